This design comes from an exercise in tuning for small area on the open sky130 flow, not from production work. Only simulation tests tie the RTL to the original design; equivalence was not proved. The runs stand in the order in which they began. Some may have run side by side, so a run need not build on the results above it, and the first need not be the original design. The series may have gaps, and a smaller design here may also do less where the tests do not look. The clock cells of runs 7 to 9 come from the design's own scripts or RTL, not from TritonCTS. No driver is modelled on the clock port, so clock power and skew are understated where the tree is cut down; a real chip needs a root buffer or a tree.

===== flow/design.v =====
package lsp_pkg;
	typedef logic [16-1:0] lsp_t;
	typedef logic [$clog2(16)-1:0] lsp_index_t;
	function automatic lsp_t lsp_codebook(input int row, input int entry);
		lsp_codebook = 16'hffff;
		case (row)
			0:
				case (entry)
					0: lsp_codebook = 800;
					1: lsp_codebook = 1000;
					2: lsp_codebook = 1200;
					3: lsp_codebook = 1400;
					4: lsp_codebook = 1600;
					5: lsp_codebook = 1800;
					6: lsp_codebook = 2000;
					7: lsp_codebook = 2200;
					8: lsp_codebook = 2400;
					9: lsp_codebook = 2600;
					10: lsp_codebook = 2800;
					11: lsp_codebook = 3000;
					12: lsp_codebook = 3200;
					13: lsp_codebook = 3400;
					14: lsp_codebook = 3600;
					15: lsp_codebook = 3800;
					default: lsp_codebook = 16'hffff;
				endcase
			1:
				case (entry)
					0: lsp_codebook = 1600;
					1: lsp_codebook = 1900;
					2: lsp_codebook = 2200;
					3: lsp_codebook = 2500;
					4: lsp_codebook = 2800;
					5: lsp_codebook = 3100;
					6: lsp_codebook = 3400;
					7: lsp_codebook = 3700;
					8: lsp_codebook = 4000;
					9: lsp_codebook = 4300;
					10: lsp_codebook = 4600;
					11: lsp_codebook = 4900;
					12: lsp_codebook = 5200;
					13: lsp_codebook = 5500;
					14: lsp_codebook = 5800;
					15: lsp_codebook = 6100;
					default: lsp_codebook = 16'hffff;
				endcase
			2:
				case (entry)
					0: lsp_codebook = 3000;
					1: lsp_codebook = 3400;
					2: lsp_codebook = 3800;
					3: lsp_codebook = 4200;
					4: lsp_codebook = 4600;
					5: lsp_codebook = 5000;
					6: lsp_codebook = 5400;
					7: lsp_codebook = 5800;
					8: lsp_codebook = 6200;
					9: lsp_codebook = 6600;
					10: lsp_codebook = 7000;
					11: lsp_codebook = 7400;
					12: lsp_codebook = 7800;
					13: lsp_codebook = 8200;
					14: lsp_codebook = 8600;
					15: lsp_codebook = 9000;
					default: lsp_codebook = 16'hffff;
				endcase
			3:
				case (entry)
					0: lsp_codebook = 4000;
					1: lsp_codebook = 4500;
					2: lsp_codebook = 5000;
					3: lsp_codebook = 5500;
					4: lsp_codebook = 6000;
					5: lsp_codebook = 6500;
					6: lsp_codebook = 7000;
					7: lsp_codebook = 7500;
					8: lsp_codebook = 8000;
					9: lsp_codebook = 8500;
					10: lsp_codebook = 9000;
					11: lsp_codebook = 9500;
					12: lsp_codebook = 10000;
					13: lsp_codebook = 10500;
					14: lsp_codebook = 11000;
					15: lsp_codebook = 11500;
					default: lsp_codebook = 16'hffff;
				endcase
			4:
				case (entry)
					0: lsp_codebook = 6000;
					1: lsp_codebook = 6600;
					2: lsp_codebook = 7200;
					3: lsp_codebook = 7800;
					4: lsp_codebook = 8400;
					5: lsp_codebook = 9000;
					6: lsp_codebook = 9600;
					7: lsp_codebook = 10200;
					8: lsp_codebook = 10800;
					9: lsp_codebook = 11400;
					10: lsp_codebook = 12000;
					11: lsp_codebook = 12600;
					12: lsp_codebook = 13200;
					13: lsp_codebook = 13800;
					14: lsp_codebook = 14400;
					15: lsp_codebook = 15000;
					default: lsp_codebook = 16'hffff;
				endcase
			5:
				case (entry)
					0: lsp_codebook = 8000;
					1: lsp_codebook = 8700;
					2: lsp_codebook = 9400;
					3: lsp_codebook = 10100;
					4: lsp_codebook = 10800;
					5: lsp_codebook = 11500;
					6: lsp_codebook = 12200;
					7: lsp_codebook = 12900;
					8: lsp_codebook = 13600;
					9: lsp_codebook = 14300;
					10: lsp_codebook = 15000;
					11: lsp_codebook = 15700;
					12: lsp_codebook = 16400;
					13: lsp_codebook = 17100;
					14: lsp_codebook = 17800;
					15: lsp_codebook = 18500;
					default: lsp_codebook = 16'hffff;
				endcase
			6:
				case (entry)
					0: lsp_codebook = 10000;
					1: lsp_codebook = 10800;
					2: lsp_codebook = 11600;
					3: lsp_codebook = 12400;
					4: lsp_codebook = 13200;
					5: lsp_codebook = 14000;
					6: lsp_codebook = 14800;
					7: lsp_codebook = 15600;
					8: lsp_codebook = 16400;
					9: lsp_codebook = 17200;
					10: lsp_codebook = 18000;
					11: lsp_codebook = 18800;
					12: lsp_codebook = 19600;
					13: lsp_codebook = 20400;
					14: lsp_codebook = 21200;
					15: lsp_codebook = 22000;
					default: lsp_codebook = 16'hffff;
				endcase
			7:
				case (entry)
					0: lsp_codebook = 14000;
					1: lsp_codebook = 15200;
					2: lsp_codebook = 16400;
					3: lsp_codebook = 17600;
					4: lsp_codebook = 18800;
					5: lsp_codebook = 20000;
					6: lsp_codebook = 21200;
					7: lsp_codebook = 22400;
					default: lsp_codebook = 16'hffff;
				endcase
			8:
				case (entry)
					0: lsp_codebook = 18000;
					1: lsp_codebook = 19500;
					2: lsp_codebook = 21000;
					3: lsp_codebook = 22500;
					4: lsp_codebook = 24000;
					5: lsp_codebook = 25500;
					6: lsp_codebook = 27000;
					7: lsp_codebook = 28500;
					default: lsp_codebook = 16'hffff;
				endcase
			9:
				case (entry)
					0: lsp_codebook = 24000;
					1: lsp_codebook = 28000;
					2: lsp_codebook = 32000;
					3: lsp_codebook = 36000;
					default: lsp_codebook = 16'hffff;
				endcase
			default: lsp_codebook = 16'hffff;
		endcase
	endfunction
	function automatic int lsp_cb_size(input int row);
		if (row < 7)
			lsp_cb_size = 16;
		else if (row < 9)
			lsp_cb_size = 8;
		else
			lsp_cb_size = 4;
	endfunction
	function automatic int lsp_index_bits(input int row);
		if (row < 7)
			lsp_index_bits = 4;
		else if (row < 9)
			lsp_index_bits = 3;
		else
			lsp_index_bits = 2;
	endfunction
endpackage
package frame_pkg;
	typedef enum logic [1:0]
	{
		IDLE,
		QUANT,
		DONE
	} enc_state_t;
	typedef logic [48-1:0] frame_bits_t;
	typedef logic [8-1:0] woe_index_t;
endpackage
module lsp_loader
(
	input  logic clk,
	input  logic rst,
	input  logic start,
	input  logic [10*16-1:0] lsp_in,
	input  logic voiced_first,
	input  logic voiced_second,
	input  frame_pkg::woe_index_t woe_index,
	input  logic frame_complete,
	output logic lane_start,
	output logic [10*16-1:0] lane_value,
	output logic voiced_first_q,
	output logic voiced_second_q,
	output frame_pkg::woe_index_t woe_index_q
);
	frame_pkg::enc_state_t state;
	logic accept;
	logic [10*16-1:0] lsp_q;
	assign accept = start && (state != frame_pkg::QUANT);
	always_ff @(posedge clk or negedge rst)
	begin
		if (!rst)
		begin
			state <= frame_pkg::IDLE;
			lane_start <= 1'b0;
		end
		else
		begin
			lane_start <= accept;
			if (accept)
				state <= frame_pkg::QUANT;
			else if (state == frame_pkg::QUANT && frame_complete)
				state <= frame_pkg::DONE;
		end
	end
	always_ff @(posedge clk)
	begin
		if (accept)
		begin
			lsp_q <= lsp_in;
			voiced_first_q <= voiced_first;
			voiced_second_q <= voiced_second;
			woe_index_q <= woe_index;
		end
	end
	assign lane_value = lsp_q;
endmodule
module lsp_scalar_quantizer
#(
	parameter int unsigned lane_num = 0
)
(
	input  logic clk,
	input  logic rst,
	input  logic start,
	input  lsp_pkg::lsp_t value,
	output lsp_pkg::lsp_index_t index,
	output logic done
);
	localparam int unsigned entries = lsp_pkg::lsp_cb_size(lane_num);
	localparam logic [$clog2(16)-1:0] last_ptr = entries - 1;
	logic busy;
	logic last;
	logic better;
	lsp_pkg::lsp_index_t ptr;
	lsp_pkg::lsp_index_t best_idx;
	lsp_pkg::lsp_t best_diff;
	lsp_pkg::lsp_t first_diff;
	lsp_pkg::lsp_t cur_diff;
	lsp_pkg::lsp_t first_entry;
	lsp_pkg::lsp_t cur_entry;
	assign first_entry = lsp_pkg::lsp_codebook(lane_num, 0);
	assign cur_entry = lsp_pkg::lsp_codebook(lane_num, ptr);
	assign first_diff = (value >= first_entry) ? value - first_entry :
		first_entry - value;
	assign cur_diff = (value >= cur_entry) ? value - cur_entry :
		cur_entry - value;
	assign better = cur_diff < best_diff;
	assign last = busy && (ptr == last_ptr);
	always_ff @(posedge clk or negedge rst)
	begin
		if (!rst)
		begin
			busy <= 1'b0;
			ptr <= '0;
			done <= 1'b0;
		end
		else
		begin
			done <= last;
			if (start)
			begin
				busy <= 1'b1;
				ptr <= 1;
			end
			else if (last)
			begin
				busy <= 1'b0;
				ptr <= '0;
			end
			else if (busy)
				ptr <= ptr + 1'b1;
		end
	end
	always_ff @(posedge clk)
	begin
		if (start)
		begin
			best_idx <= '0;
			best_diff <= first_diff;
		end
		else if (busy && better)
		begin
			best_idx <= ptr;
			best_diff <= cur_diff;
		end
		if (last)
			index <= better ? ptr : best_idx;
	end
endmodule
module frame_packer
(
	input  logic clk,
	input  logic rst,
	input  logic lane_start,
	input  logic [10*$clog2(16)-1:0] lane_index,
	input  logic [10-1:0] lane_done,
	input  logic voiced_first_q,
	input  logic voiced_second_q,
	input  frame_pkg::woe_index_t woe_index_q,
	output frame_pkg::frame_bits_t encoded_bits,
	output logic done_frame,
	output logic frame_complete
);
	localparam int iw = $clog2(16);
	logic [10-1:0] reported;
	logic [10*iw-1:0] held_index;
	frame_pkg::frame_bits_t frame_word;
	logic all_held;
	assign all_held = &reported;
	always_ff @(posedge clk)
	begin
		for (int l = 0; l < 10; l++)
		begin
			if (lane_done[l])
				held_index[l*iw +: iw] <= lane_index[l*iw +: iw];
		end
	end
	always_comb
	begin
		int pos;
		lsp_pkg::lsp_index_t idx;
		lsp_pkg::lsp_index_t gray;
		frame_word = '0;
		frame_word[48-1] = voiced_first_q;
		frame_word[48-2] = voiced_second_q;
		frame_word[48-3 -: 8] = woe_index_q ^ (woe_index_q >> 1);
		pos = 48 - 2 - 8;
		for (int l = 0; l < 10; l++)
		begin
			idx = held_index[l*iw +: iw];
			gray = idx ^ (idx >> 1);
			pos = pos - lsp_pkg::lsp_index_bits(l);
			for (int b = 0; b < lsp_pkg::lsp_index_bits(l); b++)
				frame_word[pos + b] = gray[b];
		end
	end
	always_ff @(posedge clk or negedge rst)
	begin
		if (!rst)
		begin
			reported <= '0;
			frame_complete <= 1'b0;
			done_frame <= 1'b0;
			encoded_bits <= '0;
		end
		else
		begin
			if (lane_start || all_held)
				reported <= '0;
			else
				reported <= reported | lane_done;
			frame_complete <= all_held;
			if (all_held)
				encoded_bits <= frame_word;
			if (lane_start)
				done_frame <= 1'b0;
			else if (frame_complete)
				done_frame <= 1'b1;
		end
	end
endmodule
module codec2_frame_encoder
(
	input  logic clk,
	input  logic rst,
	input  logic start,
	input  logic [10*16-1:0] lsp_in,
	input  logic voiced_first,
	input  logic voiced_second,
	input  frame_pkg::woe_index_t woe_index,
	output frame_pkg::frame_bits_t encoded_bits,
	output logic done_frame
);
	logic voiced_first_q;
	logic voiced_second_q;
	frame_pkg::woe_index_t woe_index_q;
	logic frame_complete;
	logic lane_start;
	logic [10*16-1:0] lane_value;
	logic [10*$clog2(16)-1:0] lane_index;
	logic [10-1:0] lane_done;
	lsp_loader u_loader
	(
		.clk (clk),
		.rst (rst),
		.start (start),
		.lsp_in (lsp_in),
		.voiced_first (voiced_first),
		.voiced_second (voiced_second),
		.woe_index (woe_index),
		.frame_complete (frame_complete),
		.lane_start (lane_start),
		.lane_value (lane_value),
		.voiced_first_q (voiced_first_q),
		.voiced_second_q (voiced_second_q),
		.woe_index_q (woe_index_q)
	);
	for (genvar g = 0; g < 10; g++)
	begin : g_lane
		lsp_scalar_quantizer #(.lane_num(g)) u_quant
		(
			.clk (clk),
			.rst (rst),
			.start (lane_start),
			.value (lane_value[g*16 +: 16]),
			.index (lane_index[g*$clog2(16) +: $clog2(16)]),
			.done (lane_done[g])
		);
	end
	frame_packer u_packer
	(
		.clk (clk),
		.rst (rst),
		.lane_start (lane_start),
		.lane_index (lane_index),
		.lane_done (lane_done),
		.voiced_first_q (voiced_first_q),
		.voiced_second_q (voiced_second_q),
		.woe_index_q (woe_index_q),
		.encoded_bits (encoded_bits),
		.done_frame (done_frame),
		.frame_complete (frame_complete)
	);
endmodule

===== flow/config.mk =====
export PLATFORM = sky130hd
export DESIGN_NAME = codec2_frame_encoder
export DESIGN_NICKNAME = codec2_frame_encoder
export VERILOG_FILES = /design/flow/design.v
export SDC_FILE = /design/flow/constraint.sdc
export NUM_CORES = 4
export LEC_CHECK = 0
export CAP_MARGIN = 20
export CORE_MARGIN = 2
export CORE_UTILIZATION = 40
export SLEW_MARGIN = 20

===== flow/constraint.sdc =====
create_clock -name core_clock -period 8.0 [get_ports {clk}]
set_input_delay 1.6000 -clock core_clock [delete_from_list [all_inputs] [get_ports {clk}]]
set_output_delay 1.6000 -clock core_clock [all_outputs]
set_load 0.01 [all_outputs]

===== flow/run.sh =====
#!/bin/bash
# synth_recipe.tcl (not shown) runs the flow's synth.tcl, then flattens the netlist and writes it again
# the make line also repeats each setting of config.mk as NAME=value (left out here)
make -C /OpenROAD-flow-scripts/flow DESIGN_CONFIG=/design/flow/config.mk WORK_HOME=/design/flow/orfs CLKGATE_MAP_FILE= SYNTH_SCRIPT=/design/flow/synth_recipe.tcl finish

==> results.json, run 1 <==
{
  "status": "timing/DRC/antenna clean",
  "via_per_inst": 5.379,
  "dr.first_iter.drc_count": 2520,
  "crit_slowest_cell": "dfrtp_1",
  "drc_errors": 0,
  "synth-edff-count": 408,
  "n_antenna_cell": 0,
  "critPathKind": "register to register",
  "post_cts_buffers": 0,
  "drt_first_pass_iters": 5,
  "cts_resized": 0,
  "syn_area_um2": 43570,
  "nNetsFinal": 5479,
  "period_minus_slack_ps": 6780,
  "cp.required_ps": 8190,
  "ys_top_cells_by_area": "edfxtp_1 (28%), ha_1 (14%), dfrtp_1 (6.9%)",
  "crit_fanout": 16,
  "row_count": 121,
  "vias": 33852,
  "ys_ff_latch": 568,
  "max_clock_freq_ghz": 0.1475,
  "cts-htree-levels": 3,
  "coreArea_um2": 108400,
  "slew_headroom": 0.3442,
  "cts.clk_slew.worst_paths_ps": 60,
  "cts_buffers": 73,
  "setup_tns_ps": 0,
  "clk-insertion-delay-late_ps": 650,
  "rsz0062_at_grt": "false",
  "ant_nets": 0,
  "die_w_um": 334.0,
  "final_common_cell": "inv_1",
  "first_global_vias": 32690,
  "worstHoldPathType": "register to register",
  "period_share": 0.8476,
  "dp_hpwl_mm": 83.74,
  "final-setup-viol-count": 0,
  "synth_cell_types": 96,
  "max_cap_violations": 0,
  "worst_pin_slew_ps": 971.0,
  "initial_core_util": 0.4019,
  "grt-ovfl-total": 0,
  "start_kind": "register",
  "rrSetupSlack_ps": 1220,
  "finClkSkew_ps": 34.49,
  "track_usage": 0.1956,
  "yosysWarnings": 12,
  "cts_sinks": 568,
  "fillers": 10412,
  "crit_arrival_ps": 6970,
  "grt_pass1_wl_mm": 177.5,
  "final_cell_mix": "inv_1 (484), ha_1 (475), edfxtp_1 (408)",
  "area_growth_pct": 13.75,
  "drv_slew": 0,
  "synthArstFlopShare": 0.2130,
  "endpoint_kind": "register",
  "routed_wl_mm": 110.9,
  "syn_avg_cell_area_um2": 9.272,
  "ioPinCount": 222,
  "synthCells": 4699,
  "antenna_found_initial": 1,
  "ctsHoldBuffers": 0,
  "cp_common_cell": "ha_1",
  "synth_top_area_cell": "edfxtp_1",
  "ys.flop_type": "edfxtp_1",
  "drive_gt1_frac": 0.07215,
  "crit_chain": "inv_1, ha_1, mux4_2, ha_1, and3_1, and2_1, a21boi_0, nor2_1, a21oi_1, buf_4, nor4b_1, nor3_1, or2_2, ha_1, nand2_1, nor2_1, o21ai_0, o21ai_0, o211ai_1, a31oi_1, nand2_1",
  "slowest_delay_ps": 660,
  "hold_violations": 0,
  "avgRoutedWirePerCell_um": 17.63,
  "cts_tree": "done",
  "ys_seq_area_frac": 0.3686,
  "clock_path_buffers": 3,
  "portBuffers": 219,
  "yosysTopAreaCellShare": 0.2812,
  "clk_root_buffer_cell": "clkbuf_16",
  "grt_max_degree": 151,
  "gp_congestion": 0.9263,
  "dieArea_um2": 111600,
  "dieHeight_um": 334.0
}
logic make-up (layout without fill, tap and decap cells):
family / after synthesis / after routing / share of synthesized area
AO/OA/AOI/OAI: 1214 / 1214 / 0.1780
buffers and inverters: 693 / 872 / 0.06194
adder cells (fa/ha/maj): 488 / 488 / 0.1424
other: 1 / 2 / 0.00008607
flip-flops: 568 / 568 / 0.3686
XOR/XNOR: 298 / 298 / 0.05990
multiplexers: 238 / 238 / 0.05850
AND/OR/NAND/NOR: 1199 / 1199 / 0.1306
worst max-delay path, delay by kind of cell (launching register included):
family | cells | cell delay [ps]
buffers and inverters | 2 | 360
adder cells (fa/ha/maj) | 3 | 1210
AND/OR/NAND/NOR | 9 | 2280
multiplexers | 1 | 560
AO/OA/AOI/OAI | 6 | 1260
flip-flops | 1 | 660
synth_stat cells (121+ instances only):
master      n
a21o_1    132
a21oi_1   387
clkbuf_1  158
dfrtp_1   121
edfxtp_1  408
ha_1      475
inv_1     484
mux2_2    123
nand2_1   332
nor2_1    341
o21ai_0   239
xnor2_1   235
registers in the layout, summed over array words and instances, names as in the netlist:
signal	flops
g_lane.u_quant.best_idx	39
u_loader.woe_index_q	8
u_packer.encoded_bits	46
u_loader.voiced_second_q	1
g_lane.u_quant.done	10
u_loader.lane_start	1
g_lane.u_quant.busy	10
g_lane.u_quant.index	39
u_packer.held_index	39
u_packer.reported	10
g_lane.u_quant.ptr	40
u_packer.done_frame	1
u_loader.voiced_first_q	1
u_loader.lsp_q	160
u_loader.state	2
u_packer.frame_complete	1
g_lane.u_quant.best_diff	160
per-stage QoR:
step / utilization / setup WS [ps] / cell area [um^2] / hold WS, ps / std cells
2_1_floorplan: - / 1296 / 43580 / 400.3 / 4700
3_3_place_gp: 0.4332 / 1376 / 46960 / 401.0 / 6157
3_5_place_dp: 0.4332 / 1221 / 46960 / 404.5 / 6157
4_1_cts: 0.4570 / 1189 / 49540 / 416.0 / 6293
5_1_grt: 0.4572 / 730.2 / 49560 / 420.7 / 6293
6_report: 0.4572 / 1220 / 49560 / 407.5 / 6293
cell type report:
| type | instances | area, um^2 | area share |
|---|---|---|---|
| Sequential cell | 568 | 16060 | 0.3241 |
| Tap cell | 1414 | 1769 | 0.03570 |
| Inverter | 486 | 1826 | 0.03683 |
| Clock inverter | 40 | 504.2 | 0.01017 |
| Timing Repair Buffer | 250 | 2451 | 0.04946 |
| Multi-Input combinational cell | 3439 | 24870 | 0.5018 |
| Clock buffer | 96 | 2077 | 0.04191 |
metal layers:
| metal | wire, um | global-route usage | vias to the layer above |
|---|---|---|---|
| met5 | 0 | 0 | - |
| met4 | 2215 | 0.05310 | 0 |
| met3 | 5150 | 0.02598 | 122 |
| met2 | 50630 | 0.3193 | 739 |
| met1 | 52940 | 0.2715 | 15983 |
| li1 | - | - | 17008 |
final timing paths:
check	from	cells after the start	end
max	g_lane[4].u_quant.ptr[0]	21	g_lane[4].u_quant.best_diff[2]
min	g_lane[3].u_quant.index[0]	0	u_packer.held_index[12]
max reg2reg	g_lane[4].u_quant.ptr[0]	21	g_lane[4].u_quant.best_diff[2]
min reg2reg	g_lane[3].u_quant.index[0]	0	u_packer.held_index[12]
max in group asynchronous	rst	2	g_lane[0].u_quant.done
min in group asynchronous	rst	1	g_lane[7].u_quant.ptr[2]
Power of run 1 is not shown: the default activity estimate is doubtful for this run.
==> run 2: changes to the inputs <==
==> flow/design.v (replaced) <==
package lsp_pkg;
	typedef logic [16-1:0] lsp_t;
	typedef logic [$clog2(16)-1:0] lsp_index_t;
	function automatic lsp_t lsp_codebook(input int row, input int entry);
		lsp_codebook = 16'hffff;
		case (row)
			0:
				case (entry)
					0: lsp_codebook = 800;
					1: lsp_codebook = 1000;
					2: lsp_codebook = 1200;
					3: lsp_codebook = 1400;
					4: lsp_codebook = 1600;
					5: lsp_codebook = 1800;
					6: lsp_codebook = 2000;
					7: lsp_codebook = 2200;
					8: lsp_codebook = 2400;
					9: lsp_codebook = 2600;
					10: lsp_codebook = 2800;
					11: lsp_codebook = 3000;
					12: lsp_codebook = 3200;
					13: lsp_codebook = 3400;
					14: lsp_codebook = 3600;
					15: lsp_codebook = 3800;
					default: lsp_codebook = 16'hffff;
				endcase
			1:
				case (entry)
					0: lsp_codebook = 1600;
					1: lsp_codebook = 1900;
					2: lsp_codebook = 2200;
					3: lsp_codebook = 2500;
					4: lsp_codebook = 2800;
					5: lsp_codebook = 3100;
					6: lsp_codebook = 3400;
					7: lsp_codebook = 3700;
					8: lsp_codebook = 4000;
					9: lsp_codebook = 4300;
					10: lsp_codebook = 4600;
					11: lsp_codebook = 4900;
					12: lsp_codebook = 5200;
					13: lsp_codebook = 5500;
					14: lsp_codebook = 5800;
					15: lsp_codebook = 6100;
					default: lsp_codebook = 16'hffff;
				endcase
			2:
				case (entry)
					0: lsp_codebook = 3000;
					1: lsp_codebook = 3400;
					2: lsp_codebook = 3800;
					3: lsp_codebook = 4200;
					4: lsp_codebook = 4600;
					5: lsp_codebook = 5000;
					6: lsp_codebook = 5400;
					7: lsp_codebook = 5800;
					8: lsp_codebook = 6200;
					9: lsp_codebook = 6600;
					10: lsp_codebook = 7000;
					11: lsp_codebook = 7400;
					12: lsp_codebook = 7800;
					13: lsp_codebook = 8200;
					14: lsp_codebook = 8600;
					15: lsp_codebook = 9000;
					default: lsp_codebook = 16'hffff;
				endcase
			3:
				case (entry)
					0: lsp_codebook = 4000;
					1: lsp_codebook = 4500;
					2: lsp_codebook = 5000;
					3: lsp_codebook = 5500;
					4: lsp_codebook = 6000;
					5: lsp_codebook = 6500;
					6: lsp_codebook = 7000;
					7: lsp_codebook = 7500;
					8: lsp_codebook = 8000;
					9: lsp_codebook = 8500;
					10: lsp_codebook = 9000;
					11: lsp_codebook = 9500;
					12: lsp_codebook = 10000;
					13: lsp_codebook = 10500;
					14: lsp_codebook = 11000;
					15: lsp_codebook = 11500;
					default: lsp_codebook = 16'hffff;
				endcase
			4:
				case (entry)
					0: lsp_codebook = 6000;
					1: lsp_codebook = 6600;
					2: lsp_codebook = 7200;
					3: lsp_codebook = 7800;
					4: lsp_codebook = 8400;
					5: lsp_codebook = 9000;
					6: lsp_codebook = 9600;
					7: lsp_codebook = 10200;
					8: lsp_codebook = 10800;
					9: lsp_codebook = 11400;
					10: lsp_codebook = 12000;
					11: lsp_codebook = 12600;
					12: lsp_codebook = 13200;
					13: lsp_codebook = 13800;
					14: lsp_codebook = 14400;
					15: lsp_codebook = 15000;
					default: lsp_codebook = 16'hffff;
				endcase
			5:
				case (entry)
					0: lsp_codebook = 8000;
					1: lsp_codebook = 8700;
					2: lsp_codebook = 9400;
					3: lsp_codebook = 10100;
					4: lsp_codebook = 10800;
					5: lsp_codebook = 11500;
					6: lsp_codebook = 12200;
					7: lsp_codebook = 12900;
					8: lsp_codebook = 13600;
					9: lsp_codebook = 14300;
					10: lsp_codebook = 15000;
					11: lsp_codebook = 15700;
					12: lsp_codebook = 16400;
					13: lsp_codebook = 17100;
					14: lsp_codebook = 17800;
					15: lsp_codebook = 18500;
					default: lsp_codebook = 16'hffff;
				endcase
			6:
				case (entry)
					0: lsp_codebook = 10000;
					1: lsp_codebook = 10800;
					2: lsp_codebook = 11600;
					3: lsp_codebook = 12400;
					4: lsp_codebook = 13200;
					5: lsp_codebook = 14000;
					6: lsp_codebook = 14800;
					7: lsp_codebook = 15600;
					8: lsp_codebook = 16400;
					9: lsp_codebook = 17200;
					10: lsp_codebook = 18000;
					11: lsp_codebook = 18800;
					12: lsp_codebook = 19600;
					13: lsp_codebook = 20400;
					14: lsp_codebook = 21200;
					15: lsp_codebook = 22000;
					default: lsp_codebook = 16'hffff;
				endcase
			7:
				case (entry)
					0: lsp_codebook = 14000;
					1: lsp_codebook = 15200;
					2: lsp_codebook = 16400;
					3: lsp_codebook = 17600;
					4: lsp_codebook = 18800;
					5: lsp_codebook = 20000;
					6: lsp_codebook = 21200;
					7: lsp_codebook = 22400;
					default: lsp_codebook = 16'hffff;
				endcase
			8:
				case (entry)
					0: lsp_codebook = 18000;
					1: lsp_codebook = 19500;
					2: lsp_codebook = 21000;
					3: lsp_codebook = 22500;
					4: lsp_codebook = 24000;
					5: lsp_codebook = 25500;
					6: lsp_codebook = 27000;
					7: lsp_codebook = 28500;
					default: lsp_codebook = 16'hffff;
				endcase
			9:
				case (entry)
					0: lsp_codebook = 24000;
					1: lsp_codebook = 28000;
					2: lsp_codebook = 32000;
					3: lsp_codebook = 36000;
					default: lsp_codebook = 16'hffff;
				endcase
			default: lsp_codebook = 16'hffff;
		endcase
	endfunction
	function automatic int lsp_cb_size(input int row);
		if (row < 7)
			lsp_cb_size = 16;
		else if (row < 9)
			lsp_cb_size = 8;
		else
			lsp_cb_size = 4;
	endfunction
	function automatic int lsp_index_bits(input int row);
		if (row < 7)
			lsp_index_bits = 4;
		else if (row < 9)
			lsp_index_bits = 3;
		else
			lsp_index_bits = 2;
	endfunction
endpackage
package frame_pkg;
	typedef enum logic [1:0]
	{
		IDLE,
		QUANT,
		DONE
	} enc_state_t;
	typedef logic [48-1:0] frame_bits_t;
	typedef logic [8-1:0] woe_index_t;
endpackage
module lsp_scalar_quantizer
#(
	parameter int unsigned lane_num = 0
)
(
	input  lsp_pkg::lsp_t value,
	output lsp_pkg::lsp_index_t gray
);
	if (lane_num == 0)
	begin : g_lane0
		logic n000, n001, n002, n003, n004, n005, n006, n007, n008, n009, n010, n011;
		logic n012, n013, n014, n015, n016, n017, n018, n019, n020, n021, n022, n023;
		logic n024, n025, n026, n027, n028, n029, n030, n031, n032, n033, n034, n035;
		logic n036, n037, n038, n039, n040, n041, n042, n043, n044, n045, n046, n047;
		logic n048, n049, n050, n051, n052, n053, n054, n055, n056, n057, n058, n059;
		logic n060, n061, n062, n063, n064, n065, n066, n067, n068, n069, n070, n071;
		logic n072, n073, n074, n075, n076, n077, n078, n079, n080, n081, n082, n083;
		logic n084, n085, n086, n087, n088, n089, n090, n091, n092, n093, n094, n095;
		logic n096, n097, n098, n099, n100, n101, n102, n103, n104, n105, n106, n107;
		logic n108, n109, n110, n111, n112, n113, n114, n115, n116, n117, n118, n119;
		logic n120, n121, n122, n123, n124, n125, n126, n127, n128, n129, n130, n131;
		logic n132, n133, n134, n135, n136, n137, n138, n139, n140, n141, n142, n143;
		logic n144, n145, n146, n147, n148, n149, n150, n151, n152, n153, n154, n155;
		logic n156, n157, n158;
		assign n081 = ~value[13];
		assign n082 = ~value[15];
		assign n083 = n082 & n081;
		assign n084 = ~value[14];
		assign n085 = ~value[12];
		assign n086 = n085 & n084;
		assign n087 = n086 & n083;
		assign n088 = ~value[0];
		assign n089 = ~value[1];
		assign n090 = n089 & n088;
		assign n091 = ~n090;
		assign n092 = n091 & value[2];
		assign n093 = n092 & value[3];
		assign n094 = n093 & value[4];
		assign n095 = ~n094;
		assign n096 = ~value[9];
		assign n097 = ~value[5];
		assign n098 = n097 & n096;
		assign n099 = n098 & n095;
		assign n100 = ~n099;
		assign n101 = ~value[11];
		assign n102 = value[10] & n101;
		assign n103 = value[6] & value[7];
		assign n104 = n103 & value[8];
		assign n105 = ~n104;
		assign n106 = n105 & n096;
		assign n107 = ~n106;
		assign n108 = n107 & n102;
		assign n109 = n108 & n100;
		assign n110 = ~n109;
		assign n111 = ~value[6];
		assign n112 = ~value[7];
		assign n113 = ~value[8];
		assign n114 = value[11] & n113;
		assign n115 = n114 & n112;
		assign n116 = n115 & n111;
		assign n117 = n116 & n099;
		assign n118 = ~n117;
		assign n119 = ~value[10];
		assign n120 = n119 & value[11];
		assign n121 = ~n120;
		assign n122 = n121 & n118;
		assign n123 = n122 & n110;
		assign n124 = ~n123;
		assign gray[2] = n124 & n087;
		assign n125 = value[7] & value[8];
		assign n126 = ~value[4];
		assign n127 = ~n093;
		assign n128 = n127 & n126;
		assign n129 = ~n128;
		assign n130 = n129 & value[5];
		assign n131 = ~n130;
		assign n132 = n131 & n111;
		assign n133 = ~n132;
		assign n134 = n133 & n125;
		assign n135 = ~n134;
		assign n136 = value[10] & n096;
		assign n137 = n136 & value[11];
		assign n138 = n137 & n135;
		assign n139 = ~n138;
		assign n140 = n128 & n097;
		assign n141 = ~n140;
		assign n142 = n141 & value[6];
		assign n143 = ~n142;
		assign n144 = n096 & n113;
		assign n145 = n144 & n112;
		assign n146 = n145 & n143;
		assign n147 = ~n146;
		assign n148 = value[9] & value[8];
		assign n149 = n148 & value[6];
		assign n150 = n149 & n130;
		assign n151 = ~n150;
		assign n152 = n125 & value[9];
		assign n153 = ~n152;
		assign n154 = n153 & n102;
		assign n155 = n154 & n151;
		assign n156 = n155 & n147;
		assign n157 = ~n156;
		assign n158 = n141 & value[7];
		assign n000 = ~n158;
		assign n001 = ~value[3];
		assign n002 = ~n092;
		assign n003 = n002 & n001;
		assign n004 = n003 & n126;
		assign n005 = ~n004;
		assign n006 = value[5] & value[7];
		assign n007 = n006 & n005;
		assign n008 = ~n007;
		assign n009 = ~n103;
		assign n010 = n009 & n113;
		assign n011 = n010 & n008;
		assign n012 = n011 & n000;
		assign n013 = ~n012;
		assign n014 = n120 & value[9];
		assign n015 = n014 & n013;
		assign n016 = ~n015;
		assign n017 = n016 & n157;
		assign n018 = n017 & n139;
		assign n019 = ~n018;
		assign gray[1] = n019 & n087;
		assign n020 = n007 & value[6];
		assign n021 = ~n020;
		assign n022 = n021 & n114;
		assign n023 = ~n022;
		assign n024 = ~n003;
		assign n025 = n024 & value[4];
		assign n026 = ~n025;
		assign n027 = n111 & n097;
		assign n028 = n027 & n112;
		assign n029 = n028 & n026;
		assign n030 = ~n029;
		assign n031 = n101 & value[8];
		assign n032 = n031 & n030;
		assign n033 = ~n032;
		assign n034 = n033 & n136;
		assign n035 = n034 & n023;
		assign n036 = ~n035;
		assign n037 = n025 & value[5];
		assign n038 = n037 & value[6];
		assign n039 = ~n038;
		assign n040 = n115 & value[9];
		assign n041 = n040 & n039;
		assign n042 = ~n041;
		assign n043 = n027 & n004;
		assign n044 = ~n043;
		assign n045 = n152 & n101;
		assign n046 = n045 & n044;
		assign n047 = ~n046;
		assign n048 = ~n037;
		assign n049 = n116 & n119;
		assign n050 = n049 & n048;
		assign n051 = ~n050;
		assign n052 = n051 & n047;
		assign n053 = n052 & n042;
		assign n054 = ~n011;
		assign n055 = n102 & value[9];
		assign n056 = n055 & n054;
		assign n057 = ~n056;
		assign n058 = n026 & n097;
		assign n059 = ~n058;
		assign n060 = n059 & n149;
		assign n061 = ~n060;
		assign n062 = n004 & n098;
		assign n063 = ~n062;
		assign n064 = n153 & n120;
		assign n065 = n064 & n107;
		assign n066 = n065 & n063;
		assign n067 = n066 & n061;
		assign n068 = ~n067;
		assign n069 = n068 & n057;
		assign n070 = n069 & n053;
		assign n071 = n070 & n036;
		assign n072 = ~n071;
		assign gray[0] = n072 & n087;
		assign n073 = n020 & n094;
		assign n074 = ~n073;
		assign n075 = n144 & n119;
		assign n076 = n075 & n074;
		assign n077 = ~n076;
		assign n078 = n077 & value[11];
		assign n079 = ~n078;
		assign n080 = n079 & n087;
		assign gray[3] = ~n080;
	end
	else if (lane_num == 1)
	begin : g_lane1
		logic n000, n001, n002, n003, n004, n005, n006, n007, n008, n009, n010, n011;
		logic n012, n013, n014, n015, n016, n017, n018, n019, n020, n021, n022, n023;
		logic n024, n025, n026, n027, n028, n029, n030, n031, n032, n033, n034, n035;
		logic n036, n037, n038, n039, n040, n041, n042, n043, n044, n045, n046, n047;
		logic n048, n049, n050, n051, n052, n053, n054, n055, n056, n057, n058, n059;
		logic n060, n061, n062, n063, n064, n065, n066, n067, n068, n069, n070, n071;
		logic n072, n073, n074, n075, n076, n077, n078, n079, n080, n081, n082, n083;
		logic n084, n085, n086, n087, n088, n089, n090, n091, n092, n093, n094, n095;
		logic n096, n097, n098, n099, n100, n101, n102, n103, n104, n105, n106, n107;
		logic n108, n109, n110, n111, n112, n113, n114, n115, n116, n117, n118, n119;
		logic n120, n121, n122, n123, n124, n125, n126, n127, n128, n129, n130, n131;
		logic n132, n133, n134, n135, n136, n137, n138, n139, n140, n141, n142, n143;
		logic n144, n145, n146, n147, n148, n149, n150, n151, n152, n153, n154, n155;
		logic n156, n157, n158, n159, n160, n161, n162, n163, n164, n165, n166, n167;
		logic n168, n169, n170, n171, n172, n173, n174, n175, n176, n177, n178, n179;
		logic n180, n181, n182, n183, n184, n185;
		assign n108 = ~value[12];
		assign n109 = ~value[14];
		assign n110 = ~value[15];
		assign n111 = ~value[13];
		assign n112 = n111 & n110;
		assign n113 = n112 & n109;
		assign n114 = n113 & n108;
		assign n115 = n114 & value[11];
		assign n116 = ~value[10];
		assign n117 = ~value[7];
		assign n118 = ~value[8];
		assign n119 = n118 & n117;
		assign n120 = ~value[5];
		assign n121 = ~value[2];
		assign n122 = value[0] & value[1];
		assign n123 = ~n122;
		assign n124 = n123 & n121;
		assign n125 = ~n124;
		assign n126 = n125 & value[3];
		assign n127 = n126 & value[4];
		assign n128 = ~n127;
		assign n129 = n128 & n120;
		assign n130 = ~n129;
		assign n131 = n130 & value[6];
		assign n132 = ~n131;
		assign n133 = n132 & n119;
		assign n134 = ~n133;
		assign n135 = n134 & value[9];
		assign n136 = ~n135;
		assign n137 = n136 & n116;
		assign n138 = ~n137;
		assign n139 = n138 & n115;
		assign n140 = ~n139;
		assign n141 = value[4] & value[5];
		assign n142 = n141 & value[7];
		assign n143 = n142 & n126;
		assign n144 = ~n143;
		assign n145 = value[6] & value[7];
		assign n146 = ~n145;
		assign n147 = n146 & n144;
		assign n148 = ~n147;
		assign n149 = value[8] & value[9];
		assign n150 = n149 & n148;
		assign n151 = ~n150;
		assign n152 = ~value[11];
		assign n153 = n152 & value[12];
		assign n154 = n153 & n113;
		assign n155 = n154 & n116;
		assign n156 = n155 & n151;
		assign n157 = ~n156;
		assign n158 = n157 & n140;
		assign gray[2] = ~n158;
		assign n159 = ~n154;
		assign n160 = n122 & value[2];
		assign n161 = n160 & value[3];
		assign n162 = n161 & n141;
		assign n163 = ~n162;
		assign n164 = ~value[6];
		assign n165 = n164 & n117;
		assign n166 = n165 & value[10];
		assign n167 = n166 & n163;
		assign n168 = ~n167;
		assign n169 = n168 & n149;
		assign n170 = ~n169;
		assign n171 = n145 & value[5];
		assign n172 = ~value[4];
		assign n173 = ~value[3];
		assign n174 = ~n160;
		assign n175 = n174 & n173;
		assign n176 = n175 & n172;
		assign n177 = ~n176;
		assign n178 = n177 & n171;
		assign n179 = ~n178;
		assign n180 = ~value[9];
		assign n181 = n118 & n180;
		assign n182 = n181 & n179;
		assign n183 = ~n182;
		assign n184 = n183 & n170;
		assign n185 = ~n184;
		assign n000 = n124 & n173;
		assign n001 = ~n000;
		assign n002 = n001 & n142;
		assign n003 = ~n002;
		assign n004 = n003 & n146;
		assign n005 = n004 & n185;
		assign n006 = ~n005;
		assign n007 = n006 & value[10];
		assign n008 = ~n007;
		assign n009 = n008 & n115;
		assign n010 = ~n009;
		assign n011 = n010 & n159;
		assign n012 = ~n011;
		assign n013 = value[10] & value[9];
		assign n014 = n001 & value[4];
		assign n015 = ~n014;
		assign n016 = n164 & n120;
		assign n017 = n016 & n119;
		assign n018 = n017 & n015;
		assign n019 = ~n018;
		assign n020 = n019 & n013;
		assign n021 = ~n020;
		assign n022 = n019 & n108;
		assign n023 = ~n022;
		assign n024 = n000 & n172;
		assign n025 = ~n024;
		assign n026 = ~n115;
		assign n027 = value[6] & value[5];
		assign n028 = n027 & value[8];
		assign n029 = ~n028;
		assign n030 = n029 & n026;
		assign n031 = ~n030;
		assign n032 = n031 & n025;
		assign n033 = ~n032;
		assign n034 = n116 & n180;
		assign n035 = n116 & value[7];
		assign n036 = n035 & value[8];
		assign n037 = ~n036;
		assign n038 = n037 & n034;
		assign n039 = n038 & n033;
		assign n040 = n039 & n023;
		assign n041 = ~n040;
		assign n042 = n041 & n021;
		assign gray[1] = n042 & n012;
		assign n043 = ~n161;
		assign n044 = n043 & n172;
		assign n045 = n044 & n016;
		assign n046 = ~n045;
		assign n047 = n046 & n035;
		assign n048 = ~n047;
		assign n049 = n048 & n184;
		assign n050 = ~n049;
		assign n051 = ~n175;
		assign n052 = n051 & n141;
		assign n053 = ~n052;
		assign n054 = n053 & n165;
		assign n055 = ~n054;
		assign n056 = n055 & n034;
		assign n057 = ~n056;
		assign n058 = n057 & n050;
		assign n059 = ~n058;
		assign n060 = n059 & n154;
		assign n061 = ~n060;
		assign n062 = n016 & n176;
		assign n063 = ~n062;
		assign n064 = n063 & n036;
		assign n065 = ~n064;
		assign n066 = value[9] & value[11];
		assign n067 = n066 & n065;
		assign n068 = ~n067;
		assign n069 = n145 & value[4];
		assign n070 = n069 & n051;
		assign n071 = ~n070;
		assign n072 = ~n171;
		assign n073 = n072 & n118;
		assign n074 = n073 & n071;
		assign n075 = ~n074;
		assign n076 = n013 & n114;
		assign n077 = n076 & n075;
		assign n078 = ~n077;
		assign n079 = n078 & n026;
		assign n080 = ~n079;
		assign n081 = ~n044;
		assign n082 = n081 & value[5];
		assign n083 = ~n082;
		assign n084 = n083 & n165;
		assign n085 = ~n084;
		assign n086 = n069 & n161;
		assign n087 = ~n086;
		assign n088 = n072 & value[10];
		assign n089 = n088 & n087;
		assign n090 = ~n089;
		assign n091 = value[8] & n180;
		assign n092 = n091 & n090;
		assign n093 = n092 & n085;
		assign n094 = ~n093;
		assign n095 = n094 & n080;
		assign n096 = n095 & n068;
		assign n097 = ~n096;
		assign n098 = n097 & n061;
		assign gray[0] = ~n098;
		assign n099 = ~n126;
		assign n100 = n099 & n117;
		assign n101 = n100 & n045;
		assign n102 = ~n101;
		assign n103 = value[8] & value[11];
		assign n104 = n103 & n013;
		assign n105 = n104 & n102;
		assign n106 = ~n105;
		assign n107 = n106 & n114;
		assign gray[3] = ~n107;
	end
	else if (lane_num == 2)
	begin : g_lane2
		logic n000, n001, n002, n003, n004, n005, n006, n007, n008, n009, n010, n011;
		logic n012, n013, n014, n015, n016, n017, n018, n019, n020, n021, n022, n023;
		logic n024, n025, n026, n027, n028, n029, n030, n031, n032, n033, n034, n035;
		logic n036, n037, n038, n039, n040, n041, n042, n043, n044, n045, n046, n047;
		logic n048, n049, n050, n051, n052, n053, n054, n055, n056, n057, n058, n059;
		logic n060, n061, n062, n063, n064, n065, n066, n067, n068, n069, n070, n071;
		logic n072, n073, n074, n075, n076, n077, n078, n079, n080, n081, n082, n083;
		logic n084, n085, n086, n087, n088, n089, n090, n091, n092, n093, n094, n095;
		logic n096, n097, n098, n099, n100, n101, n102, n103, n104, n105, n106, n107;
		logic n108, n109, n110, n111, n112, n113, n114, n115, n116, n117, n118, n119;
		logic n120, n121, n122, n123, n124, n125, n126, n127, n128, n129, n130, n131;
		logic n132, n133, n134, n135, n136, n137, n138, n139, n140, n141, n142, n143;
		logic n144, n145, n146, n147, n148, n149, n150, n151, n152, n153, n154, n155;
		logic n156, n157, n158, n159, n160, n161, n162, n163, n164, n165, n166, n167;
		logic n168, n169, n170, n171, n172, n173, n174, n175, n176, n177, n178, n179;
		logic n180, n181, n182, n183, n184, n185, n186, n187, n188, n189, n190, n191;
		logic n192, n193, n194;
		assign n108 = ~value[11];
		assign n118 = ~value[10];
		assign n119 = n118 & n108;
		assign n120 = ~value[9];
		assign n121 = ~value[8];
		assign n122 = n121 & n120;
		assign n123 = ~n122;
		assign n124 = ~value[7];
		assign n125 = ~value[0];
		assign n126 = ~value[3];
		assign n127 = n126 & n125;
		assign n128 = ~value[2];
		assign n129 = ~value[1];
		assign n130 = n129 & n128;
		assign n131 = n130 & n127;
		assign n132 = ~n131;
		assign n133 = n132 & value[4];
		assign n134 = n133 & value[5];
		assign n135 = ~n134;
		assign n136 = ~value[6];
		assign n137 = n136 & n120;
		assign n138 = n137 & n135;
		assign n139 = n138 & n124;
		assign n140 = ~n139;
		assign n141 = n140 & n123;
		assign n142 = ~n141;
		assign n143 = n142 & n119;
		assign n144 = ~n143;
		assign n145 = ~n138;
		assign n146 = value[10] & value[11];
		assign n147 = value[7] & value[8];
		assign n148 = ~n147;
		assign n149 = n148 & n120;
		assign n150 = ~n149;
		assign n151 = n150 & n146;
		assign n152 = n151 & n145;
		assign n153 = ~n152;
		assign n154 = ~value[13];
		assign n155 = ~value[15];
		assign n156 = ~value[14];
		assign n157 = n156 & n155;
		assign n158 = n157 & n154;
		assign n159 = n158 & value[12];
		assign n160 = n159 & n153;
		assign gray[2] = n160 & n144;
		assign n161 = ~n146;
		assign n162 = n118 & value[9];
		assign n163 = n162 & value[7];
		assign n164 = ~n163;
		assign n165 = n164 & n161;
		assign n166 = ~n165;
		assign n167 = n166 & n159;
		assign n168 = ~n167;
		assign n169 = ~value[12];
		assign n170 = n169 & value[13];
		assign n171 = n170 & n119;
		assign n172 = n171 & n157;
		assign n173 = n172 & n122;
		assign n174 = ~n173;
		assign n175 = n174 & n168;
		assign n176 = ~n175;
		assign n177 = ~n133;
		assign n178 = ~value[5];
		assign n179 = n178 & n121;
		assign n180 = n179 & n177;
		assign n181 = n180 & value[9];
		assign n182 = n181 & n136;
		assign n183 = ~n182;
		assign n184 = value[6] & value[7];
		assign n185 = ~n180;
		assign n186 = n185 & n120;
		assign n187 = n186 & n184;
		assign n188 = ~n187;
		assign n189 = n188 & n183;
		assign n190 = ~n189;
		assign n191 = n190 & n118;
		assign n192 = ~n191;
		assign n193 = n192 & n176;
		assign n194 = ~n193;
		assign n000 = n158 & n146;
		assign n001 = n000 & value[9];
		assign n002 = ~n001;
		assign n003 = n123 & value[10];
		assign n004 = ~n003;
		assign n005 = value[8] & value[9];
		assign n006 = ~n005;
		assign n007 = n006 & value[11];
		assign n008 = ~n007;
		assign n009 = n008 & n004;
		assign n010 = n009 & n159;
		assign n011 = ~n010;
		assign n012 = n011 & n002;
		assign n013 = ~n012;
		assign n014 = ~n181;
		assign n015 = n136 & n124;
		assign n016 = n015 & n014;
		assign n017 = ~n016;
		assign n018 = ~n186;
		assign n019 = ~n015;
		assign n020 = value[7] & n120;
		assign n021 = ~n020;
		assign n022 = n021 & n019;
		assign n023 = n022 & n018;
		assign n024 = ~n023;
		assign n025 = n024 & value[10];
		assign n026 = n025 & n017;
		assign n027 = ~n026;
		assign n028 = n027 & n013;
		assign n029 = ~n028;
		assign n030 = n029 & n194;
		assign gray[1] = ~n030;
		assign n031 = n006 & n108;
		assign n032 = ~n031;
		assign n033 = n123 & n118;
		assign n034 = n033 & n032;
		assign n035 = ~n034;
		assign n036 = n019 & value[11];
		assign n037 = n036 & n005;
		assign n038 = ~n037;
		assign n039 = n038 & n035;
		assign n040 = ~n039;
		assign n041 = n145 & n118;
		assign n042 = ~n041;
		assign n043 = ~value[4];
		assign n044 = n131 & n043;
		assign n045 = n044 & n178;
		assign n046 = n045 & n124;
		assign n047 = n046 & n042;
		assign n048 = ~n047;
		assign n049 = n048 & n040;
		assign n050 = ~n049;
		assign n051 = value[10] & n120;
		assign n052 = ~n051;
		assign n053 = ~n045;
		assign n054 = n184 & n162;
		assign n055 = n054 & n053;
		assign n056 = ~n055;
		assign n057 = n056 & n052;
		assign n058 = ~n057;
		assign n059 = n147 & value[6];
		assign n060 = ~n059;
		assign n061 = n060 & n108;
		assign n062 = ~n061;
		assign n063 = ~n044;
		assign n064 = n063 & value[5];
		assign n065 = n064 & n062;
		assign n066 = ~n065;
		assign n067 = ~n036;
		assign n068 = value[11] & value[8];
		assign n069 = ~n068;
		assign n070 = n069 & n067;
		assign n071 = n070 & n066;
		assign n072 = n071 & n058;
		assign n073 = ~n072;
		assign n074 = n073 & n159;
		assign n075 = n074 & n050;
		assign n076 = ~n075;
		assign n077 = n064 & value[6];
		assign n078 = ~n077;
		assign n079 = n124 & n121;
		assign n080 = n079 & n078;
		assign n081 = ~n080;
		assign n082 = n081 & value[9];
		assign n083 = ~n082;
		assign n084 = n083 & n172;
		assign n085 = ~n084;
		assign n086 = ~n159;
		assign n087 = n053 & value[7];
		assign n088 = ~n087;
		assign n089 = ~n184;
		assign n090 = n089 & n122;
		assign n091 = n090 & n088;
		assign n092 = ~n091;
		assign n093 = ~n064;
		assign n094 = n093 & n136;
		assign n095 = ~n094;
		assign n096 = n147 & value[9];
		assign n097 = n096 & n095;
		assign n098 = ~n097;
		assign n099 = n098 & n000;
		assign n100 = n099 & n092;
		assign n101 = ~n100;
		assign n102 = n101 & n086;
		assign n103 = n102 & n085;
		assign n104 = ~n103;
		assign gray[0] = n104 & n076;
		assign n105 = n135 & n124;
		assign n106 = ~n105;
		assign n107 = n019 & n005;
		assign n109 = n107 & n106;
		assign n110 = ~n109;
		assign n111 = n110 & n108;
		assign n112 = ~n111;
		assign n113 = ~n119;
		assign n114 = n113 & value[12];
		assign n115 = n114 & n112;
		assign n116 = ~n115;
		assign n117 = n116 & n158;
		assign gray[3] = ~n117;
	end
	else if (lane_num == 3)
	begin : g_lane3
		logic n000, n001, n002, n003, n004, n005, n006, n007, n008, n009, n010, n011;
		logic n012, n013, n014, n015, n016, n017, n018, n019, n020, n021, n022, n023;
		logic n024, n025, n026, n027, n028, n029, n030, n031, n032, n033, n034, n035;
		logic n036, n037, n038, n039, n040, n041, n042, n043, n044, n045, n046, n047;
		logic n048, n049, n050, n051, n052, n053, n054, n055, n056, n057, n058, n059;
		logic n060, n061, n062, n063, n064, n065, n066, n067, n068, n069, n070, n071;
		logic n072, n073, n074, n075, n076, n077, n078, n079, n080, n081, n082, n083;
		logic n084, n085, n086, n087, n088, n089, n090, n091, n092, n093, n094, n095;
		logic n096, n097, n098, n099, n100, n101, n102, n103, n104, n105, n106, n107;
		logic n108, n109, n110, n111, n112, n113, n114, n115, n116, n117, n118, n119;
		logic n120, n121, n122, n123, n124, n125, n126, n127, n128, n129, n130, n131;
		logic n132, n133, n134, n135, n136, n137, n138, n139, n140, n141, n142, n143;
		logic n144, n145, n146, n147, n148, n149, n150, n151, n152, n153, n154, n155;
		logic n156, n157, n158, n159, n160, n161, n162, n163, n164, n165, n166, n167;
		logic n168, n169, n170, n171, n172, n173, n174, n175, n176, n177, n178, n179;
		logic n180, n181, n182, n183, n184, n185, n186, n187;
		assign n108 = ~value[13];
		assign n111 = ~value[14];
		assign n112 = ~value[15];
		assign n113 = n112 & n111;
		assign n114 = n113 & n108;
		assign n115 = n114 & value[12];
		assign n116 = ~value[11];
		assign n117 = value[9] & value[10];
		assign n118 = ~value[7];
		assign n119 = ~value[8];
		assign n120 = n119 & n118;
		assign n121 = ~value[3];
		assign n122 = value[0] & value[1];
		assign n123 = n122 & value[2];
		assign n124 = ~n123;
		assign n125 = n124 & n121;
		assign n126 = ~n125;
		assign n127 = n126 & value[4];
		assign n128 = ~n127;
		assign n129 = n128 & n120;
		assign n130 = ~n129;
		assign n131 = n130 & n117;
		assign n132 = value[6] & value[5];
		assign n133 = ~n132;
		assign n134 = n133 & n120;
		assign n135 = ~n134;
		assign n136 = n135 & n131;
		assign n137 = ~n136;
		assign n138 = n137 & n116;
		assign n139 = ~n138;
		assign n140 = n139 & n115;
		assign n141 = ~n140;
		assign n142 = ~n131;
		assign n143 = ~value[12];
		assign n144 = n113 & n143;
		assign n145 = n144 & value[13];
		assign n146 = n145 & n116;
		assign n147 = ~value[5];
		assign n148 = ~value[6];
		assign n149 = n148 & n147;
		assign n150 = ~n149;
		assign n151 = n150 & n117;
		assign n152 = ~n151;
		assign n153 = n152 & n146;
		assign n154 = n153 & n142;
		assign n155 = ~n154;
		assign n156 = n155 & n141;
		assign gray[2] = ~n156;
		assign n157 = ~value[9];
		assign n158 = n123 & value[3];
		assign n159 = value[4] & value[6];
		assign n160 = n159 & n158;
		assign n161 = value[7] & value[5];
		assign n162 = n161 & value[8];
		assign n163 = n162 & n160;
		assign n164 = ~n163;
		assign n165 = n164 & n157;
		assign n166 = ~n165;
		assign n167 = n166 & value[11];
		assign n168 = ~n167;
		assign n169 = n168 & n145;
		assign n170 = ~n169;
		assign n171 = ~value[10];
		assign n172 = n120 & n116;
		assign n173 = ~n172;
		assign n174 = ~value[4];
		assign n175 = ~n158;
		assign n176 = n175 & n174;
		assign n177 = n149 & n116;
		assign n178 = n177 & n119;
		assign n179 = n178 & n176;
		assign n180 = ~n179;
		assign n181 = n180 & n173;
		assign n182 = ~n181;
		assign n183 = n182 & n171;
		assign n184 = ~n183;
		assign n185 = n184 & n115;
		assign n186 = ~n185;
		assign n187 = n186 & n170;
		assign n000 = ~n187;
		assign n001 = ~n176;
		assign n002 = n001 & value[5];
		assign n003 = ~n002;
		assign n004 = n120 & n148;
		assign n005 = n004 & n171;
		assign n006 = n005 & n003;
		assign n007 = ~n006;
		assign n008 = n157 & n171;
		assign n009 = ~n008;
		assign n010 = n009 & n116;
		assign n011 = n010 & n007;
		assign n012 = ~n011;
		assign n013 = ~n160;
		assign n014 = n013 & n134;
		assign n015 = ~n014;
		assign n016 = n015 & value[9];
		assign n017 = ~n016;
		assign n018 = n171 & value[11];
		assign n019 = n018 & n017;
		assign n020 = ~n019;
		assign n021 = n020 & n012;
		assign n022 = ~n021;
		assign gray[1] = n022 & n000;
		assign n023 = ~value[2];
		assign n024 = ~n122;
		assign n025 = n024 & n023;
		assign n026 = n025 & n121;
		assign n027 = ~n026;
		assign n028 = n027 & n159;
		assign n029 = ~n028;
		assign n030 = n029 & n133;
		assign n031 = ~n030;
		assign n032 = n031 & value[11];
		assign n033 = ~n032;
		assign n034 = n033 & n118;
		assign n035 = ~n034;
		assign n036 = n026 & n174;
		assign n037 = n036 & n177;
		assign n038 = ~n037;
		assign n039 = n038 & value[10];
		assign n040 = n039 & n035;
		assign n041 = ~n040;
		assign n042 = ~n025;
		assign n043 = n042 & value[3];
		assign n044 = n043 & value[4];
		assign n045 = ~n044;
		assign n046 = n045 & n178;
		assign n047 = ~n046;
		assign n048 = ~n043;
		assign n049 = n120 & n174;
		assign n050 = n049 & n048;
		assign n051 = ~n050;
		assign n052 = n173 & n135;
		assign n053 = n052 & n051;
		assign n054 = n053 & n047;
		assign n055 = ~n054;
		assign n056 = n055 & n008;
		assign n057 = ~n056;
		assign n058 = n057 & value[12];
		assign n059 = n058 & n041;
		assign n060 = ~n059;
		assign n061 = n060 & n114;
		assign n062 = ~n061;
		assign n063 = ~n036;
		assign n064 = n063 & value[5];
		assign n065 = ~n064;
		assign n066 = n065 & n004;
		assign n067 = ~n066;
		assign n068 = n114 & n119;
		assign n069 = ~n068;
		assign n070 = n069 & value[10];
		assign n071 = n070 & n067;
		assign n072 = ~n071;
		assign n073 = ~n117;
		assign n074 = ~n114;
		assign n075 = ~n146;
		assign n076 = n075 & n074;
		assign n077 = ~n076;
		assign n078 = n077 & n073;
		assign n079 = n078 & n072;
		assign n080 = ~n079;
		assign n081 = n149 & n157;
		assign n082 = n081 & n050;
		assign n083 = ~n082;
		assign n084 = n162 & value[9];
		assign n085 = n084 & n028;
		assign n086 = ~n085;
		assign n087 = n144 & n171;
		assign n088 = n087 & n086;
		assign n089 = n088 & n083;
		assign n090 = ~n089;
		assign n091 = n090 & n080;
		assign n092 = ~n091;
		assign n093 = n044 & value[5];
		assign n094 = ~n093;
		assign n095 = n008 & n004;
		assign n096 = n095 & n094;
		assign n097 = n096 & n079;
		assign n098 = ~n097;
		assign n099 = n098 & n092;
		assign gray[0] = n099 & n062;
		assign n100 = n049 & n147;
		assign n101 = n100 & n125;
		assign n102 = ~n101;
		assign n103 = ~n004;
		assign n104 = value[12] & value[11];
		assign n105 = n104 & n117;
		assign n106 = n105 & n103;
		assign n107 = n106 & n102;
		assign n109 = ~n107;
		assign n110 = n109 & n114;
		assign gray[3] = ~n110;
	end
	else if (lane_num == 4)
	begin : g_lane4
		logic n000, n001, n002, n003, n004, n005, n006, n007, n008, n009, n010, n011;
		logic n012, n013, n014, n015, n016, n017, n018, n019, n020, n021, n022, n023;
		logic n024, n025, n026, n027, n028, n029, n030, n031, n032, n033, n034, n035;
		logic n036, n037, n038, n039, n040, n041, n042, n043, n044, n045, n046, n047;
		logic n048, n049, n050, n051, n052, n053, n054, n055, n056, n057, n058, n059;
		logic n060, n061, n062, n063, n064, n065, n066, n067, n068, n069, n070, n071;
		logic n072, n073, n074, n075, n076, n077, n078, n079, n080, n081, n082, n083;
		logic n084, n085, n086, n087, n088, n089, n090, n091, n092, n093, n094, n095;
		logic n096, n097, n098, n099, n100, n101, n102, n103, n104, n105, n106, n107;
		logic n108, n109, n110, n111, n112, n113, n114, n115, n116, n117, n118, n119;
		logic n120, n121, n122, n123, n124, n125, n126, n127, n128, n129, n130, n131;
		logic n132, n133, n134, n135, n136, n137, n138, n139, n140, n141, n142, n143;
		logic n144, n145, n146, n147, n148, n149, n150, n151, n152, n153, n154, n155;
		logic n156, n157, n158, n159, n160, n161, n162, n163, n164, n165, n166, n167;
		logic n168, n169, n170, n171, n172, n173, n174, n175, n176, n177, n178, n179;
		logic n180, n181, n182, n183, n184, n185, n186, n187, n188, n189, n190, n191;
		logic n192, n193;
		assign n108 = ~value[3];
		assign n117 = ~value[1];
		assign n118 = ~value[0];
		assign n119 = n118 & n117;
		assign n120 = ~n119;
		assign n121 = n120 & value[2];
		assign n122 = ~n121;
		assign n123 = n122 & n108;
		assign n124 = ~value[6];
		assign n125 = ~value[4];
		assign n126 = n121 & value[3];
		assign n127 = ~n126;
		assign n128 = n127 & n125;
		assign n129 = n128 & n124;
		assign n130 = n129 & n123;
		assign n131 = ~n130;
		assign n132 = ~value[5];
		assign n133 = n124 & n132;
		assign n134 = ~n133;
		assign n135 = n134 & value[7];
		assign n136 = n135 & value[10];
		assign n137 = n136 & n131;
		assign n138 = value[9] & value[8];
		assign n139 = value[12] & value[11];
		assign n140 = ~value[13];
		assign n141 = ~value[15];
		assign n142 = ~value[14];
		assign n143 = n142 & n141;
		assign n144 = n143 & n140;
		assign n145 = n144 & n139;
		assign n146 = n145 & n138;
		assign n147 = n146 & n137;
		assign n148 = ~n147;
		assign n149 = ~value[10];
		assign n150 = ~n138;
		assign n151 = n150 & n149;
		assign n152 = ~value[7];
		assign n153 = n128 & n152;
		assign n154 = n153 & n123;
		assign n155 = ~n154;
		assign n156 = value[6] & value[5];
		assign n157 = ~n156;
		assign n158 = n157 & n152;
		assign n159 = ~n158;
		assign n160 = n159 & value[9];
		assign n161 = n160 & n155;
		assign n162 = ~n161;
		assign n163 = n162 & n151;
		assign n164 = ~n163;
		assign n165 = n164 & value[12];
		assign n166 = ~n165;
		assign n167 = ~n139;
		assign n168 = n143 & value[13];
		assign n169 = n168 & n167;
		assign n170 = n169 & n166;
		assign n171 = ~n170;
		assign n172 = n171 & n148;
		assign gray[2] = ~n172;
		assign n173 = ~n123;
		assign n174 = n173 & value[4];
		assign n175 = n174 & value[6];
		assign n176 = value[5] & value[7];
		assign n177 = n176 & value[9];
		assign n178 = n177 & n175;
		assign n179 = ~n178;
		assign n180 = n179 & n151;
		assign n181 = ~n180;
		assign n182 = n181 & n145;
		assign n183 = ~n182;
		assign n184 = ~value[11];
		assign n185 = ~n175;
		assign n186 = ~value[8];
		assign n187 = ~value[9];
		assign n188 = n187 & n186;
		assign n189 = n188 & n158;
		assign n190 = n189 & n185;
		assign n191 = ~n190;
		assign n192 = ~n174;
		assign n193 = value[12] & n152;
		assign n000 = n193 & n133;
		assign n001 = n000 & n192;
		assign n002 = ~n001;
		assign n003 = n150 & value[12];
		assign n004 = ~n003;
		assign n005 = n004 & value[10];
		assign n006 = n005 & n002;
		assign n007 = n006 & n191;
		assign n008 = ~n007;
		assign n009 = n008 & n184;
		assign n010 = ~n009;
		assign n011 = n192 & n124;
		assign n012 = ~n011;
		assign n013 = n012 & n135;
		assign n014 = ~n013;
		assign n015 = n014 & n187;
		assign n016 = ~n015;
		assign n017 = ~value[12];
		assign n018 = n017 & value[11];
		assign n019 = ~n188;
		assign n020 = n019 & value[10];
		assign n021 = n020 & n018;
		assign n022 = n021 & n016;
		assign n023 = ~n022;
		assign n024 = n023 & n010;
		assign n025 = ~n024;
		assign n026 = n025 & n168;
		assign n027 = ~n026;
		assign n028 = n027 & n183;
		assign gray[1] = ~n028;
		assign n029 = n126 & value[4];
		assign n030 = ~n029;
		assign n031 = n030 & n124;
		assign n032 = ~n031;
		assign n033 = n032 & n137;
		assign n034 = ~n033;
		assign n035 = ~n020;
		assign n036 = n035 & n184;
		assign n037 = n036 & n034;
		assign n038 = ~n037;
		assign n039 = ~n153;
		assign n040 = value[8] & value[11];
		assign n041 = n040 & n159;
		assign n042 = n041 & n039;
		assign n043 = ~n042;
		assign n044 = n149 & n187;
		assign n045 = ~n044;
		assign n046 = n045 & value[11];
		assign n047 = ~n046;
		assign n048 = n047 & value[12];
		assign n049 = n048 & n043;
		assign n050 = n049 & n038;
		assign n051 = ~n050;
		assign n052 = ~n129;
		assign n053 = n135 & n052;
		assign n054 = ~n053;
		assign n055 = n054 & n186;
		assign n056 = ~n055;
		assign n057 = value[10] & value[9];
		assign n058 = n057 & n056;
		assign n059 = ~n058;
		assign n060 = n029 & value[6];
		assign n061 = n176 & value[8];
		assign n062 = n061 & n060;
		assign n063 = ~n062;
		assign n064 = n063 & n044;
		assign n065 = ~n064;
		assign n066 = n017 & n184;
		assign n067 = n066 & n065;
		assign n068 = n067 & n059;
		assign n069 = ~n068;
		assign n070 = ~n060;
		assign n071 = n158 & n149;
		assign n072 = n071 & n070;
		assign n073 = ~n072;
		assign n074 = ~n151;
		assign n075 = n018 & n074;
		assign n076 = n075 & n073;
		assign n077 = ~n076;
		assign n078 = n044 & n186;
		assign n079 = n078 & n000;
		assign n080 = n079 & n128;
		assign n081 = ~n080;
		assign n082 = n081 & n077;
		assign n083 = n082 & n069;
		assign n084 = n083 & n051;
		assign n085 = ~n084;
		assign n086 = n085 & n168;
		assign n087 = ~n086;
		assign n088 = ~n128;
		assign n089 = n088 & value[6];
		assign n090 = ~n089;
		assign n091 = n158 & n187;
		assign n092 = n091 & n090;
		assign n093 = ~n092;
		assign n094 = n093 & n020;
		assign n095 = ~n094;
		assign n096 = n029 & value[7];
		assign n097 = ~n096;
		assign n098 = ~n135;
		assign n099 = n078 & n098;
		assign n100 = n099 & n097;
		assign n101 = ~n100;
		assign n102 = n101 & n145;
		assign n103 = n102 & n095;
		assign n104 = ~n103;
		assign n105 = n104 & n087;
		assign gray[0] = ~n105;
		assign n106 = n154 & n133;
		assign n107 = ~n106;
		assign n109 = n107 & n040;
		assign n110 = ~n109;
		assign n111 = n047 & n017;
		assign n112 = n111 & n110;
		assign n113 = ~n112;
		assign n114 = n113 & value[13];
		assign n115 = ~n114;
		assign n116 = n115 & n143;
		assign gray[3] = ~n116;
	end
	else if (lane_num == 5)
	begin : g_lane5
		logic n000, n001, n002, n003, n004, n005, n006, n007, n008, n009, n010, n011;
		logic n012, n013, n014, n015, n016, n017, n018, n019, n020, n021, n022, n023;
		logic n024, n025, n026, n027, n028, n029, n030, n031, n032, n033, n034, n035;
		logic n036, n037, n038, n039, n040, n041, n042, n043, n044, n045, n046, n047;
		logic n048, n049, n050, n051, n052, n053, n054, n055, n056, n057, n058, n059;
		logic n060, n061, n062, n063, n064, n065, n066, n067, n068, n069, n070, n071;
		logic n072, n073, n074, n075, n076, n077, n078, n079, n080, n081, n082, n083;
		logic n084, n085, n086, n087, n088, n089, n090, n091, n092, n093, n094, n095;
		logic n096, n097, n098, n099, n100, n101, n102, n103, n104, n105, n106, n107;
		logic n108, n109, n110, n111, n112, n113, n114, n115, n116, n117, n118, n119;
		logic n120, n121, n122, n123, n124, n125, n126, n127, n128, n129, n130, n131;
		logic n132, n133, n134, n135, n136, n137, n138, n139, n140, n141, n142, n143;
		logic n144, n145, n146, n147, n148, n149, n150, n151, n152, n153, n154, n155;
		logic n156, n157, n158, n159, n160, n161, n162, n163, n164, n165, n166, n167;
		logic n168, n169, n170, n171, n172, n173, n174, n175, n176, n177, n178, n179;
		logic n180, n181, n182, n183, n184, n185, n186, n187, n188, n189, n190, n191;
		logic n192, n193, n194, n195, n196, n197, n198, n199, n200, n201, n202, n203;
		logic n204, n205, n206, n207, n208;
		assign n109 = value[7] & value[6];
		assign n120 = ~value[5];
		assign n130 = ~value[3];
		assign n134 = ~value[2];
		assign n135 = value[0] & value[1];
		assign n136 = ~n135;
		assign n137 = n136 & n134;
		assign n138 = n137 & n130;
		assign n139 = ~n138;
		assign n140 = n139 & value[4];
		assign n141 = ~n140;
		assign n142 = n141 & n120;
		assign n143 = ~n142;
		assign n144 = n143 & n109;
		assign n145 = ~n144;
		assign n146 = ~value[8];
		assign n147 = ~value[9];
		assign n148 = ~value[10];
		assign n149 = n148 & n147;
		assign n150 = n149 & n146;
		assign n151 = n150 & n145;
		assign n152 = ~n151;
		assign n153 = ~value[15];
		assign n154 = ~value[12];
		assign n155 = n154 & n153;
		assign n156 = ~value[14];
		assign n157 = n156 & value[13];
		assign n158 = n157 & n155;
		assign n159 = n158 & value[11];
		assign n160 = n159 & n152;
		assign n161 = ~n160;
		assign n162 = n156 & n153;
		assign n163 = value[13] & value[12];
		assign n164 = n163 & n162;
		assign n165 = value[10] & value[9];
		assign n166 = n165 & value[11];
		assign n167 = value[7] & value[5];
		assign n168 = n167 & n140;
		assign n169 = ~n168;
		assign n170 = ~n109;
		assign n171 = n170 & n146;
		assign n172 = n171 & n169;
		assign n173 = ~n172;
		assign n174 = n173 & n166;
		assign n175 = ~n174;
		assign n176 = n175 & n164;
		assign n177 = ~n176;
		assign n178 = n177 & n161;
		assign gray[2] = ~n178;
		assign n179 = ~n137;
		assign n180 = n179 & value[3];
		assign n181 = n180 & value[4];
		assign n182 = ~n181;
		assign n183 = n182 & n120;
		assign n184 = ~n183;
		assign n185 = value[8] & value[9];
		assign n186 = n185 & value[6];
		assign n187 = n186 & n184;
		assign n188 = ~n187;
		assign n189 = n185 & value[7];
		assign n190 = ~n189;
		assign n191 = ~value[11];
		assign n192 = n148 & n191;
		assign n193 = n192 & n190;
		assign n194 = n193 & n188;
		assign n195 = ~n194;
		assign n196 = ~n180;
		assign n197 = ~value[7];
		assign n198 = n146 & n197;
		assign n199 = ~value[4];
		assign n200 = n199 & n120;
		assign n201 = n200 & n198;
		assign n202 = n201 & n196;
		assign n203 = ~n202;
		assign n204 = ~value[6];
		assign n205 = n198 & n204;
		assign n206 = ~n205;
		assign n207 = n206 & n166;
		assign n208 = n207 & n203;
		assign n000 = ~n208;
		assign n001 = n000 & n158;
		assign n002 = n001 & n195;
		assign n003 = ~n002;
		assign n004 = n181 & value[5];
		assign n005 = ~n004;
		assign n006 = n149 & n197;
		assign n007 = n006 & n204;
		assign n008 = n007 & n005;
		assign n009 = ~n008;
		assign n010 = ~n150;
		assign n011 = n164 & value[11];
		assign n012 = n011 & n010;
		assign n013 = n012 & n009;
		assign n014 = ~n013;
		assign n015 = n196 & n199;
		assign n016 = ~n015;
		assign n017 = n016 & value[5];
		assign n018 = ~n017;
		assign n019 = n018 & n205;
		assign n020 = ~n019;
		assign n021 = n020 & value[10];
		assign n022 = ~n021;
		assign n023 = ~value[13];
		assign n024 = value[14] & n023;
		assign n025 = n024 & n155;
		assign n026 = ~n165;
		assign n027 = n026 & n191;
		assign n028 = n027 & n025;
		assign n029 = n028 & n022;
		assign n030 = ~n029;
		assign n031 = n030 & n014;
		assign n032 = n031 & n003;
		assign gray[1] = ~n032;
		assign n033 = n204 & n120;
		assign n034 = n135 & value[2];
		assign n035 = n034 & value[3];
		assign n036 = ~n035;
		assign n037 = n036 & n199;
		assign n038 = n037 & n033;
		assign n039 = ~n038;
		assign n040 = n039 & n189;
		assign n041 = ~n040;
		assign n042 = n041 & n148;
		assign n043 = ~n042;
		assign n044 = n043 & n160;
		assign n045 = ~n044;
		assign n046 = n164 & n149;
		assign n047 = ~n046;
		assign n048 = n047 & n045;
		assign n049 = ~n048;
		assign n050 = n033 & n197;
		assign n051 = ~n034;
		assign n052 = n051 & n130;
		assign n053 = n052 & n199;
		assign n054 = n053 & n050;
		assign n055 = ~n054;
		assign n056 = n149 & value[8];
		assign n057 = n056 & n055;
		assign n058 = ~n057;
		assign n059 = n058 & n049;
		assign n060 = ~n059;
		assign n061 = n035 & value[4];
		assign n062 = ~n061;
		assign n063 = n062 & n033;
		assign n064 = ~n063;
		assign n065 = n064 & value[7];
		assign n066 = ~n065;
		assign n067 = n066 & n150;
		assign n068 = ~n067;
		assign n069 = ~n052;
		assign n070 = n069 & value[4];
		assign n071 = ~n070;
		assign n072 = n071 & n050;
		assign n073 = ~n072;
		assign n074 = n073 & n165;
		assign n075 = ~n074;
		assign n076 = n075 & n158;
		assign n077 = n076 & n068;
		assign n078 = ~n077;
		assign n079 = ~n037;
		assign n080 = value[6] & value[5];
		assign n081 = n080 & n079;
		assign n082 = ~n081;
		assign n083 = n082 & n006;
		assign n084 = ~n083;
		assign n085 = ~n053;
		assign n086 = n165 & value[6];
		assign n087 = n086 & n167;
		assign n088 = n087 & n085;
		assign n089 = ~n088;
		assign n090 = n025 & n010;
		assign n091 = n090 & n089;
		assign n092 = n091 & n084;
		assign n093 = ~n092;
		assign n094 = n093 & n078;
		assign n095 = ~n094;
		assign n096 = ~n192;
		assign n097 = ~n185;
		assign n098 = n097 & n191;
		assign n099 = ~n098;
		assign n100 = n099 & n096;
		assign n101 = ~n100;
		assign n102 = n101 & n095;
		assign n103 = ~n102;
		assign n104 = n080 & n061;
		assign n105 = ~n104;
		assign n106 = n105 & n198;
		assign n107 = ~n106;
		assign n108 = n165 & n191;
		assign n110 = n108 & n164;
		assign n111 = n110 & n107;
		assign n112 = ~n111;
		assign n113 = n186 & n167;
		assign n114 = n113 & n070;
		assign n115 = ~n114;
		assign n116 = n011 & n148;
		assign n117 = n116 & n115;
		assign n118 = ~n117;
		assign n119 = n118 & n112;
		assign n121 = n119 & n103;
		assign n122 = n121 & n060;
		assign gray[0] = ~n122;
		assign n123 = n200 & n138;
		assign n124 = ~n123;
		assign n125 = n189 & value[6];
		assign n126 = n125 & n124;
		assign n127 = ~n126;
		assign n128 = n127 & n192;
		assign n129 = ~n128;
		assign n131 = n129 & n163;
		assign n132 = ~n131;
		assign n133 = n132 & n162;
		assign gray[3] = ~n133;
	end
	else if (lane_num == 6)
	begin : g_lane6
		logic n000, n001, n002, n003, n004, n005, n006, n007, n008, n009, n010, n011;
		logic n012, n013, n014, n015, n016, n017, n018, n019, n020, n021, n022, n023;
		logic n024, n025, n026, n027, n028, n029, n030, n031, n032, n033, n034, n035;
		logic n036, n037, n038, n039, n040, n041, n042, n043, n044, n045, n046, n047;
		logic n048, n049, n050, n051, n052, n053, n054, n055, n056, n057, n058, n059;
		logic n060, n061, n062, n063, n064, n065, n066, n067, n068, n069, n070, n071;
		logic n072, n073, n074, n075, n076, n077, n078, n079, n080, n081, n082, n083;
		logic n084, n085, n086, n087, n088, n089, n090, n091, n092, n093, n094, n095;
		logic n096, n097, n098, n099, n100, n101, n102, n103, n104, n105, n106, n107;
		logic n108, n109, n110, n111, n112, n113, n114, n115, n116, n117, n118, n119;
		logic n120, n121, n122, n123, n124, n125, n126, n127, n128, n129, n130, n131;
		logic n132, n133, n134, n135, n136, n137, n138, n139, n140, n141, n142, n143;
		logic n144, n145, n146, n147, n148, n149, n150, n151, n152, n153, n154, n155;
		logic n156, n157, n158, n159, n160, n161, n162, n163;
		assign n086 = ~value[14];
		assign n087 = ~value[15];
		assign n088 = n087 & n086;
		assign n089 = value[12] & value[13];
		assign n090 = n089 & n088;
		assign n091 = ~value[10];
		assign n092 = ~value[11];
		assign n093 = n092 & n091;
		assign n094 = ~value[8];
		assign n095 = ~value[7];
		assign n096 = ~value[6];
		assign n097 = ~value[5];
		assign n098 = ~value[4];
		assign n099 = ~value[2];
		assign n100 = n099 & n098;
		assign n101 = ~value[1];
		assign n102 = ~value[3];
		assign n103 = ~value[0];
		assign n104 = n103 & n102;
		assign n105 = n104 & n101;
		assign n106 = n105 & n100;
		assign n107 = n106 & n097;
		assign n108 = n107 & n096;
		assign n109 = n108 & n095;
		assign n110 = n109 & n094;
		assign n111 = ~n110;
		assign n112 = n111 & value[9];
		assign n113 = ~n112;
		assign n114 = n113 & n093;
		assign n115 = ~n114;
		assign n116 = n115 & n090;
		assign n117 = ~n116;
		assign n118 = ~value[12];
		assign n119 = ~value[13];
		assign n120 = value[14] & n119;
		assign n121 = n120 & n087;
		assign n122 = n121 & n118;
		assign n123 = ~n109;
		assign n124 = value[9] & value[8];
		assign n125 = n124 & n123;
		assign n126 = ~n125;
		assign n127 = n126 & n091;
		assign n128 = ~n127;
		assign n129 = n128 & value[11];
		assign n130 = ~n129;
		assign n131 = n130 & n122;
		assign n132 = ~n131;
		assign n133 = n132 & n117;
		assign gray[2] = ~n133;
		assign n134 = ~n093;
		assign n135 = ~value[9];
		assign n136 = n092 & n135;
		assign n137 = n136 & n094;
		assign n138 = ~n137;
		assign n139 = n138 & n134;
		assign n140 = ~n139;
		assign n141 = ~n107;
		assign n142 = n141 & value[6];
		assign n143 = n142 & value[7];
		assign n144 = n143 & value[10];
		assign n145 = ~n144;
		assign n146 = n145 & n140;
		assign n147 = ~n146;
		assign n148 = n147 & n122;
		assign n149 = ~n148;
		assign n150 = ~n142;
		assign n151 = n150 & n095;
		assign n152 = ~n151;
		assign n153 = n152 & value[8];
		assign n154 = ~n153;
		assign n155 = n135 & n091;
		assign n156 = n121 & value[12];
		assign n157 = n156 & n140;
		assign n158 = n157 & n155;
		assign n159 = n158 & n154;
		assign n160 = ~n159;
		assign n161 = n160 & n149;
		assign n162 = n143 & n124;
		assign n163 = ~n162;
		assign n000 = n163 & n091;
		assign n001 = ~n000;
		assign n002 = n118 & value[13];
		assign n003 = n002 & value[11];
		assign n004 = n003 & n088;
		assign n005 = n004 & n001;
		assign n006 = ~n005;
		assign n007 = n155 & n094;
		assign n008 = n007 & n151;
		assign n009 = ~n008;
		assign n010 = n009 & value[11];
		assign n011 = ~n010;
		assign n012 = n011 & n090;
		assign n013 = ~n012;
		assign n014 = n013 & n006;
		assign n015 = n014 & n161;
		assign gray[1] = ~n015;
		assign n016 = ~n106;
		assign n017 = n016 & value[5];
		assign n018 = n017 & value[6];
		assign n019 = ~n018;
		assign n020 = n019 & n095;
		assign n021 = n020 & n091;
		assign n022 = ~n021;
		assign n023 = n022 & n129;
		assign n024 = ~n023;
		assign n025 = ~n017;
		assign n026 = n025 & n096;
		assign n027 = n026 & n095;
		assign n028 = n027 & n136;
		assign n029 = ~n028;
		assign n030 = n139 & n090;
		assign n031 = n030 & n029;
		assign n032 = n031 & n024;
		assign n033 = ~n032;
		assign n034 = n019 & n094;
		assign n035 = ~n034;
		assign n036 = ~n108;
		assign n037 = n036 & value[7];
		assign n038 = ~n037;
		assign n039 = n038 & n094;
		assign n040 = ~n039;
		assign n041 = value[9] & value[10];
		assign n042 = n041 & value[11];
		assign n043 = n042 & n040;
		assign n044 = n043 & n035;
		assign n045 = ~n044;
		assign n046 = ~n026;
		assign n047 = n046 & value[7];
		assign n048 = ~n047;
		assign n049 = n048 & n007;
		assign n050 = ~n049;
		assign n051 = n050 & n004;
		assign n052 = n051 & n045;
		assign n053 = ~n052;
		assign n054 = n017 & n124;
		assign n055 = n054 & n144;
		assign n056 = ~n055;
		assign n057 = n047 & value[8];
		assign n058 = ~n057;
		assign n059 = n058 & n155;
		assign n060 = ~n059;
		assign n061 = n122 & n092;
		assign n062 = n061 & n060;
		assign n063 = n062 & n056;
		assign n064 = ~n063;
		assign n065 = ~n020;
		assign n066 = n092 & value[10];
		assign n067 = n066 & n065;
		assign n068 = ~n067;
		assign n069 = ~n157;
		assign n070 = n041 & n122;
		assign n071 = ~n070;
		assign n072 = n071 & n069;
		assign n073 = ~n072;
		assign n074 = value[11] & n094;
		assign n075 = n074 & n027;
		assign n076 = ~n075;
		assign n077 = n076 & n073;
		assign n078 = n077 & n068;
		assign n079 = ~n078;
		assign n080 = n079 & n064;
		assign n081 = n080 & n053;
		assign n082 = n081 & n033;
		assign gray[0] = ~n082;
		assign n083 = n043 & n089;
		assign n084 = ~n083;
		assign n085 = n084 & n088;
		assign gray[3] = ~n085;
	end
	else if (lane_num == 7)
	begin : g_lane7
		assign gray[$clog2(16)-1:3] = '0;
		logic n000, n001, n002, n003, n004, n005, n006, n007, n008, n009, n010, n011;
		logic n012, n013, n014, n015, n016, n017, n018, n019, n020, n021, n022, n023;
		logic n024, n025, n026, n027, n028, n029, n030, n031, n032, n033, n034, n035;
		logic n036, n037, n038, n039, n040, n041, n042, n043, n044, n045, n046, n047;
		logic n048, n049, n050, n051, n052, n053, n054, n055, n056, n057, n058, n059;
		logic n060, n061, n062, n063, n064, n065, n066, n067, n068, n069, n070, n071;
		logic n072, n073, n074, n075, n076, n077, n078, n079, n080, n081, n082, n083;
		logic n084, n085, n086, n087, n088, n089, n090, n091, n092, n093, n094, n095;
		logic n096, n097, n098, n099, n100, n101, n102, n103, n104, n105, n106, n107;
		logic n108, n109, n110, n111, n112;
		assign n033 = ~value[9];
		assign n034 = ~value[10];
		assign n035 = n034 & n033;
		assign n036 = ~value[4];
		assign n037 = ~value[0];
		assign n038 = ~value[1];
		assign n039 = ~value[2];
		assign n040 = n039 & n038;
		assign n041 = n040 & n037;
		assign n042 = ~n041;
		assign n043 = n042 & value[3];
		assign n044 = ~n043;
		assign n045 = n044 & n036;
		assign n046 = ~value[5];
		assign n047 = ~value[6];
		assign n048 = ~value[7];
		assign n049 = n048 & n047;
		assign n050 = n049 & n046;
		assign n051 = n050 & n045;
		assign n052 = ~n051;
		assign n053 = n052 & value[8];
		assign n054 = ~n053;
		assign n055 = n054 & n035;
		assign n056 = ~n055;
		assign n057 = ~value[15];
		assign n058 = ~value[14];
		assign n059 = n058 & n057;
		assign n060 = value[12] & value[13];
		assign n061 = n060 & n059;
		assign n062 = n061 & n056;
		assign n063 = ~n062;
		assign n064 = ~value[12];
		assign n065 = ~value[13];
		assign n066 = n057 & n065;
		assign n067 = n066 & value[14];
		assign n068 = n067 & n064;
		assign n069 = n045 & n046;
		assign n070 = ~n069;
		assign n071 = value[8] & value[7];
		assign n072 = n071 & value[6];
		assign n073 = n072 & value[9];
		assign n074 = n073 & n070;
		assign n075 = ~n074;
		assign n076 = n075 & n034;
		assign n077 = ~n076;
		assign n078 = n077 & n068;
		assign n079 = ~n078;
		assign n080 = n079 & n063;
		assign n081 = ~n080;
		assign n082 = n081 & value[11];
		assign n083 = ~n082;
		assign n084 = ~n045;
		assign n085 = n084 & value[5];
		assign n086 = ~n085;
		assign n087 = n086 & n049;
		assign n088 = ~n087;
		assign n089 = value[8] & n033;
		assign n090 = n089 & n088;
		assign n091 = ~n090;
		assign n092 = value[10] & value[9];
		assign n093 = ~n092;
		assign n094 = n093 & value[12];
		assign n095 = n094 & n091;
		assign n096 = ~n095;
		assign n097 = ~n035;
		assign n098 = n085 & value[6];
		assign n099 = ~n098;
		assign n100 = ~value[8];
		assign n101 = n100 & n048;
		assign n102 = n101 & n034;
		assign n103 = n102 & n099;
		assign n104 = ~n103;
		assign n105 = n104 & n097;
		assign n106 = n105 & n096;
		assign n107 = ~n106;
		assign n108 = ~value[11];
		assign n109 = n067 & n108;
		assign n110 = n109 & n107;
		assign n111 = ~n110;
		assign n112 = n111 & n083;
		assign gray[0] = ~n112;
		assign n000 = ~n072;
		assign n001 = n043 & value[4];
		assign n002 = n001 & value[5];
		assign n003 = n002 & n071;
		assign n004 = ~n003;
		assign n005 = n004 & n000;
		assign n006 = ~n005;
		assign n007 = n006 & value[10];
		assign n008 = ~n007;
		assign n009 = n008 & n093;
		assign n010 = ~n009;
		assign n011 = n010 & gray[0];
		assign n012 = ~n011;
		assign n013 = ~n068;
		assign n014 = n002 & value[6];
		assign n015 = ~n014;
		assign n016 = n101 & n035;
		assign n017 = n016 & n109;
		assign n018 = n017 & n015;
		assign n019 = ~n018;
		assign n020 = n019 & n013;
		assign n021 = n020 & n012;
		assign gray[1] = ~n021;
		assign n022 = ~n059;
		assign n023 = ~n001;
		assign n024 = n023 & n050;
		assign n025 = ~n024;
		assign n026 = n092 & value[8];
		assign n027 = n026 & n025;
		assign n028 = ~n027;
		assign n029 = n064 & n108;
		assign n030 = n029 & n066;
		assign n031 = n030 & n028;
		assign n032 = ~n031;
		assign gray[2] = n032 & n022;
	end
	else if (lane_num == 8)
	begin : g_lane8
		assign gray[$clog2(16)-1:3] = '0;
		logic n000, n001, n002, n003, n004, n005, n006, n007, n008, n009, n010, n011;
		logic n012, n013, n014, n015, n016, n017, n018, n019, n020, n021, n022, n023;
		logic n024, n025, n026, n027, n028, n029, n030, n031, n032, n033, n034, n035;
		logic n036, n037, n038, n039, n040, n041, n042, n043, n044, n045, n046, n047;
		logic n048, n049, n050, n051, n052, n053, n054, n055, n056, n057, n058, n059;
		logic n060, n061, n062, n063, n064, n065, n066, n067, n068, n069, n070, n071;
		logic n072, n073, n074, n075, n076, n077, n078, n079, n080, n081, n082, n083;
		logic n084, n085, n086, n087, n088, n089, n090, n091, n092, n093, n094, n095;
		logic n096, n097, n098, n099, n100, n101, n102, n103, n104, n105, n106, n107;
		logic n108, n109, n110, n111, n112, n113, n114, n115, n116, n117, n118, n119;
		logic n120, n121, n122, n123, n124, n125, n126, n127, n128, n129, n130, n131;
		assign n053 = ~value[13];
		assign n054 = ~value[15];
		assign n055 = value[14] & n054;
		assign n056 = n055 & n053;
		assign n057 = ~value[12];
		assign n058 = ~value[7];
		assign n059 = ~value[6];
		assign n060 = n059 & n058;
		assign n061 = ~value[5];
		assign n062 = ~value[2];
		assign n063 = value[0] & value[1];
		assign n064 = ~n063;
		assign n065 = n064 & n062;
		assign n066 = ~n065;
		assign n067 = n066 & value[3];
		assign n068 = ~n067;
		assign n069 = n068 & n061;
		assign n070 = ~n069;
		assign n071 = ~value[3];
		assign n072 = n065 & n071;
		assign n073 = ~n072;
		assign n074 = n073 & value[4];
		assign n075 = ~n074;
		assign n076 = n075 & n061;
		assign n077 = ~n076;
		assign n078 = n077 & n070;
		assign n079 = ~n078;
		assign n080 = n079 & n060;
		assign n081 = ~n080;
		assign n082 = value[8] & value[11];
		assign n083 = value[9] & value[10];
		assign n084 = n083 & n082;
		assign n085 = n084 & n081;
		assign n086 = ~n085;
		assign n087 = n086 & n057;
		assign n088 = ~n087;
		assign n089 = n088 & n056;
		assign n090 = ~n089;
		assign n091 = ~value[8];
		assign n092 = ~value[4];
		assign n093 = n059 & n092;
		assign n094 = n093 & n069;
		assign n095 = ~n094;
		assign n096 = n095 & value[7];
		assign n097 = ~n096;
		assign n098 = n097 & n091;
		assign n099 = ~n098;
		assign n100 = n099 & n083;
		assign n101 = ~n100;
		assign n102 = ~value[11];
		assign n103 = n057 & value[13];
		assign n104 = n103 & n055;
		assign n105 = n104 & n102;
		assign n106 = n105 & n101;
		assign n107 = ~n106;
		assign n108 = n107 & n090;
		assign gray[1] = ~n108;
		assign n109 = n063 & value[2];
		assign n110 = ~n109;
		assign n111 = n110 & n071;
		assign n112 = n111 & n092;
		assign n113 = ~n112;
		assign n114 = value[6] & value[5];
		assign n115 = n114 & n113;
		assign n116 = ~n115;
		assign n117 = ~value[9];
		assign n118 = n091 & n117;
		assign n119 = n118 & n058;
		assign n120 = n119 & n116;
		assign n121 = ~n120;
		assign n122 = value[10] & value[11];
		assign n123 = n122 & n121;
		assign n124 = ~n123;
		assign n125 = n109 & value[3];
		assign n126 = ~n125;
		assign n127 = n126 & n092;
		assign n128 = ~n127;
		assign n129 = value[7] & value[5];
		assign n130 = n129 & n128;
		assign n131 = ~n130;
		assign n000 = value[6] & value[7];
		assign n001 = ~n000;
		assign n002 = ~value[10];
		assign n003 = n002 & n102;
		assign n004 = n003 & n118;
		assign n005 = n004 & n001;
		assign n006 = n005 & n131;
		assign n007 = ~n006;
		assign n008 = n007 & n104;
		assign n009 = n008 & n124;
		assign n010 = ~n009;
		assign n011 = value[4] & value[5];
		assign n012 = n011 & n125;
		assign n013 = ~n012;
		assign n014 = n013 & n060;
		assign n015 = ~n014;
		assign n016 = n015 & n082;
		assign n017 = ~n016;
		assign n018 = n117 & n002;
		assign n019 = ~n018;
		assign n020 = n019 & value[11];
		assign n021 = ~n020;
		assign n022 = n021 & n057;
		assign n023 = n022 & n017;
		assign n024 = ~n023;
		assign n025 = ~n111;
		assign n026 = n011 & n000;
		assign n027 = n026 & n025;
		assign n028 = ~n027;
		assign n029 = n118 & n102;
		assign n030 = n029 & n028;
		assign n031 = ~n030;
		assign n032 = ~n003;
		assign n033 = n032 & value[12];
		assign n034 = n033 & n031;
		assign n035 = ~n034;
		assign n036 = n035 & n056;
		assign n037 = n036 & n024;
		assign n038 = ~n037;
		assign n039 = n038 & n010;
		assign gray[0] = ~n039;
		assign n040 = n000 & n077;
		assign n041 = ~n040;
		assign n042 = n091 & n002;
		assign n043 = n042 & n041;
		assign n044 = ~n043;
		assign n045 = n020 & value[12];
		assign n046 = n045 & n044;
		assign n047 = ~n046;
		assign n048 = n047 & n053;
		assign n049 = ~n048;
		assign n050 = n049 & value[14];
		assign n051 = ~n050;
		assign n052 = n051 & n054;
		assign gray[2] = ~n052;
	end
	else if (lane_num == 9)
	begin : g_lane9
		assign gray[$clog2(16)-1:2] = '0;
		logic n000, n001, n002, n003, n004, n005, n006, n007, n008, n009, n010, n011;
		logic n012, n013, n014, n015, n016, n017, n018, n019, n020, n021, n022, n023;
		logic n024, n025, n026, n027, n028, n029, n030, n031, n032, n033, n034, n035;
		logic n036, n037, n038, n039, n040, n041, n042, n043, n044, n045, n046, n047;
		logic n048, n049, n050, n051, n052, n053, n054, n055, n056, n057, n058, n059;
		logic n060;
		assign n056 = ~n055;
		assign n057 = n042 & value[12];
		assign n058 = n057 & n056;
		assign n059 = ~n058;
		assign n060 = n059 & n041;
		assign gray[1] = ~n060;
		assign n000 = ~value[5];
		assign n001 = ~value[3];
		assign n002 = ~value[0];
		assign n003 = n002 & n001;
		assign n004 = ~value[2];
		assign n005 = ~value[1];
		assign n006 = n005 & n004;
		assign n007 = n006 & n003;
		assign n008 = ~n007;
		assign n009 = n008 & value[4];
		assign n010 = ~n009;
		assign n011 = n010 & n000;
		assign n012 = ~n011;
		assign n013 = value[6] & value[7];
		assign n014 = n013 & value[10];
		assign n015 = n014 & n012;
		assign n016 = ~n015;
		assign n017 = ~value[12];
		assign n018 = ~value[11];
		assign n019 = value[10] & value[9];
		assign n020 = ~n019;
		assign n021 = n020 & n018;
		assign n022 = n021 & n017;
		assign n023 = value[10] & value[8];
		assign n024 = ~n023;
		assign n025 = ~value[14];
		assign n026 = ~value[13];
		assign n027 = value[15] & n026;
		assign n028 = n027 & n025;
		assign n029 = n028 & n024;
		assign n030 = n029 & n022;
		assign n031 = n030 & n016;
		assign n032 = ~n031;
		assign n033 = ~value[6];
		assign n034 = n011 & n033;
		assign n035 = ~n034;
		assign n036 = n023 & value[7];
		assign n037 = n036 & n035;
		assign n038 = ~n037;
		assign n039 = n038 & n022;
		assign n040 = ~n039;
		assign n041 = ~value[15];
		assign n042 = value[14] & value[13];
		assign n043 = n042 & n041;
		assign n044 = n043 & n040;
		assign n045 = ~n044;
		assign n046 = n045 & n032;
		assign gray[0] = ~n046;
		assign n047 = n009 & value[5];
		assign n048 = ~n047;
		assign n049 = ~value[7];
		assign n050 = n033 & n049;
		assign n051 = n050 & n048;
		assign n052 = ~n051;
		assign n053 = n052 & n023;
		assign n054 = ~n053;
		assign n055 = n054 & n021;
	end
endmodule
module frame_packer
(
	input  logic voiced_first,
	input  logic voiced_second,
	input  frame_pkg::woe_index_t woe_index,
	input  logic [10*$clog2(16)-1:0] lane_gray,
	output frame_pkg::frame_bits_t frame_word
);
	localparam int iw = $clog2(16);
	always_comb
	begin
		int pos;
		frame_word = '0;
		frame_word[48-1] = voiced_first;
		frame_word[48-2] = voiced_second;
		frame_word[48-3 -: 8] = woe_index ^ (woe_index >> 1);
		pos = 48 - 2 - 8;
		for (int l = 0; l < 10; l++)
		begin
			pos = pos - lsp_pkg::lsp_index_bits(l);
			for (int b = 0; b < lsp_pkg::lsp_index_bits(l); b++)
				frame_word[pos + b] = lane_gray[l*iw + b];
		end
	end
endmodule
module codec2_frame_encoder
(
	input  logic clk,
	input  logic rst,
	input  logic start,
	input  logic [10*16-1:0] lsp_in,
	input  logic voiced_first,
	input  logic voiced_second,
	input  frame_pkg::woe_index_t woe_index,
	output frame_pkg::frame_bits_t encoded_bits,
	output logic done_frame
);
	logic busy;
	logic accept;
	logic [10*$clog2(16)-1:0] lane_gray;
	frame_pkg::frame_bits_t frame_word;
	assign accept = start && !busy;
	for (genvar g = 0; g < 10; g++)
	begin : g_lane
		lsp_scalar_quantizer #(.lane_num(g)) u_quant
		(
			.value (lsp_in[g*16 +: 16]),
			.gray (lane_gray[g*$clog2(16) +: $clog2(16)])
		);
	end
	frame_packer u_packer
	(
		.voiced_first (voiced_first),
		.voiced_second (voiced_second),
		.woe_index (woe_index),
		.lane_gray (lane_gray),
		.frame_word (frame_word)
	);
	always_ff @(posedge clk or negedge rst)
	begin
		if (!rst)
		begin
			busy <= 1'b0;
			done_frame <= 1'b0;
			encoded_bits <= '0;
		end
		else
		begin
			busy <= accept;
			if (start)
				done_frame <= 1'b1;
			if (accept)
				encoded_bits <= frame_word;
		end
	end
endmodule
==> run 2 against run 1 <==
  * Via count decreased by 80%
  * Highest routed layer unchanged
  * Area after synthesis fell by 88%
  * Critical endpoint is now encoded_bits[27]
  * Non-clock buffer count fell by 28
  * Critical path type is now input port to register
  * Utilization rose by 14 points
  * Routed wire length is 83% lower
  * Largest cell class unchanged
  * Global-route usage rose by 6.4 points
  * First-iteration DRC count is 65% lower
  * Final cell count decreased by 83%
  * Flip-flop and latch count is 520 lower
  * Register-to-register slack better by 5000 ps
==> results.json, run 2 <==
{
  "status": "timing/DRC/antenna clean",
  "clock_path_buffers": 2,
  "dieHeight_um": 118.1,
  "critPathKind": "input port to register",
  "hp-start": "done_frame",
  "ant_nets": 0,
  "yosysWarnings": 2,
  "ff2ff_path_depth": 5,
  "grt_max_degree": 57,
  "first_global_vias": 6318,
  "crit_slowest_cell": "or4_1",
  "syn_avg_cell_area_um2": 6.902,
  "routed_wl_mm": 18.85,
  "setup_tns_ps": 0,
  "max_cap_violations": 0,
  "via_per_inst": 6.214,
  "clk_root_buffer_cell": "clkbuf_16",
  "largest_register_ffs": 46,
  "synth-edff-count": 0,
  "rsz0062_at_grt": "false",
  "max_clock_freq_ghz": 0.2923,
  "synthArstFlopShare": 1.000,
  "period_share": 0.4276,
  "n_antenna_cell": 0,
  "netlist_top_cells_count": "nand2_1 (96), nor2_1 (75), o21ai_0 (68), dfrtp_1 (48)",
  "grt-ovfl-total": 0,
  "cts-htree-levels": 2,
  "slowest_delay_ps": 650,
  "r2r_end": "encoded_bits[35]",
  "post_cts_buffers": 0,
  "yosysMostFrequentCell": "nand2_1",
  "drt_first_pass_iters": 5,
  "hold_path_end": "done_frame",
  "vias": 6842,
  "ioPinCount": 222,
  "crit_family": "compound AO/OA/AOI/OAI gates",
  "cts.clk_slew.worst_paths_ps": 70,
  "slew_headroom": 0.5132,
  "cts_sinks": 48,
  "r2r-start": "busy",
  "multiInputGateArea_um2": 3726,
  "endpoint_kind": "register",
  "dr.first_iter.drc_count": 889,
  "final_cell_mix": "clkdlybuf4s50_1 (218), nand2_1 (96), nor2_1 (75)",
  "nNetsFinal": 1101,
  "worst_pin_slew_ps": 723.5,
  "cts_tree": "done",
  "cts_resized": 0,
  "synthCells": 754,
  "syn_area_um2": 5204,
  "initial_core_util": 0.4107,
  "ys_seq_area_frac": 0.2308,
  "holdWs_ps": 475.8,
  "antenna_found_initial": 0,
  "ys.flop_type": "dfrtp_1",
  "final-setup-viol-count": 0,
  "start_kind": "input port",
  "clk-insertion-delay-late_ps": 300,
  "yosysTopAreaCellShare": 0.2308,
  "ys_top_cells_by_area": "dfrtp_1 (23%), nand2_1 (6.9%), o21ai_0 (6.5%)",
  "max_flop_register": "encoded_bits",
  "hold_violations": 0,
  "gp_congestion": 0.9046,
  "dieArea_um2": 13940,
  "avgRoutedWirePerCell_um": 17.12,
  "crit_chain": "clkdlybuf4s50_1, or4_1, a211oi_2, a31oi_1, a2111oi_0, a21oi_1",
  "synth_cell_types": 76,
  "final_common_cell": "clkdlybuf4s50_1",
  "ctsHoldBuffers": 0,
  "worstHoldPathType": "register to register",
  "largestRegisters": "encoded_bits: 46 flops, busy: 1 flops, done_frame: 1 flops",
  "dp_hpwl_mm": 14.25,
  "finClkSkew_ps": 10.10,
  "drv_slew": 0,
  "track_usage": 0.2600,
  "area_growth_pct": 45.25,
  "crit_arrival_ps": 3590,
  "period_minus_slack_ps": 3421,
  "rrSetupSlack_ps": 6220,
  "min_path_cells": 1,
  "ys_ff_latch": 48,
  "coreArea_um2": 12670,
  "layout.area.seq_um2": 1201,
  "row_count": 41,
  "fillers": 1170,
  "path_buf_inv": 1,
  "synth_top_area_cell": "dfrtp_1",
  "cts_buffers": 5,
  "grt_pass1_wl_mm": 30.83,
  "portBuffers": 219,
  "drc_errors": 0,
  "drive_gt1_frac": 0.02906,
  "cp.required_ps": 8170,
  "crit_fanout": 6,
  "die_w_um": 118.1
}
-- run 2: cell types whose count changed after synthesis, sizes merged, moves of 120 or more --
cell / change
ha: -475
inv: -470
edfxtp: -408
a21oi: -343
nor2: -267
nand2: -236
xnor2: -228
o21ai: -172
mux2: -123
a21o: -120
-- run 2: final cells by class --
cell class / instances / share of cell area
inverters: 14 / 0.006952
repair buffers: 222 / 0.2923
multi-input cells: 637 / 0.4930
clock buffers: 6 / 0.01837
well taps: 172 / 0.02847
clock inverters: 2 / 0.001986
flip-flops and latches: 48 / 0.1589
-- run 2: cells by family after synthesis --
family | share of synthesized area
compound gates | 0.3765
xor+xnor | 0.01178
buf+inv | 0.05434
flops | 0.2308
other cells | 0.0007206
simple gates | 0.3258
-- run 2: worst register-to-register path, cell delays in order, from the launching register on --
cell and delay [ps]:
dfrtp_1 370, nand2b_2 180, inv_1 50, buf_4 400, nand2_1 270, o311ai_0 400
-- run 2: routing by layer --
| layer | wire length (um) | global-route usage | part of all wire |
|---|---|---|---|
| met5 | 0 | 0 | 0 |
| met4 | 420 | 0.07681 | 0.022 |
| met3 | 1599 | 0.05233 | 0.085 |
| met2 | 8733 | 0.4252 | 0.46 |
| met1 | 8095 | 0.3454 | 0.43 |
-- run 2: metrics by stage --
| stage | instances | util | cell area, um^2 | setup slack [ps] |
|---|---|---|---|---|
| after floorplan | 755 | - | 5207 | 4804 |
| after global placement | 1093 | 0.5844 | 7405 | 4270 |
| after detailed placement | 1093 | 0.5844 | 7405 | 4248 |
| after CTS | 1101 | 0.5965 | 7559 | 4564 |
| after global routing | 1101 | 0.5965 | 7559 | 4389 |
| final | 1101 | 0.5965 | 7559 | 4579 |
-- run 2: how the worst max path moves through the flow --
stage           startpoint               end  slack, ps  cells past startpoint
2_1_floorplan  lsp_in[145]   encoded_bits[3]       4800                      6
3_3_place_gp    lsp_in[33]  encoded_bits[27]       4270                      6
3_5_place_dp    lsp_in[33]  encoded_bits[27]       4250                      6
4_1_cts         lsp_in[33]  encoded_bits[27]       4560                      6
5_1_grt         lsp_in[33]  encoded_bits[27]       4390                      6
6_report        lsp_in[33]  encoded_bits[27]       4580                      6
Power of run 2 is not shown: the default activity estimate is doubtful for this run.
==> run 3: too many edits to list; what changed since run 2 <==
flow/design.v: 2102 -> 2052 lines; modules unchanged: 2
  lsp_scalar_quantizer: edited, 1818 -> 1768 lines, shown in part
==> module lsp_scalar_quantizer, changes in run 3, first 61 of 2389 lines <==
@@ -41,144 +41,144 @@
 		assign n097 = ~value[5];
 		assign n098 = n097 & n096;
 		assign n099 = n098 & n095;
-		assign n100 = ~n099;
-		assign n101 = ~value[11];
-		assign n102 = value[10] & n101;
-		assign n103 = value[6] & value[7];
-		assign n104 = n103 & value[8];
-		assign n105 = ~n104;
-		assign n106 = n105 & n096;
+		assign n100 = ~value[6];
+		assign n101 = ~value[8];
+		assign n102 = ~value[7];
+		assign n103 = n102 & n101;
+		assign n104 = n103 & n100;
+		assign n105 = n104 & value[11];
+		assign n106 = n105 & n099;
 		assign n107 = ~n106;
-		assign n108 = n107 & n102;
-		assign n109 = n108 & n100;
-		assign n110 = ~n109;
-		assign n111 = ~value[6];
-		assign n112 = ~value[7];
-		assign n113 = ~value[8];
-		assign n114 = value[11] & n113;
-		assign n115 = n114 & n112;
-		assign n116 = n115 & n111;
-		assign n117 = n116 & n099;
+		assign n108 = ~n099;
+		assign n109 = value[7] & value[8];
+		assign n110 = n109 & value[6];
+		assign n111 = ~n110;
+		assign n112 = n111 & n096;
+		assign n113 = ~n112;
+		assign n114 = ~value[11];
+		assign n115 = value[10] & n114;
+		assign n116 = n115 & n113;
+		assign n117 = n116 & n108;
 		assign n118 = ~n117;
 		assign n119 = ~value[10];
 		assign n120 = n119 & value[11];
 		assign n121 = ~n120;
 		assign n122 = n121 & n118;
-		assign n123 = n122 & n110;
+		assign n123 = n122 & n107;
 		assign n124 = ~n123;
 		assign gray[2] = n124 & n087;
-		assign n125 = value[7] & value[8];
-		assign n126 = ~value[4];
-		assign n127 = ~n093;
-		assign n128 = n127 & n126;
-		assign n129 = ~n128;
-		assign n130 = n129 & value[5];
+		assign n125 = ~value[4];
+		assign n126 = ~n093;
+		assign n127 = n126 & n125;
+		assign n128 = n097 & n101;
+		assign n129 = n128 & n127;
+		assign n130 = n129 & n100;
 		assign n131 = ~n130;
removed: flow/run.sh
==> flow/flow/run.sh (new file) <==
#!/bin/bash
# Layout: the standard flow (standard.sh), with two changes to how the
# layout is made:
#  - synthesis maps the logic with an area-oriented ABC script
#    (flow/abc_map.script) in place of ORFS's delay-oriented one; the rest
#    of the standard synthesis script is unchanged, so the registers are the
#    standard synthesis's;
#  - every input and output port still gets its own buffer, made from the
#    smallest buffer cell (sky130_fd_sc_hd__buf_1);
#  - clock tree synthesis builds its tree from sky130_fd_sc_hd__clkbuf_8 and
#    adds no dummy loads.
# Each step's full output goes to a log file of its own in this folder.
set -euo pipefail
here=$(pwd)
rm -rf "$here/scripts_area"
cp -r "$FLOW_HOME/scripts" "$here/scripts_area"
cp "$here/flow/abc_map.script" "$here/scripts_area/abc_speed.script"
export BUFFER_PORTS_ARGS="-buffer_cell sky130_fd_sc_hd__buf_1"
export CTS_ARGS="-sink_clustering_enable -repair_clock_nets -buf_list sky130_fd_sc_hd__clkbuf_8 -dont_use_dummy_load"
SCRIPTS_DIR="$here/scripts_area" bash standard.sh synth > "$here/synth.log" 2>&1
bash standard.sh > "$here/layout.log" 2>&1
==> flow/flow/abc_map.script (new file) <==
strash
&get -n
&dch -f
&nf -R 1000
&put
strash
&get -n
&dch -f
&nf -R 1000
&put
==> flow/standard.sh (new file) <==
#!/bin/bash
# synth_recipe.tcl (not shown) runs the flow's synth.tcl, then flattens the netlist and writes it again
# the make line also repeats each setting of config.mk as NAME=value (left out here)
make -C /OpenROAD-flow-scripts/flow DESIGN_CONFIG=/design/flow/config.mk WORK_HOME=/design/flow/orfs CLKGATE_MAP_FILE= SYNTH_SCRIPT=/design/flow/synth_recipe.tcl "${@:-finish}"
==> run 3 against run 2 <==
  * Still clean on timing, DRC and antenna
  * Clock skew up 2.9 ps
  * Count of clock-buffer cells in the layout down 1
  * Fmax down 5.8%
  * Synthesized cell count down 13%
  * First-iteration DRC count down 26%
  * Area after synthesis down 13%
  * Final cell count down 7.5%
  * Non-clock buffer count down 1
  * Cell area down 26%
  * Via count down 11%
  * Utilization down 8.7 points
  * Register-to-register slack worse by 770 ps
  * Critical path type unchanged
  * Critical endpoint unchanged
==> results.json, run 3 <==
{
  "status": "timing/DRC/antenna clean",
  "place_area_um2": 5508,
  "n_antenna_cell": 0,
  "start_kind": "input port",
  "design_area_um2": 5577,
  "hold_violations": 0,
  "max_flop_register": "encoded_bits",
  "vias": 6081,
  "crit_arrival_ps": 3850,
  "nNetsFinal": 1055,
  "clock_path_buffers": 2,
  "finClkSkew_ps": 12.97,
  "max_cap_violations": 0,
  "dieArea_um2": 12120,
  "synth-simple-area-share": 0.3487,
  "cts.clk_slew.worst_paths_ps": 80,
  "cts_sinks": 48,
  "syn_avg_cell_area_um2": 6.896,
  "synthCells": 653,
  "drv_slew": 0,
  "rsz0062_at_grt": "false",
  "first_global_vias": 5439,
  "dieHeight_um": 110.1,
  "dp_hpwl_mm": 12.09,
  "synth_fa_ha_area_frac": 0.005557,
  "dr.first_iter.drc_count": 654,
  "track_usage": 0.2426,
  "muxShareOfSynthArea": 0,
  "routed_wl_mm": 15.48,
  "critPathKind": "input port to register",
  "setup_tns_ps": 0,
  "grt_max_degree": 53,
  "via_per_inst": 5.973,
  "area_growth_pct": 23.84,
  "row_count": 38,
  "crit_fanout": 5,
  "drc_errors": 0,
  "final_common_cell": "buf_1",
  "coreArea_um2": 10940,
  "worst_pin_slew_ps": 964.8,
  "slowest_delay_ps": 600,
  "synth_top_area_cell": "dfrtp_1",
  "avgRoutedWirePerCell_um": 15.20,
  "clk-insertion-delay-late_ps": 290,
  "initial_core_util": 0.4118,
  "cp.required_ps": 8210,
  "period_minus_slack_ps": 3632,
  "grt.met3_usage": 0.03527,
  "cts-htree-levels": 2,
  "slew_headroom": 0.3568,
  "grt_pass1_wl_mm": 24.16,
  "synth-edff-count": 0,
  "crit_family": "compound AO/OA/AOI/OAI gates",
  "crit_slowest_cell": "or4_1",
  "largest_register_ffs": 46,
  "die_w_um": 110.1,
  "post_cts_buffers": 0,
  "max_clock_freq_ghz": 0.2753,
  "met2_usage": 0.4373,
  "grt-ovfl-total": 0,
  "path_buf_inv": 1,
  "synth_comb_area_leader": "compound AO/OA/AOI/OAI gates",
  "ctsHoldBuffers": 0,
  "yosysMostFrequentCell": "nand2_1",
  "netlist_top_cells_count": "nand2_1 (90), nor2_1 (88), o21ai_0 (65), a21oi_1 (50)",
  "ys_top_cells_by_area": "dfrtp_1 (27%), nand2_1 (7.5%), nor2_1 (7.3%)",
  "ys.flop_type": "dfrtp_1",
  "crit_chain": "buf_1, or4_1, o31a_1, nor2_1, o21ai_0, a31oi_1, nor2_1, a211o_1, o21ai_0, nand4_1, a31oi_1",
  "ioPinCount": 222,
  "cts_buffers": 5,
  "drt_first_pass_iters": 5,
  "drive_gt1_frac": 0.01025,
  "synth_cell_types": 54,
  "endpoint_kind": "register",
  "period_share": 0.4540,
  "ant_nets": 0,
  "final_cell_mix": "buf_1 (218), nand2_1 (90), nor2_1 (88)",
  "antenna_found_initial": 0,
  "portBuffers": 219,
  "synth-xor-area-share": 0.01556,
  "cts_tree": "done",
  "met1_usage": 0.2967,
  "gp_congestion": 0.9075,
  "yosysTopAreaCellShare": 0.2667,
  "ys_seq_area_frac": 0.2667,
  "cts_resized": 0,
  "final-setup-viol-count": 0,
  "top_usage_layer": "met2",
  "clk_root_buffer_cell": "clkbuf_8",
  "syn_area_um2": 4503,
  "synth_compound_area_frac": 0.3501,
  "yosysWarnings": 2,
  "ys_ff_latch": 48,
  "worstHoldPathType": "register to register",
  "synthArstFlopShare": 1.000,
  "largestRegisters": "encoded_bits: 46 flops, busy: 1 flops, done_frame: 1 flops"
}
-- run 3: cell families after synthesis --
group                      count (synthesis)
adders and majority gates                  2
xor gates and xnor gates                   8
and+or+nand+nor                          335
other                                      1
DFF                                       48
buffers and inverters                     13
AOI/OAI and AO/OA                        246
-- run 3: area by class of cell --
cell class | count | area, um^2
fill | 1170 | 5359
multi-input combinational | 593 | 3252
sequential | 48 | 1201
timing repair buffer | 221 | 838.3
tap | 140 | 175.2
clock buffer | 5 | 68.82
inverter | 11 | 41.29
-- run 3: metrics by stage --
step	worst slack [ps]	hold WS, ps	utilization	std cells
floorplan	3902	508.5	-	654
global placement	4127	462.1	0.5037	1013
detailed placement	4088	463.5	0.5037	1013
CTS	4380	479.7	0.5100	1018
global route	4148	492.9	0.5100	1018
finish	4368	477.3	0.5100	1018
-- run 3: path summary, 6_finish.rpt --
| check | startpoint | end | slack, ps | cells past startpoint |
|---|---|---|---|---|
| max | lsp_in[33] | encoded_bits[27] | 4370 | 11 |
| min | encoded_bits[5] | encoded_bits[5] | 480 | 1 |
| max reg2reg | busy | encoded_bits[8] | 5450 | 6 |
| min reg2reg | encoded_bits[5] | encoded_bits[5] | 480 | 1 |
| max in group asynchronous | rst | encoded_bits[9] | 6190 | 2 |
| min in group asynchronous | rst | encoded_bits[28] | 1400 | 2 |
-- run 3: layer usage --
layer / part of all wire / routed length [um]
met5: 0 / 0
met3: 0.075 / 1161
met1: 0.41 / 6365
met2: 0.50 / 7693
met4: 0.017 / 257
Power of run 3 is not shown: the default activity estimate is doubtful for this run.
==> run 4: changes to the inputs <==
==> flow/design.v (replaced) <==
package lsp_pkg;
	typedef logic [16-1:0] lsp_t;
	typedef logic [$clog2(16)-1:0] lsp_index_t;
	function automatic lsp_t lsp_codebook(input int row, input int entry);
		lsp_codebook = 16'hffff;
		case (row)
			0:
				case (entry)
					0: lsp_codebook = 800;
					1: lsp_codebook = 1000;
					2: lsp_codebook = 1200;
					3: lsp_codebook = 1400;
					4: lsp_codebook = 1600;
					5: lsp_codebook = 1800;
					6: lsp_codebook = 2000;
					7: lsp_codebook = 2200;
					8: lsp_codebook = 2400;
					9: lsp_codebook = 2600;
					10: lsp_codebook = 2800;
					11: lsp_codebook = 3000;
					12: lsp_codebook = 3200;
					13: lsp_codebook = 3400;
					14: lsp_codebook = 3600;
					15: lsp_codebook = 3800;
					default: lsp_codebook = 16'hffff;
				endcase
			1:
				case (entry)
					0: lsp_codebook = 1600;
					1: lsp_codebook = 1900;
					2: lsp_codebook = 2200;
					3: lsp_codebook = 2500;
					4: lsp_codebook = 2800;
					5: lsp_codebook = 3100;
					6: lsp_codebook = 3400;
					7: lsp_codebook = 3700;
					8: lsp_codebook = 4000;
					9: lsp_codebook = 4300;
					10: lsp_codebook = 4600;
					11: lsp_codebook = 4900;
					12: lsp_codebook = 5200;
					13: lsp_codebook = 5500;
					14: lsp_codebook = 5800;
					15: lsp_codebook = 6100;
					default: lsp_codebook = 16'hffff;
				endcase
			2:
				case (entry)
					0: lsp_codebook = 3000;
					1: lsp_codebook = 3400;
					2: lsp_codebook = 3800;
					3: lsp_codebook = 4200;
					4: lsp_codebook = 4600;
					5: lsp_codebook = 5000;
					6: lsp_codebook = 5400;
					7: lsp_codebook = 5800;
					8: lsp_codebook = 6200;
					9: lsp_codebook = 6600;
					10: lsp_codebook = 7000;
					11: lsp_codebook = 7400;
					12: lsp_codebook = 7800;
					13: lsp_codebook = 8200;
					14: lsp_codebook = 8600;
					15: lsp_codebook = 9000;
					default: lsp_codebook = 16'hffff;
				endcase
			3:
				case (entry)
					0: lsp_codebook = 4000;
					1: lsp_codebook = 4500;
					2: lsp_codebook = 5000;
					3: lsp_codebook = 5500;
					4: lsp_codebook = 6000;
					5: lsp_codebook = 6500;
					6: lsp_codebook = 7000;
					7: lsp_codebook = 7500;
					8: lsp_codebook = 8000;
					9: lsp_codebook = 8500;
					10: lsp_codebook = 9000;
					11: lsp_codebook = 9500;
					12: lsp_codebook = 10000;
					13: lsp_codebook = 10500;
					14: lsp_codebook = 11000;
					15: lsp_codebook = 11500;
					default: lsp_codebook = 16'hffff;
				endcase
			4:
				case (entry)
					0: lsp_codebook = 6000;
					1: lsp_codebook = 6600;
					2: lsp_codebook = 7200;
					3: lsp_codebook = 7800;
					4: lsp_codebook = 8400;
					5: lsp_codebook = 9000;
					6: lsp_codebook = 9600;
					7: lsp_codebook = 10200;
					8: lsp_codebook = 10800;
					9: lsp_codebook = 11400;
					10: lsp_codebook = 12000;
					11: lsp_codebook = 12600;
					12: lsp_codebook = 13200;
					13: lsp_codebook = 13800;
					14: lsp_codebook = 14400;
					15: lsp_codebook = 15000;
					default: lsp_codebook = 16'hffff;
				endcase
			5:
				case (entry)
					0: lsp_codebook = 8000;
					1: lsp_codebook = 8700;
					2: lsp_codebook = 9400;
					3: lsp_codebook = 10100;
					4: lsp_codebook = 10800;
					5: lsp_codebook = 11500;
					6: lsp_codebook = 12200;
					7: lsp_codebook = 12900;
					8: lsp_codebook = 13600;
					9: lsp_codebook = 14300;
					10: lsp_codebook = 15000;
					11: lsp_codebook = 15700;
					12: lsp_codebook = 16400;
					13: lsp_codebook = 17100;
					14: lsp_codebook = 17800;
					15: lsp_codebook = 18500;
					default: lsp_codebook = 16'hffff;
				endcase
			6:
				case (entry)
					0: lsp_codebook = 10000;
					1: lsp_codebook = 10800;
					2: lsp_codebook = 11600;
					3: lsp_codebook = 12400;
					4: lsp_codebook = 13200;
					5: lsp_codebook = 14000;
					6: lsp_codebook = 14800;
					7: lsp_codebook = 15600;
					8: lsp_codebook = 16400;
					9: lsp_codebook = 17200;
					10: lsp_codebook = 18000;
					11: lsp_codebook = 18800;
					12: lsp_codebook = 19600;
					13: lsp_codebook = 20400;
					14: lsp_codebook = 21200;
					15: lsp_codebook = 22000;
					default: lsp_codebook = 16'hffff;
				endcase
			7:
				case (entry)
					0: lsp_codebook = 14000;
					1: lsp_codebook = 15200;
					2: lsp_codebook = 16400;
					3: lsp_codebook = 17600;
					4: lsp_codebook = 18800;
					5: lsp_codebook = 20000;
					6: lsp_codebook = 21200;
					7: lsp_codebook = 22400;
					default: lsp_codebook = 16'hffff;
				endcase
			8:
				case (entry)
					0: lsp_codebook = 18000;
					1: lsp_codebook = 19500;
					2: lsp_codebook = 21000;
					3: lsp_codebook = 22500;
					4: lsp_codebook = 24000;
					5: lsp_codebook = 25500;
					6: lsp_codebook = 27000;
					7: lsp_codebook = 28500;
					default: lsp_codebook = 16'hffff;
				endcase
			9:
				case (entry)
					0: lsp_codebook = 24000;
					1: lsp_codebook = 28000;
					2: lsp_codebook = 32000;
					3: lsp_codebook = 36000;
					default: lsp_codebook = 16'hffff;
				endcase
			default: lsp_codebook = 16'hffff;
		endcase
	endfunction
	function automatic int lsp_cb_size(input int row);
		if (row < 7)
			lsp_cb_size = 16;
		else if (row < 9)
			lsp_cb_size = 8;
		else
			lsp_cb_size = 4;
	endfunction
	function automatic int lsp_index_bits(input int row);
		if (row < 7)
			lsp_index_bits = 4;
		else if (row < 9)
			lsp_index_bits = 3;
		else
			lsp_index_bits = 2;
	endfunction
endpackage
package frame_pkg;
	typedef enum logic [1:0]
	{
		IDLE,
		QUANT,
		DONE
	} enc_state_t;
	typedef logic [48-1:0] frame_bits_t;
	typedef logic [8-1:0] woe_index_t;
endpackage
module lsp_scalar_quantizer
#(
	parameter int unsigned lane_num = 0
)
(
	input  lsp_pkg::lsp_t value,
	output lsp_pkg::lsp_index_t gray
);
	if (lane_num == 0)
	begin : g_lane0
		logic n000, n001, n002, n003, n004, n005, n006, n007, n008, n009, n010, n011;
		logic n012, n013, n014, n015, n016, n017, n018, n019, n020, n021, n022, n023;
		logic n024, n025, n026, n027, n028, n029, n030, n031, n032, n033, n034, n035;
		logic n036, n037, n038, n039, n040, n041, n042, n043, n044, n045, n046, n047;
		logic n048, n049, n050, n051, n052, n053, n054, n055, n056, n057, n058, n059;
		logic n060, n061, n062, n063, n064, n065, n066, n067, n068, n069, n070, n071;
		logic n072, n073, n074, n075, n076, n077, n078, n079, n080, n081, n082, n083;
		logic n084, n085, n086, n087, n088, n089, n090, n091, n092, n093, n094, n095;
		logic n096, n097, n098, n099, n100, n101, n102, n103, n104, n105, n106, n107;
		logic n108, n109, n110, n111, n112, n113, n114, n115, n116, n117, n118, n119;
		logic n120, n121, n122, n123, n124, n125, n126, n127, n128, n129, n130, n131;
		logic n132, n133, n134, n135, n136, n137, n138, n139, n140, n141, n142, n143;
		logic n144, n145, n146, n147, n148, n149;
		assign n071 = ~value[8];
		assign n072 = ~value[7];
		assign n073 = ~value[9];
		assign n074 = n073 & n072;
		assign n075 = n074 & n071;
		assign n076 = ~value[11];
		assign n077 = n076 & n071;
		assign n078 = ~n077;
		assign n079 = n078 & n074;
		assign n080 = ~n079;
		assign n081 = value[9] & value[7];
		assign n082 = ~n081;
		assign n083 = value[10] & value[8];
		assign n084 = n083 & value[11];
		assign n085 = ~n084;
		assign n086 = n085 & n082;
		assign n087 = n086 & n080;
		assign n088 = ~n087;
		assign n089 = n088 & value[6];
		assign n090 = ~n089;
		assign n091 = ~value[6];
		assign n092 = n087 & n091;
		assign n093 = ~n092;
		assign n094 = ~value[10];
		assign n095 = n094 & n071;
		assign n096 = n095 & n073;
		assign n097 = ~n096;
		assign n098 = ~n075;
		assign n099 = n076 & n073;
		assign n100 = ~n099;
		assign n101 = n100 & n098;
		assign n102 = n101 & value[10];
		assign n103 = ~n102;
		assign n104 = n103 & n097;
		assign n105 = n104 & value[5];
		assign n106 = ~n105;
		assign n107 = ~value[5];
		assign n108 = ~n104;
		assign n109 = n108 & n107;
		assign n110 = ~n109;
		assign n111 = ~n095;
		assign n112 = value[11] & value[9];
		assign n113 = n112 & n111;
		assign n114 = ~n113;
		assign n115 = n114 & n097;
		assign n116 = n115 & n101;
		assign n117 = ~n116;
		assign n118 = n117 & n078;
		assign n119 = ~n118;
		assign n120 = n119 & value[4];
		assign n121 = ~n120;
		assign n122 = ~value[4];
		assign n123 = n118 & n122;
		assign n124 = ~n123;
		assign n125 = ~value[3];
		assign n126 = ~n083;
		assign n127 = n111 & n126;
		assign n128 = ~n127;
		assign n129 = n128 & n074;
		assign n130 = ~n129;
		assign n131 = ~n074;
		assign n132 = n127 & n131;
		assign n133 = ~n132;
		assign n134 = n133 & n130;
		assign n135 = n134 & n125;
		assign n136 = ~n135;
		assign n137 = ~n134;
		assign n138 = n137 & value[3];
		assign n139 = ~n138;
		assign n140 = ~value[1];
		assign n141 = ~value[0];
		assign n142 = n141 & n140;
		assign n143 = ~n142;
		assign n144 = n143 & value[2];
		assign n145 = ~n144;
		assign n146 = n145 & n139;
		assign n147 = ~n146;
		assign n148 = n147 & n136;
		assign n149 = n148 & n124;
		assign n000 = ~n149;
		assign n001 = n000 & n121;
		assign n002 = ~n001;
		assign n003 = n002 & n110;
		assign n004 = ~n003;
		assign n005 = n004 & n106;
		assign n006 = ~n005;
		assign n007 = n006 & n093;
		assign n008 = ~n007;
		assign n009 = n008 & n090;
		assign n010 = n009 & n075;
		assign n011 = ~n010;
		assign n012 = n009 & n072;
		assign n013 = ~n012;
		assign n014 = value[9] & value[8];
		assign n015 = n014 & n013;
		assign n016 = ~n015;
		assign n017 = n016 & n011;
		assign n018 = n017 & value[10];
		assign n019 = ~n018;
		assign n020 = n019 & value[11];
		assign n021 = ~n020;
		assign n022 = ~n009;
		assign n023 = n022 & value[7];
		assign n024 = n023 & value[8];
		assign n025 = ~n024;
		assign n026 = n025 & n073;
		assign n027 = ~n026;
		assign n028 = n027 & value[10];
		assign n029 = ~n028;
		assign n030 = n029 & n021;
		assign n031 = ~n030;
		assign n032 = n028 & value[11];
		assign n033 = ~n032;
		assign n034 = ~value[13];
		assign n035 = ~value[14];
		assign n036 = n035 & n034;
		assign n037 = ~value[15];
		assign n038 = ~value[12];
		assign n039 = n038 & n037;
		assign n040 = n039 & n036;
		assign n041 = n040 & n033;
		assign gray[2] = n041 & n031;
		assign n042 = ~n017;
		assign n043 = n042 & n076;
		assign n044 = ~n043;
		assign n045 = ~n023;
		assign n046 = n045 & n071;
		assign n047 = ~n046;
		assign n048 = n047 & n112;
		assign n049 = ~n048;
		assign n050 = n049 & n094;
		assign n051 = ~n050;
		assign n052 = n051 & n044;
		assign gray[1] = n052 & n041;
		assign n053 = n012 & n137;
		assign n054 = ~n053;
		assign n055 = n054 & n118;
		assign n056 = ~n055;
		assign n057 = ~n112;
		assign n058 = n057 & n126;
		assign n059 = n058 & n116;
		assign n060 = n059 & n045;
		assign n061 = ~n060;
		assign n062 = n095 & n076;
		assign n063 = ~n062;
		assign n064 = n063 & n040;
		assign n065 = n064 & n061;
		assign gray[0] = n065 & n056;
		assign n066 = n045 & n096;
		assign n067 = ~n066;
		assign n068 = n067 & value[11];
		assign n069 = ~n068;
		assign n070 = n069 & n040;
		assign gray[3] = ~n070;
	end
	else if (lane_num == 1)
	begin : g_lane1
		logic n000, n001, n002, n003, n004, n005, n006, n007, n008, n009, n010, n011;
		logic n012, n013, n014, n015, n016, n017, n018, n019, n020, n021, n022, n023;
		logic n024, n025, n026, n027, n028, n029, n030, n031, n032, n033, n034, n035;
		logic n036, n037, n038, n039, n040, n041, n042, n043, n044, n045, n046, n047;
		logic n048, n049, n050, n051, n052, n053, n054, n055, n056, n057, n058, n059;
		logic n060, n061, n062, n063, n064, n065, n066, n067, n068, n069, n070, n071;
		logic n072, n073, n074, n075, n076, n077, n078, n079, n080, n081, n082, n083;
		logic n084, n085, n086, n087, n088, n089, n090, n091, n092, n093, n094, n095;
		logic n096, n097, n098, n099, n100, n101, n102, n103, n104, n105, n106, n107;
		logic n108, n109, n110, n111, n112, n113, n114, n115, n116, n117, n118, n119;
		logic n120, n121, n122, n123, n124, n125, n126, n127, n128, n129, n130, n131;
		logic n132, n133, n134, n135, n136, n137, n138, n139, n140, n141, n142, n143;
		logic n144, n145, n146, n147, n148, n149, n150, n151, n152, n153, n154, n155;
		logic n156, n157, n158, n159, n160, n161, n162, n163, n164, n165, n166, n167;
		logic n168, n169, n170, n171, n172, n173, n174, n175, n176, n177, n178, n179;
		assign n101 = ~value[12];
		assign n102 = ~value[15];
		assign n103 = ~value[13];
		assign n104 = ~value[14];
		assign n105 = n104 & n103;
		assign n106 = n105 & n102;
		assign n107 = n106 & n101;
		assign n108 = n107 & value[11];
		assign n109 = ~value[10];
		assign n110 = value[9] & value[8];
		assign n111 = ~n110;
		assign n112 = value[12] & value[9];
		assign n113 = ~n112;
		assign n114 = n113 & n111;
		assign n115 = n114 & n109;
		assign n116 = ~value[11];
		assign n117 = ~value[8];
		assign n118 = value[10] & n117;
		assign n119 = ~n118;
		assign n120 = n119 & n112;
		assign n121 = ~n120;
		assign n122 = n121 & n116;
		assign n123 = ~n122;
		assign n124 = value[10] & value[9];
		assign n125 = ~n124;
		assign n126 = n125 & n101;
		assign n127 = ~value[9];
		assign n128 = n127 & n117;
		assign n129 = ~n128;
		assign n130 = n129 & n111;
		assign n131 = ~n130;
		assign n132 = n131 & n126;
		assign n133 = ~n132;
		assign n134 = n133 & n123;
		assign n135 = n106 & n116;
		assign n136 = n135 & value[12];
		assign n137 = ~n136;
		assign n138 = n137 & n124;
		assign n139 = ~n138;
		assign n140 = ~n107;
		assign n141 = n125 & n140;
		assign n142 = ~n141;
		assign n143 = n142 & value[8];
		assign n144 = n143 & n139;
		assign n145 = ~n144;
		assign n146 = ~n114;
		assign n147 = n146 & value[10];
		assign n148 = ~n147;
		assign n149 = n135 & n117;
		assign n150 = n149 & n148;
		assign n151 = ~n150;
		assign n152 = n151 & n145;
		assign n153 = ~value[2];
		assign n154 = value[0] & value[1];
		assign n155 = ~n154;
		assign n156 = n155 & n153;
		assign n157 = ~n156;
		assign n158 = n157 & n152;
		assign n159 = ~n158;
		assign n160 = ~n134;
		assign n161 = n160 & value[3];
		assign n162 = ~n161;
		assign n163 = n154 & value[2];
		assign n164 = ~n163;
		assign n165 = n164 & n162;
		assign n166 = n165 & n159;
		assign n167 = ~n166;
		assign n168 = ~value[3];
		assign n169 = n134 & n168;
		assign n170 = ~n169;
		assign n171 = ~value[4];
		assign n172 = n109 & n117;
		assign n173 = ~n172;
		assign n174 = n173 & n127;
		assign n175 = ~n174;
		assign n176 = n175 & value[12];
		assign n177 = n172 & value[9];
		assign n178 = ~n177;
		assign n179 = n178 & n176;
		assign n000 = ~n179;
		assign n001 = n109 & n127;
		assign n002 = ~n001;
		assign n003 = n002 & n111;
		assign n004 = n003 & n101;
		assign n005 = ~n004;
		assign n006 = n005 & n000;
		assign n007 = ~n006;
		assign n008 = n007 & n171;
		assign n009 = ~n008;
		assign n010 = n009 & n170;
		assign n011 = n010 & n167;
		assign n012 = ~n011;
		assign n013 = n175 & n101;
		assign n014 = ~n013;
		assign n015 = n003 & n129;
		assign n016 = ~n015;
		assign n017 = n016 & n014;
		assign n018 = ~n017;
		assign n019 = n018 & value[5];
		assign n020 = ~n019;
		assign n021 = n006 & value[4];
		assign n022 = ~n021;
		assign n023 = n022 & n020;
		assign n024 = n023 & n012;
		assign n025 = ~n024;
		assign n026 = ~value[6];
		assign n027 = ~n176;
		assign n028 = n016 & n101;
		assign n029 = ~n028;
		assign n030 = n029 & n027;
		assign n031 = n030 & n026;
		assign n032 = ~n031;
		assign n033 = ~value[5];
		assign n034 = n017 & n033;
		assign n035 = ~n034;
		assign n036 = n035 & n032;
		assign n037 = n036 & n025;
		assign n038 = ~n037;
		assign n039 = ~n115;
		assign n040 = n148 & n039;
		assign n041 = ~n040;
		assign n042 = n041 & value[7];
		assign n043 = ~n042;
		assign n044 = ~n030;
		assign n045 = n044 & value[6];
		assign n046 = ~n045;
		assign n047 = n046 & n043;
		assign n048 = n047 & n038;
		assign n049 = ~n048;
		assign n050 = ~n126;
		assign n051 = n017 & n050;
		assign n052 = ~n051;
		assign n053 = n050 & n117;
		assign n054 = ~n053;
		assign n055 = n054 & n116;
		assign n056 = n055 & n052;
		assign n057 = ~n056;
		assign n058 = n053 & value[11];
		assign n059 = ~n058;
		assign n060 = ~value[7];
		assign n061 = n040 & n060;
		assign n062 = ~n061;
		assign n063 = n062 & n059;
		assign n064 = n063 & n057;
		assign n065 = n064 & n049;
		assign n066 = n065 & n152;
		assign n067 = n066 & n134;
		assign n068 = ~n067;
		assign n069 = n068 & n115;
		assign n070 = ~n069;
		assign n071 = n070 & n108;
		assign n072 = ~n071;
		assign n073 = n136 & n109;
		assign n074 = n073 & n068;
		assign n075 = ~n074;
		assign n076 = n075 & n072;
		assign gray[2] = ~n076;
		assign n077 = ~n066;
		assign n078 = n077 & n160;
		assign n079 = n078 & n001;
		assign n080 = ~n079;
		assign n081 = ~n108;
		assign n082 = n137 & n081;
		assign n083 = ~n082;
		assign n084 = ~n078;
		assign n085 = n084 & value[10];
		assign n086 = ~n085;
		assign n087 = n086 & n083;
		assign gray[1] = n087 & n080;
		assign n088 = ~n152;
		assign n089 = ~n065;
		assign n090 = n089 & n088;
		assign n091 = n090 & n134;
		assign n092 = ~n091;
		assign n093 = ~n090;
		assign n094 = n160 & n106;
		assign n095 = n094 & n093;
		assign n096 = ~n095;
		assign n097 = n096 & n092;
		assign gray[0] = ~n097;
		assign n098 = n067 & value[10];
		assign n099 = ~n098;
		assign n100 = n099 & n107;
		assign gray[3] = ~n100;
	end
	else if (lane_num == 2)
	begin : g_lane2
		logic n000, n001, n002, n003, n004, n005, n006, n007, n008, n009, n010, n011;
		logic n012, n013, n014, n015, n016, n017, n018, n019, n020, n021, n022, n023;
		logic n024, n025, n026, n027, n028, n029, n030, n031, n032, n033, n034, n035;
		logic n036, n037, n038, n039, n040, n041, n042, n043, n044, n045, n046, n047;
		logic n048, n049, n050, n051, n052, n053, n054, n055, n056, n057, n058, n059;
		logic n060, n061, n062, n063, n064, n065, n066, n067, n068, n069, n070, n071;
		logic n072, n073, n074, n075, n076, n077, n078, n079, n080, n081, n082, n083;
		logic n084, n085, n086, n087, n088, n089, n090, n091, n092, n093, n094, n095;
		logic n096, n097, n098, n099, n100, n101, n102, n103, n104, n105, n106, n107;
		logic n108, n109, n110, n111, n112, n113, n114, n115, n116, n117, n118, n119;
		logic n120, n121, n122, n123, n124, n125, n126, n127, n128, n129, n130, n131;
		logic n132, n133, n134, n135, n136, n137, n138, n139, n140, n141, n142, n143;
		logic n144, n145, n146, n147, n148, n149, n150, n151, n152, n153, n154, n155;
		logic n156, n157, n158, n159, n160, n161, n162, n163, n164;
		assign gray[1] = ~n073;
		assign n074 = ~n053;
		assign n075 = n074 & n139;
		assign n076 = ~n075;
		assign n077 = n009 & n025;
		assign n078 = n077 & n076;
		assign n079 = ~n078;
		assign n080 = n075 & n123;
		assign n081 = ~n080;
		assign n082 = n081 & n079;
		assign gray[0] = ~n082;
		assign n083 = n055 & value[10];
		assign n084 = ~n083;
		assign n085 = n084 & n060;
		assign gray[3] = ~n085;
		assign n086 = ~value[13];
		assign n087 = ~value[15];
		assign n088 = ~value[14];
		assign n089 = n088 & n087;
		assign n090 = n089 & n086;
		assign n091 = ~value[9];
		assign n092 = ~value[10];
		assign n093 = n092 & n091;
		assign n094 = ~n093;
		assign n095 = n092 & value[9];
		assign n096 = ~n095;
		assign n097 = value[10] & n091;
		assign n098 = ~n097;
		assign n099 = n098 & value[12];
		assign n100 = n099 & n096;
		assign n101 = ~n100;
		assign n102 = ~value[11];
		assign n103 = value[12] & n102;
		assign n104 = ~n103;
		assign n105 = n104 & n101;
		assign n106 = ~n105;
		assign n107 = n106 & n094;
		assign n108 = ~n107;
		assign n109 = n108 & n090;
		assign n110 = ~value[12];
		assign n111 = n110 & n102;
		assign n112 = n111 & n089;
		assign n113 = n112 & n093;
		assign n114 = ~n113;
		assign n115 = n100 & n102;
		assign n116 = ~n115;
		assign n117 = value[12] & value[11];
		assign n118 = n117 & n097;
		assign n119 = ~n118;
		assign n120 = n119 & n090;
		assign n121 = n120 & n116;
		assign n122 = ~n121;
		assign n123 = n122 & n114;
		assign n124 = n112 & n095;
		assign n125 = ~n124;
		assign n126 = value[11] & value[10];
		assign n127 = ~n126;
		assign n128 = n127 & n110;
		assign n129 = ~n128;
		assign n130 = n129 & value[9];
		assign n131 = n130 & n105;
		assign n132 = ~n131;
		assign n133 = n103 & n096;
		assign n134 = ~n133;
		assign n135 = n134 & n090;
		assign n136 = n135 & n132;
		assign n137 = ~n136;
		assign n138 = n137 & n125;
		assign n139 = ~n138;
		assign n140 = ~value[4];
		assign n141 = ~value[3];
		assign n142 = ~value[2];
		assign n143 = n142 & n141;
		assign n144 = ~value[1];
		assign n145 = ~value[0];
		assign n146 = n145 & n144;
		assign n147 = n146 & n143;
		assign n148 = n147 & n140;
		assign n149 = ~n148;
		assign n150 = ~value[6];
		assign n151 = value[12] & n150;
		assign n152 = ~n151;
		assign n153 = n152 & n149;
		assign n154 = ~n153;
		assign n155 = ~n147;
		assign n156 = n155 & value[4];
		assign n157 = n156 & value[11];
		assign n158 = ~n157;
		assign n159 = n158 & n154;
		assign n160 = ~n159;
		assign n161 = n160 & value[5];
		assign n162 = ~n161;
		assign n163 = value[11] & value[6];
		assign n164 = ~n163;
		assign n000 = n164 & n162;
		assign n001 = ~n000;
		assign n002 = ~n099;
		assign n003 = n110 & n091;
		assign n004 = ~n003;
		assign n005 = n004 & n002;
		assign n006 = n005 & value[7];
		assign n007 = n006 & value[8];
		assign n008 = n007 & n001;
		assign n009 = ~n008;
		assign n010 = n009 & n139;
		assign n011 = ~n010;
		assign n012 = n128 & n086;
		assign n013 = ~n012;
		assign n014 = ~n156;
		assign n015 = n014 & n138;
		assign n016 = ~n015;
		assign n017 = ~value[5];
		assign n018 = n123 & n017;
		assign n019 = ~n018;
		assign n020 = n019 & n149;
		assign n021 = n020 & n016;
		assign n022 = ~n021;
		assign n023 = n109 & value[6];
		assign n024 = ~n023;
		assign n025 = ~n123;
		assign n026 = n025 & value[5];
		assign n027 = ~n026;
		assign n028 = n027 & n024;
		assign n029 = n028 & n022;
		assign n030 = ~n029;
		assign n031 = ~n109;
		assign n032 = n031 & n150;
		assign n033 = ~n032;
		assign n034 = n101 & value[7];
		assign n035 = ~n034;
		assign n036 = ~value[8];
		assign n037 = ~n005;
		assign n038 = n037 & n036;
		assign n039 = n038 & n035;
		assign n040 = ~n039;
		assign n041 = n040 & n033;
		assign n042 = n041 & n030;
		assign n043 = ~n042;
		assign n044 = ~n006;
		assign n045 = ~value[7];
		assign n046 = n100 & n045;
		assign n047 = ~n046;
		assign n048 = n047 & value[8];
		assign n049 = ~n048;
		assign n050 = n049 & n044;
		assign n051 = n050 & n043;
		assign n052 = ~n051;
		assign n053 = n052 & n013;
		assign n054 = n053 & n011;
		assign n055 = n054 & n123;
		assign n056 = ~n055;
		assign n057 = n056 & n109;
		assign n058 = ~n057;
		assign n059 = ~n117;
		assign n060 = n059 & n090;
		assign n061 = n060 & n058;
		assign n062 = ~n061;
		assign n063 = n057 & n117;
		assign n064 = ~n063;
		assign n065 = n064 & n062;
		assign gray[2] = ~n065;
		assign n066 = ~n054;
		assign n067 = n066 & n025;
		assign n068 = n067 & n031;
		assign n069 = ~n068;
		assign n070 = ~n067;
		assign n071 = n070 & n109;
		assign n072 = ~n071;
		assign n073 = n072 & n069;
	end
	else if (lane_num == 3)
	begin : g_lane3
		logic n000, n001, n002, n003, n004, n005, n006, n007, n008, n009, n010, n011;
		logic n012, n013, n014, n015, n016, n017, n018, n019, n020, n021, n022, n023;
		logic n024, n025, n026, n027, n028, n029, n030, n031, n032, n033, n034, n035;
		logic n036, n037, n038, n039, n040, n041, n042, n043, n044, n045, n046, n047;
		logic n048, n049, n050, n051, n052, n053, n054, n055, n056, n057, n058, n059;
		logic n060, n061, n062, n063, n064, n065, n066, n067, n068, n069, n070, n071;
		logic n072, n073, n074, n075, n076, n077, n078, n079, n080, n081, n082, n083;
		logic n084, n085, n086, n087, n088, n089, n090, n091, n092, n093, n094, n095;
		logic n096, n097, n098, n099, n100, n101, n102, n103, n104, n105, n106, n107;
		logic n108, n109, n110, n111, n112, n113, n114, n115, n116, n117, n118, n119;
		logic n120, n121, n122, n123, n124, n125, n126, n127, n128, n129, n130, n131;
		logic n132, n133, n134, n135, n136, n137, n138, n139, n140, n141, n142, n143;
		logic n144, n145, n146, n147;
		assign n069 = ~value[11];
		assign n070 = value[10] & value[9];
		assign n071 = ~value[8];
		assign n072 = ~value[7];
		assign n073 = ~value[13];
		assign n074 = n073 & n072;
		assign n075 = ~n074;
		assign n076 = n075 & n071;
		assign n077 = ~n076;
		assign n078 = value[13] & value[7];
		assign n079 = ~n078;
		assign n080 = n079 & value[8];
		assign n081 = ~n080;
		assign n082 = ~n070;
		assign n083 = n082 & n069;
		assign n084 = ~n083;
		assign n085 = n084 & value[6];
		assign n086 = n085 & n081;
		assign n087 = ~n086;
		assign n088 = n087 & n077;
		assign n089 = ~n088;
		assign n090 = ~value[5];
		assign n091 = value[11] & value[10];
		assign n092 = ~n091;
		assign n093 = ~value[9];
		assign n094 = n093 & n071;
		assign n095 = ~n094;
		assign n096 = n095 & value[10];
		assign n097 = ~n096;
		assign n098 = ~value[10];
		assign n099 = n094 & n098;
		assign n100 = ~n099;
		assign n101 = n100 & n097;
		assign n102 = ~n101;
		assign n103 = n102 & value[11];
		assign n104 = ~n103;
		assign n105 = n104 & n097;
		assign n106 = ~n105;
		assign n107 = n106 & n092;
		assign n108 = n107 & value[13];
		assign n109 = ~n108;
		assign n110 = ~n107;
		assign n111 = n110 & n073;
		assign n112 = ~n111;
		assign n113 = n112 & n109;
		assign n114 = n113 & n090;
		assign n115 = ~n114;
		assign n116 = value[9] & value[8];
		assign n117 = ~n116;
		assign n118 = n117 & n098;
		assign n119 = ~n118;
		assign n120 = n119 & value[3];
		assign n121 = ~n120;
		assign n122 = ~value[3];
		assign n123 = n118 & n122;
		assign n124 = ~n123;
		assign n125 = ~value[2];
		assign n126 = n117 & n095;
		assign n127 = n126 & n125;
		assign n128 = ~n127;
		assign n129 = value[0] & value[1];
		assign n130 = n129 & n128;
		assign n131 = ~n130;
		assign n132 = ~n126;
		assign n133 = n132 & value[2];
		assign n134 = ~n133;
		assign n135 = n134 & n131;
		assign n136 = ~n135;
		assign n137 = n136 & n124;
		assign n138 = ~n137;
		assign n139 = n138 & n121;
		assign n140 = ~n139;
		assign n141 = n140 & value[4];
		assign n142 = ~n141;
		assign n143 = n101 & n069;
		assign n144 = ~n143;
		assign n145 = n144 & n104;
		assign n146 = n145 & n142;
		assign n147 = ~n146;
		assign n000 = ~value[4];
		assign n001 = n139 & n000;
		assign n002 = ~n001;
		assign n003 = n002 & n147;
		assign n004 = n003 & n115;
		assign n005 = ~n004;
		assign n006 = ~n113;
		assign n007 = n006 & value[5];
		assign n008 = ~n007;
		assign n009 = ~value[6];
		assign n010 = n083 & n073;
		assign n011 = ~n010;
		assign n012 = n011 & value[7];
		assign n013 = ~n012;
		assign n014 = n013 & n009;
		assign n015 = ~n014;
		assign n016 = n015 & n076;
		assign n017 = ~n016;
		assign n018 = n017 & n008;
		assign n019 = n018 & n005;
		assign n020 = ~n019;
		assign n021 = n020 & n089;
		assign n022 = ~n021;
		assign n023 = n022 & n071;
		assign n024 = ~n023;
		assign n025 = n024 & n070;
		assign n026 = ~n025;
		assign n027 = n026 & n069;
		assign n028 = ~n027;
		assign n029 = ~value[14];
		assign n030 = ~value[15];
		assign n031 = n030 & n029;
		assign n032 = n031 & n073;
		assign n033 = n032 & value[12];
		assign n034 = n033 & n028;
		assign n035 = ~n034;
		assign n036 = ~value[12];
		assign n037 = value[13] & n036;
		assign n038 = n037 & n031;
		assign n039 = n038 & n027;
		assign n040 = ~n039;
		assign n041 = n040 & n035;
		assign gray[2] = ~n041;
		assign n042 = n021 & n095;
		assign n043 = ~n042;
		assign n044 = n043 & n118;
		assign n045 = value[13] & value[9];
		assign n046 = ~n045;
		assign n047 = n046 & value[11];
		assign n048 = ~n047;
		assign n049 = n048 & n044;
		assign n050 = ~n049;
		assign n051 = ~n044;
		assign n052 = n051 & value[11];
		assign n053 = ~n052;
		assign n054 = ~n033;
		assign n055 = n038 & n092;
		assign n056 = ~n055;
		assign n057 = n056 & n054;
		assign n058 = ~n057;
		assign n059 = n058 & n053;
		assign gray[1] = n059 & n050;
		assign n060 = n021 & n119;
		assign n061 = ~n060;
		assign n062 = n022 & n102;
		assign n063 = ~n062;
		assign n064 = n063 & n058;
		assign gray[0] = n064 & n061;
		assign n065 = value[12] & value[11];
		assign n066 = n065 & n025;
		assign n067 = ~n066;
		assign n068 = n067 & n032;
		assign gray[3] = ~n068;
	end
	else if (lane_num == 4)
	begin : g_lane4
		logic n000, n001, n002, n003, n004, n005, n006, n007, n008, n009, n010, n011;
		logic n012, n013, n014, n015, n016, n017, n018, n019, n020, n021, n022, n023;
		logic n024, n025, n026, n027, n028, n029, n030, n031, n032, n033, n034, n035;
		logic n036, n037, n038, n039, n040, n041, n042, n043, n044, n045, n046, n047;
		logic n048, n049, n050, n051, n052, n053, n054, n055, n056, n057, n058, n059;
		logic n060, n061, n062, n063, n064, n065, n066, n067, n068, n069, n070, n071;
		logic n072, n073, n074, n075, n076, n077, n078, n079, n080, n081, n082, n083;
		logic n084, n085, n086, n087, n088, n089, n090, n091, n092, n093, n094, n095;
		logic n096, n097, n098, n099, n100, n101, n102, n103, n104, n105, n106, n107;
		logic n108, n109, n110, n111, n112, n113, n114, n115, n116, n117, n118, n119;
		logic n120, n121, n122, n123, n124, n125, n126, n127, n128, n129, n130, n131;
		logic n132, n133, n134, n135, n136, n137, n138, n139, n140, n141, n142, n143;
		logic n144, n145, n146, n147, n148, n149, n150, n151, n152, n153, n154, n155;
		logic n156, n157, n158, n159, n160, n161, n162, n163, n164, n165, n166, n167;
		logic n168, n169, n170, n171, n172, n173, n174, n175;
		assign n097 = ~value[10];
		assign n098 = ~value[11];
		assign n099 = n098 & n097;
		assign n100 = value[12] & value[10];
		assign n101 = n100 & value[11];
		assign n102 = ~n101;
		assign n103 = ~n100;
		assign n104 = ~value[12];
		assign n105 = n104 & n097;
		assign n106 = ~n105;
		assign n107 = n106 & n103;
		assign n108 = ~n107;
		assign n109 = ~n099;
		assign n110 = ~value[9];
		assign n111 = value[13] & n110;
		assign n112 = n111 & n109;
		assign n113 = ~n112;
		assign n114 = n113 & n108;
		assign n115 = ~n114;
		assign n116 = value[10] & n110;
		assign n117 = ~n116;
		assign n118 = n117 & value[13];
		assign n119 = n118 & n115;
		assign n120 = ~n119;
		assign n121 = n120 & n102;
		assign n122 = ~n121;
		assign n123 = n099 & value[9];
		assign n124 = ~n123;
		assign n125 = n124 & n102;
		assign n126 = ~n125;
		assign n127 = n126 & value[13];
		assign n128 = ~n127;
		assign n129 = ~value[13];
		assign n130 = n129 & n098;
		assign n131 = ~n130;
		assign n132 = n131 & value[12];
		assign n133 = ~n132;
		assign n134 = n133 & n113;
		assign n135 = ~n134;
		assign n136 = value[12] & n110;
		assign n137 = ~n136;
		assign n138 = n137 & n135;
		assign n139 = ~n138;
		assign n140 = n139 & n128;
		assign n141 = ~n140;
		assign n142 = ~value[3];
		assign n143 = n140 & n142;
		assign n144 = ~n143;
		assign n145 = ~value[1];
		assign n146 = ~value[0];
		assign n147 = n146 & n145;
		assign n148 = ~n147;
		assign n149 = n148 & value[2];
		assign n150 = n149 & n144;
		assign n151 = ~n150;
		assign n152 = n122 & value[4];
		assign n153 = ~n152;
		assign n154 = n141 & value[3];
		assign n155 = ~n154;
		assign n156 = n155 & n153;
		assign n157 = n156 & n151;
		assign n158 = ~n157;
		assign n159 = ~value[5];
		assign n160 = n108 & value[13];
		assign n161 = ~n160;
		assign n162 = value[13] & value[11];
		assign n163 = ~n162;
		assign n164 = n163 & n110;
		assign n165 = n164 & n161;
		assign n166 = ~n165;
		assign n167 = ~n164;
		assign n168 = n167 & n160;
		assign n169 = ~n168;
		assign n170 = n169 & n166;
		assign n171 = n170 & n159;
		assign n172 = ~n171;
		assign n173 = ~value[4];
		assign n174 = n121 & n173;
		assign n175 = ~n174;
		assign n000 = n175 & n172;
		assign n001 = n000 & n158;
		assign n002 = ~n001;
		assign n003 = ~n170;
		assign n004 = n003 & n110;
		assign n005 = n004 & value[10];
		assign n006 = ~n005;
		assign n007 = ~n004;
		assign n008 = n007 & n097;
		assign n009 = ~n008;
		assign n010 = n009 & n006;
		assign n011 = n010 & value[6];
		assign n012 = ~n011;
		assign n013 = n003 & value[5];
		assign n014 = ~n013;
		assign n015 = n014 & n012;
		assign n016 = n015 & n002;
		assign n017 = ~n016;
		assign n018 = ~value[7];
		assign n019 = n104 & n098;
		assign n020 = ~n019;
		assign n021 = n020 & n118;
		assign n022 = ~n021;
		assign n023 = n022 & n006;
		assign n024 = n023 & n018;
		assign n025 = ~n024;
		assign n026 = ~value[6];
		assign n027 = ~n010;
		assign n028 = n027 & n026;
		assign n029 = ~n028;
		assign n030 = n029 & n025;
		assign n031 = n030 & n017;
		assign n032 = ~n031;
		assign n033 = n163 & n115;
		assign n034 = n033 & value[8];
		assign n035 = ~n034;
		assign n036 = ~n023;
		assign n037 = n036 & value[7];
		assign n038 = ~n037;
		assign n039 = n038 & n035;
		assign n040 = n039 & n032;
		assign n041 = ~n040;
		assign n042 = value[13] & n098;
		assign n043 = ~n042;
		assign n044 = n043 & n161;
		assign n045 = n044 & n134;
		assign n046 = ~n045;
		assign n047 = ~value[8];
		assign n048 = ~n033;
		assign n049 = n048 & n047;
		assign n050 = ~n049;
		assign n051 = n050 & n046;
		assign n052 = n051 & n041;
		assign n053 = n052 & n141;
		assign n054 = n053 & n122;
		assign n055 = ~n054;
		assign n056 = n055 & n099;
		assign n057 = ~n056;
		assign n058 = value[13] & value[12];
		assign n059 = n058 & n057;
		assign n060 = ~n059;
		assign n061 = n055 & n129;
		assign n062 = ~n061;
		assign n063 = ~value[14];
		assign n064 = ~value[15];
		assign n065 = n064 & n063;
		assign n066 = n065 & n062;
		assign gray[2] = n066 & n060;
		assign n067 = ~n053;
		assign n068 = n067 & n121;
		assign n069 = n068 & n043;
		assign n070 = ~n069;
		assign n071 = ~n068;
		assign n072 = ~n058;
		assign n073 = n072 & n044;
		assign n074 = ~n073;
		assign n075 = n074 & n109;
		assign n076 = n075 & n071;
		assign n077 = ~n076;
		assign n078 = n077 & n065;
		assign gray[1] = n078 & n070;
		assign n079 = ~n052;
		assign n080 = n079 & n140;
		assign n081 = ~n080;
		assign n082 = n081 & n121;
		assign n083 = ~n082;
		assign n084 = n080 & n122;
		assign n085 = ~n084;
		assign n086 = n085 & n083;
		assign n087 = ~n086;
		assign gray[0] = n087 & n065;
		assign n088 = n105 & n110;
		assign n089 = ~n088;
		assign n090 = n089 & n020;
		assign n091 = ~n090;
		assign n092 = n091 & n055;
		assign n093 = ~n092;
		assign n094 = n093 & value[13];
		assign n095 = ~n094;
		assign n096 = n095 & n065;
		assign gray[3] = ~n096;
	end
	else if (lane_num == 5)
	begin : g_lane5
		logic n000, n001, n002, n003, n004, n005, n006, n007, n008, n009, n010, n011;
		logic n012, n013, n014, n015, n016, n017, n018, n019, n020, n021, n022, n023;
		logic n024, n025, n026, n027, n028, n029, n030, n031, n032, n033, n034, n035;
		logic n036, n037, n038, n039, n040, n041, n042, n043, n044, n045, n046, n047;
		logic n048, n049, n050, n051, n052, n053, n054, n055, n056, n057, n058, n059;
		logic n060, n061, n062, n063, n064, n065, n066, n067, n068, n069, n070, n071;
		logic n072, n073, n074, n075, n076, n077, n078, n079, n080, n081, n082, n083;
		logic n084, n085, n086, n087, n088, n089, n090, n091, n092, n093, n094, n095;
		logic n096, n097, n098, n099, n100, n101, n102, n103, n104, n105, n106, n107;
		logic n108, n109, n110, n111, n112, n113, n114, n115, n116, n117, n118, n119;
		logic n120, n121, n122, n123, n124, n125, n126, n127, n128, n129, n130, n131;
		logic n132, n133, n134, n135, n136, n137, n138, n139, n140, n141, n142, n143;
		logic n144, n145, n146, n147, n148, n149, n150, n151, n152, n153, n154, n155;
		logic n156, n157, n158, n159, n160, n161, n162, n163, n164, n165, n166, n167;
		logic n168, n169, n170, n171, n172, n173, n174, n175, n176, n177, n178, n179;
		logic n180, n181;
		assign n064 = n063 & value[13];
		assign n065 = ~n064;
		assign n066 = n065 & n061;
		assign n067 = ~n066;
		assign n068 = n067 & n059;
		assign n069 = n068 & n056;
		assign n070 = n069 & n135;
		assign n071 = n070 & value[11];
		assign n072 = ~n071;
		assign n073 = n072 & n113;
		assign n074 = ~n073;
		assign n075 = n175 & n112;
		assign n076 = n075 & n071;
		assign n077 = ~n076;
		assign n078 = ~value[15];
		assign n079 = n078 & n114;
		assign n080 = n079 & n077;
		assign gray[2] = n080 & n074;
		assign n081 = ~n070;
		assign n082 = n081 & n176;
		assign n083 = n082 & n013;
		assign n084 = ~n083;
		assign n085 = ~n082;
		assign n086 = n085 & n014;
		assign n087 = ~n086;
		assign n088 = n087 & n078;
		assign gray[1] = n088 & n084;
		assign n089 = ~n069;
		assign n090 = n171 & n135;
		assign n091 = ~n090;
		assign n092 = n091 & n089;
		assign n093 = n092 & n176;
		assign n094 = ~n093;
		assign n095 = ~n092;
		assign n096 = n095 & n175;
		assign n097 = ~n096;
		assign n098 = n097 & n078;
		assign gray[0] = n098 & n094;
		assign n099 = n070 & value[12];
		assign n100 = ~n099;
		assign n101 = n162 & n078;
		assign n102 = n101 & n100;
		assign gray[3] = ~n102;
		assign n103 = ~value[12];
		assign n104 = ~value[9];
		assign n105 = ~value[10];
		assign n106 = n105 & n104;
		assign n107 = ~n106;
		assign n108 = n107 & value[11];
		assign n109 = ~n108;
		assign n110 = n109 & n103;
		assign n111 = ~n110;
		assign n112 = n111 & value[13];
		assign n113 = ~n112;
		assign n114 = ~value[14];
		assign n115 = n105 & value[9];
		assign n116 = n115 & value[11];
		assign n117 = ~n116;
		assign n118 = ~value[11];
		assign n119 = ~n115;
		assign n120 = n119 & n118;
		assign n121 = ~n120;
		assign n122 = n121 & n117;
		assign n123 = ~n122;
		assign n124 = n123 & n114;
		assign n125 = ~n124;
		assign n126 = ~value[13];
		assign n127 = n103 & n118;
		assign n128 = n127 & n126;
		assign n129 = value[10] & value[9];
		assign n130 = ~n129;
		assign n131 = n130 & n107;
		assign n132 = ~n131;
		assign n133 = n132 & n128;
		assign n134 = ~n133;
		assign n135 = n134 & n125;
		assign n136 = n103 & n104;
		assign n137 = n136 & n114;
		assign n138 = ~n137;
		assign n139 = n138 & n105;
		assign n140 = ~n139;
		assign n141 = n140 & value[8];
		assign n142 = ~n141;
		assign n143 = ~value[7];
		assign n144 = n118 & n105;
		assign n145 = ~n144;
		assign n146 = n145 & n109;
		assign n147 = ~n146;
		assign n148 = n147 & value[12];
		assign n149 = ~n148;
		assign n150 = n149 & n114;
		assign n151 = ~n150;
		assign n152 = n151 & value[9];
		assign n153 = ~n152;
		assign n154 = n138 & n117;
		assign n155 = n154 & n153;
		assign n156 = ~n155;
		assign n157 = n156 & n143;
		assign n158 = ~n157;
		assign n159 = n145 & value[12];
		assign n160 = n159 & value[13];
		assign n161 = ~n160;
		assign n162 = n161 & n114;
		assign n163 = n162 & value[5];
		assign n164 = ~n163;
		assign n165 = ~value[3];
		assign n166 = n146 & n103;
		assign n167 = ~n166;
		assign n168 = n167 & n150;
		assign n169 = ~n168;
		assign n170 = n114 & n126;
		assign n171 = ~n170;
		assign n172 = n130 & n128;
		assign n173 = ~n172;
		assign n174 = n173 & n171;
		assign n175 = n174 & n169;
		assign n176 = ~n175;
		assign n177 = n176 & n165;
		assign n178 = ~n177;
		assign n179 = value[0] & value[1];
		assign n180 = n179 & value[2];
		assign n181 = ~n180;
		assign n000 = ~value[2];
		assign n001 = ~n179;
		assign n002 = n001 & n000;
		assign n003 = ~n002;
		assign n004 = n003 & n135;
		assign n005 = ~n004;
		assign n006 = n005 & n181;
		assign n007 = ~n006;
		assign n008 = n007 & n178;
		assign n009 = ~n008;
		assign n010 = ~n159;
		assign n011 = n010 & n112;
		assign n012 = ~n011;
		assign n013 = n012 & n114;
		assign n014 = ~n013;
		assign n015 = n014 & value[4];
		assign n016 = ~n015;
		assign n017 = n175 & value[3];
		assign n018 = ~n017;
		assign n019 = n018 & n016;
		assign n020 = n019 & n009;
		assign n021 = ~n020;
		assign n022 = ~value[4];
		assign n023 = n013 & n022;
		assign n024 = ~n023;
		assign n025 = ~value[5];
		assign n026 = ~n162;
		assign n027 = n026 & n025;
		assign n028 = ~n027;
		assign n029 = n028 & n024;
		assign n030 = n029 & n021;
		assign n031 = ~n030;
		assign n032 = n031 & n164;
		assign n033 = ~n032;
		assign n034 = ~value[6];
		assign n035 = ~n135;
		assign n036 = n162 & n035;
		assign n037 = ~n036;
		assign n038 = n026 & n135;
		assign n039 = ~n038;
		assign n040 = n039 & n037;
		assign n041 = n040 & n034;
		assign n042 = ~n041;
		assign n043 = n042 & n033;
		assign n044 = ~n043;
		assign n045 = ~n040;
		assign n046 = n045 & value[6];
		assign n047 = ~n046;
		assign n048 = n155 & value[7];
		assign n049 = ~n048;
		assign n050 = n049 & n047;
		assign n051 = n050 & n044;
		assign n052 = ~n051;
		assign n053 = n052 & n158;
		assign n054 = ~n053;
		assign n055 = n054 & n142;
		assign n056 = ~n055;
		assign n057 = ~value[8];
		assign n058 = n139 & n057;
		assign n059 = ~n058;
		assign n060 = n119 & value[14];
		assign n061 = ~n060;
		assign n062 = value[10] & n104;
		assign n063 = ~n062;
	end
	else if (lane_num == 6)
	begin : g_lane6
		logic n000, n001, n002, n003, n004, n005, n006, n007, n008, n009, n010, n011;
		logic n012, n013, n014, n015, n016, n017, n018, n019, n020, n021, n022, n023;
		logic n024, n025, n026, n027, n028, n029, n030, n031, n032, n033, n034, n035;
		logic n036, n037, n038, n039, n040, n041, n042, n043, n044, n045, n046, n047;
		logic n048, n049, n050, n051, n052, n053, n054, n055, n056, n057, n058, n059;
		logic n060, n061, n062, n063, n064, n065, n066, n067, n068, n069, n070, n071;
		logic n072, n073, n074, n075, n076, n077, n078, n079, n080, n081, n082, n083;
		logic n084, n085, n086, n087, n088, n089, n090, n091, n092, n093, n094, n095;
		logic n096, n097, n098, n099, n100, n101, n102, n103, n104, n105, n106, n107;
		logic n108, n109, n110, n111, n112, n113, n114, n115, n116, n117, n118, n119;
		logic n120, n121, n122, n123, n124, n125, n126, n127, n128, n129, n130, n131;
		logic n132, n133, n134, n135, n136, n137, n138, n139, n140, n141, n142, n143;
		logic n144, n145, n146, n147, n148, n149, n150;
		assign n072 = ~value[10];
		assign n073 = ~value[11];
		assign n074 = n073 & n072;
		assign n075 = ~value[8];
		assign n076 = value[11] & value[10];
		assign n077 = ~n076;
		assign n078 = ~n074;
		assign n079 = ~value[14];
		assign n080 = n079 & n073;
		assign n081 = ~n080;
		assign n082 = n081 & n078;
		assign n083 = n082 & n077;
		assign n084 = n083 & value[9];
		assign n085 = ~n084;
		assign n086 = ~value[9];
		assign n087 = ~n083;
		assign n088 = n087 & n086;
		assign n089 = ~n088;
		assign n090 = n089 & n085;
		assign n091 = ~n090;
		assign n092 = n091 & n075;
		assign n093 = ~n092;
		assign n094 = n090 & value[8];
		assign n095 = ~n094;
		assign n096 = ~value[7];
		assign n097 = value[14] & value[11];
		assign n098 = ~n097;
		assign n099 = n077 & value[12];
		assign n100 = ~n099;
		assign n101 = n100 & n098;
		assign n102 = n101 & n096;
		assign n103 = ~n102;
		assign n104 = ~n101;
		assign n105 = n104 & value[7];
		assign n106 = ~n105;
		assign n107 = ~value[6];
		assign n108 = n098 & n081;
		assign n109 = value[14] & value[10];
		assign n110 = ~n109;
		assign n111 = value[12] & value[10];
		assign n112 = ~n111;
		assign n113 = ~value[12];
		assign n114 = n113 & n072;
		assign n115 = ~n114;
		assign n116 = n115 & n112;
		assign n117 = ~n116;
		assign n118 = n117 & n086;
		assign n119 = ~n118;
		assign n120 = n119 & n112;
		assign n121 = ~n120;
		assign n122 = n121 & n110;
		assign n123 = ~n122;
		assign n124 = n123 & n108;
		assign n125 = n124 & n107;
		assign n126 = ~n125;
		assign n127 = ~n124;
		assign n128 = n127 & value[6];
		assign n129 = ~n128;
		assign n130 = ~value[5];
		assign n131 = ~value[3];
		assign n132 = ~value[2];
		assign n133 = n132 & n131;
		assign n134 = ~value[4];
		assign n135 = ~value[1];
		assign n136 = ~value[0];
		assign n137 = n136 & n135;
		assign n138 = n137 & n134;
		assign n139 = n138 & n133;
		assign n140 = n139 & n130;
		assign n141 = ~n140;
		assign n142 = n078 & value[9];
		assign n143 = n142 & n116;
		assign n144 = ~n143;
		assign n145 = n144 & n119;
		assign n146 = n145 & n141;
		assign n147 = ~n146;
		assign n148 = ~n139;
		assign n149 = n148 & value[5];
		assign n150 = ~n149;
		assign n000 = n150 & n147;
		assign n001 = n000 & n129;
		assign n002 = ~n001;
		assign n003 = n002 & n126;
		assign n004 = ~n003;
		assign n005 = n004 & n106;
		assign n006 = ~n005;
		assign n007 = n006 & n103;
		assign n008 = ~n007;
		assign n009 = n008 & n095;
		assign n010 = ~n009;
		assign n011 = n010 & n093;
		assign n012 = n011 & value[9];
		assign n013 = ~n012;
		assign n014 = n013 & n074;
		assign n015 = ~n014;
		assign n016 = ~value[15];
		assign n017 = n016 & n079;
		assign n018 = n017 & value[13];
		assign n019 = n018 & value[12];
		assign n020 = n019 & n015;
		assign n021 = ~n020;
		assign n022 = n012 & value[11];
		assign n023 = ~n022;
		assign n024 = n023 & n077;
		assign n025 = ~value[13];
		assign n026 = value[14] & n025;
		assign n027 = n026 & n016;
		assign n028 = n027 & n113;
		assign n029 = n028 & n024;
		assign n030 = ~n029;
		assign n031 = n030 & n021;
		assign gray[2] = ~n031;
		assign n032 = ~n011;
		assign n033 = n032 & n086;
		assign n034 = ~n033;
		assign n035 = n034 & n109;
		assign n036 = ~n035;
		assign n037 = n036 & n024;
		assign n038 = n037 & n101;
		assign n039 = ~n038;
		assign n040 = n098 & n072;
		assign n041 = n040 & n033;
		assign n042 = ~n041;
		assign n043 = n081 & value[12];
		assign n044 = n043 & n042;
		assign n045 = ~n044;
		assign n046 = ~n018;
		assign n047 = ~n027;
		assign n048 = n047 & n046;
		assign n049 = ~n048;
		assign n050 = n049 & n045;
		assign gray[1] = n050 & n039;
		assign n051 = ~n037;
		assign n052 = n051 & value[12];
		assign n053 = ~n052;
		assign n054 = n012 & value[10];
		assign n055 = ~n054;
		assign n056 = n055 & n097;
		assign n057 = ~n056;
		assign n058 = n054 & n108;
		assign n059 = ~n058;
		assign n060 = n033 & n127;
		assign n061 = ~n060;
		assign n062 = n112 & n080;
		assign n063 = ~n062;
		assign n064 = n063 & n049;
		assign n065 = n064 & n061;
		assign n066 = n065 & n059;
		assign n067 = n066 & n057;
		assign gray[0] = n067 & n053;
		assign n068 = n111 & value[13];
		assign n069 = n068 & n022;
		assign n070 = ~n069;
		assign n071 = n070 & n017;
		assign gray[3] = ~n071;
	end
	else if (lane_num == 7)
	begin : g_lane7
		assign gray[$clog2(16)-1:3] = '0;
		logic n000, n001, n002, n003, n004, n005, n006, n007, n008, n009, n010, n011;
		logic n012, n013, n014, n015, n016, n017, n018, n019, n020, n021, n022, n023;
		logic n024, n025, n026, n027, n028, n029, n030, n031, n032, n033, n034, n035;
		logic n036, n037, n038, n039, n040, n041, n042, n043, n044, n045, n046, n047;
		logic n048, n049, n050, n051, n052, n053, n054, n055, n056, n057, n058, n059;
		logic n060, n061, n062, n063, n064, n065, n066, n067, n068, n069, n070, n071;
		logic n072, n073, n074, n075, n076, n077, n078, n079, n080, n081, n082, n083;
		logic n084, n085, n086, n087, n088, n089, n090, n091, n092, n093, n094, n095;
		logic n096, n097, n098, n099, n100, n101, n102, n103, n104, n105, n106, n107;
		logic n108, n109, n110, n111, n112, n113;
		assign n034 = ~value[12];
		assign n035 = ~value[13];
		assign n036 = ~value[15];
		assign n037 = n036 & n035;
		assign n038 = n037 & value[14];
		assign n039 = n038 & n034;
		assign n040 = ~n039;
		assign n041 = value[12] & value[9];
		assign n042 = ~n041;
		assign n043 = ~value[4];
		assign n044 = ~value[2];
		assign n045 = ~value[1];
		assign n046 = ~value[0];
		assign n047 = n046 & n045;
		assign n048 = n047 & n044;
		assign n049 = ~n048;
		assign n050 = n049 & value[3];
		assign n051 = ~n050;
		assign n052 = n051 & n043;
		assign n053 = ~n052;
		assign n054 = n053 & value[5];
		assign n055 = ~n054;
		assign n056 = ~value[6];
		assign n057 = ~value[7];
		assign n058 = n057 & n056;
		assign n059 = n058 & n055;
		assign n060 = ~n059;
		assign n061 = n060 & n035;
		assign n062 = ~n061;
		assign n063 = n050 & value[4];
		assign n064 = value[7] & value[5];
		assign n065 = ~n064;
		assign n066 = n065 & value[12];
		assign n067 = ~n066;
		assign n068 = n067 & n063;
		assign n069 = ~n068;
		assign n070 = n034 & value[5];
		assign n071 = ~n070;
		assign n072 = value[7] & value[6];
		assign n073 = ~n072;
		assign n074 = n073 & n071;
		assign n075 = n074 & n069;
		assign n076 = n075 & n062;
		assign n077 = ~n076;
		assign n078 = n077 & value[8];
		assign n079 = ~n078;
		assign n080 = n079 & n042;
		assign n081 = ~n080;
		assign n082 = n081 & value[10];
		assign n083 = ~n082;
		assign n084 = ~n063;
		assign n085 = n084 & value[12];
		assign n086 = ~n085;
		assign n087 = n054 & value[6];
		assign n088 = n087 & n086;
		assign n089 = ~n088;
		assign n090 = ~value[8];
		assign n091 = n057 & n090;
		assign n092 = n091 & n089;
		assign n093 = ~n092;
		assign n094 = ~value[11];
		assign n095 = ~value[9];
		assign n096 = n034 & n095;
		assign n097 = ~n096;
		assign n098 = n097 & n094;
		assign n099 = n098 & n093;
		assign n100 = ~n099;
		assign n101 = ~value[5];
		assign n102 = ~n058;
		assign n103 = n102 & value[12];
		assign n104 = ~n103;
		assign n105 = n104 & n101;
		assign n106 = n105 & n052;
		assign n107 = ~n106;
		assign n108 = n072 & value[9];
		assign n109 = ~n108;
		assign n110 = n109 & n034;
		assign n111 = ~n110;
		assign n112 = n111 & value[8];
		assign n113 = n112 & n107;
		assign n000 = ~n113;
		assign n001 = ~value[10];
		assign n002 = n042 & n001;
		assign n003 = n002 & n000;
		assign n004 = n003 & n100;
		assign n005 = ~n004;
		assign n006 = n005 & n083;
		assign n007 = ~n006;
		assign n008 = ~value[14];
		assign n009 = n008 & n036;
		assign n010 = value[12] & value[13];
		assign n011 = n010 & n009;
		assign n012 = ~n011;
		assign n013 = n012 & n040;
		assign n014 = ~n013;
		assign n015 = n014 & n005;
		assign n016 = n015 & value[11];
		assign n017 = ~n016;
		assign n018 = ~n015;
		assign n019 = n038 & n094;
		assign n020 = n019 & n083;
		assign n021 = n020 & n018;
		assign n022 = ~n021;
		assign n023 = n022 & n017;
		assign gray[0] = ~n023;
		assign n024 = gray[0] & n007;
		assign n025 = ~n024;
		assign n026 = n025 & n040;
		assign gray[1] = ~n026;
		assign n027 = ~n009;
		assign n028 = n082 & value[9];
		assign n029 = ~n028;
		assign n030 = n034 & n094;
		assign n031 = n030 & n037;
		assign n032 = n031 & n029;
		assign n033 = ~n032;
		assign gray[2] = n033 & n027;
	end
	else if (lane_num == 8)
	begin : g_lane8
		assign gray[$clog2(16)-1:3] = '0;
		logic n000, n001, n002, n003, n004, n005, n006, n007, n008, n009, n010, n011;
		logic n012, n013, n014, n015, n016, n017, n018, n019, n020, n021, n022, n023;
		logic n024, n025, n026, n027, n028, n029, n030, n031, n032, n033, n034, n035;
		logic n036, n037, n038, n039, n040, n041, n042, n043, n044, n045, n046, n047;
		logic n048, n049, n050, n051, n052, n053, n054, n055, n056, n057, n058, n059;
		logic n060, n061, n062, n063, n064, n065, n066, n067, n068, n069, n070, n071;
		logic n072, n073, n074, n075, n076, n077, n078, n079, n080, n081, n082, n083;
		logic n084, n085, n086, n087, n088, n089, n090, n091, n092, n093, n094, n095;
		logic n096, n097, n098, n099, n100, n101, n102, n103, n104, n105, n106, n107;
		logic n108, n109, n110, n111, n112;
		assign n033 = ~value[12];
		assign n034 = value[2] & value[9];
		assign n035 = ~n034;
		assign n036 = value[0] & value[1];
		assign n037 = ~n036;
		assign n038 = n037 & n035;
		assign n039 = ~n038;
		assign n040 = ~value[9];
		assign n041 = ~value[2];
		assign n042 = n041 & n040;
		assign n043 = ~n042;
		assign n044 = ~value[6];
		assign n045 = ~value[3];
		assign n046 = n045 & n044;
		assign n047 = ~n046;
		assign n048 = n047 & n043;
		assign n049 = n048 & n039;
		assign n050 = ~n049;
		assign n051 = value[3] & value[6];
		assign n052 = ~n051;
		assign n053 = value[13] & value[4];
		assign n054 = ~n053;
		assign n055 = n054 & n052;
		assign n056 = n055 & n050;
		assign n057 = ~n056;
		assign n058 = value[13] & value[11];
		assign n059 = ~n058;
		assign n060 = n059 & n033;
		assign n061 = ~n060;
		assign n062 = n061 & n044;
		assign n063 = ~n062;
		assign n064 = ~value[4];
		assign n065 = ~value[13];
		assign n066 = n065 & n064;
		assign n067 = ~n066;
		assign n068 = ~value[5];
		assign n069 = n068 & n040;
		assign n070 = ~n069;
		assign n071 = n070 & n067;
		assign n072 = n071 & n063;
		assign n073 = n072 & n057;
		assign n074 = ~n073;
		assign n075 = n065 & n033;
		assign n076 = ~n075;
		assign n077 = n076 & value[8];
		assign n078 = ~n077;
		assign n079 = n068 & n044;
		assign n080 = ~n079;
		assign n081 = value[10] & value[9];
		assign n082 = n081 & n080;
		assign n083 = ~n082;
		assign n084 = n068 & value[9];
		assign n085 = ~n084;
		assign n086 = ~value[10];
		assign n087 = n086 & value[6];
		assign n088 = n087 & n085;
		assign n089 = ~n088;
		assign n090 = n089 & n083;
		assign n091 = n090 & n078;
		assign n092 = n091 & n074;
		assign n093 = ~n092;
		assign n094 = n076 & value[7];
		assign n095 = n094 & n093;
		assign n096 = ~n095;
		assign n097 = ~value[8];
		assign n098 = n059 & n097;
		assign n099 = n098 & n096;
		assign n100 = ~n099;
		assign n101 = ~value[7];
		assign n102 = n092 & n101;
		assign n103 = ~n102;
		assign n104 = n103 & n100;
		assign n105 = n104 & value[9];
		assign n106 = n105 & value[10];
		assign n107 = ~n106;
		assign n108 = n107 & n033;
		assign n109 = ~n108;
		assign n110 = n109 & value[13];
		assign n111 = ~n110;
		assign n112 = n108 & value[11];
		assign n000 = ~n112;
		assign n001 = ~value[11];
		assign n002 = n065 & n001;
		assign n003 = n002 & n033;
		assign n004 = ~n003;
		assign n005 = ~value[15];
		assign n006 = n005 & value[14];
		assign n007 = n006 & n004;
		assign n008 = n007 & n000;
		assign gray[1] = n008 & n111;
		assign n009 = ~n104;
		assign n010 = n009 & n040;
		assign n011 = n060 & n086;
		assign n012 = n011 & n010;
		assign n013 = ~n012;
		assign n014 = ~n010;
		assign n015 = n061 & value[10];
		assign n016 = n015 & n014;
		assign n017 = ~n016;
		assign n018 = ~n002;
		assign n019 = n018 & value[12];
		assign n020 = ~n019;
		assign n021 = n020 & n007;
		assign n022 = n021 & n017;
		assign gray[0] = n022 & n013;
		assign n023 = ~n105;
		assign n024 = n023 & n086;
		assign n025 = ~n024;
		assign n026 = n025 & n019;
		assign n027 = ~n026;
		assign n028 = n027 & n065;
		assign n029 = ~n028;
		assign n030 = n029 & value[14];
		assign n031 = ~n030;
		assign n032 = n031 & n005;
		assign gray[2] = ~n032;
	end
	else if (lane_num == 9)
	begin : g_lane9
		assign gray[$clog2(16)-1:2] = '0;
		logic n000, n001, n002, n003, n004, n005, n006, n007, n008, n009, n010, n011;
		logic n012, n013, n014, n015, n016, n017, n018, n019, n020, n021, n022, n023;
		logic n024, n025, n026, n027, n028, n029, n030, n031, n032, n033, n034, n035;
		logic n036, n037, n038, n039, n040, n041, n042, n043, n044, n045, n046, n047;
		logic n048, n049, n050, n051, n052, n053, n054, n055, n056, n057, n058, n059;
		logic n060;
		assign n000 = ~value[12];
		assign n001 = ~value[11];
		assign n002 = value[9] & value[10];
		assign n003 = ~n002;
		assign n004 = n003 & n001;
		assign n005 = n004 & n000;
		assign n006 = ~value[6];
		assign n007 = ~value[5];
		assign n008 = ~value[3];
		assign n009 = ~value[2];
		assign n010 = n009 & n008;
		assign n011 = ~value[1];
		assign n012 = ~value[0];
		assign n013 = n012 & n011;
		assign n014 = n013 & n010;
		assign n015 = ~n014;
		assign n016 = n015 & value[4];
		assign n017 = ~n016;
		assign n018 = n017 & n007;
		assign n019 = n018 & n006;
		assign n020 = ~n019;
		assign n021 = value[10] & value[8];
		assign n022 = n021 & value[7];
		assign n023 = n022 & n020;
		assign n024 = ~n023;
		assign n025 = n024 & n005;
		assign n026 = ~n025;
		assign n027 = ~value[15];
		assign n028 = value[14] & value[13];
		assign n029 = n028 & n027;
		assign n030 = n029 & n026;
		assign n031 = ~n030;
		assign n032 = ~n018;
		assign n033 = value[7] & value[6];
		assign n034 = n033 & value[10];
		assign n035 = n034 & n032;
		assign n036 = ~n035;
		assign n037 = ~n021;
		assign n038 = ~value[14];
		assign n039 = ~value[13];
		assign n040 = value[15] & n039;
		assign n041 = n040 & n038;
		assign n042 = n041 & n037;
		assign n043 = n042 & n005;
		assign n044 = n043 & n036;
		assign n045 = ~n044;
		assign n046 = n045 & n031;
		assign gray[0] = ~n046;
		assign n047 = n016 & value[5];
		assign n048 = ~n047;
		assign n049 = ~value[7];
		assign n050 = n049 & n006;
		assign n051 = n050 & n048;
		assign n052 = ~n051;
		assign n053 = n052 & n021;
		assign n054 = ~n053;
		assign n055 = n054 & n004;
		assign n056 = ~n055;
		assign n057 = n028 & value[12];
		assign n058 = n057 & n056;
		assign n059 = ~n058;
		assign n060 = n059 & n027;
		assign gray[1] = ~n060;
	end
endmodule
module frame_packer
(
	input  logic voiced_first,
	input  logic voiced_second,
	input  frame_pkg::woe_index_t woe_index,
	input  logic [10*$clog2(16)-1:0] lane_gray,
	output frame_pkg::frame_bits_t frame_word
);
	localparam int iw = $clog2(16);
	always_comb
	begin
		int pos;
		frame_word = '0;
		frame_word[48-1] = voiced_first;
		frame_word[48-2] = voiced_second;
		frame_word[48-3 -: 8] = woe_index ^ (woe_index >> 1);
		pos = 48 - 2 - 8;
		for (int l = 0; l < 10; l++)
		begin
			pos = pos - lsp_pkg::lsp_index_bits(l);
			for (int b = 0; b < lsp_pkg::lsp_index_bits(l); b++)
				frame_word[pos + b] = lane_gray[l*iw + b];
		end
	end
endmodule
module codec2_frame_encoder
(
	input  logic clk,
	input  logic rst,
	input  logic start,
	input  logic [10*16-1:0] lsp_in,
	input  logic voiced_first,
	input  logic voiced_second,
	input  frame_pkg::woe_index_t woe_index,
	output frame_pkg::frame_bits_t encoded_bits,
	output logic done_frame
);
	logic busy;
	logic accept;
	logic [10*$clog2(16)-1:0] lane_gray;
	frame_pkg::frame_bits_t frame_word;
	assign accept = start && !busy;
	for (genvar g = 0; g < 10; g++)
	begin : g_lane
		lsp_scalar_quantizer #(.lane_num(g)) u_quant
		(
			.value (lsp_in[g*16 +: 16]),
			.gray (lane_gray[g*$clog2(16) +: $clog2(16)])
		);
	end
	frame_packer u_packer
	(
		.voiced_first (voiced_first),
		.voiced_second (voiced_second),
		.woe_index (woe_index),
		.lane_gray (lane_gray),
		.frame_word (frame_word)
	);
	always_ff @(posedge clk or negedge rst)
	begin
		if (!rst)
		begin
			busy <= 1'b0;
			done_frame <= 1'b0;
			encoded_bits <= '0;
		end
		else
		begin
			busy <= accept;
			if (start)
				done_frame <= 1'b1;
			if (accept)
				encoded_bits <= frame_word;
		end
	end
endmodule
==> flow/flow/run.sh (replaced) <==
#!/bin/bash
# Layout: the standard flow (standard.sh), with these changes to how the
# layout is made:
#  - synthesis maps the logic with an area-oriented ABC script
#    (flow/abc_map.script) in place of ORFS's delay-oriented one, and leaves
#    half/full adders to ABC instead of extracting them into adder cells
#    first; the rest of the standard synthesis script is unchanged, so the
#    registers are the standard synthesis's;
#  - every input and output port still gets its own buffer, made from the
#    smallest buffer cell (sky130_fd_sc_hd__buf_1);
#  - clock tree synthesis builds its tree from sky130_fd_sc_hd__clkbuf_8 and
#    adds no dummy loads.
# Each step's full output goes to a log file of its own in this folder.
set -euo pipefail
here=$(pwd)
rm -rf "$here/scripts_area"
cp -r "$FLOW_HOME/scripts" "$here/scripts_area"
cp "$here/flow/abc_map.script" "$here/scripts_area/abc_speed.script"
export BUFFER_PORTS_ARGS="-buffer_cell sky130_fd_sc_hd__buf_1"
export CTS_ARGS="-sink_clustering_enable -repair_clock_nets -buf_list sky130_fd_sc_hd__clkbuf_8 -dont_use_dummy_load"
SCRIPTS_DIR="$here/scripts_area" ADDER_MAP_FILE= bash standard.sh synth > "$here/synth.log" 2>&1
bash standard.sh > "$here/layout.log" 2>&1
==> run 4 against run 3 <==
  * Sequential share of layout area up 1.6 points
  * Via count down 16%
  * Utilization up 0.11 points
  * Register-to-register slack better by 890 ps
  * Non-clock buffer count unchanged
  * Area after synthesis down 8.7%
  * Global-route usage down 3.5 points
==> results.json, run 4 <==
{
  "rrSetupSlack_ps": 6340,
  "yosysTopAreaCellShare": 0.2921,
  "syn_area_um2": 4113,
  "n_antenna_cell": 0,
  "dieArea_um2": 11110,
  "via_per_inst": 5.481,
  "crit_arrival_ps": 4670,
  "max_cap_violations": 0,
  "clock_path_buffers": 2,
  "row_count": 37,
  "synth_fa_ha_area_frac": 0.02190,
  "start_kind": "input port",
  "final-setup-viol-count": 0,
  "final_cell_mix": "buf_1 (218), nand2_1 (96), o21ai_0 (73)",
  "synth-simple-area-share": 0.2574,
  "first_global_vias": 4418,
  "netlist_top_cells_count": "nand2_1 (96), o21ai_0 (73), nor2_1 (57), a21oi_1 (50), dfrtp_1 (48)",
  "r2r_end": "encoded_bits[34]",
  "setup_tns_ps": 0,
  "nNetsFinal": 969,
  "dp_hpwl_mm": 9.752,
  "grt_max_degree": 57,
  "slowest_delay_ps": 400,
  "area_growth_pct": 25.98,
  "synthCells": 569,
  "synth_compound_area_frac": 0.3456,
  "max_clock_freq_ghz": 0.2215,
  "vias": 5097,
  "yosysWarnings": 2,
  "ctsHoldBuffers": 0,
  "worst_pin_slew_ps": 830.0,
  "crit_slowest_cell": "maj3_1",
  "clk_root_buffer_cell": "clkbuf_8",
  "ff2ff_path_depth": 4,
  "routed_wl_mm": 12.10,
  "yosysMostFrequentCell": "nand2_1",
  "largest_register_ffs": 46,
  "ys.flop_type": "dfrtp_1",
  "avgRoutedWirePerCell_um": 13.01,
  "ant_nets": 0,
  "cp_common_cell": "o21ai_0",
  "period_minus_slack_ps": 4515,
  "cts.clk_slew.worst_paths_ps": 80,
  "place_area_um2": 5112,
  "syn_avg_cell_area_um2": 7.228,
  "crit_chain": "buf_1, nor2b_1, or2_0, a21boi_0, nand2_1, o21ai_0, o21ai_0, maj3_1, maj3_1, a21oi_1, o22ai_1, nand2_1, a21o_1, nor2_1, o21ai_0, o31a_1, o21ai_0",
  "synth_cell_types": 49,
  "status": "timing/DRC/antenna clean",
  "endpoint_kind": "register",
  "min_path_cells": 2,
  "design_area_um2": 5181,
  "cts_tree": "done",
  "cts_sinks": 48,
  "synth-edff-count": 0,
  "synth_comb_area_leader": "compound AO/OA/AOI/OAI gates",
  "portBuffers": 219,
  "slew_headroom": 0.4433,
  "cp.required_ps": 8160,
  "max_flop_register": "encoded_bits",
  "gp_congestion": 0.9339,
  "antenna_found_initial": 0,
  "rsz0062_at_grt": "false",
  "drc_errors": 0,
  "synth_top_area_cell": "dfrtp_1",
  "die_w_um": 105.4,
  "final_common_cell": "buf_1",
  "worstHoldPathType": "register to register",
  "hold_path_end": "encoded_bits[24]",
  "track_usage": 0.2077,
  "initial_core_util": 0.4057,
  "largestRegisters": "encoded_bits: 46 flops, busy: 1 flops, done_frame: 1 flops",
  "period_share": 0.5643,
  "hp-start": "encoded_bits[24]",
  "muxShareOfSynthArea": 0.01217,
  "drv_slew": 0,
  "grt_pass1_wl_mm": 19.52,
  "r2r-start": "busy",
  "ys_top_cells_by_area": "dfrtp_1 (29%), o21ai_0 (8.9%), nand2_1 (8.8%)",
  "ioPinCount": 222,
  "coreArea_um2": 10140,
  "ys_seq_area_frac": 0.2921,
  "synthArstFlopShare": 1.000,
  "finClkSkew_ps": 21.15,
  "clk-insertion-delay-late_ps": 300,
  "post_cts_buffers": 0,
  "dieHeight_um": 105.4,
  "critPathKind": "input port to register",
  "synth-xor-area-share": 0.04898,
  "drt_first_pass_iters": 5,
  "cts-htree-levels": 2,
  "dr.first_iter.drc_count": 289,
  "drive_gt1_frac": 0.01134,
  "crit_fanout": 5,
  "cts_resized": 0,
  "grt-ovfl-total": 0,
  "cts_buffers": 5,
  "hold_violations": 0,
  "ys_ff_latch": 48
}
## run 4: changes by cell type after synthesis, sizes merged, moves of 12 or more
cell	change
a22oi	+12
a31oi	-25
nand3	-22
nor2	-31
nor3	-29
## run 4: through the flow
step             util  hold slack [ps]  setup slack, ps  std cells
2_1_floorplan       -            507.0             3737        570
3_3_place_gp   0.5043            450.9             3430        925
3_5_place_dp   0.5043            455.4             3256        925
4_1_cts        0.5110            475.1             3551        930
5_1_grt        0.5110            492.6             3136        930
6_report       0.5110            469.8             3485        930
## run 4: logic make-up after synthesis
group                    after synthesis
multiplexers                           5
AO/OA/AOI/OAI                        228
flip-flops                            48
XOR/XNOR                              23
other                                  1
adder cells (fa/ha/maj)                9
buffers and inverters                 21
AND/OR/NAND/NOR                      234
## run 4: final cells by class
type                       instances  area [um^2]
sequential                        48         1201
tap                              136        170.2
timing repair buffer             221        838.3
fill                            1095         4957
clock buffer                       5        68.82
multi-input combinational        501         2831
inverter                          19        71.32
## run 4: critical path, delay by kind of cell
family | cells | cell delay [ps]
adders and majority gates | 2 | 750
buffers and inverters | 1 | 170
and+or+nand+nor | 5 | 780
AOI/OAI and AO/OA | 9 | 1370
## run 4: how the worst max path moves through the flow
stage,start,endpoint,cells past startpoint
after floorplan,lsp_in[41],encoded_bits[28],17
after global placement,lsp_in[41],encoded_bits[28],17
after detailed placement,lsp_in[41],encoded_bits[28],17
after CTS,lsp_in[41],encoded_bits[28],17
after global routing,lsp_in[41],encoded_bits[28],17
final,lsp_in[41],encoded_bits[28],17
## run 4: metal layers
metal	global-route usage	vias up	wire, um
met5	0	-	0
met4	0.05333	0	243
met3	0.03092	19	800
met2	0.3594	190	5715
met1	0.2706	2301	5340
li1	-	2587	-
Power of run 4 is not shown: the default activity estimate is doubtful for this run.
==> run 5: changes to the inputs <==
==> flow/design.v (replaced) <==
package lsp_pkg;
	typedef logic [16-1:0] lsp_t;
	typedef logic [$clog2(16)-1:0] lsp_index_t;
	function automatic lsp_t lsp_codebook(input int row, input int entry);
		lsp_codebook = 16'hffff;
		case (row)
			0:
				case (entry)
					0: lsp_codebook = 800;
					1: lsp_codebook = 1000;
					2: lsp_codebook = 1200;
					3: lsp_codebook = 1400;
					4: lsp_codebook = 1600;
					5: lsp_codebook = 1800;
					6: lsp_codebook = 2000;
					7: lsp_codebook = 2200;
					8: lsp_codebook = 2400;
					9: lsp_codebook = 2600;
					10: lsp_codebook = 2800;
					11: lsp_codebook = 3000;
					12: lsp_codebook = 3200;
					13: lsp_codebook = 3400;
					14: lsp_codebook = 3600;
					15: lsp_codebook = 3800;
					default: lsp_codebook = 16'hffff;
				endcase
			1:
				case (entry)
					0: lsp_codebook = 1600;
					1: lsp_codebook = 1900;
					2: lsp_codebook = 2200;
					3: lsp_codebook = 2500;
					4: lsp_codebook = 2800;
					5: lsp_codebook = 3100;
					6: lsp_codebook = 3400;
					7: lsp_codebook = 3700;
					8: lsp_codebook = 4000;
					9: lsp_codebook = 4300;
					10: lsp_codebook = 4600;
					11: lsp_codebook = 4900;
					12: lsp_codebook = 5200;
					13: lsp_codebook = 5500;
					14: lsp_codebook = 5800;
					15: lsp_codebook = 6100;
					default: lsp_codebook = 16'hffff;
				endcase
			2:
				case (entry)
					0: lsp_codebook = 3000;
					1: lsp_codebook = 3400;
					2: lsp_codebook = 3800;
					3: lsp_codebook = 4200;
					4: lsp_codebook = 4600;
					5: lsp_codebook = 5000;
					6: lsp_codebook = 5400;
					7: lsp_codebook = 5800;
					8: lsp_codebook = 6200;
					9: lsp_codebook = 6600;
					10: lsp_codebook = 7000;
					11: lsp_codebook = 7400;
					12: lsp_codebook = 7800;
					13: lsp_codebook = 8200;
					14: lsp_codebook = 8600;
					15: lsp_codebook = 9000;
					default: lsp_codebook = 16'hffff;
				endcase
			3:
				case (entry)
					0: lsp_codebook = 4000;
					1: lsp_codebook = 4500;
					2: lsp_codebook = 5000;
					3: lsp_codebook = 5500;
					4: lsp_codebook = 6000;
					5: lsp_codebook = 6500;
					6: lsp_codebook = 7000;
					7: lsp_codebook = 7500;
					8: lsp_codebook = 8000;
					9: lsp_codebook = 8500;
					10: lsp_codebook = 9000;
					11: lsp_codebook = 9500;
					12: lsp_codebook = 10000;
					13: lsp_codebook = 10500;
					14: lsp_codebook = 11000;
					15: lsp_codebook = 11500;
					default: lsp_codebook = 16'hffff;
				endcase
			4:
				case (entry)
					0: lsp_codebook = 6000;
					1: lsp_codebook = 6600;
					2: lsp_codebook = 7200;
					3: lsp_codebook = 7800;
					4: lsp_codebook = 8400;
					5: lsp_codebook = 9000;
					6: lsp_codebook = 9600;
					7: lsp_codebook = 10200;
					8: lsp_codebook = 10800;
					9: lsp_codebook = 11400;
					10: lsp_codebook = 12000;
					11: lsp_codebook = 12600;
					12: lsp_codebook = 13200;
					13: lsp_codebook = 13800;
					14: lsp_codebook = 14400;
					15: lsp_codebook = 15000;
					default: lsp_codebook = 16'hffff;
				endcase
			5:
				case (entry)
					0: lsp_codebook = 8000;
					1: lsp_codebook = 8700;
					2: lsp_codebook = 9400;
					3: lsp_codebook = 10100;
					4: lsp_codebook = 10800;
					5: lsp_codebook = 11500;
					6: lsp_codebook = 12200;
					7: lsp_codebook = 12900;
					8: lsp_codebook = 13600;
					9: lsp_codebook = 14300;
					10: lsp_codebook = 15000;
					11: lsp_codebook = 15700;
					12: lsp_codebook = 16400;
					13: lsp_codebook = 17100;
					14: lsp_codebook = 17800;
					15: lsp_codebook = 18500;
					default: lsp_codebook = 16'hffff;
				endcase
			6:
				case (entry)
					0: lsp_codebook = 10000;
					1: lsp_codebook = 10800;
					2: lsp_codebook = 11600;
					3: lsp_codebook = 12400;
					4: lsp_codebook = 13200;
					5: lsp_codebook = 14000;
					6: lsp_codebook = 14800;
					7: lsp_codebook = 15600;
					8: lsp_codebook = 16400;
					9: lsp_codebook = 17200;
					10: lsp_codebook = 18000;
					11: lsp_codebook = 18800;
					12: lsp_codebook = 19600;
					13: lsp_codebook = 20400;
					14: lsp_codebook = 21200;
					15: lsp_codebook = 22000;
					default: lsp_codebook = 16'hffff;
				endcase
			7:
				case (entry)
					0: lsp_codebook = 14000;
					1: lsp_codebook = 15200;
					2: lsp_codebook = 16400;
					3: lsp_codebook = 17600;
					4: lsp_codebook = 18800;
					5: lsp_codebook = 20000;
					6: lsp_codebook = 21200;
					7: lsp_codebook = 22400;
					default: lsp_codebook = 16'hffff;
				endcase
			8:
				case (entry)
					0: lsp_codebook = 18000;
					1: lsp_codebook = 19500;
					2: lsp_codebook = 21000;
					3: lsp_codebook = 22500;
					4: lsp_codebook = 24000;
					5: lsp_codebook = 25500;
					6: lsp_codebook = 27000;
					7: lsp_codebook = 28500;
					default: lsp_codebook = 16'hffff;
				endcase
			9:
				case (entry)
					0: lsp_codebook = 24000;
					1: lsp_codebook = 28000;
					2: lsp_codebook = 32000;
					3: lsp_codebook = 36000;
					default: lsp_codebook = 16'hffff;
				endcase
			default: lsp_codebook = 16'hffff;
		endcase
	endfunction
	function automatic int lsp_cb_size(input int row);
		if (row < 7)
			lsp_cb_size = 16;
		else if (row < 9)
			lsp_cb_size = 8;
		else
			lsp_cb_size = 4;
	endfunction
	function automatic int lsp_index_bits(input int row);
		if (row < 7)
			lsp_index_bits = 4;
		else if (row < 9)
			lsp_index_bits = 3;
		else
			lsp_index_bits = 2;
	endfunction
endpackage
package frame_pkg;
	typedef enum logic [1:0]
	{
		IDLE,
		QUANT,
		DONE
	} enc_state_t;
	typedef logic [48-1:0] frame_bits_t;
	typedef logic [8-1:0] woe_index_t;
endpackage
module lsp_scalar_quantizer
#(
	parameter int unsigned lane_num = 0
)
(
	input  lsp_pkg::lsp_t value,
	output lsp_pkg::lsp_index_t gray
);
	if (lane_num == 0)
	begin : g_lane0
		logic n000, n001, n002, n003, n004, n005, n006, n007, n008, n009, n010, n011;
		logic n012, n013, n014, n015, n016, n017, n018, n019, n020, n021, n022, n023;
		logic n024, n025, n026, n027, n028, n029, n030, n031, n032, n033, n034, n035;
		logic n036, n037, n038, n039, n040, n041, n042, n043, n044, n045, n046, n047;
		logic n048, n049, n050, n051, n052, n053, n054, n055, n056, n057, n058, n059;
		logic n060, n061, n062, n063, n064, n065, n066, n067, n068, n069, n070, n071;
		logic n072, n073, n074, n075, n076, n077, n078, n079, n080, n081, n082, n083;
		logic n084, n085, n086, n087, n088, n089, n090, n091, n092, n093, n094, n095;
		logic n096, n097, n098, n099, n100, n101, n102, n103, n104, n105, n106, n107;
		logic n108, n109, n110, n111, n112, n113, n114, n115, n116, n117, n118, n119;
		logic n120, n121, n122, n123, n124, n125, n126, n127, n128, n129, n130, n131;
		logic n132, n133, n134, n135, n136, n137, n138, n139, n140, n141, n142, n143;
		logic n144, n145, n146, n147;
		assign n069 = ~value[12];
		assign n070 = ~value[15];
		assign n071 = n070 & n069;
		assign n072 = ~value[14];
		assign n073 = ~value[13];
		assign n074 = n073 & n072;
		assign n075 = n074 & n071;
		assign n076 = ~value[9];
		assign n077 = ~value[10];
		assign n078 = ~value[8];
		assign n079 = n078 & n077;
		assign n080 = n079 & n076;
		assign n081 = value[8] & value[10];
		assign n082 = n081 & value[11];
		assign n083 = ~n082;
		assign n084 = ~value[7];
		assign n085 = n076 & n084;
		assign n086 = ~value[11];
		assign n087 = n078 & n086;
		assign n088 = ~n087;
		assign n089 = n088 & n085;
		assign n090 = ~n089;
		assign n091 = value[9] & value[7];
		assign n092 = ~n091;
		assign n093 = n092 & n090;
		assign n094 = n093 & n083;
		assign n095 = ~n094;
		assign n096 = n095 & value[6];
		assign n097 = ~n096;
		assign n098 = ~value[6];
		assign n099 = n094 & n098;
		assign n100 = ~n099;
		assign n101 = ~n080;
		assign n102 = n085 & n078;
		assign n103 = ~n102;
		assign n104 = n076 & n086;
		assign n105 = ~n104;
		assign n106 = n105 & n103;
		assign n107 = n106 & value[10];
		assign n108 = ~n107;
		assign n109 = n108 & n101;
		assign n110 = n109 & value[5];
		assign n111 = ~n110;
		assign n112 = ~value[5];
		assign n113 = ~n109;
		assign n114 = n113 & n112;
		assign n115 = ~n114;
		assign n116 = ~n079;
		assign n117 = value[9] & value[11];
		assign n118 = n117 & n116;
		assign n119 = ~n118;
		assign n120 = n119 & n101;
		assign n121 = n120 & n106;
		assign n122 = ~n121;
		assign n123 = n122 & n088;
		assign n124 = ~n123;
		assign n125 = n124 & value[4];
		assign n126 = ~n125;
		assign n127 = ~value[4];
		assign n128 = n123 & n127;
		assign n129 = ~n128;
		assign n130 = ~n081;
		assign n131 = n130 & n116;
		assign n132 = ~n131;
		assign n133 = n132 & n085;
		assign n134 = ~n133;
		assign n135 = ~n085;
		assign n136 = n131 & n135;
		assign n137 = ~n136;
		assign n138 = n137 & n134;
		assign n139 = ~value[0];
		assign n140 = ~value[1];
		assign n141 = n140 & n139;
		assign n142 = ~n141;
		assign n143 = n142 & value[2];
		assign n144 = n143 & value[3];
		assign n145 = ~n144;
		assign n146 = n145 & n138;
		assign n147 = ~n146;
		assign n000 = ~value[3];
		assign n001 = ~n143;
		assign n002 = n001 & n000;
		assign n003 = ~n002;
		assign n004 = n003 & n147;
		assign n005 = n004 & n129;
		assign n006 = ~n005;
		assign n007 = n006 & n126;
		assign n008 = ~n007;
		assign n009 = n008 & n115;
		assign n010 = ~n009;
		assign n011 = n010 & n111;
		assign n012 = ~n011;
		assign n013 = n012 & n100;
		assign n014 = ~n013;
		assign n015 = n014 & n097;
		assign n016 = ~n015;
		assign n017 = n016 & value[7];
		assign n018 = ~n017;
		assign n019 = n018 & n080;
		assign n020 = ~n019;
		assign n021 = n020 & value[11];
		assign n022 = ~n021;
		assign n023 = n022 & n075;
		assign gray[3] = ~n023;
		assign n024 = ~n138;
		assign n025 = n015 & n084;
		assign n026 = n025 & n024;
		assign n027 = ~n026;
		assign n028 = n027 & n123;
		assign n029 = ~n028;
		assign n030 = n131 & n121;
		assign n031 = n030 & n018;
		assign n032 = ~n031;
		assign n033 = n079 & n086;
		assign n034 = ~n033;
		assign n035 = n034 & n075;
		assign n036 = n035 & n032;
		assign gray[0] = n036 & n029;
		assign n037 = n017 & value[8];
		assign n038 = ~n037;
		assign n039 = n038 & n076;
		assign n040 = ~n039;
		assign n041 = n040 & value[10];
		assign n042 = n041 & value[11];
		assign n043 = ~n042;
		assign n044 = n043 & n075;
		assign n045 = n018 & n078;
		assign n046 = ~n045;
		assign n047 = n046 & n117;
		assign n048 = ~n047;
		assign n049 = n048 & n077;
		assign n050 = ~n049;
		assign n051 = n015 & n102;
		assign n052 = ~n051;
		assign n053 = ~n025;
		assign n054 = value[9] & value[8];
		assign n055 = n054 & n053;
		assign n056 = ~n055;
		assign n057 = n056 & n052;
		assign n058 = ~n057;
		assign n059 = n058 & n086;
		assign n060 = ~n059;
		assign n061 = n060 & n050;
		assign gray[1] = n061 & n044;
		assign n062 = ~n041;
		assign n063 = n057 & value[10];
		assign n064 = ~n063;
		assign n065 = n064 & value[11];
		assign n066 = ~n065;
		assign n067 = n066 & n062;
		assign n068 = ~n067;
		assign gray[2] = n068 & n044;
	end
	else if (lane_num == 1)
	begin : g_lane1
		logic n000, n001, n002, n003, n004, n005, n006, n007, n008, n009, n010, n011;
		logic n012, n013, n014, n015, n016, n017, n018, n019, n020, n021, n022, n023;
		logic n024, n025, n026, n027, n028, n029, n030, n031, n032, n033, n034, n035;
		logic n036, n037, n038, n039, n040, n041, n042, n043, n044, n045, n046, n047;
		logic n048, n049, n050, n051, n052, n053, n054, n055, n056, n057, n058, n059;
		logic n060, n061, n062, n063, n064, n065, n066, n067, n068, n069, n070, n071;
		logic n072, n073, n074, n075, n076, n077, n078, n079, n080, n081, n082, n083;
		logic n084, n085, n086, n087, n088, n089, n090, n091, n092, n093, n094, n095;
		logic n096, n097, n098, n099, n100, n101, n102, n103, n104, n105, n106, n107;
		logic n108, n109, n110, n111, n112, n113, n114, n115, n116, n117, n118, n119;
		logic n120, n121, n122, n123, n124, n125, n126, n127, n128, n129, n130, n131;
		logic n132, n133, n134, n135, n136, n137, n138, n139, n140, n141, n142, n143;
		logic n144, n145, n146, n147, n148, n149, n150, n151, n152, n153, n154, n155;
		logic n156, n157, n158, n159, n160, n161, n162, n163, n164, n165, n166, n167;
		logic n168, n169, n170, n171, n172, n173;
		assign n095 = ~value[12];
		assign n096 = value[8] & n095;
		assign n097 = n096 & value[9];
		assign n098 = ~n097;
		assign n099 = ~value[10];
		assign n100 = ~value[9];
		assign n101 = ~value[8];
		assign n102 = n101 & n095;
		assign n103 = n102 & n100;
		assign n104 = ~n103;
		assign n105 = n097 & n099;
		assign n106 = ~n105;
		assign n107 = n106 & n104;
		assign n108 = ~value[11];
		assign n109 = value[8] & value[12];
		assign n110 = ~n109;
		assign n111 = ~n102;
		assign n112 = value[9] & value[10];
		assign n113 = n112 & n111;
		assign n114 = ~n113;
		assign n115 = n111 & value[9];
		assign n116 = ~n115;
		assign n117 = n116 & n099;
		assign n118 = ~n117;
		assign n119 = n118 & n114;
		assign n120 = n101 & value[12];
		assign n121 = n120 & n119;
		assign n122 = ~n121;
		assign n123 = n122 & n110;
		assign n124 = ~n123;
		assign n125 = n124 & value[9];
		assign n126 = ~n125;
		assign n127 = n126 & n108;
		assign n128 = ~n127;
		assign n129 = n128 & n107;
		assign n130 = n114 & n104;
		assign n131 = n110 & n111;
		assign n132 = ~n131;
		assign n133 = n132 & n099;
		assign n134 = ~n133;
		assign n135 = n134 & n130;
		assign n136 = ~n135;
		assign n137 = ~value[7];
		assign n138 = n119 & n137;
		assign n139 = ~n138;
		assign n140 = ~n112;
		assign n141 = n108 & n095;
		assign n142 = n141 & n140;
		assign n143 = ~n142;
		assign n144 = n143 & n139;
		assign n145 = ~n119;
		assign n146 = n145 & value[7];
		assign n147 = ~n146;
		assign n148 = n100 & n101;
		assign n149 = ~n148;
		assign n150 = n100 & n099;
		assign n151 = ~n150;
		assign n152 = n151 & n149;
		assign n153 = ~n152;
		assign n154 = n153 & n123;
		assign n155 = ~n154;
		assign n156 = n155 & n116;
		assign n157 = ~n156;
		assign n158 = n157 & value[6];
		assign n159 = ~n158;
		assign n160 = n159 & n147;
		assign n161 = ~value[5];
		assign n162 = n153 & n134;
		assign n163 = ~n162;
		assign n164 = n163 & n110;
		assign n165 = ~n164;
		assign n166 = n165 & n161;
		assign n167 = ~n166;
		assign n168 = ~value[6];
		assign n169 = n156 & n168;
		assign n170 = ~n169;
		assign n171 = n170 & n167;
		assign n172 = n164 & value[5];
		assign n173 = ~n172;
		assign n000 = ~n120;
		assign n001 = n150 & n000;
		assign n002 = ~n001;
		assign n003 = n002 & n098;
		assign n004 = n003 & n122;
		assign n005 = ~n004;
		assign n006 = n005 & value[4];
		assign n007 = ~n006;
		assign n008 = n007 & n173;
		assign n009 = ~value[3];
		assign n010 = value[0] & value[1];
		assign n011 = ~n010;
		assign n012 = n113 & n110;
		assign n013 = ~n012;
		assign n014 = ~n096;
		assign n015 = n140 & value[8];
		assign n016 = ~n015;
		assign n017 = n016 & n108;
		assign n018 = ~n017;
		assign n019 = n018 & n014;
		assign n020 = ~n019;
		assign n021 = n020 & n013;
		assign n022 = ~n021;
		assign n023 = n022 & value[2];
		assign n024 = ~n023;
		assign n025 = n024 & n011;
		assign n026 = ~n025;
		assign n027 = ~value[2];
		assign n028 = n021 & n027;
		assign n029 = ~n028;
		assign n030 = n029 & n026;
		assign n031 = ~n030;
		assign n032 = n031 & n009;
		assign n033 = ~n032;
		assign n034 = ~value[4];
		assign n035 = n004 & n034;
		assign n036 = ~n035;
		assign n037 = n036 & n033;
		assign n038 = n030 & value[3];
		assign n039 = ~n038;
		assign n040 = n039 & n129;
		assign n041 = ~n040;
		assign n042 = n041 & n037;
		assign n043 = ~n042;
		assign n044 = n043 & n008;
		assign n045 = ~n044;
		assign n046 = n045 & n171;
		assign n047 = ~n046;
		assign n048 = n047 & n160;
		assign n049 = ~n048;
		assign n050 = n049 & n144;
		assign n051 = n050 & n136;
		assign n052 = n051 & n129;
		assign n053 = ~n052;
		assign n054 = n053 & n099;
		assign n055 = n054 & value[12];
		assign n056 = ~n055;
		assign n057 = n056 & n098;
		assign n058 = ~n054;
		assign n059 = n058 & n095;
		assign n060 = ~n059;
		assign n061 = n060 & n057;
		assign n062 = ~n061;
		assign n063 = ~n141;
		assign n064 = value[11] & value[12];
		assign n065 = ~n064;
		assign n066 = n065 & n063;
		assign n067 = ~value[15];
		assign n068 = ~value[13];
		assign n069 = ~value[14];
		assign n070 = n069 & n068;
		assign n071 = n070 & n067;
		assign n072 = n071 & n066;
		assign gray[2] = n072 & n062;
		assign n073 = ~n129;
		assign n074 = ~n051;
		assign n075 = n074 & n073;
		assign n076 = n075 & n150;
		assign n077 = ~n076;
		assign n078 = n077 & n072;
		assign n079 = ~n075;
		assign n080 = n079 & value[10];
		assign n081 = ~n080;
		assign gray[1] = n081 & n078;
		assign n082 = ~n050;
		assign n083 = n082 & n021;
		assign n084 = n083 & n129;
		assign n085 = ~n084;
		assign n086 = ~n083;
		assign n087 = n086 & n073;
		assign n088 = ~n087;
		assign n089 = n088 & n085;
		assign n090 = ~n089;
		assign gray[0] = n090 & n071;
		assign n091 = n071 & n095;
		assign n092 = n052 & value[10];
		assign n093 = ~n092;
		assign n094 = n093 & n091;
		assign gray[3] = ~n094;
	end
	else if (lane_num == 2)
	begin : g_lane2
		logic n000, n001, n002, n003, n004, n005, n006, n007, n008, n009, n010, n011;
		logic n012, n013, n014, n015, n016, n017, n018, n019, n020, n021, n022, n023;
		logic n024, n025, n026, n027, n028, n029, n030, n031, n032, n033, n034, n035;
		logic n036, n037, n038, n039, n040, n041, n042, n043, n044, n045, n046, n047;
		logic n048, n049, n050, n051, n052, n053, n054, n055, n056, n057, n058, n059;
		logic n060, n061, n062, n063, n064, n065, n066, n067, n068, n069, n070, n071;
		logic n072, n073, n074, n075, n076, n077, n078, n079, n080, n081, n082, n083;
		logic n084, n085, n086, n087, n088, n089, n090, n091, n092, n093, n094, n095;
		logic n096, n097, n098, n099, n100, n101, n102, n103, n104, n105, n106, n107;
		logic n108, n109, n110, n111, n112, n113, n114, n115, n116, n117, n118, n119;
		logic n120, n121, n122, n123, n124, n125, n126, n127, n128, n129, n130, n131;
		logic n132, n133, n134, n135, n136, n137, n138, n139, n140, n141, n142, n143;
		logic n144, n145, n146, n147, n148, n149, n150, n151, n152, n153, n154, n155;
		logic n156, n157, n158, n159, n160, n161, n162, n163, n164, n165, n166;
		assign n088 = ~value[9];
		assign n089 = n088 & value[10];
		assign n090 = ~n089;
		assign n091 = n090 & value[12];
		assign n092 = ~value[10];
		assign n093 = value[9] & n092;
		assign n094 = ~n093;
		assign n095 = n094 & n091;
		assign n096 = ~n095;
		assign n097 = ~value[11];
		assign n098 = value[12] & n097;
		assign n099 = ~n098;
		assign n100 = n099 & n096;
		assign n101 = ~n100;
		assign n102 = n088 & n092;
		assign n103 = ~n102;
		assign n104 = n103 & n101;
		assign n105 = ~n104;
		assign n106 = ~value[13];
		assign n107 = ~value[15];
		assign n108 = ~value[14];
		assign n109 = n108 & n107;
		assign n110 = n109 & n106;
		assign n111 = n110 & n105;
		assign n112 = ~n111;
		assign n113 = value[12] & value[11];
		assign n114 = ~n113;
		assign n115 = n114 & n110;
		assign n116 = ~n115;
		assign n117 = n116 & n089;
		assign n118 = ~n117;
		assign n119 = ~value[12];
		assign n120 = n119 & n097;
		assign n121 = n120 & n109;
		assign n122 = ~n121;
		assign n123 = n122 & n092;
		assign n124 = ~n123;
		assign n125 = n124 & n088;
		assign n126 = ~n125;
		assign n127 = n098 & n094;
		assign n128 = ~n127;
		assign n129 = n128 & n110;
		assign n130 = ~n129;
		assign n131 = n130 & n126;
		assign n132 = ~n131;
		assign n133 = n132 & n118;
		assign n134 = ~value[7];
		assign n135 = n095 & n134;
		assign n136 = ~n135;
		assign n137 = n136 & value[8];
		assign n138 = ~n137;
		assign n139 = ~n091;
		assign n140 = n088 & n119;
		assign n141 = ~n140;
		assign n142 = n141 & n139;
		assign n143 = n142 & value[7];
		assign n144 = ~n143;
		assign n145 = n144 & n138;
		assign n146 = ~value[6];
		assign n147 = n112 & n146;
		assign n148 = ~n147;
		assign n149 = ~value[8];
		assign n150 = ~n142;
		assign n151 = n150 & n149;
		assign n152 = n096 & value[7];
		assign n153 = ~n152;
		assign n154 = n153 & n151;
		assign n155 = ~n154;
		assign n156 = n155 & n148;
		assign n157 = n133 & value[5];
		assign n158 = ~n157;
		assign n159 = n111 & value[6];
		assign n160 = ~n159;
		assign n161 = n160 & n158;
		assign n162 = ~value[5];
		assign n163 = ~n133;
		assign n164 = n163 & n162;
		assign n165 = ~n164;
		assign n166 = ~value[4];
		assign n000 = ~value[3];
		assign n001 = ~value[2];
		assign n002 = n001 & n000;
		assign n003 = ~value[1];
		assign n004 = ~value[0];
		assign n005 = n004 & n003;
		assign n006 = n005 & n002;
		assign n007 = n006 & n166;
		assign n008 = ~n007;
		assign n009 = n008 & n165;
		assign n010 = ~n006;
		assign n011 = n010 & value[4];
		assign n012 = ~n011;
		assign n013 = value[11] & value[10];
		assign n014 = ~n013;
		assign n015 = n014 & n119;
		assign n016 = ~n015;
		assign n017 = n016 & value[9];
		assign n018 = n017 & n100;
		assign n019 = ~n018;
		assign n020 = n019 & n129;
		assign n021 = ~n020;
		assign n022 = n121 & n093;
		assign n023 = ~n022;
		assign n024 = n023 & n021;
		assign n025 = n024 & n012;
		assign n026 = ~n025;
		assign n027 = n026 & n009;
		assign n028 = ~n027;
		assign n029 = n028 & n161;
		assign n030 = ~n029;
		assign n031 = n030 & n156;
		assign n032 = ~n031;
		assign n033 = n032 & n145;
		assign n034 = ~n033;
		assign n035 = n015 & n106;
		assign n036 = ~n035;
		assign n037 = n036 & n034;
		assign n038 = ~n024;
		assign n039 = n143 & value[8];
		assign n040 = value[11] & value[6];
		assign n041 = ~n040;
		assign n042 = n011 & value[11];
		assign n043 = ~n042;
		assign n044 = value[12] & n146;
		assign n045 = ~n044;
		assign n046 = n045 & n008;
		assign n047 = ~n046;
		assign n048 = n047 & n043;
		assign n049 = ~n048;
		assign n050 = n049 & value[5];
		assign n051 = ~n050;
		assign n052 = n051 & n041;
		assign n053 = ~n052;
		assign n054 = n053 & n039;
		assign n055 = ~n054;
		assign n056 = n055 & n038;
		assign n057 = ~n056;
		assign n058 = n057 & n037;
		assign n059 = ~n058;
		assign n060 = n059 & n133;
		assign n061 = n060 & n112;
		assign n062 = ~n061;
		assign n063 = ~n060;
		assign n064 = n063 & n111;
		assign n065 = ~n064;
		assign n066 = n065 & n062;
		assign gray[1] = ~n066;
		assign n067 = ~n037;
		assign n068 = n067 & n038;
		assign n069 = n068 & n133;
		assign n070 = ~n069;
		assign n071 = ~n068;
		assign n072 = n055 & n133;
		assign n073 = ~n072;
		assign n074 = n073 & n071;
		assign n075 = ~n074;
		assign gray[0] = n075 & n070;
		assign n076 = n058 & n163;
		assign n077 = n076 & value[10];
		assign n078 = ~n077;
		assign n079 = n078 & n115;
		assign gray[3] = ~n079;
		assign n080 = ~n076;
		assign n081 = n080 & n111;
		assign n082 = n081 & n113;
		assign n083 = ~n082;
		assign n084 = ~n081;
		assign n085 = n084 & n115;
		assign n086 = ~n085;
		assign n087 = n086 & n083;
		assign gray[2] = ~n087;
	end
	else if (lane_num == 3)
	begin : g_lane3
		logic n000, n001, n002, n003, n004, n005, n006, n007, n008, n009, n010, n011;
		logic n012, n013, n014, n015, n016, n017, n018, n019, n020, n021, n022, n023;
		logic n024, n025, n026, n027, n028, n029, n030, n031, n032, n033, n034, n035;
		logic n036, n037, n038, n039, n040, n041, n042, n043, n044, n045, n046, n047;
		logic n048, n049, n050, n051, n052, n053, n054, n055, n056, n057, n058, n059;
		logic n060, n061, n062, n063, n064, n065, n066, n067, n068, n069, n070, n071;
		logic n072, n073, n074, n075, n076, n077, n078, n079, n080, n081, n082, n083;
		logic n084, n085, n086, n087, n088, n089, n090, n091, n092, n093, n094, n095;
		logic n096, n097, n098, n099, n100, n101, n102, n103, n104, n105, n106, n107;
		logic n108, n109, n110, n111, n112, n113, n114, n115, n116, n117, n118, n119;
		logic n120, n121, n122, n123, n124, n125, n126, n127, n128, n129, n130, n131;
		logic n132, n133, n134, n135, n136, n137, n138, n139, n140, n141, n142, n143;
		logic n144, n145, n146, n147;
		assign n069 = value[11] & value[12];
		assign n070 = value[10] & value[9];
		assign n071 = ~value[8];
		assign n072 = ~value[6];
		assign n073 = ~value[13];
		assign n074 = ~value[11];
		assign n075 = ~n070;
		assign n076 = n075 & n074;
		assign n077 = n076 & n073;
		assign n078 = ~n077;
		assign n079 = n078 & value[7];
		assign n080 = ~n079;
		assign n081 = n080 & n072;
		assign n082 = ~n081;
		assign n083 = ~value[7];
		assign n084 = n083 & n073;
		assign n085 = ~n084;
		assign n086 = n085 & n071;
		assign n087 = n086 & n082;
		assign n088 = ~n087;
		assign n089 = ~value[9];
		assign n090 = n071 & n089;
		assign n091 = ~n090;
		assign n092 = n091 & value[10];
		assign n093 = ~n092;
		assign n094 = ~value[10];
		assign n095 = n090 & n094;
		assign n096 = ~n095;
		assign n097 = n096 & n093;
		assign n098 = ~n097;
		assign n099 = n098 & value[11];
		assign n100 = ~n099;
		assign n101 = n100 & n093;
		assign n102 = ~n101;
		assign n103 = value[10] & value[11];
		assign n104 = ~n103;
		assign n105 = n104 & n102;
		assign n106 = ~n105;
		assign n107 = n106 & n073;
		assign n108 = ~n107;
		assign n109 = n105 & value[13];
		assign n110 = ~n109;
		assign n111 = n110 & n108;
		assign n112 = ~n111;
		assign n113 = n112 & value[5];
		assign n114 = ~n113;
		assign n115 = n114 & n088;
		assign n116 = ~value[4];
		assign n117 = value[8] & value[9];
		assign n118 = ~n117;
		assign n119 = n118 & n091;
		assign n120 = ~n119;
		assign n121 = n120 & value[2];
		assign n122 = ~n121;
		assign n123 = value[1] & value[0];
		assign n124 = ~value[2];
		assign n125 = n119 & n124;
		assign n126 = ~n125;
		assign n127 = n126 & n123;
		assign n128 = ~n127;
		assign n129 = n128 & n122;
		assign n130 = ~n129;
		assign n131 = ~value[3];
		assign n132 = n118 & n094;
		assign n133 = n132 & n131;
		assign n134 = ~n133;
		assign n135 = n134 & n130;
		assign n136 = ~n135;
		assign n137 = ~n132;
		assign n138 = n137 & value[3];
		assign n139 = ~n138;
		assign n140 = n139 & n136;
		assign n141 = n140 & n116;
		assign n142 = ~n141;
		assign n143 = n097 & n074;
		assign n144 = ~n143;
		assign n145 = n144 & n100;
		assign n146 = ~n140;
		assign n147 = n146 & value[4];
		assign n000 = ~n147;
		assign n001 = n000 & n145;
		assign n002 = ~n001;
		assign n003 = n002 & n142;
		assign n004 = ~value[5];
		assign n005 = n111 & n004;
		assign n006 = ~n005;
		assign n007 = n006 & n003;
		assign n008 = ~n007;
		assign n009 = n008 & n115;
		assign n010 = ~n009;
		assign n011 = ~n086;
		assign n012 = ~n076;
		assign n013 = n012 & value[6];
		assign n014 = value[7] & value[13];
		assign n015 = ~n014;
		assign n016 = n015 & value[8];
		assign n017 = ~n016;
		assign n018 = n017 & n013;
		assign n019 = ~n018;
		assign n020 = n019 & n011;
		assign n021 = ~n020;
		assign n022 = n021 & n010;
		assign n023 = ~n022;
		assign n024 = n023 & n071;
		assign n025 = ~n024;
		assign n026 = n025 & n070;
		assign n027 = n026 & n069;
		assign n028 = ~n027;
		assign n029 = ~value[15];
		assign n030 = ~value[14];
		assign n031 = n030 & n029;
		assign n032 = n031 & n073;
		assign n033 = n032 & n028;
		assign gray[3] = ~n033;
		assign n034 = n023 & n098;
		assign n035 = ~n034;
		assign n036 = ~value[12];
		assign n037 = value[13] & n036;
		assign n038 = n037 & n031;
		assign n039 = n038 & n104;
		assign n040 = ~n039;
		assign n041 = n032 & value[12];
		assign n042 = ~n041;
		assign n043 = n042 & n040;
		assign n044 = ~n043;
		assign n045 = n044 & n035;
		assign n046 = n022 & n137;
		assign n047 = ~n046;
		assign gray[0] = n047 & n045;
		assign n048 = n022 & n091;
		assign n049 = ~n048;
		assign n050 = n049 & n132;
		assign n051 = ~n050;
		assign n052 = n051 & value[11];
		assign n053 = ~n052;
		assign n054 = n053 & n044;
		assign n055 = value[9] & value[13];
		assign n056 = ~n055;
		assign n057 = n056 & value[11];
		assign n058 = ~n057;
		assign n059 = n058 & n050;
		assign n060 = ~n059;
		assign gray[1] = n060 & n054;
		assign n061 = ~n026;
		assign n062 = n061 & n074;
		assign n063 = n062 & n038;
		assign n064 = ~n063;
		assign n065 = ~n062;
		assign n066 = n065 & n041;
		assign n067 = ~n066;
		assign n068 = n067 & n064;
		assign gray[2] = ~n068;
	end
	else if (lane_num == 4)
	begin : g_lane4
		logic n000, n001, n002, n003, n004, n005, n006, n007, n008, n009, n010, n011;
		logic n012, n013, n014, n015, n016, n017, n018, n019, n020, n021, n022, n023;
		logic n024, n025, n026, n027, n028, n029, n030, n031, n032, n033, n034, n035;
		logic n036, n037, n038, n039, n040, n041, n042, n043, n044, n045, n046, n047;
		logic n048, n049, n050, n051, n052, n053, n054, n055, n056, n057, n058, n059;
		logic n060, n061, n062, n063, n064, n065, n066, n067, n068, n069, n070, n071;
		logic n072, n073, n074, n075, n076, n077, n078, n079, n080, n081, n082, n083;
		logic n084, n085, n086, n087, n088, n089, n090, n091, n092, n093, n094, n095;
		logic n096, n097, n098, n099, n100, n101, n102, n103, n104, n105, n106, n107;
		logic n108, n109, n110, n111, n112, n113, n114, n115, n116, n117, n118, n119;
		logic n120, n121, n122, n123, n124, n125, n126, n127, n128, n129, n130, n131;
		logic n132, n133, n134, n135, n136, n137, n138, n139, n140, n141, n142, n143;
		logic n144, n145, n146, n147, n148, n149, n150, n151, n152, n153, n154, n155;
		logic n156, n157, n158, n159, n160, n161, n162, n163, n164, n165, n166, n167;
		logic n168, n169, n170, n171;
		assign n093 = value[12] & value[13];
		assign n094 = ~n093;
		assign n095 = value[11] & value[13];
		assign n096 = ~n095;
		assign n097 = n096 & n094;
		assign n098 = ~n097;
		assign n099 = ~value[8];
		assign n100 = ~value[9];
		assign n101 = n100 & value[13];
		assign n102 = ~n101;
		assign n103 = n102 & value[10];
		assign n104 = n103 & value[12];
		assign n105 = ~n104;
		assign n106 = ~value[12];
		assign n107 = ~value[10];
		assign n108 = n107 & n106;
		assign n109 = ~n108;
		assign n110 = n109 & n096;
		assign n111 = n110 & n105;
		assign n112 = ~n111;
		assign n113 = n112 & n099;
		assign n114 = ~n113;
		assign n115 = n100 & value[10];
		assign n116 = n115 & n097;
		assign n117 = ~n116;
		assign n118 = n100 & n107;
		assign n119 = n118 & n111;
		assign n120 = ~n119;
		assign n121 = ~n115;
		assign n122 = n121 & n098;
		assign n123 = ~n122;
		assign n124 = n123 & n117;
		assign n125 = ~n124;
		assign n126 = n093 & n107;
		assign n127 = ~n126;
		assign n128 = n127 & n125;
		assign n129 = ~n128;
		assign n130 = n129 & n120;
		assign n131 = ~n130;
		assign n132 = n131 & n100;
		assign n133 = ~n132;
		assign n134 = n133 & n107;
		assign n135 = ~n134;
		assign n136 = n135 & n117;
		assign n137 = n136 & value[6];
		assign n138 = ~n137;
		assign n139 = n131 & value[5];
		assign n140 = ~n139;
		assign n141 = ~value[5];
		assign n142 = n130 & n141;
		assign n143 = ~n142;
		assign n144 = ~value[4];
		assign n145 = n118 & n098;
		assign n146 = ~n145;
		assign n147 = n103 & n094;
		assign n148 = ~n147;
		assign n149 = n148 & n127;
		assign n150 = n149 & n146;
		assign n151 = n150 & n144;
		assign n152 = ~n151;
		assign n153 = ~value[11];
		assign n154 = n153 & n107;
		assign n155 = ~n154;
		assign n156 = n155 & n106;
		assign n157 = n156 & n100;
		assign n158 = ~n157;
		assign n159 = ~n156;
		assign n160 = n159 & value[9];
		assign n161 = ~n160;
		assign n162 = n161 & n158;
		assign n163 = ~n162;
		assign n164 = ~value[3];
		assign n165 = ~value[0];
		assign n166 = ~value[1];
		assign n167 = n166 & n165;
		assign n168 = ~n167;
		assign n169 = n168 & value[2];
		assign n170 = ~n169;
		assign n171 = n170 & n164;
		assign n000 = ~n171;
		assign n001 = n000 & n163;
		assign n002 = ~n001;
		assign n003 = n169 & value[3];
		assign n004 = ~n003;
		assign n005 = n004 & n002;
		assign n006 = ~n005;
		assign n007 = n006 & n152;
		assign n008 = ~n007;
		assign n009 = ~n150;
		assign n010 = n009 & value[4];
		assign n011 = ~n010;
		assign n012 = n011 & n008;
		assign n013 = ~n012;
		assign n014 = n013 & n143;
		assign n015 = ~n014;
		assign n016 = n015 & n140;
		assign n017 = n016 & n138;
		assign n018 = ~n017;
		assign n019 = ~value[7];
		assign n020 = n124 & n019;
		assign n021 = ~n020;
		assign n022 = ~value[6];
		assign n023 = ~n136;
		assign n024 = n023 & n022;
		assign n025 = ~n024;
		assign n026 = n025 & n021;
		assign n027 = n026 & n018;
		assign n028 = ~n027;
		assign n029 = n125 & value[7];
		assign n030 = ~n029;
		assign n031 = n111 & value[8];
		assign n032 = ~n031;
		assign n033 = n032 & n030;
		assign n034 = n033 & n028;
		assign n035 = ~n034;
		assign n036 = n035 & n114;
		assign n037 = ~n036;
		assign n038 = n118 & n106;
		assign n039 = n038 & n037;
		assign n040 = ~n039;
		assign n041 = n040 & n098;
		assign n042 = ~n041;
		assign n043 = ~value[15];
		assign n044 = ~value[14];
		assign n045 = n044 & n043;
		assign n046 = n045 & n042;
		assign gray[3] = ~n046;
		assign n047 = n037 & n162;
		assign n048 = n047 & n150;
		assign n049 = ~n048;
		assign n050 = ~n047;
		assign n051 = value[11] & value[10];
		assign n052 = n051 & value[13];
		assign n053 = ~n052;
		assign n054 = n053 & n009;
		assign n055 = n054 & n050;
		assign n056 = ~n055;
		assign n057 = n051 & n093;
		assign n058 = ~n057;
		assign n059 = ~value[13];
		assign n060 = value[11] & value[12];
		assign n061 = ~n060;
		assign n062 = n061 & n059;
		assign n063 = ~n062;
		assign n064 = n063 & n045;
		assign n065 = n064 & n058;
		assign n066 = n065 & n056;
		assign gray[0] = n066 & n049;
		assign n067 = n036 & value[9];
		assign n068 = ~n067;
		assign n069 = n068 & value[12];
		assign n070 = ~n069;
		assign n071 = ~n103;
		assign n072 = n037 & n071;
		assign n073 = ~n072;
		assign n074 = value[9] & n059;
		assign n075 = ~n074;
		assign n076 = n075 & n107;
		assign n077 = ~n076;
		assign n078 = n077 & n073;
		assign n079 = n078 & n153;
		assign n080 = n079 & n070;
		assign n081 = ~n080;
		assign n082 = ~n078;
		assign n083 = n082 & value[11];
		assign n084 = ~n083;
		assign n085 = n084 & n065;
		assign gray[1] = n085 & n081;
		assign n086 = n067 & n051;
		assign n087 = ~n086;
		assign n088 = n068 & n154;
		assign n089 = ~n088;
		assign n090 = n089 & value[12];
		assign n091 = n090 & n087;
		assign n092 = ~n091;
		assign gray[2] = n092 & n065;
	end
	else if (lane_num == 5)
	begin : g_lane5
		logic n000, n001, n002, n003, n004, n005, n006, n007, n008, n009, n010, n011;
		logic n012, n013, n014, n015, n016, n017, n018, n019, n020, n021, n022, n023;
		logic n024, n025, n026, n027, n028, n029, n030, n031, n032, n033, n034, n035;
		logic n036, n037, n038, n039, n040, n041, n042, n043, n044, n045, n046, n047;
		logic n048, n049, n050, n051, n052, n053, n054, n055, n056, n057, n058, n059;
		logic n060, n061, n062, n063, n064, n065, n066, n067, n068, n069, n070, n071;
		logic n072, n073, n074, n075, n076, n077, n078, n079, n080, n081, n082, n083;
		logic n084, n085, n086, n087, n088, n089, n090, n091, n092, n093, n094, n095;
		logic n096, n097, n098, n099, n100, n101, n102, n103, n104, n105, n106, n107;
		logic n108, n109, n110, n111, n112, n113, n114, n115, n116, n117, n118, n119;
		logic n120, n121, n122, n123, n124, n125, n126, n127, n128, n129, n130, n131;
		logic n132, n133, n134, n135, n136, n137, n138, n139, n140, n141, n142, n143;
		logic n144, n145, n146, n147, n148, n149, n150, n151, n152, n153, n154, n155;
		logic n156, n157, n158, n159, n160, n161, n162, n163, n164, n165, n166, n167;
		logic n168, n169, n170, n171, n172, n173, n174, n175, n176, n177, n178, n179;
		logic n180, n181;
		assign n103 = ~value[12];
		assign n104 = ~value[9];
		assign n105 = ~value[10];
		assign n106 = n105 & n104;
		assign n107 = ~n106;
		assign n108 = n107 & value[11];
		assign n109 = ~n108;
		assign n110 = n109 & n103;
		assign n111 = ~n110;
		assign n112 = n111 & value[13];
		assign n113 = ~n112;
		assign n114 = ~value[14];
		assign n115 = n105 & value[9];
		assign n116 = n115 & value[11];
		assign n117 = ~n116;
		assign n118 = ~value[11];
		assign n119 = ~n115;
		assign n120 = n119 & n118;
		assign n121 = ~n120;
		assign n122 = n121 & n117;
		assign n123 = ~n122;
		assign n124 = n123 & n114;
		assign n125 = ~n124;
		assign n126 = ~value[13];
		assign n127 = n103 & n118;
		assign n128 = n127 & n126;
		assign n129 = value[10] & value[9];
		assign n130 = ~n129;
		assign n131 = n130 & n107;
		assign n132 = ~n131;
		assign n133 = n132 & n128;
		assign n134 = ~n133;
		assign n135 = n134 & n125;
		assign n136 = n104 & n103;
		assign n137 = n136 & n114;
		assign n138 = ~n137;
		assign n139 = n138 & n105;
		assign n140 = ~n139;
		assign n141 = n140 & value[8];
		assign n142 = ~n141;
		assign n143 = ~value[7];
		assign n144 = n105 & n118;
		assign n145 = ~n144;
		assign n146 = n145 & n109;
		assign n147 = ~n146;
		assign n148 = n147 & value[12];
		assign n149 = ~n148;
		assign n150 = n149 & n114;
		assign n151 = ~n150;
		assign n152 = n151 & value[9];
		assign n153 = ~n152;
		assign n154 = n138 & n117;
		assign n155 = n154 & n153;
		assign n156 = ~n155;
		assign n157 = n156 & n143;
		assign n158 = ~n157;
		assign n159 = n145 & value[12];
		assign n160 = n159 & value[13];
		assign n161 = ~n160;
		assign n162 = n161 & n114;
		assign n163 = n162 & value[5];
		assign n164 = ~n163;
		assign n165 = ~value[3];
		assign n166 = n146 & n103;
		assign n167 = ~n166;
		assign n168 = n167 & n150;
		assign n169 = ~n168;
		assign n170 = n114 & n126;
		assign n171 = ~n170;
		assign n172 = n130 & n128;
		assign n173 = ~n172;
		assign n174 = n173 & n171;
		assign n175 = n174 & n169;
		assign n176 = ~n175;
		assign n177 = n176 & n165;
		assign n178 = ~n177;
		assign n179 = value[0] & value[1];
		assign n180 = n179 & value[2];
		assign n181 = ~n180;
		assign n000 = ~value[2];
		assign n001 = ~n179;
		assign n002 = n001 & n000;
		assign n003 = ~n002;
		assign n004 = n003 & n135;
		assign n005 = ~n004;
		assign n006 = n005 & n181;
		assign n007 = ~n006;
		assign n008 = n007 & n178;
		assign n009 = ~n008;
		assign n010 = ~n159;
		assign n011 = n010 & n112;
		assign n012 = ~n011;
		assign n013 = n012 & n114;
		assign n014 = ~n013;
		assign n015 = n014 & value[4];
		assign n016 = ~n015;
		assign n017 = n175 & value[3];
		assign n018 = ~n017;
		assign n019 = n018 & n016;
		assign n020 = n019 & n009;
		assign n021 = ~n020;
		assign n022 = ~value[4];
		assign n023 = n013 & n022;
		assign n024 = ~n023;
		assign n025 = ~value[5];
		assign n026 = ~n162;
		assign n027 = n026 & n025;
		assign n028 = ~n027;
		assign n029 = n028 & n024;
		assign n030 = n029 & n021;
		assign n031 = ~n030;
		assign n032 = n031 & n164;
		assign n033 = ~n032;
		assign n034 = ~value[6];
		assign n035 = ~n135;
		assign n036 = n162 & n035;
		assign n037 = ~n036;
		assign n038 = n026 & n135;
		assign n039 = ~n038;
		assign n040 = n039 & n037;
		assign n041 = n040 & n034;
		assign n042 = ~n041;
		assign n043 = n042 & n033;
		assign n044 = ~n043;
		assign n045 = ~n040;
		assign n046 = n045 & value[6];
		assign n047 = ~n046;
		assign n048 = n155 & value[7];
		assign n049 = ~n048;
		assign n050 = n049 & n047;
		assign n051 = n050 & n044;
		assign n052 = ~n051;
		assign n053 = n052 & n158;
		assign n054 = ~n053;
		assign n055 = n054 & n142;
		assign n056 = ~n055;
		assign n057 = ~value[8];
		assign n058 = n139 & n057;
		assign n059 = ~n058;
		assign n060 = n119 & value[14];
		assign n061 = ~n060;
		assign n062 = value[10] & n104;
		assign n063 = ~n062;
		assign n064 = n063 & value[13];
		assign n065 = ~n064;
		assign n066 = n065 & n061;
		assign n067 = ~n066;
		assign n068 = n067 & n059;
		assign n069 = n068 & n056;
		assign n070 = n069 & n135;
		assign n071 = n070 & value[11];
		assign n072 = ~n071;
		assign n073 = n072 & n113;
		assign n074 = ~n073;
		assign n075 = n175 & n112;
		assign n076 = n075 & n071;
		assign n077 = ~n076;
		assign n078 = ~value[15];
		assign n079 = n078 & n114;
		assign n080 = n079 & n077;
		assign gray[2] = n080 & n074;
		assign n081 = ~n070;
		assign n082 = n081 & n176;
		assign n083 = n082 & n013;
		assign n084 = ~n083;
		assign n085 = ~n082;
		assign n086 = n085 & n014;
		assign n087 = ~n086;
		assign n088 = n087 & n078;
		assign gray[1] = n088 & n084;
		assign n089 = ~n069;
		assign n090 = n171 & n135;
		assign n091 = ~n090;
		assign n092 = n091 & n089;
		assign n093 = n092 & n176;
		assign n094 = ~n093;
		assign n095 = ~n092;
		assign n096 = n095 & n175;
		assign n097 = ~n096;
		assign n098 = n097 & n078;
		assign gray[0] = n098 & n094;
		assign n099 = n070 & value[12];
		assign n100 = ~n099;
		assign n101 = n162 & n078;
		assign n102 = n101 & n100;
		assign gray[3] = ~n102;
	end
	else if (lane_num == 6)
	begin : g_lane6
		logic n000, n001, n002, n003, n004, n005, n006, n007, n008, n009, n010, n011;
		logic n012, n013, n014, n015, n016, n017, n018, n019, n020, n021, n022, n023;
		logic n024, n025, n026, n027, n028, n029, n030, n031, n032, n033, n034, n035;
		logic n036, n037, n038, n039, n040, n041, n042, n043, n044, n045, n046, n047;
		logic n048, n049, n050, n051, n052, n053, n054, n055, n056, n057, n058, n059;
		logic n060, n061, n062, n063, n064, n065, n066, n067, n068, n069, n070, n071;
		logic n072, n073, n074, n075, n076, n077, n078, n079, n080, n081, n082, n083;
		logic n084, n085, n086, n087, n088, n089, n090, n091, n092, n093, n094, n095;
		logic n096, n097, n098, n099, n100, n101, n102, n103, n104, n105, n106, n107;
		logic n108, n109, n110, n111, n112, n113, n114, n115, n116, n117, n118, n119;
		logic n120, n121, n122, n123, n124, n125, n126, n127, n128, n129, n130, n131;
		logic n132, n133, n134, n135, n136, n137, n138, n139, n140, n141, n142, n143;
		logic n144, n145, n146, n147, n148, n149, n150;
		assign n072 = ~value[10];
		assign n073 = ~value[11];
		assign n074 = n073 & n072;
		assign n075 = ~value[8];
		assign n076 = ~value[7];
		assign n077 = value[11] & value[14];
		assign n078 = ~n077;
		assign n079 = value[11] & value[10];
		assign n080 = ~n079;
		assign n081 = n080 & value[12];
		assign n082 = ~n081;
		assign n083 = n082 & n078;
		assign n084 = n083 & n076;
		assign n085 = ~n084;
		assign n086 = ~n083;
		assign n087 = n086 & value[7];
		assign n088 = ~n087;
		assign n089 = ~value[6];
		assign n090 = value[9] & value[10];
		assign n091 = n090 & value[12];
		assign n092 = ~n091;
		assign n093 = ~value[12];
		assign n094 = ~value[9];
		assign n095 = n094 & n072;
		assign n096 = n095 & n093;
		assign n097 = ~n096;
		assign n098 = ~value[14];
		assign n099 = n073 & n098;
		assign n100 = ~n099;
		assign n101 = n100 & n078;
		assign n102 = n101 & n097;
		assign n103 = n102 & n092;
		assign n104 = n103 & n089;
		assign n105 = ~n104;
		assign n106 = ~n103;
		assign n107 = n106 & value[6];
		assign n108 = ~n107;
		assign n109 = ~value[5];
		assign n110 = ~value[3];
		assign n111 = ~value[2];
		assign n112 = n111 & n110;
		assign n113 = ~value[4];
		assign n114 = ~value[1];
		assign n115 = ~value[0];
		assign n116 = n115 & n114;
		assign n117 = n116 & n113;
		assign n118 = n117 & n112;
		assign n119 = n118 & n109;
		assign n120 = ~n119;
		assign n121 = ~n118;
		assign n122 = n121 & value[5];
		assign n123 = ~n122;
		assign n124 = ~n090;
		assign n125 = ~n095;
		assign n126 = n125 & n124;
		assign n127 = ~n126;
		assign n128 = n127 & n093;
		assign n129 = ~n128;
		assign n130 = ~n074;
		assign n131 = n130 & value[12];
		assign n132 = n131 & n126;
		assign n133 = ~n132;
		assign n134 = n133 & n129;
		assign n135 = ~n134;
		assign n136 = n135 & n123;
		assign n137 = ~n136;
		assign n138 = n137 & n120;
		assign n139 = ~n138;
		assign n140 = n139 & n108;
		assign n141 = ~n140;
		assign n142 = n141 & n105;
		assign n143 = ~n142;
		assign n144 = n143 & n088;
		assign n145 = ~n144;
		assign n146 = n145 & n085;
		assign n147 = ~n146;
		assign n148 = n147 & n075;
		assign n149 = ~n148;
		assign n150 = n149 & value[9];
		assign n000 = ~n150;
		assign n001 = n000 & n074;
		assign n002 = ~n001;
		assign n003 = ~value[15];
		assign n004 = n003 & n098;
		assign n005 = n004 & value[13];
		assign n006 = n005 & n002;
		assign n007 = n006 & value[12];
		assign n008 = ~n007;
		assign n009 = ~n006;
		assign n010 = n146 & value[8];
		assign n011 = value[9] & value[11];
		assign n012 = n011 & n010;
		assign n013 = ~n012;
		assign n014 = n013 & n080;
		assign n015 = ~n005;
		assign n016 = ~value[13];
		assign n017 = value[14] & n016;
		assign n018 = n017 & n003;
		assign n019 = ~n018;
		assign n020 = n019 & n015;
		assign n021 = ~n020;
		assign n022 = ~n131;
		assign n023 = n022 & n099;
		assign n024 = ~n023;
		assign n025 = n024 & n021;
		assign n026 = n025 & n093;
		assign n027 = n026 & n014;
		assign n028 = n027 & n009;
		assign n029 = ~n028;
		assign n030 = n029 & n008;
		assign gray[2] = ~n030;
		assign n031 = n148 & n094;
		assign n032 = ~n031;
		assign n033 = value[14] & value[10];
		assign n034 = n033 & n032;
		assign n035 = ~n034;
		assign n036 = n035 & n014;
		assign n037 = n036 & n083;
		assign n038 = ~n037;
		assign n039 = ~n010;
		assign n040 = n149 & value[11];
		assign n041 = ~n040;
		assign n042 = n041 & n039;
		assign n043 = n095 & n078;
		assign n044 = n043 & n042;
		assign n045 = ~n044;
		assign n046 = n100 & value[12];
		assign n047 = n046 & n045;
		assign n048 = ~n047;
		assign n049 = n048 & n021;
		assign gray[1] = n049 & n038;
		assign n050 = n042 & n094;
		assign n051 = ~n050;
		assign n052 = ~n042;
		assign n053 = n052 & n090;
		assign n054 = ~n053;
		assign n055 = n054 & n077;
		assign n056 = ~n055;
		assign n057 = n056 & n051;
		assign n058 = ~n057;
		assign n059 = n058 & n106;
		assign n060 = ~n059;
		assign n061 = n053 & n103;
		assign n062 = ~n061;
		assign n063 = ~n036;
		assign n064 = n063 & value[12];
		assign n065 = ~n064;
		assign n066 = n065 & n025;
		assign n067 = n066 & n062;
		assign gray[0] = n067 & n060;
		assign n068 = n091 & value[13];
		assign n069 = n068 & n040;
		assign n070 = ~n069;
		assign n071 = n070 & n004;
		assign gray[3] = ~n071;
	end
	else if (lane_num == 7)
	begin : g_lane7
		assign gray[$clog2(16)-1:3] = '0;
		logic n000, n001, n002, n003, n004, n005, n006, n007, n008, n009, n010, n011;
		logic n012, n013, n014, n015, n016, n017, n018, n019, n020, n021, n022, n023;
		logic n024, n025, n026, n027, n028, n029, n030, n031, n032, n033, n034, n035;
		logic n036, n037, n038, n039, n040, n041, n042, n043, n044, n045, n046, n047;
		logic n048, n049, n050, n051, n052, n053, n054, n055, n056, n057, n058, n059;
		logic n060, n061, n062, n063, n064, n065, n066, n067, n068, n069, n070, n071;
		logic n072, n073, n074, n075, n076, n077, n078, n079, n080, n081, n082, n083;
		logic n084, n085, n086, n087, n088, n089, n090, n091, n092, n093, n094, n095;
		logic n096, n097, n098, n099, n100, n101, n102, n103, n104, n105, n106, n107;
		logic n108, n109, n110, n111, n112, n113;
		assign n034 = ~value[12];
		assign n035 = ~value[13];
		assign n036 = ~value[15];
		assign n037 = n036 & n035;
		assign n038 = n037 & value[14];
		assign n039 = n038 & n034;
		assign n040 = ~n039;
		assign n041 = ~value[2];
		assign n042 = ~value[1];
		assign n043 = ~value[0];
		assign n044 = n043 & n042;
		assign n045 = n044 & n041;
		assign n046 = ~n045;
		assign n047 = n046 & value[3];
		assign n048 = n047 & value[4];
		assign n049 = ~n048;
		assign n050 = n049 & value[12];
		assign n051 = ~n050;
		assign n052 = ~value[4];
		assign n053 = ~n047;
		assign n054 = n053 & n052;
		assign n055 = ~n054;
		assign n056 = n055 & value[5];
		assign n057 = n056 & value[6];
		assign n058 = n057 & n051;
		assign n059 = ~n058;
		assign n060 = ~value[8];
		assign n061 = ~value[7];
		assign n062 = n061 & n060;
		assign n063 = n062 & n059;
		assign n064 = ~n063;
		assign n065 = ~value[11];
		assign n066 = ~value[9];
		assign n067 = n066 & n034;
		assign n068 = ~n067;
		assign n069 = n068 & n065;
		assign n070 = n069 & n064;
		assign n071 = ~n070;
		assign n072 = ~value[5];
		assign n073 = ~value[6];
		assign n074 = n061 & n073;
		assign n075 = ~n074;
		assign n076 = n075 & value[12];
		assign n077 = ~n076;
		assign n078 = n077 & n072;
		assign n079 = n078 & n054;
		assign n080 = ~n079;
		assign n081 = value[7] & value[6];
		assign n082 = n081 & value[9];
		assign n083 = ~n082;
		assign n084 = n083 & n034;
		assign n085 = ~n084;
		assign n086 = n085 & value[8];
		assign n087 = n086 & n080;
		assign n088 = ~n087;
		assign n089 = ~value[10];
		assign n090 = value[9] & value[12];
		assign n091 = ~n090;
		assign n092 = n091 & n089;
		assign n093 = n092 & n088;
		assign n094 = n093 & n071;
		assign n095 = ~n094;
		assign n096 = ~n056;
		assign n097 = n074 & n096;
		assign n098 = ~n097;
		assign n099 = n098 & n035;
		assign n100 = ~n099;
		assign n101 = value[7] & value[5];
		assign n102 = ~n101;
		assign n103 = n102 & value[12];
		assign n104 = ~n103;
		assign n105 = n104 & n048;
		assign n106 = ~n105;
		assign n107 = ~n081;
		assign n108 = value[5] & n034;
		assign n109 = ~n108;
		assign n110 = n109 & n107;
		assign n111 = n110 & n106;
		assign n112 = n111 & n100;
		assign n113 = ~n112;
		assign n000 = n113 & value[8];
		assign n001 = ~n000;
		assign n002 = n001 & n091;
		assign n003 = ~n002;
		assign n004 = n003 & value[10];
		assign n005 = ~n004;
		assign n006 = n005 & n095;
		assign n007 = ~n006;
		assign n008 = value[13] & value[12];
		assign n009 = ~value[14];
		assign n010 = n036 & n009;
		assign n011 = n010 & n008;
		assign n012 = ~n011;
		assign n013 = n012 & n040;
		assign n014 = ~n013;
		assign n015 = n014 & n095;
		assign n016 = n015 & value[11];
		assign n017 = ~n016;
		assign n018 = ~n015;
		assign n019 = n038 & n065;
		assign n020 = n019 & n005;
		assign n021 = n020 & n018;
		assign n022 = ~n021;
		assign n023 = n022 & n017;
		assign gray[0] = ~n023;
		assign n024 = gray[0] & n007;
		assign n025 = ~n024;
		assign n026 = n025 & n040;
		assign gray[1] = ~n026;
		assign n027 = ~n010;
		assign n028 = n004 & value[9];
		assign n029 = ~n028;
		assign n030 = n034 & n065;
		assign n031 = n030 & n037;
		assign n032 = n031 & n029;
		assign n033 = ~n032;
		assign gray[2] = n033 & n027;
	end
	else if (lane_num == 8)
	begin : g_lane8
		assign gray[$clog2(16)-1:3] = '0;
		logic n000, n001, n002, n003, n004, n005, n006, n007, n008, n009, n010, n011;
		logic n012, n013, n014, n015, n016, n017, n018, n019, n020, n021, n022, n023;
		logic n024, n025, n026, n027, n028, n029, n030, n031, n032, n033, n034, n035;
		logic n036, n037, n038, n039, n040, n041, n042, n043, n044, n045, n046, n047;
		logic n048, n049, n050, n051, n052, n053, n054, n055, n056, n057, n058, n059;
		logic n060, n061, n062, n063, n064, n065, n066, n067, n068, n069, n070, n071;
		logic n072, n073, n074, n075, n076, n077, n078, n079, n080, n081, n082, n083;
		logic n084, n085, n086, n087, n088, n089, n090, n091, n092, n093, n094, n095;
		logic n096, n097, n098, n099, n100, n101, n102, n103, n104, n105, n106, n107;
		logic n108, n109, n110, n111, n112, n113;
		assign n034 = ~value[15];
		assign n035 = ~value[13];
		assign n036 = ~value[11];
		assign n037 = n035 & n036;
		assign n038 = ~n037;
		assign n039 = n038 & value[12];
		assign n040 = ~value[10];
		assign n041 = value[1] & value[0];
		assign n042 = ~n041;
		assign n043 = value[2] & value[9];
		assign n044 = ~n043;
		assign n045 = n044 & n042;
		assign n046 = ~n045;
		assign n047 = ~value[9];
		assign n048 = ~value[2];
		assign n049 = n048 & n047;
		assign n050 = ~n049;
		assign n051 = ~value[6];
		assign n052 = ~value[3];
		assign n053 = n052 & n051;
		assign n054 = ~n053;
		assign n055 = n054 & n050;
		assign n056 = n055 & n046;
		assign n057 = ~n056;
		assign n058 = value[4] & value[13];
		assign n059 = ~n058;
		assign n060 = value[3] & value[6];
		assign n061 = ~n060;
		assign n062 = n061 & n059;
		assign n063 = n062 & n057;
		assign n064 = ~n063;
		assign n065 = ~value[4];
		assign n066 = n065 & n035;
		assign n067 = ~n066;
		assign n068 = ~value[5];
		assign n069 = n068 & n047;
		assign n070 = ~n069;
		assign n071 = n070 & n067;
		assign n072 = n071 & n064;
		assign n073 = ~n072;
		assign n074 = n047 & n040;
		assign n075 = ~n074;
		assign n076 = value[9] & value[10];
		assign n077 = ~n076;
		assign n078 = n077 & n075;
		assign n079 = ~n078;
		assign n080 = n079 & value[6];
		assign n081 = ~n080;
		assign n082 = value[5] & value[9];
		assign n083 = ~n082;
		assign n084 = n083 & n081;
		assign n085 = n084 & n073;
		assign n086 = ~n085;
		assign n087 = n078 & n051;
		assign n088 = ~n087;
		assign n089 = ~value[8];
		assign n090 = value[13] & value[11];
		assign n091 = ~n090;
		assign n092 = n091 & n089;
		assign n093 = ~value[12];
		assign n094 = n035 & n093;
		assign n095 = ~n094;
		assign n096 = n095 & value[7];
		assign n097 = ~n096;
		assign n098 = n097 & n092;
		assign n099 = ~n098;
		assign n100 = n099 & n088;
		assign n101 = n100 & n086;
		assign n102 = ~n101;
		assign n103 = n095 & value[8];
		assign n104 = ~n103;
		assign n105 = ~n092;
		assign n106 = n105 & value[7];
		assign n107 = ~n106;
		assign n108 = n107 & n104;
		assign n109 = n108 & n102;
		assign n110 = ~n109;
		assign n111 = n110 & value[9];
		assign n112 = ~n111;
		assign n113 = n112 & n040;
		assign n000 = ~n113;
		assign n001 = n000 & n039;
		assign n002 = ~n001;
		assign n003 = n002 & n035;
		assign n004 = ~n003;
		assign n005 = n004 & value[14];
		assign n006 = ~n005;
		assign n007 = n006 & n034;
		assign gray[2] = ~n007;
		assign n008 = n109 & n047;
		assign n009 = ~n008;
		assign n010 = n091 & n038;
		assign n011 = ~n010;
		assign n012 = n011 & value[10];
		assign n013 = n012 & n009;
		assign n014 = ~n013;
		assign n015 = n010 & n074;
		assign n016 = n015 & n109;
		assign n017 = ~n016;
		assign n018 = ~n039;
		assign n019 = n037 & n093;
		assign n020 = ~n019;
		assign n021 = n034 & value[14];
		assign n022 = n021 & n020;
		assign n023 = n022 & n018;
		assign n024 = n023 & n017;
		assign gray[0] = n024 & n014;
		assign n025 = n111 & value[10];
		assign n026 = ~n025;
		assign n027 = n026 & n093;
		assign n028 = ~n027;
		assign n029 = n028 & value[13];
		assign n030 = ~n029;
		assign n031 = n027 & value[11];
		assign n032 = ~n031;
		assign n033 = n032 & n022;
		assign gray[1] = n033 & n030;
	end
	else if (lane_num == 9)
	begin : g_lane9
		assign gray[$clog2(16)-1:2] = '0;
		logic n000, n001, n002, n003, n004, n005, n006, n007, n008, n009, n010, n011;
		logic n012, n013, n014, n015, n016, n017, n018, n019, n020, n021, n022, n023;
		logic n024, n025, n026, n027, n028, n029, n030, n031, n032, n033, n034, n035;
		logic n036, n037, n038, n039, n040, n041, n042, n043, n044, n045, n046, n047;
		logic n048, n049, n050, n051, n052, n053, n054, n055, n056, n057, n058, n059;
		logic n060;
		assign n000 = ~value[15];
		assign n001 = value[14] & value[13];
		assign n002 = n001 & value[12];
		assign n003 = ~value[7];
		assign n004 = ~value[6];
		assign n005 = n004 & n003;
		assign n006 = ~value[0];
		assign n007 = ~value[1];
		assign n008 = n007 & n006;
		assign n009 = ~value[2];
		assign n010 = ~value[3];
		assign n011 = n010 & n009;
		assign n012 = n011 & n008;
		assign n013 = ~n012;
		assign n014 = n013 & value[4];
		assign n015 = n014 & value[5];
		assign n016 = ~n015;
		assign n017 = n016 & n005;
		assign n018 = ~n017;
		assign n019 = value[8] & value[10];
		assign n020 = n019 & n018;
		assign n021 = ~n020;
		assign n022 = ~value[11];
		assign n023 = value[9] & value[10];
		assign n024 = ~n023;
		assign n025 = n024 & n022;
		assign n026 = n025 & n021;
		assign n027 = ~n026;
		assign n028 = n027 & n002;
		assign n029 = ~n028;
		assign n030 = n029 & n000;
		assign gray[1] = ~n030;
		assign n031 = ~n019;
		assign n032 = ~value[14];
		assign n033 = ~value[13];
		assign n034 = n033 & value[15];
		assign n035 = n034 & n032;
		assign n036 = n035 & n031;
		assign n037 = ~value[12];
		assign n038 = n025 & n037;
		assign n039 = n038 & n036;
		assign n040 = value[6] & value[7];
		assign n041 = n040 & value[10];
		assign n042 = ~value[5];
		assign n043 = ~n014;
		assign n044 = n043 & n042;
		assign n045 = ~n044;
		assign n046 = n045 & n041;
		assign n047 = ~n046;
		assign n048 = n047 & n039;
		assign n049 = ~n048;
		assign n050 = n001 & n000;
		assign n051 = n019 & value[7];
		assign n052 = n044 & n004;
		assign n053 = ~n052;
		assign n054 = n053 & n051;
		assign n055 = ~n054;
		assign n056 = n055 & n038;
		assign n057 = ~n056;
		assign n058 = n057 & n050;
		assign n059 = ~n058;
		assign n060 = n059 & n049;
		assign gray[0] = ~n060;
	end
endmodule
module frame_packer
(
	input  logic voiced_first,
	input  logic voiced_second,
	input  frame_pkg::woe_index_t woe_index,
	input  logic [10*$clog2(16)-1:0] lane_gray,
	output frame_pkg::frame_bits_t frame_word
);
	localparam int iw = $clog2(16);
	always_comb
	begin
		int pos;
		frame_word = '0;
		frame_word[48-1] = voiced_first;
		frame_word[48-2] = voiced_second;
		frame_word[48-3 -: 8] = woe_index ^ (woe_index >> 1);
		pos = 48 - 2 - 8;
		for (int l = 0; l < 10; l++)
		begin
			pos = pos - lsp_pkg::lsp_index_bits(l);
			for (int b = 0; b < lsp_pkg::lsp_index_bits(l); b++)
				frame_word[pos + b] = lane_gray[l*iw + b];
		end
	end
endmodule
module codec2_frame_encoder
(
	input  logic clk,
	input  logic rst,
	input  logic start,
	input  logic [10*16-1:0] lsp_in,
	input  logic voiced_first,
	input  logic voiced_second,
	input  frame_pkg::woe_index_t woe_index,
	output frame_pkg::frame_bits_t encoded_bits,
	output logic done_frame
);
	logic busy;
	logic accept;
	logic [10*$clog2(16)-1:0] lane_gray;
	frame_pkg::frame_bits_t frame_word;
	assign accept = start && !busy;
	for (genvar g = 0; g < 10; g++)
	begin : g_lane
		lsp_scalar_quantizer #(.lane_num(g)) u_quant
		(
			.value (lsp_in[g*16 +: 16]),
			.gray (lane_gray[g*$clog2(16) +: $clog2(16)])
		);
	end
	frame_packer u_packer
	(
		.voiced_first (voiced_first),
		.voiced_second (voiced_second),
		.woe_index (woe_index),
		.lane_gray (lane_gray),
		.frame_word (frame_word)
	);
	always_ff @(posedge clk or negedge rst)
	begin
		if (!rst)
		begin
			busy <= 1'b0;
			done_frame <= 1'b0;
			encoded_bits <= '0;
		end
		else
		begin
			busy <= accept;
			if (start)
				done_frame <= 1'b1;
			if (accept)
				encoded_bits <= frame_word;
		end
	end
endmodule
==> flow/flow/abc_map.script (replaced) <==
strash
&get -n
&dch -f
&nf -R 1000 -p -C 32
&put
strash
&get -n
&dch -f
&nf -R 1000 -p -C 32
&put
==> run 5 against run 4 <==
  * Global-route usage rose by 1.5 points
  * Synthesized cell count fell by 3.9%
  * Critical path depth grew 1
  * Hold slack better by 5.3 ps
  * Critical path type unchanged
  * Largest cell class unchanged
  * Highest routed layer unchanged
==> results.json, run 5 <==
{
  "syn_avg_cell_area_um2": 7.354,
  "synthCells": 547,
  "hold_violations": 0,
  "grt_max_degree": 49,
  "cts.clk_slew.worst_paths_ps": 90,
  "area_growth_pct": 26.47,
  "clk_root_buffer_cell": "clkbuf_8",
  "drive_gt1_frac": 0.01166,
  "synth-edff-count": 0,
  "hold_path_end": "encoded_bits[47]",
  "nNetsFinal": 947,
  "synth_top_area_cell": "dfrtp_1",
  "ys_ff_latch": 48,
  "drt_first_pass_iters": 5,
  "start_kind": "input port",
  "crit_fanout": 6,
  "finClkSkew_ps": 8.355,
  "final_common_cell": "buf_1",
  "crit_chain": "buf_1, clkinv_1, a21oi_1, a21o_1, a21oi_1, o21a_1, nor3_1, maj3_1, a21oi_1, o21ai_0, o21ai_0, nand2_1, o21ai_0, a221oi_1, nor2b_1, nand2_1, a2111oi_0, a22o_1",
  "n_antenna_cell": 0,
  "ant_nets": 0,
  "period_share": 0.5996,
  "dp_hpwl_mm": 10.14,
  "avgRoutedWirePerCell_um": 13.81,
  "crit_slowest_cell": "nor3_1",
  "largest_register_ffs": 46,
  "crit_arrival_ps": 5030,
  "largestRegisters": "encoded_bits: 46 flops, busy: 1 flops, done_frame: 1 flops",
  "endpoint_kind": "register",
  "yosysTopAreaCellShare": 0.2986,
  "critPathKind": "input port to register",
  "min_path_cells": 2,
  "period_minus_slack_ps": 4797,
  "ys_seq_area_frac": 0.2986,
  "hp-start": "encoded_bits[47]",
  "drc_errors": 0,
  "cts-htree-levels": 2,
  "syn_area_um2": 4023,
  "slew_headroom": 0.5061,
  "cts_resized": 0,
  "ff2ff_path_depth": 4,
  "rsz0062_at_grt": "false",
  "yosysMostFrequentCell": "nand2_1",
  "synth_cell_types": 55,
  "track_usage": 0.2228,
  "cts_sinks": 48,
  "first_global_vias": 4616,
  "clk-insertion-delay-late_ps": 290,
  "r2r_end": "encoded_bits[21]",
  "grt-ovfl-total": 0,
  "yosysWarnings": 2,
  "dieArea_um2": 10870,
  "ctsHoldBuffers": 0,
  "r2r-start": "busy",
  "cts_tree": "done",
  "status": "timing/DRC/antenna clean",
  "initial_core_util": 0.4115,
  "cts_buffers": 5,
  "ys.flop_type": "dfrtp_1",
  "synthArstFlopShare": 1.000,
  "vias": 4969,
  "antenna_found_initial": 0,
  "max_clock_freq_ghz": 0.2085,
  "post_cts_buffers": 0,
  "gp_congestion": 0.9351,
  "ioPinCount": 222,
  "grt_pass1_wl_mm": 20.78,
  "worst_pin_slew_ps": 731.6,
  "via_per_inst": 5.491,
  "coreArea_um2": 9774,
  "setup_tns_ps": 0,
  "row_count": 36,
  "max_flop_register": "encoded_bits",
  "clock_path_buffers": 2,
  "path_buf_inv": 2,
  "netlist_top_cells_count": "nand2_1 (93), nor2_1 (65), o21ai_0 (59), dfrtp_1 (48), a21oi_1 (45)",
  "final-setup-viol-count": 0,
  "drv_slew": 0,
  "ys_top_cells_by_area": "dfrtp_1 (30%), nand2_1 (8.7%), o21ai_0 (7.3%)",
  "fillers": 1052,
  "die_w_um": 104.3,
  "portBuffers": 219,
  "slowest_delay_ps": 510,
  "max_cap_violations": 0,
  "dieHeight_um": 104.3,
  "cp.required_ps": 8230,
  "dr.first_iter.drc_count": 261,
  "final_cell_mix": "buf_1 (218), nand2_1 (93), nor2_1 (65)",
  "crit_family": "compound AO/OA/AOI/OAI gates",
  "worstHoldPathType": "register to register",
  "rrSetupSlack_ps": 5690,
  "routed_wl_mm": 12.50
}
run 5: layout make-up:
class | count | area (um^2) | share of cell area
sequential | 48 | 1201 | 0.2361
multi-input combinational | 485 | 2764 | 0.5433
clock buffer | 5 | 68.82 | 0.01353
timing repair buffer | 221 | 838.3 | 0.1648
tap | 133 | 166.4 | 0.03271
inverter | 13 | 48.80 | 0.009592
run 5: per-layer routing:
| layer | up-vias | track usage | wire (um) |
|---|---|---|---|
| li1 | 2509 | - | - |
| met1 | 2254 | 0.2761 | 5363 |
| met2 | 190 | 0.4006 | 6094 |
| met3 | 16 | 0.03070 | 813 |
| met4 | 0 | 0.06467 | 229 |
| met5 | - | 0 | 0 |
run 5: cells by family after synthesis:
| group | synth area share |
|---|---|
| AOI/OAI and AO/OA | 0.3462 |
| xor gates and xnor gates | 0.05443 |
| adders and majority gates | 0.01991 |
| buffers and inverters | 0.01586 |
| DFF | 0.2986 |
| muxes | 0.01058 |
| other | 0.0009322 |
| and+or+nand+nor | 0.2535 |
run 5: stage by stage:
stage               std cells  hold slack, ps  utilization  setup slack (ps)  instance area, um^2
global route              905           501.7       0.5205              2632                 5087
detailed placement        900           464.6       0.5134              2915                 5019
floorplan                 548           508.5            -              3693                 4026
global placement          900           456.5       0.5134              3103                 5019
finish                    905           475.0       0.5205              3203                 5087
CTS                       905           484.4       0.5205              3228                 5087
run 5: how the worst max path moves through the flow:
stage / startpoint / to / slack (ps) / cells past startpoint
after floorplan: lsp_in[90] / encoded_bits[16] / 3690 / 17
after global placement: lsp_in[90] / encoded_bits[16] / 3100 / 18
after detailed placement: lsp_in[90] / encoded_bits[16] / 2920 / 18
after CTS: lsp_in[90] / encoded_bits[16] / 3230 / 18
after global routing: lsp_in[91] / encoded_bits[16] / 2630 / 18
final: lsp_in[90] / encoded_bits[16] / 3200 / 18
run 5: worst min-delay path: stages, from the launching register on:
cell and delay, ps:
dfrtp_1 340, nand2_1 50, nand2_1 60
Power of run 5 is not shown: the default activity estimate is doubtful for this run.
==> run 6: changes to the inputs <==
--- a/flow/flow/run.sh
+++ b/flow/flow/run.sh
@@ -8,15 +8,30 @@
 #    registers are the standard synthesis's;
 #  - every input and output port still gets its own buffer, made from the
 #    smallest buffer cell (sky130_fd_sc_hd__buf_1);
-#  - clock tree synthesis builds its tree from sky130_fd_sc_hd__clkbuf_8 and
-#    adds no dummy loads.
+#  - the clock step (ORFS's cts.tcl, otherwise unchanged) distributes the
+#    clock through CLK_GROUPS buffers of type CLK_BUF, each driving the clock
+#    pins of one group of nearby flip-flops (flow/clock_buffer.tcl), instead
+#    of TritonCTS's H-tree; every register has one buffer on its clock path.
 # Each step's full output goes to a log file of its own in this folder.
 set -euo pipefail
+CLK_GROUPS=1
+CLK_BUF=sky130_fd_sc_hd__clkbuf_16
 here=$(pwd)
-rm -rf "$here/scripts_area"
+rm -rf "$here/scripts_area" "$here/scripts_clock"
 cp -r "$FLOW_HOME/scripts" "$here/scripts_area"
 cp "$here/flow/abc_map.script" "$here/scripts_area/abc_speed.script"
+cp -r "$FLOW_HOME/scripts" "$here/scripts_clock"
+python3 - "$here/scripts_clock/cts.tcl" "$here/flow/clock_buffer.tcl" "$CLK_GROUPS" "$CLK_BUF" <<'PY'
+import sys
+p, proc, groups, buf = sys.argv[1:5]
+s = open(p).read()
+old = 'log_cmd clock_tree_synthesis {*}$cts_args'
+assert s.count(old) == 1
+s = s.replace(old, f'source {proc}\nbench_clock_buffer {groups} {buf}')
+open(p, 'w').write(s)
+PY
 export BUFFER_PORTS_ARGS="-buffer_cell sky130_fd_sc_hd__buf_1"
-export CTS_ARGS="-sink_clustering_enable -repair_clock_nets -buf_list sky130_fd_sc_hd__clkbuf_8 -dont_use_dummy_load"
 SCRIPTS_DIR="$here/scripts_area" ADDER_MAP_FILE= bash standard.sh synth > "$here/synth.log" 2>&1
+bash standard.sh floorplan place > "$here/place.log" 2>&1
+SCRIPTS_DIR="$here/scripts_clock" bash standard.sh cts > "$here/cts.log" 2>&1
 bash standard.sh > "$here/layout.log" 2>&1
==> flow/flow/clock_buffer.tcl (new file) <==
# Clock distribution used in place of TritonCTS's tree: the flip-flops are
# split into FLOW_CLK_GROUPS groups by position (k-means on their
# centres), each group gets one FLOW_CLK_BUF buffer at its centre that
# drives all of the group's clock pins, and the clock port drives only those
# buffers. Every register sees one buffer between the port and its clock pin.
proc my_clock_buffer { groups bufcell } {
  set block [ord::get_db_block]
  set clk [$block findNet clk]
  set master [[ord::get_db] findMaster $bufcell]
  set sinks [$clk getITerms]
  set pts {}
  foreach it $sinks {
    set bb [[$it getInst] getBBox]
    lappend pts [list [expr { ([$bb xMin] + [$bb xMax]) / 2.0 }] [expr { ([$bb yMin] + [$bb yMax]) / 2.0 }]]
  }
  set n [llength $pts]
  # initial centres: spread along the sorted x order
  set order [lsort -real -index 0 $pts]
  set cs {}
  for { set k 0 } { $k < $groups } { incr k } {
    lappend cs [lindex $order [expr { int(($k + 0.5) * $n / $groups) }]]
  }
  for { set iter 0 } { $iter < 50 } { incr iter } {
    set asg {}
    foreach p $pts {
      set best 0
      set bd 1e30
      for { set k 0 } { $k < $groups } { incr k } {
        set c [lindex $cs $k]
        set d [expr { abs([lindex $p 0] - [lindex $c 0]) + abs([lindex $p 1] - [lindex $c 1]) }]
        if { $d < $bd } { set bd $d; set best $k }
      }
      lappend asg $best
    }
    set ncs {}
    for { set k 0 } { $k < $groups } { incr k } {
      set sx 0.0; set sy 0.0; set m 0
      foreach p $pts a $asg {
        if { $a == $k } { set sx [expr { $sx + [lindex $p 0] }]; set sy [expr { $sy + [lindex $p 1] }]; incr m }
      }
      if { $m > 0 } { lappend ncs [list [expr { $sx / $m }] [expr { $sy / $m }]] } else { lappend ncs [lindex $cs $k] }
    }
    set cs $ncs
  }
  for { set k 0 } { $k < $groups } { incr k } {
    set inst [odb::dbInst_create $block $master clkbuf_$k]
    set net [odb::dbNet_create $block clknet_$k]
    $net setSigType CLOCK
    set m 0
    foreach it $sinks a $asg {
      if { $a == $k } { $it disconnect; $it connect $net; incr m }
    }
    [$inst findITerm A] connect $clk
    [$inst findITerm X] connect $net
    set c [lindex $cs $k]
    $inst setLocation [expr { int([lindex $c 0]) }] [expr { int([lindex $c 1]) }]
    $inst setPlacementStatus PLACED
    puts "my_clock_buffer: clkbuf_$k ($bufcell) drives $m clock pins"
  }
}
--- a/flow/config.mk
+++ b/flow/config.mk
@@ -7,5 +7,5 @@
 export LEC_CHECK = 0
 export CAP_MARGIN = 20
 export CORE_MARGIN = 2
-export CORE_UTILIZATION = 40
+export CORE_UTILIZATION = 70
 export SLEW_MARGIN = 20
==> run 6 against run 5 <==
  * The run now fails in global placement
  * Area after synthesis unchanged
  * Synthesized cell count unchanged
==> results.json, run 6 <==
{
  "status": "did not finish",
  "failed_stage": "global placement",
  "stop_error": "[ERROR GPL-0301] Utilization 100.128 % exceeds 100%.",
  "synth_top_area_cell": "dfrtp_1",
  "yosysTopAreaCellShare": 0.2986,
  "yosysWarnings": 2,
  "syn_avg_cell_area_um2": 7.354,
  "die_w_um": 79.81,
  "ys_seq_area_frac": 0.2986,
  "syn_area_um2": 4023,
  "ys_top_cells_by_area": "dfrtp_1 (30%), nand2_1 (8.7%), o21ai_0 (7.3%)",
  "ys.flop_type": "dfrtp_1",
  "netlist_top_cells_count": "nand2_1 (93), nor2_1 (65), o21ai_0 (59), dfrtp_1 (48), a21oi_1 (45)",
  "portBuffers": 219,
  "synth_fa_ha_area_frac": 0.01991,
  "synth-simple-area-share": 0.2535,
  "synth-edff-count": 0,
  "synth_compound_area_frac": 0.3462,
  "row_count": 27,
  "muxShareOfSynthArea": 0.01058,
  "synth-xor-area-share": 0.05443,
  "synthArstFlopShare": 1.000,
  "synth_cell_types": 55,
  "synth_comb_area_leader": "compound AO/OA/AOI/OAI gates",
  "synthCells": 547,
  "dieHeight_um": 79.81,
  "yosysMostFrequentCell": "nand2_1",
  "initial_core_util": 0.7261,
  "ioPinCount": 222,
  "ys_ff_latch": 48
}
-- run 6: cell counts after synthesis --
No cell type changed its count.
-- run 6: cells by family after synthesis --
family,after synthesis
AND/OR/NAND/NOR,229
AO/OA/AOI/OAI,217
flip-flops,48
XOR/XNOR,25
buffers and inverters,15
adder cells (fa/ha/maj),8
multiplexers,4
other,1
==> run 7: changes to the inputs <==
--- a/flow/flow/run.sh
+++ b/flow/flow/run.sh
@@ -14,7 +14,7 @@
 #    of TritonCTS's H-tree; every register has one buffer on its clock path.
 # Each step's full output goes to a log file of its own in this folder.
 set -euo pipefail
-CLK_GROUPS=1
+CLK_GROUPS=2
 CLK_BUF=sky130_fd_sc_hd__clkbuf_16
 here=$(pwd)
 rm -rf "$here/scripts_area" "$here/scripts_clock"
--- a/flow/config.mk
+++ b/flow/config.mk
@@ -7,5 +7,5 @@
 export LEC_CHECK = 0
 export CAP_MARGIN = 20
 export CORE_MARGIN = 2
-export CORE_UTILIZATION = 70
+export CORE_UTILIZATION = 40
 export SLEW_MARGIN = 20
==> run 7 against run 6 <==
  * The run now finishes clean
  * Synthesized cell count is the same
  * Area after synthesis unchanged
==> results.json, run 7 <==
{
  "endpoint_kind": "register",
  "worst_pin_slew_ps": 743.4,
  "drt_first_pass_iters": 6,
  "initial_core_util": 0.4115,
  "post_cts_buffers": 0,
  "hold_violations": 0,
  "ys.flop_type": "dfrtp_1",
  "setup_tns_ps": 0,
  "die_w_um": 104.3,
  "dp_hpwl_mm": 10.14,
  "coreArea_um2": 9774,
  "start_kind": "input port",
  "final_common_cell": "buf_1",
  "ys_ff_latch": 48,
  "area_growth_pct": 26.00,
  "grt_max_degree": 49,
  "clk-insertion-delay-late_ps": 160,
  "gp_congestion": 0.9351,
  "period_minus_slack_ps": 4929,
  "syn_avg_cell_area_um2": 7.354,
  "drc_errors": 0,
  "dr.first_iter.drc_count": 269,
  "period_share": 0.6161,
  "crit_arrival_ps": 5030,
  "routed_wl_mm": 12.43,
  "final-setup-viol-count": 0,
  "grt-ovfl-total": 0,
  "crit_slowest_cell": "nor3_1",
  "netlist_top_cells_count": "nand2_1 (93), nor2_1 (65), o21ai_0 (59), dfrtp_1 (48), a21oi_1 (45)",
  "synth_top_area_cell": "dfrtp_1",
  "cts_resized": 0,
  "worstHoldPathType": "register to register",
  "portBuffers": 219,
  "yosysTopAreaCellShare": 0.2986,
  "ctsHoldBuffers": 0,
  "crit_fanout": 6,
  "ys_seq_area_frac": 0.2986,
  "slowest_delay_ps": 510,
  "antenna_found_initial": 0,
  "ioPinCount": 222,
  "synth-edff-count": 0,
  "via_per_inst": 5.521,
  "dieArea_um2": 10870,
  "first_global_vias": 4590,
  "avgRoutedWirePerCell_um": 13.78,
  "wl_met2_mm": 6.097,
  "status": "timing/DRC/antenna clean",
  "design_area_um2": 5069,
  "crit_chain": "buf_1, clkinv_1, a21oi_1, a21o_1, a21oi_1, o21a_1, nor3_1, maj3_1, a21oi_1, o21ai_0, o21ai_0, nand2_1, o21ai_0, a221oi_1, nor2b_1, nand2_1, a2111oi_0, a22o_1",
  "max_cap_violations": 0,
  "largest_register_ffs": 46,
  "syn_area_um2": 4023,
  "critPathKind": "input port to register",
  "yosysWarnings": 2,
  "ys_top_cells_by_area": "dfrtp_1 (30%), nand2_1 (8.7%), o21ai_0 (7.3%)",
  "grt_pass1_wl_mm": 20.81,
  "n_antenna_cell": 0,
  "drive_gt1_frac": 0.007802,
  "fillers": 1050,
  "drv_slew": 0,
  "cts.clk_slew.worst_paths_ps": 100,
  "synthArstFlopShare": 1.000,
  "synthCells": 547,
  "vias": 4980,
  "nNetsFinal": 944,
  "largestRegisters": "encoded_bits: 46 flops, busy: 1 flops, done_frame: 1 flops",
  "row_count": 36,
  "met3WireLength_um": 835,
  "synth_cell_types": 55,
  "routed.top_layer": "met4",
  "finClkSkew_ps": 5.049,
  "slew_headroom": 0.4981,
  "dieHeight_um": 104.3,
  "place_area_um2": 5019,
  "track_usage": 0.2182,
  "rsz0062_at_grt": "false",
  "max_flop_register": "encoded_bits",
  "wl_met1_mm": 5.298,
  "ant_nets": 0,
  "max_clock_freq_ghz": 0.2029,
  "final_cell_mix": "buf_1 (218), nand2_1 (93), nor2_1 (65)",
  "cp.required_ps": 8100,
  "yosysMostFrequentCell": "nand2_1"
}
run 7: critical path: cells and delay by family:
kind	cells	cell delay (ps)
simple gates	4	970
compound gates	11	1820
buf+inv	2	380
fa+ha+maj	1	260
run 7: final cells by class:
type                    instances  area [um^2]  share of cell area
plain buffers                   2        50.05            0.009874
inverters                      13        48.80            0.009627
multi-input cells             485         2764              0.5453
flip-flops and latches         48         1201              0.2370
well taps                     133        166.4             0.03283
repair buffers                221        838.3              0.1654
run 7: metrics by stage:
stage               cells  setup slack [ps]  hold slack (ps)    util
global placement      900              3103            456.5  0.5134
global route          902              2497            504.8  0.5186
CTS                   902              2915            466.3  0.5186
floorplan             548              3693            508.5       -
finish                902              3071            480.0  0.5186
detailed placement    900              2915            464.6  0.5134
run 7: cells by family after synthesis:
kind of cell / Yosys count / share of synthesized area
xor+xnor: 25 / 0.05443
fa+ha+maj: 8 / 0.01991
buf+inv: 15 / 0.01586
compound gates: 217 / 0.3462
flops: 48 / 0.2986
mux: 4 / 0.01058
simple gates: 229 / 0.2535
other cells: 1 / 0.0009322
run 7: final timing paths:
kind / from / end / slack, ps / cells past startpoint
hold / removal: encoded_bits[47] / encoded_bits[47] / 480 / 2
setup reg to reg: busy / encoded_bits[21] / 5680 / 4
setup / recovery: lsp_in[90] / encoded_bits[16] / 3070 / 18
max in group asynchronous: rst / encoded_bits[14] / 6040 / 2
hold reg to reg: encoded_bits[47] / encoded_bits[47] / 480 / 2
min in group asynchronous: rst / encoded_bits[31] / 1520 / 2
run 7: routing by layer:
layer,vias to the layer above,global-route usage
li1,2503,-
met1,2263,0.2769
met2,200,0.4043
met3,14,0.02318
met4,0,0.03282
met5,-,0
Power of run 7 is not shown: the default activity estimate is doubtful for this run.
==> run 8: changes to the inputs <==
--- a/flow/design.v
+++ b/flow/design.v
@@ -398,185 +398,191 @@
 		logic n132, n133, n134, n135, n136, n137, n138, n139, n140, n141, n142, n143;
 		logic n144, n145, n146, n147, n148, n149, n150, n151, n152, n153, n154, n155;
 		logic n156, n157, n158, n159, n160, n161, n162, n163, n164, n165, n166, n167;
-		logic n168, n169, n170, n171, n172, n173;
-		assign n095 = ~value[12];
-		assign n096 = value[8] & n095;
-		assign n097 = n096 & value[9];
-		assign n098 = ~n097;
-		assign n099 = ~value[10];
-		assign n100 = ~value[9];
-		assign n101 = ~value[8];
-		assign n102 = n101 & n095;
-		assign n103 = n102 & n100;
-		assign n104 = ~n103;
-		assign n105 = n097 & n099;
-		assign n106 = ~n105;
-		assign n107 = n106 & n104;
-		assign n108 = ~value[11];
-		assign n109 = value[8] & value[12];
-		assign n110 = ~n109;
-		assign n111 = ~n102;
-		assign n112 = value[9] & value[10];
-		assign n113 = n112 & n111;
-		assign n114 = ~n113;
-		assign n115 = n111 & value[9];
-		assign n116 = ~n115;
-		assign n117 = n116 & n099;
-		assign n118 = ~n117;
-		assign n119 = n118 & n114;
-		assign n120 = n101 & value[12];
-		assign n121 = n120 & n119;
-		assign n122 = ~n121;
-		assign n123 = n122 & n110;
-		assign n124 = ~n123;
-		assign n125 = n124 & value[9];
-		assign n126 = ~n125;
-		assign n127 = n126 & n108;
-		assign n128 = ~n127;
-		assign n129 = n128 & n107;
-		assign n130 = n114 & n104;
-		assign n131 = n110 & n111;
-		assign n132 = ~n131;
-		assign n133 = n132 & n099;
-		assign n134 = ~n133;
-		assign n135 = n134 & n130;
-		assign n136 = ~n135;
-		assign n137 = ~value[7];
-		assign n138 = n119 & n137;
+		logic n168, n169, n170, n171, n172, n173, n174, n175, n176, n177, n178, n179;
+		assign n101 = ~value[12];
+		assign n102 = ~value[15];
+		assign n103 = ~value[13];
+		assign n104 = ~value[14];
+		assign n105 = n104 & n103;
+		assign n106 = n105 & n102;
+		assign n107 = n106 & n101;
+		assign n108 = n107 & value[11];
+		assign n109 = ~value[10];
+		assign n110 = value[9] & value[8];
+		assign n111 = ~n110;
+		assign n112 = value[12] & value[9];
+		assign n113 = ~n112;
+		assign n114 = n113 & n111;
+		assign n115 = n114 & n109;
+		assign n116 = ~value[11];
+		assign n117 = ~value[8];
+		assign n118 = value[10] & n117;
+		assign n119 = ~n118;
+		assign n120 = n119 & n112;
+		assign n121 = ~n120;
+		assign n122 = n121 & n116;
+		assign n123 = ~n122;
+		assign n124 = value[10] & value[9];
+		assign n125 = ~n124;
+		assign n126 = n125 & n101;
+		assign n127 = ~value[9];
+		assign n128 = n127 & n117;
+		assign n129 = ~n128;
+		assign n130 = n129 & n111;
+		assign n131 = ~n130;
+		assign n132 = n131 & n126;
+		assign n133 = ~n132;
+		assign n134 = n133 & n123;
+		assign n135 = n106 & n116;
+		assign n136 = n135 & value[12];
+		assign n137 = ~n136;
+		assign n138 = n137 & n124;
 		assign n139 = ~n138;
-		assign n140 = ~n112;
-		assign n141 = n108 & n095;
-		assign n142 = n141 & n140;
-		assign n143 = ~n142;
+		assign n140 = ~n107;
+		assign n141 = n125 & n140;
+		assign n142 = ~n141;
+		assign n143 = n142 & value[8];
 		assign n144 = n143 & n139;
-		assign n145 = ~n119;
-		assign n146 = n145 & value[7];
-		assign n147 = ~n146;
-		assign n148 = n100 & n101;
-		assign n149 = ~n148;
-		assign n150 = n100 & n099;
+		assign n145 = ~n144;
+		assign n146 = ~n114;
+		assign n147 = n146 & value[10];
+		assign n148 = ~n147;
+		assign n149 = n135 & n117;
+		assign n150 = n149 & n148;
 		assign n151 = ~n150;
-		assign n152 = n151 & n149;
-		assign n153 = ~n152;
-		assign n154 = n153 & n123;
+		assign n152 = n151 & n145;
+		assign n153 = ~value[2];
+		assign n154 = value[0] & value[1];
 		assign n155 = ~n154;
-		assign n156 = n155 & n116;
+		assign n156 = n155 & n153;
 		assign n157 = ~n156;
-		assign n158 = n157 & value[6];
+		assign n158 = n157 & n152;
 		assign n159 = ~n158;
-		assign n160 = n159 & n147;
-		assign n161 = ~value[5];
-		assign n162 = n153 & n134;
-		assign n163 = ~n162;
-		assign n164 = n163 & n110;
-		assign n165 = ~n164;
-		assign n166 = n165 & n161;
+		assign n160 = ~n134;
+		assign n161 = n160 & value[3];
+		assign n162 = ~n161;
+		assign n163 = n154 & value[2];
+		assign n164 = ~n163;
+		assign n165 = n164 & n162;
+		assign n166 = n165 & n159;
 		assign n167 = ~n166;
-		assign n168 = ~value[6];
-		assign n169 = n156 & n168;
+		assign n168 = ~value[3];
+		assign n169 = n134 & n168;
 		assign n170 = ~n169;
-		assign n171 = n170 & n167;
-		assign n172 = n164 & value[5];
+		assign n171 = ~value[4];
+		assign n172 = n109 & n117;
 		assign n173 = ~n172;
-		assign n000 = ~n120;
-		assign n001 = n150 & n000;
+		assign n174 = n173 & n127;
+		assign n175 = ~n174;
+		assign n176 = n175 & value[12];
+		assign n177 = n172 & value[9];
+		assign n178 = ~n177;
+		assign n179 = n178 & n176;
+		assign n000 = ~n179;
+		assign n001 = n109 & n127;
 		assign n002 = ~n001;
-		assign n003 = n002 & n098;
-		assign n004 = n003 & n122;
+		assign n003 = n002 & n111;
+		assign n004 = n003 & n101;
 		assign n005 = ~n004;
-		assign n006 = n005 & value[4];
+		assign n006 = n005 & n000;
 		assign n007 = ~n006;
-		assign n008 = n007 & n173;
-		assign n009 = ~value[3];
-		assign n010 = value[0] & value[1];
-		assign n011 = ~n010;
-		assign n012 = n113 & n110;
-		assign n013 = ~n012;
-		assign n014 = ~n096;
-		assign n015 = n140 & value[8];
+		assign n008 = n007 & n171;
+		assign n009 = ~n008;
+		assign n010 = n009 & n170;
+		assign n011 = n010 & n167;
+		assign n012 = ~n011;
+		assign n013 = n175 & n101;
+		assign n014 = ~n013;
+		assign n015 = n003 & n129;
 		assign n016 = ~n015;
-		assign n017 = n016 & n108;
+		assign n017 = n016 & n014;
 		assign n018 = ~n017;
-		assign n019 = n018 & n014;
+		assign n019 = n018 & value[5];
 		assign n020 = ~n019;
-		assign n021 = n020 & n013;
+		assign n021 = n006 & value[4];
 		assign n022 = ~n021;
-		assign n023 = n022 & value[2];
-		assign n024 = ~n023;
-		assign n025 = n024 & n011;
-		assign n026 = ~n025;
-		assign n027 = ~value[2];
-		assign n028 = n021 & n027;
+		assign n023 = n022 & n020;
+		assign n024 = n023 & n012;
+		assign n025 = ~n024;
+		assign n026 = ~value[6];
+		assign n027 = ~n176;
+		assign n028 = n016 & n101;
 		assign n029 = ~n028;
-		assign n030 = n029 & n026;
-		assign n031 = ~n030;
-		assign n032 = n031 & n009;
-		assign n033 = ~n032;
-		assign n034 = ~value[4];
-		assign n035 = n004 & n034;
-		assign n036 = ~n035;
-		assign n037 = n036 & n033;
-		assign n038 = n030 & value[3];
-		assign n039 = ~n038;
-		assign n040 = n039 & n129;
+		assign n030 = n029 & n027;
+		assign n031 = n030 & n026;
+		assign n032 = ~n031;
+		assign n033 = ~value[5];
+		assign n034 = n017 & n033;
+		assign n035 = ~n034;
+		assign n036 = n035 & n032;
+		assign n037 = n036 & n025;
+		assign n038 = ~n037;
+		assign n039 = ~n115;
+		assign n040 = n148 & n039;
 		assign n041 = ~n040;
-		assign n042 = n041 & n037;
+		assign n042 = n041 & value[7];
 		assign n043 = ~n042;
-		assign n044 = n043 & n008;
-		assign n045 = ~n044;
-		assign n046 = n045 & n171;
-		assign n047 = ~n046;
-		assign n048 = n047 & n160;
+		assign n044 = ~n030;
+		assign n045 = n044 & value[6];
+		assign n046 = ~n045;
+		assign n047 = n046 & n043;
+		assign n048 = n047 & n038;
 		assign n049 = ~n048;
-		assign n050 = n049 & n144;
-		assign n051 = n050 & n136;
-		assign n052 = n051 & n129;
-		assign n053 = ~n052;
-		assign n054 = n053 & n099;
-		assign n055 = n054 & value[12];
-		assign n056 = ~n055;
-		assign n057 = n056 & n098;
-		assign n058 = ~n054;
-		assign n059 = n058 & n095;
-		assign n060 = ~n059;
-		assign n061 = n060 & n057;
+		assign n050 = ~n126;
+		assign n051 = n017 & n050;
+		assign n052 = ~n051;
+		assign n053 = n050 & n117;
+		assign n054 = ~n053;
+		assign n055 = n054 & n116;
+		assign n056 = n055 & n052;
+		assign n057 = ~n056;
+		assign n058 = n053 & value[11];
+		assign n059 = ~n058;
+		assign n060 = ~value[7];
+		assign n061 = n040 & n060;
 		assign n062 = ~n061;
-		assign n063 = ~n141;
-		assign n064 = value[11] & value[12];
-		assign n065 = ~n064;
-		assign n066 = n065 & n063;
-		assign n067 = ~value[15];
-		assign n068 = ~value[13];
-		assign n069 = ~value[14];
-		assign n070 = n069 & n068;
-		assign n071 = n070 & n067;
-		assign n072 = n071 & n066;
-		assign gray[2] = n072 & n062;
-		assign n073 = ~n129;
-		assign n074 = ~n051;
-		assign n075 = n074 & n073;
-		assign n076 = n075 & n150;
-		assign n077 = ~n076;
-		assign n078 = n077 & n072;
-		assign n079 = ~n075;
-		assign n080 = n079 & value[10];
-		assign n081 = ~n080;
-		assign gray[1] = n081 & n078;
-		assign n082 = ~n050;
-		assign n083 = n082 & n021;
-		assign n084 = n083 & n129;
-		assign n085 = ~n084;
-		assign n086 = ~n083;
-		assign n087 = n086 & n073;
-		assign n088 = ~n087;
-		assign n089 = n088 & n085;
-		assign n090 = ~n089;
-		assign gray[0] = n090 & n071;
-		assign n091 = n071 & n095;
-		assign n092 = n052 & value[10];
-		assign n093 = ~n092;
-		assign n094 = n093 & n091;
-		assign gray[3] = ~n094;
+		assign n063 = n062 & n059;
+		assign n064 = n063 & n057;
+		assign n065 = n064 & n049;
+		assign n066 = n065 & n152;
+		assign n067 = n066 & n134;
+		assign n068 = ~n067;
+		assign n069 = n068 & n115;
+		assign n070 = ~n069;
+		assign n071 = n070 & n108;
+		assign n072 = ~n071;
+		assign n073 = n136 & n109;
+		assign n074 = n073 & n068;
+		assign n075 = ~n074;
+		assign n076 = n075 & n072;
+		assign gray[2] = ~n076;
+		assign n077 = ~n066;
+		assign n078 = n077 & n160;
+		assign n079 = n078 & n001;
+		assign n080 = ~n079;
+		assign n081 = ~n108;
+		assign n082 = n137 & n081;
+		assign n083 = ~n082;
+		assign n084 = ~n078;
+		assign n085 = n084 & value[10];
+		assign n086 = ~n085;
+		assign n087 = n086 & n083;
+		assign gray[1] = n087 & n080;
+		assign n088 = ~n152;
+		assign n089 = ~n065;
+		assign n090 = n089 & n088;
+		assign n091 = n090 & n134;
+		assign n092 = ~n091;
+		assign n093 = ~n090;
+		assign n094 = n160 & n106;
+		assign n095 = n094 & n093;
+		assign n096 = ~n095;
+		assign n097 = n096 & n092;
+		assign gray[0] = ~n097;
+		assign n098 = n067 & value[10];
+		assign n099 = ~n098;
+		assign n100 = n099 & n107;
+		assign gray[3] = ~n100;
 	end
 	else if (lane_num == 2)
 	begin : g_lane2
@@ -593,178 +599,169 @@
 		logic n120, n121, n122, n123, n124, n125, n126, n127, n128, n129, n130, n131;
 		logic n132, n133, n134, n135, n136, n137, n138, n139, n140, n141, n142, n143;
 		logic n144, n145, n146, n147, n148, n149, n150, n151, n152, n153, n154, n155;
-		logic n156, n157, n158, n159, n160, n161, n162, n163, n164, n165, n166;
-		assign n088 = ~value[9];
-		assign n089 = n088 & value[10];
-		assign n090 = ~n089;
-		assign n091 = n090 & value[12];
-		assign n092 = ~value[10];
-		assign n093 = value[9] & n092;
-		assign n094 = ~n093;
-		assign n095 = n094 & n091;
-		assign n096 = ~n095;
-		assign n097 = ~value[11];
-		assign n098 = value[12] & n097;
-		assign n099 = ~n098;
-		assign n100 = n099 & n096;
-		assign n101 = ~n100;
-		assign n102 = n088 & n092;
-		assign n103 = ~n102;
-		assign n104 = n103 & n101;
+		logic n156, n157;
+		assign n079 = ~value[11];
+		assign n080 = ~value[10];
+		assign n081 = n080 & n079;
+		assign n082 = ~value[9];
+		assign n083 = ~value[12];
+		assign n084 = value[10] & value[8];
+		assign n085 = n084 & value[9];
+		assign n086 = ~n085;
+		assign n087 = ~n084;
+		assign n088 = n087 & n082;
+		assign n089 = ~n088;
+		assign n090 = n089 & n086;
+		assign n091 = ~n090;
+		assign n092 = n091 & n083;
+		assign n093 = ~n092;
+		assign n094 = n090 & value[12];
+		assign n095 = ~n094;
+		assign n096 = n095 & n093;
+		assign n097 = n096 & value[7];
+		assign n098 = ~n097;
+		assign n099 = ~value[7];
+		assign n100 = ~n096;
+		assign n101 = n100 & n099;
+		assign n102 = ~n101;
+		assign n103 = ~n081;
+		assign n104 = value[10] & value[11];
 		assign n105 = ~n104;
-		assign n106 = ~value[13];
-		assign n107 = ~value[15];
-		assign n108 = ~value[14];
-		assign n109 = n108 & n107;
-		assign n110 = n109 & n106;
-		assign n111 = n110 & n105;
-		assign n112 = ~n111;
-		assign n113 = value[12] & value[11];
-		assign n114 = ~n113;
-		assign n115 = n114 & n110;
-		assign n116 = ~n115;
-		assign n117 = n116 & n089;
-		assign n118 = ~n117;
-		assign n119 = ~value[12];
-		assign n120 = n119 & n097;
-		assign n121 = n120 & n109;
+		assign n106 = n105 & n103;
+		assign n107 = ~n106;
+		assign n108 = n107 & value[12];
+		assign n109 = ~n108;
+		assign n110 = n109 & value[11];
+		assign n111 = ~n110;
+		assign n112 = n108 & n082;
+		assign n113 = ~n112;
+		assign n114 = n113 & n111;
+		assign n115 = ~n114;
+		assign n116 = n115 & value[6];
+		assign n117 = ~n116;
+		assign n118 = ~value[6];
+		assign n119 = n114 & n118;
+		assign n120 = ~n119;
+		assign n121 = n091 & n079;
 		assign n122 = ~n121;
-		assign n123 = n122 & n092;
+		assign n123 = n090 & value[11];
 		assign n124 = ~n123;
-		assign n125 = n124 & n088;
-		assign n126 = ~n125;
-		assign n127 = n098 & n094;
-		assign n128 = ~n127;
-		assign n129 = n128 & n110;
-		assign n130 = ~n129;
-		assign n131 = n130 & n126;
+		assign n125 = n124 & n122;
+		assign n126 = n125 & n096;
+		assign n127 = ~n126;
+		assign n128 = n127 & value[8];
+		assign n129 = ~n128;
+		assign n130 = ~value[8];
+		assign n131 = n126 & n130;
 		assign n132 = ~n131;
-		assign n133 = n132 & n118;
-		assign n134 = ~value[7];
-		assign n135 = n095 & n134;
-		assign n136 = ~n135;
-		assign n137 = n136 & value[8];
-		assign n138 = ~n137;
-		assign n139 = ~n091;
-		assign n140 = n088 & n119;
-		assign n141 = ~n140;
-		assign n142 = n141 & n139;
-		assign n143 = n142 & value[7];
-		assign n144 = ~n143;
-		assign n145 = n144 & n138;
-		assign n146 = ~value[6];
-		assign n147 = n112 & n146;
-		assign n148 = ~n147;
-		assign n149 = ~value[8];
-		assign n150 = ~n142;
-		assign n151 = n150 & n149;
-		assign n152 = n096 & value[7];
-		assign n153 = ~n152;
-		assign n154 = n153 & n151;
-		assign n155 = ~n154;
-		assign n156 = n155 & n148;
-		assign n157 = n133 & value[5];
-		assign n158 = ~n157;
-		assign n159 = n111 & value[6];
-		assign n160 = ~n159;
-		assign n161 = n160 & n158;
-		assign n162 = ~value[5];
-		assign n163 = ~n133;
-		assign n164 = n163 & n162;
-		assign n165 = ~n164;
-		assign n166 = ~value[4];
-		assign n000 = ~value[3];
-		assign n001 = ~value[2];
-		assign n002 = n001 & n000;
-		assign n003 = ~value[1];
-		assign n004 = ~value[0];
-		assign n005 = n004 & n003;
-		assign n006 = n005 & n002;
-		assign n007 = n006 & n166;
+		assign n133 = n132 & n129;
+		assign n134 = n133 & value[5];
+		assign n135 = ~n134;
+		assign n136 = ~value[5];
+		assign n137 = ~n133;
+		assign n138 = n137 & n136;
+		assign n139 = ~n138;
+		assign n140 = ~n125;
+		assign n141 = ~value[3];
+		assign n142 = ~value[2];
+		assign n143 = n142 & n141;
+		assign n144 = ~value[1];
+		assign n145 = ~value[0];
+		assign n146 = n145 & n144;
+		assign n147 = n146 & n143;
+		assign n148 = n147 & n140;
+		assign n149 = ~n148;
+		assign n150 = n149 & value[4];
+		assign n151 = ~n150;
+		assign n152 = ~n147;
+		assign n153 = n152 & n125;
+		assign n154 = ~n153;
+		assign n155 = n154 & n151;
+		assign n156 = ~n155;
+		assign n157 = n156 & n139;
+		assign n000 = ~n157;
+		assign n001 = n000 & n135;
+		assign n002 = ~n001;
+		assign n003 = n002 & n120;
+		assign n004 = ~n003;
+		assign n005 = n004 & n117;
+		assign n006 = ~n005;
+		assign n007 = n006 & n102;
 		assign n008 = ~n007;
-		assign n009 = n008 & n165;
-		assign n010 = ~n006;
-		assign n011 = n010 & value[4];
+		assign n009 = n008 & n098;
+		assign n010 = ~n009;
+		assign n011 = n010 & value[8];
 		assign n012 = ~n011;
-		assign n013 = value[11] & value[10];
-		assign n014 = ~n013;
-		assign n015 = n014 & n119;
-		assign n016 = ~n015;
-		assign n017 = n016 & value[9];
-		assign n018 = n017 & n100;
-		assign n019 = ~n018;
-		assign n020 = n019 & n129;
-		assign n021 = ~n020;
-		assign n022 = n121 & n093;
-		assign n023 = ~n022;
-		assign n024 = n023 & n021;
-		assign n025 = n024 & n012;
-		assign n026 = ~n025;
-		assign n027 = n026 & n009;
-		assign n028 = ~n027;
-		assign n029 = n028 & n161;
-		assign n030 = ~n029;
-		assign n031 = n030 & n156;
-		assign n032 = ~n031;
-		assign n033 = n032 & n145;
-		assign n034 = ~n033;
-		assign n035 = n015 & n106;
-		assign n036 = ~n035;
-		assign n037 = n036 & n034;
-		assign n038 = ~n024;
-		assign n039 = n143 & value[8];
-		assign n040 = value[11] & value[6];
-		assign n041 = ~n040;
-		assign n042 = n011 & value[11];
+		assign n013 = n012 & n082;
+		assign n014 = n013 & n081;
+		assign n015 = ~n014;
+		assign n016 = ~n013;
+		assign n017 = n016 & n104;
+		assign n018 = ~n017;
+		assign n019 = ~value[13];
+		assign n020 = ~value[14];
+		assign n021 = ~value[15];
+		assign n022 = n021 & n020;
+		assign n023 = n022 & n019;
+		assign n024 = n023 & value[12];
+		assign n025 = n024 & n018;
+		assign gray[2] = n025 & n015;
+		assign n026 = n009 & n130;
+		assign n027 = ~n026;
+		assign n028 = n027 & value[9];
+		assign n029 = ~n028;
+		assign n030 = n026 & n082;
+		assign n031 = ~n030;
+		assign n032 = n031 & n029;
+		assign n033 = ~n032;
+		assign n034 = n016 & n103;
+		assign n035 = ~n034;
+		assign n036 = n027 & n104;
+		assign n037 = ~n036;
+		assign n038 = n037 & n029;
+		assign n039 = n038 & n035;
+		assign n040 = ~n039;
+		assign n041 = n085 & value[11];
+		assign n042 = n041 & n010;
 		assign n043 = ~n042;
-		assign n044 = value[12] & n146;
-		assign n045 = ~n044;
-		assign n046 = n045 & n008;
-		assign n047 = ~n046;
-		assign n048 = n047 & n043;
-		assign n049 = ~n048;
-		assign n050 = n049 & value[5];
-		assign n051 = ~n050;
-		assign n052 = n051 & n041;
-		assign n053 = ~n052;
-		assign n054 = n053 & n039;
+		assign n044 = n043 & n040;
+		assign n045 = n105 & n083;
+		assign n046 = ~n045;
+		assign n047 = value[10] & value[12];
+		assign n048 = ~n047;
+		assign n049 = n048 & n023;
+		assign n050 = n049 & n046;
+		assign n051 = n050 & n044;
+		assign n052 = ~n051;
+		assign n053 = ~n044;
+		assign n054 = n081 & n083;
 		assign n055 = ~n054;
-		assign n056 = n055 & n038;
+		assign n056 = n055 & value[13];
 		assign n057 = ~n056;
-		assign n058 = n057 & n037;
-		assign n059 = ~n058;
-		assign n060 = n059 & n133;
-		assign n061 = n060 & n112;
+		assign n058 = ~n049;
+		assign n059 = n058 & n022;
+		assign n060 = n059 & n057;
+		assign n061 = n060 & n053;
 		assign n062 = ~n061;
-		assign n063 = ~n060;
-		assign n064 = n063 & n111;
+		assign n063 = n062 & n052;
+		assign gray[0] = ~n063;
+		assign n064 = gray[0] & n033;
 		assign n065 = ~n064;
-		assign n066 = n065 & n062;
-		assign gray[1] = ~n066;
-		assign n067 = ~n037;
-		assign n068 = n067 & n038;
-		assign n069 = n068 & n133;
+		assign n066 = ~n041;
+		assign n067 = n066 & n109;
+		assign n068 = ~n067;
+		assign n069 = n068 & n023;
 		assign n070 = ~n069;
-		assign n071 = ~n068;
-		assign n072 = n055 & n133;
+		assign n071 = n070 & n065;
+		assign gray[1] = ~n071;
+		assign n072 = n010 & n085;
 		assign n073 = ~n072;
-		assign n074 = n073 & n071;
+		assign n074 = n073 & n079;
 		assign n075 = ~n074;
-		assign gray[0] = n075 & n070;
-		assign n076 = n058 & n163;
-		assign n077 = n076 & value[10];
-		assign n078 = ~n077;
-		assign n079 = n078 & n115;
-		assign gray[3] = ~n079;
-		assign n080 = ~n076;
-		assign n081 = n080 & n111;
-		assign n082 = n081 & n113;
-		assign n083 = ~n082;
-		assign n084 = ~n081;
-		assign n085 = n084 & n115;
-		assign n086 = ~n085;
-		assign n087 = n086 & n083;
-		assign gray[2] = ~n087;
+		assign n076 = n075 & value[12];
+		assign n077 = ~n076;
+		assign n078 = n077 & n023;
+		assign gray[3] = ~n078;
 	end
 	else if (lane_num == 3)
 	begin : g_lane3
@@ -951,182 +948,182 @@
 		logic n144, n145, n146, n147, n148, n149, n150, n151, n152, n153, n154, n155;
 		logic n156, n157, n158, n159, n160, n161, n162, n163, n164, n165, n166, n167;
 		logic n168, n169, n170, n171;
-		assign n093 = value[12] & value[13];
-		assign n094 = ~n093;
-		assign n095 = value[11] & value[13];
-		assign n096 = ~n095;
-		assign n097 = n096 & n094;
+		assign n093 = ~value[11];
+		assign n094 = ~value[10];
+		assign n095 = n094 & n093;
+		assign n096 = ~value[12];
+		assign n097 = n094 & n096;
 		assign n098 = ~n097;
-		assign n099 = ~value[8];
-		assign n100 = ~value[9];
-		assign n101 = n100 & value[13];
-		assign n102 = ~n101;
-		assign n103 = n102 & value[10];
-		assign n104 = n103 & value[12];
-		assign n105 = ~n104;
-		assign n106 = ~value[12];
-		assign n107 = ~value[10];
-		assign n108 = n107 & n106;
-		assign n109 = ~n108;
-		assign n110 = n109 & n096;
-		assign n111 = n110 & n105;
+		assign n099 = value[13] & value[11];
+		assign n100 = ~n099;
+		assign n101 = n100 & n098;
+		assign n102 = ~value[9];
+		assign n103 = value[13] & n102;
+		assign n104 = ~n103;
+		assign n105 = n104 & value[10];
+		assign n106 = n105 & value[12];
+		assign n107 = ~n106;
+		assign n108 = n107 & n101;
+		assign n109 = n108 & value[8];
+		assign n110 = ~n109;
+		assign n111 = value[10] & n102;
 		assign n112 = ~n111;
-		assign n113 = n112 & n099;
+		assign n113 = value[13] & value[12];
 		assign n114 = ~n113;
-		assign n115 = n100 & value[10];
-		assign n116 = n115 & n097;
-		assign n117 = ~n116;
-		assign n118 = n100 & n107;
-		assign n119 = n118 & n111;
+		assign n115 = n114 & n100;
+		assign n116 = ~n115;
+		assign n117 = n116 & n112;
+		assign n118 = ~n117;
+		assign n119 = n115 & n111;
 		assign n120 = ~n119;
-		assign n121 = ~n115;
-		assign n122 = n121 & n098;
-		assign n123 = ~n122;
-		assign n124 = n123 & n117;
-		assign n125 = ~n124;
-		assign n126 = n093 & n107;
-		assign n127 = ~n126;
-		assign n128 = n127 & n125;
-		assign n129 = ~n128;
-		assign n130 = n129 & n120;
-		assign n131 = ~n130;
-		assign n132 = n131 & n100;
+		assign n121 = n120 & n118;
+		assign n122 = ~n121;
+		assign n123 = n122 & value[7];
+		assign n124 = ~n123;
+		assign n125 = n124 & n110;
+		assign n126 = ~value[6];
+		assign n127 = n113 & n094;
+		assign n128 = ~n127;
+		assign n129 = n128 & n122;
+		assign n130 = ~n129;
+		assign n131 = n094 & n102;
+		assign n132 = n131 & n108;
 		assign n133 = ~n132;
-		assign n134 = n133 & n107;
+		assign n134 = n133 & n130;
 		assign n135 = ~n134;
-		assign n136 = n135 & n117;
-		assign n137 = n136 & value[6];
-		assign n138 = ~n137;
-		assign n139 = n131 & value[5];
-		assign n140 = ~n139;
-		assign n141 = ~value[5];
-		assign n142 = n130 & n141;
+		assign n136 = n135 & n102;
+		assign n137 = ~n136;
+		assign n138 = n137 & n094;
+		assign n139 = ~n138;
+		assign n140 = n139 & n120;
+		assign n141 = ~n140;
+		assign n142 = n141 & n126;
 		assign n143 = ~n142;
-		assign n144 = ~value[4];
-		assign n145 = n118 & n098;
+		assign n144 = ~value[7];
+		assign n145 = n121 & n144;
 		assign n146 = ~n145;
-		assign n147 = n103 & n094;
-		assign n148 = ~n147;
-		assign n149 = n148 & n127;
-		assign n150 = n149 & n146;
-		assign n151 = n150 & n144;
+		assign n147 = n146 & n143;
+		assign n148 = n114 & n105;
+		assign n149 = ~n148;
+		assign n150 = n149 & n128;
+		assign n151 = n131 & n116;
 		assign n152 = ~n151;
-		assign n153 = ~value[11];
-		assign n154 = n153 & n107;
-		assign n155 = ~n154;
-		assign n156 = n155 & n106;
-		assign n157 = n156 & n100;
-		assign n158 = ~n157;
-		assign n159 = ~n156;
-		assign n160 = n159 & value[9];
-		assign n161 = ~n160;
-		assign n162 = n161 & n158;
+		assign n153 = n152 & n150;
+		assign n154 = ~n153;
+		assign n155 = n154 & value[4];
+		assign n156 = ~n155;
+		assign n157 = ~value[1];
+		assign n158 = ~value[0];
+		assign n159 = n158 & n157;
+		assign n160 = ~n159;
+		assign n161 = n160 & value[2];
+		assign n162 = n161 & value[3];
 		assign n163 = ~n162;
 		assign n164 = ~value[3];
-		assign n165 = ~value[0];
-		assign n166 = ~value[1];
-		assign n167 = n166 & n165;
-		assign n168 = ~n167;
-		assign n169 = n168 & value[2];
+		assign n165 = ~n161;
+		assign n166 = n165 & n164;
+		assign n167 = ~n166;
+		assign n168 = ~n095;
+		assign n169 = n168 & n096;
 		assign n170 = ~n169;
-		assign n171 = n170 & n164;
+		assign n171 = n170 & value[9];
 		assign n000 = ~n171;
-		assign n001 = n000 & n163;
+		assign n001 = n169 & n102;
 		assign n002 = ~n001;
-		assign n003 = n169 & value[3];
+		assign n003 = n002 & n000;
 		assign n004 = ~n003;
-		assign n005 = n004 & n002;
+		assign n005 = n004 & n167;
 		assign n006 = ~n005;
-		assign n007 = n006 & n152;
+		assign n007 = n006 & n163;
 		assign n008 = ~n007;
-		assign n009 = ~n150;
-		assign n010 = n009 & value[4];
+		assign n009 = ~value[4];
+		assign n010 = n153 & n009;
 		assign n011 = ~n010;
 		assign n012 = n011 & n008;
 		assign n013 = ~n012;
-		assign n014 = n013 & n143;
+		assign n014 = n013 & n156;
 		assign n015 = ~n014;
-		assign n016 = n015 & n140;
-		assign n017 = n016 & n138;
+		assign n016 = ~value[5];
+		assign n017 = n134 & n016;
 		assign n018 = ~n017;
-		assign n019 = ~value[7];
-		assign n020 = n124 & n019;
-		assign n021 = ~n020;
-		assign n022 = ~value[6];
-		assign n023 = ~n136;
-		assign n024 = n023 & n022;
+		assign n019 = n018 & n015;
+		assign n020 = ~n019;
+		assign n021 = n135 & value[5];
+		assign n022 = ~n021;
+		assign n023 = n022 & n020;
+		assign n024 = n140 & value[6];
 		assign n025 = ~n024;
-		assign n026 = n025 & n021;
-		assign n027 = n026 & n018;
-		assign n028 = ~n027;
-		assign n029 = n125 & value[7];
-		assign n030 = ~n029;
-		assign n031 = n111 & value[8];
-		assign n032 = ~n031;
-		assign n033 = n032 & n030;
-		assign n034 = n033 & n028;
+		assign n026 = n025 & n023;
+		assign n027 = ~n026;
+		assign n028 = n027 & n147;
+		assign n029 = ~n028;
+		assign n030 = n029 & n125;
+		assign n031 = ~n030;
+		assign n032 = ~value[8];
+		assign n033 = ~n108;
+		assign n034 = n033 & n032;
 		assign n035 = ~n034;
-		assign n036 = n035 & n114;
-		assign n037 = ~n036;
-		assign n038 = n118 & n106;
-		assign n039 = n038 & n037;
+		assign n036 = n035 & n031;
+		assign n037 = n036 & value[9];
+		assign n038 = ~n037;
+		assign n039 = n038 & n095;
 		assign n040 = ~n039;
-		assign n041 = n040 & n098;
-		assign n042 = ~n041;
-		assign n043 = ~value[15];
-		assign n044 = ~value[14];
-		assign n045 = n044 & n043;
-		assign n046 = n045 & n042;
-		assign gray[3] = ~n046;
-		assign n047 = n037 & n162;
-		assign n048 = n047 & n150;
+		assign n041 = n040 & value[12];
+		assign n042 = value[10] & value[11];
+		assign n043 = n042 & n037;
+		assign n044 = ~n043;
+		assign n045 = n044 & n041;
+		assign n046 = ~n045;
+		assign n047 = ~value[13];
+		assign n048 = value[11] & value[12];
 		assign n049 = ~n048;
-		assign n050 = ~n047;
-		assign n051 = value[11] & value[10];
-		assign n052 = n051 & value[13];
-		assign n053 = ~n052;
-		assign n054 = n053 & n009;
-		assign n055 = n054 & n050;
-		assign n056 = ~n055;
-		assign n057 = n051 & n093;
-		assign n058 = ~n057;
-		assign n059 = ~value[13];
-		assign n060 = value[11] & value[12];
-		assign n061 = ~n060;
-		assign n062 = n061 & n059;
-		assign n063 = ~n062;
-		assign n064 = n063 & n045;
-		assign n065 = n064 & n058;
-		assign n066 = n065 & n056;
-		assign gray[0] = n066 & n049;
-		assign n067 = n036 & value[9];
+		assign n050 = n049 & n047;
+		assign n051 = ~n050;
+		assign n052 = ~value[14];
+		assign n053 = ~value[15];
+		assign n054 = n053 & n052;
+		assign n055 = n054 & n051;
+		assign n056 = n042 & n113;
+		assign n057 = ~n056;
+		assign n058 = n057 & n055;
+		assign gray[2] = n058 & n046;
+		assign n059 = n047 & value[9];
+		assign n060 = ~n059;
+		assign n061 = n060 & n094;
+		assign n062 = ~n061;
+		assign n063 = ~n105;
+		assign n064 = ~n036;
+		assign n065 = n064 & n063;
+		assign n066 = ~n065;
+		assign n067 = n066 & n062;
 		assign n068 = ~n067;
-		assign n069 = n068 & value[12];
+		assign n069 = n068 & value[11];
 		assign n070 = ~n069;
-		assign n071 = ~n103;
-		assign n072 = n037 & n071;
-		assign n073 = ~n072;
-		assign n074 = value[9] & n059;
-		assign n075 = ~n074;
-		assign n076 = n075 & n107;
-		assign n077 = ~n076;
-		assign n078 = n077 & n073;
-		assign n079 = n078 & n153;
-		assign n080 = n079 & n070;
+		assign n071 = n070 & n058;
+		assign n072 = n067 & n093;
+		assign n073 = n038 & value[12];
+		assign n074 = ~n073;
+		assign n075 = n074 & n072;
+		assign n076 = ~n075;
+		assign gray[1] = n076 & n071;
+		assign n077 = n042 & value[13];
+		assign n078 = ~n077;
+		assign n079 = n078 & n154;
+		assign n080 = n064 & n003;
 		assign n081 = ~n080;
-		assign n082 = ~n078;
-		assign n083 = n082 & value[11];
-		assign n084 = ~n083;
-		assign n085 = n084 & n065;
-		assign gray[1] = n085 & n081;
-		assign n086 = n067 & n051;
-		assign n087 = ~n086;
-		assign n088 = n068 & n154;
+		assign n082 = n081 & n079;
+		assign n083 = ~n082;
+		assign n084 = n083 & n058;
+		assign n085 = n080 & n153;
+		assign n086 = ~n085;
+		assign gray[0] = n086 & n084;
+		assign n087 = n131 & n096;
+		assign n088 = n087 & n064;
 		assign n089 = ~n088;
-		assign n090 = n089 & value[12];
-		assign n091 = n090 & n087;
-		assign n092 = ~n091;
-		assign gray[2] = n092 & n065;
+		assign n090 = n089 & n116;
+		assign n091 = ~n090;
+		assign n092 = n091 & n054;
+		assign gray[3] = ~n092;
 	end
 	else if (lane_num == 5)
 	begin : g_lane5
@@ -1144,194 +1141,178 @@
 		logic n132, n133, n134, n135, n136, n137, n138, n139, n140, n141, n142, n143;
 		logic n144, n145, n146, n147, n148, n149, n150, n151, n152, n153, n154, n155;
 		logic n156, n157, n158, n159, n160, n161, n162, n163, n164, n165, n166, n167;
-		logic n168, n169, n170, n171, n172, n173, n174, n175, n176, n177, n178, n179;
-		logic n180, n181;
-		assign n103 = ~value[12];
-		assign n104 = ~value[9];
-		assign n105 = ~value[10];
-		assign n106 = n105 & n104;
-		assign n107 = ~n106;
-		assign n108 = n107 & value[11];
-		assign n109 = ~n108;
-		assign n110 = n109 & n103;
-		assign n111 = ~n110;
-		assign n112 = n111 & value[13];
-		assign n113 = ~n112;
-		assign n114 = ~value[14];
-		assign n115 = n105 & value[9];
-		assign n116 = n115 & value[11];
-		assign n117 = ~n116;
-		assign n118 = ~value[11];
-		assign n119 = ~n115;
-		assign n120 = n119 & n118;
+		assign n089 = ~value[10];
+		assign n090 = ~value[11];
+		assign n091 = n090 & n089;
+		assign n092 = ~value[8];
+		assign n093 = ~value[9];
+		assign n094 = ~value[12];
+		assign n095 = n094 & value[13];
+		assign n096 = n095 & n093;
+		assign n097 = ~n096;
+		assign n098 = n097 & n089;
+		assign n099 = n098 & n092;
+		assign n100 = ~n099;
+		assign n101 = n090 & value[9];
+		assign n102 = ~n101;
+		assign n103 = n102 & n089;
+		assign n104 = n103 & n095;
+		assign n105 = ~n104;
+		assign n106 = n089 & n093;
+		assign n107 = n106 & value[11];
+		assign n108 = ~n107;
+		assign n109 = n101 & value[10];
+		assign n110 = ~n109;
+		assign n111 = n110 & n108;
+		assign n112 = ~n111;
+		assign n113 = n112 & value[12];
+		assign n114 = ~n113;
+		assign n115 = n111 & n094;
+		assign n116 = ~n115;
+		assign n117 = n116 & n114;
+		assign n118 = ~n095;
+		assign n119 = n118 & value[9];
+		assign n120 = n119 & n117;
 		assign n121 = ~n120;
-		assign n122 = n121 & n117;
-		assign n123 = ~n122;
-		assign n124 = n123 & n114;
-		assign n125 = ~n124;
-		assign n126 = ~value[13];
-		assign n127 = n103 & n118;
-		assign n128 = n127 & n126;
-		assign n129 = value[10] & value[9];
-		assign n130 = ~n129;
-		assign n131 = n130 & n107;
+		assign n122 = n121 & n105;
+		assign n123 = ~value[7];
+		assign n124 = ~value[6];
+		assign n125 = ~n103;
+		assign n126 = n110 & n125;
+		assign n127 = ~n126;
+		assign n128 = n127 & n108;
+		assign n129 = ~value[14];
+		assign n130 = ~n091;
+		assign n131 = n130 & value[12];
 		assign n132 = ~n131;
-		assign n133 = n132 & n128;
+		assign n133 = n132 & n129;
 		assign n134 = ~n133;
-		assign n135 = n134 & n125;
-		assign n136 = n104 & n103;
-		assign n137 = n136 & n114;
-		assign n138 = ~n137;
-		assign n139 = n138 & n105;
-		assign n140 = ~n139;
-		assign n141 = n140 & value[8];
-		assign n142 = ~n141;
-		assign n143 = ~value[7];
-		assign n144 = n105 & n118;
+		assign n135 = n134 & n128;
+		assign n136 = ~n135;
+		assign n137 = ~n128;
+		assign n138 = n133 & n137;
+		assign n139 = ~n138;
+		assign n140 = n139 & n136;
+		assign n141 = ~n140;
+		assign n142 = n141 & n124;
+		assign n143 = ~n142;
+		assign n144 = value[11] & value[9];
 		assign n145 = ~n144;
-		assign n146 = n145 & n109;
+		assign n146 = n145 & n095;
 		assign n147 = ~n146;
-		assign n148 = n147 & value[12];
-		assign n149 = ~n148;
-		assign n150 = n149 & n114;
-		assign n151 = ~n150;
-		assign n152 = n151 & value[9];
-		assign n153 = ~n152;
-		assign n154 = n138 & n117;
-		assign n155 = n154 & n153;
+		assign n148 = n147 & n132;
+		assign n149 = n148 & value[4];
+		assign n150 = ~n149;
+		assign n151 = ~value[3];
+		assign n152 = ~n117;
+		assign n153 = n152 & n151;
+		assign n154 = ~n153;
+		assign n155 = n117 & value[3];
 		assign n156 = ~n155;
-		assign n157 = n156 & n143;
+		assign n157 = value[1] & value[0];
 		assign n158 = ~n157;
-		assign n159 = n145 & value[12];
-		assign n160 = n159 & value[13];
-		assign n161 = ~n160;
-		assign n162 = n161 & n114;
-		assign n163 = n162 & value[5];
-		assign n164 = ~n163;
-		assign n165 = ~value[3];
-		assign n166 = n146 & n103;
+		assign n159 = n137 & value[2];
+		assign n160 = ~n159;
+		assign n161 = n160 & n158;
+		assign n162 = ~n161;
+		assign n163 = ~value[2];
+		assign n164 = n128 & n163;
+		assign n165 = ~n164;
+		assign n166 = n165 & n162;
 		assign n167 = ~n166;
-		assign n168 = n167 & n150;
-		assign n169 = ~n168;
-		assign n170 = n114 & n126;
-		assign n171 = ~n170;
-		assign n172 = n130 & n128;
-		assign n173 = ~n172;
-		assign n174 = n173 & n171;
-		assign n175 = n174 & n169;
-		assign n176 = ~n175;
-		assign n177 = n176 & n165;
-		assign n178 = ~n177;
-		assign n179 = value[0] & value[1];
-		assign n180 = n179 & value[2];
-		assign n181 = ~n180;
-		assign n000 = ~value[2];
-		assign n001 = ~n179;
-		assign n002 = n001 & n000;
+		assign n000 = n167 & n156;
+		assign n001 = ~n000;
+		assign n002 = n001 & n154;
 		assign n003 = ~n002;
-		assign n004 = n003 & n135;
+		assign n004 = n003 & n150;
 		assign n005 = ~n004;
-		assign n006 = n005 & n181;
-		assign n007 = ~n006;
-		assign n008 = n007 & n178;
+		assign n006 = ~value[4];
+		assign n007 = ~n148;
+		assign n008 = n007 & n006;
 		assign n009 = ~n008;
-		assign n010 = ~n159;
-		assign n011 = n010 & n112;
+		assign n010 = ~value[5];
+		assign n011 = n134 & n010;
 		assign n012 = ~n011;
-		assign n013 = n012 & n114;
-		assign n014 = ~n013;
-		assign n015 = n014 & value[4];
-		assign n016 = ~n015;
-		assign n017 = n175 & value[3];
-		assign n018 = ~n017;
-		assign n019 = n018 & n016;
-		assign n020 = n019 & n009;
-		assign n021 = ~n020;
-		assign n022 = ~value[4];
-		assign n023 = n013 & n022;
+		assign n013 = n012 & n009;
+		assign n014 = n013 & n005;
+		assign n015 = ~n014;
+		assign n016 = n140 & value[6];
+		assign n017 = ~n016;
+		assign n018 = n133 & value[5];
+		assign n019 = ~n018;
+		assign n020 = n019 & n017;
+		assign n021 = n020 & n015;
+		assign n022 = ~n021;
+		assign n023 = n022 & n143;
 		assign n024 = ~n023;
-		assign n025 = ~value[5];
-		assign n026 = ~n162;
-		assign n027 = n026 & n025;
+		assign n025 = n024 & n123;
+		assign n026 = ~n025;
+		assign n027 = n026 & n122;
 		assign n028 = ~n027;
-		assign n029 = n028 & n024;
-		assign n030 = n029 & n021;
+		assign n029 = ~n098;
+		assign n030 = n029 & value[8];
 		assign n031 = ~n030;
-		assign n032 = n031 & n164;
+		assign n032 = n023 & value[7];
 		assign n033 = ~n032;
-		assign n034 = ~value[6];
-		assign n035 = ~n135;
-		assign n036 = n162 & n035;
-		assign n037 = ~n036;
-		assign n038 = n026 & n135;
+		assign n034 = n033 & n031;
+		assign n035 = n034 & n028;
+		assign n036 = ~n035;
+		assign n037 = n036 & n100;
+		assign n038 = n037 & value[9];
 		assign n039 = ~n038;
-		assign n040 = n039 & n037;
-		assign n041 = n040 & n034;
-		assign n042 = ~n041;
-		assign n043 = n042 & n033;
+		assign n040 = n039 & n091;
+		assign n041 = ~n040;
+		assign n042 = value[12] & value[13];
+		assign n043 = n042 & n041;
 		assign n044 = ~n043;
-		assign n045 = ~n040;
-		assign n046 = n045 & value[6];
-		assign n047 = ~n046;
-		assign n048 = n155 & value[7];
+		assign n045 = ~value[15];
+		assign n046 = n045 & n129;
+		assign n047 = n046 & n044;
+		assign gray[3] = ~n047;
+		assign n048 = n129 & value[13];
 		assign n049 = ~n048;
-		assign n050 = n049 & n047;
-		assign n051 = n050 & n044;
-		assign n052 = ~n051;
-		assign n053 = n052 & n158;
+		assign n050 = ~value[13];
+		assign n051 = n094 & n050;
+		assign n052 = n090 & value[14];
+		assign n053 = n052 & n051;
 		assign n054 = ~n053;
-		assign n055 = n054 & n142;
+		assign n055 = n054 & n049;
 		assign n056 = ~n055;
-		assign n057 = ~value[8];
-		assign n058 = n139 & n057;
-		assign n059 = ~n058;
-		assign n060 = n119 & value[14];
-		assign n061 = ~n060;
-		assign n062 = value[10] & n104;
-		assign n063 = ~n062;
-		assign n064 = n063 & value[13];
-		assign n065 = ~n064;
-		assign n066 = n065 & n061;
-		assign n067 = ~n066;
-		assign n068 = n067 & n059;
-		assign n069 = n068 & n056;
-		assign n070 = n069 & n135;
+		assign n057 = n056 & n045;
+		assign n058 = ~n037;
+		assign n059 = n058 & n128;
+		assign n060 = ~n059;
+		assign n061 = n060 & n152;
+		assign n062 = ~n061;
+		assign n063 = n059 & n117;
+		assign n064 = ~n063;
+		assign n065 = n064 & n062;
+		assign n066 = ~n065;
+		assign gray[0] = n066 & n057;
+		assign n067 = n040 & n146;
+		assign n068 = ~n067;
+		assign n069 = n058 & n106;
+		assign n070 = ~n069;
 		assign n071 = n070 & value[11];
 		assign n072 = ~n071;
-		assign n073 = n072 & n113;
+		assign n073 = n072 & value[12];
 		assign n074 = ~n073;
-		assign n075 = n175 & n112;
-		assign n076 = n075 & n071;
-		assign n077 = ~n076;
-		assign n078 = ~value[15];
-		assign n079 = n078 & n114;
-		assign n080 = n079 & n077;
-		assign gray[2] = n080 & n074;
-		assign n081 = ~n070;
-		assign n082 = n081 & n176;
-		assign n083 = n082 & n013;
+		assign n075 = n036 & value[10];
+		assign n076 = ~n075;
+		assign n077 = n076 & n111;
+		assign n078 = ~n077;
+		assign n079 = n078 & n148;
+		assign n080 = ~n079;
+		assign n081 = n080 & n057;
+		assign n082 = n081 & n074;
+		assign gray[1] = n082 & n068;
+		assign n083 = n072 & n094;
 		assign n084 = ~n083;
-		assign n085 = ~n082;
-		assign n086 = n085 & n014;
+		assign n085 = ~n122;
+		assign n086 = n075 & n085;
 		assign n087 = ~n086;
-		assign n088 = n087 & n078;
-		assign gray[1] = n088 & n084;
-		assign n089 = ~n069;
-		assign n090 = n171 & n135;
-		assign n091 = ~n090;
-		assign n092 = n091 & n089;
-		assign n093 = n092 & n176;
-		assign n094 = ~n093;
-		assign n095 = ~n092;
-		assign n096 = n095 & n175;
-		assign n097 = ~n096;
-		assign n098 = n097 & n078;
-		assign gray[0] = n098 & n094;
-		assign n099 = n070 & value[12];
-		assign n100 = ~n099;
-		assign n101 = n162 & n078;
-		assign n102 = n101 & n100;
-		assign gray[3] = ~n102;
+		assign n088 = n087 & n057;
+		assign gray[2] = n088 & n084;
 	end
 	else if (lane_num == 6)
 	begin : g_lane6
@@ -1647,124 +1628,125 @@
 		logic n072, n073, n074, n075, n076, n077, n078, n079, n080, n081, n082, n083;
 		logic n084, n085, n086, n087, n088, n089, n090, n091, n092, n093, n094, n095;
 		logic n096, n097, n098, n099, n100, n101, n102, n103, n104, n105, n106, n107;
-		logic n108, n109, n110, n111, n112, n113;
-		assign n034 = ~value[15];
-		assign n035 = ~value[13];
-		assign n036 = ~value[11];
-		assign n037 = n035 & n036;
-		assign n038 = ~n037;
-		assign n039 = n038 & value[12];
-		assign n040 = ~value[10];
-		assign n041 = value[1] & value[0];
-		assign n042 = ~n041;
-		assign n043 = value[2] & value[9];
-		assign n044 = ~n043;
-		assign n045 = n044 & n042;
-		assign n046 = ~n045;
-		assign n047 = ~value[9];
-		assign n048 = ~value[2];
-		assign n049 = n048 & n047;
-		assign n050 = ~n049;
-		assign n051 = ~value[6];
-		assign n052 = ~value[3];
-		assign n053 = n052 & n051;
-		assign n054 = ~n053;
-		assign n055 = n054 & n050;
-		assign n056 = n055 & n046;
-		assign n057 = ~n056;
-		assign n058 = value[4] & value[13];
+		logic n108, n109, n110, n111, n112, n113, n114;
+		assign n035 = ~value[12];
+		assign n036 = value[13] & value[11];
+		assign n037 = ~n036;
+		assign n038 = n037 & n035;
+		assign n039 = ~n038;
+		assign n040 = n039 & value[3];
+		assign n041 = ~n040;
+		assign n042 = ~value[2];
+		assign n043 = ~value[9];
+		assign n044 = n043 & n042;
+		assign n045 = ~n044;
+		assign n046 = value[0] & value[1];
+		assign n047 = ~n046;
+		assign n048 = value[9] & value[2];
+		assign n049 = ~n048;
+		assign n050 = n049 & n047;
+		assign n051 = ~n050;
+		assign n052 = n051 & n045;
+		assign n053 = ~n052;
+		assign n054 = n053 & n041;
+		assign n055 = ~n054;
+		assign n056 = ~value[4];
+		assign n057 = ~value[13];
+		assign n058 = n057 & n056;
 		assign n059 = ~n058;
-		assign n060 = value[3] & value[6];
-		assign n061 = ~n060;
-		assign n062 = n061 & n059;
-		assign n063 = n062 & n057;
-		assign n064 = ~n063;
-		assign n065 = ~value[4];
-		assign n066 = n065 & n035;
+		assign n060 = ~value[3];
+		assign n061 = n038 & n060;
+		assign n062 = ~n061;
+		assign n063 = n062 & n059;
+		assign n064 = n063 & n055;
+		assign n065 = ~n064;
+		assign n066 = value[13] & value[4];
 		assign n067 = ~n066;
-		assign n068 = ~value[5];
-		assign n069 = n068 & n047;
-		assign n070 = ~n069;
-		assign n071 = n070 & n067;
-		assign n072 = n071 & n064;
-		assign n073 = ~n072;
-		assign n074 = n047 & n040;
+		assign n068 = value[5] & value[9];
+		assign n069 = ~n068;
+		assign n070 = n069 & n067;
+		assign n071 = n070 & n065;
+		assign n072 = ~n071;
+		assign n073 = ~value[5];
+		assign n074 = n073 & n043;
 		assign n075 = ~n074;
-		assign n076 = value[9] & value[10];
-		assign n077 = ~n076;
-		assign n078 = n077 & n075;
-		assign n079 = ~n078;
-		assign n080 = n079 & value[6];
-		assign n081 = ~n080;
-		assign n082 = value[5] & value[9];
-		assign n083 = ~n082;
-		assign n084 = n083 & n081;
-		assign n085 = n084 & n073;
-		assign n086 = ~n085;
-		assign n087 = n078 & n051;
-		assign n088 = ~n087;
-		assign n089 = ~value[8];
-		assign n090 = value[13] & value[11];
-		assign n091 = ~n090;
-		assign n092 = n091 & n089;
-		assign n093 = ~value[12];
-		assign n094 = n035 & n093;
+		assign n076 = ~value[8];
+		assign n077 = value[13] & value[7];
+		assign n078 = ~n077;
+		assign n079 = n078 & n076;
+		assign n080 = ~value[7];
+		assign n081 = value[12] & n080;
+		assign n082 = ~n081;
+		assign n083 = n082 & value[6];
+		assign n084 = n083 & n039;
+		assign n085 = ~n084;
+		assign n086 = n085 & n079;
+		assign n087 = ~n086;
+		assign n088 = n087 & n075;
+		assign n089 = n088 & n072;
+		assign n090 = ~n089;
+		assign n091 = ~value[10];
+		assign n092 = n038 & n091;
+		assign n093 = ~n092;
+		assign n094 = n039 & value[10];
 		assign n095 = ~n094;
-		assign n096 = n095 & value[7];
+		assign n096 = n095 & n093;
 		assign n097 = ~n096;
-		assign n098 = n097 & n092;
+		assign n098 = n097 & value[9];
 		assign n099 = ~n098;
-		assign n100 = n099 & n088;
-		assign n101 = n100 & n086;
+		assign n100 = ~n079;
+		assign n101 = n057 & n080;
 		assign n102 = ~n101;
-		assign n103 = n095 & value[8];
+		assign n103 = n102 & value[8];
 		assign n104 = ~n103;
-		assign n105 = ~n092;
-		assign n106 = n105 & value[7];
-		assign n107 = ~n106;
-		assign n108 = n107 & n104;
-		assign n109 = n108 & n102;
+		assign n105 = ~value[6];
+		assign n106 = n038 & n105;
+		assign n107 = n106 & n104;
+		assign n108 = ~n107;
+		assign n109 = n108 & n100;
 		assign n110 = ~n109;
-		assign n111 = n110 & value[9];
-		assign n112 = ~n111;
-		assign n113 = n112 & n040;
-		assign n000 = ~n113;
-		assign n001 = n000 & n039;
-		assign n002 = ~n001;
-		assign n003 = n002 & n035;
+		assign n111 = n110 & n099;
+		assign n112 = n111 & n090;
+		assign n113 = ~n112;
+		assign n114 = n113 & value[9];
+		assign n000 = n114 & value[10];
+		assign n001 = ~n000;
+		assign n002 = n001 & n035;
+		assign n003 = n002 & value[11];
 		assign n004 = ~n003;
-		assign n005 = n004 & value[14];
-		assign n006 = ~n005;
-		assign n007 = n006 & n034;
-		assign gray[2] = ~n007;
-		assign n008 = n109 & n047;
-		assign n009 = ~n008;
-		assign n010 = n091 & n038;
+		assign n005 = ~n002;
+		assign n006 = n005 & value[13];
+		assign n007 = ~n006;
+		assign n008 = ~value[11];
+		assign n009 = n057 & n008;
+		assign n010 = n009 & n035;
 		assign n011 = ~n010;
-		assign n012 = n011 & value[10];
-		assign n013 = n012 & n009;
-		assign n014 = ~n013;
-		assign n015 = n010 & n074;
-		assign n016 = n015 & n109;
+		assign n012 = ~value[15];
+		assign n013 = n012 & value[14];
+		assign n014 = n013 & n011;
+		assign n015 = n014 & n007;
+		assign gray[1] = n015 & n004;
+		assign n016 = n112 & n092;
 		assign n017 = ~n016;
-		assign n018 = ~n039;
-		assign n019 = n037 & n093;
-		assign n020 = ~n019;
-		assign n021 = n034 & value[14];
-		assign n022 = n021 & n020;
-		assign n023 = n022 & n018;
-		assign n024 = n023 & n017;
-		assign gray[0] = n024 & n014;
-		assign n025 = n111 & value[10];
-		assign n026 = ~n025;
-		assign n027 = n026 & n093;
-		assign n028 = ~n027;
-		assign n029 = n028 & value[13];
-		assign n030 = ~n029;
-		assign n031 = n027 & value[11];
-		assign n032 = ~n031;
-		assign n033 = n032 & n022;
-		assign gray[1] = n033 & n030;
+		assign n018 = n113 & n094;
+		assign n019 = ~n018;
+		assign n020 = ~n009;
+		assign n021 = n020 & value[12];
+		assign n022 = ~n021;
+		assign n023 = n022 & n014;
+		assign n024 = n023 & n019;
+		assign gray[0] = n024 & n017;
+		assign n025 = ~n114;
+		assign n026 = n025 & n091;
+		assign n027 = ~n026;
+		assign n028 = n027 & n021;
+		assign n029 = ~n028;
+		assign n030 = n029 & n057;
+		assign n031 = ~n030;
+		assign n032 = n031 & value[14];
+		assign n033 = ~n032;
+		assign n034 = n033 & n012;
+		assign gray[2] = ~n034;
 	end
 	else if (lane_num == 9)
 	begin : g_lane9
==> run 8 against run 7 <==
  * Largest cell class unchanged
  * First-iteration DRC count is 8.2% lower
  * Utilization hardly changed
  * Global-route usage is 1.4 points lower
  * Via count is 1.3% lower
  * Routed wire length is 5.0% lower
  * Register-to-register slack better by 370 ps
  * Fmax is 0.48% lower
==> results.json, run 8 <==
{
  "period_minus_slack_ps": 4952,
  "n_antenna_cell": 0,
  "syn_area_um2": 3996,
  "max_cap_violations": 0,
  "dieHeight_um": 104.0,
  "crit_fanout": 3,
  "avgRoutedWirePerCell_um": 13.05,
  "synth_top_area_cell": "dfrtp_1",
  "min_path_cells": 2,
  "row_count": 36,
  "ff2ff_path_depth": 6,
  "fillers": 1027,
  "wl_met1_mm": 5.019,
  "synthArstFlopShare": 1.000,
  "antenna_found_initial": 0,
  "max_clock_freq_ghz": 0.2019,
  "dieArea_um2": 10810,
  "cp.required_ps": 8080,
  "wl_met2_mm": 5.582,
  "final_cell_mix": "buf_1 (218), nand2_1 (102), o21ai_0 (65)",
  "ant_nets": 0,
  "die_w_um": 104.0,
  "vias": 4914,
  "yosysMostFrequentCell": "nand2_1",
  "dr.first_iter.drc_count": 247,
  "largestRegisters": "encoded_bits: 46 flops, busy: 1 flops, done_frame: 1 flops",
  "routed.top_layer": "met4",
  "cts.clk_slew.worst_paths_ps": 90,
  "track_usage": 0.2041,
  "grt_max_degree": 59,
  "worstHoldPathType": "register to register",
  "synth_compound_area_frac": 0.3284,
  "yosysWarnings": 2,
  "synth-xor-area-share": 0.05260,
  "period_share": 0.6191,
  "ys_ff_latch": 48,
  "via_per_inst": 5.430,
  "max_flop_register": "encoded_bits",
  "synth-edff-count": 0,
  "synth_comb_area_leader": "compound AO/OA/AOI/OAI gates",
  "grt_pass1_wl_mm": 19.43,
  "first_global_vias": 4543,
  "status": "timing/DRC/antenna clean",
  "routed_wl_mm": 11.81,
  "cts_resized": 0,
  "hp-start": "encoded_bits[30]",
  "r2r_end": "encoded_bits[18]",
  "start_kind": "input port",
  "ioPinCount": 222,
  "muxShareOfSynthArea": 0.01284,
  "synthCells": 550,
  "synth_fa_ha_area_frac": 0.02254,
  "ys_top_cells_by_area": "dfrtp_1 (30%), nand2_1 (9.6%), o21ai_0 (8.1%)",
  "met3WireLength_um": 752,
  "gp_congestion": 0.9139,
  "ys.flop_type": "dfrtp_1",
  "dp_hpwl_mm": 9.535,
  "syn_avg_cell_area_um2": 7.266,
  "critPathKind": "input port to register",
  "hold_path_end": "encoded_bits[30]",
  "place_ws_ps": 2912,
  "synth-simple-area-share": 0.2671,
  "endpoint_kind": "register",
  "portBuffers": 219,
  "final-setup-viol-count": 0,
  "slew_headroom": 0.4484,
  "rrSetupSlack_ps": 6050,
  "drv_slew": 0,
  "worst_pin_slew_ps": 822.4,
  "ys_seq_area_frac": 0.3006,
  "crit_arrival_ps": 5030,
  "area_growth_pct": 26.17,
  "drive_gt1_frac": 0.007772,
  "r2r-start": "busy",
  "setup_tns_ps": 0,
  "largest_register_ffs": 46,
  "clk-insertion-delay-late_ps": 160,
  "synth_cell_types": 57,
  "coreArea_um2": 9729,
  "yosysTopAreaCellShare": 0.3006,
  "final_common_cell": "buf_1",
  "drc_errors": 0,
  "hold_violations": 0,
  "netlist_top_cells_count": "nand2_1 (102), o21ai_0 (65), nor2_1 (60), a21oi_1 (55), dfrtp_1 (48)",
  "ctsHoldBuffers": 0,
  "drt_first_pass_iters": 4,
  "grt-ovfl-total": 0,
  "nNetsFinal": 947,
  "rsz0062_at_grt": "false",
  "post_cts_buffers": 0,
  "finClkSkew_ps": 5.452,
  "initial_core_util": 0.4108,
  "fin_ws_ps": 3048
}
[run 8: cell count changes after synthesis, sizes merged, moves of 5 or more]
cell / delta
nand3: +8
a21oi: +10
a21o: -5
nor2: -5
xor2: +5
a31oi: -6
nand2: +9
o21a: -7
o21ai: +6
xnor2: -6
[run 8: worst max-delay path: stages]
cell and delay [ps]:
buf_1 60, or3_1 410, nor2_1 150, nand2_1 110, a31o_1 250, a21oi_1 240, o21ai_0 140, maj3_1 370
maj3_1 360, maj3_1 350, o21ai_0 80, a221oi_1 110, nor2b_1 150, and2_0 190, or3_1 310, a31oi_1 160
[run 8: layout make-up]
| class | count | area (um^2) | area share |
|---|---|---|---|
| buffer | 2 | 50.05 | 0.009926 |
| timing repair buffer | 221 | 838.3 | 0.1663 |
| inverter | 12 | 45.04 | 0.008933 |
| sequential | 48 | 1201 | 0.2382 |
| multi-input combinational | 489 | 2741 | 0.5437 |
| tap | 133 | 166.4 | 0.03300 |
[run 8: cells by family (layout without fill, tap and decap cells)]
| group | count (synthesis) | in the layout |
|---|---|---|
| AO/OA/AOI/OAI | 209 | 209 |
| XOR/XNOR | 24 | 24 |
| adder cells (fa/ha/maj) | 9 | 9 |
| buffers and inverters | 14 | 235 |
| flip-flops | 48 | 48 |
| multiplexers | 5 | 5 |
| other | 1 | 2 |
| AND/OR/NAND/NOR | 240 | 240 |
[run 8: worst max path at each step]
stage                from  cells past startpoint                to
5_1_grt        lsp_in[30]                     16  encoded_bits[32]
2_1_floorplan  lsp_in[30]                     15  encoded_bits[32]
3_3_place_gp   lsp_in[30]                     16  encoded_bits[32]
3_5_place_dp   lsp_in[30]                     16  encoded_bits[32]
4_1_cts        lsp_in[30]                     16  encoded_bits[32]
6_report       lsp_in[30]                     16  encoded_bits[32]
[run 8: layer usage]
metal | track usage | vias to the layer above
met4 | 0.06757 | 0
met1 | 0.2499 | 2189
met5 | 0 | -
met3 | 0.02318 | 34
met2 | 0.3717 | 193
li1 | - | 2498
[run 8: metrics by stage]
step | instances | cell area, um^2 | hold slack (ps) | utilization
5_1_grt | 905 | 5042 | 507.3 | 0.5183
2_1_floorplan | 551 | 4000 | 507.0 | -
4_1_cts | 905 | 5042 | 459.9 | 0.5183
3_5_place_dp | 903 | 4992 | 460.4 | 0.5131
3_3_place_gp | 903 | 4992 | 453.8 | 0.5131
6_report | 905 | 5042 | 474.3 | 0.5183
Power of run 8 is not shown: the default activity estimate is doubtful for this run.
==> run 9: changes to the inputs <==
==> flow/flow/abc_map.script (replaced) <==
strash
&get -n
&dch -f
&nf -R 1000 -p -C 32 -E 50
&put
strash
&get -n
&dch -f
&nf -R 1000 -p -C 32
&put
==> run 9 against run 8 <==
  * Fmax increased by 13%
  * Worst setup slack gained 570 ps
  * Area after synthesis shrank 0.50%
  * Critical path depth shrank 3
  * Synthesized cell count shrank 1.6%
  * Register-to-register slack got worse by 720 ps
  * Via count rose by 0.47%
  * Utilization shrank 0.21 points
  * Cell area shrank 0.40%
  * Sequential share of layout area is 0.095 points higher
==> results.json, run 9 <==
{
  "syn_area_um2": 3976,
  "grt_pass1_wl_mm": 19.95,
  "ioPinCount": 222,
  "ys_ff_latch": 48,
  "final_common_cell": "buf_1",
  "first_global_vias": 4503,
  "syn_avg_cell_area_um2": 7.350,
  "ys_top_cells_by_area": "dfrtp_1 (30%), nand2_1 (9.3%), o21ai_0 (7.9%)",
  "synthCells": 541,
  "initial_core_util": 0.4087,
  "worst_pin_slew_ps": 938.8,
  "grt_max_degree": 49,
  "die_w_um": 103.7,
  "hold_violations": 0,
  "ctsHoldBuffers": 0,
  "drive_gt1_frac": 0.007864,
  "drc_errors": 0,
  "gp_congestion": 0.8969,
  "area_growth_pct": 26.31,
  "n_antenna_cell": 0,
  "antenna_found_initial": 0,
  "track_usage": 0.2108,
  "slew_headroom": 0.3579,
  "synth_top_area_cell": "dfrtp_1",
  "max_cap_violations": 0,
  "min_path_cells": 2,
  "endpoint_kind": "register",
  "portBuffers": 219,
  "synthArstFlopShare": 1.000,
  "cts.clk_slew.worst_paths_ps": 100,
  "yosysWarnings": 2,
  "period_minus_slack_ps": 4387,
  "nNetsFinal": 938,
  "dp_hpwl_mm": 9.605,
  "dieArea_um2": 10750,
  "dieHeight_um": 103.7,
  "max_clock_freq_ghz": 0.2280,
  "max_flop_register": "encoded_bits",
  "synth_cell_types": 54,
  "ys_seq_area_frac": 0.3021,
  "row_count": 36,
  "finClkSkew_ps": 5.215,
  "largestRegisters": "encoded_bits: 46 flops, busy: 1 flops, done_frame: 1 flops",
  "worstHoldPathType": "register to register",
  "via_per_inst": 5.510,
  "cp.required_ps": 8060,
  "clk-insertion-delay-late_ps": 160,
  "period_share": 0.5484,
  "routed_wl_mm": 12.14,
  "final-setup-viol-count": 0,
  "post_cts_buffers": 0,
  "status": "timing/DRC/antenna clean",
  "largest_register_ffs": 46,
  "drv_slew": 0,
  "rsz0062_at_grt": "false",
  "fillers": 1016,
  "cts_resized": 0,
  "ff2ff_path_depth": 6,
  "netlist_top_cells_count": "nand2_1 (98), o21ai_0 (63), nor2_1 (56), a21oi_1 (54), dfrtp_1 (48)",
  "hp-start": "encoded_bits[45]",
  "dr.first_iter.drc_count": 288,
  "yosysMostFrequentCell": "nand2_1",
  "drt_first_pass_iters": 6,
  "ys.flop_type": "dfrtp_1",
  "grt-ovfl-total": 0,
  "crit_fanout": 8,
  "synth-edff-count": 0,
  "vias": 4937,
  "coreArea_um2": 9729,
  "setup_tns_ps": 0,
  "avgRoutedWirePerCell_um": 13.55,
  "yosysTopAreaCellShare": 0.3021,
  "startpoint": "lsp_in[9]",
  "final_cell_mix": "buf_1 (218), nand2_1 (98), o21ai_0 (63)",
  "start_kind": "input port",
  "crit_arrival_ps": 4450,
  "critPathKind": "input port to register",
  "r2r-start": "busy",
  "ant_nets": 0
}
==> run 9: cell count changes in the layout (fill, tap and decap cells not counted), moves of 3 or more <==
cell and change:
nand3_1 -6, nor2_1 -4, nand2b_1 -3, o221ai_1 +4, xor2_1 -4, a32o_1 +4, nand2_1 -4
==> run 9: layout make-up <==
cell class | instances | area (um^2) | share of cell area
timing repair buffer | 221 | 838.3 | 0.1669
sequential | 48 | 1201 | 0.2392
tap | 133 | 166.4 | 0.03313
multi-input combinational | 479 | 2718 | 0.5411
buffer | 2 | 50.05 | 0.009965
inverter | 13 | 48.80 | 0.009716
==> run 9: cell families after synthesis <==
group | count (synthesis) | synth area share
AO/OA/AOI/OAI | 216 | 0.3458
XOR/XNOR | 22 | 0.04846
adder cells (fa/ha/maj) | 11 | 0.02769
buffers and inverters | 15 | 0.01605
flip-flops | 48 | 0.3021
multiplexers | 2 | 0.005035
other | 1 | 0.0009431
AND/OR/NAND/NOR | 226 | 0.2539
==> run 9: path summary, 6_finish.rpt <==
path / end / slack, ps
max reg2reg: encoded_bits[18] / 5330
max: encoded_bits[35] / 3610
min in group asynchronous: encoded_bits[34] / 1520
min reg2reg: encoded_bits[45] / 480
max in group asynchronous: encoded_bits[4] / 6040
min: encoded_bits[45] / 480
==> run 9: stage by stage <==
| step | hold WS, ps | std cells | cell area (um^2) | util | setup WS [ps] |
|---|---|---|---|---|---|
| after global routing | 514.9 | 896 | 5022 | 0.5162 | 3347 |
| after global placement | 457.5 | 894 | 4972 | 0.5111 | 3527 |
| final | 484.7 | 896 | 5022 | 0.5162 | 3613 |
| after detailed placement | 464.8 | 894 | 4972 | 0.5111 | 3403 |
| after CTS | 465.8 | 896 | 5022 | 0.5162 | 3439 |
| after floorplan | 507.0 | 542 | 3980 | - | 3870 |
==> run 9: critical path, cell delays in order <==
cell	delay [ps]
buf_1	150
or2_0	330
o22ai_1	220
a31oi_1	100
a21o_1	220
maj3_1	330
maj3_1	360
maj3_1	390
nand2_1	130
o21ai_0	110
nand2_1	80
nand2_1	70
o41ai_1	350
==> run 9: layer usage <==
layer,up-vias,part of all wire,global-route usage
li1,2491,-,-
met1,2235,0.44,0.2684
met2,186,0.47,0.3803
met3,25,0.058,0.02329
met4,0,0.029,0.05405
met5,-,0,0
Power of run 9 is not shown: the default activity estimate is doubtful for this run.

==> separate check: timing with driven ports <==
Ports are ideal in the flow. The routed layouts listed here were re-timed in OpenROAD. Step 1 sets driving cells, clkbuf_16 on the clock port and buf_2 on the other inputs (assumed; they add their load-dependent delay and slew). Step 2, shift: input delay + t, output delay - t, t = (earliest + latest rising clock arrival at the registers) / 2. This alone moves slack from input paths to output paths. Slacks: ideal ports / drivers / drivers and shift; pairs: ideal ports / drivers.
run | shift t [ns] | setup slack, ns | pins driven straight from the clock port
run 1 | 0.706 | 1.220 / 1.220 / 1.220 | 1
run 2 | 0.332 | 4.579 / 4.596 / 4.265 | 1
run 3 | 0.323 | 4.368 / 4.381 / 4.058 | 1
run 4 | 0.319 | 3.485 / 3.495 / 3.176 | 1
run 5 | 0.312 | 3.203 / 3.212 / 2.900 | 1
run 7 | 0.205 | 3.071 / 3.098 / 2.893 | 2
run 8 | 0.203 | 3.048 / 3.076 / 2.873 | 2
run 9 | 0.211 | 3.613 / 3.646 / 3.435 | 2
After both steps every run listed still meets setup and hold. For run 2, which loses most, drivers alone change the setup slack by +0.017 ns; drivers and shift together by -0.314 ns.
